What follows belongs to an exercise in optimizing a design on an open flow for small area; a production flow would make more cautious choices.
RTL that was checked went through simulation tests only; none was proved equivalent to the original.
Runs are listed by start time; runs that overlapped did not see each other's results, and the first one shown may already differ from the original design.
The series may have gaps, and a smaller design here may also do less where the tests do not look.
Only the layout flow was run in runs 1 to 9 and 22; the RTL was not checked for function there.

==> design/flow/run.sh <==
#!/bin/bash
# synth_recipe.tcl (not shown) runs the flow's synth.tcl, then flattens the netlist and writes it again
# the make line also repeats each setting of config.mk as NAME=value (left out here)
make -C /OpenROAD-flow-scripts/flow DESIGN_CONFIG=/design/flow/config.mk WORK_HOME=/design/flow/orfs CLKGATE_MAP_FILE= SYNTH_SCRIPT=/design/flow/synth_recipe.tcl finish
==> design/flow/config.mk <==
export PLATFORM = sky130hd
export DESIGN_NAME = complex_butterfly_bfp
export DESIGN_NICKNAME = complex_butterfly_bfp
export VERILOG_FILES = /design/flow/design.v
export SDC_FILE = /design/flow/constraint.sdc
export NUM_CORES = 4
export LEC_CHECK = 0
export ABC_AREA = 1
export CAP_MARGIN = 20
export CORE_MARGIN = 2
export CORE_UTILIZATION = 40
export SLEW_MARGIN = 20
==> design/flow/constraint.sdc <==
create_clock -name core_clock -period 11.0 [get_ports {clk}]
set_input_delay 2.2000 -clock core_clock [delete_from_list [all_inputs] [get_ports {clk}]]
set_output_delay 2.2000 -clock core_clock [all_outputs]
set_load 0.01 [all_outputs]
==> design/flow/design.v <==
module complex_butterfly_bfp #(
  parameter int IWL1    = 16,
  parameter int IWL2    = 16,
  parameter int OWL     = 16,
  parameter int LATENCY = 4,
  parameter int EXPW    = 5
) (
  input  logic            clk,
  input  logic            rst,
  input  logic            strb_in,
  input  logic [1:0]      mode,
  input  logic [IWL1-1:0] din1_re,
  input  logic [IWL1-1:0] din1_im,
  input  logic [IWL2-1:0] din2_re,
  input  logic [IWL2-1:0] din2_im,
  input  logic [IWL1-1:0] din3_re,
  input  logic [IWL1-1:0] din3_im,
  input  logic            stage_clr,
  input  logic            frame_start,
  output logic [OWL-1:0]  dout1_re,
  output logic [OWL-1:0]  dout1_im,
  output logic [OWL-1:0]  dout2_re,
  output logic [OWL-1:0]  dout2_im,
  output logic            strb_out,
  output logic            sat_out,
  output logic            grow,
  output logic [EXPW-1:0] blk_exp,
  output logic            busy,
  output logic            clr_err
);
  logic        auto_sh, auto_sh_new, clr_acc, grow_hit;
  logic [1:0]  sh_in, sh1;
  logic [3:0]  vld;
  logic [15:0] b_re, b_im, w_re, w_im;
  logic [16:0] q_re_d, q_im_d, ap_re_d, ap_im_d;
  logic [16:0] q_re, q_im, ap_re, ap_im;
  logic [64:0] w2, w3, w3b, w4;
  assign b_re = din1_re;
  assign b_im = din1_im;
  assign w_re = din2_re;
  assign w_im = din2_im;
  logic one1;
  logic two2;
  logic pp3;
  logic pp4;
  logic pp5;
  logic pp6;
  logic pp7;
  logic pp8;
  logic pp9;
  logic pp10;
  logic pp11;
  logic pp12;
  logic pp13;
  logic pp14;
  logic pp15;
  logic pp16;
  logic pp17;
  logic pp18;
  logic pp19;
  logic ng20;
  logic one21;
  logic two22;
  logic pp23;
  logic pp24;
  logic pp25;
  logic pp26;
  logic pp27;
  logic pp28;
  logic pp29;
  logic pp30;
  logic pp31;
  logic pp32;
  logic pp33;
  logic pp34;
  logic pp35;
  logic pp36;
  logic pp37;
  logic pp38;
  logic pp39;
  logic ng40;
  logic one41;
  logic two42;
  logic pp43;
  logic pp44;
  logic pp45;
  logic pp46;
  logic pp47;
  logic pp48;
  logic pp49;
  logic pp50;
  logic pp51;
  logic pp52;
  logic pp53;
  logic pp54;
  logic pp55;
  logic pp56;
  logic pp57;
  logic pp58;
  logic pp59;
  logic ng60;
  logic one61;
  logic two62;
  logic pp63;
  logic pp64;
  logic pp65;
  logic pp66;
  logic pp67;
  logic pp68;
  logic pp69;
  logic pp70;
  logic pp71;
  logic pp72;
  logic pp73;
  logic pp74;
  logic pp75;
  logic pp76;
  logic pp77;
  logic pp78;
  logic pp79;
  logic ng80;
  logic one81;
  logic two82;
  logic pp83;
  logic pp84;
  logic pp85;
  logic pp86;
  logic pp87;
  logic pp88;
  logic pp89;
  logic pp90;
  logic pp91;
  logic pp92;
  logic pp93;
  logic pp94;
  logic pp95;
  logic pp96;
  logic pp97;
  logic pp98;
  logic pp99;
  logic ng100;
  logic one101;
  logic two102;
  logic pp103;
  logic pp104;
  logic pp105;
  logic pp106;
  logic pp107;
  logic pp108;
  logic pp109;
  logic pp110;
  logic pp111;
  logic pp112;
  logic pp113;
  logic pp114;
  logic pp115;
  logic pp116;
  logic pp117;
  logic pp118;
  logic pp119;
  logic ng120;
  logic one121;
  logic two122;
  logic pp123;
  logic pp124;
  logic pp125;
  logic pp126;
  logic pp127;
  logic pp128;
  logic pp129;
  logic pp130;
  logic pp131;
  logic pp132;
  logic pp133;
  logic pp134;
  logic pp135;
  logic pp136;
  logic pp137;
  logic pp138;
  logic pp139;
  logic ng140;
  logic one141;
  logic two142;
  logic pp143;
  logic pp144;
  logic pp145;
  logic pp146;
  logic pp147;
  logic pp148;
  logic pp149;
  logic pp150;
  logic pp151;
  logic pp152;
  logic pp153;
  logic pp154;
  logic pp155;
  logic pp156;
  logic pp157;
  logic pp158;
  logic pp159;
  logic ng160;
  logic one161;
  logic two162;
  logic pp163;
  logic pp164;
  logic pp165;
  logic pp166;
  logic pp167;
  logic pp168;
  logic pp169;
  logic pp170;
  logic pp171;
  logic pp172;
  logic pp173;
  logic pp174;
  logic pp175;
  logic pp176;
  logic pp177;
  logic pp178;
  logic pp179;
  logic ng180;
  logic one181;
  logic two182;
  logic pp183;
  logic pp184;
  logic pp185;
  logic pp186;
  logic pp187;
  logic pp188;
  logic pp189;
  logic pp190;
  logic pp191;
  logic pp192;
  logic pp193;
  logic pp194;
  logic pp195;
  logic pp196;
  logic pp197;
  logic pp198;
  logic pp199;
  logic ng200;
  logic one201;
  logic two202;
  logic pp203;
  logic pp204;
  logic pp205;
  logic pp206;
  logic pp207;
  logic pp208;
  logic pp209;
  logic pp210;
  logic pp211;
  logic pp212;
  logic pp213;
  logic pp214;
  logic pp215;
  logic pp216;
  logic pp217;
  logic pp218;
  logic pp219;
  logic ng220;
  logic one221;
  logic two222;
  logic pp223;
  logic pp224;
  logic pp225;
  logic pp226;
  logic pp227;
  logic pp228;
  logic pp229;
  logic pp230;
  logic pp231;
  logic pp232;
  logic pp233;
  logic pp234;
  logic pp235;
  logic pp236;
  logic pp237;
  logic pp238;
  logic pp239;
  logic ng240;
  logic one241;
  logic two242;
  logic pp243;
  logic pp244;
  logic pp245;
  logic pp246;
  logic pp247;
  logic pp248;
  logic pp249;
  logic pp250;
  logic pp251;
  logic pp252;
  logic pp253;
  logic pp254;
  logic pp255;
  logic pp256;
  logic pp257;
  logic pp258;
  logic pp259;
  logic ng260;
  logic one261;
  logic two262;
  logic pp263;
  logic pp264;
  logic pp265;
  logic pp266;
  logic pp267;
  logic pp268;
  logic pp269;
  logic pp270;
  logic pp271;
  logic pp272;
  logic pp273;
  logic pp274;
  logic pp275;
  logic pp276;
  logic pp277;
  logic pp278;
  logic pp279;
  logic ng280;
  logic one281;
  logic two282;
  logic pp283;
  logic pp284;
  logic pp285;
  logic pp286;
  logic pp287;
  logic pp288;
  logic pp289;
  logic pp290;
  logic pp291;
  logic pp292;
  logic pp293;
  logic pp294;
  logic pp295;
  logic pp296;
  logic pp297;
  logic pp298;
  logic pp299;
  logic ng300;
  logic one301;
  logic two302;
  logic pp303;
  logic pp304;
  logic pp305;
  logic pp306;
  logic pp307;
  logic pp308;
  logic pp309;
  logic pp310;
  logic pp311;
  logic pp312;
  logic pp313;
  logic pp314;
  logic pp315;
  logic pp316;
  logic pp317;
  logic pp318;
  logic pp319;
  logic ng320;
  logic s321;
  logic c322;
  logic s323;
  logic c324;
  logic s325;
  logic c326;
  logic s327;
  logic c328;
  logic s329;
  logic c330;
  logic s331;
  logic c332;
  logic s333;
  logic c334;
  logic s335;
  logic c336;
  logic s337;
  logic c338;
  logic s339;
  logic c340;
  logic s341;
  logic c342;
  logic s343;
  logic c344;
  logic s345;
  logic c346;
  logic s347;
  logic c348;
  logic s349;
  logic c350;
  logic s351;
  logic c352;
  logic s353;
  logic c354;
  logic s355;
  logic c356;
  logic s357;
  logic c358;
  logic s359;
  logic c360;
  logic s361;
  logic c362;
  logic s363;
  logic c364;
  logic s365;
  logic c366;
  logic s367;
  logic c368;
  logic s369;
  logic c370;
  logic s371;
  logic c372;
  logic s373;
  logic c374;
  logic s375;
  logic c376;
  logic s377;
  logic c378;
  logic s379;
  logic c380;
  logic s381;
  logic c382;
  logic s383;
  logic c384;
  logic s385;
  logic c386;
  logic s387;
  logic c388;
  logic s389;
  logic c390;
  logic s391;
  logic c392;
  logic s393;
  logic c394;
  logic s395;
  logic c396;
  logic s397;
  logic c398;
  logic s399;
  logic c400;
  logic s401;
  logic c402;
  logic s403;
  logic c404;
  logic s405;
  logic c406;
  logic s407;
  logic c408;
  logic s409;
  logic c410;
  logic s411;
  logic c412;
  logic s413;
  logic c414;
  logic s415;
  logic c416;
  logic s417;
  logic c418;
  logic s419;
  logic c420;
  logic s421;
  logic c422;
  logic s423;
  logic c424;
  logic s425;
  logic c426;
  logic s427;
  logic c428;
  logic s429;
  logic c430;
  logic s431;
  logic c432;
  logic s433;
  logic c434;
  logic s435;
  logic c436;
  logic s437;
  logic c438;
  logic s439;
  logic c440;
  logic s441;
  logic c442;
  logic s443;
  logic c444;
  logic s445;
  logic c446;
  logic s447;
  logic c448;
  logic s449;
  logic c450;
  logic s451;
  logic c452;
  logic s453;
  logic c454;
  logic s455;
  logic c456;
  logic s457;
  logic c458;
  logic s459;
  logic c460;
  logic s461;
  logic c462;
  logic s463;
  logic c464;
  logic s465;
  logic c466;
  logic s467;
  logic c468;
  logic s469;
  logic c470;
  logic s471;
  logic c472;
  logic s473;
  logic c474;
  logic s475;
  logic c476;
  logic s477;
  logic c478;
  logic s479;
  logic c480;
  logic s481;
  logic c482;
  logic s483;
  logic c484;
  logic s485;
  logic c486;
  logic s487;
  logic c488;
  logic s489;
  logic c490;
  logic s491;
  logic c492;
  logic s493;
  logic c494;
  logic s495;
  logic c496;
  logic s497;
  logic c498;
  logic s499;
  logic c500;
  logic s501;
  logic c502;
  logic s503;
  logic c504;
  logic s505;
  logic c506;
  logic s507;
  logic c508;
  logic s509;
  logic c510;
  logic s511;
  logic c512;
  logic s513;
  logic c514;
  logic s515;
  logic c516;
  logic s517;
  logic c518;
  logic s519;
  logic c520;
  logic s521;
  logic c522;
  logic s523;
  logic c524;
  logic s525;
  logic c526;
  logic s527;
  logic c528;
  logic s529;
  logic c530;
  logic s531;
  logic c532;
  logic s533;
  logic c534;
  logic s535;
  logic c536;
  logic s537;
  logic c538;
  logic s539;
  logic c540;
  logic s541;
  logic c542;
  logic s543;
  logic c544;
  logic s545;
  logic c546;
  logic s547;
  logic c548;
  logic s549;
  logic c550;
  logic s551;
  logic c552;
  logic s553;
  logic c554;
  logic s555;
  logic c556;
  logic s557;
  logic c558;
  logic s559;
  logic c560;
  logic s561;
  logic c562;
  logic s563;
  logic c564;
  logic s565;
  logic c566;
  logic s567;
  logic c568;
  logic s569;
  logic c570;
  logic s571;
  logic c572;
  logic s573;
  logic c574;
  logic s575;
  logic c576;
  logic s577;
  logic c578;
  logic s579;
  logic c580;
  logic s581;
  logic c582;
  logic s583;
  logic c584;
  logic s585;
  logic c586;
  logic s587;
  logic c588;
  logic s589;
  logic c590;
  logic s591;
  logic c592;
  logic s593;
  logic c594;
  logic s595;
  logic c596;
  logic s597;
  logic c598;
  logic s599;
  logic c600;
  logic s601;
  logic c602;
  logic s603;
  logic c604;
  logic s605;
  logic c606;
  logic s607;
  logic c608;
  logic s609;
  logic c610;
  logic s611;
  logic c612;
  logic s613;
  logic c614;
  logic s615;
  logic c616;
  logic s617;
  logic c618;
  logic s619;
  logic c620;
  logic s621;
  logic c622;
  logic s623;
  logic c624;
  logic s625;
  logic c626;
  logic s627;
  logic c628;
  logic s629;
  logic c630;
  logic s631;
  logic c632;
  logic s633;
  logic c634;
  logic s635;
  logic c636;
  logic s637;
  logic c638;
  logic s639;
  logic c640;
  logic s641;
  logic c642;
  logic s643;
  logic c644;
  logic s645;
  logic c646;
  logic s647;
  logic c648;
  logic s649;
  logic c650;
  logic s651;
  logic c652;
  logic s653;
  logic c654;
  logic s655;
  logic c656;
  logic s657;
  logic c658;
  logic s659;
  logic c660;
  logic s661;
  logic c662;
  logic s663;
  logic c664;
  logic s665;
  logic c666;
  logic s667;
  logic c668;
  logic s669;
  logic c670;
  logic s671;
  logic c672;
  logic s673;
  logic c674;
  logic s675;
  logic c676;
  logic s677;
  logic c678;
  logic s679;
  logic c680;
  logic s681;
  logic c682;
  logic s683;
  logic c684;
  logic s685;
  logic c686;
  logic s687;
  logic c688;
  logic s689;
  logic c690;
  logic s691;
  logic c692;
  logic s693;
  logic c694;
  logic s695;
  logic c696;
  logic s697;
  logic c698;
  logic s699;
  logic c700;
  logic s701;
  logic c702;
  logic s703;
  logic c704;
  logic s705;
  logic c706;
  logic s707;
  logic c708;
  logic s709;
  logic c710;
  logic s711;
  logic c712;
  logic s713;
  logic c714;
  logic s715;
  logic c716;
  logic s717;
  logic c718;
  logic s719;
  logic c720;
  logic s721;
  logic c722;
  logic s723;
  logic c724;
  logic s725;
  logic c726;
  logic s727;
  logic c728;
  logic s729;
  logic c730;
  logic s731;
  logic c732;
  logic s733;
  logic c734;
  logic s735;
  logic c736;
  logic s737;
  logic c738;
  logic s739;
  logic c740;
  logic s741;
  logic c742;
  logic s743;
  logic c744;
  logic s745;
  logic c746;
  logic s747;
  logic c748;
  logic s749;
  logic c750;
  logic s751;
  logic c752;
  logic s753;
  logic c754;
  logic s755;
  logic c756;
  logic s757;
  logic c758;
  logic s759;
  logic c760;
  logic s761;
  logic c762;
  logic s763;
  logic c764;
  logic s765;
  logic c766;
  logic s767;
  logic c768;
  logic s769;
  logic c770;
  logic s771;
  logic c772;
  logic s773;
  logic c774;
  logic s775;
  logic c776;
  logic s777;
  logic c778;
  logic s779;
  logic c780;
  logic s781;
  logic c782;
  logic s783;
  logic c784;
  logic s785;
  logic c786;
  logic s787;
  logic c788;
  logic s789;
  logic c790;
  logic s791;
  logic c792;
  logic s793;
  logic c794;
  logic s795;
  logic c796;
  logic s797;
  logic c798;
  logic s799;
  logic c800;
  logic s801;
  logic c802;
  logic s803;
  logic c804;
  logic s805;
  logic c806;
  logic s807;
  logic c808;
  logic s809;
  logic c810;
  logic s811;
  logic c812;
  logic s813;
  logic c814;
  logic s815;
  logic c816;
  logic s817;
  logic c818;
  logic s819;
  logic c820;
  logic s821;
  logic c822;
  logic s823;
  logic c824;
  logic s825;
  logic c826;
  logic s827;
  logic c828;
  logic s829;
  logic c830;
  logic s831;
  logic c832;
  logic pp833;
  logic pp834;
  logic pp835;
  logic pp836;
  logic pp837;
  logic pp838;
  logic pp839;
  logic pp840;
  logic pp841;
  logic pp842;
  logic pp843;
  logic pp844;
  logic pp845;
  logic pp846;
  logic pp847;
  logic pp848;
  logic pp849;
  logic ng850;
  logic pp851;
  logic pp852;
  logic pp853;
  logic pp854;
  logic pp855;
  logic pp856;
  logic pp857;
  logic pp858;
  logic pp859;
  logic pp860;
  logic pp861;
  logic pp862;
  logic pp863;
  logic pp864;
  logic pp865;
  logic pp866;
  logic pp867;
  logic ng868;
  logic pp869;
  logic pp870;
  logic pp871;
  logic pp872;
  logic pp873;
  logic pp874;
  logic pp875;
  logic pp876;
  logic pp877;
  logic pp878;
  logic pp879;
  logic pp880;
  logic pp881;
  logic pp882;
  logic pp883;
  logic pp884;
  logic pp885;
  logic ng886;
  logic pp887;
  logic pp888;
  logic pp889;
  logic pp890;
  logic pp891;
  logic pp892;
  logic pp893;
  logic pp894;
  logic pp895;
  logic pp896;
  logic pp897;
  logic pp898;
  logic pp899;
  logic pp900;
  logic pp901;
  logic pp902;
  logic pp903;
  logic ng904;
  logic pp905;
  logic pp906;
  logic pp907;
  logic pp908;
  logic pp909;
  logic pp910;
  logic pp911;
  logic pp912;
  logic pp913;
  logic pp914;
  logic pp915;
  logic pp916;
  logic pp917;
  logic pp918;
  logic pp919;
  logic pp920;
  logic pp921;
  logic ng922;
  logic pp923;
  logic pp924;
  logic pp925;
  logic pp926;
  logic pp927;
  logic pp928;
  logic pp929;
  logic pp930;
  logic pp931;
  logic pp932;
  logic pp933;
  logic pp934;
  logic pp935;
  logic pp936;
  logic pp937;
  logic pp938;
  logic pp939;
  logic ng940;
  logic pp941;
  logic pp942;
  logic pp943;
  logic pp944;
  logic pp945;
  logic pp946;
  logic pp947;
  logic pp948;
  logic pp949;
  logic pp950;
  logic pp951;
  logic pp952;
  logic pp953;
  logic pp954;
  logic pp955;
  logic pp956;
  logic pp957;
  logic ng958;
  logic pp959;
  logic pp960;
  logic pp961;
  logic pp962;
  logic pp963;
  logic pp964;
  logic pp965;
  logic pp966;
  logic pp967;
  logic pp968;
  logic pp969;
  logic pp970;
  logic pp971;
  logic pp972;
  logic pp973;
  logic pp974;
  logic pp975;
  logic ng976;
  logic pp977;
  logic pp978;
  logic pp979;
  logic pp980;
  logic pp981;
  logic pp982;
  logic pp983;
  logic pp984;
  logic pp985;
  logic pp986;
  logic pp987;
  logic pp988;
  logic pp989;
  logic pp990;
  logic pp991;
  logic pp992;
  logic pp993;
  logic ng994;
  logic pp995;
  logic pp996;
  logic pp997;
  logic pp998;
  logic pp999;
  logic pp1000;
  logic pp1001;
  logic pp1002;
  logic pp1003;
  logic pp1004;
  logic pp1005;
  logic pp1006;
  logic pp1007;
  logic pp1008;
  logic pp1009;
  logic pp1010;
  logic pp1011;
  logic ng1012;
  logic pp1013;
  logic pp1014;
  logic pp1015;
  logic pp1016;
  logic pp1017;
  logic pp1018;
  logic pp1019;
  logic pp1020;
  logic pp1021;
  logic pp1022;
  logic pp1023;
  logic pp1024;
  logic pp1025;
  logic pp1026;
  logic pp1027;
  logic pp1028;
  logic pp1029;
  logic ng1030;
  logic pp1031;
  logic pp1032;
  logic pp1033;
  logic pp1034;
  logic pp1035;
  logic pp1036;
  logic pp1037;
  logic pp1038;
  logic pp1039;
  logic pp1040;
  logic pp1041;
  logic pp1042;
  logic pp1043;
  logic pp1044;
  logic pp1045;
  logic pp1046;
  logic pp1047;
  logic ng1048;
  logic pp1049;
  logic pp1050;
  logic pp1051;
  logic pp1052;
  logic pp1053;
  logic pp1054;
  logic pp1055;
  logic pp1056;
  logic pp1057;
  logic pp1058;
  logic pp1059;
  logic pp1060;
  logic pp1061;
  logic pp1062;
  logic pp1063;
  logic pp1064;
  logic pp1065;
  logic ng1066;
  logic pp1067;
  logic pp1068;
  logic pp1069;
  logic pp1070;
  logic pp1071;
  logic pp1072;
  logic pp1073;
  logic pp1074;
  logic pp1075;
  logic pp1076;
  logic pp1077;
  logic pp1078;
  logic pp1079;
  logic pp1080;
  logic pp1081;
  logic pp1082;
  logic pp1083;
  logic ng1084;
  logic pp1085;
  logic pp1086;
  logic pp1087;
  logic pp1088;
  logic pp1089;
  logic pp1090;
  logic pp1091;
  logic pp1092;
  logic pp1093;
  logic pp1094;
  logic pp1095;
  logic pp1096;
  logic pp1097;
  logic pp1098;
  logic pp1099;
  logic pp1100;
  logic pp1101;
  logic ng1102;
  logic pp1103;
  logic pp1104;
  logic pp1105;
  logic pp1106;
  logic pp1107;
  logic pp1108;
  logic pp1109;
  logic pp1110;
  logic pp1111;
  logic pp1112;
  logic pp1113;
  logic pp1114;
  logic pp1115;
  logic pp1116;
  logic pp1117;
  logic pp1118;
  logic pp1119;
  logic ng1120;
  logic s1121;
  logic c1122;
  logic s1123;
  logic c1124;
  logic s1125;
  logic c1126;
  logic s1127;
  logic c1128;
  logic s1129;
  logic c1130;
  logic s1131;
  logic c1132;
  logic s1133;
  logic c1134;
  logic s1135;
  logic c1136;
  logic s1137;
  logic c1138;
  logic s1139;
  logic c1140;
  logic s1141;
  logic c1142;
  logic s1143;
  logic c1144;
  logic s1145;
  logic c1146;
  logic s1147;
  logic c1148;
  logic s1149;
  logic c1150;
  logic s1151;
  logic c1152;
  logic s1153;
  logic c1154;
  logic s1155;
  logic c1156;
  logic s1157;
  logic c1158;
  logic s1159;
  logic c1160;
  logic s1161;
  logic c1162;
  logic s1163;
  logic c1164;
  logic s1165;
  logic c1166;
  logic s1167;
  logic c1168;
  logic s1169;
  logic c1170;
  logic s1171;
  logic c1172;
  logic s1173;
  logic c1174;
  logic s1175;
  logic c1176;
  logic s1177;
  logic c1178;
  logic s1179;
  logic c1180;
  logic s1181;
  logic c1182;
  logic s1183;
  logic c1184;
  logic s1185;
  logic c1186;
  logic s1187;
  logic c1188;
  logic s1189;
  logic c1190;
  logic s1191;
  logic c1192;
  logic s1193;
  logic c1194;
  logic s1195;
  logic c1196;
  logic s1197;
  logic c1198;
  logic s1199;
  logic c1200;
  logic s1201;
  logic c1202;
  logic s1203;
  logic c1204;
  logic s1205;
  logic c1206;
  logic s1207;
  logic c1208;
  logic s1209;
  logic c1210;
  logic s1211;
  logic c1212;
  logic s1213;
  logic c1214;
  logic s1215;
  logic c1216;
  logic s1217;
  logic c1218;
  logic s1219;
  logic c1220;
  logic s1221;
  logic c1222;
  logic s1223;
  logic c1224;
  logic s1225;
  logic c1226;
  logic s1227;
  logic c1228;
  logic s1229;
  logic c1230;
  logic s1231;
  logic c1232;
  logic s1233;
  logic c1234;
  logic s1235;
  logic c1236;
  logic s1237;
  logic c1238;
  logic s1239;
  logic c1240;
  logic s1241;
  logic c1242;
  logic s1243;
  logic c1244;
  logic s1245;
  logic c1246;
  logic s1247;
  logic c1248;
  logic s1249;
  logic c1250;
  logic s1251;
  logic c1252;
  logic s1253;
  logic c1254;
  logic s1255;
  logic c1256;
  logic s1257;
  logic c1258;
  logic s1259;
  logic c1260;
  logic s1261;
  logic c1262;
  logic s1263;
  logic c1264;
  logic s1265;
  logic c1266;
  logic s1267;
  logic c1268;
  logic s1269;
  logic c1270;
  logic s1271;
  logic c1272;
  logic s1273;
  logic c1274;
  logic s1275;
  logic c1276;
  logic s1277;
  logic c1278;
  logic s1279;
  logic c1280;
  logic s1281;
  logic c1282;
  logic s1283;
  logic c1284;
  logic s1285;
  logic c1286;
  logic s1287;
  logic c1288;
  logic s1289;
  logic c1290;
  logic s1291;
  logic c1292;
  logic s1293;
  logic c1294;
  logic s1295;
  logic c1296;
  logic s1297;
  logic c1298;
  logic s1299;
  logic c1300;
  logic s1301;
  logic c1302;
  logic s1303;
  logic c1304;
  logic s1305;
  logic c1306;
  logic s1307;
  logic c1308;
  logic s1309;
  logic c1310;
  logic s1311;
  logic c1312;
  logic s1313;
  logic c1314;
  logic s1315;
  logic c1316;
  logic s1317;
  logic c1318;
  logic s1319;
  logic c1320;
  logic s1321;
  logic c1322;
  logic s1323;
  logic c1324;
  logic s1325;
  logic c1326;
  logic s1327;
  logic c1328;
  logic s1329;
  logic c1330;
  logic s1331;
  logic c1332;
  logic s1333;
  logic c1334;
  logic s1335;
  logic c1336;
  logic s1337;
  logic c1338;
  logic s1339;
  logic c1340;
  logic s1341;
  logic c1342;
  logic s1343;
  logic c1344;
  logic s1345;
  logic c1346;
  logic s1347;
  logic c1348;
  logic s1349;
  logic c1350;
  logic s1351;
  logic c1352;
  logic s1353;
  logic c1354;
  logic s1355;
  logic c1356;
  logic s1357;
  logic c1358;
  logic s1359;
  logic c1360;
  logic s1361;
  logic c1362;
  logic s1363;
  logic c1364;
  logic s1365;
  logic c1366;
  logic s1367;
  logic c1368;
  logic s1369;
  logic c1370;
  logic s1371;
  logic c1372;
  logic s1373;
  logic c1374;
  logic s1375;
  logic c1376;
  logic s1377;
  logic c1378;
  logic s1379;
  logic c1380;
  logic s1381;
  logic c1382;
  logic s1383;
  logic c1384;
  logic s1385;
  logic c1386;
  logic s1387;
  logic c1388;
  logic s1389;
  logic c1390;
  logic s1391;
  logic c1392;
  logic s1393;
  logic c1394;
  logic s1395;
  logic c1396;
  logic s1397;
  logic c1398;
  logic s1399;
  logic c1400;
  logic s1401;
  logic c1402;
  logic s1403;
  logic c1404;
  logic s1405;
  logic c1406;
  logic s1407;
  logic c1408;
  logic s1409;
  logic c1410;
  logic s1411;
  logic c1412;
  logic s1413;
  logic c1414;
  logic s1415;
  logic c1416;
  logic s1417;
  logic c1418;
  logic s1419;
  logic c1420;
  logic s1421;
  logic c1422;
  logic s1423;
  logic c1424;
  logic s1425;
  logic c1426;
  logic s1427;
  logic c1428;
  logic s1429;
  logic c1430;
  logic s1431;
  logic c1432;
  logic s1433;
  logic c1434;
  logic s1435;
  logic c1436;
  logic s1437;
  logic c1438;
  logic s1439;
  logic c1440;
  logic s1441;
  logic c1442;
  logic s1443;
  logic c1444;
  logic s1445;
  logic c1446;
  logic s1447;
  logic c1448;
  logic s1449;
  logic c1450;
  logic s1451;
  logic c1452;
  logic s1453;
  logic c1454;
  logic s1455;
  logic c1456;
  logic s1457;
  logic c1458;
  logic s1459;
  logic c1460;
  logic s1461;
  logic c1462;
  logic s1463;
  logic c1464;
  logic s1465;
  logic c1466;
  logic s1467;
  logic c1468;
  logic s1469;
  logic c1470;
  logic s1471;
  logic c1472;
  logic s1473;
  logic c1474;
  logic s1475;
  logic c1476;
  logic s1477;
  logic c1478;
  logic s1479;
  logic c1480;
  logic s1481;
  logic c1482;
  logic s1483;
  logic c1484;
  logic s1485;
  logic c1486;
  logic s1487;
  logic c1488;
  logic s1489;
  logic c1490;
  logic s1491;
  logic c1492;
  logic s1493;
  logic c1494;
  logic s1495;
  logic c1496;
  logic s1497;
  logic c1498;
  logic s1499;
  logic c1500;
  logic s1501;
  logic c1502;
  logic s1503;
  logic c1504;
  logic s1505;
  logic c1506;
  logic s1507;
  logic c1508;
  logic s1509;
  logic c1510;
  logic s1511;
  logic c1512;
  logic s1513;
  logic c1514;
  logic s1515;
  logic c1516;
  logic s1517;
  logic c1518;
  logic s1519;
  logic c1520;
  logic s1521;
  logic c1522;
  logic s1523;
  logic c1524;
  logic s1525;
  logic c1526;
  logic s1527;
  logic c1528;
  logic s1529;
  logic c1530;
  logic s1531;
  logic c1532;
  logic s1533;
  logic c1534;
  logic s1535;
  logic c1536;
  logic s1537;
  logic c1538;
  logic s1539;
  logic c1540;
  logic s1541;
  logic c1542;
  logic s1543;
  logic c1544;
  logic s1545;
  logic c1546;
  logic s1547;
  logic c1548;
  logic s1549;
  logic c1550;
  logic s1551;
  logic c1552;
  logic s1553;
  logic c1554;
  logic s1555;
  logic c1556;
  logic s1557;
  logic c1558;
  logic s1559;
  logic c1560;
  logic s1561;
  logic c1562;
  logic s1563;
  logic c1564;
  logic s1565;
  logic c1566;
  logic s1567;
  logic c1568;
  logic s1569;
  logic c1570;
  logic s1571;
  logic c1572;
  logic s1573;
  logic c1574;
  logic s1575;
  logic c1576;
  logic s1577;
  logic c1578;
  logic s1579;
  logic c1580;
  logic s1581;
  logic c1582;
  logic s1583;
  logic c1584;
  logic s1585;
  logic c1586;
  logic s1587;
  logic c1588;
  logic s1589;
  logic c1590;
  logic s1591;
  logic c1592;
  logic s1593;
  logic c1594;
  logic s1595;
  logic c1596;
  logic s1597;
  logic c1598;
  logic s1599;
  logic c1600;
  logic s1601;
  logic c1602;
  logic s1603;
  logic c1604;
  logic s1605;
  logic c1606;
  logic s1607;
  logic c1608;
  logic s1609;
  logic c1610;
  logic s1611;
  logic c1612;
  logic s1613;
  logic c1614;
  logic s1615;
  logic c1616;
  logic s1617;
  logic c1618;
  logic s1619;
  logic c1620;
  logic s1621;
  logic c1622;
  logic s1623;
  logic c1624;
  logic s1625;
  logic c1626;
  logic s1627;
  logic c1628;
  logic s1629;
  logic c1630;
  logic s1631;
  logic c1632;
  logic g1633;
  logic g1634;
  logic g1635;
  logic g1636;
  logic g1637;
  logic g1638;
  logic g1639;
  logic g1640;
  logic g1641;
  logic g1642;
  logic g1643;
  logic g1644;
  logic g1645;
  logic g1646;
  logic g1647;
  logic g1648;
  logic g1649;
  logic g1650;
  logic g1651;
  logic g1652;
  logic g1653;
  logic g1654;
  logic g1655;
  logic g1656;
  logic g1657;
  logic g1658;
  logic g1659;
  logic g1660;
  logic g1661;
  logic g1662;
  logic g1663;
  logic g1664;
  logic p1665;
  logic p1666;
  logic p1667;
  logic p1668;
  logic p1669;
  logic p1670;
  logic p1671;
  logic p1672;
  logic p1673;
  logic p1674;
  logic p1675;
  logic p1676;
  logic p1677;
  logic p1678;
  logic p1679;
  logic p1680;
  logic p1681;
  logic p1682;
  logic p1683;
  logic p1684;
  logic p1685;
  logic p1686;
  logic p1687;
  logic p1688;
  logic p1689;
  logic p1690;
  logic p1691;
  logic p1692;
  logic p1693;
  logic p1694;
  logic p1695;
  logic p1696;
  logic G1697;
  logic P1698;
  logic G1699;
  logic P1700;
  logic G1701;
  logic P1702;
  logic G1703;
  logic P1704;
  logic G1705;
  logic P1706;
  logic G1707;
  logic P1708;
  logic G1709;
  logic P1710;
  logic G1711;
  logic P1712;
  logic G1713;
  logic P1714;
  logic G1715;
  logic P1716;
  logic G1717;
  logic P1718;
  logic G1719;
  logic P1720;
  logic G1721;
  logic P1722;
  logic G1723;
  logic P1724;
  logic G1725;
  logic P1726;
  logic G1727;
  logic P1728;
  logic G1729;
  logic P1730;
  logic G1731;
  logic P1732;
  logic G1733;
  logic P1734;
  logic G1735;
  logic P1736;
  logic G1737;
  logic P1738;
  logic G1739;
  logic P1740;
  logic G1741;
  logic P1742;
  logic G1743;
  logic P1744;
  logic G1745;
  logic P1746;
  logic G1747;
  logic P1748;
  logic G1749;
  logic P1750;
  logic G1751;
  logic P1752;
  logic G1753;
  logic P1754;
  logic G1755;
  logic P1756;
  logic G1757;
  logic P1758;
  logic G1759;
  logic P1760;
  logic G1761;
  logic P1762;
  logic G1763;
  logic P1764;
  logic G1765;
  logic P1766;
  logic G1767;
  logic P1768;
  logic G1769;
  logic P1770;
  logic G1771;
  logic P1772;
  logic G1773;
  logic P1774;
  logic G1775;
  logic P1776;
  logic G1777;
  logic P1778;
  logic G1779;
  logic P1780;
  logic G1781;
  logic P1782;
  logic G1783;
  logic P1784;
  logic G1785;
  logic P1786;
  logic G1787;
  logic P1788;
  logic G1789;
  logic P1790;
  logic G1791;
  logic P1792;
  logic G1793;
  logic P1794;
  logic G1795;
  logic P1796;
  logic G1797;
  logic P1798;
  logic G1799;
  logic P1800;
  logic G1801;
  logic P1802;
  logic G1803;
  logic P1804;
  logic G1805;
  logic P1806;
  logic G1807;
  logic P1808;
  logic G1809;
  logic P1810;
  logic sum1811;
  logic sum1812;
  logic sum1813;
  logic sum1814;
  logic sum1815;
  logic sum1816;
  logic sum1817;
  logic sum1818;
  logic sum1819;
  logic sum1820;
  logic sum1821;
  logic sum1822;
  logic sum1823;
  logic sum1824;
  logic sum1825;
  logic sum1826;
  logic sum1827;
  logic g1828;
  logic g1829;
  logic g1830;
  logic g1831;
  logic g1832;
  logic g1833;
  logic g1834;
  logic g1835;
  logic g1836;
  logic g1837;
  logic g1838;
  logic g1839;
  logic g1840;
  logic g1841;
  logic g1842;
  logic g1843;
  logic g1844;
  logic g1845;
  logic g1846;
  logic g1847;
  logic g1848;
  logic g1849;
  logic g1850;
  logic g1851;
  logic g1852;
  logic g1853;
  logic g1854;
  logic g1855;
  logic g1856;
  logic g1857;
  logic g1858;
  logic g1859;
  logic p1860;
  logic p1861;
  logic p1862;
  logic p1863;
  logic p1864;
  logic p1865;
  logic p1866;
  logic p1867;
  logic p1868;
  logic p1869;
  logic p1870;
  logic p1871;
  logic p1872;
  logic p1873;
  logic p1874;
  logic p1875;
  logic p1876;
  logic p1877;
  logic p1878;
  logic p1879;
  logic p1880;
  logic p1881;
  logic p1882;
  logic p1883;
  logic p1884;
  logic p1885;
  logic p1886;
  logic p1887;
  logic p1888;
  logic p1889;
  logic p1890;
  logic p1891;
  logic G1892;
  logic P1893;
  logic G1894;
  logic P1895;
  logic G1896;
  logic P1897;
  logic G1898;
  logic P1899;
  logic G1900;
  logic P1901;
  logic G1902;
  logic P1903;
  logic G1904;
  logic P1905;
  logic G1906;
  logic P1907;
  logic G1908;
  logic P1909;
  logic G1910;
  logic P1911;
  logic G1912;
  logic P1913;
  logic G1914;
  logic P1915;
  logic G1916;
  logic P1917;
  logic G1918;
  logic P1919;
  logic G1920;
  logic P1921;
  logic G1922;
  logic P1923;
  logic G1924;
  logic P1925;
  logic G1926;
  logic P1927;
  logic G1928;
  logic P1929;
  logic G1930;
  logic P1931;
  logic G1932;
  logic P1933;
  logic G1934;
  logic P1935;
  logic G1936;
  logic P1937;
  logic G1938;
  logic P1939;
  logic G1940;
  logic P1941;
  logic G1942;
  logic P1943;
  logic G1944;
  logic P1945;
  logic G1946;
  logic P1947;
  logic G1948;
  logic P1949;
  logic G1950;
  logic P1951;
  logic G1952;
  logic P1953;
  logic G1954;
  logic P1955;
  logic G1956;
  logic P1957;
  logic G1958;
  logic P1959;
  logic G1960;
  logic P1961;
  logic G1962;
  logic P1963;
  logic G1964;
  logic P1965;
  logic G1966;
  logic P1967;
  logic G1968;
  logic P1969;
  logic G1970;
  logic P1971;
  logic G1972;
  logic P1973;
  logic G1974;
  logic P1975;
  logic G1976;
  logic P1977;
  logic G1978;
  logic P1979;
  logic G1980;
  logic P1981;
  logic G1982;
  logic P1983;
  logic G1984;
  logic P1985;
  logic G1986;
  logic P1987;
  logic G1988;
  logic P1989;
  logic G1990;
  logic P1991;
  logic G1992;
  logic P1993;
  logic G1994;
  logic P1995;
  logic G1996;
  logic P1997;
  logic G1998;
  logic P1999;
  logic G2000;
  logic P2001;
  logic G2002;
  logic P2003;
  logic G2004;
  logic P2005;
  logic sum2006;
  logic sum2007;
  logic sum2008;
  logic sum2009;
  logic sum2010;
  logic sum2011;
  logic sum2012;
  logic sum2013;
  logic sum2014;
  logic sum2015;
  logic sum2016;
  logic sum2017;
  logic sum2018;
  logic sum2019;
  logic sum2020;
  logic sum2021;
  logic sum2022;
  assign one1 = w_re[0] ^ 1'b0;
  assign two2 = (w_re[1] & ~w_re[0] & ~1'b0) | (~w_re[1] & w_re[0] & 1'b0);
  assign pp3 = (one1 & b_re[0]) ^ w_re[1];
  assign pp4 = ((one1 & b_re[1]) | (two2 & b_re[0])) ^ w_re[1];
  assign pp5 = ((one1 & b_re[2]) | (two2 & b_re[1])) ^ w_re[1];
  assign pp6 = ((one1 & b_re[3]) | (two2 & b_re[2])) ^ w_re[1];
  assign pp7 = ((one1 & b_re[4]) | (two2 & b_re[3])) ^ w_re[1];
  assign pp8 = ((one1 & b_re[5]) | (two2 & b_re[4])) ^ w_re[1];
  assign pp9 = ((one1 & b_re[6]) | (two2 & b_re[5])) ^ w_re[1];
  assign pp10 = ((one1 & b_re[7]) | (two2 & b_re[6])) ^ w_re[1];
  assign pp11 = ((one1 & b_re[8]) | (two2 & b_re[7])) ^ w_re[1];
  assign pp12 = ((one1 & b_re[9]) | (two2 & b_re[8])) ^ w_re[1];
  assign pp13 = ((one1 & b_re[10]) | (two2 & b_re[9])) ^ w_re[1];
  assign pp14 = ((one1 & b_re[11]) | (two2 & b_re[10])) ^ w_re[1];
  assign pp15 = ((one1 & b_re[12]) | (two2 & b_re[11])) ^ w_re[1];
  assign pp16 = ((one1 & b_re[13]) | (two2 & b_re[12])) ^ w_re[1];
  assign pp17 = ((one1 & b_re[14]) | (two2 & b_re[13])) ^ w_re[1];
  assign pp18 = ((one1 & b_re[15]) | (two2 & b_re[14])) ^ w_re[1];
  assign pp19 = ~(((one1 & b_re[15]) | (two2 & b_re[15])) ^ w_re[1]);
  assign ng20 = w_re[1];
  assign one21 = w_re[2] ^ w_re[1];
  assign two22 = (w_re[3] & ~w_re[2] & ~w_re[1]) | (~w_re[3] & w_re[2] & w_re[1]);
  assign pp23 = (one21 & b_re[0]) ^ w_re[3];
  assign pp24 = ((one21 & b_re[1]) | (two22 & b_re[0])) ^ w_re[3];
  assign pp25 = ((one21 & b_re[2]) | (two22 & b_re[1])) ^ w_re[3];
  assign pp26 = ((one21 & b_re[3]) | (two22 & b_re[2])) ^ w_re[3];
  assign pp27 = ((one21 & b_re[4]) | (two22 & b_re[3])) ^ w_re[3];
  assign pp28 = ((one21 & b_re[5]) | (two22 & b_re[4])) ^ w_re[3];
  assign pp29 = ((one21 & b_re[6]) | (two22 & b_re[5])) ^ w_re[3];
  assign pp30 = ((one21 & b_re[7]) | (two22 & b_re[6])) ^ w_re[3];
  assign pp31 = ((one21 & b_re[8]) | (two22 & b_re[7])) ^ w_re[3];
  assign pp32 = ((one21 & b_re[9]) | (two22 & b_re[8])) ^ w_re[3];
  assign pp33 = ((one21 & b_re[10]) | (two22 & b_re[9])) ^ w_re[3];
  assign pp34 = ((one21 & b_re[11]) | (two22 & b_re[10])) ^ w_re[3];
  assign pp35 = ((one21 & b_re[12]) | (two22 & b_re[11])) ^ w_re[3];
  assign pp36 = ((one21 & b_re[13]) | (two22 & b_re[12])) ^ w_re[3];
  assign pp37 = ((one21 & b_re[14]) | (two22 & b_re[13])) ^ w_re[3];
  assign pp38 = ((one21 & b_re[15]) | (two22 & b_re[14])) ^ w_re[3];
  assign pp39 = ~(((one21 & b_re[15]) | (two22 & b_re[15])) ^ w_re[3]);
  assign ng40 = w_re[3];
  assign one41 = w_re[4] ^ w_re[3];
  assign two42 = (w_re[5] & ~w_re[4] & ~w_re[3]) | (~w_re[5] & w_re[4] & w_re[3]);
  assign pp43 = (one41 & b_re[0]) ^ w_re[5];
  assign pp44 = ((one41 & b_re[1]) | (two42 & b_re[0])) ^ w_re[5];
  assign pp45 = ((one41 & b_re[2]) | (two42 & b_re[1])) ^ w_re[5];
  assign pp46 = ((one41 & b_re[3]) | (two42 & b_re[2])) ^ w_re[5];
  assign pp47 = ((one41 & b_re[4]) | (two42 & b_re[3])) ^ w_re[5];
  assign pp48 = ((one41 & b_re[5]) | (two42 & b_re[4])) ^ w_re[5];
  assign pp49 = ((one41 & b_re[6]) | (two42 & b_re[5])) ^ w_re[5];
  assign pp50 = ((one41 & b_re[7]) | (two42 & b_re[6])) ^ w_re[5];
  assign pp51 = ((one41 & b_re[8]) | (two42 & b_re[7])) ^ w_re[5];
  assign pp52 = ((one41 & b_re[9]) | (two42 & b_re[8])) ^ w_re[5];
  assign pp53 = ((one41 & b_re[10]) | (two42 & b_re[9])) ^ w_re[5];
  assign pp54 = ((one41 & b_re[11]) | (two42 & b_re[10])) ^ w_re[5];
  assign pp55 = ((one41 & b_re[12]) | (two42 & b_re[11])) ^ w_re[5];
  assign pp56 = ((one41 & b_re[13]) | (two42 & b_re[12])) ^ w_re[5];
  assign pp57 = ((one41 & b_re[14]) | (two42 & b_re[13])) ^ w_re[5];
  assign pp58 = ((one41 & b_re[15]) | (two42 & b_re[14])) ^ w_re[5];
  assign pp59 = ~(((one41 & b_re[15]) | (two42 & b_re[15])) ^ w_re[5]);
  assign ng60 = w_re[5];
  assign one61 = w_re[6] ^ w_re[5];
  assign two62 = (w_re[7] & ~w_re[6] & ~w_re[5]) | (~w_re[7] & w_re[6] & w_re[5]);
  assign pp63 = (one61 & b_re[0]) ^ w_re[7];
  assign pp64 = ((one61 & b_re[1]) | (two62 & b_re[0])) ^ w_re[7];
  assign pp65 = ((one61 & b_re[2]) | (two62 & b_re[1])) ^ w_re[7];
  assign pp66 = ((one61 & b_re[3]) | (two62 & b_re[2])) ^ w_re[7];
  assign pp67 = ((one61 & b_re[4]) | (two62 & b_re[3])) ^ w_re[7];
  assign pp68 = ((one61 & b_re[5]) | (two62 & b_re[4])) ^ w_re[7];
  assign pp69 = ((one61 & b_re[6]) | (two62 & b_re[5])) ^ w_re[7];
  assign pp70 = ((one61 & b_re[7]) | (two62 & b_re[6])) ^ w_re[7];
  assign pp71 = ((one61 & b_re[8]) | (two62 & b_re[7])) ^ w_re[7];
  assign pp72 = ((one61 & b_re[9]) | (two62 & b_re[8])) ^ w_re[7];
  assign pp73 = ((one61 & b_re[10]) | (two62 & b_re[9])) ^ w_re[7];
  assign pp74 = ((one61 & b_re[11]) | (two62 & b_re[10])) ^ w_re[7];
  assign pp75 = ((one61 & b_re[12]) | (two62 & b_re[11])) ^ w_re[7];
  assign pp76 = ((one61 & b_re[13]) | (two62 & b_re[12])) ^ w_re[7];
  assign pp77 = ((one61 & b_re[14]) | (two62 & b_re[13])) ^ w_re[7];
  assign pp78 = ((one61 & b_re[15]) | (two62 & b_re[14])) ^ w_re[7];
  assign pp79 = ~(((one61 & b_re[15]) | (two62 & b_re[15])) ^ w_re[7]);
  assign ng80 = w_re[7];
  assign one81 = w_re[8] ^ w_re[7];
  assign two82 = (w_re[9] & ~w_re[8] & ~w_re[7]) | (~w_re[9] & w_re[8] & w_re[7]);
  assign pp83 = (one81 & b_re[0]) ^ w_re[9];
  assign pp84 = ((one81 & b_re[1]) | (two82 & b_re[0])) ^ w_re[9];
  assign pp85 = ((one81 & b_re[2]) | (two82 & b_re[1])) ^ w_re[9];
  assign pp86 = ((one81 & b_re[3]) | (two82 & b_re[2])) ^ w_re[9];
  assign pp87 = ((one81 & b_re[4]) | (two82 & b_re[3])) ^ w_re[9];
  assign pp88 = ((one81 & b_re[5]) | (two82 & b_re[4])) ^ w_re[9];
  assign pp89 = ((one81 & b_re[6]) | (two82 & b_re[5])) ^ w_re[9];
  assign pp90 = ((one81 & b_re[7]) | (two82 & b_re[6])) ^ w_re[9];
  assign pp91 = ((one81 & b_re[8]) | (two82 & b_re[7])) ^ w_re[9];
  assign pp92 = ((one81 & b_re[9]) | (two82 & b_re[8])) ^ w_re[9];
  assign pp93 = ((one81 & b_re[10]) | (two82 & b_re[9])) ^ w_re[9];
  assign pp94 = ((one81 & b_re[11]) | (two82 & b_re[10])) ^ w_re[9];
  assign pp95 = ((one81 & b_re[12]) | (two82 & b_re[11])) ^ w_re[9];
  assign pp96 = ((one81 & b_re[13]) | (two82 & b_re[12])) ^ w_re[9];
  assign pp97 = ((one81 & b_re[14]) | (two82 & b_re[13])) ^ w_re[9];
  assign pp98 = ((one81 & b_re[15]) | (two82 & b_re[14])) ^ w_re[9];
  assign pp99 = ~(((one81 & b_re[15]) | (two82 & b_re[15])) ^ w_re[9]);
  assign ng100 = w_re[9];
  assign one101 = w_re[10] ^ w_re[9];
  assign two102 = (w_re[11] & ~w_re[10] & ~w_re[9]) | (~w_re[11] & w_re[10] & w_re[9]);
  assign pp103 = (one101 & b_re[0]) ^ w_re[11];
  assign pp104 = ((one101 & b_re[1]) | (two102 & b_re[0])) ^ w_re[11];
  assign pp105 = ((one101 & b_re[2]) | (two102 & b_re[1])) ^ w_re[11];
  assign pp106 = ((one101 & b_re[3]) | (two102 & b_re[2])) ^ w_re[11];
  assign pp107 = ((one101 & b_re[4]) | (two102 & b_re[3])) ^ w_re[11];
  assign pp108 = ((one101 & b_re[5]) | (two102 & b_re[4])) ^ w_re[11];
  assign pp109 = ((one101 & b_re[6]) | (two102 & b_re[5])) ^ w_re[11];
  assign pp110 = ((one101 & b_re[7]) | (two102 & b_re[6])) ^ w_re[11];
  assign pp111 = ((one101 & b_re[8]) | (two102 & b_re[7])) ^ w_re[11];
  assign pp112 = ((one101 & b_re[9]) | (two102 & b_re[8])) ^ w_re[11];
  assign pp113 = ((one101 & b_re[10]) | (two102 & b_re[9])) ^ w_re[11];
  assign pp114 = ((one101 & b_re[11]) | (two102 & b_re[10])) ^ w_re[11];
  assign pp115 = ((one101 & b_re[12]) | (two102 & b_re[11])) ^ w_re[11];
  assign pp116 = ((one101 & b_re[13]) | (two102 & b_re[12])) ^ w_re[11];
  assign pp117 = ((one101 & b_re[14]) | (two102 & b_re[13])) ^ w_re[11];
  assign pp118 = ((one101 & b_re[15]) | (two102 & b_re[14])) ^ w_re[11];
  assign pp119 = ~(((one101 & b_re[15]) | (two102 & b_re[15])) ^ w_re[11]);
  assign ng120 = w_re[11];
  assign one121 = w_re[12] ^ w_re[11];
  assign two122 = (w_re[13] & ~w_re[12] & ~w_re[11]) | (~w_re[13] & w_re[12] & w_re[11]);
  assign pp123 = (one121 & b_re[0]) ^ w_re[13];
  assign pp124 = ((one121 & b_re[1]) | (two122 & b_re[0])) ^ w_re[13];
  assign pp125 = ((one121 & b_re[2]) | (two122 & b_re[1])) ^ w_re[13];
  assign pp126 = ((one121 & b_re[3]) | (two122 & b_re[2])) ^ w_re[13];
  assign pp127 = ((one121 & b_re[4]) | (two122 & b_re[3])) ^ w_re[13];
  assign pp128 = ((one121 & b_re[5]) | (two122 & b_re[4])) ^ w_re[13];
  assign pp129 = ((one121 & b_re[6]) | (two122 & b_re[5])) ^ w_re[13];
  assign pp130 = ((one121 & b_re[7]) | (two122 & b_re[6])) ^ w_re[13];
  assign pp131 = ((one121 & b_re[8]) | (two122 & b_re[7])) ^ w_re[13];
  assign pp132 = ((one121 & b_re[9]) | (two122 & b_re[8])) ^ w_re[13];
  assign pp133 = ((one121 & b_re[10]) | (two122 & b_re[9])) ^ w_re[13];
  assign pp134 = ((one121 & b_re[11]) | (two122 & b_re[10])) ^ w_re[13];
  assign pp135 = ((one121 & b_re[12]) | (two122 & b_re[11])) ^ w_re[13];
  assign pp136 = ((one121 & b_re[13]) | (two122 & b_re[12])) ^ w_re[13];
  assign pp137 = ((one121 & b_re[14]) | (two122 & b_re[13])) ^ w_re[13];
  assign pp138 = ((one121 & b_re[15]) | (two122 & b_re[14])) ^ w_re[13];
  assign pp139 = ~(((one121 & b_re[15]) | (two122 & b_re[15])) ^ w_re[13]);
  assign ng140 = w_re[13];
  assign one141 = w_re[14] ^ w_re[13];
  assign two142 = (w_re[15] & ~w_re[14] & ~w_re[13]) | (~w_re[15] & w_re[14] & w_re[13]);
  assign pp143 = (one141 & b_re[0]) ^ w_re[15];
  assign pp144 = ((one141 & b_re[1]) | (two142 & b_re[0])) ^ w_re[15];
  assign pp145 = ((one141 & b_re[2]) | (two142 & b_re[1])) ^ w_re[15];
  assign pp146 = ((one141 & b_re[3]) | (two142 & b_re[2])) ^ w_re[15];
  assign pp147 = ((one141 & b_re[4]) | (two142 & b_re[3])) ^ w_re[15];
  assign pp148 = ((one141 & b_re[5]) | (two142 & b_re[4])) ^ w_re[15];
  assign pp149 = ((one141 & b_re[6]) | (two142 & b_re[5])) ^ w_re[15];
  assign pp150 = ((one141 & b_re[7]) | (two142 & b_re[6])) ^ w_re[15];
  assign pp151 = ((one141 & b_re[8]) | (two142 & b_re[7])) ^ w_re[15];
  assign pp152 = ((one141 & b_re[9]) | (two142 & b_re[8])) ^ w_re[15];
  assign pp153 = ((one141 & b_re[10]) | (two142 & b_re[9])) ^ w_re[15];
  assign pp154 = ((one141 & b_re[11]) | (two142 & b_re[10])) ^ w_re[15];
  assign pp155 = ((one141 & b_re[12]) | (two142 & b_re[11])) ^ w_re[15];
  assign pp156 = ((one141 & b_re[13]) | (two142 & b_re[12])) ^ w_re[15];
  assign pp157 = ((one141 & b_re[14]) | (two142 & b_re[13])) ^ w_re[15];
  assign pp158 = ((one141 & b_re[15]) | (two142 & b_re[14])) ^ w_re[15];
  assign pp159 = ~(((one141 & b_re[15]) | (two142 & b_re[15])) ^ w_re[15]);
  assign ng160 = w_re[15];
  assign one161 = w_im[0] ^ 1'b0;
  assign two162 = (w_im[1] & ~w_im[0] & ~1'b0) | (~w_im[1] & w_im[0] & 1'b0);
  assign pp163 = (one161 & b_im[0]) ^ ~w_im[1];
  assign pp164 = ((one161 & b_im[1]) | (two162 & b_im[0])) ^ ~w_im[1];
  assign pp165 = ((one161 & b_im[2]) | (two162 & b_im[1])) ^ ~w_im[1];
  assign pp166 = ((one161 & b_im[3]) | (two162 & b_im[2])) ^ ~w_im[1];
  assign pp167 = ((one161 & b_im[4]) | (two162 & b_im[3])) ^ ~w_im[1];
  assign pp168 = ((one161 & b_im[5]) | (two162 & b_im[4])) ^ ~w_im[1];
  assign pp169 = ((one161 & b_im[6]) | (two162 & b_im[5])) ^ ~w_im[1];
  assign pp170 = ((one161 & b_im[7]) | (two162 & b_im[6])) ^ ~w_im[1];
  assign pp171 = ((one161 & b_im[8]) | (two162 & b_im[7])) ^ ~w_im[1];
  assign pp172 = ((one161 & b_im[9]) | (two162 & b_im[8])) ^ ~w_im[1];
  assign pp173 = ((one161 & b_im[10]) | (two162 & b_im[9])) ^ ~w_im[1];
  assign pp174 = ((one161 & b_im[11]) | (two162 & b_im[10])) ^ ~w_im[1];
  assign pp175 = ((one161 & b_im[12]) | (two162 & b_im[11])) ^ ~w_im[1];
  assign pp176 = ((one161 & b_im[13]) | (two162 & b_im[12])) ^ ~w_im[1];
  assign pp177 = ((one161 & b_im[14]) | (two162 & b_im[13])) ^ ~w_im[1];
  assign pp178 = ((one161 & b_im[15]) | (two162 & b_im[14])) ^ ~w_im[1];
  assign pp179 = ~(((one161 & b_im[15]) | (two162 & b_im[15])) ^ ~w_im[1]);
  assign ng180 = ~w_im[1];
  assign one181 = w_im[2] ^ w_im[1];
  assign two182 = (w_im[3] & ~w_im[2] & ~w_im[1]) | (~w_im[3] & w_im[2] & w_im[1]);
  assign pp183 = (one181 & b_im[0]) ^ ~w_im[3];
  assign pp184 = ((one181 & b_im[1]) | (two182 & b_im[0])) ^ ~w_im[3];
  assign pp185 = ((one181 & b_im[2]) | (two182 & b_im[1])) ^ ~w_im[3];
  assign pp186 = ((one181 & b_im[3]) | (two182 & b_im[2])) ^ ~w_im[3];
  assign pp187 = ((one181 & b_im[4]) | (two182 & b_im[3])) ^ ~w_im[3];
  assign pp188 = ((one181 & b_im[5]) | (two182 & b_im[4])) ^ ~w_im[3];
  assign pp189 = ((one181 & b_im[6]) | (two182 & b_im[5])) ^ ~w_im[3];
  assign pp190 = ((one181 & b_im[7]) | (two182 & b_im[6])) ^ ~w_im[3];
  assign pp191 = ((one181 & b_im[8]) | (two182 & b_im[7])) ^ ~w_im[3];
  assign pp192 = ((one181 & b_im[9]) | (two182 & b_im[8])) ^ ~w_im[3];
  assign pp193 = ((one181 & b_im[10]) | (two182 & b_im[9])) ^ ~w_im[3];
  assign pp194 = ((one181 & b_im[11]) | (two182 & b_im[10])) ^ ~w_im[3];
  assign pp195 = ((one181 & b_im[12]) | (two182 & b_im[11])) ^ ~w_im[3];
  assign pp196 = ((one181 & b_im[13]) | (two182 & b_im[12])) ^ ~w_im[3];
  assign pp197 = ((one181 & b_im[14]) | (two182 & b_im[13])) ^ ~w_im[3];
  assign pp198 = ((one181 & b_im[15]) | (two182 & b_im[14])) ^ ~w_im[3];
  assign pp199 = ~(((one181 & b_im[15]) | (two182 & b_im[15])) ^ ~w_im[3]);
  assign ng200 = ~w_im[3];
  assign one201 = w_im[4] ^ w_im[3];
  assign two202 = (w_im[5] & ~w_im[4] & ~w_im[3]) | (~w_im[5] & w_im[4] & w_im[3]);
  assign pp203 = (one201 & b_im[0]) ^ ~w_im[5];
  assign pp204 = ((one201 & b_im[1]) | (two202 & b_im[0])) ^ ~w_im[5];
  assign pp205 = ((one201 & b_im[2]) | (two202 & b_im[1])) ^ ~w_im[5];
  assign pp206 = ((one201 & b_im[3]) | (two202 & b_im[2])) ^ ~w_im[5];
  assign pp207 = ((one201 & b_im[4]) | (two202 & b_im[3])) ^ ~w_im[5];
  assign pp208 = ((one201 & b_im[5]) | (two202 & b_im[4])) ^ ~w_im[5];
  assign pp209 = ((one201 & b_im[6]) | (two202 & b_im[5])) ^ ~w_im[5];
  assign pp210 = ((one201 & b_im[7]) | (two202 & b_im[6])) ^ ~w_im[5];
  assign pp211 = ((one201 & b_im[8]) | (two202 & b_im[7])) ^ ~w_im[5];
  assign pp212 = ((one201 & b_im[9]) | (two202 & b_im[8])) ^ ~w_im[5];
  assign pp213 = ((one201 & b_im[10]) | (two202 & b_im[9])) ^ ~w_im[5];
  assign pp214 = ((one201 & b_im[11]) | (two202 & b_im[10])) ^ ~w_im[5];
  assign pp215 = ((one201 & b_im[12]) | (two202 & b_im[11])) ^ ~w_im[5];
  assign pp216 = ((one201 & b_im[13]) | (two202 & b_im[12])) ^ ~w_im[5];
  assign pp217 = ((one201 & b_im[14]) | (two202 & b_im[13])) ^ ~w_im[5];
  assign pp218 = ((one201 & b_im[15]) | (two202 & b_im[14])) ^ ~w_im[5];
  assign pp219 = ~(((one201 & b_im[15]) | (two202 & b_im[15])) ^ ~w_im[5]);
  assign ng220 = ~w_im[5];
  assign one221 = w_im[6] ^ w_im[5];
  assign two222 = (w_im[7] & ~w_im[6] & ~w_im[5]) | (~w_im[7] & w_im[6] & w_im[5]);
  assign pp223 = (one221 & b_im[0]) ^ ~w_im[7];
  assign pp224 = ((one221 & b_im[1]) | (two222 & b_im[0])) ^ ~w_im[7];
  assign pp225 = ((one221 & b_im[2]) | (two222 & b_im[1])) ^ ~w_im[7];
  assign pp226 = ((one221 & b_im[3]) | (two222 & b_im[2])) ^ ~w_im[7];
  assign pp227 = ((one221 & b_im[4]) | (two222 & b_im[3])) ^ ~w_im[7];
  assign pp228 = ((one221 & b_im[5]) | (two222 & b_im[4])) ^ ~w_im[7];
  assign pp229 = ((one221 & b_im[6]) | (two222 & b_im[5])) ^ ~w_im[7];
  assign pp230 = ((one221 & b_im[7]) | (two222 & b_im[6])) ^ ~w_im[7];
  assign pp231 = ((one221 & b_im[8]) | (two222 & b_im[7])) ^ ~w_im[7];
  assign pp232 = ((one221 & b_im[9]) | (two222 & b_im[8])) ^ ~w_im[7];
  assign pp233 = ((one221 & b_im[10]) | (two222 & b_im[9])) ^ ~w_im[7];
  assign pp234 = ((one221 & b_im[11]) | (two222 & b_im[10])) ^ ~w_im[7];
  assign pp235 = ((one221 & b_im[12]) | (two222 & b_im[11])) ^ ~w_im[7];
  assign pp236 = ((one221 & b_im[13]) | (two222 & b_im[12])) ^ ~w_im[7];
  assign pp237 = ((one221 & b_im[14]) | (two222 & b_im[13])) ^ ~w_im[7];
  assign pp238 = ((one221 & b_im[15]) | (two222 & b_im[14])) ^ ~w_im[7];
  assign pp239 = ~(((one221 & b_im[15]) | (two222 & b_im[15])) ^ ~w_im[7]);
  assign ng240 = ~w_im[7];
  assign one241 = w_im[8] ^ w_im[7];
  assign two242 = (w_im[9] & ~w_im[8] & ~w_im[7]) | (~w_im[9] & w_im[8] & w_im[7]);
  assign pp243 = (one241 & b_im[0]) ^ ~w_im[9];
  assign pp244 = ((one241 & b_im[1]) | (two242 & b_im[0])) ^ ~w_im[9];
  assign pp245 = ((one241 & b_im[2]) | (two242 & b_im[1])) ^ ~w_im[9];
  assign pp246 = ((one241 & b_im[3]) | (two242 & b_im[2])) ^ ~w_im[9];
  assign pp247 = ((one241 & b_im[4]) | (two242 & b_im[3])) ^ ~w_im[9];
  assign pp248 = ((one241 & b_im[5]) | (two242 & b_im[4])) ^ ~w_im[9];
  assign pp249 = ((one241 & b_im[6]) | (two242 & b_im[5])) ^ ~w_im[9];
  assign pp250 = ((one241 & b_im[7]) | (two242 & b_im[6])) ^ ~w_im[9];
  assign pp251 = ((one241 & b_im[8]) | (two242 & b_im[7])) ^ ~w_im[9];
  assign pp252 = ((one241 & b_im[9]) | (two242 & b_im[8])) ^ ~w_im[9];
  assign pp253 = ((one241 & b_im[10]) | (two242 & b_im[9])) ^ ~w_im[9];
  assign pp254 = ((one241 & b_im[11]) | (two242 & b_im[10])) ^ ~w_im[9];
  assign pp255 = ((one241 & b_im[12]) | (two242 & b_im[11])) ^ ~w_im[9];
  assign pp256 = ((one241 & b_im[13]) | (two242 & b_im[12])) ^ ~w_im[9];
  assign pp257 = ((one241 & b_im[14]) | (two242 & b_im[13])) ^ ~w_im[9];
  assign pp258 = ((one241 & b_im[15]) | (two242 & b_im[14])) ^ ~w_im[9];
  assign pp259 = ~(((one241 & b_im[15]) | (two242 & b_im[15])) ^ ~w_im[9]);
  assign ng260 = ~w_im[9];
  assign one261 = w_im[10] ^ w_im[9];
  assign two262 = (w_im[11] & ~w_im[10] & ~w_im[9]) | (~w_im[11] & w_im[10] & w_im[9]);
  assign pp263 = (one261 & b_im[0]) ^ ~w_im[11];
  assign pp264 = ((one261 & b_im[1]) | (two262 & b_im[0])) ^ ~w_im[11];
  assign pp265 = ((one261 & b_im[2]) | (two262 & b_im[1])) ^ ~w_im[11];
  assign pp266 = ((one261 & b_im[3]) | (two262 & b_im[2])) ^ ~w_im[11];
  assign pp267 = ((one261 & b_im[4]) | (two262 & b_im[3])) ^ ~w_im[11];
  assign pp268 = ((one261 & b_im[5]) | (two262 & b_im[4])) ^ ~w_im[11];
  assign pp269 = ((one261 & b_im[6]) | (two262 & b_im[5])) ^ ~w_im[11];
  assign pp270 = ((one261 & b_im[7]) | (two262 & b_im[6])) ^ ~w_im[11];
  assign pp271 = ((one261 & b_im[8]) | (two262 & b_im[7])) ^ ~w_im[11];
  assign pp272 = ((one261 & b_im[9]) | (two262 & b_im[8])) ^ ~w_im[11];
  assign pp273 = ((one261 & b_im[10]) | (two262 & b_im[9])) ^ ~w_im[11];
  assign pp274 = ((one261 & b_im[11]) | (two262 & b_im[10])) ^ ~w_im[11];
  assign pp275 = ((one261 & b_im[12]) | (two262 & b_im[11])) ^ ~w_im[11];
  assign pp276 = ((one261 & b_im[13]) | (two262 & b_im[12])) ^ ~w_im[11];
  assign pp277 = ((one261 & b_im[14]) | (two262 & b_im[13])) ^ ~w_im[11];
  assign pp278 = ((one261 & b_im[15]) | (two262 & b_im[14])) ^ ~w_im[11];
  assign pp279 = ~(((one261 & b_im[15]) | (two262 & b_im[15])) ^ ~w_im[11]);
  assign ng280 = ~w_im[11];
  assign one281 = w_im[12] ^ w_im[11];
  assign two282 = (w_im[13] & ~w_im[12] & ~w_im[11]) | (~w_im[13] & w_im[12] & w_im[11]);
  assign pp283 = (one281 & b_im[0]) ^ ~w_im[13];
  assign pp284 = ((one281 & b_im[1]) | (two282 & b_im[0])) ^ ~w_im[13];
  assign pp285 = ((one281 & b_im[2]) | (two282 & b_im[1])) ^ ~w_im[13];
  assign pp286 = ((one281 & b_im[3]) | (two282 & b_im[2])) ^ ~w_im[13];
  assign pp287 = ((one281 & b_im[4]) | (two282 & b_im[3])) ^ ~w_im[13];
  assign pp288 = ((one281 & b_im[5]) | (two282 & b_im[4])) ^ ~w_im[13];
  assign pp289 = ((one281 & b_im[6]) | (two282 & b_im[5])) ^ ~w_im[13];
  assign pp290 = ((one281 & b_im[7]) | (two282 & b_im[6])) ^ ~w_im[13];
  assign pp291 = ((one281 & b_im[8]) | (two282 & b_im[7])) ^ ~w_im[13];
  assign pp292 = ((one281 & b_im[9]) | (two282 & b_im[8])) ^ ~w_im[13];
  assign pp293 = ((one281 & b_im[10]) | (two282 & b_im[9])) ^ ~w_im[13];
  assign pp294 = ((one281 & b_im[11]) | (two282 & b_im[10])) ^ ~w_im[13];
  assign pp295 = ((one281 & b_im[12]) | (two282 & b_im[11])) ^ ~w_im[13];
  assign pp296 = ((one281 & b_im[13]) | (two282 & b_im[12])) ^ ~w_im[13];
  assign pp297 = ((one281 & b_im[14]) | (two282 & b_im[13])) ^ ~w_im[13];
  assign pp298 = ((one281 & b_im[15]) | (two282 & b_im[14])) ^ ~w_im[13];
  assign pp299 = ~(((one281 & b_im[15]) | (two282 & b_im[15])) ^ ~w_im[13]);
  assign ng300 = ~w_im[13];
  assign one301 = w_im[14] ^ w_im[13];
  assign two302 = (w_im[15] & ~w_im[14] & ~w_im[13]) | (~w_im[15] & w_im[14] & w_im[13]);
  assign pp303 = (one301 & b_im[0]) ^ ~w_im[15];
  assign pp304 = ((one301 & b_im[1]) | (two302 & b_im[0])) ^ ~w_im[15];
  assign pp305 = ((one301 & b_im[2]) | (two302 & b_im[1])) ^ ~w_im[15];
  assign pp306 = ((one301 & b_im[3]) | (two302 & b_im[2])) ^ ~w_im[15];
  assign pp307 = ((one301 & b_im[4]) | (two302 & b_im[3])) ^ ~w_im[15];
  assign pp308 = ((one301 & b_im[5]) | (two302 & b_im[4])) ^ ~w_im[15];
  assign pp309 = ((one301 & b_im[6]) | (two302 & b_im[5])) ^ ~w_im[15];
  assign pp310 = ((one301 & b_im[7]) | (two302 & b_im[6])) ^ ~w_im[15];
  assign pp311 = ((one301 & b_im[8]) | (two302 & b_im[7])) ^ ~w_im[15];
  assign pp312 = ((one301 & b_im[9]) | (two302 & b_im[8])) ^ ~w_im[15];
  assign pp313 = ((one301 & b_im[10]) | (two302 & b_im[9])) ^ ~w_im[15];
  assign pp314 = ((one301 & b_im[11]) | (two302 & b_im[10])) ^ ~w_im[15];
  assign pp315 = ((one301 & b_im[12]) | (two302 & b_im[11])) ^ ~w_im[15];
  assign pp316 = ((one301 & b_im[13]) | (two302 & b_im[12])) ^ ~w_im[15];
  assign pp317 = ((one301 & b_im[14]) | (two302 & b_im[13])) ^ ~w_im[15];
  assign pp318 = ((one301 & b_im[15]) | (two302 & b_im[14])) ^ ~w_im[15];
  assign pp319 = ~(((one301 & b_im[15]) | (two302 & b_im[15])) ^ ~w_im[15]);
  assign ng320 = ~w_im[15];
  assign s321 = ng120 ^ ng280;
  assign c322 = ng120 & ng280;
  assign s323 = ng140 ^ ng300 ^ pp15;
  assign c324 = (ng140 & ng300) | (ng140 & pp15) | (ng300 & pp15);
  assign s325 = pp33 ^ pp51;
  assign c326 = pp33 & pp51;
  assign s327 = pp16 ^ pp34 ^ pp52;
  assign c328 = (pp16 & pp34) | (pp16 & pp52) | (pp34 & pp52);
  assign s329 = pp70 ^ pp88;
  assign c330 = pp70 & pp88;
  assign s331 = 1'b1 ^ ng160 ^ ng320;
  assign c332 = (1'b1 & ng160) | (1'b1 & ng320) | (ng160 & ng320);
  assign s333 = pp17 ^ pp35 ^ pp53;
  assign c334 = (pp17 & pp35) | (pp17 & pp53) | (pp35 & pp53);
  assign s335 = pp71 ^ pp89 ^ pp107;
  assign c336 = (pp71 & pp89) | (pp71 & pp107) | (pp89 & pp107);
  assign s337 = pp125 ^ pp143 ^ pp177;
  assign c338 = (pp125 & pp143) | (pp125 & pp177) | (pp143 & pp177);
  assign s339 = pp18 ^ pp36 ^ pp54;
  assign c340 = (pp18 & pp36) | (pp18 & pp54) | (pp36 & pp54);
  assign s341 = pp72 ^ pp90 ^ pp108;
  assign c342 = (pp72 & pp90) | (pp72 & pp108) | (pp90 & pp108);
  assign s343 = pp126 ^ pp144 ^ pp178;
  assign c344 = (pp126 & pp144) | (pp126 & pp178) | (pp144 & pp178);
  assign s345 = pp196 ^ pp214;
  assign c346 = pp196 & pp214;
  assign s347 = pp19 ^ pp37 ^ pp55;
  assign c348 = (pp19 & pp37) | (pp19 & pp55) | (pp37 & pp55);
  assign s349 = pp73 ^ pp91 ^ pp109;
  assign c350 = (pp73 & pp91) | (pp73 & pp109) | (pp91 & pp109);
  assign s351 = pp127 ^ pp145 ^ pp179;
  assign c352 = (pp127 & pp145) | (pp127 & pp179) | (pp145 & pp179);
  assign s353 = pp197 ^ pp215;
  assign c354 = pp197 & pp215;
  assign s355 = 1'b1 ^ pp38 ^ pp56;
  assign c356 = (1'b1 & pp38) | (1'b1 & pp56) | (pp38 & pp56);
  assign s357 = pp74 ^ pp92 ^ pp110;
  assign c358 = (pp74 & pp92) | (pp74 & pp110) | (pp92 & pp110);
  assign s359 = pp128 ^ pp146 ^ pp198;
  assign c360 = (pp128 & pp146) | (pp128 & pp198) | (pp146 & pp198);
  assign s361 = 1'b1 ^ pp39 ^ pp57;
  assign c362 = (1'b1 & pp39) | (1'b1 & pp57) | (pp39 & pp57);
  assign s363 = pp75 ^ pp93 ^ pp111;
  assign c364 = (pp75 & pp93) | (pp75 & pp111) | (pp93 & pp111);
  assign s365 = pp129 ^ pp147;
  assign c366 = pp129 & pp147;
  assign s367 = pp58 ^ pp76 ^ pp94;
  assign c368 = (pp58 & pp76) | (pp58 & pp94) | (pp76 & pp94);
  assign s369 = 1'b1 ^ pp59;
  assign c370 = 1'b1 & pp59;
  assign s371 = ng80 ^ ng240;
  assign c372 = ng80 & ng240;
  assign s373 = ng100 ^ ng260 ^ pp11;
  assign c374 = (ng100 & ng260) | (ng100 & pp11) | (ng260 & pp11);
  assign s375 = pp29 ^ pp47;
  assign c376 = pp29 & pp47;
  assign s377 = pp12 ^ pp30 ^ pp48;
  assign c378 = (pp12 & pp30) | (pp12 & pp48) | (pp30 & pp48);
  assign s379 = pp66 ^ pp84;
  assign c380 = pp66 & pp84;
  assign s381 = s321 ^ pp13 ^ pp31;
  assign c382 = (s321 & pp13) | (s321 & pp31) | (pp13 & pp31);
  assign s383 = pp49 ^ pp67 ^ pp85;
  assign c384 = (pp49 & pp67) | (pp49 & pp85) | (pp67 & pp85);
  assign s385 = pp103 ^ pp173 ^ pp191;
  assign c386 = (pp103 & pp173) | (pp103 & pp191) | (pp173 & pp191);
  assign s387 = c322 ^ pp14 ^ pp32;
  assign c388 = (c322 & pp14) | (c322 & pp32) | (pp14 & pp32);
  assign s389 = pp50 ^ pp68 ^ pp86;
  assign c390 = (pp50 & pp68) | (pp50 & pp86) | (pp68 & pp86);
  assign s391 = pp104 ^ pp174 ^ pp192;
  assign c392 = (pp104 & pp174) | (pp104 & pp192) | (pp174 & pp192);
  assign s393 = pp210 ^ pp228;
  assign c394 = pp210 & pp228;
  assign s395 = pp69 ^ pp87 ^ pp105;
  assign c396 = (pp69 & pp87) | (pp69 & pp105) | (pp87 & pp105);
  assign s397 = pp123 ^ pp175 ^ pp193;
  assign c398 = (pp123 & pp175) | (pp123 & pp193) | (pp175 & pp193);
  assign s399 = pp211 ^ pp229 ^ pp247;
  assign c400 = (pp211 & pp229) | (pp211 & pp247) | (pp229 & pp247);
  assign s401 = pp265 ^ pp283 ^ s325;
  assign c402 = (pp265 & pp283) | (pp265 & s325) | (pp283 & s325);
  assign s403 = pp106 ^ pp124 ^ pp176;
  assign c404 = (pp106 & pp124) | (pp106 & pp176) | (pp124 & pp176);
  assign s405 = pp194 ^ pp212 ^ pp230;
  assign c406 = (pp194 & pp212) | (pp194 & pp230) | (pp212 & pp230);
  assign s407 = pp248 ^ pp266 ^ pp284;
  assign c408 = (pp248 & pp266) | (pp248 & pp284) | (pp266 & pp284);
  assign s409 = c326 ^ s329 ^ c324;
  assign c410 = (c326 & s329) | (c326 & c324) | (s329 & c324);
  assign s411 = pp195 ^ pp213 ^ pp231;
  assign c412 = (pp195 & pp213) | (pp195 & pp231) | (pp213 & pp231);
  assign s413 = pp249 ^ pp267 ^ pp285;
  assign c414 = (pp249 & pp267) | (pp249 & pp285) | (pp267 & pp285);
  assign s415 = pp303 ^ s331 ^ c330;
  assign c416 = (pp303 & s331) | (pp303 & c330) | (s331 & c330);
  assign s417 = c328 ^ s333 ^ s335;
  assign c418 = (c328 & s333) | (c328 & s335) | (s333 & s335);
  assign s419 = pp232 ^ pp250 ^ pp268;
  assign c420 = (pp232 & pp250) | (pp232 & pp268) | (pp250 & pp268);
  assign s421 = pp286 ^ pp304 ^ c332;
  assign c422 = (pp286 & pp304) | (pp286 & c332) | (pp304 & c332);
  assign s423 = s345 ^ c334 ^ c336;
  assign c424 = (s345 & c334) | (s345 & c336) | (c334 & c336);
  assign s425 = c338 ^ s339 ^ s341;
  assign c426 = (c338 & s339) | (c338 & s341) | (s339 & s341);
  assign s427 = pp233 ^ pp251 ^ pp269;
  assign c428 = (pp233 & pp251) | (pp233 & pp269) | (pp251 & pp269);
  assign s429 = pp287 ^ pp305 ^ c346;
  assign c430 = (pp287 & pp305) | (pp287 & c346) | (pp305 & c346);
  assign s431 = s353 ^ c340 ^ c342;
  assign c432 = (s353 & c340) | (s353 & c342) | (c340 & c342);
  assign s433 = c344 ^ s347 ^ s349;
  assign c434 = (c344 & s347) | (c344 & s349) | (s347 & s349);
  assign s435 = pp216 ^ pp234 ^ pp252;
  assign c436 = (pp216 & pp234) | (pp216 & pp252) | (pp234 & pp252);
  assign s437 = pp270 ^ pp288 ^ pp306;
  assign c438 = (pp270 & pp288) | (pp270 & pp306) | (pp288 & pp306);
  assign s439 = c354 ^ c348 ^ c350;
  assign c440 = (c354 & c348) | (c354 & c350) | (c348 & c350);
  assign s441 = c352 ^ s355 ^ s357;
  assign c442 = (c352 & s355) | (c352 & s357) | (s355 & s357);
  assign s443 = pp199 ^ pp217 ^ pp235;
  assign c444 = (pp199 & pp217) | (pp199 & pp235) | (pp217 & pp235);
  assign s445 = pp253 ^ pp271 ^ pp289;
  assign c446 = (pp253 & pp271) | (pp253 & pp289) | (pp271 & pp289);
  assign s447 = pp307 ^ s365 ^ c356;
  assign c448 = (pp307 & s365) | (pp307 & c356) | (s365 & c356);
  assign s449 = c358 ^ c360 ^ s361;
  assign c450 = (c358 & c360) | (c358 & s361) | (c360 & s361);
  assign s451 = pp112 ^ pp130 ^ pp148;
  assign c452 = (pp112 & pp130) | (pp112 & pp148) | (pp130 & pp148);
  assign s453 = pp218 ^ pp236 ^ pp254;
  assign c454 = (pp218 & pp236) | (pp218 & pp254) | (pp236 & pp254);
  assign s455 = pp272 ^ pp290 ^ pp308;
  assign c456 = (pp272 & pp290) | (pp272 & pp308) | (pp290 & pp308);
  assign s457 = c366 ^ c362 ^ c364;
  assign c458 = (c366 & c362) | (c366 & c364) | (c362 & c364);
  assign s459 = pp77 ^ pp95 ^ pp113;
  assign c460 = (pp77 & pp95) | (pp77 & pp113) | (pp95 & pp113);
  assign s461 = pp131 ^ pp149 ^ pp219;
  assign c462 = (pp131 & pp149) | (pp131 & pp219) | (pp149 & pp219);
  assign s463 = pp237 ^ pp255 ^ pp273;
  assign c464 = (pp237 & pp255) | (pp237 & pp273) | (pp255 & pp273);
  assign s465 = pp291 ^ pp309 ^ s369;
  assign c466 = (pp291 & pp309) | (pp291 & s369) | (pp309 & s369);
  assign s467 = pp78 ^ pp96 ^ pp114;
  assign c468 = (pp78 & pp96) | (pp78 & pp114) | (pp96 & pp114);
  assign s469 = pp132 ^ pp150 ^ pp238;
  assign c470 = (pp132 & pp150) | (pp132 & pp238) | (pp150 & pp238);
  assign s471 = pp256 ^ pp274 ^ pp292;
  assign c472 = (pp256 & pp274) | (pp256 & pp292) | (pp274 & pp292);
  assign s473 = 1'b1 ^ pp79 ^ pp97;
  assign c474 = (1'b1 & pp79) | (1'b1 & pp97) | (pp79 & pp97);
  assign s475 = pp115 ^ pp133 ^ pp151;
  assign c476 = (pp115 & pp133) | (pp115 & pp151) | (pp133 & pp151);
  assign s477 = pp239 ^ pp257;
  assign c478 = pp239 & pp257;
  assign s479 = pp98 ^ pp116 ^ pp134;
  assign c480 = (pp98 & pp116) | (pp98 & pp134) | (pp116 & pp134);
  assign s481 = 1'b1 ^ pp99;
  assign c482 = 1'b1 & pp99;
  assign s483 = ng60 ^ ng220 ^ pp7;
  assign c484 = (ng60 & ng220) | (ng60 & pp7) | (ng220 & pp7);
  assign s485 = pp8 ^ pp26;
  assign c486 = pp8 & pp26;
  assign s487 = s371 ^ pp9 ^ pp27;
  assign c488 = (s371 & pp9) | (s371 & pp27) | (pp9 & pp27);
  assign s489 = pp45 ^ pp63 ^ pp169;
  assign c490 = (pp45 & pp63) | (pp45 & pp169) | (pp63 & pp169);
  assign s491 = c372 ^ pp10 ^ pp28;
  assign c492 = (c372 & pp10) | (c372 & pp28) | (pp10 & pp28);
  assign s493 = pp46 ^ pp64 ^ pp170;
  assign c494 = (pp46 & pp64) | (pp46 & pp170) | (pp64 & pp170);
  assign s495 = pp188 ^ pp206;
  assign c496 = pp188 & pp206;
  assign s497 = pp65 ^ pp83 ^ pp171;
  assign c498 = (pp65 & pp83) | (pp65 & pp171) | (pp83 & pp171);
  assign s499 = pp189 ^ pp207 ^ pp225;
  assign c500 = (pp189 & pp207) | (pp189 & pp225) | (pp207 & pp225);
  assign s501 = pp243 ^ s375 ^ s373;
  assign c502 = (pp243 & s375) | (pp243 & s373) | (s375 & s373);
  assign s503 = pp172 ^ pp190 ^ pp208;
  assign c504 = (pp172 & pp190) | (pp172 & pp208) | (pp190 & pp208);
  assign s505 = pp226 ^ pp244 ^ c376;
  assign c506 = (pp226 & pp244) | (pp226 & c376) | (pp244 & c376);
  assign s507 = s379 ^ c374 ^ s377;
  assign c508 = (s379 & c374) | (s379 & s377) | (c374 & s377);
  assign s509 = pp209 ^ pp227 ^ pp245;
  assign c510 = (pp209 & pp227) | (pp209 & pp245) | (pp227 & pp245);
  assign s511 = pp263 ^ c380 ^ c378;
  assign c512 = (pp263 & c380) | (pp263 & c378) | (c380 & c378);
  assign s513 = s381 ^ s383 ^ s385;
  assign c514 = (s381 & s383) | (s381 & s385) | (s383 & s385);
  assign s515 = pp246 ^ pp264 ^ s393;
  assign c516 = (pp246 & pp264) | (pp246 & s393) | (pp264 & s393);
  assign s517 = c382 ^ c384 ^ c386;
  assign c518 = (c382 & c384) | (c382 & c386) | (c384 & c386);
  assign s519 = s387 ^ s389 ^ s391;
  assign c520 = (s387 & s389) | (s387 & s391) | (s389 & s391);
  assign s521 = c394 ^ c388 ^ c390;
  assign c522 = (c394 & c388) | (c394 & c390) | (c388 & c390);
  assign s523 = c392 ^ s395 ^ s397;
  assign c524 = (c392 & s395) | (c392 & s397) | (s395 & s397);
  assign s525 = s399 ^ s323 ^ s401;
  assign c526 = (s399 & s323) | (s399 & s401) | (s323 & s401);
  assign s527 = c396 ^ c398 ^ c400;
  assign c528 = (c396 & c398) | (c396 & c400) | (c398 & c400);
  assign s529 = s403 ^ s405 ^ s407;
  assign c530 = (s403 & s405) | (s403 & s407) | (s405 & s407);
  assign s531 = s327 ^ c402 ^ s409;
  assign c532 = (s327 & c402) | (s327 & s409) | (c402 & s409);
  assign s533 = c404 ^ c406 ^ c408;
  assign c534 = (c404 & c406) | (c404 & c408) | (c406 & c408);
  assign s535 = s411 ^ s413 ^ s337;
  assign c536 = (s411 & s413) | (s411 & s337) | (s413 & s337);
  assign s537 = s415 ^ c410 ^ s417;
  assign c538 = (s415 & c410) | (s415 & s417) | (c410 & s417);
  assign s539 = c412 ^ c414 ^ s419;
  assign c540 = (c412 & c414) | (c412 & s419) | (c414 & s419);
  assign s541 = s343 ^ s421 ^ c416;
  assign c542 = (s343 & s421) | (s343 & c416) | (s421 & c416);
  assign s543 = c418 ^ s423 ^ s425;
  assign c544 = (c418 & s423) | (c418 & s425) | (s423 & s425);
  assign s545 = c420 ^ s427 ^ s351;
  assign c546 = (c420 & s427) | (c420 & s351) | (s427 & s351);
  assign s547 = c422 ^ s429 ^ c424;
  assign c548 = (c422 & s429) | (c422 & c424) | (s429 & c424);
  assign s549 = c426 ^ s431 ^ s433;
  assign c550 = (c426 & s431) | (c426 & s433) | (s431 & s433);
  assign s551 = c428 ^ s435 ^ s437;
  assign c552 = (c428 & s435) | (c428 & s437) | (s435 & s437);
  assign s553 = s359 ^ c430 ^ c432;
  assign c554 = (s359 & c430) | (s359 & c432) | (c430 & c432);
  assign s555 = c434 ^ s439 ^ s441;
  assign c556 = (c434 & s439) | (c434 & s441) | (s439 & s441);
  assign s557 = c436 ^ c438 ^ s443;
  assign c558 = (c436 & c438) | (c436 & s443) | (c438 & s443);
  assign s559 = s445 ^ s363 ^ c440;
  assign c560 = (s445 & s363) | (s445 & c440) | (s363 & c440);
  assign s561 = c442 ^ s447 ^ s449;
  assign c562 = (c442 & s447) | (c442 & s449) | (s447 & s449);
  assign s563 = c444 ^ c446 ^ s451;
  assign c564 = (c444 & c446) | (c444 & s451) | (c446 & s451);
  assign s565 = s453 ^ s455 ^ s367;
  assign c566 = (s453 & s455) | (s453 & s367) | (s455 & s367);
  assign s567 = c448 ^ c450 ^ s457;
  assign c568 = (c448 & c450) | (c448 & s457) | (c450 & s457);
  assign s569 = c452 ^ c454 ^ c456;
  assign c570 = (c452 & c454) | (c452 & c456) | (c454 & c456);
  assign s571 = c368 ^ s459 ^ s461;
  assign c572 = (c368 & s459) | (c368 & s461) | (s459 & s461);
  assign s573 = s463 ^ s465 ^ c458;
  assign c574 = (s463 & s465) | (s463 & c458) | (s465 & c458);
  assign s575 = pp310 ^ c370 ^ c460;
  assign c576 = (pp310 & c370) | (pp310 & c460) | (c370 & c460);
  assign s577 = c462 ^ c464 ^ s467;
  assign c578 = (c462 & c464) | (c462 & s467) | (c464 & s467);
  assign s579 = s469 ^ s471 ^ c466;
  assign c580 = (s469 & s471) | (s469 & c466) | (s471 & c466);
  assign s581 = pp275 ^ pp293 ^ pp311;
  assign c582 = (pp275 & pp293) | (pp275 & pp311) | (pp293 & pp311);
  assign s583 = s477 ^ c468 ^ c470;
  assign c584 = (s477 & c468) | (s477 & c470) | (c468 & c470);
  assign s585 = c472 ^ s473 ^ s475;
  assign c586 = (c472 & s473) | (c472 & s475) | (s473 & s475);
  assign s587 = pp152 ^ pp258 ^ pp276;
  assign c588 = (pp152 & pp258) | (pp152 & pp276) | (pp258 & pp276);
  assign s589 = pp294 ^ pp312 ^ c478;
  assign c590 = (pp294 & pp312) | (pp294 & c478) | (pp312 & c478);
  assign s591 = c474 ^ c476 ^ s479;
  assign c592 = (c474 & c476) | (c474 & s479) | (c476 & s479);
  assign s593 = pp117 ^ pp135 ^ pp153;
  assign c594 = (pp117 & pp135) | (pp117 & pp153) | (pp135 & pp153);
  assign s595 = pp259 ^ pp277 ^ pp295;
  assign c596 = (pp259 & pp277) | (pp259 & pp295) | (pp277 & pp295);
  assign s597 = pp313 ^ s481 ^ c480;
  assign c598 = (pp313 & s481) | (pp313 & c480) | (s481 & c480);
  assign s599 = pp118 ^ pp136 ^ pp154;
  assign c600 = (pp118 & pp136) | (pp118 & pp154) | (pp136 & pp154);
  assign s601 = pp278 ^ pp296 ^ pp314;
  assign c602 = (pp278 & pp296) | (pp278 & pp314) | (pp296 & pp314);
  assign s603 = 1'b1 ^ pp119 ^ pp137;
  assign c604 = (1'b1 & pp119) | (1'b1 & pp137) | (pp119 & pp137);
  assign s605 = pp155 ^ pp279;
  assign c606 = pp155 & pp279;
  assign s607 = ng40 ^ ng200 ^ pp5;
  assign c608 = (ng40 & ng200) | (ng40 & pp5) | (ng200 & pp5);
  assign s609 = pp6 ^ pp24;
  assign c610 = pp6 & pp24;
  assign s611 = pp25 ^ pp43 ^ pp167;
  assign c612 = (pp25 & pp43) | (pp25 & pp167) | (pp43 & pp167);
  assign s613 = pp185 ^ pp203;
  assign c614 = pp185 & pp203;
  assign s615 = pp44 ^ pp168 ^ pp186;
  assign c616 = (pp44 & pp168) | (pp44 & pp186) | (pp168 & pp186);
  assign s617 = pp204 ^ s485 ^ c484;
  assign c618 = (pp204 & s485) | (pp204 & c484) | (s485 & c484);
  assign s619 = pp187 ^ pp205 ^ pp223;
  assign c620 = (pp187 & pp205) | (pp187 & pp223) | (pp205 & pp223);
  assign s621 = c486 ^ s487 ^ s489;
  assign c622 = (c486 & s487) | (c486 & s489) | (s487 & s489);
  assign s623 = pp224 ^ s495 ^ c488;
  assign c624 = (pp224 & s495) | (pp224 & c488) | (s495 & c488);
  assign s625 = c490 ^ s491 ^ s493;
  assign c626 = (c490 & s491) | (c490 & s493) | (s491 & s493);
  assign s627 = c496 ^ c492 ^ c494;
  assign c628 = (c496 & c492) | (c496 & c494) | (c492 & c494);
  assign s629 = s497 ^ s499 ^ s501;
  assign c630 = (s497 & s499) | (s497 & s501) | (s499 & s501);
  assign s631 = c498 ^ c500 ^ s503;
  assign c632 = (c498 & c500) | (c498 & s503) | (c500 & s503);
  assign s633 = s505 ^ c502 ^ s507;
  assign c634 = (s505 & c502) | (s505 & s507) | (c502 & s507);
  assign s635 = c504 ^ s509 ^ c506;
  assign c636 = (c504 & s509) | (c504 & c506) | (s509 & c506);
  assign s637 = c508 ^ s511 ^ s513;
  assign c638 = (c508 & s511) | (c508 & s513) | (s511 & s513);
  assign s639 = c510 ^ s515 ^ c512;
  assign c640 = (c510 & s515) | (c510 & c512) | (s515 & c512);
  assign s641 = c514 ^ s517 ^ s519;
  assign c642 = (c514 & s517) | (c514 & s519) | (s517 & s519);
  assign s643 = c516 ^ c518 ^ c520;
  assign c644 = (c516 & c518) | (c516 & c520) | (c518 & c520);
  assign s645 = s521 ^ s523 ^ s525;
  assign c646 = (s521 & s523) | (s521 & s525) | (s523 & s525);
  assign s647 = c522 ^ c524 ^ s527;
  assign c648 = (c522 & c524) | (c522 & s527) | (c524 & s527);
  assign s649 = s529 ^ c526 ^ s531;
  assign c650 = (s529 & c526) | (s529 & s531) | (c526 & s531);
  assign s651 = c528 ^ c530 ^ s533;
  assign c652 = (c528 & c530) | (c528 & s533) | (c530 & s533);
  assign s653 = s535 ^ c532 ^ s537;
  assign c654 = (s535 & c532) | (s535 & s537) | (c532 & s537);
  assign s655 = c534 ^ c536 ^ s539;
  assign c656 = (c534 & c536) | (c534 & s539) | (c536 & s539);
  assign s657 = s541 ^ c538 ^ s543;
  assign c658 = (s541 & c538) | (s541 & s543) | (c538 & s543);
  assign s659 = c540 ^ s545 ^ c542;
  assign c660 = (c540 & s545) | (c540 & c542) | (s545 & c542);
  assign s661 = s547 ^ c544 ^ s549;
  assign c662 = (s547 & c544) | (s547 & s549) | (c544 & s549);
  assign s663 = c546 ^ s551 ^ c548;
  assign c664 = (c546 & s551) | (c546 & c548) | (s551 & c548);
  assign s665 = s553 ^ c550 ^ s555;
  assign c666 = (s553 & c550) | (s553 & s555) | (c550 & s555);
  assign s667 = c552 ^ s557 ^ c554;
  assign c668 = (c552 & s557) | (c552 & c554) | (s557 & c554);
  assign s669 = s559 ^ c556 ^ s561;
  assign c670 = (s559 & c556) | (s559 & s561) | (c556 & s561);
  assign s671 = c558 ^ s563 ^ s565;
  assign c672 = (c558 & s563) | (c558 & s565) | (s563 & s565);
  assign s673 = c560 ^ c562 ^ s567;
  assign c674 = (c560 & c562) | (c560 & s567) | (c562 & s567);
  assign s675 = c564 ^ c566 ^ s569;
  assign c676 = (c564 & c566) | (c564 & s569) | (c566 & s569);
  assign s677 = s571 ^ c568 ^ s573;
  assign c678 = (s571 & c568) | (s571 & s573) | (c568 & s573);
  assign s679 = c570 ^ c572 ^ s575;
  assign c680 = (c570 & c572) | (c570 & s575) | (c572 & s575);
  assign s681 = s577 ^ s579 ^ c574;
  assign c682 = (s577 & s579) | (s577 & c574) | (s579 & c574);
  assign s683 = s581 ^ c576 ^ c578;
  assign c684 = (s581 & c576) | (s581 & c578) | (c576 & c578);
  assign s685 = s583 ^ s585 ^ c580;
  assign c686 = (s583 & s585) | (s583 & c580) | (s585 & c580);
  assign s687 = c582 ^ s587 ^ s589;
  assign c688 = (c582 & s587) | (c582 & s589) | (s587 & s589);
  assign s689 = c584 ^ c586 ^ s591;
  assign c690 = (c584 & c586) | (c584 & s591) | (c586 & s591);
  assign s691 = c588 ^ s593 ^ s595;
  assign c692 = (c588 & s593) | (c588 & s595) | (s593 & s595);
  assign s693 = c590 ^ c592 ^ s597;
  assign c694 = (c590 & c592) | (c590 & s597) | (c592 & s597);
  assign s695 = c482 ^ c594 ^ c596;
  assign c696 = (c482 & c594) | (c482 & c596) | (c594 & c596);
  assign s697 = s599 ^ s601 ^ c598;
  assign c698 = (s599 & s601) | (s599 & c598) | (s601 & c598);
  assign s699 = pp297 ^ pp315 ^ s605;
  assign c700 = (pp297 & pp315) | (pp297 & s605) | (pp315 & s605);
  assign s701 = c600 ^ c602 ^ s603;
  assign c702 = (c600 & c602) | (c600 & s603) | (c602 & s603);
  assign s703 = pp138 ^ pp156 ^ pp298;
  assign c704 = (pp138 & pp156) | (pp138 & pp298) | (pp156 & pp298);
  assign s705 = pp316 ^ c606 ^ c604;
  assign c706 = (pp316 & c606) | (pp316 & c604) | (c606 & c604);
  assign s707 = 1'b1 ^ pp139 ^ pp157;
  assign c708 = (1'b1 & pp139) | (1'b1 & pp157) | (pp139 & pp157);
  assign s709 = pp299 ^ pp317;
  assign c710 = pp299 & pp317;
  assign s711 = ng20 ^ ng180;
  assign c712 = ng20 & ng180;
  assign s713 = pp23 ^ pp165;
  assign c714 = pp23 & pp165;
  assign s715 = pp166 ^ pp184 ^ s609;
  assign c716 = (pp166 & pp184) | (pp166 & s609) | (pp184 & s609);
  assign s717 = c610 ^ s613 ^ s611;
  assign c718 = (c610 & s613) | (c610 & s611) | (s613 & s611);
  assign s719 = c614 ^ c612 ^ s615;
  assign c720 = (c614 & c612) | (c614 & s615) | (c612 & s615);
  assign s721 = c616 ^ s619 ^ c618;
  assign c722 = (c616 & s619) | (c616 & c618) | (s619 & c618);
  assign s723 = c620 ^ c622 ^ s623;
  assign c724 = (c620 & c622) | (c620 & s623) | (c622 & s623);
  assign s725 = c624 ^ c626 ^ s627;
  assign c726 = (c624 & c626) | (c624 & s627) | (c626 & s627);
  assign s727 = c628 ^ s631 ^ c630;
  assign c728 = (c628 & s631) | (c628 & c630) | (s631 & c630);
  assign s729 = c632 ^ s635 ^ c634;
  assign c730 = (c632 & s635) | (c632 & c634) | (s635 & c634);
  assign s731 = c636 ^ s639 ^ c638;
  assign c732 = (c636 & s639) | (c636 & c638) | (s639 & c638);
  assign s733 = c640 ^ c642 ^ s643;
  assign c734 = (c640 & c642) | (c640 & s643) | (c642 & s643);
  assign s735 = c644 ^ s647 ^ c646;
  assign c736 = (c644 & s647) | (c644 & c646) | (s647 & c646);
  assign s737 = c648 ^ s651 ^ c650;
  assign c738 = (c648 & s651) | (c648 & c650) | (s651 & c650);
  assign s739 = c652 ^ s655 ^ c654;
  assign c740 = (c652 & s655) | (c652 & c654) | (s655 & c654);
  assign s741 = c656 ^ s659 ^ c658;
  assign c742 = (c656 & s659) | (c656 & c658) | (s659 & c658);
  assign s743 = c660 ^ s663 ^ c662;
  assign c744 = (c660 & s663) | (c660 & c662) | (s663 & c662);
  assign s745 = c664 ^ s667 ^ c666;
  assign c746 = (c664 & s667) | (c664 & c666) | (s667 & c666);
  assign s747 = s671 ^ c668 ^ c670;
  assign c748 = (s671 & c668) | (s671 & c670) | (c668 & c670);
  assign s749 = c672 ^ s675 ^ c674;
  assign c750 = (c672 & s675) | (c672 & c674) | (s675 & c674);
  assign s751 = c676 ^ s679 ^ c678;
  assign c752 = (c676 & s679) | (c676 & c678) | (s679 & c678);
  assign s753 = c680 ^ s683 ^ s685;
  assign c754 = (c680 & s683) | (c680 & s685) | (s683 & s685);
  assign s755 = s687 ^ c684 ^ s689;
  assign c756 = (s687 & c684) | (s687 & s689) | (c684 & s689);
  assign s757 = s691 ^ c688 ^ c690;
  assign c758 = (s691 & c688) | (s691 & c690) | (c688 & c690);
  assign s759 = c692 ^ s695 ^ c694;
  assign c760 = (c692 & s695) | (c692 & c694) | (s695 & c694);
  assign s761 = s699 ^ c696 ^ s701;
  assign c762 = (s699 & c696) | (s699 & s701) | (c696 & s701);
  assign s763 = s703 ^ c700 ^ c702;
  assign c764 = (s703 & c700) | (s703 & c702) | (c700 & c702);
  assign s765 = s709 ^ c704 ^ s707;
  assign c766 = (s709 & c704) | (s709 & s707) | (c704 & s707);
  assign s767 = pp158 ^ pp318 ^ c710;
  assign c768 = (pp158 & pp318) | (pp158 & c710) | (pp318 & c710);
  assign s769 = 1'b1 ^ pp159;
  assign c770 = 1'b1 & pp159;
  assign s771 = s711 ^ pp3;
  assign c772 = s711 & pp3;
  assign s773 = c712 ^ pp4 ^ pp164;
  assign c774 = (c712 & pp4) | (c712 & pp164) | (pp4 & pp164);
  assign s775 = pp183 ^ s713 ^ s607;
  assign c776 = (pp183 & s713) | (pp183 & s607) | (s713 & s607);
  assign s777 = c714 ^ c608 ^ s715;
  assign c778 = (c714 & c608) | (c714 & s715) | (c608 & s715);
  assign s779 = s483 ^ c716 ^ s717;
  assign c780 = (s483 & c716) | (s483 & s717) | (c716 & s717);
  assign s781 = c718 ^ s617 ^ s719;
  assign c782 = (c718 & s617) | (c718 & s719) | (s617 & s719);
  assign s783 = c720 ^ s621 ^ s721;
  assign c784 = (c720 & s621) | (c720 & s721) | (s621 & s721);
  assign s785 = s625 ^ c722 ^ s723;
  assign c786 = (s625 & c722) | (s625 & s723) | (c722 & s723);
  assign s787 = c724 ^ s725 ^ s629;
  assign c788 = (c724 & s725) | (c724 & s629) | (s725 & s629);
  assign s789 = c726 ^ s633 ^ s727;
  assign c790 = (c726 & s633) | (c726 & s727) | (s633 & s727);
  assign s791 = s637 ^ c728 ^ s729;
  assign c792 = (s637 & c728) | (s637 & s729) | (c728 & s729);
  assign s793 = s641 ^ c730 ^ s731;
  assign c794 = (s641 & c730) | (s641 & s731) | (c730 & s731);
  assign s795 = s645 ^ c732 ^ s733;
  assign c796 = (s645 & c732) | (s645 & s733) | (c732 & s733);
  assign s797 = c734 ^ s649 ^ s735;
  assign c798 = (c734 & s649) | (c734 & s735) | (s649 & s735);
  assign s799 = s653 ^ c736 ^ s737;
  assign c800 = (s653 & c736) | (s653 & s737) | (c736 & s737);
  assign s801 = s657 ^ c738 ^ s739;
  assign c802 = (s657 & c738) | (s657 & s739) | (c738 & s739);
  assign s803 = s661 ^ c740 ^ s741;
  assign c804 = (s661 & c740) | (s661 & s741) | (c740 & s741);
  assign s805 = s665 ^ c742 ^ s743;
  assign c806 = (s665 & c742) | (s665 & s743) | (c742 & s743);
  assign s807 = s669 ^ c744 ^ s745;
  assign c808 = (s669 & c744) | (s669 & s745) | (c744 & s745);
  assign s809 = s673 ^ c746 ^ s747;
  assign c810 = (s673 & c746) | (s673 & s747) | (c746 & s747);
  assign s811 = s677 ^ c748 ^ s749;
  assign c812 = (s677 & c748) | (s677 & s749) | (c748 & s749);
  assign s813 = s681 ^ c750 ^ s751;
  assign c814 = (s681 & c750) | (s681 & s751) | (c750 & s751);
  assign s815 = c682 ^ s753 ^ c752;
  assign c816 = (c682 & s753) | (c682 & c752) | (s753 & c752);
  assign s817 = c686 ^ s755 ^ c754;
  assign c818 = (c686 & s755) | (c686 & c754) | (s755 & c754);
  assign s819 = s693 ^ c756 ^ s757;
  assign c820 = (s693 & c756) | (s693 & s757) | (c756 & s757);
  assign s821 = s697 ^ c758 ^ s759;
  assign c822 = (s697 & c758) | (s697 & s759) | (c758 & s759);
  assign s823 = c698 ^ s761 ^ c760;
  assign c824 = (c698 & s761) | (c698 & c760) | (s761 & c760);
  assign s825 = s705 ^ c762 ^ s763;
  assign c826 = (s705 & c762) | (s705 & s763) | (c762 & s763);
  assign s827 = c706 ^ s765 ^ c764;
  assign c828 = (c706 & s765) | (c706 & c764) | (s765 & c764);
  assign s829 = c708 ^ s767 ^ c766;
  assign c830 = (c708 & s767) | (c708 & c766) | (s767 & c766);
  assign s831 = pp319 ^ s769 ^ c768;
  assign c832 = (pp319 & s769) | (pp319 & c768) | (s769 & c768);
  assign pp833 = (one161 & b_re[0]) ^ w_im[1];
  assign pp834 = ((one161 & b_re[1]) | (two162 & b_re[0])) ^ w_im[1];
  assign pp835 = ((one161 & b_re[2]) | (two162 & b_re[1])) ^ w_im[1];
  assign pp836 = ((one161 & b_re[3]) | (two162 & b_re[2])) ^ w_im[1];
  assign pp837 = ((one161 & b_re[4]) | (two162 & b_re[3])) ^ w_im[1];
  assign pp838 = ((one161 & b_re[5]) | (two162 & b_re[4])) ^ w_im[1];
  assign pp839 = ((one161 & b_re[6]) | (two162 & b_re[5])) ^ w_im[1];
  assign pp840 = ((one161 & b_re[7]) | (two162 & b_re[6])) ^ w_im[1];
  assign pp841 = ((one161 & b_re[8]) | (two162 & b_re[7])) ^ w_im[1];
  assign pp842 = ((one161 & b_re[9]) | (two162 & b_re[8])) ^ w_im[1];
  assign pp843 = ((one161 & b_re[10]) | (two162 & b_re[9])) ^ w_im[1];
  assign pp844 = ((one161 & b_re[11]) | (two162 & b_re[10])) ^ w_im[1];
  assign pp845 = ((one161 & b_re[12]) | (two162 & b_re[11])) ^ w_im[1];
  assign pp846 = ((one161 & b_re[13]) | (two162 & b_re[12])) ^ w_im[1];
  assign pp847 = ((one161 & b_re[14]) | (two162 & b_re[13])) ^ w_im[1];
  assign pp848 = ((one161 & b_re[15]) | (two162 & b_re[14])) ^ w_im[1];
  assign pp849 = ~(((one161 & b_re[15]) | (two162 & b_re[15])) ^ w_im[1]);
  assign ng850 = w_im[1];
  assign pp851 = (one181 & b_re[0]) ^ w_im[3];
  assign pp852 = ((one181 & b_re[1]) | (two182 & b_re[0])) ^ w_im[3];
  assign pp853 = ((one181 & b_re[2]) | (two182 & b_re[1])) ^ w_im[3];
  assign pp854 = ((one181 & b_re[3]) | (two182 & b_re[2])) ^ w_im[3];
  assign pp855 = ((one181 & b_re[4]) | (two182 & b_re[3])) ^ w_im[3];
  assign pp856 = ((one181 & b_re[5]) | (two182 & b_re[4])) ^ w_im[3];
  assign pp857 = ((one181 & b_re[6]) | (two182 & b_re[5])) ^ w_im[3];
  assign pp858 = ((one181 & b_re[7]) | (two182 & b_re[6])) ^ w_im[3];
  assign pp859 = ((one181 & b_re[8]) | (two182 & b_re[7])) ^ w_im[3];
  assign pp860 = ((one181 & b_re[9]) | (two182 & b_re[8])) ^ w_im[3];
  assign pp861 = ((one181 & b_re[10]) | (two182 & b_re[9])) ^ w_im[3];
  assign pp862 = ((one181 & b_re[11]) | (two182 & b_re[10])) ^ w_im[3];
  assign pp863 = ((one181 & b_re[12]) | (two182 & b_re[11])) ^ w_im[3];
  assign pp864 = ((one181 & b_re[13]) | (two182 & b_re[12])) ^ w_im[3];
  assign pp865 = ((one181 & b_re[14]) | (two182 & b_re[13])) ^ w_im[3];
  assign pp866 = ((one181 & b_re[15]) | (two182 & b_re[14])) ^ w_im[3];
  assign pp867 = ~(((one181 & b_re[15]) | (two182 & b_re[15])) ^ w_im[3]);
  assign ng868 = w_im[3];
  assign pp869 = (one201 & b_re[0]) ^ w_im[5];
  assign pp870 = ((one201 & b_re[1]) | (two202 & b_re[0])) ^ w_im[5];
  assign pp871 = ((one201 & b_re[2]) | (two202 & b_re[1])) ^ w_im[5];
  assign pp872 = ((one201 & b_re[3]) | (two202 & b_re[2])) ^ w_im[5];
  assign pp873 = ((one201 & b_re[4]) | (two202 & b_re[3])) ^ w_im[5];
  assign pp874 = ((one201 & b_re[5]) | (two202 & b_re[4])) ^ w_im[5];
  assign pp875 = ((one201 & b_re[6]) | (two202 & b_re[5])) ^ w_im[5];
  assign pp876 = ((one201 & b_re[7]) | (two202 & b_re[6])) ^ w_im[5];
  assign pp877 = ((one201 & b_re[8]) | (two202 & b_re[7])) ^ w_im[5];
  assign pp878 = ((one201 & b_re[9]) | (two202 & b_re[8])) ^ w_im[5];
  assign pp879 = ((one201 & b_re[10]) | (two202 & b_re[9])) ^ w_im[5];
  assign pp880 = ((one201 & b_re[11]) | (two202 & b_re[10])) ^ w_im[5];
  assign pp881 = ((one201 & b_re[12]) | (two202 & b_re[11])) ^ w_im[5];
  assign pp882 = ((one201 & b_re[13]) | (two202 & b_re[12])) ^ w_im[5];
  assign pp883 = ((one201 & b_re[14]) | (two202 & b_re[13])) ^ w_im[5];
  assign pp884 = ((one201 & b_re[15]) | (two202 & b_re[14])) ^ w_im[5];
  assign pp885 = ~(((one201 & b_re[15]) | (two202 & b_re[15])) ^ w_im[5]);
  assign ng886 = w_im[5];
  assign pp887 = (one221 & b_re[0]) ^ w_im[7];
  assign pp888 = ((one221 & b_re[1]) | (two222 & b_re[0])) ^ w_im[7];
  assign pp889 = ((one221 & b_re[2]) | (two222 & b_re[1])) ^ w_im[7];
  assign pp890 = ((one221 & b_re[3]) | (two222 & b_re[2])) ^ w_im[7];
  assign pp891 = ((one221 & b_re[4]) | (two222 & b_re[3])) ^ w_im[7];
  assign pp892 = ((one221 & b_re[5]) | (two222 & b_re[4])) ^ w_im[7];
  assign pp893 = ((one221 & b_re[6]) | (two222 & b_re[5])) ^ w_im[7];
  assign pp894 = ((one221 & b_re[7]) | (two222 & b_re[6])) ^ w_im[7];
  assign pp895 = ((one221 & b_re[8]) | (two222 & b_re[7])) ^ w_im[7];
  assign pp896 = ((one221 & b_re[9]) | (two222 & b_re[8])) ^ w_im[7];
  assign pp897 = ((one221 & b_re[10]) | (two222 & b_re[9])) ^ w_im[7];
  assign pp898 = ((one221 & b_re[11]) | (two222 & b_re[10])) ^ w_im[7];
  assign pp899 = ((one221 & b_re[12]) | (two222 & b_re[11])) ^ w_im[7];
  assign pp900 = ((one221 & b_re[13]) | (two222 & b_re[12])) ^ w_im[7];
  assign pp901 = ((one221 & b_re[14]) | (two222 & b_re[13])) ^ w_im[7];
  assign pp902 = ((one221 & b_re[15]) | (two222 & b_re[14])) ^ w_im[7];
  assign pp903 = ~(((one221 & b_re[15]) | (two222 & b_re[15])) ^ w_im[7]);
  assign ng904 = w_im[7];
  assign pp905 = (one241 & b_re[0]) ^ w_im[9];
  assign pp906 = ((one241 & b_re[1]) | (two242 & b_re[0])) ^ w_im[9];
  assign pp907 = ((one241 & b_re[2]) | (two242 & b_re[1])) ^ w_im[9];
  assign pp908 = ((one241 & b_re[3]) | (two242 & b_re[2])) ^ w_im[9];
  assign pp909 = ((one241 & b_re[4]) | (two242 & b_re[3])) ^ w_im[9];
  assign pp910 = ((one241 & b_re[5]) | (two242 & b_re[4])) ^ w_im[9];
  assign pp911 = ((one241 & b_re[6]) | (two242 & b_re[5])) ^ w_im[9];
  assign pp912 = ((one241 & b_re[7]) | (two242 & b_re[6])) ^ w_im[9];
  assign pp913 = ((one241 & b_re[8]) | (two242 & b_re[7])) ^ w_im[9];
  assign pp914 = ((one241 & b_re[9]) | (two242 & b_re[8])) ^ w_im[9];
  assign pp915 = ((one241 & b_re[10]) | (two242 & b_re[9])) ^ w_im[9];
  assign pp916 = ((one241 & b_re[11]) | (two242 & b_re[10])) ^ w_im[9];
  assign pp917 = ((one241 & b_re[12]) | (two242 & b_re[11])) ^ w_im[9];
  assign pp918 = ((one241 & b_re[13]) | (two242 & b_re[12])) ^ w_im[9];
  assign pp919 = ((one241 & b_re[14]) | (two242 & b_re[13])) ^ w_im[9];
  assign pp920 = ((one241 & b_re[15]) | (two242 & b_re[14])) ^ w_im[9];
  assign pp921 = ~(((one241 & b_re[15]) | (two242 & b_re[15])) ^ w_im[9]);
  assign ng922 = w_im[9];
  assign pp923 = (one261 & b_re[0]) ^ w_im[11];
  assign pp924 = ((one261 & b_re[1]) | (two262 & b_re[0])) ^ w_im[11];
  assign pp925 = ((one261 & b_re[2]) | (two262 & b_re[1])) ^ w_im[11];
  assign pp926 = ((one261 & b_re[3]) | (two262 & b_re[2])) ^ w_im[11];
  assign pp927 = ((one261 & b_re[4]) | (two262 & b_re[3])) ^ w_im[11];
  assign pp928 = ((one261 & b_re[5]) | (two262 & b_re[4])) ^ w_im[11];
  assign pp929 = ((one261 & b_re[6]) | (two262 & b_re[5])) ^ w_im[11];
  assign pp930 = ((one261 & b_re[7]) | (two262 & b_re[6])) ^ w_im[11];
  assign pp931 = ((one261 & b_re[8]) | (two262 & b_re[7])) ^ w_im[11];
  assign pp932 = ((one261 & b_re[9]) | (two262 & b_re[8])) ^ w_im[11];
  assign pp933 = ((one261 & b_re[10]) | (two262 & b_re[9])) ^ w_im[11];
  assign pp934 = ((one261 & b_re[11]) | (two262 & b_re[10])) ^ w_im[11];
  assign pp935 = ((one261 & b_re[12]) | (two262 & b_re[11])) ^ w_im[11];
  assign pp936 = ((one261 & b_re[13]) | (two262 & b_re[12])) ^ w_im[11];
  assign pp937 = ((one261 & b_re[14]) | (two262 & b_re[13])) ^ w_im[11];
  assign pp938 = ((one261 & b_re[15]) | (two262 & b_re[14])) ^ w_im[11];
  assign pp939 = ~(((one261 & b_re[15]) | (two262 & b_re[15])) ^ w_im[11]);
  assign ng940 = w_im[11];
  assign pp941 = (one281 & b_re[0]) ^ w_im[13];
  assign pp942 = ((one281 & b_re[1]) | (two282 & b_re[0])) ^ w_im[13];
  assign pp943 = ((one281 & b_re[2]) | (two282 & b_re[1])) ^ w_im[13];
  assign pp944 = ((one281 & b_re[3]) | (two282 & b_re[2])) ^ w_im[13];
  assign pp945 = ((one281 & b_re[4]) | (two282 & b_re[3])) ^ w_im[13];
  assign pp946 = ((one281 & b_re[5]) | (two282 & b_re[4])) ^ w_im[13];
  assign pp947 = ((one281 & b_re[6]) | (two282 & b_re[5])) ^ w_im[13];
  assign pp948 = ((one281 & b_re[7]) | (two282 & b_re[6])) ^ w_im[13];
  assign pp949 = ((one281 & b_re[8]) | (two282 & b_re[7])) ^ w_im[13];
  assign pp950 = ((one281 & b_re[9]) | (two282 & b_re[8])) ^ w_im[13];
  assign pp951 = ((one281 & b_re[10]) | (two282 & b_re[9])) ^ w_im[13];
  assign pp952 = ((one281 & b_re[11]) | (two282 & b_re[10])) ^ w_im[13];
  assign pp953 = ((one281 & b_re[12]) | (two282 & b_re[11])) ^ w_im[13];
  assign pp954 = ((one281 & b_re[13]) | (two282 & b_re[12])) ^ w_im[13];
  assign pp955 = ((one281 & b_re[14]) | (two282 & b_re[13])) ^ w_im[13];
  assign pp956 = ((one281 & b_re[15]) | (two282 & b_re[14])) ^ w_im[13];
  assign pp957 = ~(((one281 & b_re[15]) | (two282 & b_re[15])) ^ w_im[13]);
  assign ng958 = w_im[13];
  assign pp959 = (one301 & b_re[0]) ^ w_im[15];
  assign pp960 = ((one301 & b_re[1]) | (two302 & b_re[0])) ^ w_im[15];
  assign pp961 = ((one301 & b_re[2]) | (two302 & b_re[1])) ^ w_im[15];
  assign pp962 = ((one301 & b_re[3]) | (two302 & b_re[2])) ^ w_im[15];
  assign pp963 = ((one301 & b_re[4]) | (two302 & b_re[3])) ^ w_im[15];
  assign pp964 = ((one301 & b_re[5]) | (two302 & b_re[4])) ^ w_im[15];
  assign pp965 = ((one301 & b_re[6]) | (two302 & b_re[5])) ^ w_im[15];
  assign pp966 = ((one301 & b_re[7]) | (two302 & b_re[6])) ^ w_im[15];
  assign pp967 = ((one301 & b_re[8]) | (two302 & b_re[7])) ^ w_im[15];
  assign pp968 = ((one301 & b_re[9]) | (two302 & b_re[8])) ^ w_im[15];
  assign pp969 = ((one301 & b_re[10]) | (two302 & b_re[9])) ^ w_im[15];
  assign pp970 = ((one301 & b_re[11]) | (two302 & b_re[10])) ^ w_im[15];
  assign pp971 = ((one301 & b_re[12]) | (two302 & b_re[11])) ^ w_im[15];
  assign pp972 = ((one301 & b_re[13]) | (two302 & b_re[12])) ^ w_im[15];
  assign pp973 = ((one301 & b_re[14]) | (two302 & b_re[13])) ^ w_im[15];
  assign pp974 = ((one301 & b_re[15]) | (two302 & b_re[14])) ^ w_im[15];
  assign pp975 = ~(((one301 & b_re[15]) | (two302 & b_re[15])) ^ w_im[15]);
  assign ng976 = w_im[15];
  assign pp977 = (one1 & b_im[0]) ^ w_re[1];
  assign pp978 = ((one1 & b_im[1]) | (two2 & b_im[0])) ^ w_re[1];
  assign pp979 = ((one1 & b_im[2]) | (two2 & b_im[1])) ^ w_re[1];
  assign pp980 = ((one1 & b_im[3]) | (two2 & b_im[2])) ^ w_re[1];
  assign pp981 = ((one1 & b_im[4]) | (two2 & b_im[3])) ^ w_re[1];
  assign pp982 = ((one1 & b_im[5]) | (two2 & b_im[4])) ^ w_re[1];
  assign pp983 = ((one1 & b_im[6]) | (two2 & b_im[5])) ^ w_re[1];
  assign pp984 = ((one1 & b_im[7]) | (two2 & b_im[6])) ^ w_re[1];
  assign pp985 = ((one1 & b_im[8]) | (two2 & b_im[7])) ^ w_re[1];
  assign pp986 = ((one1 & b_im[9]) | (two2 & b_im[8])) ^ w_re[1];
  assign pp987 = ((one1 & b_im[10]) | (two2 & b_im[9])) ^ w_re[1];
  assign pp988 = ((one1 & b_im[11]) | (two2 & b_im[10])) ^ w_re[1];
  assign pp989 = ((one1 & b_im[12]) | (two2 & b_im[11])) ^ w_re[1];
  assign pp990 = ((one1 & b_im[13]) | (two2 & b_im[12])) ^ w_re[1];
  assign pp991 = ((one1 & b_im[14]) | (two2 & b_im[13])) ^ w_re[1];
  assign pp992 = ((one1 & b_im[15]) | (two2 & b_im[14])) ^ w_re[1];
  assign pp993 = ~(((one1 & b_im[15]) | (two2 & b_im[15])) ^ w_re[1]);
  assign ng994 = w_re[1];
  assign pp995 = (one21 & b_im[0]) ^ w_re[3];
  assign pp996 = ((one21 & b_im[1]) | (two22 & b_im[0])) ^ w_re[3];
  assign pp997 = ((one21 & b_im[2]) | (two22 & b_im[1])) ^ w_re[3];
  assign pp998 = ((one21 & b_im[3]) | (two22 & b_im[2])) ^ w_re[3];
  assign pp999 = ((one21 & b_im[4]) | (two22 & b_im[3])) ^ w_re[3];
  assign pp1000 = ((one21 & b_im[5]) | (two22 & b_im[4])) ^ w_re[3];
  assign pp1001 = ((one21 & b_im[6]) | (two22 & b_im[5])) ^ w_re[3];
  assign pp1002 = ((one21 & b_im[7]) | (two22 & b_im[6])) ^ w_re[3];
  assign pp1003 = ((one21 & b_im[8]) | (two22 & b_im[7])) ^ w_re[3];
  assign pp1004 = ((one21 & b_im[9]) | (two22 & b_im[8])) ^ w_re[3];
  assign pp1005 = ((one21 & b_im[10]) | (two22 & b_im[9])) ^ w_re[3];
  assign pp1006 = ((one21 & b_im[11]) | (two22 & b_im[10])) ^ w_re[3];
  assign pp1007 = ((one21 & b_im[12]) | (two22 & b_im[11])) ^ w_re[3];
  assign pp1008 = ((one21 & b_im[13]) | (two22 & b_im[12])) ^ w_re[3];
  assign pp1009 = ((one21 & b_im[14]) | (two22 & b_im[13])) ^ w_re[3];
  assign pp1010 = ((one21 & b_im[15]) | (two22 & b_im[14])) ^ w_re[3];
  assign pp1011 = ~(((one21 & b_im[15]) | (two22 & b_im[15])) ^ w_re[3]);
  assign ng1012 = w_re[3];
  assign pp1013 = (one41 & b_im[0]) ^ w_re[5];
  assign pp1014 = ((one41 & b_im[1]) | (two42 & b_im[0])) ^ w_re[5];
  assign pp1015 = ((one41 & b_im[2]) | (two42 & b_im[1])) ^ w_re[5];
  assign pp1016 = ((one41 & b_im[3]) | (two42 & b_im[2])) ^ w_re[5];
  assign pp1017 = ((one41 & b_im[4]) | (two42 & b_im[3])) ^ w_re[5];
  assign pp1018 = ((one41 & b_im[5]) | (two42 & b_im[4])) ^ w_re[5];
  assign pp1019 = ((one41 & b_im[6]) | (two42 & b_im[5])) ^ w_re[5];
  assign pp1020 = ((one41 & b_im[7]) | (two42 & b_im[6])) ^ w_re[5];
  assign pp1021 = ((one41 & b_im[8]) | (two42 & b_im[7])) ^ w_re[5];
  assign pp1022 = ((one41 & b_im[9]) | (two42 & b_im[8])) ^ w_re[5];
  assign pp1023 = ((one41 & b_im[10]) | (two42 & b_im[9])) ^ w_re[5];
  assign pp1024 = ((one41 & b_im[11]) | (two42 & b_im[10])) ^ w_re[5];
  assign pp1025 = ((one41 & b_im[12]) | (two42 & b_im[11])) ^ w_re[5];
  assign pp1026 = ((one41 & b_im[13]) | (two42 & b_im[12])) ^ w_re[5];
  assign pp1027 = ((one41 & b_im[14]) | (two42 & b_im[13])) ^ w_re[5];
  assign pp1028 = ((one41 & b_im[15]) | (two42 & b_im[14])) ^ w_re[5];
  assign pp1029 = ~(((one41 & b_im[15]) | (two42 & b_im[15])) ^ w_re[5]);
  assign ng1030 = w_re[5];
  assign pp1031 = (one61 & b_im[0]) ^ w_re[7];
  assign pp1032 = ((one61 & b_im[1]) | (two62 & b_im[0])) ^ w_re[7];
  assign pp1033 = ((one61 & b_im[2]) | (two62 & b_im[1])) ^ w_re[7];
  assign pp1034 = ((one61 & b_im[3]) | (two62 & b_im[2])) ^ w_re[7];
  assign pp1035 = ((one61 & b_im[4]) | (two62 & b_im[3])) ^ w_re[7];
  assign pp1036 = ((one61 & b_im[5]) | (two62 & b_im[4])) ^ w_re[7];
  assign pp1037 = ((one61 & b_im[6]) | (two62 & b_im[5])) ^ w_re[7];
  assign pp1038 = ((one61 & b_im[7]) | (two62 & b_im[6])) ^ w_re[7];
  assign pp1039 = ((one61 & b_im[8]) | (two62 & b_im[7])) ^ w_re[7];
  assign pp1040 = ((one61 & b_im[9]) | (two62 & b_im[8])) ^ w_re[7];
  assign pp1041 = ((one61 & b_im[10]) | (two62 & b_im[9])) ^ w_re[7];
  assign pp1042 = ((one61 & b_im[11]) | (two62 & b_im[10])) ^ w_re[7];
  assign pp1043 = ((one61 & b_im[12]) | (two62 & b_im[11])) ^ w_re[7];
  assign pp1044 = ((one61 & b_im[13]) | (two62 & b_im[12])) ^ w_re[7];
  assign pp1045 = ((one61 & b_im[14]) | (two62 & b_im[13])) ^ w_re[7];
  assign pp1046 = ((one61 & b_im[15]) | (two62 & b_im[14])) ^ w_re[7];
  assign pp1047 = ~(((one61 & b_im[15]) | (two62 & b_im[15])) ^ w_re[7]);
  assign ng1048 = w_re[7];
  assign pp1049 = (one81 & b_im[0]) ^ w_re[9];
  assign pp1050 = ((one81 & b_im[1]) | (two82 & b_im[0])) ^ w_re[9];
  assign pp1051 = ((one81 & b_im[2]) | (two82 & b_im[1])) ^ w_re[9];
  assign pp1052 = ((one81 & b_im[3]) | (two82 & b_im[2])) ^ w_re[9];
  assign pp1053 = ((one81 & b_im[4]) | (two82 & b_im[3])) ^ w_re[9];
  assign pp1054 = ((one81 & b_im[5]) | (two82 & b_im[4])) ^ w_re[9];
  assign pp1055 = ((one81 & b_im[6]) | (two82 & b_im[5])) ^ w_re[9];
  assign pp1056 = ((one81 & b_im[7]) | (two82 & b_im[6])) ^ w_re[9];
  assign pp1057 = ((one81 & b_im[8]) | (two82 & b_im[7])) ^ w_re[9];
  assign pp1058 = ((one81 & b_im[9]) | (two82 & b_im[8])) ^ w_re[9];
  assign pp1059 = ((one81 & b_im[10]) | (two82 & b_im[9])) ^ w_re[9];
  assign pp1060 = ((one81 & b_im[11]) | (two82 & b_im[10])) ^ w_re[9];
  assign pp1061 = ((one81 & b_im[12]) | (two82 & b_im[11])) ^ w_re[9];
  assign pp1062 = ((one81 & b_im[13]) | (two82 & b_im[12])) ^ w_re[9];
  assign pp1063 = ((one81 & b_im[14]) | (two82 & b_im[13])) ^ w_re[9];
  assign pp1064 = ((one81 & b_im[15]) | (two82 & b_im[14])) ^ w_re[9];
  assign pp1065 = ~(((one81 & b_im[15]) | (two82 & b_im[15])) ^ w_re[9]);
  assign ng1066 = w_re[9];
  assign pp1067 = (one101 & b_im[0]) ^ w_re[11];
  assign pp1068 = ((one101 & b_im[1]) | (two102 & b_im[0])) ^ w_re[11];
  assign pp1069 = ((one101 & b_im[2]) | (two102 & b_im[1])) ^ w_re[11];
  assign pp1070 = ((one101 & b_im[3]) | (two102 & b_im[2])) ^ w_re[11];
  assign pp1071 = ((one101 & b_im[4]) | (two102 & b_im[3])) ^ w_re[11];
  assign pp1072 = ((one101 & b_im[5]) | (two102 & b_im[4])) ^ w_re[11];
  assign pp1073 = ((one101 & b_im[6]) | (two102 & b_im[5])) ^ w_re[11];
  assign pp1074 = ((one101 & b_im[7]) | (two102 & b_im[6])) ^ w_re[11];
  assign pp1075 = ((one101 & b_im[8]) | (two102 & b_im[7])) ^ w_re[11];
  assign pp1076 = ((one101 & b_im[9]) | (two102 & b_im[8])) ^ w_re[11];
  assign pp1077 = ((one101 & b_im[10]) | (two102 & b_im[9])) ^ w_re[11];
  assign pp1078 = ((one101 & b_im[11]) | (two102 & b_im[10])) ^ w_re[11];
  assign pp1079 = ((one101 & b_im[12]) | (two102 & b_im[11])) ^ w_re[11];
  assign pp1080 = ((one101 & b_im[13]) | (two102 & b_im[12])) ^ w_re[11];
  assign pp1081 = ((one101 & b_im[14]) | (two102 & b_im[13])) ^ w_re[11];
  assign pp1082 = ((one101 & b_im[15]) | (two102 & b_im[14])) ^ w_re[11];
  assign pp1083 = ~(((one101 & b_im[15]) | (two102 & b_im[15])) ^ w_re[11]);
  assign ng1084 = w_re[11];
  assign pp1085 = (one121 & b_im[0]) ^ w_re[13];
  assign pp1086 = ((one121 & b_im[1]) | (two122 & b_im[0])) ^ w_re[13];
  assign pp1087 = ((one121 & b_im[2]) | (two122 & b_im[1])) ^ w_re[13];
  assign pp1088 = ((one121 & b_im[3]) | (two122 & b_im[2])) ^ w_re[13];
  assign pp1089 = ((one121 & b_im[4]) | (two122 & b_im[3])) ^ w_re[13];
  assign pp1090 = ((one121 & b_im[5]) | (two122 & b_im[4])) ^ w_re[13];
  assign pp1091 = ((one121 & b_im[6]) | (two122 & b_im[5])) ^ w_re[13];
  assign pp1092 = ((one121 & b_im[7]) | (two122 & b_im[6])) ^ w_re[13];
  assign pp1093 = ((one121 & b_im[8]) | (two122 & b_im[7])) ^ w_re[13];
  assign pp1094 = ((one121 & b_im[9]) | (two122 & b_im[8])) ^ w_re[13];
  assign pp1095 = ((one121 & b_im[10]) | (two122 & b_im[9])) ^ w_re[13];
  assign pp1096 = ((one121 & b_im[11]) | (two122 & b_im[10])) ^ w_re[13];
  assign pp1097 = ((one121 & b_im[12]) | (two122 & b_im[11])) ^ w_re[13];
  assign pp1098 = ((one121 & b_im[13]) | (two122 & b_im[12])) ^ w_re[13];
  assign pp1099 = ((one121 & b_im[14]) | (two122 & b_im[13])) ^ w_re[13];
  assign pp1100 = ((one121 & b_im[15]) | (two122 & b_im[14])) ^ w_re[13];
  assign pp1101 = ~(((one121 & b_im[15]) | (two122 & b_im[15])) ^ w_re[13]);
  assign ng1102 = w_re[13];
  assign pp1103 = (one141 & b_im[0]) ^ w_re[15];
  assign pp1104 = ((one141 & b_im[1]) | (two142 & b_im[0])) ^ w_re[15];
  assign pp1105 = ((one141 & b_im[2]) | (two142 & b_im[1])) ^ w_re[15];
  assign pp1106 = ((one141 & b_im[3]) | (two142 & b_im[2])) ^ w_re[15];
  assign pp1107 = ((one141 & b_im[4]) | (two142 & b_im[3])) ^ w_re[15];
  assign pp1108 = ((one141 & b_im[5]) | (two142 & b_im[4])) ^ w_re[15];
  assign pp1109 = ((one141 & b_im[6]) | (two142 & b_im[5])) ^ w_re[15];
  assign pp1110 = ((one141 & b_im[7]) | (two142 & b_im[6])) ^ w_re[15];
  assign pp1111 = ((one141 & b_im[8]) | (two142 & b_im[7])) ^ w_re[15];
  assign pp1112 = ((one141 & b_im[9]) | (two142 & b_im[8])) ^ w_re[15];
  assign pp1113 = ((one141 & b_im[10]) | (two142 & b_im[9])) ^ w_re[15];
  assign pp1114 = ((one141 & b_im[11]) | (two142 & b_im[10])) ^ w_re[15];
  assign pp1115 = ((one141 & b_im[12]) | (two142 & b_im[11])) ^ w_re[15];
  assign pp1116 = ((one141 & b_im[13]) | (two142 & b_im[12])) ^ w_re[15];
  assign pp1117 = ((one141 & b_im[14]) | (two142 & b_im[13])) ^ w_re[15];
  assign pp1118 = ((one141 & b_im[15]) | (two142 & b_im[14])) ^ w_re[15];
  assign pp1119 = ~(((one141 & b_im[15]) | (two142 & b_im[15])) ^ w_re[15]);
  assign ng1120 = w_re[15];
  assign s1121 = ng940 ^ ng1084;
  assign c1122 = ng940 & ng1084;
  assign s1123 = ng958 ^ ng1102 ^ pp845;
  assign c1124 = (ng958 & ng1102) | (ng958 & pp845) | (ng1102 & pp845);
  assign s1125 = pp861 ^ pp877;
  assign c1126 = pp861 & pp877;
  assign s1127 = pp846 ^ pp862 ^ pp878;
  assign c1128 = (pp846 & pp862) | (pp846 & pp878) | (pp862 & pp878);
  assign s1129 = pp894 ^ pp910;
  assign c1130 = pp894 & pp910;
  assign s1131 = 1'b1 ^ ng976 ^ ng1120;
  assign c1132 = (1'b1 & ng976) | (1'b1 & ng1120) | (ng976 & ng1120);
  assign s1133 = pp847 ^ pp863 ^ pp879;
  assign c1134 = (pp847 & pp863) | (pp847 & pp879) | (pp863 & pp879);
  assign s1135 = pp895 ^ pp911 ^ pp927;
  assign c1136 = (pp895 & pp911) | (pp895 & pp927) | (pp911 & pp927);
  assign s1137 = pp943 ^ pp959 ^ pp991;
  assign c1138 = (pp943 & pp959) | (pp943 & pp991) | (pp959 & pp991);
  assign s1139 = pp848 ^ pp864 ^ pp880;
  assign c1140 = (pp848 & pp864) | (pp848 & pp880) | (pp864 & pp880);
  assign s1141 = pp896 ^ pp912 ^ pp928;
  assign c1142 = (pp896 & pp912) | (pp896 & pp928) | (pp912 & pp928);
  assign s1143 = pp944 ^ pp960 ^ pp992;
  assign c1144 = (pp944 & pp960) | (pp944 & pp992) | (pp960 & pp992);
  assign s1145 = pp1008 ^ pp1024;
  assign c1146 = pp1008 & pp1024;
  assign s1147 = pp849 ^ pp865 ^ pp881;
  assign c1148 = (pp849 & pp865) | (pp849 & pp881) | (pp865 & pp881);
  assign s1149 = pp897 ^ pp913 ^ pp929;
  assign c1150 = (pp897 & pp913) | (pp897 & pp929) | (pp913 & pp929);
  assign s1151 = pp945 ^ pp961 ^ pp993;
  assign c1152 = (pp945 & pp961) | (pp945 & pp993) | (pp961 & pp993);
  assign s1153 = pp1009 ^ pp1025;
  assign c1154 = pp1009 & pp1025;
  assign s1155 = 1'b1 ^ pp866 ^ pp882;
  assign c1156 = (1'b1 & pp866) | (1'b1 & pp882) | (pp866 & pp882);
  assign s1157 = pp898 ^ pp914 ^ pp930;
  assign c1158 = (pp898 & pp914) | (pp898 & pp930) | (pp914 & pp930);
  assign s1159 = pp946 ^ pp962 ^ pp1010;
  assign c1160 = (pp946 & pp962) | (pp946 & pp1010) | (pp962 & pp1010);
  assign s1161 = 1'b1 ^ pp867 ^ pp883;
  assign c1162 = (1'b1 & pp867) | (1'b1 & pp883) | (pp867 & pp883);
  assign s1163 = pp899 ^ pp915 ^ pp931;
  assign c1164 = (pp899 & pp915) | (pp899 & pp931) | (pp915 & pp931);
  assign s1165 = pp947 ^ pp963;
  assign c1166 = pp947 & pp963;
  assign s1167 = pp884 ^ pp900 ^ pp916;
  assign c1168 = (pp884 & pp900) | (pp884 & pp916) | (pp900 & pp916);
  assign s1169 = 1'b1 ^ pp885;
  assign c1170 = 1'b1 & pp885;
  assign s1171 = ng904 ^ ng1048;
  assign c1172 = ng904 & ng1048;
  assign s1173 = ng922 ^ ng1066 ^ pp841;
  assign c1174 = (ng922 & ng1066) | (ng922 & pp841) | (ng1066 & pp841);
  assign s1175 = pp857 ^ pp873;
  assign c1176 = pp857 & pp873;
  assign s1177 = pp842 ^ pp858 ^ pp874;
  assign c1178 = (pp842 & pp858) | (pp842 & pp874) | (pp858 & pp874);
  assign s1179 = pp890 ^ pp906;
  assign c1180 = pp890 & pp906;
  assign s1181 = s1121 ^ pp843 ^ pp859;
  assign c1182 = (s1121 & pp843) | (s1121 & pp859) | (pp843 & pp859);
  assign s1183 = pp875 ^ pp891 ^ pp907;
  assign c1184 = (pp875 & pp891) | (pp875 & pp907) | (pp891 & pp907);
  assign s1185 = pp923 ^ pp987 ^ pp1003;
  assign c1186 = (pp923 & pp987) | (pp923 & pp1003) | (pp987 & pp1003);
  assign s1187 = c1122 ^ pp844 ^ pp860;
  assign c1188 = (c1122 & pp844) | (c1122 & pp860) | (pp844 & pp860);
  assign s1189 = pp876 ^ pp892 ^ pp908;
  assign c1190 = (pp876 & pp892) | (pp876 & pp908) | (pp892 & pp908);
  assign s1191 = pp924 ^ pp988 ^ pp1004;
  assign c1192 = (pp924 & pp988) | (pp924 & pp1004) | (pp988 & pp1004);
  assign s1193 = pp1020 ^ pp1036;
  assign c1194 = pp1020 & pp1036;
  assign s1195 = pp893 ^ pp909 ^ pp925;
  assign c1196 = (pp893 & pp909) | (pp893 & pp925) | (pp909 & pp925);
  assign s1197 = pp941 ^ pp989 ^ pp1005;
  assign c1198 = (pp941 & pp989) | (pp941 & pp1005) | (pp989 & pp1005);
  assign s1199 = pp1021 ^ pp1037 ^ pp1053;
  assign c1200 = (pp1021 & pp1037) | (pp1021 & pp1053) | (pp1037 & pp1053);
  assign s1201 = pp1069 ^ pp1085 ^ s1125;
  assign c1202 = (pp1069 & pp1085) | (pp1069 & s1125) | (pp1085 & s1125);
  assign s1203 = pp926 ^ pp942 ^ pp990;
  assign c1204 = (pp926 & pp942) | (pp926 & pp990) | (pp942 & pp990);
  assign s1205 = pp1006 ^ pp1022 ^ pp1038;
  assign c1206 = (pp1006 & pp1022) | (pp1006 & pp1038) | (pp1022 & pp1038);
  assign s1207 = pp1054 ^ pp1070 ^ pp1086;
  assign c1208 = (pp1054 & pp1070) | (pp1054 & pp1086) | (pp1070 & pp1086);
  assign s1209 = c1126 ^ s1129 ^ c1124;
  assign c1210 = (c1126 & s1129) | (c1126 & c1124) | (s1129 & c1124);
  assign s1211 = pp1007 ^ pp1023 ^ pp1039;
  assign c1212 = (pp1007 & pp1023) | (pp1007 & pp1039) | (pp1023 & pp1039);
  assign s1213 = pp1055 ^ pp1071 ^ pp1087;
  assign c1214 = (pp1055 & pp1071) | (pp1055 & pp1087) | (pp1071 & pp1087);
  assign s1215 = pp1103 ^ s1131 ^ c1130;
  assign c1216 = (pp1103 & s1131) | (pp1103 & c1130) | (s1131 & c1130);
  assign s1217 = c1128 ^ s1133 ^ s1135;
  assign c1218 = (c1128 & s1133) | (c1128 & s1135) | (s1133 & s1135);
  assign s1219 = pp1040 ^ pp1056 ^ pp1072;
  assign c1220 = (pp1040 & pp1056) | (pp1040 & pp1072) | (pp1056 & pp1072);
  assign s1221 = pp1088 ^ pp1104 ^ c1132;
  assign c1222 = (pp1088 & pp1104) | (pp1088 & c1132) | (pp1104 & c1132);
  assign s1223 = s1145 ^ c1134 ^ c1136;
  assign c1224 = (s1145 & c1134) | (s1145 & c1136) | (c1134 & c1136);
  assign s1225 = c1138 ^ s1139 ^ s1141;
  assign c1226 = (c1138 & s1139) | (c1138 & s1141) | (s1139 & s1141);
  assign s1227 = pp1041 ^ pp1057 ^ pp1073;
  assign c1228 = (pp1041 & pp1057) | (pp1041 & pp1073) | (pp1057 & pp1073);
  assign s1229 = pp1089 ^ pp1105 ^ c1146;
  assign c1230 = (pp1089 & pp1105) | (pp1089 & c1146) | (pp1105 & c1146);
  assign s1231 = s1153 ^ c1140 ^ c1142;
  assign c1232 = (s1153 & c1140) | (s1153 & c1142) | (c1140 & c1142);
  assign s1233 = c1144 ^ s1147 ^ s1149;
  assign c1234 = (c1144 & s1147) | (c1144 & s1149) | (s1147 & s1149);
  assign s1235 = pp1026 ^ pp1042 ^ pp1058;
  assign c1236 = (pp1026 & pp1042) | (pp1026 & pp1058) | (pp1042 & pp1058);
  assign s1237 = pp1074 ^ pp1090 ^ pp1106;
  assign c1238 = (pp1074 & pp1090) | (pp1074 & pp1106) | (pp1090 & pp1106);
  assign s1239 = c1154 ^ c1148 ^ c1150;
  assign c1240 = (c1154 & c1148) | (c1154 & c1150) | (c1148 & c1150);
  assign s1241 = c1152 ^ s1155 ^ s1157;
  assign c1242 = (c1152 & s1155) | (c1152 & s1157) | (s1155 & s1157);
  assign s1243 = pp1011 ^ pp1027 ^ pp1043;
  assign c1244 = (pp1011 & pp1027) | (pp1011 & pp1043) | (pp1027 & pp1043);
  assign s1245 = pp1059 ^ pp1075 ^ pp1091;
  assign c1246 = (pp1059 & pp1075) | (pp1059 & pp1091) | (pp1075 & pp1091);
  assign s1247 = pp1107 ^ s1165 ^ c1156;
  assign c1248 = (pp1107 & s1165) | (pp1107 & c1156) | (s1165 & c1156);
  assign s1249 = c1158 ^ c1160 ^ s1161;
  assign c1250 = (c1158 & c1160) | (c1158 & s1161) | (c1160 & s1161);
  assign s1251 = pp932 ^ pp948 ^ pp964;
  assign c1252 = (pp932 & pp948) | (pp932 & pp964) | (pp948 & pp964);
  assign s1253 = pp1028 ^ pp1044 ^ pp1060;
  assign c1254 = (pp1028 & pp1044) | (pp1028 & pp1060) | (pp1044 & pp1060);
  assign s1255 = pp1076 ^ pp1092 ^ pp1108;
  assign c1256 = (pp1076 & pp1092) | (pp1076 & pp1108) | (pp1092 & pp1108);
  assign s1257 = c1166 ^ c1162 ^ c1164;
  assign c1258 = (c1166 & c1162) | (c1166 & c1164) | (c1162 & c1164);
  assign s1259 = pp901 ^ pp917 ^ pp933;
  assign c1260 = (pp901 & pp917) | (pp901 & pp933) | (pp917 & pp933);
  assign s1261 = pp949 ^ pp965 ^ pp1029;
  assign c1262 = (pp949 & pp965) | (pp949 & pp1029) | (pp965 & pp1029);
  assign s1263 = pp1045 ^ pp1061 ^ pp1077;
  assign c1264 = (pp1045 & pp1061) | (pp1045 & pp1077) | (pp1061 & pp1077);
  assign s1265 = pp1093 ^ pp1109 ^ s1169;
  assign c1266 = (pp1093 & pp1109) | (pp1093 & s1169) | (pp1109 & s1169);
  assign s1267 = pp902 ^ pp918 ^ pp934;
  assign c1268 = (pp902 & pp918) | (pp902 & pp934) | (pp918 & pp934);
  assign s1269 = pp950 ^ pp966 ^ pp1046;
  assign c1270 = (pp950 & pp966) | (pp950 & pp1046) | (pp966 & pp1046);
  assign s1271 = pp1062 ^ pp1078 ^ pp1094;
  assign c1272 = (pp1062 & pp1078) | (pp1062 & pp1094) | (pp1078 & pp1094);
  assign s1273 = 1'b1 ^ pp903 ^ pp919;
  assign c1274 = (1'b1 & pp903) | (1'b1 & pp919) | (pp903 & pp919);
  assign s1275 = pp935 ^ pp951 ^ pp967;
  assign c1276 = (pp935 & pp951) | (pp935 & pp967) | (pp951 & pp967);
  assign s1277 = pp1047 ^ pp1063;
  assign c1278 = pp1047 & pp1063;
  assign s1279 = pp920 ^ pp936 ^ pp952;
  assign c1280 = (pp920 & pp936) | (pp920 & pp952) | (pp936 & pp952);
  assign s1281 = 1'b1 ^ pp921;
  assign c1282 = 1'b1 & pp921;
  assign s1283 = ng886 ^ ng1030 ^ pp837;
  assign c1284 = (ng886 & ng1030) | (ng886 & pp837) | (ng1030 & pp837);
  assign s1285 = pp838 ^ pp854;
  assign c1286 = pp838 & pp854;
  assign s1287 = s1171 ^ pp839 ^ pp855;
  assign c1288 = (s1171 & pp839) | (s1171 & pp855) | (pp839 & pp855);
  assign s1289 = pp871 ^ pp887 ^ pp983;
  assign c1290 = (pp871 & pp887) | (pp871 & pp983) | (pp887 & pp983);
  assign s1291 = c1172 ^ pp840 ^ pp856;
  assign c1292 = (c1172 & pp840) | (c1172 & pp856) | (pp840 & pp856);
  assign s1293 = pp872 ^ pp888 ^ pp984;
  assign c1294 = (pp872 & pp888) | (pp872 & pp984) | (pp888 & pp984);
  assign s1295 = pp1000 ^ pp1016;
  assign c1296 = pp1000 & pp1016;
  assign s1297 = pp889 ^ pp905 ^ pp985;
  assign c1298 = (pp889 & pp905) | (pp889 & pp985) | (pp905 & pp985);
  assign s1299 = pp1001 ^ pp1017 ^ pp1033;
  assign c1300 = (pp1001 & pp1017) | (pp1001 & pp1033) | (pp1017 & pp1033);
  assign s1301 = pp1049 ^ s1175 ^ s1173;
  assign c1302 = (pp1049 & s1175) | (pp1049 & s1173) | (s1175 & s1173);
  assign s1303 = pp986 ^ pp1002 ^ pp1018;
  assign c1304 = (pp986 & pp1002) | (pp986 & pp1018) | (pp1002 & pp1018);
  assign s1305 = pp1034 ^ pp1050 ^ c1176;
  assign c1306 = (pp1034 & pp1050) | (pp1034 & c1176) | (pp1050 & c1176);
  assign s1307 = s1179 ^ c1174 ^ s1177;
  assign c1308 = (s1179 & c1174) | (s1179 & s1177) | (c1174 & s1177);
  assign s1309 = pp1019 ^ pp1035 ^ pp1051;
  assign c1310 = (pp1019 & pp1035) | (pp1019 & pp1051) | (pp1035 & pp1051);
  assign s1311 = pp1067 ^ c1180 ^ c1178;
  assign c1312 = (pp1067 & c1180) | (pp1067 & c1178) | (c1180 & c1178);
  assign s1313 = s1181 ^ s1183 ^ s1185;
  assign c1314 = (s1181 & s1183) | (s1181 & s1185) | (s1183 & s1185);
  assign s1315 = pp1052 ^ pp1068 ^ s1193;
  assign c1316 = (pp1052 & pp1068) | (pp1052 & s1193) | (pp1068 & s1193);
  assign s1317 = c1182 ^ c1184 ^ c1186;
  assign c1318 = (c1182 & c1184) | (c1182 & c1186) | (c1184 & c1186);
  assign s1319 = s1187 ^ s1189 ^ s1191;
  assign c1320 = (s1187 & s1189) | (s1187 & s1191) | (s1189 & s1191);
  assign s1321 = c1194 ^ c1188 ^ c1190;
  assign c1322 = (c1194 & c1188) | (c1194 & c1190) | (c1188 & c1190);
  assign s1323 = c1192 ^ s1195 ^ s1197;
  assign c1324 = (c1192 & s1195) | (c1192 & s1197) | (s1195 & s1197);
  assign s1325 = s1199 ^ s1123 ^ s1201;
  assign c1326 = (s1199 & s1123) | (s1199 & s1201) | (s1123 & s1201);
  assign s1327 = c1196 ^ c1198 ^ c1200;
  assign c1328 = (c1196 & c1198) | (c1196 & c1200) | (c1198 & c1200);
  assign s1329 = s1203 ^ s1205 ^ s1207;
  assign c1330 = (s1203 & s1205) | (s1203 & s1207) | (s1205 & s1207);
  assign s1331 = s1127 ^ c1202 ^ s1209;
  assign c1332 = (s1127 & c1202) | (s1127 & s1209) | (c1202 & s1209);
  assign s1333 = c1204 ^ c1206 ^ c1208;
  assign c1334 = (c1204 & c1206) | (c1204 & c1208) | (c1206 & c1208);
  assign s1335 = s1211 ^ s1213 ^ s1137;
  assign c1336 = (s1211 & s1213) | (s1211 & s1137) | (s1213 & s1137);
  assign s1337 = s1215 ^ c1210 ^ s1217;
  assign c1338 = (s1215 & c1210) | (s1215 & s1217) | (c1210 & s1217);
  assign s1339 = c1212 ^ c1214 ^ s1219;
  assign c1340 = (c1212 & c1214) | (c1212 & s1219) | (c1214 & s1219);
  assign s1341 = s1143 ^ s1221 ^ c1216;
  assign c1342 = (s1143 & s1221) | (s1143 & c1216) | (s1221 & c1216);
  assign s1343 = c1218 ^ s1223 ^ s1225;
  assign c1344 = (c1218 & s1223) | (c1218 & s1225) | (s1223 & s1225);
  assign s1345 = c1220 ^ s1227 ^ s1151;
  assign c1346 = (c1220 & s1227) | (c1220 & s1151) | (s1227 & s1151);
  assign s1347 = c1222 ^ s1229 ^ c1224;
  assign c1348 = (c1222 & s1229) | (c1222 & c1224) | (s1229 & c1224);
  assign s1349 = c1226 ^ s1231 ^ s1233;
  assign c1350 = (c1226 & s1231) | (c1226 & s1233) | (s1231 & s1233);
  assign s1351 = c1228 ^ s1235 ^ s1237;
  assign c1352 = (c1228 & s1235) | (c1228 & s1237) | (s1235 & s1237);
  assign s1353 = s1159 ^ c1230 ^ c1232;
  assign c1354 = (s1159 & c1230) | (s1159 & c1232) | (c1230 & c1232);
  assign s1355 = c1234 ^ s1239 ^ s1241;
  assign c1356 = (c1234 & s1239) | (c1234 & s1241) | (s1239 & s1241);
  assign s1357 = c1236 ^ c1238 ^ s1243;
  assign c1358 = (c1236 & c1238) | (c1236 & s1243) | (c1238 & s1243);
  assign s1359 = s1245 ^ s1163 ^ c1240;
  assign c1360 = (s1245 & s1163) | (s1245 & c1240) | (s1163 & c1240);
  assign s1361 = c1242 ^ s1247 ^ s1249;
  assign c1362 = (c1242 & s1247) | (c1242 & s1249) | (s1247 & s1249);
  assign s1363 = c1244 ^ c1246 ^ s1251;
  assign c1364 = (c1244 & c1246) | (c1244 & s1251) | (c1246 & s1251);
  assign s1365 = s1253 ^ s1255 ^ s1167;
  assign c1366 = (s1253 & s1255) | (s1253 & s1167) | (s1255 & s1167);
  assign s1367 = c1248 ^ c1250 ^ s1257;
  assign c1368 = (c1248 & c1250) | (c1248 & s1257) | (c1250 & s1257);
  assign s1369 = c1252 ^ c1254 ^ c1256;
  assign c1370 = (c1252 & c1254) | (c1252 & c1256) | (c1254 & c1256);
  assign s1371 = c1168 ^ s1259 ^ s1261;
  assign c1372 = (c1168 & s1259) | (c1168 & s1261) | (s1259 & s1261);
  assign s1373 = s1263 ^ s1265 ^ c1258;
  assign c1374 = (s1263 & s1265) | (s1263 & c1258) | (s1265 & c1258);
  assign s1375 = pp1110 ^ c1170 ^ c1260;
  assign c1376 = (pp1110 & c1170) | (pp1110 & c1260) | (c1170 & c1260);
  assign s1377 = c1262 ^ c1264 ^ s1267;
  assign c1378 = (c1262 & c1264) | (c1262 & s1267) | (c1264 & s1267);
  assign s1379 = s1269 ^ s1271 ^ c1266;
  assign c1380 = (s1269 & s1271) | (s1269 & c1266) | (s1271 & c1266);
  assign s1381 = pp1079 ^ pp1095 ^ pp1111;
  assign c1382 = (pp1079 & pp1095) | (pp1079 & pp1111) | (pp1095 & pp1111);
  assign s1383 = s1277 ^ c1268 ^ c1270;
  assign c1384 = (s1277 & c1268) | (s1277 & c1270) | (c1268 & c1270);
  assign s1385 = c1272 ^ s1273 ^ s1275;
  assign c1386 = (c1272 & s1273) | (c1272 & s1275) | (s1273 & s1275);
  assign s1387 = pp968 ^ pp1064 ^ pp1080;
  assign c1388 = (pp968 & pp1064) | (pp968 & pp1080) | (pp1064 & pp1080);
  assign s1389 = pp1096 ^ pp1112 ^ c1278;
  assign c1390 = (pp1096 & pp1112) | (pp1096 & c1278) | (pp1112 & c1278);
  assign s1391 = c1274 ^ c1276 ^ s1279;
  assign c1392 = (c1274 & c1276) | (c1274 & s1279) | (c1276 & s1279);
  assign s1393 = pp937 ^ pp953 ^ pp969;
  assign c1394 = (pp937 & pp953) | (pp937 & pp969) | (pp953 & pp969);
  assign s1395 = pp1065 ^ pp1081 ^ pp1097;
  assign c1396 = (pp1065 & pp1081) | (pp1065 & pp1097) | (pp1081 & pp1097);
  assign s1397 = pp1113 ^ s1281 ^ c1280;
  assign c1398 = (pp1113 & s1281) | (pp1113 & c1280) | (s1281 & c1280);
  assign s1399 = pp938 ^ pp954 ^ pp970;
  assign c1400 = (pp938 & pp954) | (pp938 & pp970) | (pp954 & pp970);
  assign s1401 = pp1082 ^ pp1098 ^ pp1114;
  assign c1402 = (pp1082 & pp1098) | (pp1082 & pp1114) | (pp1098 & pp1114);
  assign s1403 = 1'b1 ^ pp939 ^ pp955;
  assign c1404 = (1'b1 & pp939) | (1'b1 & pp955) | (pp939 & pp955);
  assign s1405 = pp971 ^ pp1083;
  assign c1406 = pp971 & pp1083;
  assign s1407 = ng868 ^ ng1012 ^ pp835;
  assign c1408 = (ng868 & ng1012) | (ng868 & pp835) | (ng1012 & pp835);
  assign s1409 = pp836 ^ pp852;
  assign c1410 = pp836 & pp852;
  assign s1411 = pp853 ^ pp869 ^ pp981;
  assign c1412 = (pp853 & pp869) | (pp853 & pp981) | (pp869 & pp981);
  assign s1413 = pp997 ^ pp1013;
  assign c1414 = pp997 & pp1013;
  assign s1415 = pp870 ^ pp982 ^ pp998;
  assign c1416 = (pp870 & pp982) | (pp870 & pp998) | (pp982 & pp998);
  assign s1417 = pp1014 ^ s1285 ^ c1284;
  assign c1418 = (pp1014 & s1285) | (pp1014 & c1284) | (s1285 & c1284);
  assign s1419 = pp999 ^ pp1015 ^ pp1031;
  assign c1420 = (pp999 & pp1015) | (pp999 & pp1031) | (pp1015 & pp1031);
  assign s1421 = c1286 ^ s1287 ^ s1289;
  assign c1422 = (c1286 & s1287) | (c1286 & s1289) | (s1287 & s1289);
  assign s1423 = pp1032 ^ s1295 ^ c1288;
  assign c1424 = (pp1032 & s1295) | (pp1032 & c1288) | (s1295 & c1288);
  assign s1425 = c1290 ^ s1291 ^ s1293;
  assign c1426 = (c1290 & s1291) | (c1290 & s1293) | (s1291 & s1293);
  assign s1427 = c1296 ^ c1292 ^ c1294;
  assign c1428 = (c1296 & c1292) | (c1296 & c1294) | (c1292 & c1294);
  assign s1429 = s1297 ^ s1299 ^ s1301;
  assign c1430 = (s1297 & s1299) | (s1297 & s1301) | (s1299 & s1301);
  assign s1431 = c1298 ^ c1300 ^ s1303;
  assign c1432 = (c1298 & c1300) | (c1298 & s1303) | (c1300 & s1303);
  assign s1433 = s1305 ^ c1302 ^ s1307;
  assign c1434 = (s1305 & c1302) | (s1305 & s1307) | (c1302 & s1307);
  assign s1435 = c1304 ^ s1309 ^ c1306;
  assign c1436 = (c1304 & s1309) | (c1304 & c1306) | (s1309 & c1306);
  assign s1437 = c1308 ^ s1311 ^ s1313;
  assign c1438 = (c1308 & s1311) | (c1308 & s1313) | (s1311 & s1313);
  assign s1439 = c1310 ^ s1315 ^ c1312;
  assign c1440 = (c1310 & s1315) | (c1310 & c1312) | (s1315 & c1312);
  assign s1441 = c1314 ^ s1317 ^ s1319;
  assign c1442 = (c1314 & s1317) | (c1314 & s1319) | (s1317 & s1319);
  assign s1443 = c1316 ^ c1318 ^ c1320;
  assign c1444 = (c1316 & c1318) | (c1316 & c1320) | (c1318 & c1320);
  assign s1445 = s1321 ^ s1323 ^ s1325;
  assign c1446 = (s1321 & s1323) | (s1321 & s1325) | (s1323 & s1325);
  assign s1447 = c1322 ^ c1324 ^ s1327;
  assign c1448 = (c1322 & c1324) | (c1322 & s1327) | (c1324 & s1327);
  assign s1449 = s1329 ^ c1326 ^ s1331;
  assign c1450 = (s1329 & c1326) | (s1329 & s1331) | (c1326 & s1331);
  assign s1451 = c1328 ^ c1330 ^ s1333;
  assign c1452 = (c1328 & c1330) | (c1328 & s1333) | (c1330 & s1333);
  assign s1453 = s1335 ^ c1332 ^ s1337;
  assign c1454 = (s1335 & c1332) | (s1335 & s1337) | (c1332 & s1337);
  assign s1455 = c1334 ^ c1336 ^ s1339;
  assign c1456 = (c1334 & c1336) | (c1334 & s1339) | (c1336 & s1339);
  assign s1457 = s1341 ^ c1338 ^ s1343;
  assign c1458 = (s1341 & c1338) | (s1341 & s1343) | (c1338 & s1343);
  assign s1459 = c1340 ^ s1345 ^ c1342;
  assign c1460 = (c1340 & s1345) | (c1340 & c1342) | (s1345 & c1342);
  assign s1461 = s1347 ^ c1344 ^ s1349;
  assign c1462 = (s1347 & c1344) | (s1347 & s1349) | (c1344 & s1349);
  assign s1463 = c1346 ^ s1351 ^ c1348;
  assign c1464 = (c1346 & s1351) | (c1346 & c1348) | (s1351 & c1348);
  assign s1465 = s1353 ^ c1350 ^ s1355;
  assign c1466 = (s1353 & c1350) | (s1353 & s1355) | (c1350 & s1355);
  assign s1467 = c1352 ^ s1357 ^ c1354;
  assign c1468 = (c1352 & s1357) | (c1352 & c1354) | (s1357 & c1354);
  assign s1469 = s1359 ^ c1356 ^ s1361;
  assign c1470 = (s1359 & c1356) | (s1359 & s1361) | (c1356 & s1361);
  assign s1471 = c1358 ^ s1363 ^ s1365;
  assign c1472 = (c1358 & s1363) | (c1358 & s1365) | (s1363 & s1365);
  assign s1473 = c1360 ^ c1362 ^ s1367;
  assign c1474 = (c1360 & c1362) | (c1360 & s1367) | (c1362 & s1367);
  assign s1475 = c1364 ^ c1366 ^ s1369;
  assign c1476 = (c1364 & c1366) | (c1364 & s1369) | (c1366 & s1369);
  assign s1477 = s1371 ^ c1368 ^ s1373;
  assign c1478 = (s1371 & c1368) | (s1371 & s1373) | (c1368 & s1373);
  assign s1479 = c1370 ^ c1372 ^ s1375;
  assign c1480 = (c1370 & c1372) | (c1370 & s1375) | (c1372 & s1375);
  assign s1481 = s1377 ^ s1379 ^ c1374;
  assign c1482 = (s1377 & s1379) | (s1377 & c1374) | (s1379 & c1374);
  assign s1483 = s1381 ^ c1376 ^ c1378;
  assign c1484 = (s1381 & c1376) | (s1381 & c1378) | (c1376 & c1378);
  assign s1485 = s1383 ^ s1385 ^ c1380;
  assign c1486 = (s1383 & s1385) | (s1383 & c1380) | (s1385 & c1380);
  assign s1487 = c1382 ^ s1387 ^ s1389;
  assign c1488 = (c1382 & s1387) | (c1382 & s1389) | (s1387 & s1389);
  assign s1489 = c1384 ^ c1386 ^ s1391;
  assign c1490 = (c1384 & c1386) | (c1384 & s1391) | (c1386 & s1391);
  assign s1491 = c1388 ^ s1393 ^ s1395;
  assign c1492 = (c1388 & s1393) | (c1388 & s1395) | (s1393 & s1395);
  assign s1493 = c1390 ^ c1392 ^ s1397;
  assign c1494 = (c1390 & c1392) | (c1390 & s1397) | (c1392 & s1397);
  assign s1495 = c1282 ^ c1394 ^ c1396;
  assign c1496 = (c1282 & c1394) | (c1282 & c1396) | (c1394 & c1396);
  assign s1497 = s1399 ^ s1401 ^ c1398;
  assign c1498 = (s1399 & s1401) | (s1399 & c1398) | (s1401 & c1398);
  assign s1499 = pp1099 ^ pp1115 ^ s1405;
  assign c1500 = (pp1099 & pp1115) | (pp1099 & s1405) | (pp1115 & s1405);
  assign s1501 = c1400 ^ c1402 ^ s1403;
  assign c1502 = (c1400 & c1402) | (c1400 & s1403) | (c1402 & s1403);
  assign s1503 = pp956 ^ pp972 ^ pp1100;
  assign c1504 = (pp956 & pp972) | (pp956 & pp1100) | (pp972 & pp1100);
  assign s1505 = pp1116 ^ c1406 ^ c1404;
  assign c1506 = (pp1116 & c1406) | (pp1116 & c1404) | (c1406 & c1404);
  assign s1507 = 1'b1 ^ pp957 ^ pp973;
  assign c1508 = (1'b1 & pp957) | (1'b1 & pp973) | (pp957 & pp973);
  assign s1509 = pp1101 ^ pp1117;
  assign c1510 = pp1101 & pp1117;
  assign s1511 = ng850 ^ ng994;
  assign c1512 = ng850 & ng994;
  assign s1513 = pp851 ^ pp979;
  assign c1514 = pp851 & pp979;
  assign s1515 = pp980 ^ pp996 ^ s1409;
  assign c1516 = (pp980 & pp996) | (pp980 & s1409) | (pp996 & s1409);
  assign s1517 = c1410 ^ s1413 ^ s1411;
  assign c1518 = (c1410 & s1413) | (c1410 & s1411) | (s1413 & s1411);
  assign s1519 = c1414 ^ c1412 ^ s1415;
  assign c1520 = (c1414 & c1412) | (c1414 & s1415) | (c1412 & s1415);
  assign s1521 = c1416 ^ s1419 ^ c1418;
  assign c1522 = (c1416 & s1419) | (c1416 & c1418) | (s1419 & c1418);
  assign s1523 = c1420 ^ c1422 ^ s1423;
  assign c1524 = (c1420 & c1422) | (c1420 & s1423) | (c1422 & s1423);
  assign s1525 = c1424 ^ c1426 ^ s1427;
  assign c1526 = (c1424 & c1426) | (c1424 & s1427) | (c1426 & s1427);
  assign s1527 = c1428 ^ s1431 ^ c1430;
  assign c1528 = (c1428 & s1431) | (c1428 & c1430) | (s1431 & c1430);
  assign s1529 = c1432 ^ s1435 ^ c1434;
  assign c1530 = (c1432 & s1435) | (c1432 & c1434) | (s1435 & c1434);
  assign s1531 = c1436 ^ s1439 ^ c1438;
  assign c1532 = (c1436 & s1439) | (c1436 & c1438) | (s1439 & c1438);
  assign s1533 = c1440 ^ c1442 ^ s1443;
  assign c1534 = (c1440 & c1442) | (c1440 & s1443) | (c1442 & s1443);
  assign s1535 = c1444 ^ s1447 ^ c1446;
  assign c1536 = (c1444 & s1447) | (c1444 & c1446) | (s1447 & c1446);
  assign s1537 = c1448 ^ s1451 ^ c1450;
  assign c1538 = (c1448 & s1451) | (c1448 & c1450) | (s1451 & c1450);
  assign s1539 = c1452 ^ s1455 ^ c1454;
  assign c1540 = (c1452 & s1455) | (c1452 & c1454) | (s1455 & c1454);
  assign s1541 = c1456 ^ s1459 ^ c1458;
  assign c1542 = (c1456 & s1459) | (c1456 & c1458) | (s1459 & c1458);
  assign s1543 = c1460 ^ s1463 ^ c1462;
  assign c1544 = (c1460 & s1463) | (c1460 & c1462) | (s1463 & c1462);
  assign s1545 = c1464 ^ s1467 ^ c1466;
  assign c1546 = (c1464 & s1467) | (c1464 & c1466) | (s1467 & c1466);
  assign s1547 = s1471 ^ c1468 ^ c1470;
  assign c1548 = (s1471 & c1468) | (s1471 & c1470) | (c1468 & c1470);
  assign s1549 = c1472 ^ s1475 ^ c1474;
  assign c1550 = (c1472 & s1475) | (c1472 & c1474) | (s1475 & c1474);
  assign s1551 = c1476 ^ s1479 ^ c1478;
  assign c1552 = (c1476 & s1479) | (c1476 & c1478) | (s1479 & c1478);
  assign s1553 = c1480 ^ s1483 ^ s1485;
  assign c1554 = (c1480 & s1483) | (c1480 & s1485) | (s1483 & s1485);
  assign s1555 = s1487 ^ c1484 ^ s1489;
  assign c1556 = (s1487 & c1484) | (s1487 & s1489) | (c1484 & s1489);
  assign s1557 = s1491 ^ c1488 ^ c1490;
  assign c1558 = (s1491 & c1488) | (s1491 & c1490) | (c1488 & c1490);
  assign s1559 = c1492 ^ s1495 ^ c1494;
  assign c1560 = (c1492 & s1495) | (c1492 & c1494) | (s1495 & c1494);
  assign s1561 = s1499 ^ c1496 ^ s1501;
  assign c1562 = (s1499 & c1496) | (s1499 & s1501) | (c1496 & s1501);
  assign s1563 = s1503 ^ c1500 ^ c1502;
  assign c1564 = (s1503 & c1500) | (s1503 & c1502) | (c1500 & c1502);
  assign s1565 = s1509 ^ c1504 ^ s1507;
  assign c1566 = (s1509 & c1504) | (s1509 & s1507) | (c1504 & s1507);
  assign s1567 = pp974 ^ pp1118 ^ c1510;
  assign c1568 = (pp974 & pp1118) | (pp974 & c1510) | (pp1118 & c1510);
  assign s1569 = 1'b1 ^ pp975;
  assign c1570 = 1'b1 & pp975;
  assign s1571 = s1511 ^ pp833;
  assign c1572 = s1511 & pp833;
  assign s1573 = c1512 ^ pp834 ^ pp978;
  assign c1574 = (c1512 & pp834) | (c1512 & pp978) | (pp834 & pp978);
  assign s1575 = pp995 ^ s1513 ^ s1407;
  assign c1576 = (pp995 & s1513) | (pp995 & s1407) | (s1513 & s1407);
  assign s1577 = c1514 ^ c1408 ^ s1515;
  assign c1578 = (c1514 & c1408) | (c1514 & s1515) | (c1408 & s1515);
  assign s1579 = s1283 ^ c1516 ^ s1517;
  assign c1580 = (s1283 & c1516) | (s1283 & s1517) | (c1516 & s1517);
  assign s1581 = c1518 ^ s1417 ^ s1519;
  assign c1582 = (c1518 & s1417) | (c1518 & s1519) | (s1417 & s1519);
  assign s1583 = c1520 ^ s1421 ^ s1521;
  assign c1584 = (c1520 & s1421) | (c1520 & s1521) | (s1421 & s1521);
  assign s1585 = s1425 ^ c1522 ^ s1523;
  assign c1586 = (s1425 & c1522) | (s1425 & s1523) | (c1522 & s1523);
  assign s1587 = c1524 ^ s1525 ^ s1429;
  assign c1588 = (c1524 & s1525) | (c1524 & s1429) | (s1525 & s1429);
  assign s1589 = c1526 ^ s1433 ^ s1527;
  assign c1590 = (c1526 & s1433) | (c1526 & s1527) | (s1433 & s1527);
  assign s1591 = s1437 ^ c1528 ^ s1529;
  assign c1592 = (s1437 & c1528) | (s1437 & s1529) | (c1528 & s1529);
  assign s1593 = s1441 ^ c1530 ^ s1531;
  assign c1594 = (s1441 & c1530) | (s1441 & s1531) | (c1530 & s1531);
  assign s1595 = s1445 ^ c1532 ^ s1533;
  assign c1596 = (s1445 & c1532) | (s1445 & s1533) | (c1532 & s1533);
  assign s1597 = c1534 ^ s1449 ^ s1535;
  assign c1598 = (c1534 & s1449) | (c1534 & s1535) | (s1449 & s1535);
  assign s1599 = s1453 ^ c1536 ^ s1537;
  assign c1600 = (s1453 & c1536) | (s1453 & s1537) | (c1536 & s1537);
  assign s1601 = s1457 ^ c1538 ^ s1539;
  assign c1602 = (s1457 & c1538) | (s1457 & s1539) | (c1538 & s1539);
  assign s1603 = s1461 ^ c1540 ^ s1541;
  assign c1604 = (s1461 & c1540) | (s1461 & s1541) | (c1540 & s1541);
  assign s1605 = s1465 ^ c1542 ^ s1543;
  assign c1606 = (s1465 & c1542) | (s1465 & s1543) | (c1542 & s1543);
  assign s1607 = s1469 ^ c1544 ^ s1545;
  assign c1608 = (s1469 & c1544) | (s1469 & s1545) | (c1544 & s1545);
  assign s1609 = s1473 ^ c1546 ^ s1547;
  assign c1610 = (s1473 & c1546) | (s1473 & s1547) | (c1546 & s1547);
  assign s1611 = s1477 ^ c1548 ^ s1549;
  assign c1612 = (s1477 & c1548) | (s1477 & s1549) | (c1548 & s1549);
  assign s1613 = s1481 ^ c1550 ^ s1551;
  assign c1614 = (s1481 & c1550) | (s1481 & s1551) | (c1550 & s1551);
  assign s1615 = c1482 ^ s1553 ^ c1552;
  assign c1616 = (c1482 & s1553) | (c1482 & c1552) | (s1553 & c1552);
  assign s1617 = c1486 ^ s1555 ^ c1554;
  assign c1618 = (c1486 & s1555) | (c1486 & c1554) | (s1555 & c1554);
  assign s1619 = s1493 ^ c1556 ^ s1557;
  assign c1620 = (s1493 & c1556) | (s1493 & s1557) | (c1556 & s1557);
  assign s1621 = s1497 ^ c1558 ^ s1559;
  assign c1622 = (s1497 & c1558) | (s1497 & s1559) | (c1558 & s1559);
  assign s1623 = c1498 ^ s1561 ^ c1560;
  assign c1624 = (c1498 & s1561) | (c1498 & c1560) | (s1561 & c1560);
  assign s1625 = s1505 ^ c1562 ^ s1563;
  assign c1626 = (s1505 & c1562) | (s1505 & s1563) | (c1562 & s1563);
  assign s1627 = c1506 ^ s1565 ^ c1564;
  assign c1628 = (c1506 & s1565) | (c1506 & c1564) | (s1565 & c1564);
  assign s1629 = c1508 ^ s1567 ^ c1566;
  assign c1630 = (c1508 & s1567) | (c1508 & c1566) | (s1567 & c1566);
  assign s1631 = pp1119 ^ s1569 ^ c1568;
  assign c1632 = (pp1119 & s1569) | (pp1119 & c1568) | (s1569 & c1568);
  assign g1633 = s771 & pp163;
  assign g1634 = c772 & s773;
  assign g1635 = c774 & s775;
  assign g1636 = c776 & s777;
  assign g1637 = c778 & s779;
  assign g1638 = c780 & s781;
  assign g1639 = c782 & s783;
  assign g1640 = c784 & s785;
  assign g1641 = c786 & s787;
  assign g1642 = c788 & s789;
  assign g1643 = c790 & s791;
  assign g1644 = c792 & s793;
  assign g1645 = c794 & s795;
  assign g1646 = c796 & s797;
  assign g1647 = c798 & s799;
  assign g1648 = c800 & s801;
  assign g1649 = c802 & s803;
  assign g1650 = c804 & s805;
  assign g1651 = c806 & s807;
  assign g1652 = c808 & s809;
  assign g1653 = c810 & s811;
  assign g1654 = c812 & s813;
  assign g1655 = c814 & s815;
  assign g1656 = c816 & s817;
  assign g1657 = c818 & s819;
  assign g1658 = c820 & s821;
  assign g1659 = c822 & s823;
  assign g1660 = c824 & s825;
  assign g1661 = c826 & s827;
  assign g1662 = c828 & s829;
  assign g1663 = c830 & s831;
  assign g1664 = c832 & c770;
  assign p1665 = s771 ^ pp163;
  assign p1666 = c772 ^ s773;
  assign p1667 = c774 ^ s775;
  assign p1668 = c776 ^ s777;
  assign p1669 = c778 ^ s779;
  assign p1670 = c780 ^ s781;
  assign p1671 = c782 ^ s783;
  assign p1672 = c784 ^ s785;
  assign p1673 = c786 ^ s787;
  assign p1674 = c788 ^ s789;
  assign p1675 = c790 ^ s791;
  assign p1676 = c792 ^ s793;
  assign p1677 = c794 ^ s795;
  assign p1678 = c796 ^ s797;
  assign p1679 = c798 ^ s799;
  assign p1680 = c800 ^ s801;
  assign p1681 = c802 ^ s803;
  assign p1682 = c804 ^ s805;
  assign p1683 = c806 ^ s807;
  assign p1684 = c808 ^ s809;
  assign p1685 = c810 ^ s811;
  assign p1686 = c812 ^ s813;
  assign p1687 = c814 ^ s815;
  assign p1688 = c816 ^ s817;
  assign p1689 = c818 ^ s819;
  assign p1690 = c820 ^ s821;
  assign p1691 = c822 ^ s823;
  assign p1692 = c824 ^ s825;
  assign p1693 = c826 ^ s827;
  assign p1694 = c828 ^ s829;
  assign p1695 = c830 ^ s831;
  assign p1696 = c832 ^ c770;
  assign G1697 = g1634 | (p1666 & g1633);
  assign P1698 = p1666 & p1665;
  assign G1699 = g1636 | (p1668 & g1635);
  assign P1700 = p1668 & p1667;
  assign G1701 = g1638 | (p1670 & g1637);
  assign P1702 = p1670 & p1669;
  assign G1703 = g1640 | (p1672 & g1639);
  assign P1704 = p1672 & p1671;
  assign G1705 = g1642 | (p1674 & g1641);
  assign P1706 = p1674 & p1673;
  assign G1707 = g1644 | (p1676 & g1643);
  assign P1708 = p1676 & p1675;
  assign G1709 = g1646 | (p1678 & g1645);
  assign P1710 = p1678 & p1677;
  assign G1711 = g1648 | (p1680 & g1647);
  assign P1712 = p1680 & p1679;
  assign G1713 = g1650 | (p1682 & g1649);
  assign P1714 = p1682 & p1681;
  assign G1715 = g1652 | (p1684 & g1651);
  assign P1716 = p1684 & p1683;
  assign G1717 = g1654 | (p1686 & g1653);
  assign P1718 = p1686 & p1685;
  assign G1719 = g1656 | (p1688 & g1655);
  assign P1720 = p1688 & p1687;
  assign G1721 = g1658 | (p1690 & g1657);
  assign P1722 = p1690 & p1689;
  assign G1723 = g1660 | (p1692 & g1659);
  assign P1724 = p1692 & p1691;
  assign G1725 = g1662 | (p1694 & g1661);
  assign P1726 = p1694 & p1693;
  assign G1727 = g1664 | (p1696 & g1663);
  assign P1728 = p1696 & p1695;
  assign G1729 = G1699 | (P1700 & G1697);
  assign P1730 = P1700 & P1698;
  assign G1731 = G1703 | (P1704 & G1701);
  assign P1732 = P1704 & P1702;
  assign G1733 = G1707 | (P1708 & G1705);
  assign P1734 = P1708 & P1706;
  assign G1735 = G1711 | (P1712 & G1709);
  assign P1736 = P1712 & P1710;
  assign G1737 = G1715 | (P1716 & G1713);
  assign P1738 = P1716 & P1714;
  assign G1739 = G1719 | (P1720 & G1717);
  assign P1740 = P1720 & P1718;
  assign G1741 = G1723 | (P1724 & G1721);
  assign P1742 = P1724 & P1722;
  assign G1743 = G1727 | (P1728 & G1725);
  assign P1744 = P1728 & P1726;
  assign G1745 = G1731 | (P1732 & G1729);
  assign P1746 = P1732 & P1730;
  assign G1747 = G1735 | (P1736 & G1733);
  assign P1748 = P1736 & P1734;
  assign G1749 = G1739 | (P1740 & G1737);
  assign P1750 = P1740 & P1738;
  assign G1751 = G1743 | (P1744 & G1741);
  assign P1752 = P1744 & P1742;
  assign G1753 = G1747 | (P1748 & G1745);
  assign P1754 = P1748 & P1746;
  assign G1755 = G1751 | (P1752 & G1749);
  assign P1756 = P1752 & P1750;
  assign G1757 = G1755 | (P1756 & G1753);
  assign P1758 = P1756 & P1754;
  assign G1759 = G1749 | (P1750 & G1753);
  assign P1760 = P1750 & P1754;
  assign G1761 = G1733 | (P1734 & G1745);
  assign P1762 = P1734 & P1746;
  assign G1763 = G1737 | (P1738 & G1753);
  assign P1764 = P1738 & P1754;
  assign G1765 = G1741 | (P1742 & G1759);
  assign P1766 = P1742 & P1760;
  assign G1767 = G1701 | (P1702 & G1729);
  assign P1768 = P1702 & P1730;
  assign G1769 = G1705 | (P1706 & G1745);
  assign P1770 = P1706 & P1746;
  assign G1771 = G1709 | (P1710 & G1761);
  assign P1772 = P1710 & P1762;
  assign G1773 = G1713 | (P1714 & G1753);
  assign P1774 = P1714 & P1754;
  assign G1775 = G1717 | (P1718 & G1763);
  assign P1776 = P1718 & P1764;
  assign G1777 = G1721 | (P1722 & G1759);
  assign P1778 = P1722 & P1760;
  assign G1779 = G1725 | (P1726 & G1765);
  assign P1780 = P1726 & P1766;
  assign G1781 = g1635 | (p1667 & G1697);
  assign P1782 = p1667 & P1698;
  assign G1783 = g1637 | (p1669 & G1729);
  assign P1784 = p1669 & P1730;
  assign G1785 = g1639 | (p1671 & G1767);
  assign P1786 = p1671 & P1768;
  assign G1787 = g1641 | (p1673 & G1745);
  assign P1788 = p1673 & P1746;
  assign G1789 = g1643 | (p1675 & G1769);
  assign P1790 = p1675 & P1770;
  assign G1791 = g1645 | (p1677 & G1761);
  assign P1792 = p1677 & P1762;
  assign G1793 = g1647 | (p1679 & G1771);
  assign P1794 = p1679 & P1772;
  assign G1795 = g1649 | (p1681 & G1753);
  assign P1796 = p1681 & P1754;
  assign G1797 = g1651 | (p1683 & G1773);
  assign P1798 = p1683 & P1774;
  assign G1799 = g1653 | (p1685 & G1763);
  assign P1800 = p1685 & P1764;
  assign G1801 = g1655 | (p1687 & G1775);
  assign P1802 = p1687 & P1776;
  assign G1803 = g1657 | (p1689 & G1759);
  assign P1804 = p1689 & P1760;
  assign G1805 = g1659 | (p1691 & G1777);
  assign P1806 = p1691 & P1778;
  assign G1807 = g1661 | (p1693 & G1765);
  assign P1808 = p1693 & P1766;
  assign G1809 = g1663 | (p1695 & G1779);
  assign P1810 = p1695 & P1780;
  assign sum1811 = p1680 ^ G1793;
  assign sum1812 = p1681 ^ G1753;
  assign sum1813 = p1682 ^ G1795;
  assign sum1814 = p1683 ^ G1773;
  assign sum1815 = p1684 ^ G1797;
  assign sum1816 = p1685 ^ G1763;
  assign sum1817 = p1686 ^ G1799;
  assign sum1818 = p1687 ^ G1775;
  assign sum1819 = p1688 ^ G1801;
  assign sum1820 = p1689 ^ G1759;
  assign sum1821 = p1690 ^ G1803;
  assign sum1822 = p1691 ^ G1777;
  assign sum1823 = p1692 ^ G1805;
  assign sum1824 = p1693 ^ G1765;
  assign sum1825 = p1694 ^ G1807;
  assign sum1826 = p1695 ^ G1779;
  assign sum1827 = p1696 ^ G1809;
  assign g1828 = s1571 & pp977;
  assign g1829 = c1572 & s1573;
  assign g1830 = c1574 & s1575;
  assign g1831 = c1576 & s1577;
  assign g1832 = c1578 & s1579;
  assign g1833 = c1580 & s1581;
  assign g1834 = c1582 & s1583;
  assign g1835 = c1584 & s1585;
  assign g1836 = c1586 & s1587;
  assign g1837 = c1588 & s1589;
  assign g1838 = c1590 & s1591;
  assign g1839 = c1592 & s1593;
  assign g1840 = c1594 & s1595;
  assign g1841 = c1596 & s1597;
  assign g1842 = c1598 & s1599;
  assign g1843 = c1600 & s1601;
  assign g1844 = c1602 & s1603;
  assign g1845 = c1604 & s1605;
  assign g1846 = c1606 & s1607;
  assign g1847 = c1608 & s1609;
  assign g1848 = c1610 & s1611;
  assign g1849 = c1612 & s1613;
  assign g1850 = c1614 & s1615;
  assign g1851 = c1616 & s1617;
  assign g1852 = c1618 & s1619;
  assign g1853 = c1620 & s1621;
  assign g1854 = c1622 & s1623;
  assign g1855 = c1624 & s1625;
  assign g1856 = c1626 & s1627;
  assign g1857 = c1628 & s1629;
  assign g1858 = c1630 & s1631;
  assign g1859 = c1632 & c1570;
  assign p1860 = s1571 ^ pp977;
  assign p1861 = c1572 ^ s1573;
  assign p1862 = c1574 ^ s1575;
  assign p1863 = c1576 ^ s1577;
  assign p1864 = c1578 ^ s1579;
  assign p1865 = c1580 ^ s1581;
  assign p1866 = c1582 ^ s1583;
  assign p1867 = c1584 ^ s1585;
  assign p1868 = c1586 ^ s1587;
  assign p1869 = c1588 ^ s1589;
  assign p1870 = c1590 ^ s1591;
  assign p1871 = c1592 ^ s1593;
  assign p1872 = c1594 ^ s1595;
  assign p1873 = c1596 ^ s1597;
  assign p1874 = c1598 ^ s1599;
  assign p1875 = c1600 ^ s1601;
  assign p1876 = c1602 ^ s1603;
  assign p1877 = c1604 ^ s1605;
  assign p1878 = c1606 ^ s1607;
  assign p1879 = c1608 ^ s1609;
  assign p1880 = c1610 ^ s1611;
  assign p1881 = c1612 ^ s1613;
  assign p1882 = c1614 ^ s1615;
  assign p1883 = c1616 ^ s1617;
  assign p1884 = c1618 ^ s1619;
  assign p1885 = c1620 ^ s1621;
  assign p1886 = c1622 ^ s1623;
  assign p1887 = c1624 ^ s1625;
  assign p1888 = c1626 ^ s1627;
  assign p1889 = c1628 ^ s1629;
  assign p1890 = c1630 ^ s1631;
  assign p1891 = c1632 ^ c1570;
  assign G1892 = g1829 | (p1861 & g1828);
  assign P1893 = p1861 & p1860;
  assign G1894 = g1831 | (p1863 & g1830);
  assign P1895 = p1863 & p1862;
  assign G1896 = g1833 | (p1865 & g1832);
  assign P1897 = p1865 & p1864;
  assign G1898 = g1835 | (p1867 & g1834);
  assign P1899 = p1867 & p1866;
  assign G1900 = g1837 | (p1869 & g1836);
  assign P1901 = p1869 & p1868;
  assign G1902 = g1839 | (p1871 & g1838);
  assign P1903 = p1871 & p1870;
  assign G1904 = g1841 | (p1873 & g1840);
  assign P1905 = p1873 & p1872;
  assign G1906 = g1843 | (p1875 & g1842);
  assign P1907 = p1875 & p1874;
  assign G1908 = g1845 | (p1877 & g1844);
  assign P1909 = p1877 & p1876;
  assign G1910 = g1847 | (p1879 & g1846);
  assign P1911 = p1879 & p1878;
  assign G1912 = g1849 | (p1881 & g1848);
  assign P1913 = p1881 & p1880;
  assign G1914 = g1851 | (p1883 & g1850);
  assign P1915 = p1883 & p1882;
  assign G1916 = g1853 | (p1885 & g1852);
  assign P1917 = p1885 & p1884;
  assign G1918 = g1855 | (p1887 & g1854);
  assign P1919 = p1887 & p1886;
  assign G1920 = g1857 | (p1889 & g1856);
  assign P1921 = p1889 & p1888;
  assign G1922 = g1859 | (p1891 & g1858);
  assign P1923 = p1891 & p1890;
  assign G1924 = G1894 | (P1895 & G1892);
  assign P1925 = P1895 & P1893;
  assign G1926 = G1898 | (P1899 & G1896);
  assign P1927 = P1899 & P1897;
  assign G1928 = G1902 | (P1903 & G1900);
  assign P1929 = P1903 & P1901;
  assign G1930 = G1906 | (P1907 & G1904);
  assign P1931 = P1907 & P1905;
  assign G1932 = G1910 | (P1911 & G1908);
  assign P1933 = P1911 & P1909;
  assign G1934 = G1914 | (P1915 & G1912);
  assign P1935 = P1915 & P1913;
  assign G1936 = G1918 | (P1919 & G1916);
  assign P1937 = P1919 & P1917;
  assign G1938 = G1922 | (P1923 & G1920);
  assign P1939 = P1923 & P1921;
  assign G1940 = G1926 | (P1927 & G1924);
  assign P1941 = P1927 & P1925;
  assign G1942 = G1930 | (P1931 & G1928);
  assign P1943 = P1931 & P1929;
  assign G1944 = G1934 | (P1935 & G1932);
  assign P1945 = P1935 & P1933;
  assign G1946 = G1938 | (P1939 & G1936);
  assign P1947 = P1939 & P1937;
  assign G1948 = G1942 | (P1943 & G1940);
  assign P1949 = P1943 & P1941;
  assign G1950 = G1946 | (P1947 & G1944);
  assign P1951 = P1947 & P1945;
  assign G1952 = G1950 | (P1951 & G1948);
  assign P1953 = P1951 & P1949;
  assign G1954 = G1944 | (P1945 & G1948);
  assign P1955 = P1945 & P1949;
  assign G1956 = G1928 | (P1929 & G1940);
  assign P1957 = P1929 & P1941;
  assign G1958 = G1932 | (P1933 & G1948);
  assign P1959 = P1933 & P1949;
  assign G1960 = G1936 | (P1937 & G1954);
  assign P1961 = P1937 & P1955;
  assign G1962 = G1896 | (P1897 & G1924);
  assign P1963 = P1897 & P1925;
  assign G1964 = G1900 | (P1901 & G1940);
  assign P1965 = P1901 & P1941;
  assign G1966 = G1904 | (P1905 & G1956);
  assign P1967 = P1905 & P1957;
  assign G1968 = G1908 | (P1909 & G1948);
  assign P1969 = P1909 & P1949;
  assign G1970 = G1912 | (P1913 & G1958);
  assign P1971 = P1913 & P1959;
  assign G1972 = G1916 | (P1917 & G1954);
  assign P1973 = P1917 & P1955;
  assign G1974 = G1920 | (P1921 & G1960);
  assign P1975 = P1921 & P1961;
  assign G1976 = g1830 | (p1862 & G1892);
  assign P1977 = p1862 & P1893;
  assign G1978 = g1832 | (p1864 & G1924);
  assign P1979 = p1864 & P1925;
  assign G1980 = g1834 | (p1866 & G1962);
  assign P1981 = p1866 & P1963;
  assign G1982 = g1836 | (p1868 & G1940);
  assign P1983 = p1868 & P1941;
  assign G1984 = g1838 | (p1870 & G1964);
  assign P1985 = p1870 & P1965;
  assign G1986 = g1840 | (p1872 & G1956);
  assign P1987 = p1872 & P1957;
  assign G1988 = g1842 | (p1874 & G1966);
  assign P1989 = p1874 & P1967;
  assign G1990 = g1844 | (p1876 & G1948);
  assign P1991 = p1876 & P1949;
  assign G1992 = g1846 | (p1878 & G1968);
  assign P1993 = p1878 & P1969;
  assign G1994 = g1848 | (p1880 & G1958);
  assign P1995 = p1880 & P1959;
  assign G1996 = g1850 | (p1882 & G1970);
  assign P1997 = p1882 & P1971;
  assign G1998 = g1852 | (p1884 & G1954);
  assign P1999 = p1884 & P1955;
  assign G2000 = g1854 | (p1886 & G1972);
  assign P2001 = p1886 & P1973;
  assign G2002 = g1856 | (p1888 & G1960);
  assign P2003 = p1888 & P1961;
  assign G2004 = g1858 | (p1890 & G1974);
  assign P2005 = p1890 & P1975;
  assign sum2006 = p1875 ^ G1988;
  assign sum2007 = p1876 ^ G1948;
  assign sum2008 = p1877 ^ G1990;
  assign sum2009 = p1878 ^ G1968;
  assign sum2010 = p1879 ^ G1992;
  assign sum2011 = p1880 ^ G1958;
  assign sum2012 = p1881 ^ G1994;
  assign sum2013 = p1882 ^ G1970;
  assign sum2014 = p1883 ^ G1996;
  assign sum2015 = p1884 ^ G1954;
  assign sum2016 = p1885 ^ G1998;
  assign sum2017 = p1886 ^ G1972;
  assign sum2018 = p1887 ^ G2000;
  assign sum2019 = p1888 ^ G1960;
  assign sum2020 = p1889 ^ G2002;
  assign sum2021 = p1890 ^ G1974;
  assign sum2022 = p1891 ^ G2004;
  assign q_re_d = {sum1827, sum1826, sum1825, sum1824, sum1823, sum1822, sum1821, sum1820, sum1819, sum1818, sum1817, sum1816, sum1815, sum1814, sum1813, sum1812, sum1811};
  assign q_im_d = {sum2022, sum2021, sum2020, sum2019, sum2018, sum2017, sum2016, sum2015, sum2014, sum2013, sum2012, sum2011, sum2010, sum2009, sum2008, sum2007, sum2006};
  function automatic logic [16:0] add_rnd(input logic [15:0] a, input logic r0, input logic r1);
    logic [16:0] ax;
    logic c;
    ax = {a[15], a};
    add_rnd[0] = ax[0] ^ r0;
    c = (ax[0] & r0) | r1;
    for (int k = 1; k < 17; k++) begin
      add_rnd[k] = ax[k] ^ c;
      c = ax[k] & c;
    end
  endfunction
  function automatic logic [17:0] addsub(input logic [16:0] a, input logic [16:0] b, input logic sub);
    logic [17:0] ax, bx;
    logic c;
    ax = {a[16], a};
    bx = sub ? ~{b[16], b} : {b[16], b};
    c = sub;
    for (int k = 0; k < 18; k++) begin
      addsub[k] = ax[k] ^ bx[k] ^ c;
      c = (ax[k] & bx[k]) | (ax[k] & c) | (bx[k] & c);
    end
  endfunction
  function automatic logic [16:0] scale_sat(input logic [17:0] s, input logic [1:0] sh);
    logic ovf;
    logic [15:0] x;
    if (sh[1]) begin
      x = s[17:2]; ovf = 1'b0;
    end else if (sh[0]) begin
      x = s[16:1]; ovf = s[17] ^ s[16];
    end else begin
      x = s[15:0]; ovf = (s[17] ^ s[16]) | (s[16] ^ s[15]);
    end
    if (ovf) scale_sat = {1'b1, s[17], {15{~s[17]}}};
    else     scale_sat = {1'b0, x};
  endfunction
  assign clr_acc = stage_clr && !busy;
  always_comb begin
    auto_sh_new = auto_sh;
    if (frame_start)  auto_sh_new = 1'b0;
    else if (clr_acc) auto_sh_new = grow;
    sh_in = (mode == 2'd3) ? {1'b0, auto_sh_new} : mode;
    ap_re_d = add_rnd(din3_re, sh_in == 2'd1, sh_in == 2'd2);
    ap_im_d = add_rnd(din3_im, sh_in == 2'd1, sh_in == 2'd2);
  end
  always_ff @(posedge clk) begin
    q_re  <= q_re_d;
    q_im  <= q_im_d;
    ap_re <= ap_re_d;
    ap_im <= ap_im_d;
    sh1   <= sh_in;
  end
  logic [17:0] s1r, s1i, s2r, s2i;
  logic [16:0] f1r, f1i, f2r, f2i;
  always_comb begin
    s1r = addsub(ap_re, q_re, 1'b0);
    s1i = addsub(ap_im, q_im, 1'b0);
    s2r = addsub(ap_re, q_re, 1'b1);
    s2i = addsub(ap_im, q_im, 1'b1);
    f1r = scale_sat(s1r, sh1);
    f1i = scale_sat(s1i, sh1);
    f2r = scale_sat(s2r, sh1);
    f2i = scale_sat(s2i, sh1);
    w2  = {f1r[16] | f1i[16] | f2r[16] | f2i[16], f1r[15:0], f1i[15:0], f2r[15:0], f2i[15:0]};
  end
  always_ff @(posedge clk) begin
    w3  <= w2;
    w3b <= w3;
  end
  always_ff @(posedge clk) begin
    if (rst) begin
      vld <= '0;
      w4  <= '0;
    end else begin
      vld <= {vld[2:0], strb_in};
      if (vld[2]) w4 <= w3b;
    end
  end
  assign {sat_out, dout1_re, dout1_im, dout2_re, dout2_im} = w4;
  assign strb_out = vld[3];
  assign busy     = |vld;
  assign grow_hit = (dout1_re[15] ^ dout1_re[14]) | (dout1_im[15] ^ dout1_im[14]) |
                    (dout2_re[15] ^ dout2_re[14]) | (dout2_im[15] ^ dout2_im[14]);
  always_ff @(posedge clk) begin
    if (rst) begin
      auto_sh <= 1'b0;
      grow    <= 1'b0;
      blk_exp <= '0;
      clr_err <= 1'b0;
    end else begin
      auto_sh <= auto_sh_new;
      if (stage_clr && busy) clr_err <= 1'b1;
      if (clr_acc) begin
        grow <= 1'b0;
        if (grow && (blk_exp != '1)) blk_exp <= blk_exp + 5'd1;
      end
      if (strb_out && grow_hit) grow <= 1'b1;
      if (frame_start) blk_exp <= '0;
    end
  end
endmodule
==> reports/results.ini, run 1 <==
[synth]
synthTopCellsByCount=inv_1, fa_1, xor2_1, o22ai_1, dfxtp_1
synth_cell_types=42
ys_seq_area_frac=0.167
synth_seq_cells=277
synth-edff-count=0
synthTopCellsByArea=fa_1, dfxtp_1, xor2_1
syn_inst=3708
synth.most_common_cell=inv_1
synth.top_cell.area_share=0.323
synth_top_cell_by_area=fa_1
ys.flop_type=dfxtp_1
synth_warnings=1
async_reset_ff_frac=0
synth_area_sq_mm=0.0331
syn_avg_cell_area_sq_um=8.94

[critical_path]
crit_buf_inv=4
crit_slowest_cell=clkdlybuf4s50_1
required_ns=11.43
worst_path_most_repeated_cell=fa_1
slowest_delay_ns=0.78
crit_type=in2reg
cpLargestDelayFamily=adder cells
critPathCaptureType=flop
cp.arrival_ns=9.80
critPathLaunchType=input pin
crit_fanout=26

[die]
die_h_microns=292
ioPinCount=177
dieArea_sq_mm=0.0852
row_count=105
core_area_sq_mm=0.0821
die-width_microns=292
initial_utilization=0.404

[placed_design]
place_hpwl_mm=82.4
post_dp_cell_area_sq_mm=0.0360
place_congestion=1.00
port_buffers=176

[timing]
finalClockSkew_ns=0.0291
period_share=0.852
rsz0062_at_grt=false
maxSlewHeadroom=0.240
max_freq_mhz=107
finalSetupViolations=0
setup-tns-final_ns=0
hold_viol=0
maxSlewViolCount=0
post-route-min-period_ns=9.37
tightest_slew_ns=1.14

[clocking]
cts_root_buffer=clkbuf_16
post_cts_resized=0
cts.sinks=277
ctsHoldBuffers=0
clk_pin_slew_worst_paths_ns=0.06
cts_setup_buffers=0
cts_tree=done
clkLatencyLatePin_ns=0.56
clock_path_buffers=3
htreeDepth=1
cts_made_buffers=28

[route]
first_pass_iters=6
ant_nets=0
dr_total_vias=26700
route.detailed.drc=0
viasPerCell=5.54
drtIter0Drc=2623
routedWlPerCell_microns=22.0
wirelength_mm=106

[global_route]
grt_overflow_total=0
grt_max_degree=90
antenna_found_initial=7
track_usage=0.250
grt_pass1_vias=27200
grt_pass1_wl_mm=165

[min_path]
hp-class=reg2reg

[status]
status=no timing/DRC/antenna violations

[final_layout]
area_delta_synth_final_pct=11.2
fin_area_sq_mm=0.0369
drive_gt1_frac=0.0570
fill_cells=7968
nets=4520

[run]
drv_cap=0

[registers in the layout, indices dropped and copies added (netlist names)]
name	count
q_re	17
auto_sh	1
sh1	2
clr_err	1
w4	65
ap_re	17
w3	65
vld	4
blk_exp	5
w3b	65
q_im	17
ap_im	17
grow	1
[logic make-up after synthesis]
family	after synthesis	share of synthesized area
AOI/OAI and AO/OA	773	0.143
xor gates and xnor gates	530	0.140
adders and majority gates	682	0.379
buffers and inverters	941	0.111
DFF	277	0.167
and+or+nand+nor	505	0.0603
[through the flow]
stage / util / hold WS [ns] / setup WS (ns) / std cells
detailed placement: 0.438 / 0.312 / 1.10 / 4775
finish: 0.449 / 0.309 / 1.63 / 4825
global placement: 0.438 / 0.311 / 1.18 / 4774
global route: 0.449 / 0.318 / 1.23 / 4824
CTS: 0.449 / 0.313 / 1.69 / 4823
floorplan: - / 0.310 / 2.52 / 3708
[cell type report]
cell class | instances | area (sq um) | share of cell area
timing repair buffer | 300 | 2720 | 0.0737
sequential | 277 | 5550 | 0.151
tap | 1070 | 1340 | 0.0363
clock buffer | 43 | 807 | 0.0219
multi-input combinational | 2490 | 24000 | 0.650
clock inverter | 5 | 81.3 | 0.00221
antenna | 2 | 5.00 | 0.000136
inverter | 638 | 2400 | 0.0650
[layer usage]
metal / up-vias / wire length, microns / track usage
li1: 11900 / - / -
met3: 294 / 10600 / 0.0477
met5: - / 26 / 0
met4: 4 / 4990 / 0.100
met1: 13100 / 44300 / 0.344
met2: 1493 / 46500 / 0.388
[path summary, 6_finish.rpt]
check	cells past startpoint	startpoint	to	slack, ns
max	28	din2_re[9]	q_re[16]	1.63
min	0	w3[26]	w3b[26]	0.31
max reg2reg	24	ap_re[0]	w3[18]	2.83
min reg2reg	0	w3[26]	w3b[26]	0.31
[cells in the final DEF, fill, tap and decap left out, drive strengths merged, types with 2 or more instances in the layout]
cell           count
o221ai            37
o21bai             3
clkdlybuf4s50    176
a21boi             3
nor2             264
a21oi             36
dfxtp            277
buf              124
a31oi             10
nand4              7
diode              2
a211oi             5
o211ai            23
clkinv             6
fa               534
a21o               2
o22ai            476
nor3               3
clkbuf            43
xor2             526
or2                5
inv              635
nand3             36
xnor2              4
o21ai            173
ha               148
nand2            189
Power of run 1 is not shown: default switching activity piles up to over one toggle a cycle in this logic, so the estimate is an artifact.
==> run 2, diff against run 1 <==
--- a/design/flow/design.v
+++ b/design/flow/design.v
@@ -1849,133 +1849,133 @@
   logic P1808;
   logic G1809;
   logic P1810;
-  logic sum1811;
-  logic sum1812;
-  logic sum1813;
-  logic sum1814;
-  logic sum1815;
-  logic sum1816;
-  logic sum1817;
-  logic sum1818;
-  logic sum1819;
-  logic sum1820;
-  logic sum1821;
-  logic sum1822;
-  logic sum1823;
-  logic sum1824;
-  logic sum1825;
-  logic sum1826;
-  logic sum1827;
-  logic g1828;
-  logic g1829;
-  logic g1830;
-  logic g1831;
-  logic g1832;
-  logic g1833;
-  logic g1834;
-  logic g1835;
-  logic g1836;
-  logic g1837;
-  logic g1838;
-  logic g1839;
-  logic g1840;
-  logic g1841;
-  logic g1842;
-  logic g1843;
-  logic g1844;
-  logic g1845;
-  logic g1846;
-  logic g1847;
-  logic g1848;
-  logic g1849;
-  logic g1850;
-  logic g1851;
-  logic g1852;
-  logic g1853;
-  logic g1854;
-  logic g1855;
-  logic g1856;
-  logic g1857;
-  logic g1858;
-  logic g1859;
-  logic p1860;
-  logic p1861;
-  logic p1862;
-  logic p1863;
-  logic p1864;
-  logic p1865;
-  logic p1866;
-  logic p1867;
-  logic p1868;
-  logic p1869;
-  logic p1870;
-  logic p1871;
-  logic p1872;
-  logic p1873;
-  logic p1874;
-  logic p1875;
-  logic p1876;
-  logic p1877;
-  logic p1878;
-  logic p1879;
-  logic p1880;
-  logic p1881;
-  logic p1882;
-  logic p1883;
-  logic p1884;
-  logic p1885;
-  logic p1886;
-  logic p1887;
-  logic p1888;
-  logic p1889;
-  logic p1890;
-  logic p1891;
-  logic G1892;
-  logic P1893;
-  logic G1894;
-  logic P1895;
-  logic G1896;
-  logic P1897;
-  logic G1898;
-  logic P1899;
-  logic G1900;
-  logic P1901;
-  logic G1902;
-  logic P1903;
-  logic G1904;
-  logic P1905;
-  logic G1906;
-  logic P1907;
-  logic G1908;
-  logic P1909;
-  logic G1910;
-  logic P1911;
-  logic G1912;
-  logic P1913;
-  logic G1914;
-  logic P1915;
-  logic G1916;
-  logic P1917;
-  logic G1918;
-  logic P1919;
-  logic G1920;
-  logic P1921;
-  logic G1922;
-  logic P1923;
-  logic G1924;
-  logic P1925;
-  logic G1926;
-  logic P1927;
-  logic G1928;
-  logic P1929;
-  logic G1930;
-  logic P1931;
-  logic G1932;
-  logic P1933;
-  logic G1934;
-  logic P1935;
-  logic G1936;
-  logic P1937;
+  logic G1811;
+  logic P1812;
+  logic G1813;
+  logic P1814;
+  logic G1815;
+  logic P1816;
+  logic G1817;
+  logic P1818;
+  logic G1819;
+  logic P1820;
+  logic G1821;
+  logic P1822;
+  logic G1823;
+  logic P1824;
+  logic G1825;
+  logic P1826;
+  logic G1827;
+  logic P1828;
+  logic G1829;
+  logic P1830;
+  logic G1831;
+  logic P1832;
+  logic G1833;
+  logic P1834;
+  logic G1835;
+  logic P1836;
+  logic G1837;
+  logic P1838;
+  logic G1839;
+  logic P1840;
+  logic G1841;
+  logic P1842;
+  logic G1843;
+  logic P1844;
+  logic G1845;
+  logic P1846;
+  logic G1847;
+  logic P1848;
+  logic G1849;
+  logic P1850;
+  logic G1851;
+  logic P1852;
+  logic G1853;
+  logic P1854;
+  logic G1855;
+  logic P1856;
+  logic sum1857;
+  logic sum1858;
+  logic sum1859;
+  logic sum1860;
+  logic sum1861;
+  logic sum1862;
+  logic sum1863;
+  logic sum1864;
+  logic sum1865;
+  logic sum1866;
+  logic sum1867;
+  logic sum1868;
+  logic sum1869;
+  logic sum1870;
+  logic sum1871;
+  logic sum1872;
+  logic sum1873;
+  logic g1874;
+  logic g1875;
+  logic g1876;
+  logic g1877;
+  logic g1878;
+  logic g1879;
+  logic g1880;
+  logic g1881;
+  logic g1882;
+  logic g1883;
+  logic g1884;
+  logic g1885;
+  logic g1886;
+  logic g1887;
+  logic g1888;
+  logic g1889;
+  logic g1890;
+  logic g1891;
+  logic g1892;
+  logic g1893;
+  logic g1894;
+  logic g1895;
+  logic g1896;
+  logic g1897;
+  logic g1898;
+  logic g1899;
+  logic g1900;
+  logic g1901;
+  logic g1902;
+  logic g1903;
+  logic g1904;
+  logic g1905;
+  logic p1906;
+  logic p1907;
+  logic p1908;
+  logic p1909;
+  logic p1910;
+  logic p1911;
+  logic p1912;
+  logic p1913;
+  logic p1914;
+  logic p1915;
+  logic p1916;
+  logic p1917;
+  logic p1918;
+  logic p1919;
+  logic p1920;
+  logic p1921;
+  logic p1922;
+  logic p1923;
+  logic p1924;
+  logic p1925;
+  logic p1926;
+  logic p1927;
+  logic p1928;
+  logic p1929;
+  logic p1930;
+  logic p1931;
+  logic p1932;
+  logic p1933;
+  logic p1934;
+  logic p1935;
+  logic p1936;
+  logic p1937;
   logic G1938;
   logic P1939;
   logic G1940;
@@ -2044,23 +2044,115 @@
   logic P2003;
   logic G2004;
   logic P2005;
-  logic sum2006;
-  logic sum2007;
-  logic sum2008;
-  logic sum2009;
-  logic sum2010;
-  logic sum2011;
-  logic sum2012;
-  logic sum2013;
-  logic sum2014;
-  logic sum2015;
-  logic sum2016;
-  logic sum2017;
-  logic sum2018;
-  logic sum2019;
-  logic sum2020;
-  logic sum2021;
-  logic sum2022;
+  logic G2006;
+  logic P2007;
+  logic G2008;
+  logic P2009;
+  logic G2010;
+  logic P2011;
+  logic G2012;
+  logic P2013;
+  logic G2014;
+  logic P2015;
+  logic G2016;
+  logic P2017;
+  logic G2018;
+  logic P2019;
+  logic G2020;
+  logic P2021;
+  logic G2022;
+  logic P2023;
+  logic G2024;
+  logic P2025;
+  logic G2026;
+  logic P2027;
+  logic G2028;
+  logic P2029;
+  logic G2030;
+  logic P2031;
+  logic G2032;
+  logic P2033;
+  logic G2034;
+  logic P2035;
+  logic G2036;
+  logic P2037;
+  logic G2038;
+  logic P2039;
+  logic G2040;
+  logic P2041;
+  logic G2042;
+  logic P2043;
+  logic G2044;
+  logic P2045;
+  logic G2046;
+  logic P2047;
+  logic G2048;
+  logic P2049;
+  logic G2050;
+  logic P2051;
+  logic G2052;
+  logic P2053;
+  logic G2054;
+  logic P2055;
+  logic G2056;
+  logic P2057;
+  logic G2058;
+  logic P2059;
+  logic G2060;
+  logic P2061;
+  logic G2062;
+  logic P2063;
+  logic G2064;
+  logic P2065;
+  logic G2066;
+  logic P2067;
+  logic G2068;
+  logic P2069;
+  logic G2070;
+  logic P2071;
+  logic G2072;
+  logic P2073;
+  logic G2074;
+  logic P2075;
+  logic G2076;
+  logic P2077;
+  logic G2078;
+  logic P2079;
+  logic G2080;
+  logic P2081;
+  logic G2082;
+  logic P2083;
+  logic G2084;
+  logic P2085;
+  logic G2086;
+  logic P2087;
+  logic G2088;
+  logic P2089;
+  logic G2090;
+  logic P2091;
+  logic G2092;
+  logic P2093;
+  logic G2094;
+  logic P2095;
+  logic G2096;
+  logic P2097;
+  logic sum2098;
+  logic sum2099;
+  logic sum2100;
+  logic sum2101;
+  logic sum2102;
+  logic sum2103;
+  logic sum2104;
+  logic sum2105;
+  logic sum2106;
+  logic sum2107;
+  logic sum2108;
+  logic sum2109;
+  logic sum2110;
+  logic sum2111;
+  logic sum2112;
+  logic sum2113;
+  logic sum2114;
   assign one1 = w_re[0] ^ 1'b0;
   assign two2 = (w_re[1] & ~w_re[0] & ~1'b0) | (~w_re[1] & w_re[0] & 1'b0);
   assign pp3 = (one1 & b_re[0]) ^ w_re[1];
@@ -3789,302 +3881,394 @@
   assign P1726 = p1694 & p1693;
   assign G1727 = g1664 | (p1696 & g1663);
   assign P1728 = p1696 & p1695;
-  assign G1729 = G1699 | (P1700 & G1697);
-  assign P1730 = P1700 & P1698;
-  assign G1731 = G1703 | (P1704 & G1701);
-  assign P1732 = P1704 & P1702;
-  assign G1733 = G1707 | (P1708 & G1705);
-  assign P1734 = P1708 & P1706;
-  assign G1735 = G1711 | (P1712 & G1709);
-  assign P1736 = P1712 & P1710;
-  assign G1737 = G1715 | (P1716 & G1713);
-  assign P1738 = P1716 & P1714;
-  assign G1739 = G1719 | (P1720 & G1717);
-  assign P1740 = P1720 & P1718;
-  assign G1741 = G1723 | (P1724 & G1721);
-  assign P1742 = P1724 & P1722;
-  assign G1743 = G1727 | (P1728 & G1725);
-  assign P1744 = P1728 & P1726;
-  assign G1745 = G1731 | (P1732 & G1729);
-  assign P1746 = P1732 & P1730;
-  assign G1747 = G1735 | (P1736 & G1733);
-  assign P1748 = P1736 & P1734;
-  assign G1749 = G1739 | (P1740 & G1737);
-  assign P1750 = P1740 & P1738;
-  assign G1751 = G1743 | (P1744 & G1741);
-  assign P1752 = P1744 & P1742;
-  assign G1753 = G1747 | (P1748 & G1745);
-  assign P1754 = P1748 & P1746;
-  assign G1755 = G1751 | (P1752 & G1749);
-  assign P1756 = P1752 & P1750;
-  assign G1757 = G1755 | (P1756 & G1753);
-  assign P1758 = P1756 & P1754;
-  assign G1759 = G1749 | (P1750 & G1753);
-  assign P1760 = P1750 & P1754;
-  assign G1761 = G1733 | (P1734 & G1745);
-  assign P1762 = P1734 & P1746;
-  assign G1763 = G1737 | (P1738 & G1753);
-  assign P1764 = P1738 & P1754;
-  assign G1765 = G1741 | (P1742 & G1759);
-  assign P1766 = P1742 & P1760;
-  assign G1767 = G1701 | (P1702 & G1729);
-  assign P1768 = P1702 & P1730;
-  assign G1769 = G1705 | (P1706 & G1745);
-  assign P1770 = P1706 & P1746;
-  assign G1771 = G1709 | (P1710 & G1761);
-  assign P1772 = P1710 & P1762;
-  assign G1773 = G1713 | (P1714 & G1753);
-  assign P1774 = P1714 & P1754;
-  assign G1775 = G1717 | (P1718 & G1763);
-  assign P1776 = P1718 & P1764;
-  assign G1777 = G1721 | (P1722 & G1759);
-  assign P1778 = P1722 & P1760;
-  assign G1779 = G1725 | (P1726 & G1765);
-  assign P1780 = P1726 & P1766;
-  assign G1781 = g1635 | (p1667 & G1697);
-  assign P1782 = p1667 & P1698;
-  assign G1783 = g1637 | (p1669 & G1729);
-  assign P1784 = p1669 & P1730;
-  assign G1785 = g1639 | (p1671 & G1767);
-  assign P1786 = p1671 & P1768;
-  assign G1787 = g1641 | (p1673 & G1745);
-  assign P1788 = p1673 & P1746;
-  assign G1789 = g1643 | (p1675 & G1769);
-  assign P1790 = p1675 & P1770;
-  assign G1791 = g1645 | (p1677 & G1761);
-  assign P1792 = p1677 & P1762;
-  assign G1793 = g1647 | (p1679 & G1771);
-  assign P1794 = p1679 & P1772;
-  assign G1795 = g1649 | (p1681 & G1753);
-  assign P1796 = p1681 & P1754;
-  assign G1797 = g1651 | (p1683 & G1773);
-  assign P1798 = p1683 & P1774;
-  assign G1799 = g1653 | (p1685 & G1763);
-  assign P1800 = p1685 & P1764;
-  assign G1801 = g1655 | (p1687 & G1775);
-  assign P1802 = p1687 & P1776;
-  assign G1803 = g1657 | (p1689 & G1759);
-  assign P1804 = p1689 & P1760;
-  assign G1805 = g1659 | (p1691 & G1777);
-  assign P1806 = p1691 & P1778;
-  assign G1807 = g1661 | (p1693 & G1765);
-  assign P1808 = p1693 & P1766;
-  assign G1809 = g1663 | (p1695 & G1779);
-  assign P1810 = p1695 & P1780;
-  assign sum1811 = p1680 ^ G1793;
-  assign sum1812 = p1681 ^ G1753;
-  assign sum1813 = p1682 ^ G1795;
-  assign sum1814 = p1683 ^ G1773;
-  assign sum1815 = p1684 ^ G1797;
-  assign sum1816 = p1685 ^ G1763;
-  assign sum1817 = p1686 ^ G1799;
-  assign sum1818 = p1687 ^ G1775;
-  assign sum1819 = p1688 ^ G1801;
-  assign sum1820 = p1689 ^ G1759;
-  assign sum1821 = p1690 ^ G1803;
-  assign sum1822 = p1691 ^ G1777;
-  assign sum1823 = p1692 ^ G1805;
-  assign sum1824 = p1693 ^ G1765;
-  assign sum1825 = p1694 ^ G1807;
-  assign sum1826 = p1695 ^ G1779;
-  assign sum1827 = p1696 ^ G1809;
-  assign g1828 = s1571 & pp977;
-  assign g1829 = c1572 & s1573;
-  assign g1830 = c1574 & s1575;
-  assign g1831 = c1576 & s1577;
-  assign g1832 = c1578 & s1579;
-  assign g1833 = c1580 & s1581;
-  assign g1834 = c1582 & s1583;
-  assign g1835 = c1584 & s1585;
-  assign g1836 = c1586 & s1587;
-  assign g1837 = c1588 & s1589;
-  assign g1838 = c1590 & s1591;
-  assign g1839 = c1592 & s1593;
-  assign g1840 = c1594 & s1595;
-  assign g1841 = c1596 & s1597;
-  assign g1842 = c1598 & s1599;
-  assign g1843 = c1600 & s1601;
-  assign g1844 = c1602 & s1603;
-  assign g1845 = c1604 & s1605;
-  assign g1846 = c1606 & s1607;
-  assign g1847 = c1608 & s1609;
-  assign g1848 = c1610 & s1611;
-  assign g1849 = c1612 & s1613;
-  assign g1850 = c1614 & s1615;
-  assign g1851 = c1616 & s1617;
-  assign g1852 = c1618 & s1619;
-  assign g1853 = c1620 & s1621;
-  assign g1854 = c1622 & s1623;
-  assign g1855 = c1624 & s1625;
-  assign g1856 = c1626 & s1627;
-  assign g1857 = c1628 & s1629;
-  assign g1858 = c1630 & s1631;
-  assign g1859 = c1632 & c1570;
-  assign p1860 = s1571 ^ pp977;
-  assign p1861 = c1572 ^ s1573;
-  assign p1862 = c1574 ^ s1575;
-  assign p1863 = c1576 ^ s1577;
-  assign p1864 = c1578 ^ s1579;
-  assign p1865 = c1580 ^ s1581;
-  assign p1866 = c1582 ^ s1583;
-  assign p1867 = c1584 ^ s1585;
-  assign p1868 = c1586 ^ s1587;
-  assign p1869 = c1588 ^ s1589;
-  assign p1870 = c1590 ^ s1591;
-  assign p1871 = c1592 ^ s1593;
-  assign p1872 = c1594 ^ s1595;
-  assign p1873 = c1596 ^ s1597;
-  assign p1874 = c1598 ^ s1599;
-  assign p1875 = c1600 ^ s1601;
-  assign p1876 = c1602 ^ s1603;
-  assign p1877 = c1604 ^ s1605;
-  assign p1878 = c1606 ^ s1607;
-  assign p1879 = c1608 ^ s1609;
-  assign p1880 = c1610 ^ s1611;
-  assign p1881 = c1612 ^ s1613;
-  assign p1882 = c1614 ^ s1615;
-  assign p1883 = c1616 ^ s1617;
-  assign p1884 = c1618 ^ s1619;
-  assign p1885 = c1620 ^ s1621;
-  assign p1886 = c1622 ^ s1623;
-  assign p1887 = c1624 ^ s1625;
-  assign p1888 = c1626 ^ s1627;
-  assign p1889 = c1628 ^ s1629;
-  assign p1890 = c1630 ^ s1631;
-  assign p1891 = c1632 ^ c1570;
-  assign G1892 = g1829 | (p1861 & g1828);
-  assign P1893 = p1861 & p1860;
-  assign G1894 = g1831 | (p1863 & g1830);
-  assign P1895 = p1863 & p1862;
-  assign G1896 = g1833 | (p1865 & g1832);
-  assign P1897 = p1865 & p1864;
-  assign G1898 = g1835 | (p1867 & g1834);
-  assign P1899 = p1867 & p1866;
-  assign G1900 = g1837 | (p1869 & g1836);
-  assign P1901 = p1869 & p1868;
-  assign G1902 = g1839 | (p1871 & g1838);
-  assign P1903 = p1871 & p1870;
-  assign G1904 = g1841 | (p1873 & g1840);
-  assign P1905 = p1873 & p1872;
-  assign G1906 = g1843 | (p1875 & g1842);
-  assign P1907 = p1875 & p1874;
-  assign G1908 = g1845 | (p1877 & g1844);
-  assign P1909 = p1877 & p1876;
-  assign G1910 = g1847 | (p1879 & g1846);
-  assign P1911 = p1879 & p1878;
-  assign G1912 = g1849 | (p1881 & g1848);
-  assign P1913 = p1881 & p1880;
-  assign G1914 = g1851 | (p1883 & g1850);
-  assign P1915 = p1883 & p1882;
-  assign G1916 = g1853 | (p1885 & g1852);
-  assign P1917 = p1885 & p1884;
-  assign G1918 = g1855 | (p1887 & g1854);
-  assign P1919 = p1887 & p1886;
-  assign G1920 = g1857 | (p1889 & g1856);
-  assign P1921 = p1889 & p1888;
-  assign G1922 = g1859 | (p1891 & g1858);
-  assign P1923 = p1891 & p1890;
-  assign G1924 = G1894 | (P1895 & G1892);
-  assign P1925 = P1895 & P1893;
-  assign G1926 = G1898 | (P1899 & G1896);
-  assign P1927 = P1899 & P1897;
-  assign G1928 = G1902 | (P1903 & G1900);
-  assign P1929 = P1903 & P1901;
-  assign G1930 = G1906 | (P1907 & G1904);
-  assign P1931 = P1907 & P1905;
-  assign G1932 = G1910 | (P1911 & G1908);
-  assign P1933 = P1911 & P1909;
-  assign G1934 = G1914 | (P1915 & G1912);
-  assign P1935 = P1915 & P1913;
-  assign G1936 = G1918 | (P1919 & G1916);
-  assign P1937 = P1919 & P1917;
-  assign G1938 = G1922 | (P1923 & G1920);
-  assign P1939 = P1923 & P1921;
-  assign G1940 = G1926 | (P1927 & G1924);
-  assign P1941 = P1927 & P1925;
-  assign G1942 = G1930 | (P1931 & G1928);
-  assign P1943 = P1931 & P1929;
-  assign G1944 = G1934 | (P1935 & G1932);
-  assign P1945 = P1935 & P1933;
-  assign G1946 = G1938 | (P1939 & G1936);
-  assign P1947 = P1939 & P1937;
-  assign G1948 = G1942 | (P1943 & G1940);
-  assign P1949 = P1943 & P1941;
-  assign G1950 = G1946 | (P1947 & G1944);
-  assign P1951 = P1947 & P1945;
-  assign G1952 = G1950 | (P1951 & G1948);
-  assign P1953 = P1951 & P1949;
-  assign G1954 = G1944 | (P1945 & G1948);
-  assign P1955 = P1945 & P1949;
-  assign G1956 = G1928 | (P1929 & G1940);
-  assign P1957 = P1929 & P1941;
-  assign G1958 = G1932 | (P1933 & G1948);
-  assign P1959 = P1933 & P1949;
-  assign G1960 = G1936 | (P1937 & G1954);
-  assign P1961 = P1937 & P1955;
-  assign G1962 = G1896 | (P1897 & G1924);
-  assign P1963 = P1897 & P1925;
-  assign G1964 = G1900 | (P1901 & G1940);
-  assign P1965 = P1901 & P1941;
-  assign G1966 = G1904 | (P1905 & G1956);
-  assign P1967 = P1905 & P1957;
-  assign G1968 = G1908 | (P1909 & G1948);
-  assign P1969 = P1909 & P1949;
-  assign G1970 = G1912 | (P1913 & G1958);
-  assign P1971 = P1913 & P1959;
-  assign G1972 = G1916 | (P1917 & G1954);
-  assign P1973 = P1917 & P1955;
-  assign G1974 = G1920 | (P1921 & G1960);
-  assign P1975 = P1921 & P1961;
-  assign G1976 = g1830 | (p1862 & G1892);
-  assign P1977 = p1862 & P1893;
-  assign G1978 = g1832 | (p1864 & G1924);
-  assign P1979 = p1864 & P1925;
-  assign G1980 = g1834 | (p1866 & G1962);
-  assign P1981 = p1866 & P1963;
-  assign G1982 = g1836 | (p1868 & G1940);
-  assign P1983 = p1868 & P1941;
-  assign G1984 = g1838 | (p1870 & G1964);
-  assign P1985 = p1870 & P1965;
-  assign G1986 = g1840 | (p1872 & G1956);
-  assign P1987 = p1872 & P1957;
-  assign G1988 = g1842 | (p1874 & G1966);
-  assign P1989 = p1874 & P1967;
-  assign G1990 = g1844 | (p1876 & G1948);
-  assign P1991 = p1876 & P1949;
-  assign G1992 = g1846 | (p1878 & G1968);
-  assign P1993 = p1878 & P1969;
-  assign G1994 = g1848 | (p1880 & G1958);
-  assign P1995 = p1880 & P1959;
-  assign G1996 = g1850 | (p1882 & G1970);
-  assign P1997 = p1882 & P1971;
-  assign G1998 = g1852 | (p1884 & G1954);
-  assign P1999 = p1884 & P1955;
-  assign G2000 = g1854 | (p1886 & G1972);
-  assign P2001 = p1886 & P1973;
-  assign G2002 = g1856 | (p1888 & G1960);
-  assign P2003 = p1888 & P1961;
-  assign G2004 = g1858 | (p1890 & G1974);
-  assign P2005 = p1890 & P1975;
-  assign sum2006 = p1875 ^ G1988;
-  assign sum2007 = p1876 ^ G1948;
-  assign sum2008 = p1877 ^ G1990;
-  assign sum2009 = p1878 ^ G1968;
-  assign sum2010 = p1879 ^ G1992;
-  assign sum2011 = p1880 ^ G1958;
-  assign sum2012 = p1881 ^ G1994;
-  assign sum2013 = p1882 ^ G1970;
-  assign sum2014 = p1883 ^ G1996;
-  assign sum2015 = p1884 ^ G1954;
-  assign sum2016 = p1885 ^ G1998;
-  assign sum2017 = p1886 ^ G1972;
-  assign sum2018 = p1887 ^ G2000;
-  assign sum2019 = p1888 ^ G1960;
-  assign sum2020 = p1889 ^ G2002;
-  assign sum2021 = p1890 ^ G1974;
-  assign sum2022 = p1891 ^ G2004;
-  assign q_re_d = {sum1827, sum1826, sum1825, sum1824, sum1823, sum1822, sum1821, sum1820, sum1819, sum1818, sum1817, sum1816, sum1815, sum1814, sum1813, sum1812, sum1811};
-  assign q_im_d = {sum2022, sum2021, sum2020, sum2019, sum2018, sum2017, sum2016, sum2015, sum2014, sum2013, sum2012, sum2011, sum2010, sum2009, sum2008, sum2007, sum2006};
+  assign G1729 = g1635 | (p1667 & G1697);
+  assign P1730 = p1667 & P1698;
+  assign G1731 = G1699 | (P1700 & G1697);
+  assign P1732 = P1700 & P1698;
+  assign G1733 = g1639 | (p1671 & G1701);
+  assign P1734 = p1671 & P1702;
+  assign G1735 = G1703 | (P1704 & G1701);
+  assign P1736 = P1704 & P1702;
+  assign G1737 = g1643 | (p1675 & G1705);
+  assign P1738 = p1675 & P1706;
+  assign G1739 = G1707 | (P1708 & G1705);
+  assign P1740 = P1708 & P1706;
+  assign G1741 = g1647 | (p1679 & G1709);
+  assign P1742 = p1679 & P1710;
+  assign G1743 = G1711 | (P1712 & G1709);
+  assign P1744 = P1712 & P1710;
+  assign G1745 = g1651 | (p1683 & G1713);
+  assign P1746 = p1683 & P1714;
+  assign G1747 = G1715 | (P1716 & G1713);
+  assign P1748 = P1716 & P1714;
+  assign G1749 = g1655 | (p1687 & G1717);
+  assign P1750 = p1687 & P1718;
+  assign G1751 = G1719 | (P1720 & G1717);
+  assign P1752 = P1720 & P1718;
+  assign G1753 = g1659 | (p1691 & G1721);
+  assign P1754 = p1691 & P1722;
+  assign G1755 = G1723 | (P1724 & G1721);
+  assign P1756 = P1724 & P1722;
+  assign G1757 = g1663 | (p1695 & G1725);
+  assign P1758 = p1695 & P1726;
+  assign G1759 = G1727 | (P1728 & G1725);
+  assign P1760 = P1728 & P1726;
+  assign G1761 = g1637 | (p1669 & G1731);
+  assign P1762 = p1669 & P1732;
+  assign G1763 = G1701 | (P1702 & G1731);
+  assign P1764 = P1702 & P1732;
+  assign G1765 = G1733 | (P1734 & G1731);
+  assign P1766 = P1734 & P1732;
+  assign G1767 = G1735 | (P1736 & G1731);
+  assign P1768 = P1736 & P1732;
+  assign G1769 = g1645 | (p1677 & G1739);
+  assign P1770 = p1677 & P1740;
+  assign G1771 = G1709 | (P1710 & G1739);
+  assign P1772 = P1710 & P1740;
+  assign G1773 = G1741 | (P1742 & G1739);
+  assign P1774 = P1742 & P1740;
+  assign G1775 = G1743 | (P1744 & G1739);
+  assign P1776 = P1744 & P1740;
+  assign G1777 = g1653 | (p1685 & G1747);
+  assign P1778 = p1685 & P1748;
+  assign G1779 = G1717 | (P1718 & G1747);
+  assign P1780 = P1718 & P1748;
+  assign G1781 = G1749 | (P1750 & G1747);
+  assign P1782 = P1750 & P1748;
+  assign G1783 = G1751 | (P1752 & G1747);
+  assign P1784 = P1752 & P1748;
+  assign G1785 = g1661 | (p1693 & G1755);
+  assign P1786 = p1693 & P1756;
+  assign G1787 = G1725 | (P1726 & G1755);
+  assign P1788 = P1726 & P1756;
+  assign G1789 = G1757 | (P1758 & G1755);
+  assign P1790 = P1758 & P1756;
+  assign G1791 = G1759 | (P1760 & G1755);
+  assign P1792 = P1760 & P1756;
+  assign G1793 = g1641 | (p1673 & G1767);
+  assign P1794 = p1673 & P1768;
+  assign G1795 = G1705 | (P1706 & G1767);
+  assign P1796 = P1706 & P1768;
+  assign G1797 = G1737 | (P1738 & G1767);
+  assign P1798 = P1738 & P1768;
+  assign G1799 = G1739 | (P1740 & G1767);
+  assign P1800 = P1740 & P1768;
+  assign G1801 = G1769 | (P1770 & G1767);
+  assign P1802 = P1770 & P1768;
+  assign G1803 = G1771 | (P1772 & G1767);
+  assign P1804 = P1772 & P1768;
+  assign G1805 = G1773 | (P1774 & G1767);
+  assign P1806 = P1774 & P1768;
+  assign G1807 = G1775 | (P1776 & G1767);
+  assign P1808 = P1776 & P1768;
+  assign G1809 = g1657 | (p1689 & G1783);
+  assign P1810 = p1689 & P1784;
+  assign G1811 = G1721 | (P1722 & G1783);
+  assign P1812 = P1722 & P1784;
+  assign G1813 = G1753 | (P1754 & G1783);
+  assign P1814 = P1754 & P1784;
+  assign G1815 = G1755 | (P1756 & G1783);
+  assign P1816 = P1756 & P1784;
+  assign G1817 = G1785 | (P1786 & G1783);
+  assign P1818 = P1786 & P1784;
+  assign G1819 = G1787 | (P1788 & G1783);
+  assign P1820 = P1788 & P1784;
+  assign G1821 = G1789 | (P1790 & G1783);
+  assign P1822 = P1790 & P1784;
+  assign G1823 = G1791 | (P1792 & G1783);
+  assign P1824 = P1792 & P1784;
+  assign G1825 = g1649 | (p1681 & G1807);
+  assign P1826 = p1681 & P1808;
+  assign G1827 = G1713 | (P1714 & G1807);
+  assign P1828 = P1714 & P1808;
+  assign G1829 = G1745 | (P1746 & G1807);
+  assign P1830 = P1746 & P1808;
+  assign G1831 = G1747 | (P1748 & G1807);
+  assign P1832 = P1748 & P1808;
+  assign G1833 = G1777 | (P1778 & G1807);
+  assign P1834 = P1778 & P1808;
+  assign G1835 = G1779 | (P1780 & G1807);
+  assign P1836 = P1780 & P1808;
+  assign G1837 = G1781 | (P1782 & G1807);
+  assign P1838 = P1782 & P1808;
+  assign G1839 = G1783 | (P1784 & G1807);
+  assign P1840 = P1784 & P1808;
+  assign G1841 = G1809 | (P1810 & G1807);
+  assign P1842 = P1810 & P1808;
+  assign G1843 = G1811 | (P1812 & G1807);
+  assign P1844 = P1812 & P1808;
+  assign G1845 = G1813 | (P1814 & G1807);
+  assign P1846 = P1814 & P1808;
+  assign G1847 = G1815 | (P1816 & G1807);
+  assign P1848 = P1816 & P1808;
+  assign G1849 = G1817 | (P1818 & G1807);
+  assign P1850 = P1818 & P1808;
+  assign G1851 = G1819 | (P1820 & G1807);
+  assign P1852 = P1820 & P1808;
+  assign G1853 = G1821 | (P1822 & G1807);
+  assign P1854 = P1822 & P1808;
+  assign G1855 = G1823 | (P1824 & G1807);
+  assign P1856 = P1824 & P1808;
+  assign sum1857 = p1680 ^ G1805;
+  assign sum1858 = p1681 ^ G1807;
+  assign sum1859 = p1682 ^ G1825;
+  assign sum1860 = p1683 ^ G1827;
+  assign sum1861 = p1684 ^ G1829;
+  assign sum1862 = p1685 ^ G1831;
+  assign sum1863 = p1686 ^ G1833;
+  assign sum1864 = p1687 ^ G1835;
+  assign sum1865 = p1688 ^ G1837;
+  assign sum1866 = p1689 ^ G1839;
+  assign sum1867 = p1690 ^ G1841;
+  assign sum1868 = p1691 ^ G1843;
+  assign sum1869 = p1692 ^ G1845;
+  assign sum1870 = p1693 ^ G1847;
+  assign sum1871 = p1694 ^ G1849;
+  assign sum1872 = p1695 ^ G1851;
+  assign sum1873 = p1696 ^ G1853;
+  assign g1874 = s1571 & pp977;
+  assign g1875 = c1572 & s1573;
+  assign g1876 = c1574 & s1575;
+  assign g1877 = c1576 & s1577;
+  assign g1878 = c1578 & s1579;
+  assign g1879 = c1580 & s1581;
+  assign g1880 = c1582 & s1583;
+  assign g1881 = c1584 & s1585;
+  assign g1882 = c1586 & s1587;
+  assign g1883 = c1588 & s1589;
+  assign g1884 = c1590 & s1591;
+  assign g1885 = c1592 & s1593;
+  assign g1886 = c1594 & s1595;
+  assign g1887 = c1596 & s1597;
+  assign g1888 = c1598 & s1599;
+  assign g1889 = c1600 & s1601;
+  assign g1890 = c1602 & s1603;
+  assign g1891 = c1604 & s1605;
+  assign g1892 = c1606 & s1607;
+  assign g1893 = c1608 & s1609;
+  assign g1894 = c1610 & s1611;
+  assign g1895 = c1612 & s1613;
+  assign g1896 = c1614 & s1615;
+  assign g1897 = c1616 & s1617;
+  assign g1898 = c1618 & s1619;
+  assign g1899 = c1620 & s1621;
+  assign g1900 = c1622 & s1623;
+  assign g1901 = c1624 & s1625;
+  assign g1902 = c1626 & s1627;
+  assign g1903 = c1628 & s1629;
+  assign g1904 = c1630 & s1631;
+  assign g1905 = c1632 & c1570;
+  assign p1906 = s1571 ^ pp977;
+  assign p1907 = c1572 ^ s1573;
+  assign p1908 = c1574 ^ s1575;
+  assign p1909 = c1576 ^ s1577;
+  assign p1910 = c1578 ^ s1579;
+  assign p1911 = c1580 ^ s1581;
+  assign p1912 = c1582 ^ s1583;
+  assign p1913 = c1584 ^ s1585;
+  assign p1914 = c1586 ^ s1587;
+  assign p1915 = c1588 ^ s1589;
+  assign p1916 = c1590 ^ s1591;
+  assign p1917 = c1592 ^ s1593;
+  assign p1918 = c1594 ^ s1595;
+  assign p1919 = c1596 ^ s1597;
+  assign p1920 = c1598 ^ s1599;
+  assign p1921 = c1600 ^ s1601;
+  assign p1922 = c1602 ^ s1603;
+  assign p1923 = c1604 ^ s1605;
+  assign p1924 = c1606 ^ s1607;
+  assign p1925 = c1608 ^ s1609;
+  assign p1926 = c1610 ^ s1611;
+  assign p1927 = c1612 ^ s1613;
+  assign p1928 = c1614 ^ s1615;
+  assign p1929 = c1616 ^ s1617;
+  assign p1930 = c1618 ^ s1619;
+  assign p1931 = c1620 ^ s1621;
+  assign p1932 = c1622 ^ s1623;
+  assign p1933 = c1624 ^ s1625;
+  assign p1934 = c1626 ^ s1627;
+  assign p1935 = c1628 ^ s1629;
+  assign p1936 = c1630 ^ s1631;
+  assign p1937 = c1632 ^ c1570;
+  assign G1938 = g1875 | (p1907 & g1874);
+  assign P1939 = p1907 & p1906;
+  assign G1940 = g1877 | (p1909 & g1876);
+  assign P1941 = p1909 & p1908;
+  assign G1942 = g1879 | (p1911 & g1878);
+  assign P1943 = p1911 & p1910;
+  assign G1944 = g1881 | (p1913 & g1880);
+  assign P1945 = p1913 & p1912;
+  assign G1946 = g1883 | (p1915 & g1882);
+  assign P1947 = p1915 & p1914;
+  assign G1948 = g1885 | (p1917 & g1884);
+  assign P1949 = p1917 & p1916;
+  assign G1950 = g1887 | (p1919 & g1886);
+  assign P1951 = p1919 & p1918;
+  assign G1952 = g1889 | (p1921 & g1888);
+  assign P1953 = p1921 & p1920;
+  assign G1954 = g1891 | (p1923 & g1890);
+  assign P1955 = p1923 & p1922;
+  assign G1956 = g1893 | (p1925 & g1892);
+  assign P1957 = p1925 & p1924;
+  assign G1958 = g1895 | (p1927 & g1894);
+  assign P1959 = p1927 & p1926;
+  assign G1960 = g1897 | (p1929 & g1896);
+  assign P1961 = p1929 & p1928;
+  assign G1962 = g1899 | (p1931 & g1898);
+  assign P1963 = p1931 & p1930;
+  assign G1964 = g1901 | (p1933 & g1900);
+  assign P1965 = p1933 & p1932;
+  assign G1966 = g1903 | (p1935 & g1902);
+  assign P1967 = p1935 & p1934;
+  assign G1968 = g1905 | (p1937 & g1904);
+  assign P1969 = p1937 & p1936;
+  assign G1970 = g1876 | (p1908 & G1938);
+  assign P1971 = p1908 & P1939;
+  assign G1972 = G1940 | (P1941 & G1938);
+  assign P1973 = P1941 & P1939;
+  assign G1974 = g1880 | (p1912 & G1942);
+  assign P1975 = p1912 & P1943;
+  assign G1976 = G1944 | (P1945 & G1942);
+  assign P1977 = P1945 & P1943;
+  assign G1978 = g1884 | (p1916 & G1946);
+  assign P1979 = p1916 & P1947;
+  assign G1980 = G1948 | (P1949 & G1946);
+  assign P1981 = P1949 & P1947;
+  assign G1982 = g1888 | (p1920 & G1950);
+  assign P1983 = p1920 & P1951;
+  assign G1984 = G1952 | (P1953 & G1950);
+  assign P1985 = P1953 & P1951;
+  assign G1986 = g1892 | (p1924 & G1954);
+  assign P1987 = p1924 & P1955;
+  assign G1988 = G1956 | (P1957 & G1954);
+  assign P1989 = P1957 & P1955;
+  assign G1990 = g1896 | (p1928 & G1958);
+  assign P1991 = p1928 & P1959;
+  assign G1992 = G1960 | (P1961 & G1958);
+  assign P1993 = P1961 & P1959;
+  assign G1994 = g1900 | (p1932 & G1962);
+  assign P1995 = p1932 & P1963;
+  assign G1996 = G1964 | (P1965 & G1962);
+  assign P1997 = P1965 & P1963;
+  assign G1998 = g1904 | (p1936 & G1966);
+  assign P1999 = p1936 & P1967;
+  assign G2000 = G1968 | (P1969 & G1966);
+  assign P2001 = P1969 & P1967;
+  assign G2002 = g1878 | (p1910 & G1972);
+  assign P2003 = p1910 & P1973;
+  assign G2004 = G1942 | (P1943 & G1972);
+  assign P2005 = P1943 & P1973;
+  assign G2006 = G1974 | (P1975 & G1972);
+  assign P2007 = P1975 & P1973;
+  assign G2008 = G1976 | (P1977 & G1972);
+  assign P2009 = P1977 & P1973;
+  assign G2010 = g1886 | (p1918 & G1980);
+  assign P2011 = p1918 & P1981;
+  assign G2012 = G1950 | (P1951 & G1980);
+  assign P2013 = P1951 & P1981;
+  assign G2014 = G1982 | (P1983 & G1980);
+  assign P2015 = P1983 & P1981;
+  assign G2016 = G1984 | (P1985 & G1980);
+  assign P2017 = P1985 & P1981;
+  assign G2018 = g1894 | (p1926 & G1988);
+  assign P2019 = p1926 & P1989;
+  assign G2020 = G1958 | (P1959 & G1988);
+  assign P2021 = P1959 & P1989;
+  assign G2022 = G1990 | (P1991 & G1988);
+  assign P2023 = P1991 & P1989;
+  assign G2024 = G1992 | (P1993 & G1988);
+  assign P2025 = P1993 & P1989;
+  assign G2026 = g1902 | (p1934 & G1996);
+  assign P2027 = p1934 & P1997;
+  assign G2028 = G1966 | (P1967 & G1996);
+  assign P2029 = P1967 & P1997;
+  assign G2030 = G1998 | (P1999 & G1996);
+  assign P2031 = P1999 & P1997;
+  assign G2032 = G2000 | (P2001 & G1996);
+  assign P2033 = P2001 & P1997;
+  assign G2034 = g1882 | (p1914 & G2008);
+  assign P2035 = p1914 & P2009;
+  assign G2036 = G1946 | (P1947 & G2008);
+  assign P2037 = P1947 & P2009;
+  assign G2038 = G1978 | (P1979 & G2008);
+  assign P2039 = P1979 & P2009;
+  assign G2040 = G1980 | (P1981 & G2008);
+  assign P2041 = P1981 & P2009;
+  assign G2042 = G2010 | (P2011 & G2008);
+  assign P2043 = P2011 & P2009;
+  assign G2044 = G2012 | (P2013 & G2008);
+  assign P2045 = P2013 & P2009;
+  assign G2046 = G2014 | (P2015 & G2008);
+  assign P2047 = P2015 & P2009;
+  assign G2048 = G2016 | (P2017 & G2008);
+  assign P2049 = P2017 & P2009;
+  assign G2050 = g1898 | (p1930 & G2024);
+  assign P2051 = p1930 & P2025;
+  assign G2052 = G1962 | (P1963 & G2024);
+  assign P2053 = P1963 & P2025;
+  assign G2054 = G1994 | (P1995 & G2024);
+  assign P2055 = P1995 & P2025;
+  assign G2056 = G1996 | (P1997 & G2024);
+  assign P2057 = P1997 & P2025;
+  assign G2058 = G2026 | (P2027 & G2024);
+  assign P2059 = P2027 & P2025;
+  assign G2060 = G2028 | (P2029 & G2024);
+  assign P2061 = P2029 & P2025;
+  assign G2062 = G2030 | (P2031 & G2024);
+  assign P2063 = P2031 & P2025;
+  assign G2064 = G2032 | (P2033 & G2024);
+  assign P2065 = P2033 & P2025;
+  assign G2066 = g1890 | (p1922 & G2048);
+  assign P2067 = p1922 & P2049;
+  assign G2068 = G1954 | (P1955 & G2048);
+  assign P2069 = P1955 & P2049;
+  assign G2070 = G1986 | (P1987 & G2048);
+  assign P2071 = P1987 & P2049;
+  assign G2072 = G1988 | (P1989 & G2048);
+  assign P2073 = P1989 & P2049;
+  assign G2074 = G2018 | (P2019 & G2048);
+  assign P2075 = P2019 & P2049;
+  assign G2076 = G2020 | (P2021 & G2048);
+  assign P2077 = P2021 & P2049;
+  assign G2078 = G2022 | (P2023 & G2048);
+  assign P2079 = P2023 & P2049;
+  assign G2080 = G2024 | (P2025 & G2048);
+  assign P2081 = P2025 & P2049;
+  assign G2082 = G2050 | (P2051 & G2048);
+  assign P2083 = P2051 & P2049;
+  assign G2084 = G2052 | (P2053 & G2048);
+  assign P2085 = P2053 & P2049;
+  assign G2086 = G2054 | (P2055 & G2048);
+  assign P2087 = P2055 & P2049;
+  assign G2088 = G2056 | (P2057 & G2048);
+  assign P2089 = P2057 & P2049;
+  assign G2090 = G2058 | (P2059 & G2048);
+  assign P2091 = P2059 & P2049;
+  assign G2092 = G2060 | (P2061 & G2048);
+  assign P2093 = P2061 & P2049;
+  assign G2094 = G2062 | (P2063 & G2048);
+  assign P2095 = P2063 & P2049;
+  assign G2096 = G2064 | (P2065 & G2048);
+  assign P2097 = P2065 & P2049;
+  assign sum2098 = p1921 ^ G2046;
+  assign sum2099 = p1922 ^ G2048;
+  assign sum2100 = p1923 ^ G2066;
+  assign sum2101 = p1924 ^ G2068;
+  assign sum2102 = p1925 ^ G2070;
+  assign sum2103 = p1926 ^ G2072;
+  assign sum2104 = p1927 ^ G2074;
+  assign sum2105 = p1928 ^ G2076;
+  assign sum2106 = p1929 ^ G2078;
+  assign sum2107 = p1930 ^ G2080;
+  assign sum2108 = p1931 ^ G2082;
+  assign sum2109 = p1932 ^ G2084;
+  assign sum2110 = p1933 ^ G2086;
+  assign sum2111 = p1934 ^ G2088;
+  assign sum2112 = p1935 ^ G2090;
+  assign sum2113 = p1936 ^ G2092;
+  assign sum2114 = p1937 ^ G2094;
+  assign q_re_d = {sum1873, sum1872, sum1871, sum1870, sum1869, sum1868, sum1867, sum1866, sum1865, sum1864, sum1863, sum1862, sum1861, sum1860, sum1859, sum1858, sum1857};
+  assign q_im_d = {sum2114, sum2113, sum2112, sum2111, sum2110, sum2109, sum2108, sum2107, sum2106, sum2105, sum2104, sum2103, sum2102, sum2101, sum2100, sum2099, sum2098};
   function automatic logic [16:0] add_rnd(input logic [15:0] a, input logic r0, input logic r1);
     logic [16:0] ax;
     logic c;
==> run 2 against run 1 <==
Still clean. Flip-flop and latch count unchanged. Die area increased by 1.6%. Synthesized cell count increased by 5.4%. Area after synthesis increased by 1.6%. Non-clock buffer count decreased by 11. Register-to-register slack got worse by 0.17 ns. Worst setup slack improved by 0.28 ns. Via count increased by 3.4%. Critical path type unchanged. Highest routed layer unchanged.
==> reports/results.ini, run 2 <==
[placed_design]
place_congestion=0.978  ; -2.6%
place_inst=4971  ; +4.1%
port_buffers=176  ; unchanged
place_hpwl_mm=82.0  ; -0.45%

[die]
dieArea_sq_mm=0.0865  ; +1.6%
die-width_microns=294  ; +0.79%
row_count=106  ; +0.95%
die_h_microns=294  ; +0.79%
ioPinCount=177  ; unchanged
initial_utilization=0.403  ; -0.000615
core_area_sq_mm=0.0836  ; +1.8%

[synth]
syn_avg_cell_area_sq_um=8.61  ; -3.6%
synth_warnings=1  ; unchanged
synth_seq_cells=277  ; unchanged
synth.top_cell.area_share=0.309  ; -0.0134
synthTopCellsByArea=fa_1, dfxtp_1, xor2_1
yosys.area_share.simple=0.0777  ; +0.0174
synth_area_sq_mm=0.0337  ; +1.6%
async_reset_ff_frac=0  ; unchanged
synth.most_common_cell=inv_1
synth_fa_ha_area_frac=0.365  ; -0.0136
synthTopCellsByCount=inv_1, fa_1, xor2_1, o22ai_1, nand2_1
synth_mux_area_frac=0  ; unchanged
ys_seq_area_frac=0.165  ; -0.00264
syn_inst=3908  ; +5.4%
synth_comb_area_leader=adder cells
synth_compound_area_frac=0.144  ; +0.00124
ys.flop_type=dfxtp_1
synth_top_cell_by_area=fa_1
synth_xor_area_frac=0.134  ; -0.00585
synth-edff-count=0  ; unchanged
synth_cell_types=41  ; -2.4%

[critical_path]
critPathCaptureType=flop
reg2reg_slack_ns=2.66  ; -0.17 ns
crit_type=in2reg
crit_fanout=27  ; +3.8%
cp.arrival_ns=9.51  ; -0.29 ns
critPathLaunchType=input pin
required_ns=11.42  ; about the same

[route]
first_pass_iters=6  ; unchanged
wirelength_mm=108  ; +1.5%
viasPerCell=5.51  ; -0.66%
drtIter0Drc=2852  ; +8.7%
routedWlPerCell_microns=21.5  ; -2.4%
route.detailed.drc=0  ; unchanged
dr_total_vias=27600  ; +3.4%
ant_nets=0  ; unchanged

[clocking]
clock_path_buffers=3  ; unchanged
ctsHoldBuffers=0  ; unchanged
cts_root_buffer=clkbuf_16
cts_made_buffers=27  ; -3.6%
post_cts_resized=0  ; unchanged
cts.sinks=277  ; unchanged
htreeDepth=1  ; unchanged
cts_tree=done
clkLatencyLatePin_ns=0.53  ; -0.03 ns
clk_pin_slew_worst_paths_ns=0.06  ; about the same
cts_setup_buffers=0  ; unchanged

[final_layout]
drive_gt1_frac=0.0505  ; -0.00651
fill_cells=8269  ; +3.8%
final_cells=5021  ; +4.1%
most-common-layout-cells=inv_1, fa_1, xor2_1
largestRegisters=w3: 65 flops, w3b: 65 flops, w4: 65 flops
final_util=0.447  ; -0.00174
nets=4693  ; +3.8%
mostFrequentLayoutCell=inv_1
area_delta_synth_final_pct=11.0

[timing]
tightest_slew_ns=1.17  ; +0.0278 ns
maxSlewViolCount=0  ; unchanged
post-route-min-period_ns=9.09  ; -0.281 ns
setup-tns-final_ns=0  ; unchanged
rsz0062_at_grt=false
finalSetupViolations=0  ; unchanged
hold_viol=0  ; unchanged
maxSlewHeadroom=0.218  ; -0.0225
period_share=0.826  ; -0.0256
finalClockSkew_ns=0.0177  ; -0.0114 ns
max_freq_mhz=110  ; +3.1%

[global_route]
track_usage=0.249  ; -0.000527
grt_pass1_wl_mm=166  ; +0.79%
grt_pass1_vias=27600  ; +1.5%
grt_overflow_total=0  ; unchanged
antenna_found_initial=2  ; -5
grt_max_degree=86  ; -4.4%

[status]
status=no timing/DRC/antenna violations

[run]
drv_cap=0  ; unchanged

[min_path]
hp-class=reg2reg

-- run 2: changes by cell type after synthesis, sizes merged, moves of 16 or more --
cell    change
inv        +40
o21ai      -16
nand2     +104
nand3      +19
nor2       +25
o211ai     +23
a21oi      +19
-- run 2: final cells by class --
type | count | area (sq um) | share of cell area
Antenna cell | 1 | 2.50 | 0.0000670
Multi-Input combinational cell | 2642 | 24300 | 0.651
Inverter | 683 | 2570 | 0.0688
Clock buffer | 37 | 783 | 0.0210
Clock inverter | 12 | 171 | 0.00459
Timing Repair Buffer | 289 | 2610 | 0.0699
Sequential cell | 277 | 5550 | 0.148
Tap cell | 1080 | 1350 | 0.0362
-- run 2: critical path, stage by stage --
cell,delay [ns]
clkdlybuf4s50_1,0.90
inv_2,0.53
o21ai_2,0.53
buf_4,0.37
o22ai_1,0.15
xor2_1,0.29
fa_1,0.50
fa_1,0.53
fa_1,0.52
fa_1,0.47
fa_1,0.51
fa_1,0.54
inv_1,0.04
ha_1,0.31
nand2_1,0.10
nand2_1,0.06
nand2_1,0.09
nand2_1,0.11
nand2_1,0.10
nand2_1,0.19
a21oi_1,0.26
nand2_1,0.08
nand2_1,0.05
nand2_1,0.04
-- run 2: per-layer routing --
metal,vias up,share of wire,wire [microns],track usage
met2,1523,0.44,47700,0.392
met3,289,0.10,10800,0.0476
li1,12500,-,-,-
met4,2,0.054,5820,0.116
met1,13300,0.40,43600,0.332
met5,-,0.00012,13,0
-- run 2: worst paths after layout --
kind | start | to | depth (start not counted)
setup reg to reg | q_im[0] | w3[45] | 25
hold reg to reg | w3[55] | w3b[55] | 0
hold / removal | w3[55] | w3b[55] | 0
setup / recovery | din2_re[9] | q_re[10] | 24
-- run 2: logic make-up (layout without fill, tap and decap cells) --
family / Yosys count / in the layout
AO/OA/AOI/OAI: 793 / 793
XOR/XNOR: 516 / 516
flip-flops: 277 / 277
AND/OR/NAND/NOR: 663 / 663
buffers and inverters: 989 / 1021
other: 0 / 1
adder cells (fa/ha/maj): 670 / 670
-- run 2: stage by stage --
| step | hold WS [ns] | area, sq um | setup slack (ns) |
|---|---|---|---|
| floorplan | 0.310 | 33700 | 3.12 |
| global placement | 0.311 | 36400 | 1.56 |
| detailed placement | 0.312 | 36400 | 1.47 |
| CTS | 0.324 | 37400 | 2.02 |
| global route | 0.324 | 37400 | 1.58 |
| finish | 0.322 | 37400 | 1.91 |
Power of run 2 is left out for the same reason.
==> run 3: too many edits to list; what changed since run 2 <==
design/flow/design.v: 4371 -> 3683 lines; modules unchanged: 0
  complex_butterfly_bfp: edited, 4371 -> 3675 lines, shown in part
  bfa: new, 4 lines
  bha: new, 4 lines
==> module complex_butterfly_bfp as of run 3, first 76 of 3675 lines <==
module complex_butterfly_bfp #(
  parameter int IWL1    = 16,
  parameter int IWL2    = 16,
  parameter int OWL     = 16,
  parameter int LATENCY = 4,
  parameter int EXPW    = 5
) (
  input  logic            clk,
  input  logic            rst,
  input  logic            strb_in,
  input  logic [1:0]      mode,
  input  logic [IWL1-1:0] din1_re,
  input  logic [IWL1-1:0] din1_im,
  input  logic [IWL2-1:0] din2_re,
  input  logic [IWL2-1:0] din2_im,
  input  logic [IWL1-1:0] din3_re,
  input  logic [IWL1-1:0] din3_im,
  input  logic            stage_clr,
  input  logic            frame_start,
  output logic [OWL-1:0]  dout1_re,
  output logic [OWL-1:0]  dout1_im,
  output logic [OWL-1:0]  dout2_re,
  output logic [OWL-1:0]  dout2_im,
  output logic            strb_out,
  output logic            sat_out,
  output logic            grow,
  output logic [EXPW-1:0] blk_exp,
  output logic            busy,
  output logic            clr_err
);
  logic        auto_sh, auto_sh_new, clr_acc, grow_hit;
  logic [1:0]  sh_in, sh1;
  logic [3:0]  vld;
  logic [15:0] b_re, b_im, w_re, w_im;
  logic [16:0] q_re_d, q_im_d, ap_re_d, ap_im_d;
  logic [16:0] q_re, q_im, ap_re, ap_im;
  logic [64:0] w2, w3, w3b, w4;
  assign b_re = din1_re;
  assign b_im = din1_im;
  assign w_re = din2_re;
  assign w_im = din2_im;
  logic one1;
  logic two2;
  logic pp3;
  logic pp4;
  logic pp5;
  logic pp6;
  logic pp7;
  logic pp8;
  logic pp9;
  logic pp10;
  logic pp11;
  logic pp12;
  logic pp13;
  logic pp14;
  logic pp15;
  logic pp16;
  logic pp17;
  logic pp18;
  logic pp19;
  logic ng20;
  logic one21;
  logic two22;
  logic pp23;
  logic pp24;
  logic pp25;
  logic pp26;
  logic pp27;
  logic pp28;
  logic pp29;
  logic pp30;
  logic pp31;
  logic pp32;
  logic pp33;
  logic pp34;
  logic pp35;
==> module bfa as of run 3 <==
module bfa (input logic a, input logic b, input logic c, output logic s, output logic co);
  assign s  = a ^ b ^ c;
  assign co = (a & b) | (a & c) | (b & c);
endmodule
==> module bha as of run 3 <==
module bha (input logic a, input logic b, output logic s, output logic co);
  assign s  = a ^ b;
  assign co = a & b;
endmodule
--- a/design/flow/config.mk
+++ b/design/flow/config.mk
@@ -9,4 +9,7 @@
 export CAP_MARGIN = 20
 export CORE_MARGIN = 2
 export CORE_UTILIZATION = 40
+export CTS_BUF_LIST = sky130_fd_sc_hd__clkbuf_4
 export SLEW_MARGIN = 20
+export SYNTH_HIERARCHICAL = 1
+export SYNTH_MINIMUM_KEEP_SIZE = 0
==> run 3 against run 2 <==
Still clean on timing, DRC and antenna. Global-route usage increased by 0.19 points. Critical path depth increased by 1. Via count decreased by 7.4%. Synthesized cell count decreased by 16%. Cell area decreased by 5.2%. Worst setup slack improved by 0.49 ns. Routed wire length decreased by 4.7%. Critical endpoint is now q_im[16]. Largest cell class unchanged. Highest routed layer unchanged.
==> reports/results.ini, run 3 <==
[clocking]
cts_root_buffer=clkbuf_4
cts_tree=done
cts_setup_buffers=0  ; unchanged
clkLatencyLatePin_ns=0.77  ; +0.24 ns
clk_pin_slew_worst_paths_ns=0.06  ; about the same
cts_made_buffers=70  ; +160%
cts.sinks=277  ; unchanged
post_cts_resized=0  ; unchanged
ctsHoldBuffers=0  ; unchanged
clock_path_buffers=3  ; unchanged
htreeDepth=3  ; +2

[synth]
ys.flop_type=dfxtp_1
synth.most_common_cell=fa_1
async_reset_ff_frac=0  ; unchanged
syn_inst=3276  ; -16%
synthTopCellsByCount=fa_1, xor2_1, o22ai_1, dfxtp_1, nor2_1
synth_warnings=7  ; +6
synth_seq_cells=277  ; unchanged
ys_seq_area_frac=0.174  ; +0.00957
synth_top_cell_by_area=fa_1
synth.top_cell.area_share=0.344  ; +0.0343
synthTopCellsByArea=fa_1, dfxtp_1, xor2_1
synth-edff-count=0  ; unchanged
synth_cell_types=48  ; +17%
synth_area_sq_mm=0.0318  ; -5.5%
syn_avg_cell_area_sq_um=9.71  ; +13%

[critical_path]
cp.depth=25  ; +4.2%
reg2reg_depth=26  ; +4.0%
slowest_delay_ns=0.95  ; +0.05 ns
crit_slowest_cell=clkdlybuf4s50_1
required_ns=11.62  ; +0.20 ns
cp.arrival_ns=9.22  ; -0.29 ns
crit_type=in2reg
worst_path_most_repeated_cell=fa_1
critPathLaunchType=input pin
crit_fanout=21  ; -22%
crit_buf_inv=3  ; -1
critPathCaptureType=flop
cpLargestDelayFamily=adder cells

[timing]
finalSetupViolations=0  ; unchanged
tightest_slew_ns=1.18  ; +0.0156 ns
rsz0062_at_grt=false
maxSlewHeadroom=0.211  ; -0.00646
post-route-min-period_ns=8.60  ; -0.488 ns
setup-tns-final_ns=0  ; unchanged
max_freq_mhz=116  ; +5.7%
period_share=0.782  ; -0.0444
hold_viol=0  ; unchanged
maxSlewViolCount=0  ; unchanged
finalClockSkew_ns=0.0782  ; +0.0605 ns
hold_ws_ns=0.321  ; -0.000470 ns

[final_layout]
area_delta_synth_final_pct=11.3
most-common-layout-cells=fa_1, xor2_1, o22ai_1
nets=4129  ; -12%
mostFrequentLayoutCell=fa_1
final_util=0.449  ; +0.00170
drive_gt1_frac=0.0852  ; +0.0346
largestRegisters=w3: 65 flops, w3b: 65 flops, w4: 65 flops
fill_cells=7673  ; -7.2%

[die]
row_count=103  ; -2.8%
die-width_microns=286  ; -2.7%
dieArea_sq_mm=0.0818  ; -5.4%
initial_utilization=0.403  ; +0.000500
core_area_sq_mm=0.0789  ; -5.6%
die_h_microns=286  ; -2.7%
ioPinCount=177  ; unchanged

[global_route]
grt_pass1_wl_mm=157  ; -5.3%
grt_overflow_total=0  ; unchanged
grt_pass1_vias=26000  ; -5.8%
grt_max_degree=71  ; -17%
track_usage=0.251  ; +0.00186
antenna_found_initial=3  ; +1

[route]
routedWlPerCell_microns=23.1  ; +7.6%
ant_nets=0  ; unchanged
first_pass_iters=5  ; -1
viasPerCell=5.76  ; +4.6%
dr_total_vias=25600  ; -7.4%
wirelength_mm=103  ; -4.7%
route.detailed.drc=0  ; unchanged
drtIter0Drc=2281  ; -20%

[run]
drv_cap=0  ; unchanged

[placed_design]
place_congestion=0.964  ; -1.4%
port_buffers=176  ; unchanged
place_hpwl_mm=76.3  ; -7.1%

[min_path]
hp-class=reg2reg
holdPathStages=0  ; unchanged

[status]
status=no timing/DRC/antenna violations

==> run 3: cell types whose count changed in the layout (fill, tap and decap cells not counted), moves of 36 or more <==
| cell | before | now |
|---|---|---|
| nand3_1 | 55 | 19 |
| nand2_1 | 289 | 195 |
| clkbuf_4 | 0 | 101 |
| o211ai_1 | 46 | 83 |
| o21ai_0 | 143 | 98 |
| nor2_1 | 289 | 246 |
| inv_1 | 660 | 179 |
==> run 3: modules after synthesis, one instance, submodules excluded <==
module | times used | flops+latches | area (sq um)
bfa | 466 | 0 | 20.0
bha | 46 | 0 | 12.5
complex_butterfly_bfp | 1 | 277 | 21900
==> run 3: through the flow <==
stage	instance area, sq um	instances	worst slack, ns
4_1_cts	35400	4444	2.60
3_3_place_gp	34500	4316	1.82
6_report	35400	4445	2.40
2_1_floorplan	31900	3293	3.15
5_1_grt	35400	4445	2.19
3_5_place_dp	34500	4316	1.74
==> run 3: final cells by class <==
class                      count  area [sq um]  area share
antenna                        1          2.50   0.0000707
clock buffer                 101           758      0.0214
clock inverter                27           188     0.00530
inverter                     197           741      0.0209
multi-input combinational   2509         24300       0.687
sequential                   277          5550       0.157
tap                         1050          1310      0.0371
timing repair buffer         283          2540      0.0717
==> run 3: kinds of logic (layout without fill, tap and decap cells) <==
| family | after synthesis | count (layout) | share of synthesized area |
|---|---|---|---|
| flip-flops | 277 | 277 | 0.174 |
| buffers and inverters | 507 | 608 | 0.0657 |
| AND/OR/NAND/NOR | 506 | 506 | 0.0639 |
| AO/OA/AOI/OAI | 767 | 767 | 0.151 |
| XOR/XNOR | 530 | 530 | 0.146 |
| other | 1 | 19 | 0.000118 |
| adder cells (fa/ha/maj) | 688 | 688 | 0.399 |
==> run 3: layer usage <==
layer  global-route usage  vias to the layer above  wire [microns]
met4                0.118                        4            4780
met1                0.338                    12600           42800
li1                     -                    11200               -
met5                    0                        -              27
met3               0.0659                      279           10600
met2                0.377                     1532           44600
==> run 3: final timing paths <==
check | from | end | slack [ns]
setup / recovery | din2_im[13] | q_im[16] | 2.40
setup reg to reg | ap_im[0] | w3[5] | 2.85
hold reg to reg | w3[36] | w3b[36] | 0.32
hold / removal | w3[36] | w3b[36] | 0.32
==> run 3: worst reg2reg max path: cells and delay by family, from the launching register on <==
| kind | cells | cell delay (ns) |
|---|---|---|
| AO/OA/AOI/OAI | 3 | 0.46 |
| flip-flops | 1 | 0.38 |
| AND/OR/NAND/NOR | 2 | 0.57 |
| buffers and inverters | 4 | 0.25 |
| adder cells (fa/ha/maj) | 17 | 6.41 |
Power of run 3 is left out for the same reason.
==> run 4, diff against run 3 <==
--- a/design/flow/config.mk
+++ b/design/flow/config.mk
@@ -9,7 +9,6 @@
 export CAP_MARGIN = 20
 export CORE_MARGIN = 2
 export CORE_UTILIZATION = 40
-export CTS_BUF_LIST = sky130_fd_sc_hd__clkbuf_4
 export SLEW_MARGIN = 20
 export SYNTH_HIERARCHICAL = 1
 export SYNTH_MINIMUM_KEEP_SIZE = 0
==> run 4 against run 3 <==
Synthesized cell count unchanged. Global-route usage is 0.19 points lower. Worst setup slack worse by 0.15 ns. Via count down 1.2%. Clock skew down 0.053 ns. Non-clock buffer count did not move. Clock-buffer cell count shrank 66.
==> reports/results.ini, run 4 <==
[synth]
ys.flop_type=dfxtp_1
synth_top_cell_by_area=fa_1
synthTopCellsByArea=fa_1, dfxtp_1, xor2_1
synth_warnings=7  ; unchanged
async_reset_ff_frac=0  ; unchanged
ys_seq_area_frac=0.174  ; unchanged
syn_inst=3276  ; unchanged
synth_cell_types=48  ; unchanged
synth.most_common_cell=fa_1
synth_seq_cells=277  ; unchanged
synth-edff-count=0  ; unchanged
synth.top_cell.area_share=0.344  ; unchanged
synth_area_sq_mm=0.0318  ; unchanged
synthTopCellsByCount=fa_1, xor2_1, o22ai_1, dfxtp_1, nor2_1
syn_avg_cell_area_sq_um=9.71  ; unchanged

[final_layout]
drive_gt1_frac=0.0672  ; -0.0179
largestRegisters=w3: 65 flops, w3b: 65 flops, w4: 65 flops
area_delta_synth_final_pct=11.3  ; about the same
most-common-layout-cells=fa_1, xor2_1, o22ai_1
final_cells=4371  ; -1.7%
mostFrequentLayoutCell=fa_1
nets=4087  ; -1.0%
fin_area_sq_mm=0.0354  ; about the same

[placed_design]
place_hpwl_mm=76.3  ; unchanged
port_buffers=176  ; unchanged
dpl_worst_slack_ns=1.74  ; unchanged
place_congestion=0.964  ; unchanged
place_inst=4316  ; unchanged
post_dp_cell_area_sq_mm=0.0345  ; unchanged

[timing]
finalClockSkew_ns=0.0248  ; -0.0534 ns
period_share=0.796  ; +0.0139
max_freq_mhz=114  ; -1.7%
finalSetupViolations=0  ; unchanged
hold_viol=0  ; unchanged
post-route-min-period_ns=8.75  ; +0.153 ns
maxSlewViolCount=0  ; unchanged
tightest_slew_ns=1.17  ; -0.00769 ns
maxSlewHeadroom=0.216  ; +0.00514
rsz0062_at_grt=false
setup-tns-final_ns=0  ; unchanged
fin_ws_ns=2.25  ; -0.153 ns

[global_route]
grt_pass1_wl_mm=157  ; -0.19%
antenna_found_initial=2  ; -1
grt_max_degree=71  ; unchanged
grt_overflow_total=0  ; unchanged
track_usage=0.249  ; -0.00185
grt_pass1_vias=25700  ; -1.3%

[die]
die-width_microns=286  ; unchanged
die_h_microns=286  ; unchanged
core_area_sq_mm=0.0789  ; unchanged
dieArea_sq_mm=0.0818  ; unchanged
row_count=103  ; unchanged
initial_utilization=0.403  ; unchanged
ioPinCount=177  ; unchanged

[clocking]
cts.sinks=277  ; unchanged
cts_root_buffer=clkbuf_16
cts_made_buffers=28  ; -60%
clk_pin_slew_worst_paths_ns=0.07  ; about the same
clkLatencyLatePin_ns=0.56  ; -0.21 ns
post_cts_resized=0  ; unchanged
clock_path_buffers=3  ; unchanged
cts_setup_buffers=0  ; unchanged
cts_tree=done
htreeDepth=1  ; -2
ctsHoldBuffers=0  ; unchanged

[route]
first_pass_iters=5  ; unchanged
route.detailed.drc=0  ; unchanged
wirelength_mm=103  ; about the same
drtIter0Drc=2453  ; +7.5%
dr_total_vias=25300  ; -1.2%
viasPerCell=5.78  ; +0.43%
ant_nets=0  ; unchanged
routedWlPerCell_microns=23.5  ; +1.7%

[critical_path]
critPathCaptureType=flop
startpoint=din2_im[13]
r2r_start=ap_im[0]
cp.arrival_ns=9.19  ; -0.03 ns
required_ns=11.44  ; -0.18 ns
crit_type=in2reg
critPathLaunchType=input pin
crit_fanout=21  ; unchanged

[min_path]
hp-class=reg2reg
hp-start=w3[39]

[status]
status=no timing/DRC/antenna violations

[run]
drv_cap=0  ; unchanged

[run 4: changes by cell type in the layout (fill, tap and decap cells not counted), sizes merged]
cell,delta
clkbuf,-66
clkinv,-13
inv,+2
diode,+2
clkinvlp,+1
[run 4: critical path, stage by stage]
cell             delay [ns]
clkdlybuf4s50_1        0.94
inv_1                  0.08
buf_4                  0.28
o21ai_2                0.47
o22ai_1                0.15
xor2_1                 0.20
fa_1                   0.47
fa_1                   0.59
fa_1                   0.45
fa_1                   0.41
fa_1                   0.51
fa_1                   0.41
ha_1                   0.35
a21oi_1                0.27
nor2_1                 0.09
a211oi_2               0.21
nor2_1                 0.08
nor2_2                 0.13
nand2_4                0.10
nand2_2                0.07
nand2_2                0.06
nand2_1                0.07
nand2_1                0.06
fa_1                   0.37
xnor2_1                0.14
[run 4: worst paths after layout]
check              to  slack [ns]  cells after the start
max reg2reg     w3[5]        2.85                     26
min           w3b[39]        0.32                      0
min reg2reg   w3b[39]        0.32                      0
max          q_im[16]        2.25                     25
[run 4: stage by stage]
| stage | util | hold slack [ns] |
|---|---|---|
| CTS | 0.449 | 0.322 |
| global route | 0.449 | 0.329 |
| detailed placement | 0.437 | 0.312 |
| floorplan | - | 0.310 |
| finish | 0.449 | 0.323 |
| global placement | 0.437 | 0.309 |
[run 4: metal layers]
layer / vias up / GRT usage / share of wire
met5: - / 0 / 0
met4: 0 / 0.110 / 0.045
met3: 279 / 0.0549 / 0.10
met2: 1483 / 0.377 / 0.43
met1: 12500 / 0.343 / 0.42
li1: 11000 / - / -
[run 4: layout make-up]
class                           count  area, sq um
Antenna cell                        3         7.51
Sequential cell                   277         5550
Inverter                          197          741
Timing Repair Buffer              283         2540
Multi-Input combinational cell   2509        24300
Clock inverter                     17          188
Fill cell                        7636        43500
Clock buffer                       35          768
Tap cell                         1050         1310
[run 4: kinds of logic (layout without fill, tap and decap cells)]
logic type               count (synthesis)  count (layout)  share of synthesized area
buffers and inverters                  507             532                     0.0657
AO/OA/AOI/OAI                          767             767                      0.151
adder cells (fa/ha/maj)                688             688                      0.399
flip-flops                             277             277                      0.174
XOR/XNOR                               530             530                      0.146
AND/OR/NAND/NOR                        506             506                     0.0639
other                                    1              21                   0.000118
[run 4: per-module statistics from Yosys (local to each module, per instance)]
module / cells / cell area [sq um] / flops+latches
complex_butterfly_bfp: 2764 / 21900 / 277
bfa: 1 / 20.0 / 0
bha: 1 / 12.5 / 0
Power of run 4 is left out for the same reason.
==> run 5, diff against run 4 <==
--- a/design/flow/design.v
+++ b/design/flow/design.v
@@ -2386,7 +2386,8 @@
   bha u_s325 (.a(pp33), .b(pp51), .s(s325), .co(c326));
   bfa u_s327 (.a(pp16), .b(pp34), .c(pp52), .s(s327), .co(c328));
   bha u_s329 (.a(pp70), .b(pp88), .s(s329), .co(c330));
-  bfa u_s331 (.a(1'b1), .b(ng160), .c(ng320), .s(s331), .co(c332));
+  assign s331 = 1'b1 ^ ng160 ^ ng320;
+  assign c332 = (1'b1 & ng160) | (1'b1 & ng320) | (ng160 & ng320);
   bfa u_s333 (.a(pp17), .b(pp35), .c(pp53), .s(s333), .co(c334));
   bfa u_s335 (.a(pp71), .b(pp89), .c(pp107), .s(s335), .co(c336));
   bfa u_s337 (.a(pp125), .b(pp143), .c(pp177), .s(s337), .co(c338));
@@ -2398,14 +2399,17 @@
   bfa u_s349 (.a(pp73), .b(pp91), .c(pp109), .s(s349), .co(c350));
   bfa u_s351 (.a(pp127), .b(pp145), .c(pp179), .s(s351), .co(c352));
   bha u_s353 (.a(pp197), .b(pp215), .s(s353), .co(c354));
-  bfa u_s355 (.a(1'b1), .b(pp38), .c(pp56), .s(s355), .co(c356));
+  assign s355 = 1'b1 ^ pp38 ^ pp56;
+  assign c356 = (1'b1 & pp38) | (1'b1 & pp56) | (pp38 & pp56);
   bfa u_s357 (.a(pp74), .b(pp92), .c(pp110), .s(s357), .co(c358));
   bfa u_s359 (.a(pp128), .b(pp146), .c(pp198), .s(s359), .co(c360));
-  bfa u_s361 (.a(1'b1), .b(pp39), .c(pp57), .s(s361), .co(c362));
+  assign s361 = 1'b1 ^ pp39 ^ pp57;
+  assign c362 = (1'b1 & pp39) | (1'b1 & pp57) | (pp39 & pp57);
   bfa u_s363 (.a(pp75), .b(pp93), .c(pp111), .s(s363), .co(c364));
   bha u_s365 (.a(pp129), .b(pp147), .s(s365), .co(c366));
   bfa u_s367 (.a(pp58), .b(pp76), .c(pp94), .s(s367), .co(c368));
-  bha u_s369 (.a(1'b1), .b(pp59), .s(s369), .co(c370));
+  assign s369 = 1'b1 ^ pp59;
+  assign c370 = 1'b1 & pp59;
   bha u_s371 (.a(ng80), .b(ng240), .s(s371), .co(c372));
   bfa u_s373 (.a(ng100), .b(ng260), .c(pp11), .s(s373), .co(c374));
   bha u_s375 (.a(pp29), .b(pp47), .s(s375), .co(c376));
@@ -2457,11 +2461,13 @@
   bfa u_s467 (.a(pp78), .b(pp96), .c(pp114), .s(s467), .co(c468));
   bfa u_s469 (.a(pp132), .b(pp150), .c(pp238), .s(s469), .co(c470));
   bfa u_s471 (.a(pp256), .b(pp274), .c(pp292), .s(s471), .co(c472));
-  bfa u_s473 (.a(1'b1), .b(pp79), .c(pp97), .s(s473), .co(c474));
+  assign s473 = 1'b1 ^ pp79 ^ pp97;
+  assign c474 = (1'b1 & pp79) | (1'b1 & pp97) | (pp79 & pp97);
   bfa u_s475 (.a(pp115), .b(pp133), .c(pp151), .s(s475), .co(c476));
   bha u_s477 (.a(pp239), .b(pp257), .s(s477), .co(c478));
   bfa u_s479 (.a(pp98), .b(pp116), .c(pp134), .s(s479), .co(c480));
-  bha u_s481 (.a(1'b1), .b(pp99), .s(s481), .co(c482));
+  assign s481 = 1'b1 ^ pp99;
+  assign c482 = 1'b1 & pp99;
   bfa u_s483 (.a(ng60), .b(ng220), .c(pp7), .s(s483), .co(c484));
   bha u_s485 (.a(pp8), .b(pp26), .s(s485), .co(c486));
   bfa u_s487 (.a(s371), .b(pp9), .c(pp27), .s(s487), .co(c488));
@@ -2522,7 +2528,8 @@
   bfa u_s597 (.a(pp313), .b(s481), .c(c480), .s(s597), .co(c598));
   bfa u_s599 (.a(pp118), .b(pp136), .c(pp154), .s(s599), .co(c600));
   bfa u_s601 (.a(pp278), .b(pp296), .c(pp314), .s(s601), .co(c602));
-  bfa u_s603 (.a(1'b1), .b(pp119), .c(pp137), .s(s603), .co(c604));
+  assign s603 = 1'b1 ^ pp119 ^ pp137;
+  assign c604 = (1'b1 & pp119) | (1'b1 & pp137) | (pp119 & pp137);
   bha u_s605 (.a(pp155), .b(pp279), .s(s605), .co(c606));
   bfa u_s607 (.a(ng40), .b(ng200), .c(pp5), .s(s607), .co(c608));
   bha u_s609 (.a(pp6), .b(pp24), .s(s609), .co(c610));
@@ -2574,7 +2581,8 @@
   bfa u_s701 (.a(c600), .b(c602), .c(s603), .s(s701), .co(c702));
   bfa u_s703 (.a(pp138), .b(pp156), .c(pp298), .s(s703), .co(c704));
   bfa u_s705 (.a(pp316), .b(c606), .c(c604), .s(s705), .co(c706));
-  bfa u_s707 (.a(1'b1), .b(pp139), .c(pp157), .s(s707), .co(c708));
+  assign s707 = 1'b1 ^ pp139 ^ pp157;
+  assign c708 = (1'b1 & pp139) | (1'b1 & pp157) | (pp139 & pp157);
   bha u_s709 (.a(pp299), .b(pp317), .s(s709), .co(c710));
   bha u_s711 (.a(ng20), .b(ng180), .s(s711), .co(c712));
   bha u_s713 (.a(pp23), .b(pp165), .s(s713), .co(c714));
@@ -2605,7 +2613,8 @@
   bfa u_s763 (.a(s703), .b(c700), .c(c702), .s(s763), .co(c764));
   bfa u_s765 (.a(s709), .b(c704), .c(s707), .s(s765), .co(c766));
   bfa u_s767 (.a(pp158), .b(pp318), .c(c710), .s(s767), .co(c768));
-  bha u_s769 (.a(1'b1), .b(pp159), .s(s769), .co(c770));
+  assign s769 = 1'b1 ^ pp159;
+  assign c770 = 1'b1 & pp159;
   bha u_s771 (.a(s711), .b(pp3), .s(s771), .co(c772));
   bfa u_s773 (.a(c712), .b(pp4), .c(pp164), .s(s773), .co(c774));
   bfa u_s775 (.a(pp183), .b(s713), .c(s607), .s(s775), .co(c776));
@@ -2930,7 +2939,8 @@
   bha u_s1125 (.a(pp861), .b(pp877), .s(s1125), .co(c1126));
   bfa u_s1127 (.a(pp846), .b(pp862), .c(pp878), .s(s1127), .co(c1128));
   bha u_s1129 (.a(pp894), .b(pp910), .s(s1129), .co(c1130));
-  bfa u_s1131 (.a(1'b1), .b(ng976), .c(ng1120), .s(s1131), .co(c1132));
+  assign s1131 = 1'b1 ^ ng976 ^ ng1120;
+  assign c1132 = (1'b1 & ng976) | (1'b1 & ng1120) | (ng976 & ng1120);
   bfa u_s1133 (.a(pp847), .b(pp863), .c(pp879), .s(s1133), .co(c1134));
   bfa u_s1135 (.a(pp895), .b(pp911), .c(pp927), .s(s1135), .co(c1136));
   bfa u_s1137 (.a(pp943), .b(pp959), .c(pp991), .s(s1137), .co(c1138));
@@ -2942,14 +2952,17 @@
   bfa u_s1149 (.a(pp897), .b(pp913), .c(pp929), .s(s1149), .co(c1150));
   bfa u_s1151 (.a(pp945), .b(pp961), .c(pp993), .s(s1151), .co(c1152));
   bha u_s1153 (.a(pp1009), .b(pp1025), .s(s1153), .co(c1154));
-  bfa u_s1155 (.a(1'b1), .b(pp866), .c(pp882), .s(s1155), .co(c1156));
+  assign s1155 = 1'b1 ^ pp866 ^ pp882;
+  assign c1156 = (1'b1 & pp866) | (1'b1 & pp882) | (pp866 & pp882);
   bfa u_s1157 (.a(pp898), .b(pp914), .c(pp930), .s(s1157), .co(c1158));
   bfa u_s1159 (.a(pp946), .b(pp962), .c(pp1010), .s(s1159), .co(c1160));
-  bfa u_s1161 (.a(1'b1), .b(pp867), .c(pp883), .s(s1161), .co(c1162));
+  assign s1161 = 1'b1 ^ pp867 ^ pp883;
+  assign c1162 = (1'b1 & pp867) | (1'b1 & pp883) | (pp867 & pp883);
   bfa u_s1163 (.a(pp899), .b(pp915), .c(pp931), .s(s1163), .co(c1164));
   bha u_s1165 (.a(pp947), .b(pp963), .s(s1165), .co(c1166));
   bfa u_s1167 (.a(pp884), .b(pp900), .c(pp916), .s(s1167), .co(c1168));
-  bha u_s1169 (.a(1'b1), .b(pp885), .s(s1169), .co(c1170));
+  assign s1169 = 1'b1 ^ pp885;
+  assign c1170 = 1'b1 & pp885;
   bha u_s1171 (.a(ng904), .b(ng1048), .s(s1171), .co(c1172));
   bfa u_s1173 (.a(ng922), .b(ng1066), .c(pp841), .s(s1173), .co(c1174));
   bha u_s1175 (.a(pp857), .b(pp873), .s(s1175), .co(c1176));
@@ -3001,11 +3014,13 @@
   bfa u_s1267 (.a(pp902), .b(pp918), .c(pp934), .s(s1267), .co(c1268));
   bfa u_s1269 (.a(pp950), .b(pp966), .c(pp1046), .s(s1269), .co(c1270));
   bfa u_s1271 (.a(pp1062), .b(pp1078), .c(pp1094), .s(s1271), .co(c1272));
-  bfa u_s1273 (.a(1'b1), .b(pp903), .c(pp919), .s(s1273), .co(c1274));
+  assign s1273 = 1'b1 ^ pp903 ^ pp919;
+  assign c1274 = (1'b1 & pp903) | (1'b1 & pp919) | (pp903 & pp919);
   bfa u_s1275 (.a(pp935), .b(pp951), .c(pp967), .s(s1275), .co(c1276));
   bha u_s1277 (.a(pp1047), .b(pp1063), .s(s1277), .co(c1278));
   bfa u_s1279 (.a(pp920), .b(pp936), .c(pp952), .s(s1279), .co(c1280));
-  bha u_s1281 (.a(1'b1), .b(pp921), .s(s1281), .co(c1282));
+  assign s1281 = 1'b1 ^ pp921;
+  assign c1282 = 1'b1 & pp921;
   bfa u_s1283 (.a(ng886), .b(ng1030), .c(pp837), .s(s1283), .co(c1284));
   bha u_s1285 (.a(pp838), .b(pp854), .s(s1285), .co(c1286));
   bfa u_s1287 (.a(s1171), .b(pp839), .c(pp855), .s(s1287), .co(c1288));
@@ -3066,7 +3081,8 @@
   bfa u_s1397 (.a(pp1113), .b(s1281), .c(c1280), .s(s1397), .co(c1398));
   bfa u_s1399 (.a(pp938), .b(pp954), .c(pp970), .s(s1399), .co(c1400));
   bfa u_s1401 (.a(pp1082), .b(pp1098), .c(pp1114), .s(s1401), .co(c1402));
-  bfa u_s1403 (.a(1'b1), .b(pp939), .c(pp955), .s(s1403), .co(c1404));
+  assign s1403 = 1'b1 ^ pp939 ^ pp955;
+  assign c1404 = (1'b1 & pp939) | (1'b1 & pp955) | (pp939 & pp955);
   bha u_s1405 (.a(pp971), .b(pp1083), .s(s1405), .co(c1406));
   bfa u_s1407 (.a(ng868), .b(ng1012), .c(pp835), .s(s1407), .co(c1408));
   bha u_s1409 (.a(pp836), .b(pp852), .s(s1409), .co(c1410));
@@ -3118,7 +3134,8 @@
   bfa u_s1501 (.a(c1400), .b(c1402), .c(s1403), .s(s1501), .co(c1502));
   bfa u_s1503 (.a(pp956), .b(pp972), .c(pp1100), .s(s1503), .co(c1504));
   bfa u_s1505 (.a(pp1116), .b(c1406), .c(c1404), .s(s1505), .co(c1506));
-  bfa u_s1507 (.a(1'b1), .b(pp957), .c(pp973), .s(s1507), .co(c1508));
+  assign s1507 = 1'b1 ^ pp957 ^ pp973;
+  assign c1508 = (1'b1 & pp957) | (1'b1 & pp973) | (pp957 & pp973);
   bha u_s1509 (.a(pp1101), .b(pp1117), .s(s1509), .co(c1510));
   bha u_s1511 (.a(ng850), .b(ng994), .s(s1511), .co(c1512));
   bha u_s1513 (.a(pp851), .b(pp979), .s(s1513), .co(c1514));
@@ -3149,7 +3166,8 @@
   bfa u_s1563 (.a(s1503), .b(c1500), .c(c1502), .s(s1563), .co(c1564));
   bfa u_s1565 (.a(s1509), .b(c1504), .c(s1507), .s(s1565), .co(c1566));
   bfa u_s1567 (.a(pp974), .b(pp1118), .c(c1510), .s(s1567), .co(c1568));
-  bha u_s1569 (.a(1'b1), .b(pp975), .s(s1569), .co(c1570));
+  assign s1569 = 1'b1 ^ pp975;
+  assign c1570 = 1'b1 & pp975;
   bha u_s1571 (.a(s1511), .b(pp833), .s(s1571), .co(c1572));
   bfa u_s1573 (.a(c1512), .b(pp834), .c(pp978), .s(s1573), .co(c1574));
   bfa u_s1575 (.a(pp995), .b(s1513), .c(s1407), .s(s1575), .co(c1576));
==> design/flow/flow/run.sh (new file) <==
#!/bin/bash
# The standard ORFS layout, except that the ports are buffered with the platform's
# smallest buffer instead of the delay buffer buffer_ports picks by default.
set -euo pipefail
export BUFFER_PORTS_ARGS="-buffer_cell sky130_fd_sc_hd__buf_1"
bash standard.sh > standard_flow.log 2>&1
==> design/flow/standard.sh (new file) <==
#!/bin/bash
# synth_recipe.tcl (not shown) runs the flow's synth.tcl, then flattens the netlist and writes it again
# the make line also repeats each setting of config.mk as NAME=value (left out here)
make -C /OpenROAD-flow-scripts/flow DESIGN_CONFIG=/design/flow/config.mk WORK_HOME=/design/flow/orfs CLKGATE_MAP_FILE= SYNTH_SCRIPT=/design/flow/synth_recipe.tcl "${@:-finish}"
removed: design/flow/run.sh
==> run 5 against run 4 <==
Global-route usage is 0.081 points higher. Flip-flop and latch count unchanged. Clock-buffer cell count increased by 3. Sequential share of layout area rose by 0.52 points. Area after synthesis is 0.46% higher. Die area up 0.45%. Final cell count is 0.16% higher. Routed wire length increased by 1.0%. Worst setup slack got worse by 0.44 ns. Synthesized cell count increased by 0.85%.
==> reports/results.ini, run 5 <==
[synth]
synth_area_sq_mm=0.0320  ; +0.46%
synth_top_cell_by_area=fa_1
async_reset_ff_frac=0  ; unchanged
synth.top_cell.area_share=0.334  ; -0.00908
synth_seq_cells=277  ; unchanged
synth-edff-count=0  ; unchanged
ys.flop_type=dfxtp_1
synth_warnings=7  ; unchanged
synthTopCellsByCount=fa_1, xor2_1, o22ai_1, dfxtp_1, nor2_1
synth_cell_types=44  ; -8.3%
syn_inst=3304  ; +0.85%
syn_avg_cell_area_sq_um=9.67  ; -0.40%
ys_seq_area_frac=0.173  ; -0.000791
synth.most_common_cell=fa_1
synthTopCellsByArea=fa_1, dfxtp_1, xor2_1

[placed_design]
port_buffers=176  ; unchanged
place_inst=4327  ; +0.25%
place_hpwl_mm=78.2  ; +2.5%
place_congestion=0.985  ; +2.2%

[clocking]
cts_tree=done
cts_setup_buffers=0  ; unchanged
post_cts_resized=0  ; unchanged
cts_root_buffer=clkbuf_16
cts.sinks=277  ; unchanged
clkLatencyLatePin_ns=0.53  ; -0.03 ns
ctsHoldBuffers=0  ; unchanged
cts_made_buffers=27  ; -3.6%
htreeDepth=1  ; unchanged
clock_path_buffers=3  ; unchanged
clk_pin_slew_worst_paths_ns=0.06  ; about the same

[critical_path]
worst_path_most_repeated_cell=fa_1
cp.arrival_ns=9.59  ; +0.40 ns
slowest_delay_ns=0.83  ; -0.11 ns
required_ns=11.40  ; -0.04 ns
critPathLaunchType=input pin
r2r_start=ap_re[0]
critPathCaptureType=flop
startpoint=din2_im[3]
crit_slowest_cell=o21ai_2
crit_fanout=23  ; +9.5%
crit_type=in2reg

[timing]
hold_viol=0  ; unchanged
finalClockSkew_ns=0.0158  ; -0.00905 ns
period_share=0.836  ; +0.0403
post-route-min-period_ns=9.20  ; +0.443 ns
tightest_slew_ns=1.03  ; -0.146 ns
maxSlewViolCount=0  ; unchanged
maxSlewHeadroom=0.314  ; +0.0980
rsz0062_at_grt=false
hold_ws_ns=0.319  ; -0.00411 ns
max_freq_mhz=109  ; -4.8%
setup-tns-final_ns=0  ; unchanged
finalSetupViolations=0  ; unchanged

[final_layout]
final_util=0.434  ; -0.0150
multi_input_area_sq_mm=0.0242  ; -0.61%
fill_cells=7740  ; +1.4%
nets=4091  ; +0.098%
most-common-layout-cells=fa_1, xor2_1, o22ai_1
largestRegisters=w3: 65 flops, w3b: 65 flops, w4: 65 flops
mostFrequentLayoutCell=fa_1
seq_area_sq_mm=0.00555  ; unchanged
area_delta_synth_final_pct=7.27
final_cells=4378  ; +0.16%
drive_gt1_frac=0.0700  ; +0.00282

[global_route]
grtUsageMet3=0.0521  ; -0.00280
grt_overflow_total=0  ; unchanged
track_usage=0.250  ; +0.000806
top_usage_layer=met2
grt_pass1_vias=25800  ; +0.51%
grt_pass1_wl_mm=158  ; +0.75%
antenna_found_initial=2  ; unchanged
gr-usage-met1=0.343  ; -0.000392
grt_max_degree=77  ; +8.5%
grt_use_met2=0.381  ; +0.00434

[status]
status=no timing/DRC/antenna violations

[die]
initial_utilization=0.405  ; +0.00118
die_h_microns=287  ; +0.23%
dieArea_sq_mm=0.0822  ; +0.45%
die-width_microns=287  ; +0.23%
core_area_sq_mm=0.0790  ; +0.16%
ioPinCount=177  ; unchanged
row_count=103  ; unchanged

[min_path]
hp-start=w3[31]
hp-class=reg2reg

[run]
drv_cap=0  ; unchanged

[route]
route.detailed.drc=0  ; unchanged
wirelength_mm=104  ; +1.0%
drtIter0Drc=2858  ; +17%
viasPerCell=5.85  ; +1.1%
first_pass_iters=7  ; +2
dr_total_vias=25600  ; +1.3%
ant_nets=0  ; unchanged
routedWlPerCell_microns=23.7  ; +0.84%

[run 5: stage by stage]
| step | area [sq um] | setup slack [ns] |
|---|---|---|
| after floorplan | 32000 | 3.00 |
| after global placement | 33400 | 1.36 |
| after detailed placement | 33400 | 1.40 |
| after CTS | 34300 | 1.95 |
| after global routing | 34300 | 1.53 |
| final | 34300 | 1.80 |
[run 5: layout make-up]
class	count	area share
Timing Repair Buffer	281	0.0425
Inverter	235	0.0257
Multi-Input combinational cell	2484	0.705
Antenna cell	1	0.0000730
Sequential cell	277	0.162
Tap cell	1050	0.0383
Clock buffer	38	0.0221
Clock inverter	12	0.00463
[run 5: kinds of logic (layout without fill, tap and decap cells)]
kind of cell,after synthesis,count (layout),synth area share
other,0,1,0
flip-flops,277,277,0.173
AND/OR/NAND/NOR,506,506,0.0630
buffers and inverters,543,566,0.0721
multiplexers,1,1,0.000313
XOR/XNOR,532,532,0.146
AO/OA/AOI/OAI,763,763,0.153
adder cells (fa/ha/maj),682,682,0.392
[run 5: final timing paths]
kind                            endpoint  slack [ns]  depth (start not counted)
worst min register to register   w3b[31]        0.32                          0
worst min-delay path             w3b[31]        0.32                          0
worst max register to register    w3[17]        2.50                         24
worst max-delay path            q_im[16]        1.80                         26
[run 5: metal layers]
metal  routed length (microns)  part of all wire
met1                     42400              0.41
met2                     45000              0.43
met3                     11100              0.11
met4                      5320             0.051
met5                         0                 0
[run 5: critical path, delay by kind of cell]
family,cells,cell delay [ns]
AO/OA/AOI/OAI,4,1.54
XOR/XNOR,3,0.52
adder cells (fa/ha/maj),8,3.58
buffers and inverters,3,1.06
AND/OR/NAND/NOR,8,0.67
[run 5: per-module statistics from Yosys (local to each module, per instance)]
module / flops+latches / cells
complex_butterfly_bfp: 277 / 2810
bfa: 0 / 1
bha: 0 / 1
Power of run 5 is left out for the same reason.
==> run 6, diff against run 5 <==
==> design/flow/flow/run.sh (replaced) <==
#!/bin/bash
set -euo pipefail
export BUFFER_PORTS_ARGS="-buffer_cell sky130_fd_sc_hd__buf_1"
export RECOVER_POWER=100
bash standard.sh > standard_flow.log 2>&1
--- a/design/flow/config.mk
+++ b/design/flow/config.mk
@@ -6,9 +6,9 @@
 export NUM_CORES = 4
 export LEC_CHECK = 0
 export ABC_AREA = 1
-export CAP_MARGIN = 20
+export CAP_MARGIN = 0
 export CORE_MARGIN = 2
 export CORE_UTILIZATION = 40
-export SLEW_MARGIN = 20
+export SLEW_MARGIN = 0
 export SYNTH_HIERARCHICAL = 1
 export SYNTH_MINIMUM_KEEP_SIZE = 0
==> run 6 against run 5 <==
Now fails the layout checks on capacitance limit, slew limit. Non-clock buffer count unchanged. Largest cell class unchanged. Critical path depth up 1. Routed wire length about the same. Sequential share of layout area barely moved.
==> reports/results.ini, run 6 <==
[status]
status=failed layout checks
violations=capacitance limit, slew limit

[critical_path]
crit_fanout=23  ; unchanged
crit_type=in2reg
critPathLaunchType=input pin
reg2reg_slack_ns=2.45  ; -0.05 ns
required_ns=11.39  ; about the same
critPathCaptureType=flop
cp.arrival_ns=9.76  ; +0.17 ns

[timing]
max_freq_mhz=107  ; -1.8%
period_share=0.851  ; +0.0151
post-route-min-period_ns=9.36  ; +0.167 ns
hold_viol=0  ; unchanged
finalClockSkew_ns=0.0149  ; -0.000885 ns
setup-tns-final_ns=0  ; unchanged
finalSetupViolations=0  ; unchanged
maxSlewHeadroom=-0.966  ; -1.28
tightest_slew_ns=2.95  ; +1.92 ns
maxSlewViolCount=201  ; +201
rsz0062_at_grt=false

[synth]
synth_top_cell_by_area=fa_1
synth_cell_types=44  ; unchanged
synth_warnings=7  ; unchanged
ys_seq_area_frac=0.173  ; unchanged
syn_inst=3304  ; unchanged
synth-edff-count=0  ; unchanged
synthTopCellsByArea=fa_1, dfxtp_1, xor2_1
ys.flop_type=dfxtp_1
synth_seq_cells=277  ; unchanged
async_reset_ff_frac=0  ; unchanged
synth.top_cell.area_share=0.334  ; unchanged
synth_area_sq_mm=0.0320  ; unchanged
synthTopCellsByCount=fa_1, xor2_1, o22ai_1, dfxtp_1, nor2_1
syn_avg_cell_area_sq_um=9.67  ; unchanged
synth.most_common_cell=fa_1

[final_layout]
mostFrequentLayoutCell=fa_1
drive_gt1_frac=0.0655  ; -0.00451
area_delta_synth_final_pct=7.15
nets=4091  ; unchanged
largestRegisters=w3: 65 flops, w3b: 65 flops, w4: 65 flops
most-common-layout-cells=fa_1, xor2_1, o22ai_1
fill_cells=7749  ; +0.12%

[route]
dr_total_vias=25500  ; -0.56%
route.detailed.drc=0  ; unchanged
routedWlPerCell_microns=23.7  ; about the same
ant_nets=0  ; unchanged
drtIter0Drc=2722  ; -4.8%
viasPerCell=5.82  ; -0.56%
first_pass_iters=6  ; -1
wirelength_mm=104  ; about the same

[clocking]
cts.sinks=277  ; unchanged
clk_pin_slew_worst_paths_ns=0.06  ; about the same
clkLatencyLatePin_ns=0.53  ; about the same
ctsHoldBuffers=0  ; unchanged
cts_root_buffer=clkbuf_16
clock_path_buffers=3  ; unchanged
cts_made_buffers=27  ; unchanged
cts_tree=done
post_cts_resized=0  ; unchanged
htreeDepth=1  ; unchanged
cts_setup_buffers=0  ; unchanged

[run]
drv_cap=3  ; +3

[placed_design]
port_buffers=176  ; unchanged
place_congestion=0.985  ; unchanged
place_hpwl_mm=78.2  ; unchanged

[global_route]
grt_overflow_total=0  ; unchanged
grt_max_degree=77  ; unchanged
antenna_found_initial=2  ; unchanged
grt_pass1_wl_mm=158  ; unchanged
track_usage=0.250  ; unchanged
grt_pass1_vias=25800  ; unchanged

[die]
core_area_sq_mm=0.0790  ; unchanged
dieArea_sq_mm=0.0822  ; unchanged
die-width_microns=287  ; unchanged
row_count=103  ; unchanged
die_h_microns=287  ; unchanged
ioPinCount=177  ; unchanged
initial_utilization=0.405  ; unchanged

[min_path]
hp-class=reg2reg

==> run 6: cell type report <==
| class | count | area (sq um) | area share |
|---|---|---|---|
| Timing Repair Buffer | 281 | 1440 | 0.0421 |
| Sequential cell | 277 | 5550 | 0.162 |
| Multi-Input combinational cell | 2484 | 24100 | 0.705 |
| Clock buffer | 38 | 757 | 0.0221 |
| Clock inverter | 12 | 159 | 0.00464 |
| Inverter | 235 | 882 | 0.0258 |
| Tap cell | 1050 | 1310 | 0.0384 |
| Antenna cell | 1 | 2.50 | 0.0000731 |
==> run 6: routing by layer <==
layer  part of all wire  GRT usage
met1               0.41      0.343
met2               0.43      0.381
met3               0.11     0.0521
met4              0.049      0.112
met5                  0          0
==> run 6: cells by family (layout without fill, tap and decap cells) <==
family          count (synthesis)  after routing  share of synthesized area
fa+ha+maj                     682            682                      0.392
flops                         277            277                      0.173
xor+xnor                      532            532                      0.146
mux                             1              1                   0.000313
buf+inv                       543            566                     0.0721
compound gates                763            763                      0.153
simple gates                  506            506                     0.0630
other cells                     0              1                          0
==> run 6: final timing paths <==
kind | startpoint | endpoint | cells past startpoint
hold reg to reg | w3[31] | w3b[31] | 0
setup reg to reg | q_im[0] | w3[45] | 25
setup / recovery | din2_im[3] | q_re[16] | 27
hold / removal | w3[31] | w3b[31] | 0
==> run 6: critical path, cell delays in order <==
cell      delay (ns)
clkbuf_1        0.62
clkinv_1        0.15
buf_4           0.30
o21ai_2         0.85
clkbuf_1        0.77
o22ai_1         0.17
xor2_1          0.24
fa_1            0.47
fa_1            0.41
fa_1            0.49
fa_1            0.55
fa_1            0.42
ha_1            0.30
a21o_1          0.16
a21oi_1         0.15
o21bai_1        0.08
nor2_1          0.08
nand2_1         0.14
nand2_1         0.10
nand2_1         0.12
nand2_1         0.09
nand2_1         0.08
nand2_1         0.07
nand2_1         0.06
fa_1            0.37
xnor2_1         0.15
xor2_1          0.15
==> run 6: stage by stage <==
step	setup WS (ns)	cells	hold slack [ns]	util	instance area, sq um
floorplan	3.00	3304	0.310	-	32000
global placement	1.36	4327	0.311	0.422	33400
detailed placement	1.40	4327	0.312	0.422	33400
CTS	1.95	4377	0.313	0.434	34300
global route	1.35	4377	0.316	0.433	34200
finish	1.64	4378	0.320	0.434	34200
==> run 6: per-module statistics from Yosys (local to each module, per instance) <==
module                 cell area (sq um)  cells
bha                                 12.5      1
complex_butterfly_bfp              22400   2810
bfa                                 20.0      1
Power of run 6 is left out for the same reason.
==> run 7, diff against run 6 <==
--- a/design/flow/design.v
+++ b/design/flow/design.v
@@ -32,8 +32,9 @@
   logic [1:0]  sh_in, sh1;
   logic [3:0]  vld;
   logic [15:0] b_re, b_im, w_re, w_im;
-  logic [16:0] q_re_d, q_im_d, ap_re_d, ap_im_d;
-  logic [16:0] q_re, q_im, ap_re, ap_im;
+  logic [16:0] q_re_d, q_im_d, q_re, q_im;
+  logic [15:0] a_re, a_im;
+  logic        ld4, hold4;
   logic [64:0] w2, w3, w3b, w4;
   assign b_re = din1_re;
   assign b_im = din1_im;
@@ -3231,21 +3232,21 @@
   assign g1662 = c828 & s829;
   assign g1663 = c830 & s831;
   assign g1664 = c832 & c770;
-  assign p1665 = s771 ^ pp163;
-  assign p1666 = c772 ^ s773;
-  assign p1667 = c774 ^ s775;
-  assign p1668 = c776 ^ s777;
-  assign p1669 = c778 ^ s779;
-  assign p1670 = c780 ^ s781;
-  assign p1671 = c782 ^ s783;
-  assign p1672 = c784 ^ s785;
-  assign p1673 = c786 ^ s787;
-  assign p1674 = c788 ^ s789;
-  assign p1675 = c790 ^ s791;
-  assign p1676 = c792 ^ s793;
-  assign p1677 = c794 ^ s795;
-  assign p1678 = c796 ^ s797;
-  assign p1679 = c798 ^ s799;
+  assign p1665 = s771 | pp163;
+  assign p1666 = c772 | s773;
+  assign p1667 = c774 | s775;
+  assign p1668 = c776 | s777;
+  assign p1669 = c778 | s779;
+  assign p1670 = c780 | s781;
+  assign p1671 = c782 | s783;
+  assign p1672 = c784 | s785;
+  assign p1673 = c786 | s787;
+  assign p1674 = c788 | s789;
+  assign p1675 = c790 | s791;
+  assign p1676 = c792 | s793;
+  assign p1677 = c794 | s795;
+  assign p1678 = c796 | s797;
+  assign p1679 = c798 | s799;
   assign p1680 = c800 ^ s801;
   assign p1681 = c802 ^ s803;
   assign p1682 = c804 ^ s805;
@@ -3426,21 +3427,21 @@
   assign g1857 = c1628 & s1629;
   assign g1858 = c1630 & s1631;
   assign g1859 = c1632 & c1570;
-  assign p1860 = s1571 ^ pp977;
-  assign p1861 = c1572 ^ s1573;
-  assign p1862 = c1574 ^ s1575;
-  assign p1863 = c1576 ^ s1577;
-  assign p1864 = c1578 ^ s1579;
-  assign p1865 = c1580 ^ s1581;
-  assign p1866 = c1582 ^ s1583;
-  assign p1867 = c1584 ^ s1585;
-  assign p1868 = c1586 ^ s1587;
-  assign p1869 = c1588 ^ s1589;
-  assign p1870 = c1590 ^ s1591;
-  assign p1871 = c1592 ^ s1593;
-  assign p1872 = c1594 ^ s1595;
-  assign p1873 = c1596 ^ s1597;
-  assign p1874 = c1598 ^ s1599;
+  assign p1860 = s1571 | pp977;
+  assign p1861 = c1572 | s1573;
+  assign p1862 = c1574 | s1575;
+  assign p1863 = c1576 | s1577;
+  assign p1864 = c1578 | s1579;
+  assign p1865 = c1580 | s1581;
+  assign p1866 = c1582 | s1583;
+  assign p1867 = c1584 | s1585;
+  assign p1868 = c1586 | s1587;
+  assign p1869 = c1588 | s1589;
+  assign p1870 = c1590 | s1591;
+  assign p1871 = c1592 | s1593;
+  assign p1872 = c1594 | s1595;
+  assign p1873 = c1596 | s1597;
+  assign p1874 = c1598 | s1599;
   assign p1875 = c1600 ^ s1601;
   assign p1876 = c1602 ^ s1603;
   assign p1877 = c1604 ^ s1605;
@@ -3632,19 +3633,19 @@
     if (frame_start)  auto_sh_new = 1'b0;
     else if (clr_acc) auto_sh_new = grow;
     sh_in = (mode == 2'd3) ? {1'b0, auto_sh_new} : mode;
-    ap_re_d = add_rnd(din3_re, sh_in == 2'd1, sh_in == 2'd2);
-    ap_im_d = add_rnd(din3_im, sh_in == 2'd1, sh_in == 2'd2);
   end
   always_ff @(posedge clk) begin
     q_re  <= q_re_d;
     q_im  <= q_im_d;
-    ap_re <= ap_re_d;
-    ap_im <= ap_im_d;
+    a_re  <= din3_re;
+    a_im  <= din3_im;
     sh1   <= sh_in;
   end
   logic [17:0] s1r, s1i, s2r, s2i;
-  logic [16:0] f1r, f1i, f2r, f2i;
+  logic [16:0] f1r, f1i, f2r, f2i, ap_re, ap_im;
   always_comb begin
+    ap_re = add_rnd(a_re, sh1 == 2'd1, sh1 == 2'd2);
+    ap_im = add_rnd(a_im, sh1 == 2'd1, sh1 == 2'd2);
     s1r = addsub(ap_re, q_re, 1'b0);
     s1i = addsub(ap_im, q_im, 1'b0);
     s2r = addsub(ap_re, q_re, 1'b1);
@@ -3659,14 +3660,14 @@
     w3  <= w2;
     w3b <= w3;
   end
+  assign ld4   = vld[2] & ~rst;
+  assign hold4 = ~vld[2] & ~rst;
   always_ff @(posedge clk) begin
-    if (rst) begin
-      vld <= '0;
-      w4  <= '0;
-    end else begin
-      vld <= {vld[2:0], strb_in};
-      if (vld[2]) w4 <= w3b;
-    end
+    w4 <= ({65{ld4}} & w3b) | ({65{hold4}} & w4);
+  end
+  always_ff @(posedge clk) begin
+    if (rst) vld <= '0;
+    else     vld <= {vld[2:0], strb_in};
   end
   assign {sat_out, dout1_re, dout1_im, dout2_re, dout2_im} = w4;
   assign strb_out = vld[3];
==> design/flow/flow/run.sh (replaced) <==
#!/bin/bash
# The standard ORFS layout, except that the ports are buffered with the platform's
# smallest buffer instead of the delay buffer buffer_ports picks by default.
set -euo pipefail
export BUFFER_PORTS_ARGS="-buffer_cell sky130_fd_sc_hd__buf_1"
export CTS_ARGS="-sink_clustering_enable -repair_clock_nets -dont_use_dummy_load -sink_clustering_size 30 -sink_clustering_max_diameter 60 -buf_list sky130_fd_sc_hd__clkbuf_16"
bash standard.sh > standard_flow.log 2>&1
--- a/design/flow/config.mk
+++ b/design/flow/config.mk
@@ -6,9 +6,9 @@
 export NUM_CORES = 4
 export LEC_CHECK = 0
 export ABC_AREA = 1
-export CAP_MARGIN = 0
+export CAP_MARGIN = 20
 export CORE_MARGIN = 2
 export CORE_UTILIZATION = 40
-export SLEW_MARGIN = 0
+export SLEW_MARGIN = 20
 export SYNTH_HIERARCHICAL = 1
 export SYNTH_MINIMUM_KEEP_SIZE = 0
==> run 7 against run 6 <==
The run now finishes clean. Critical endpoint is now w3[18]. First-iteration DRC count down 0.37%. Flip-flop and latch count fell by 2. Routed wire length decreased by 0.89%. Synthesized cell count is 1.8% higher.
==> reports/results.ini, run 7 <==
[placed_design]
post_dp_cell_area_sq_mm=0.0333  ; about the same
place_congestion=0.978  ; -0.69%
place_hpwl_mm=76.4  ; -2.3%
dpl_worst_slack_ns=1.63  ; +0.237 ns
port_buffers=176  ; unchanged

[clocking]
post_cts_resized=0  ; unchanged
cts.sinks=275  ; -0.72%
cts_made_buffers=19  ; -30%
cts_tree=done
cts_root_buffer=clkbuf_16
clk_pin_slew_worst_paths_ns=0.09  ; +0.03 ns
ctsHoldBuffers=0  ; unchanged
htreeDepth=1  ; unchanged
clock_path_buffers=3  ; unchanged
clkLatencyLatePin_ns=0.50  ; -0.03 ns
cts_setup_buffers=0  ; unchanged

[final_layout]
mostFrequentLayoutCell=fa_1
most-common-layout-cells=fa_1, xor2_1, o22ai_1
area_delta_synth_final_pct=6.10
largestRegisters=w3: 65 flops, w3b: 65 flops, w4: 65 flops
nets=4116  ; +0.61%
drive_gt1_frac=0.0670  ; +0.00150
fin_area_sq_mm=0.0338  ; -1.2%

[synth]
synthTopCellsByCount=fa_1, xor2_1, o22ai_1, nand2_1, dfxtp_1
synth.most_common_cell=fa_1
synth_area_sq_mm=0.0319  ; -0.22%
synth-edff-count=0  ; unchanged
synth.top_cell.area_share=0.333  ; -0.00179
syn_avg_cell_area_sq_um=9.48  ; -2.0%
synth_warnings=7  ; unchanged
yosys.area_share.simple=0.0861  ; +0.0231
synth_xor_area_frac=0.146  ; +0.000589
async_reset_ff_frac=0  ; unchanged
synth_mux_area_frac=0  ; -0.000313
ys.flop_type=dfxtp_1
synthTopCellsByArea=fa_1, dfxtp_1, xor2_1
syn_inst=3364  ; +1.8%
synth_cell_types=49  ; +11%
synth_top_cell_by_area=fa_1
synth_comb_area_leader=adder cells
synth_seq_cells=275  ; -0.72%
synth_compound_area_frac=0.140  ; -0.0130
synth_fa_ha_area_frac=0.381  ; -0.0111
ys_seq_area_frac=0.173  ; -0.000881

[route]
viasPerCell=5.78  ; -0.69%
routedWlPerCell_microns=23.3  ; -1.6%
first_pass_iters=6  ; unchanged
ant_nets=0  ; unchanged
route.detailed.drc=0  ; unchanged
drtIter0Drc=2712  ; -0.37%
dr_total_vias=25500  ; -0.012%
wirelength_mm=103  ; -0.89%

[timing]
setup-tns-final_ns=0  ; unchanged
post-route-min-period_ns=9.34  ; -0.0249 ns
rsz0062_at_grt=false
max_freq_mhz=107  ; +0.27%
maxSlewHeadroom=0.243  ; +1.21
finalClockSkew_ns=0.0507  ; +0.0358 ns
period_share=0.849  ; -0.00226
hold_viol=0  ; unchanged
fin_ws_ns=1.66  ; +0.0249 ns
maxSlewViolCount=0  ; -100%
tightest_slew_ns=1.13  ; -1.82 ns
finalSetupViolations=0  ; unchanged
hold_ws_ns=0.282  ; -0.0373 ns

[critical_path]
cp.arrival_ns=9.72  ; -0.04 ns
critPathLaunchType=flop
crit_fanout=37  ; +61%
required_ns=11.38  ; about the same
reg2reg_slack_ns=1.66  ; -0.79 ns
crit_type=reg2reg
critPathCaptureType=flop
reg2reg_depth=26  ; +4.0%

[global_route]
grt_max_degree=71  ; -7.8%
grt_pass1_vias=25700  ; -0.58%
grt_pass1_wl_mm=157  ; -0.82%
grt_overflow_total=0  ; unchanged
antenna_found_initial=5  ; +3
track_usage=0.248  ; -0.00196

[min_path]
hp-class=reg2reg
holdPathStages=0  ; unchanged

[die]
initial_utilization=0.404  ; -0.000871
die_h_microns=286  ; -0.11%
core_area_sq_mm=0.0790  ; unchanged
dieArea_sq_mm=0.0820  ; -0.21%
row_count=103  ; unchanged
die-width_microns=286  ; -0.11%
ioPinCount=177  ; unchanged

[status]
status=no timing/DRC/antenna violations

[run]
drv_cap=0  ; -3

run 7: critical path: stages, from the launching register on:
cell and delay, ns:
dfxtp_1 0.32, buf_4 0.34, inv_1 0.10, buf_4 0.28, o21bai_1 0.18, ha_1 0.29
ha_1 0.19, o21bai_1 0.17, fa_1 0.43, fa_1 0.42, fa_1 0.43, fa_1 0.43
fa_1 0.43, fa_1 0.43, fa_1 0.44, fa_1 0.43, fa_1 0.43, fa_1 0.43
fa_1 0.43, fa_1 0.43, fa_1 0.40, inv_1 0.08, fa_1 0.20, fa_1 0.46
o211ai_1 0.21, nand4_1 0.57, nand3_1 0.26
run 7: cells by family (layout without fill, tap and decap cells):
logic type | count (synthesis) | in the layout
and+or+nand+nor | 651 | 651
adders and majority gates | 654 | 654
xor gates and xnor gates | 533 | 533
buffers and inverters | 560 | 553
other | 0 | 1
AOI/OAI and AO/OA | 691 | 691
DFF | 275 | 275
run 7: per-layer routing:
| metal | part of all wire | GRT usage | vias up |
|---|---|---|---|
| li1 | - | - | 11200 |
| met1 | 0.40 | 0.337 | 12400 |
| met4 | 0.048 | 0.108 | 2 |
| met5 | 0.00016 | 0 | - |
| met2 | 0.44 | 0.385 | 1572 |
| met3 | 0.11 | 0.0494 | 309 |
run 7: path summary, 6_finish.rpt:
kind	from	end
hold reg to reg	w3[23]	w3b[23]
hold / removal	w3[23]	w3b[23]
setup / recovery	sh1[1]	w3[18]
setup reg to reg	sh1[1]	w3[18]
run 7: final cells by class:
cell class              count  area [sq um]
fillers                  7797         45200
repair buffers            280          1460
clock buffers              19           475
multi-input cells        2529         24100
flip-flops and latches    275          5510
well taps                1050          1310
inverters                 254           956
diodes                      1          2.50
run 7: Yosys stat by module, one instance, submodules excluded:
module / cells inside / copies in the design / cell area [sq um] / flip-flops and latches
bfa: 1 / 454 / 20.0 / 0
bha: 1 / 40 / 12.5 / 0
complex_butterfly_bfp: 2870 / 1 / 22300 / 275
run 7: metrics by stage:
stage | utilization | instances
2_1_floorplan | - | 3364
3_3_place_gp | 0.422 | 4387
3_5_place_dp | 0.422 | 4387
4_1_cts | 0.428 | 4406
5_1_grt | 0.428 | 4407
6_report | 0.428 | 4408
Power of run 7 is left out for the same reason.
==> run 8, diff against run 7 <==
==> design/flow/flow/run.sh (replaced) <==
#!/bin/bash
# The standard ORFS layout, except that the ports are buffered with the platform's
# smallest buffer instead of the delay buffer buffer_ports picks by default.
set -euo pipefail
export BUFFER_PORTS_ARGS="-buffer_cell sky130_fd_sc_hd__buf_1"
export CTS_ARGS="-sink_clustering_enable -repair_clock_nets -dont_use_dummy_load -sink_clustering_size 20 -sink_clustering_max_diameter 50 -buf_list sky130_fd_sc_hd__clkbuf_8"
bash standard.sh > standard_flow.log 2>&1
==> run 8 against run 7 <==
Largest cell class unchanged. Core utilization shrank 0.16 points. Die area did not move. Final cell count up 0.16%. Routed wire length barely moved. Clock-buffer cell count is 6 higher. Sequential share of layout area increased by 0.062 points. Critical path depth stayed put. Clock skew grew 0.023 ns. Highest routed layer unchanged. Cell area is 0.38% lower. Register-to-register slack worse by 0.06 ns. Critical path type unchanged.
==> reports/results.ini, run 8 <==
[synth]
synthTopCellsByArea=fa_1, dfxtp_1, xor2_1
ys.flop_type=dfxtp_1
synth.most_common_cell=fa_1
syn_inst=3364  ; unchanged
synth.top_cell.area_share=0.333  ; unchanged
async_reset_ff_frac=0  ; unchanged
synth_area_sq_mm=0.0319  ; unchanged
ys_seq_area_frac=0.173  ; unchanged
synth_seq_cells=275  ; unchanged
synth_cell_types=49  ; unchanged
synthTopCellsByCount=fa_1, xor2_1, o22ai_1, nand2_1, dfxtp_1
synth-edff-count=0  ; unchanged
synth_top_cell_by_area=fa_1
syn_avg_cell_area_sq_um=9.48  ; unchanged
synth_warnings=7  ; unchanged

[global_route]
grt_max_degree=71  ; unchanged
grt_pass1_vias=25700  ; +0.15%
track_usage=0.248  ; about the same
grt_overflow_total=0  ; unchanged
antenna_found_initial=6  ; +1
grt_pass1_wl_mm=157  ; about the same

[timing]
maxSlewHeadroom=0.230  ; -0.0130
tightest_slew_ns=1.15  ; +0.0194 ns
hold_viol=0  ; unchanged
maxSlewViolCount=0  ; unchanged
post-route-min-period_ns=9.40  ; +0.0601 ns
setup-tns-final_ns=0  ; unchanged
period_share=0.854  ; +0.00546
finalClockSkew_ns=0.0734  ; +0.0227 ns
max_freq_mhz=106  ; -0.64%
rsz0062_at_grt=false
fin_ws_ns=1.60  ; -0.0601 ns
finalSetupViolations=0  ; unchanged

[critical_path]
cpLargestDelayFamily=adder cells
cp.arrival_ns=9.84  ; +0.12 ns
slowest_delay_ns=0.58  ; about the same
crit_buf_inv=4  ; unchanged
cp.depth=26  ; unchanged
worst_path_most_repeated_cell=fa_1
startpoint=sh1[1]
critPathLaunchType=flop
reg2reg_slack_ns=1.60  ; -0.06 ns
crit_fanout=37  ; unchanged
required_ns=11.44  ; +0.06 ns
critical_path.endpoint=w3[19]
r2r_start=sh1[1]
crit_type=reg2reg
reg2reg_depth=26  ; unchanged
crit_slowest_cell=nand4_1
rr_endpoint=w3[19]
critPathCaptureType=flop

[final_layout]
seq_area_sq_mm=0.00551  ; unchanged
mostFrequentLayoutCell=fa_1
most-common-layout-cells=fa_1, xor2_1, o22ai_1
drive_gt1_frac=0.0687  ; +0.00166
final_cells=4415  ; +0.16%
area_delta_synth_final_pct=5.69
largestRegisters=w3: 65 flops, w3b: 65 flops, w4: 65 flops
fill_cells=7828  ; +0.40%
final_util=0.427  ; -0.00163
multi_input_area_sq_mm=0.0241  ; unchanged
nets=4122  ; +0.15%

[die]
core_area_sq_mm=0.0790  ; unchanged
initial_utilization=0.404  ; unchanged
ioPinCount=177  ; unchanged
row_count=103  ; unchanged
die_h_microns=286  ; unchanged
dieArea_sq_mm=0.0820  ; unchanged
die-width_microns=286  ; unchanged

[placed_design]
dpl_worst_slack_ns=1.63  ; unchanged
port_buffers=176  ; unchanged
place_congestion=0.978  ; unchanged
place_inst=4387  ; unchanged
place_hpwl_mm=76.4  ; unchanged

[route]
wirelength_mm=103  ; about the same
viasPerCell=5.77  ; about the same
route.detailed.drc=0  ; unchanged
routedWlPerCell_microns=23.3  ; about the same
ant_nets=0  ; unchanged
drtIter0Drc=2719  ; +0.26%
dr_total_vias=25500  ; +0.071%
first_pass_iters=7  ; +1

[clocking]
cts_root_buffer=clkbuf_8
cts_made_buffers=25  ; +6
clkLatencyLatePin_ns=0.58  ; +0.08 ns
cts_tree=done
post_cts_resized=0  ; unchanged
htreeDepth=1  ; unchanged
cts.sinks=275  ; unchanged
ctsHoldBuffers=0  ; unchanged
cts_setup_buffers=0  ; unchanged
clk_pin_slew_worst_paths_ns=0.10  ; about the same
clock_path_buffers=3  ; unchanged

[status]
status=no timing/DRC/antenna violations

[run]
drv_cap=0  ; unchanged

[min_path]
hp-class=reg2reg

run 8: cell types whose count changed in the layout (fill, tap and decap cells not counted):
cell / delta
clkbuf_8: +25
clkbuf_16: -19
diode_2: +1
run 8: worst min path at each step:
stage	startpoint	end	depth (start not counted)
after floorplan	w3[0]	w3b[0]	0
after global placement	w3[47]	w3b[47]	0
after detailed placement	w3[47]	w3b[47]	0
after CTS	w3[16]	w3b[16]	0
after global routing	w3[16]	w3b[16]	0
final	w3[16]	w3b[16]	0
run 8: cell type report:
type                    instances  share of cell area
repair buffers                280              0.0433
diodes                          2            0.000148
clock buffers                  25              0.0102
well taps                    1050              0.0390
flip-flops and latches        275               0.163
multi-input cells            2529               0.716
inverters                     254              0.0284
run 8: logic make-up (layout without fill, tap and decap cells):
logic type	after synthesis	count (layout)	synth area share
xor gates and xnor gates	533	533	0.146
adders and majority gates	654	654	0.381
DFF	275	275	0.173
other	0	2	0
AOI/OAI and AO/OA	691	691	0.140
buffers and inverters	560	559	0.0737
and+or+nand+nor	651	651	0.0861
run 8: metal layers:
layer  GRT usage  share of wire
met2       0.383           0.44
met4       0.109          0.047
met1       0.338           0.41
met5           0        0.00023
met3      0.0514           0.10
run 8: Yosys stat by module, one instance, submodules excluded:
module	flops+latches	copies in the design	cell area [sq um]	cells inside
complex_butterfly_bfp	275	1	22300	2870
bfa	0	454	20.0	1
bha	0	40	12.5	1
run 8: per-stage QoR:
step	hold WS, ns	area [sq um]
after floorplan	0.310	31900
after global placement	0.312	33300
after detailed placement	0.312	33300
after CTS	0.287	33700
after global routing	0.283	33700
final	0.293	33700
Power of run 8 is left out for the same reason.
==> run 9, diff against run 8 <==
==> design/flow/flow/run.sh (replaced) <==
#!/bin/bash
# The standard ORFS layout, except that the ports are buffered with the platform's
# smallest buffer instead of the delay buffer buffer_ports picks by default.
set -euo pipefail
export BUFFER_PORTS_ARGS="-buffer_cell sky130_fd_sc_hd__buf_1"
bash standard.sh > standard_flow.log 2>&1
==> run 9 against run 8 <==
Cell area is 1.5% higher. Still clean. Final cell count is 0.54% higher. Worst setup slack better by 0.041 ns. Largest cell class unchanged. Synthesized cell count stayed put. Routed wire length is 0.11% higher. Area after synthesis stayed put. Maximum frequency is 0.44% higher. Sequential share of layout area is 0.24 points lower. Clock skew is 0.061 ns lower. Hold slack better by 0.029 ns. Clock-buffer cell count is 11 higher. Non-clock buffer count stayed put.
==> reports/results.ini, run 9 <==
[status]
status=no timing/DRC/antenna violations

[final_layout]
nets=4124  ; +0.049%
area_delta_synth_final_pct=7.27
mostFrequentLayoutCell=fa_1
largestRegisters=w3: 65 flops, w3b: 65 flops, w4: 65 flops
drive_gt1_frac=0.0738  ; +0.00510
most-common-layout-cells=fa_1, xor2_1, o22ai_1
final_util=0.433  ; +0.00635

[route]
route.detailed.drc=0  ; unchanged
viasPerCell=5.76  ; about the same
routedWlPerCell_microns=23.2  ; -0.43%
first_pass_iters=6  ; -1
drtIter0Drc=2624  ; -3.5%
dr_total_vias=25600  ; +0.45%
wirelength_mm=103  ; +0.11%
ant_nets=0  ; unchanged

[critical_path]
crit_slowest_cell=nand4_1
required_ns=11.44  ; about the same
cp.arrival_ns=9.79  ; -0.05 ns
slowest_delay_ns=0.57  ; about the same
crit_type=reg2reg
critPathCaptureType=flop
crit_fanout=37  ; unchanged
critPathLaunchType=flop
worst_path_most_repeated_cell=fa_1

[clocking]
clock_path_buffers=3  ; unchanged
clk_pin_slew_worst_paths_ns=0.06  ; -0.04 ns
cts_root_buffer=clkbuf_16
ctsHoldBuffers=0  ; unchanged
cts.sinks=275  ; unchanged
cts_setup_buffers=0  ; unchanged
cts_made_buffers=27  ; +8.0%
htreeDepth=1  ; unchanged
clkLatencyLatePin_ns=0.53  ; -0.05 ns
cts_tree=done
post_cts_resized=0  ; unchanged

[timing]
hold_viol=0  ; unchanged
maxSlewViolCount=0  ; unchanged
max_freq_mhz=107  ; +0.44%
finalClockSkew_ns=0.0123  ; -0.0611 ns
finalSetupViolations=0  ; unchanged
maxSlewHeadroom=0.224  ; -0.00635
setup-tns-final_ns=0  ; unchanged
post-route-min-period_ns=9.36  ; -0.0409 ns
tightest_slew_ns=1.16  ; +0.00951 ns
rsz0062_at_grt=false
period_share=0.851  ; -0.00372

[synth]
synth-edff-count=0  ; unchanged
async_reset_ff_frac=0  ; unchanged
synth_warnings=7  ; unchanged
synth.most_common_cell=fa_1
synth_top_cell_by_area=fa_1
synthTopCellsByArea=fa_1, dfxtp_1, xor2_1
syn_avg_cell_area_sq_um=9.48  ; unchanged
synth_area_sq_mm=0.0319  ; unchanged
ys.flop_type=dfxtp_1
syn_inst=3364  ; unchanged
synth_seq_cells=275  ; unchanged
synth_cell_types=49  ; unchanged
synth.top_cell.area_share=0.333  ; unchanged
ys_seq_area_frac=0.173  ; unchanged
synthTopCellsByCount=fa_1, xor2_1, o22ai_1, nand2_1, dfxtp_1

[min_path]
hp-class=reg2reg

[die]
dieArea_sq_mm=0.0820  ; unchanged
row_count=103  ; unchanged
initial_utilization=0.404  ; unchanged
ioPinCount=177  ; unchanged
core_area_sq_mm=0.0790  ; unchanged
die_h_microns=286  ; unchanged
die-width_microns=286  ; unchanged

[placed_design]
place_hpwl_mm=76.4  ; unchanged
place_congestion=0.978  ; unchanged
port_buffers=176  ; unchanged

[global_route]
grt_pass1_wl_mm=157  ; +0.18%
antenna_found_initial=4  ; -2
grt_max_degree=71  ; unchanged
track_usage=0.248  ; about the same
grt_pass1_vias=25800  ; +0.19%
grt_overflow_total=0  ; unchanged

[run]
drv_cap=0  ; unchanged

## run 9: changes by cell type in the layout (fill, tap and decap cells not counted), sizes merged
cell | previous run | this run
clkinv | 9 | 19
inv | 245 | 247
clkinvlp | 0 | 1
clkbuf | 33 | 44
bufinv | 0 | 1
diode | 2 | 1
## run 9: logic make-up after synthesis
| family | after synthesis | synth area share |
|---|---|---|
| compound gates | 691 | 0.140 |
| simple gates | 651 | 0.0861 |
| fa+ha+maj | 654 | 0.381 |
| xor+xnor | 533 | 0.146 |
| buf+inv | 560 | 0.0737 |
| flops | 275 | 0.173 |
## run 9: per-layer routing
metal  track usage  share of wire  up-vias
met5             0        0.00014        -
met4         0.105          0.046        2
met3        0.0470           0.10      310
met2         0.384           0.44     1559
met1         0.341           0.41    12500
li1              -              -    11200
## run 9: Yosys stat by module (local to each module, per instance)
module	cells inside	times used	area, sq um	flip-flops and latches
bfa	1	454	20.0	0
bha	1	40	12.5	0
complex_butterfly_bfp	2870	1	22300	275
## run 9: layout make-up
| class | instances | area (sq um) |
|---|---|---|
| diodes | 1 | 2.50 |
| fillers | 7793 | 44800 |
| well taps | 1050 | 1310 |
| clock inverters | 14 | 109 |
| clock buffers | 36 | 739 |
| flip-flops and latches | 275 | 5510 |
| inverters | 254 | 956 |
| repair buffers | 280 | 1460 |
| multi-input cells | 2529 | 24100 |
## run 9: worst max-delay path, delay by kind of cell, from the launching register on
family	cells	cell delay, ns
AOI/OAI and AO/OA	4	0.84
adders and majority gates	17	6.71
buffers and inverters	4	0.80
DFF	1	0.33
and+or+nand+nor	1	0.57
## run 9: worst paths after layout
path	slack (ns)	end	cells past startpoint	start
setup / recovery	1.64	w3[29]	26	sh1[1]
hold / removal	0.32	w3b[47]	0	w3[47]
setup reg to reg	1.64	w3[29]	26	sh1[1]
hold reg to reg	0.32	w3b[47]	0	w3[47]
## run 9: stage by stage
step           cells  hold slack [ns]  area (sq um)  setup slack [ns]
2_1_floorplan   3364            0.310         31900              1.89
3_3_place_gp    4387            0.312         33300              1.71
3_5_place_dp    4387            0.312         33300              1.63
4_1_cts         4437            0.311         34200              1.58
5_1_grt         4438            0.326         34200              1.11
6_report        4439            0.322         34200              1.64
Power of run 9 is left out for the same reason.
==> run 10, diff against run 9 <==
--- a/design/flow/design.v
+++ b/design/flow/design.v
@@ -1719,171 +1719,171 @@
   logic p1677;
   logic p1678;
   logic p1679;
-  logic p1680;
-  logic p1681;
-  logic p1682;
-  logic p1683;
-  logic p1684;
-  logic p1685;
-  logic p1686;
-  logic p1687;
-  logic p1688;
-  logic p1689;
-  logic p1690;
-  logic p1691;
-  logic p1692;
-  logic p1693;
-  logic p1694;
-  logic p1695;
-  logic p1696;
-  logic G1697;
-  logic P1698;
-  logic G1699;
-  logic P1700;
-  logic G1701;
-  logic P1702;
-  logic G1703;
-  logic P1704;
-  logic G1705;
-  logic P1706;
-  logic G1707;
-  logic P1708;
-  logic G1709;
-  logic P1710;
-  logic G1711;
-  logic P1712;
-  logic G1713;
-  logic P1714;
-  logic G1715;
-  logic P1716;
-  logic G1717;
-  logic P1718;
-  logic G1719;
-  logic P1720;
-  logic G1721;
-  logic P1722;
-  logic G1723;
-  logic P1724;
-  logic G1725;
-  logic P1726;
-  logic G1727;
-  logic P1728;
-  logic G1729;
-  logic P1730;
-  logic G1731;
-  logic P1732;
-  logic G1733;
-  logic P1734;
-  logic G1735;
-  logic P1736;
-  logic G1737;
-  logic P1738;
-  logic G1739;
-  logic P1740;
-  logic G1741;
-  logic P1742;
-  logic G1743;
-  logic P1744;
-  logic G1745;
-  logic P1746;
-  logic G1747;
-  logic P1748;
-  logic G1749;
-  logic P1750;
-  logic G1751;
-  logic P1752;
-  logic G1753;
-  logic P1754;
-  logic G1755;
-  logic P1756;
-  logic G1757;
-  logic P1758;
-  logic G1759;
-  logic P1760;
-  logic G1761;
-  logic P1762;
-  logic G1763;
-  logic P1764;
-  logic G1765;
-  logic P1766;
-  logic G1767;
-  logic P1768;
-  logic G1769;
-  logic P1770;
-  logic G1771;
-  logic P1772;
-  logic G1773;
-  logic P1774;
-  logic G1775;
-  logic P1776;
-  logic G1777;
-  logic P1778;
-  logic G1779;
-  logic P1780;
-  logic G1781;
-  logic P1782;
-  logic G1783;
-  logic P1784;
-  logic G1785;
-  logic P1786;
-  logic G1787;
-  logic P1788;
-  logic G1789;
-  logic P1790;
-  logic G1791;
-  logic P1792;
-  logic G1793;
-  logic P1794;
-  logic G1795;
-  logic P1796;
-  logic G1797;
-  logic P1798;
-  logic G1799;
-  logic P1800;
-  logic G1801;
-  logic P1802;
-  logic G1803;
-  logic P1804;
-  logic G1805;
-  logic P1806;
-  logic G1807;
-  logic P1808;
-  logic G1809;
-  logic P1810;
-  logic sum1811;
-  logic sum1812;
-  logic sum1813;
-  logic sum1814;
-  logic sum1815;
-  logic sum1816;
-  logic sum1817;
-  logic sum1818;
-  logic sum1819;
-  logic sum1820;
-  logic sum1821;
-  logic sum1822;
-  logic sum1823;
-  logic sum1824;
-  logic sum1825;
-  logic sum1826;
-  logic sum1827;
-  logic g1828;
-  logic g1829;
-  logic g1830;
-  logic g1831;
-  logic g1832;
-  logic g1833;
-  logic g1834;
-  logic g1835;
-  logic g1836;
-  logic g1837;
-  logic g1838;
-  logic g1839;
-  logic g1840;
-  logic g1841;
-  logic g1842;
-  logic g1843;
-  logic g1844;
+  logic s1680;
+  logic c1681;
+  logic s1682;
+  logic c1683;
+  logic s1684;
+  logic c1685;
+  logic s1686;
+  logic c1687;
+  logic s1688;
+  logic c1689;
+  logic s1690;
+  logic c1691;
+  logic s1692;
+  logic c1693;
+  logic s1694;
+  logic c1695;
+  logic s1696;
+  logic c1697;
+  logic s1698;
+  logic c1699;
+  logic s1700;
+  logic c1701;
+  logic s1702;
+  logic c1703;
+  logic s1704;
+  logic c1705;
+  logic s1706;
+  logic c1707;
+  logic s1708;
+  logic c1709;
+  logic s1710;
+  logic c1711;
+  logic s1712;
+  logic c1713;
+  logic G1714;
+  logic P1715;
+  logic G1716;
+  logic P1717;
+  logic G1718;
+  logic P1719;
+  logic G1720;
+  logic P1721;
+  logic G1722;
+  logic P1723;
+  logic G1724;
+  logic P1725;
+  logic G1726;
+  logic P1727;
+  logic G1728;
+  logic P1729;
+  logic G1730;
+  logic P1731;
+  logic G1732;
+  logic P1733;
+  logic G1734;
+  logic P1735;
+  logic G1736;
+  logic P1737;
+  logic G1738;
+  logic P1739;
+  logic G1740;
+  logic P1741;
+  logic G1742;
+  logic P1743;
+  logic G1744;
+  logic P1745;
+  logic G1746;
+  logic P1747;
+  logic G1748;
+  logic P1749;
+  logic G1750;
+  logic P1751;
+  logic G1752;
+  logic P1753;
+  logic G1754;
+  logic P1755;
+  logic G1756;
+  logic P1757;
+  logic G1758;
+  logic P1759;
+  logic G1760;
+  logic P1761;
+  logic G1762;
+  logic P1763;
+  logic G1764;
+  logic P1765;
+  logic G1766;
+  logic P1767;
+  logic G1768;
+  logic P1769;
+  logic G1770;
+  logic P1771;
+  logic G1772;
+  logic P1773;
+  logic G1774;
+  logic P1775;
+  logic G1776;
+  logic P1777;
+  logic G1778;
+  logic P1779;
+  logic G1780;
+  logic P1781;
+  logic G1782;
+  logic P1783;
+  logic G1784;
+  logic P1785;
+  logic G1786;
+  logic P1787;
+  logic G1788;
+  logic P1789;
+  logic G1790;
+  logic P1791;
+  logic G1792;
+  logic P1793;
+  logic G1794;
+  logic P1795;
+  logic G1796;
+  logic P1797;
+  logic G1798;
+  logic P1799;
+  logic G1800;
+  logic P1801;
+  logic G1802;
+  logic P1803;
+  logic G1804;
+  logic P1805;
+  logic G1806;
+  logic P1807;
+  logic G1808;
+  logic P1809;
+  logic G1810;
+  logic P1811;
+  logic G1812;
+  logic P1813;
+  logic G1814;
+  logic P1815;
+  logic G1816;
+  logic P1817;
+  logic G1818;
+  logic P1819;
+  logic G1820;
+  logic P1821;
+  logic G1822;
+  logic P1823;
+  logic G1824;
+  logic P1825;
+  logic G1826;
+  logic P1827;
+  logic sum1828;
+  logic sum1829;
+  logic sum1830;
+  logic sum1831;
+  logic sum1832;
+  logic sum1833;
+  logic sum1834;
+  logic sum1835;
+  logic sum1836;
+  logic sum1837;
+  logic sum1838;
+  logic sum1839;
+  logic sum1840;
+  logic sum1841;
+  logic sum1842;
+  logic sum1843;
+  logic sum1844;
   logic g1845;
   logic g1846;
   logic g1847;
@@ -1899,23 +1899,23 @@
   logic g1857;
   logic g1858;
   logic g1859;
-  logic p1860;
-  logic p1861;
-  logic p1862;
-  logic p1863;
-  logic p1864;
-  logic p1865;
-  logic p1866;
-  logic p1867;
-  logic p1868;
-  logic p1869;
-  logic p1870;
-  logic p1871;
-  logic p1872;
-  logic p1873;
-  logic p1874;
-  logic p1875;
-  logic p1876;
+  logic g1860;
+  logic g1861;
+  logic g1862;
+  logic g1863;
+  logic g1864;
+  logic g1865;
+  logic g1866;
+  logic g1867;
+  logic g1868;
+  logic g1869;
+  logic g1870;
+  logic g1871;
+  logic g1872;
+  logic g1873;
+  logic g1874;
+  logic g1875;
+  logic g1876;
   logic p1877;
   logic p1878;
   logic p1879;
@@ -1931,40 +1931,40 @@
   logic p1889;
   logic p1890;
   logic p1891;
-  logic G1892;
-  logic P1893;
-  logic G1894;
-  logic P1895;
-  logic G1896;
-  logic P1897;
-  logic G1898;
-  logic P1899;
-  logic G1900;
-  logic P1901;
-  logic G1902;
-  logic P1903;
-  logic G1904;
-  logic P1905;
-  logic G1906;
-  logic P1907;
-  logic G1908;
-  logic P1909;
-  logic G1910;
-  logic P1911;
-  logic G1912;
-  logic P1913;
-  logic G1914;
-  logic P1915;
-  logic G1916;
-  logic P1917;
-  logic G1918;
-  logic P1919;
-  logic G1920;
-  logic P1921;
-  logic G1922;
-  logic P1923;
-  logic G1924;
-  logic P1925;
+  logic s1892;
+  logic c1893;
+  logic s1894;
+  logic c1895;
+  logic s1896;
+  logic c1897;
+  logic s1898;
+  logic c1899;
+  logic s1900;
+  logic c1901;
+  logic s1902;
+  logic c1903;
+  logic s1904;
+  logic c1905;
+  logic s1906;
+  logic c1907;
+  logic s1908;
+  logic c1909;
+  logic s1910;
+  logic c1911;
+  logic s1912;
+  logic c1913;
+  logic s1914;
+  logic c1915;
+  logic s1916;
+  logic c1917;
+  logic s1918;
+  logic c1919;
+  logic s1920;
+  logic c1921;
+  logic s1922;
+  logic c1923;
+  logic s1924;
+  logic c1925;
   logic G1926;
   logic P1927;
   logic G1928;
@@ -2045,23 +2045,57 @@
   logic P2003;
   logic G2004;
   logic P2005;
-  logic sum2006;
-  logic sum2007;
-  logic sum2008;
-  logic sum2009;
-  logic sum2010;
-  logic sum2011;
-  logic sum2012;
-  logic sum2013;
-  logic sum2014;
-  logic sum2015;
-  logic sum2016;
-  logic sum2017;
-  logic sum2018;
-  logic sum2019;
-  logic sum2020;
-  logic sum2021;
-  logic sum2022;
+  logic G2006;
+  logic P2007;
+  logic G2008;
+  logic P2009;
+  logic G2010;
+  logic P2011;
+  logic G2012;
+  logic P2013;
+  logic G2014;
+  logic P2015;
+  logic G2016;
+  logic P2017;
+  logic G2018;
+  logic P2019;
+  logic G2020;
+  logic P2021;
+  logic G2022;
+  logic P2023;
+  logic G2024;
+  logic P2025;
+  logic G2026;
+  logic P2027;
+  logic G2028;
+  logic P2029;
+  logic G2030;
+  logic P2031;
+  logic G2032;
+  logic P2033;
+  logic G2034;
+  logic P2035;
+  logic G2036;
+  logic P2037;
+  logic G2038;
+  logic P2039;
+  logic sum2040;
+  logic sum2041;
+  logic sum2042;
+  logic sum2043;
+  logic sum2044;
+  logic sum2045;
+  logic sum2046;
+  logic sum2047;
+  logic sum2048;
+  logic sum2049;
+  logic sum2050;
+  logic sum2051;
+  logic sum2052;
+  logic sum2053;
+  logic sum2054;
+  logic sum2055;
+  logic sum2056;
   assign one1 = w_re[0] ^ 1'b0;
   assign two2 = (w_re[1] & ~w_re[0] & ~1'b0) | (~w_re[1] & w_re[0] & 1'b0);
   assign pp3 = (one1 & b_re[0]) ^ w_re[1];
@@ -3247,373 +3281,351 @@
   assign p1677 = c794 | s795;
   assign p1678 = c796 | s797;
   assign p1679 = c798 | s799;
-  assign p1680 = c800 ^ s801;
-  assign p1681 = c802 ^ s803;
-  assign p1682 = c804 ^ s805;
-  assign p1683 = c806 ^ s807;
-  assign p1684 = c808 ^ s809;
-  assign p1685 = c810 ^ s811;
-  assign p1686 = c812 ^ s813;
-  assign p1687 = c814 ^ s815;
-  assign p1688 = c816 ^ s817;
-  assign p1689 = c818 ^ s819;
-  assign p1690 = c820 ^ s821;
-  assign p1691 = c822 ^ s823;
-  assign p1692 = c824 ^ s825;
-  assign p1693 = c826 ^ s827;
-  assign p1694 = c828 ^ s829;
-  assign p1695 = c830 ^ s831;
-  assign p1696 = c832 ^ c770;
-  assign G1697 = g1634 | (p1666 & g1633);
-  assign P1698 = p1666 & p1665;
-  assign G1699 = g1636 | (p1668 & g1635);
-  assign P1700 = p1668 & p1667;
-  assign G1701 = g1638 | (p1670 & g1637);
-  assign P1702 = p1670 & p1669;
-  assign G1703 = g1640 | (p1672 & g1639);
-  assign P1704 = p1672 & p1671;
-  assign G1705 = g1642 | (p1674 & g1641);
-  assign P1706 = p1674 & p1673;
-  assign G1707 = g1644 | (p1676 & g1643);
-  assign P1708 = p1676 & p1675;
-  assign G1709 = g1646 | (p1678 & g1645);
-  assign P1710 = p1678 & p1677;
-  assign G1711 = g1648 | (p1680 & g1647);
-  assign P1712 = p1680 & p1679;
-  assign G1713 = g1650 | (p1682 & g1649);
-  assign P1714 = p1682 & p1681;
-  assign G1715 = g1652 | (p1684 & g1651);
-  assign P1716 = p1684 & p1683;
-  assign G1717 = g1654 | (p1686 & g1653);
-  assign P1718 = p1686 & p1685;
-  assign G1719 = g1656 | (p1688 & g1655);
-  assign P1720 = p1688 & p1687;
-  assign G1721 = g1658 | (p1690 & g1657);
-  assign P1722 = p1690 & p1689;
-  assign G1723 = g1660 | (p1692 & g1659);
-  assign P1724 = p1692 & p1691;
-  assign G1725 = g1662 | (p1694 & g1661);
-  assign P1726 = p1694 & p1693;
-  assign G1727 = g1664 | (p1696 & g1663);
-  assign P1728 = p1696 & p1695;
-  assign G1729 = G1699 | (P1700 & G1697);
-  assign P1730 = P1700 & P1698;
-  assign G1731 = G1703 | (P1704 & G1701);
-  assign P1732 = P1704 & P1702;
-  assign G1733 = G1707 | (P1708 & G1705);
-  assign P1734 = P1708 & P1706;
-  assign G1735 = G1711 | (P1712 & G1709);
-  assign P1736 = P1712 & P1710;
-  assign G1737 = G1715 | (P1716 & G1713);
-  assign P1738 = P1716 & P1714;
-  assign G1739 = G1719 | (P1720 & G1717);
-  assign P1740 = P1720 & P1718;
-  assign G1741 = G1723 | (P1724 & G1721);
-  assign P1742 = P1724 & P1722;
-  assign G1743 = G1727 | (P1728 & G1725);
-  assign P1744 = P1728 & P1726;
-  assign G1745 = G1731 | (P1732 & G1729);
-  assign P1746 = P1732 & P1730;
-  assign G1747 = G1735 | (P1736 & G1733);
-  assign P1748 = P1736 & P1734;
-  assign G1749 = G1739 | (P1740 & G1737);
-  assign P1750 = P1740 & P1738;
-  assign G1751 = G1743 | (P1744 & G1741);
-  assign P1752 = P1744 & P1742;
-  assign G1753 = G1747 | (P1748 & G1745);
-  assign P1754 = P1748 & P1746;
-  assign G1755 = G1751 | (P1752 & G1749);
-  assign P1756 = P1752 & P1750;
-  assign G1757 = G1755 | (P1756 & G1753);
-  assign P1758 = P1756 & P1754;
-  assign G1759 = G1749 | (P1750 & G1753);
-  assign P1760 = P1750 & P1754;
-  assign G1761 = G1733 | (P1734 & G1745);
-  assign P1762 = P1734 & P1746;
-  assign G1763 = G1737 | (P1738 & G1753);
-  assign P1764 = P1738 & P1754;
-  assign G1765 = G1741 | (P1742 & G1759);
-  assign P1766 = P1742 & P1760;
-  assign G1767 = G1701 | (P1702 & G1729);
-  assign P1768 = P1702 & P1730;
-  assign G1769 = G1705 | (P1706 & G1745);
-  assign P1770 = P1706 & P1746;
-  assign G1771 = G1709 | (P1710 & G1761);
-  assign P1772 = P1710 & P1762;
-  assign G1773 = G1713 | (P1714 & G1753);
-  assign P1774 = P1714 & P1754;
-  assign G1775 = G1717 | (P1718 & G1763);
-  assign P1776 = P1718 & P1764;
-  assign G1777 = G1721 | (P1722 & G1759);
-  assign P1778 = P1722 & P1760;
-  assign G1779 = G1725 | (P1726 & G1765);
-  assign P1780 = P1726 & P1766;
-  assign G1781 = g1635 | (p1667 & G1697);
-  assign P1782 = p1667 & P1698;
-  assign G1783 = g1637 | (p1669 & G1729);
-  assign P1784 = p1669 & P1730;
-  assign G1785 = g1639 | (p1671 & G1767);
-  assign P1786 = p1671 & P1768;
-  assign G1787 = g1641 | (p1673 & G1745);
-  assign P1788 = p1673 & P1746;
-  assign G1789 = g1643 | (p1675 & G1769);
-  assign P1790 = p1675 & P1770;
-  assign G1791 = g1645 | (p1677 & G1761);
-  assign P1792 = p1677 & P1762;
-  assign G1793 = g1647 | (p1679 & G1771);
-  assign P1794 = p1679 & P1772;
-  assign G1795 = g1649 | (p1681 & G1753);
-  assign P1796 = p1681 & P1754;
-  assign G1797 = g1651 | (p1683 & G1773);
-  assign P1798 = p1683 & P1774;
-  assign G1799 = g1653 | (p1685 & G1763);
-  assign P1800 = p1685 & P1764;
-  assign G1801 = g1655 | (p1687 & G1775);
-  assign P1802 = p1687 & P1776;
-  assign G1803 = g1657 | (p1689 & G1759);
-  assign P1804 = p1689 & P1760;
-  assign G1805 = g1659 | (p1691 & G1777);
-  assign P1806 = p1691 & P1778;
-  assign G1807 = g1661 | (p1693 & G1765);
-  assign P1808 = p1693 & P1766;
-  assign G1809 = g1663 | (p1695 & G1779);
-  assign P1810 = p1695 & P1780;
-  assign sum1811 = p1680 ^ G1793;
-  assign sum1812 = p1681 ^ G1753;
-  assign sum1813 = p1682 ^ G1795;
-  assign sum1814 = p1683 ^ G1773;
-  assign sum1815 = p1684 ^ G1797;
-  assign sum1816 = p1685 ^ G1763;
-  assign sum1817 = p1686 ^ G1799;
-  assign sum1818 = p1687 ^ G1775;
-  assign sum1819 = p1688 ^ G1801;
-  assign sum1820 = p1689 ^ G1759;
-  assign sum1821 = p1690 ^ G1803;
-  assign sum1822 = p1691 ^ G1777;
-  assign sum1823 = p1692 ^ G1805;
-  assign sum1824 = p1693 ^ G1765;
-  assign sum1825 = p1694 ^ G1807;
-  assign sum1826 = p1695 ^ G1779;
-  assign sum1827 = p1696 ^ G1809;
-  assign g1828 = s1571 & pp977;
-  assign g1829 = c1572 & s1573;
-  assign g1830 = c1574 & s1575;
-  assign g1831 = c1576 & s1577;
-  assign g1832 = c1578 & s1579;
-  assign g1833 = c1580 & s1581;
-  assign g1834 = c1582 & s1583;
-  assign g1835 = c1584 & s1585;
-  assign g1836 = c1586 & s1587;
-  assign g1837 = c1588 & s1589;
-  assign g1838 = c1590 & s1591;
-  assign g1839 = c1592 & s1593;
-  assign g1840 = c1594 & s1595;
-  assign g1841 = c1596 & s1597;
-  assign g1842 = c1598 & s1599;
-  assign g1843 = c1600 & s1601;
-  assign g1844 = c1602 & s1603;
-  assign g1845 = c1604 & s1605;
-  assign g1846 = c1606 & s1607;
-  assign g1847 = c1608 & s1609;
-  assign g1848 = c1610 & s1611;
-  assign g1849 = c1612 & s1613;
-  assign g1850 = c1614 & s1615;
-  assign g1851 = c1616 & s1617;
-  assign g1852 = c1618 & s1619;
-  assign g1853 = c1620 & s1621;
-  assign g1854 = c1622 & s1623;
-  assign g1855 = c1624 & s1625;
-  assign g1856 = c1626 & s1627;
-  assign g1857 = c1628 & s1629;
-  assign g1858 = c1630 & s1631;
-  assign g1859 = c1632 & c1570;
-  assign p1860 = s1571 | pp977;
-  assign p1861 = c1572 | s1573;
-  assign p1862 = c1574 | s1575;
-  assign p1863 = c1576 | s1577;
-  assign p1864 = c1578 | s1579;
-  assign p1865 = c1580 | s1581;
-  assign p1866 = c1582 | s1583;
-  assign p1867 = c1584 | s1585;
-  assign p1868 = c1586 | s1587;
-  assign p1869 = c1588 | s1589;
-  assign p1870 = c1590 | s1591;
-  assign p1871 = c1592 | s1593;
-  assign p1872 = c1594 | s1595;
-  assign p1873 = c1596 | s1597;
-  assign p1874 = c1598 | s1599;
-  assign p1875 = c1600 ^ s1601;
-  assign p1876 = c1602 ^ s1603;
-  assign p1877 = c1604 ^ s1605;
-  assign p1878 = c1606 ^ s1607;
-  assign p1879 = c1608 ^ s1609;
-  assign p1880 = c1610 ^ s1611;
-  assign p1881 = c1612 ^ s1613;
-  assign p1882 = c1614 ^ s1615;
-  assign p1883 = c1616 ^ s1617;
-  assign p1884 = c1618 ^ s1619;
-  assign p1885 = c1620 ^ s1621;
-  assign p1886 = c1622 ^ s1623;
-  assign p1887 = c1624 ^ s1625;
-  assign p1888 = c1626 ^ s1627;
-  assign p1889 = c1628 ^ s1629;
-  assign p1890 = c1630 ^ s1631;
-  assign p1891 = c1632 ^ c1570;
-  assign G1892 = g1829 | (p1861 & g1828);
-  assign P1893 = p1861 & p1860;
-  assign G1894 = g1831 | (p1863 & g1830);
-  assign P1895 = p1863 & p1862;
-  assign G1896 = g1833 | (p1865 & g1832);
-  assign P1897 = p1865 & p1864;
-  assign G1898 = g1835 | (p1867 & g1834);
-  assign P1899 = p1867 & p1866;
-  assign G1900 = g1837 | (p1869 & g1836);
-  assign P1901 = p1869 & p1868;
-  assign G1902 = g1839 | (p1871 & g1838);
-  assign P1903 = p1871 & p1870;
-  assign G1904 = g1841 | (p1873 & g1840);
-  assign P1905 = p1873 & p1872;
-  assign G1906 = g1843 | (p1875 & g1842);
-  assign P1907 = p1875 & p1874;
-  assign G1908 = g1845 | (p1877 & g1844);
-  assign P1909 = p1877 & p1876;
-  assign G1910 = g1847 | (p1879 & g1846);
-  assign P1911 = p1879 & p1878;
-  assign G1912 = g1849 | (p1881 & g1848);
-  assign P1913 = p1881 & p1880;
-  assign G1914 = g1851 | (p1883 & g1850);
-  assign P1915 = p1883 & p1882;
-  assign G1916 = g1853 | (p1885 & g1852);
-  assign P1917 = p1885 & p1884;
-  assign G1918 = g1855 | (p1887 & g1854);
-  assign P1919 = p1887 & p1886;
-  assign G1920 = g1857 | (p1889 & g1856);
-  assign P1921 = p1889 & p1888;
-  assign G1922 = g1859 | (p1891 & g1858);
-  assign P1923 = p1891 & p1890;
-  assign G1924 = G1894 | (P1895 & G1892);
-  assign P1925 = P1895 & P1893;
-  assign G1926 = G1898 | (P1899 & G1896);
-  assign P1927 = P1899 & P1897;
-  assign G1928 = G1902 | (P1903 & G1900);
-  assign P1929 = P1903 & P1901;
-  assign G1930 = G1906 | (P1907 & G1904);
-  assign P1931 = P1907 & P1905;
-  assign G1932 = G1910 | (P1911 & G1908);
-  assign P1933 = P1911 & P1909;
-  assign G1934 = G1914 | (P1915 & G1912);
-  assign P1935 = P1915 & P1913;
-  assign G1936 = G1918 | (P1919 & G1916);
-  assign P1937 = P1919 & P1917;
-  assign G1938 = G1922 | (P1923 & G1920);
-  assign P1939 = P1923 & P1921;
-  assign G1940 = G1926 | (P1927 & G1924);
-  assign P1941 = P1927 & P1925;
-  assign G1942 = G1930 | (P1931 & G1928);
-  assign P1943 = P1931 & P1929;
-  assign G1944 = G1934 | (P1935 & G1932);
-  assign P1945 = P1935 & P1933;
-  assign G1946 = G1938 | (P1939 & G1936);
-  assign P1947 = P1939 & P1937;
-  assign G1948 = G1942 | (P1943 & G1940);
-  assign P1949 = P1943 & P1941;
-  assign G1950 = G1946 | (P1947 & G1944);
-  assign P1951 = P1947 & P1945;
-  assign G1952 = G1950 | (P1951 & G1948);
-  assign P1953 = P1951 & P1949;
-  assign G1954 = G1944 | (P1945 & G1948);
-  assign P1955 = P1945 & P1949;
-  assign G1956 = G1928 | (P1929 & G1940);
-  assign P1957 = P1929 & P1941;
-  assign G1958 = G1932 | (P1933 & G1948);
-  assign P1959 = P1933 & P1949;
-  assign G1960 = G1936 | (P1937 & G1954);
-  assign P1961 = P1937 & P1955;
-  assign G1962 = G1896 | (P1897 & G1924);
-  assign P1963 = P1897 & P1925;
-  assign G1964 = G1900 | (P1901 & G1940);
-  assign P1965 = P1901 & P1941;
-  assign G1966 = G1904 | (P1905 & G1956);
-  assign P1967 = P1905 & P1957;
-  assign G1968 = G1908 | (P1909 & G1948);
-  assign P1969 = P1909 & P1949;
-  assign G1970 = G1912 | (P1913 & G1958);
-  assign P1971 = P1913 & P1959;
-  assign G1972 = G1916 | (P1917 & G1954);
-  assign P1973 = P1917 & P1955;
-  assign G1974 = G1920 | (P1921 & G1960);
-  assign P1975 = P1921 & P1961;
-  assign G1976 = g1830 | (p1862 & G1892);
-  assign P1977 = p1862 & P1893;
-  assign G1978 = g1832 | (p1864 & G1924);
-  assign P1979 = p1864 & P1925;
-  assign G1980 = g1834 | (p1866 & G1962);
-  assign P1981 = p1866 & P1963;
-  assign G1982 = g1836 | (p1868 & G1940);
-  assign P1983 = p1868 & P1941;
-  assign G1984 = g1838 | (p1870 & G1964);
-  assign P1985 = p1870 & P1965;
-  assign G1986 = g1840 | (p1872 & G1956);
-  assign P1987 = p1872 & P1957;
-  assign G1988 = g1842 | (p1874 & G1966);
-  assign P1989 = p1874 & P1967;
-  assign G1990 = g1844 | (p1876 & G1948);
-  assign P1991 = p1876 & P1949;
-  assign G1992 = g1846 | (p1878 & G1968);
-  assign P1993 = p1878 & P1969;
-  assign G1994 = g1848 | (p1880 & G1958);
-  assign P1995 = p1880 & P1959;
-  assign G1996 = g1850 | (p1882 & G1970);
-  assign P1997 = p1882 & P1971;
-  assign G1998 = g1852 | (p1884 & G1954);
-  assign P1999 = p1884 & P1955;
-  assign G2000 = g1854 | (p1886 & G1972);
-  assign P2001 = p1886 & P1973;
-  assign G2002 = g1856 | (p1888 & G1960);
-  assign P2003 = p1888 & P1961;
-  assign G2004 = g1858 | (p1890 & G1974);
-  assign P2005 = p1890 & P1975;
-  assign sum2006 = p1875 ^ G1988;
-  assign sum2007 = p1876 ^ G1948;
-  assign sum2008 = p1877 ^ G1990;
-  assign sum2009 = p1878 ^ G1968;
-  assign sum2010 = p1879 ^ G1992;
-  assign sum2011 = p1880 ^ G1958;
-  assign sum2012 = p1881 ^ G1994;
-  assign sum2013 = p1882 ^ G1970;
-  assign sum2014 = p1883 ^ G1996;
-  assign sum2015 = p1884 ^ G1954;
-  assign sum2016 = p1885 ^ G1998;
-  assign sum2017 = p1886 ^ G1972;
-  assign sum2018 = p1887 ^ G2000;
-  assign sum2019 = p1888 ^ G1960;
-  assign sum2020 = p1889 ^ G2002;
-  assign sum2021 = p1890 ^ G1974;
-  assign sum2022 = p1891 ^ G2004;
-  assign q_re_d = {sum1827, sum1826, sum1825, sum1824, sum1823, sum1822, sum1821, sum1820, sum1819, sum1818, sum1817, sum1816, sum1815, sum1814, sum1813, sum1812, sum1811};
-  assign q_im_d = {sum2022, sum2021, sum2020, sum2019, sum2018, sum2017, sum2016, sum2015, sum2014, sum2013, sum2012, sum2011, sum2010, sum2009, sum2008, sum2007, sum2006};
-  function automatic logic [16:0] add_rnd(input logic [15:0] a, input logic r0, input logic r1);
-    logic [16:0] ax;
-    logic c;
-    ax = {a[15], a};
-    add_rnd[0] = ax[0] ^ r0;
-    c = (ax[0] & r0) | r1;
-    for (int k = 1; k < 17; k++) begin
-      add_rnd[k] = ax[k] ^ c;
-      c = ax[k] & c;
-    end
-  endfunction
-  function automatic logic [17:0] addsub(input logic [16:0] a, input logic [16:0] b, input logic sub);
-    logic [17:0] ax, bx;
-    logic c;
-    ax = {a[16], a};
-    bx = sub ? ~{b[16], b} : {b[16], b};
-    c = sub;
-    for (int k = 0; k < 18; k++) begin
-      addsub[k] = ax[k] ^ bx[k] ^ c;
-      c = (ax[k] & bx[k]) | (ax[k] & c) | (bx[k] & c);
-    end
-  endfunction
+  bha u_s1680 (.a(c800), .b(s801), .s(s1680), .co(c1681));
+  bha u_s1682 (.a(c802), .b(s803), .s(s1682), .co(c1683));
+  bha u_s1684 (.a(c804), .b(s805), .s(s1684), .co(c1685));
+  bha u_s1686 (.a(c806), .b(s807), .s(s1686), .co(c1687));
+  bha u_s1688 (.a(c808), .b(s809), .s(s1688), .co(c1689));
+  bha u_s1690 (.a(c810), .b(s811), .s(s1690), .co(c1691));
+  bha u_s1692 (.a(c812), .b(s813), .s(s1692), .co(c1693));
+  bha u_s1694 (.a(c814), .b(s815), .s(s1694), .co(c1695));
+  bha u_s1696 (.a(c816), .b(s817), .s(s1696), .co(c1697));
+  bha u_s1698 (.a(c818), .b(s819), .s(s1698), .co(c1699));
+  bha u_s1700 (.a(c820), .b(s821), .s(s1700), .co(c1701));
+  bha u_s1702 (.a(c822), .b(s823), .s(s1702), .co(c1703));
+  bha u_s1704 (.a(c824), .b(s825), .s(s1704), .co(c1705));
+  bha u_s1706 (.a(c826), .b(s827), .s(s1706), .co(c1707));
+  bha u_s1708 (.a(c828), .b(s829), .s(s1708), .co(c1709));
+  bha u_s1710 (.a(c830), .b(s831), .s(s1710), .co(c1711));
+  bha u_s1712 (.a(c832), .b(c770), .s(s1712), .co(c1713));
+  assign G1714 = g1634 | (p1666 & g1633);
+  assign P1715 = p1666 & p1665;
+  assign G1716 = g1636 | (p1668 & g1635);
+  assign P1717 = p1668 & p1667;
+  assign G1718 = g1638 | (p1670 & g1637);
+  assign P1719 = p1670 & p1669;
+  assign G1720 = g1640 | (p1672 & g1639);
+  assign P1721 = p1672 & p1671;
+  assign G1722 = g1642 | (p1674 & g1641);
+  assign P1723 = p1674 & p1673;
+  assign G1724 = g1644 | (p1676 & g1643);
+  assign P1725 = p1676 & p1675;
+  assign G1726 = g1646 | (p1678 & g1645);
+  assign P1727 = p1678 & p1677;
+  assign G1728 = c1681 | (s1680 & g1647);
+  assign P1729 = s1680 & p1679;
+  assign G1730 = c1685 | (s1684 & c1683);
+  assign P1731 = s1684 & s1682;
+  assign G1732 = c1689 | (s1688 & c1687);
+  assign P1733 = s1688 & s1686;
+  assign G1734 = c1693 | (s1692 & c1691);
+  assign P1735 = s1692 & s1690;
+  assign G1736 = c1697 | (s1696 & c1695);
+  assign P1737 = s1696 & s1694;
+  assign G1738 = c1701 | (s1700 & c1699);
+  assign P1739 = s1700 & s1698;
+  assign G1740 = c1705 | (s1704 & c1703);
+  assign P1741 = s1704 & s1702;
+  assign G1742 = c1709 | (s1708 & c1707);
+  assign P1743 = s1708 & s1706;
+  assign G1744 = c1713 | (s1712 & c1711);
+  assign P1745 = s1712 & s1710;
+  assign G1746 = G1716 | (P1717 & G1714);
+  assign P1747 = P1717 & P1715;
+  assign G1748 = G1720 | (P1721 & G1718);
+  assign P1749 = P1721 & P1719;
+  assign G1750 = G1724 | (P1725 & G1722);
+  assign P1751 = P1725 & P1723;
+  assign G1752 = G1728 | (P1729 & G1726);
+  assign P1753 = P1729 & P1727;
+  assign G1754 = G1732 | (P1733 & G1730);
+  assign P1755 = P1733 & P1731;
+  assign G1756 = G1736 | (P1737 & G1734);
+  assign P1757 = P1737 & P1735;
+  assign G1758 = G1740 | (P1741 & G1738);
+  assign P1759 = P1741 & P1739;
+  assign G1760 = G1744 | (P1745 & G1742);
+  assign P1761 = P1745 & P1743;
+  assign G1762 = G1748 | (P1749 & G1746);
+  assign P1763 = P1749 & P1747;
+  assign G1764 = G1752 | (P1753 & G1750);
+  assign P1765 = P1753 & P1751;
+  assign G1766 = G1756 | (P1757 & G1754);
+  assign P1767 = P1757 & P1755;
+  assign G1768 = G1760 | (P1761 & G1758);
+  assign P1769 = P1761 & P1759;
+  assign G1770 = G1764 | (P1765 & G1762);
+  assign P1771 = P1765 & P1763;
+  assign G1772 = G1768 | (P1769 & G1766);
+  assign P1773 = P1769 & P1767;
+  assign G1774 = G1772 | (P1773 & G1770);
+  assign P1775 = P1773 & P1771;
+  assign G1776 = G1766 | (P1767 & G1770);
+  assign P1777 = P1767 & P1771;
+  assign G1778 = G1750 | (P1751 & G1762);
+  assign P1779 = P1751 & P1763;
+  assign G1780 = G1754 | (P1755 & G1770);
+  assign P1781 = P1755 & P1771;
+  assign G1782 = G1758 | (P1759 & G1776);
+  assign P1783 = P1759 & P1777;
+  assign G1784 = G1718 | (P1719 & G1746);
+  assign P1785 = P1719 & P1747;
+  assign G1786 = G1722 | (P1723 & G1762);
+  assign P1787 = P1723 & P1763;
+  assign G1788 = G1726 | (P1727 & G1778);
+  assign P1789 = P1727 & P1779;
+  assign G1790 = G1730 | (P1731 & G1770);
+  assign P1791 = P1731 & P1771;
+  assign G1792 = G1734 | (P1735 & G1780);
+  assign P1793 = P1735 & P1781;
+  assign G1794 = G1738 | (P1739 & G1776);
+  assign P1795 = P1739 & P1777;
+  assign G1796 = G1742 | (P1743 & G1782);
+  assign P1797 = P1743 & P1783;
+  assign G1798 = g1635 | (p1667 & G1714);
+  assign P1799 = p1667 & P1715;
+  assign G1800 = g1637 | (p1669 & G1746);
+  assign P1801 = p1669 & P1747;
+  assign G1802 = g1639 | (p1671 & G1784);
+  assign P1803 = p1671 & P1785;
+  assign G1804 = g1641 | (p1673 & G1762);
+  assign P1805 = p1673 & P1763;
+  assign G1806 = g1643 | (p1675 & G1786);
+  assign P1807 = p1675 & P1787;
+  assign G1808 = g1645 | (p1677 & G1778);
+  assign P1809 = p1677 & P1779;
+  assign G1810 = g1647 | (p1679 & G1788);
+  assign P1811 = p1679 & P1789;
+  assign G1812 = c1683 | (s1682 & G1770);
+  assign P1813 = s1682 & P1771;
+  assign G1814 = c1687 | (s1686 & G1790);
+  assign P1815 = s1686 & P1791;
+  assign G1816 = c1691 | (s1690 & G1780);
+  assign P1817 = s1690 & P1781;
+  assign G1818 = c1695 | (s1694 & G1792);
+  assign P1819 = s1694 & P1793;
+  assign G1820 = c1699 | (s1698 & G1776);
+  assign P1821 = s1698 & P1777;
+  assign G1822 = c1703 | (s1702 & G1794);
+  assign P1823 = s1702 & P1795;
+  assign G1824 = c1707 | (s1706 & G1782);
+  assign P1825 = s1706 & P1783;
+  assign G1826 = c1711 | (s1710 & G1796);
+  assign P1827 = s1710 & P1797;
+  assign sum1828 = s1680 ^ G1810;
+  assign sum1829 = s1682 ^ G1770;
+  assign sum1830 = s1684 ^ G1812;
+  assign sum1831 = s1686 ^ G1790;
+  assign sum1832 = s1688 ^ G1814;
+  assign sum1833 = s1690 ^ G1780;
+  assign sum1834 = s1692 ^ G1816;
+  assign sum1835 = s1694 ^ G1792;
+  assign sum1836 = s1696 ^ G1818;
+  assign sum1837 = s1698 ^ G1776;
+  assign sum1838 = s1700 ^ G1820;
+  assign sum1839 = s1702 ^ G1794;
+  assign sum1840 = s1704 ^ G1822;
+  assign sum1841 = s1706 ^ G1782;
+  assign sum1842 = s1708 ^ G1824;
+  assign sum1843 = s1710 ^ G1796;
+  assign sum1844 = s1712 ^ G1826;
+  assign g1845 = s1571 & pp977;
+  assign g1846 = c1572 & s1573;
+  assign g1847 = c1574 & s1575;
+  assign g1848 = c1576 & s1577;
+  assign g1849 = c1578 & s1579;
+  assign g1850 = c1580 & s1581;
+  assign g1851 = c1582 & s1583;
+  assign g1852 = c1584 & s1585;
+  assign g1853 = c1586 & s1587;
+  assign g1854 = c1588 & s1589;
+  assign g1855 = c1590 & s1591;
+  assign g1856 = c1592 & s1593;
+  assign g1857 = c1594 & s1595;
+  assign g1858 = c1596 & s1597;
+  assign g1859 = c1598 & s1599;
+  assign g1860 = c1600 & s1601;
+  assign g1861 = c1602 & s1603;
+  assign g1862 = c1604 & s1605;
+  assign g1863 = c1606 & s1607;
+  assign g1864 = c1608 & s1609;
+  assign g1865 = c1610 & s1611;
+  assign g1866 = c1612 & s1613;
+  assign g1867 = c1614 & s1615;
+  assign g1868 = c1616 & s1617;
+  assign g1869 = c1618 & s1619;
+  assign g1870 = c1620 & s1621;
+  assign g1871 = c1622 & s1623;
+  assign g1872 = c1624 & s1625;
+  assign g1873 = c1626 & s1627;
+  assign g1874 = c1628 & s1629;
+  assign g1875 = c1630 & s1631;
+  assign g1876 = c1632 & c1570;
+  assign p1877 = s1571 | pp977;
+  assign p1878 = c1572 | s1573;
+  assign p1879 = c1574 | s1575;
+  assign p1880 = c1576 | s1577;
+  assign p1881 = c1578 | s1579;
+  assign p1882 = c1580 | s1581;
+  assign p1883 = c1582 | s1583;
+  assign p1884 = c1584 | s1585;
+  assign p1885 = c1586 | s1587;
+  assign p1886 = c1588 | s1589;
+  assign p1887 = c1590 | s1591;
+  assign p1888 = c1592 | s1593;
+  assign p1889 = c1594 | s1595;
+  assign p1890 = c1596 | s1597;
+  assign p1891 = c1598 | s1599;
+  bha u_s1892 (.a(c1600), .b(s1601), .s(s1892), .co(c1893));
+  bha u_s1894 (.a(c1602), .b(s1603), .s(s1894), .co(c1895));
+  bha u_s1896 (.a(c1604), .b(s1605), .s(s1896), .co(c1897));
+  bha u_s1898 (.a(c1606), .b(s1607), .s(s1898), .co(c1899));
+  bha u_s1900 (.a(c1608), .b(s1609), .s(s1900), .co(c1901));
+  bha u_s1902 (.a(c1610), .b(s1611), .s(s1902), .co(c1903));
+  bha u_s1904 (.a(c1612), .b(s1613), .s(s1904), .co(c1905));
+  bha u_s1906 (.a(c1614), .b(s1615), .s(s1906), .co(c1907));
+  bha u_s1908 (.a(c1616), .b(s1617), .s(s1908), .co(c1909));
+  bha u_s1910 (.a(c1618), .b(s1619), .s(s1910), .co(c1911));
+  bha u_s1912 (.a(c1620), .b(s1621), .s(s1912), .co(c1913));
+  bha u_s1914 (.a(c1622), .b(s1623), .s(s1914), .co(c1915));
+  bha u_s1916 (.a(c1624), .b(s1625), .s(s1916), .co(c1917));
+  bha u_s1918 (.a(c1626), .b(s1627), .s(s1918), .co(c1919));
+  bha u_s1920 (.a(c1628), .b(s1629), .s(s1920), .co(c1921));
+  bha u_s1922 (.a(c1630), .b(s1631), .s(s1922), .co(c1923));
+  bha u_s1924 (.a(c1632), .b(c1570), .s(s1924), .co(c1925));
+  assign G1926 = g1846 | (p1878 & g1845);
+  assign P1927 = p1878 & p1877;
+  assign G1928 = g1848 | (p1880 & g1847);
+  assign P1929 = p1880 & p1879;
+  assign G1930 = g1850 | (p1882 & g1849);
+  assign P1931 = p1882 & p1881;
+  assign G1932 = g1852 | (p1884 & g1851);
+  assign P1933 = p1884 & p1883;
+  assign G1934 = g1854 | (p1886 & g1853);
+  assign P1935 = p1886 & p1885;
+  assign G1936 = g1856 | (p1888 & g1855);
+  assign P1937 = p1888 & p1887;
+  assign G1938 = g1858 | (p1890 & g1857);
+  assign P1939 = p1890 & p1889;
+  assign G1940 = c1893 | (s1892 & g1859);
+  assign P1941 = s1892 & p1891;
+  assign G1942 = c1897 | (s1896 & c1895);
+  assign P1943 = s1896 & s1894;
+  assign G1944 = c1901 | (s1900 & c1899);
+  assign P1945 = s1900 & s1898;
+  assign G1946 = c1905 | (s1904 & c1903);
+  assign P1947 = s1904 & s1902;
+  assign G1948 = c1909 | (s1908 & c1907);
+  assign P1949 = s1908 & s1906;
+  assign G1950 = c1913 | (s1912 & c1911);
+  assign P1951 = s1912 & s1910;
+  assign G1952 = c1917 | (s1916 & c1915);
+  assign P1953 = s1916 & s1914;
+  assign G1954 = c1921 | (s1920 & c1919);
+  assign P1955 = s1920 & s1918;
+  assign G1956 = c1925 | (s1924 & c1923);
+  assign P1957 = s1924 & s1922;
+  assign G1958 = G1928 | (P1929 & G1926);
+  assign P1959 = P1929 & P1927;
+  assign G1960 = G1932 | (P1933 & G1930);
+  assign P1961 = P1933 & P1931;
+  assign G1962 = G1936 | (P1937 & G1934);
+  assign P1963 = P1937 & P1935;
+  assign G1964 = G1940 | (P1941 & G1938);
+  assign P1965 = P1941 & P1939;
+  assign G1966 = G1944 | (P1945 & G1942);
+  assign P1967 = P1945 & P1943;
+  assign G1968 = G1948 | (P1949 & G1946);
+  assign P1969 = P1949 & P1947;
+  assign G1970 = G1952 | (P1953 & G1950);
+  assign P1971 = P1953 & P1951;
+  assign G1972 = G1956 | (P1957 & G1954);
+  assign P1973 = P1957 & P1955;
+  assign G1974 = G1960 | (P1961 & G1958);
+  assign P1975 = P1961 & P1959;
+  assign G1976 = G1964 | (P1965 & G1962);
+  assign P1977 = P1965 & P1963;
+  assign G1978 = G1968 | (P1969 & G1966);
+  assign P1979 = P1969 & P1967;
+  assign G1980 = G1972 | (P1973 & G1970);
+  assign P1981 = P1973 & P1971;
+  assign G1982 = G1976 | (P1977 & G1974);
+  assign P1983 = P1977 & P1975;
+  assign G1984 = G1980 | (P1981 & G1978);
+  assign P1985 = P1981 & P1979;
+  assign G1986 = G1984 | (P1985 & G1982);
+  assign P1987 = P1985 & P1983;
+  assign G1988 = G1978 | (P1979 & G1982);
+  assign P1989 = P1979 & P1983;
+  assign G1990 = G1962 | (P1963 & G1974);
+  assign P1991 = P1963 & P1975;
+  assign G1992 = G1966 | (P1967 & G1982);
+  assign P1993 = P1967 & P1983;
+  assign G1994 = G1970 | (P1971 & G1988);
+  assign P1995 = P1971 & P1989;
+  assign G1996 = G1930 | (P1931 & G1958);
+  assign P1997 = P1931 & P1959;
+  assign G1998 = G1934 | (P1935 & G1974);
+  assign P1999 = P1935 & P1975;
+  assign G2000 = G1938 | (P1939 & G1990);
+  assign P2001 = P1939 & P1991;
+  assign G2002 = G1942 | (P1943 & G1982);
+  assign P2003 = P1943 & P1983;
+  assign G2004 = G1946 | (P1947 & G1992);
+  assign P2005 = P1947 & P1993;
+  assign G2006 = G1950 | (P1951 & G1988);
+  assign P2007 = P1951 & P1989;
+  assign G2008 = G1954 | (P1955 & G1994);
+  assign P2009 = P1955 & P1995;
+  assign G2010 = g1847 | (p1879 & G1926);
+  assign P2011 = p1879 & P1927;
+  assign G2012 = g1849 | (p1881 & G1958);
+  assign P2013 = p1881 & P1959;
+  assign G2014 = g1851 | (p1883 & G1996);
+  assign P2015 = p1883 & P1997;
+  assign G2016 = g1853 | (p1885 & G1974);
+  assign P2017 = p1885 & P1975;
+  assign G2018 = g1855 | (p1887 & G1998);
+  assign P2019 = p1887 & P1999;
+  assign G2020 = g1857 | (p1889 & G1990);
+  assign P2021 = p1889 & P1991;
+  assign G2022 = g1859 | (p1891 & G2000);
+  assign P2023 = p1891 & P2001;
+  assign G2024 = c1895 | (s1894 & G1982);
+  assign P2025 = s1894 & P1983;
+  assign G2026 = c1899 | (s1898 & G2002);
+  assign P2027 = s1898 & P2003;
+  assign G2028 = c1903 | (s1902 & G1992);
+  assign P2029 = s1902 & P1993;
+  assign G2030 = c1907 | (s1906 & G2004);
+  assign P2031 = s1906 & P2005;
+  assign G2032 = c1911 | (s1910 & G1988);
+  assign P2033 = s1910 & P1989;
+  assign G2034 = c1915 | (s1914 & G2006);
+  assign P2035 = s1914 & P2007;
+  assign G2036 = c1919 | (s1918 & G1994);
+  assign P2037 = s1918 & P1995;
+  assign G2038 = c1923 | (s1922 & G2008);
+  assign P2039 = s1922 & P2009;
+  assign sum2040 = s1892 ^ G2022;
+  assign sum2041 = s1894 ^ G1982;
+  assign sum2042 = s1896 ^ G2024;
+  assign sum2043 = s1898 ^ G2002;
+  assign sum2044 = s1900 ^ G2026;
+  assign sum2045 = s1902 ^ G1992;
+  assign sum2046 = s1904 ^ G2028;
+  assign sum2047 = s1906 ^ G2004;
+  assign sum2048 = s1908 ^ G2030;
+  assign sum2049 = s1910 ^ G1988;
+  assign sum2050 = s1912 ^ G2032;
+  assign sum2051 = s1914 ^ G2006;
+  assign sum2052 = s1916 ^ G2034;
+  assign sum2053 = s1918 ^ G1994;
+  assign sum2054 = s1920 ^ G2036;
+  assign sum2055 = s1922 ^ G2008;
+  assign sum2056 = s1924 ^ G2038;
+  assign q_re_d = {sum1844, sum1843, sum1842, sum1841, sum1840, sum1839, sum1838, sum1837, sum1836, sum1835, sum1834, sum1833, sum1832, sum1831, sum1830, sum1829, sum1828};
+  assign q_im_d = {sum2056, sum2055, sum2054, sum2053, sum2052, sum2051, sum2050, sum2049, sum2048, sum2047, sum2046, sum2045, sum2044, sum2043, sum2042, sum2041, sum2040};
   function automatic logic [16:0] scale_sat(input logic [17:0] s, input logic [1:0] sh);
     logic ovf;
     logic [15:0] x;
@@ -3642,14 +3654,13 @@
     sh1   <= sh_in;
   end
   logic [17:0] s1r, s1i, s2r, s2i;
-  logic [16:0] f1r, f1i, f2r, f2i, ap_re, ap_im;
+  logic [16:0] f1r, f1i, f2r, f2i;
+  logic        r0, r1;
+  assign r0 = sh1 == 2'd1;
+  assign r1 = sh1 == 2'd2;
+  bsum u_sum_re (.a(a_re), .q(q_re), .r0(r0), .r1(r1), .s1(s1r), .s2(s2r));
+  bsum u_sum_im (.a(a_im), .q(q_im), .r0(r0), .r1(r1), .s1(s1i), .s2(s2i));
   always_comb begin
-    ap_re = add_rnd(a_re, sh1 == 2'd1, sh1 == 2'd2);
-    ap_im = add_rnd(a_im, sh1 == 2'd1, sh1 == 2'd2);
-    s1r = addsub(ap_re, q_re, 1'b0);
-    s1i = addsub(ap_im, q_im, 1'b0);
-    s2r = addsub(ap_re, q_re, 1'b1);
-    s2i = addsub(ap_im, q_im, 1'b1);
     f1r = scale_sat(s1r, sh1);
     f1i = scale_sat(s1i, sh1);
     f2r = scale_sat(s2r, sh1);
@@ -3692,6 +3703,36 @@
     end
   end
 endmodule
+module bsum (
+  input  logic [15:0] a,
+  input  logic [16:0] q,
+  input  logic        r0,
+  input  logic        r1,
+  output logic [17:0] s1,
+  output logic [17:0] s2
+);
+  logic [16:0] ap;
+  logic [16:0] ci;
+  logic [17:0] qx, nq, c1, c2;
+  assign ap[0] = a[0] ^ r0;
+  assign ci[1] = (a[0] & r0) | r1;
+  for (genvar k = 1; k < 16; k++) begin : g_inc
+    bha u_ha (.a(a[k]), .b(ci[k]), .s(ap[k]), .co(ci[k+1]));
+  end
+  assign ap[16] = a[15] ^ ci[16];
+  assign qx = {q[16], q};
+  assign nq = ~qx;
+  assign s1[0] = ap[0] ^ qx[0];
+  assign c1[1] = ap[0] & qx[0];
+  assign s2[0] = ap[0] ^ qx[0];
+  assign c2[1] = ap[0] | nq[0];
+  for (genvar k = 1; k < 17; k++) begin : g_add
+    bfa u_fa1 (.a(ap[k]), .b(qx[k]), .c(c1[k]), .s(s1[k]), .co(c1[k+1]));
+    bfa u_fa2 (.a(ap[k]), .b(nq[k]), .c(c2[k]), .s(s2[k]), .co(c2[k+1]));
+  end
+  assign s1[17] = ap[16] ^ qx[17] ^ c1[17];
+  assign s2[17] = ap[16] ^ nq[17] ^ c2[17];
+endmodule
 module bfa (input logic a, input logic b, input logic c, output logic s, output logic co);
   assign s  = a ^ b ^ c;
   assign co = (a & b) | (a & c) | (b & c);
==> design/flow/flow/run.sh (replaced) <==
#!/bin/bash
# The standard ORFS layout (standard.sh) with two changes:
#  - the ports are buffered with the platform's smallest buffer (buf_1) instead of the
#    delay buffer that buffer_ports picks by default;
#  - clock tree synthesis clusters the flip-flops into larger groups driven by clkbuf_8
#    and inserts no dummy loads.
set -euo pipefail
export BUFFER_PORTS_ARGS="-buffer_cell sky130_fd_sc_hd__buf_1"
export CTS_ARGS="-sink_clustering_enable -repair_clock_nets -dont_use_dummy_load -sink_clustering_size 20 -sink_clustering_max_diameter 50 -buf_list sky130_fd_sc_hd__clkbuf_8"
bash standard.sh > standard_flow.log 2>&1
==> run 10 against run 9 <==
Critical endpoint is now w3[57]. Sequential share of layout area grew 0.19 points. Cell area decreased by 1.2%. Global-route usage grew 0.38 points. Core utilization fell by 0.57 points. Maximum frequency fell by 4.6%. Via count increased by 0.30%. Flip-flop and latch count unchanged. Final cell count about the same. Die area rose by 0.30%. Register-to-register slack worse by 0.45 ns. Critical path type unchanged. Synthesized cell count rose by 0.77%. Non-clock buffer count up 4.
==> reports/results.ini, run 10 <==
[status]
status=no timing/DRC/antenna violations

[timing]
hold_viol=0  ; unchanged
period_share=0.891  ; +0.0407
maxSlewViolCount=0  ; unchanged
finalClockSkew_ns=0.0761  ; +0.0638 ns
fin_ws_ns=1.20  ; -0.447 ns
post-route-min-period_ns=9.80  ; +0.447 ns
max_freq_mhz=102  ; -4.6%
rsz0062_at_grt=false
maxSlewHeadroom=0.248  ; +0.0239
setup-tns-final_ns=0  ; unchanged
finalSetupViolations=0  ; unchanged
tightest_slew_ns=1.13  ; -0.0358 ns

[placed_design]
port_buffers=176  ; unchanged
place_hpwl_mm=76.4  ; about the same
dpl_worst_slack_ns=1.21  ; -0.428 ns
place_congestion=1.00  ; +2.4%
place_inst=4408  ; +0.48%

[critical_path]
crit_slowest_cell=buf_4
cpLargestDelayFamily=adder cells
startpoint=sh1[0]
required_ns=11.37  ; -0.07 ns
reg2reg_slack_ns=1.20  ; -0.45 ns
critPathCaptureType=flop
rr_endpoint=w3[57]
critPathLaunchType=flop
slowest_delay_ns=0.56  ; about the same
worst_path_most_repeated_cell=fa_1
crit_buf_inv=2  ; -2
r2r_start=sh1[0]
crit_type=reg2reg
reg2reg_depth=28  ; +7.7%
crit_fanout=65  ; +76%
cp.arrival_ns=10.17  ; +0.38 ns

[final_layout]
area_delta_synth_final_pct=5.69
final_util=0.427  ; -0.00572
most-common-layout-cells=fa_1, xor2_1, o22ai_1
fill_cells=7881  ; +1.1%
final_cells=4438  ; -0.023%
mostFrequentLayoutCell=fa_1
seq_area_sq_mm=0.00551  ; about the same
drive_gt1_frac=0.0777  ; +0.00388
nets=4149  ; +0.61%
largestRegisters=w3: 65 flops, w3b: 65 flops, w4: 65 flops
multi_input_area_sq_mm=0.0243  ; +0.93%

[global_route]
track_usage=0.252  ; +0.00380
grt_pass1_vias=26100  ; +1.4%
antenna_found_initial=4  ; unchanged
grt_max_degree=69  ; -2.8%
grt_overflow_total=0  ; unchanged
grt_pass1_wl_mm=159  ; +1.3%

[synth]
syn_inst=3390  ; +0.77%
synth-edff-count=0  ; unchanged
synth.top_cell.area_share=0.324  ; -0.00854
synth_top_cell_by_area=fa_1
ys.flop_type=dfxtp_1
synth_seq_cells=275  ; unchanged
synth.most_common_cell=fa_1
synthTopCellsByCount=fa_1, xor2_1, o22ai_1, nand2_1, dfxtp_1
synthTopCellsByArea=fa_1, dfxtp_1, xor2_1
async_reset_ff_frac=0  ; unchanged
synth_area_sq_mm=0.0320  ; +0.31%
synth_cell_types=45  ; -8.2%
syn_avg_cell_area_sq_um=9.44  ; -0.46%
ys_seq_area_frac=0.172  ; -0.000533
synth_warnings=7  ; unchanged

[clocking]
cts_root_buffer=clkbuf_8
cts_made_buffers=27  ; unchanged
htreeDepth=1  ; unchanged
clock_path_buffers=3  ; unchanged
ctsHoldBuffers=0  ; unchanged
cts_setup_buffers=0  ; unchanged
post_cts_resized=0  ; unchanged
clkLatencyLatePin_ns=0.60  ; +0.07 ns
clk_pin_slew_worst_paths_ns=0.11  ; +0.05 ns
cts.sinks=275  ; unchanged
cts_tree=done

[min_path]
holdPathStages=0  ; unchanged
hp-start=w3[22]
whs_endpoint=w3b[22]
hp-class=reg2reg

[route]
drtIter0Drc=2490  ; -5.1%
ant_nets=0  ; unchanged
viasPerCell=5.78  ; +0.32%
wirelength_mm=105  ; +1.8%
first_pass_iters=6  ; unchanged
routedWlPerCell_microns=23.6  ; +1.8%
route.detailed.drc=0  ; unchanged
dr_total_vias=25700  ; +0.30%

[die]
core_area_sq_mm=0.0791  ; +0.16%
initial_utilization=0.404  ; +0.000592
die_h_microns=287  ; +0.15%
ioPinCount=177  ; unchanged
row_count=103  ; unchanged
die-width_microns=287  ; +0.15%
dieArea_sq_mm=0.0823  ; +0.30%

[run]
drv_cap=0  ; unchanged

[run 10: worst max-delay path by stage]
stage                         to  slack [ns]  cells after the start
after floorplan           w3[37]        1.76                     34
after global placement     w3[0]        1.33                     28
after detailed placement  w3[20]        1.21                     28
after CTS                 w3[57]        1.21                     28
after global routing      w3[57]        0.79                     28
final                     w3[57]        1.20                     28
[run 10: final cells by class]
type | count | share of cell area
multi-input cells | 2596 | 0.720
flip-flops and latches | 275 | 0.163
repair buffers | 284 | 0.0443
well taps | 1050 | 0.0389
inverters | 204 | 0.0227
clock buffers | 27 | 0.0110
diodes | 2 | 0.000148
[run 10: logic make-up after synthesis]
logic type	after synthesis	synth area share
DFF	275	0.172
and+or+nand+nor	755	0.105
AOI/OAI and AO/OA	655	0.131
xor gates and xnor gates	528	0.145
adders and majority gates	658	0.379
buffers and inverters	519	0.0689
[run 10: Yosys stat by module (local to each module, per instance)]
module | flops+latches | cells
bsum | 0 | 42
bfa | 0 | 1
bha | 0 | 1
complex_butterfly_bfp | 275 | 2684
[run 10: worst reg2reg max path: cells and delay by family, from the launching register on]
family          cells  cell delay [ns]
fa+ha+maj          17             6.75
flops               1             0.33
buf+inv             2             0.67
compound gates      1             0.30
simple gates        8             1.56
[run 10: routing by layer]
layer	GRT usage	share of wire	vias to the layer above	wire length, microns
met5	0	0	-	0
met4	0.111	0.047	0	4970
met3	0.0639	0.11	313	11900
met2	0.387	0.44	1547	45900
met1	0.337	0.40	12600	42200
li1	-	-	11300	-
[run 10: per-stage QoR]
step	area [sq um]	hold slack, ns
floorplan	32000	0.310
global placement	33400	0.313
detailed placement	33400	0.312
CTS	33800	0.277
global route	33800	0.269
finish	33800	0.275
Power of run 10 is left out for the same reason.
==> run 11, diff against run 10 <==
--- a/design/flow/design.v
+++ b/design/flow/design.v
@@ -35,6 +35,7 @@
   logic [16:0] q_re_d, q_im_d, q_re, q_im;
   logic [15:0] a_re, a_im;
   logic        ld4, hold4;
+  logic [64:0] w4_d;
   logic [64:0] w2, w3, w3b, w4;
   assign b_re = din1_re;
   assign b_im = din1_im;
@@ -3626,19 +3627,6 @@
   assign sum2056 = s1924 ^ G2038;
   assign q_re_d = {sum1844, sum1843, sum1842, sum1841, sum1840, sum1839, sum1838, sum1837, sum1836, sum1835, sum1834, sum1833, sum1832, sum1831, sum1830, sum1829, sum1828};
   assign q_im_d = {sum2056, sum2055, sum2054, sum2053, sum2052, sum2051, sum2050, sum2049, sum2048, sum2047, sum2046, sum2045, sum2044, sum2043, sum2042, sum2041, sum2040};
-  function automatic logic [16:0] scale_sat(input logic [17:0] s, input logic [1:0] sh);
-    logic ovf;
-    logic [15:0] x;
-    if (sh[1]) begin
-      x = s[17:2]; ovf = 1'b0;
-    end else if (sh[0]) begin
-      x = s[16:1]; ovf = s[17] ^ s[16];
-    end else begin
-      x = s[15:0]; ovf = (s[17] ^ s[16]) | (s[16] ^ s[15]);
-    end
-    if (ovf) scale_sat = {1'b1, s[17], {15{~s[17]}}};
-    else     scale_sat = {1'b0, x};
-  endfunction
   assign clr_acc = stage_clr && !busy;
   always_comb begin
     auto_sh_new = auto_sh;
@@ -3660,11 +3648,11 @@
   assign r1 = sh1 == 2'd2;
   bsum u_sum_re (.a(a_re), .q(q_re), .r0(r0), .r1(r1), .s1(s1r), .s2(s2r));
   bsum u_sum_im (.a(a_im), .q(q_im), .r0(r0), .r1(r1), .s1(s1i), .s2(s2i));
+  bscale u_sc1r (.s(s1r), .sh(sh1), .f(f1r));
+  bscale u_sc1i (.s(s1i), .sh(sh1), .f(f1i));
+  bscale u_sc2r (.s(s2r), .sh(sh1), .f(f2r));
+  bscale u_sc2i (.s(s2i), .sh(sh1), .f(f2i));
   always_comb begin
-    f1r = scale_sat(s1r, sh1);
-    f1i = scale_sat(s1i, sh1);
-    f2r = scale_sat(s2r, sh1);
-    f2i = scale_sat(s2i, sh1);
     w2  = {f1r[16] | f1i[16] | f2r[16] | f2i[16], f1r[15:0], f1i[15:0], f2r[15:0], f2i[15:0]};
   end
   always_ff @(posedge clk) begin
@@ -3673,8 +3661,11 @@
   end
   assign ld4   = vld[2] & ~rst;
   assign hold4 = ~vld[2] & ~rst;
+  for (genvar k = 0; k < 65; k++) begin : g_hold
+    bao22 u_ao (.a0(ld4), .a1(w3b[k]), .b0(hold4), .b1(w4[k]), .y(w4_d[k]));
+  end
   always_ff @(posedge clk) begin
-    w4 <= ({65{ld4}} & w3b) | ({65{hold4}} & w4);
+    w4 <= w4_d;
   end
   always_ff @(posedge clk) begin
     if (rst) vld <= '0;
@@ -3733,6 +3724,38 @@
   assign s1[17] = ap[16] ^ qx[17] ^ c1[17];
   assign s2[17] = ap[16] ^ nq[17] ^ c2[17];
 endmodule
+module bscale (
+  input  logic [17:0] s,
+  input  logic [1:0]  sh,
+  output logic [16:0] f
+);
+  logic ovf, sel0, sel1, sel2, spos, sneg;
+  logic [15:0] ones;
+  assign ovf  = (~sh[1] & (s[17] ^ s[16])) | (~sh[1] & ~sh[0] & (s[16] ^ s[15]));
+  assign sel0 = ~sh[1] & ~sh[0] & ~ovf;
+  assign sel1 = ~sh[1] &  sh[0] & ~ovf;
+  assign sel2 =  sh[1];
+  assign spos = ovf & ~s[17];
+  assign sneg = ovf &  s[17];
+  assign ones = {sneg, {15{spos}}};
+  for (genvar k = 0; k < 16; k++) begin : g_bit
+    bsel3 u_sel (.e0(sel0), .x0(s[k]), .e1(sel1), .x1(s[k+1]), .e2(sel2), .x2(s[k+2]),
+                 .one(ones[k]), .y(f[k]));
+  end
+  assign f[16] = ovf;
+endmodule
+module bsel3 (
+  input  logic e0, x0, e1, x1, e2, x2, one,
+  output logic y
+);
+  assign y = (e0 & x0) | (e1 & x1) | (e2 & x2) | one;
+endmodule
+module bao22 (
+  input  logic a0, a1, b0, b1,
+  output logic y
+);
+  assign y = (a0 & a1) | (b0 & b1);
+endmodule
 module bfa (input logic a, input logic b, input logic c, output logic s, output logic co);
   assign s  = a ^ b ^ c;
   assign co = (a & b) | (a & c) | (b & c);
==> design/flow/flow/run.sh (replaced) <==
#!/bin/bash
# The standard ORFS layout (standard.sh) with these changes:
#  - synthesis is the standard flow's own script, except that ABC maps with an area-oriented script
#    (flow/abc_area.script, hooked in by flow/abc_override.tcl);
#  - the ports are buffered with the platform's smallest buffer (buf_1) instead of the
#    delay buffer that buffer_ports picks by default;
#  - clock tree synthesis clusters the flip-flops into larger groups driven by clkbuf_8
#    and inserts no dummy loads.
set -euo pipefail
W=$(pwd)
export BUFFER_PORTS_ARGS="-buffer_cell sky130_fd_sc_hd__buf_1"
export CTS_ARGS="-sink_clustering_enable -repair_clock_nets -dont_use_dummy_load -sink_clustering_size 20 -sink_clustering_max_diameter 50 -buf_list sky130_fd_sc_hd__clkbuf_8"
export MY_ABC_SCRIPT=$W/flow/abc_area.script
{ head -n 1 synth_recipe.tcl; cat flow/abc_override.tcl; tail -n +2 synth_recipe.tcl; } > area_synth.tcl
sed "s#SYNTH_SCRIPT=[^ ]*#SYNTH_SCRIPT=$W/area_synth.tcl#" standard.sh > area_synth.sh
bash area_synth.sh synth > synth_flow.log 2>&1
bash standard.sh > standard_flow.log 2>&1
==> design/flow/flow/abc_area.script (new file) <==
strash
dch -f
map -a
mfs2
strash
dch -f
map -a
topo
stime -c
==> design/flow/flow/abc_override.tcl (new file) <==
# Inserted into the standard flow's synthesis script (synth_recipe.tcl) after its first line: the final ABC
# technology mapping runs flow/abc_area.script (area-oriented mapping) instead of ORFS's
# script. Everything else, including the flip-flop mapping, stays as in the standard flow's synthesis.
rename synth ::synth_recipe
proc synth {args} {
  ::synth_recipe {*}$args
  if { [info commands ::orig_abc] eq "" } {
    rename ::abc ::orig_abc
    proc ::abc {args} {
      set i [lsearch -exact $args -script]
      if { $i >= 0 } {
        set args [lreplace $args $i [expr {$i + 1}] -script $::env(MY_ABC_SCRIPT)]
      }
      puts "abc with flow/abc_area.script: $args"
      ::orig_abc {*}$args
    }
  }
}
==> run 11 against run 10 <==
Still clean on timing, DRC and antenna. First-iteration DRC count grew 5.9%. Die area decreased by 6.7%. Core utilization is 1.8 points higher. Worst setup slack lost 0.066 ns. Maximum frequency is 0.67% lower. Sequential share of layout area rose by 0.41 points. Clock skew is 0.0064 ns higher. Register-to-register slack got worse by 0.07 ns. Flip-flop and latch count did not move. Routed wire length down 3.1%. Global-route usage is 1.1 points higher. Final cell count down 6.4%. Critical endpoint is now w3[0]. Highest routed layer is now met5.
==> reports/results.ini, run 11 <==
[status]
status=no timing/DRC/antenna violations

[final_layout]
fill_cells=7116  ; -9.7%
drive_gt1_frac=0.0764  ; -0.00128
multi_input_area_sq_mm=0.0236  ; -3.1%
largestRegisters=w3: 65 flops, w3b: 65 flops, w4: 65 flops
nets=3944  ; -4.9%
area_delta_synth_final_pct=10.6
mostFrequentLayoutCell=fa_1
most-common-layout-cells=fa_1, o22ai_1, xor2_1
seq_area_sq_mm=0.00551  ; about the same

[clocking]
cts.sinks=275  ; unchanged
cts_setup_buffers=0  ; unchanged
cts_root_buffer=clkbuf_8
post_cts_resized=0  ; unchanged
htreeDepth=1  ; unchanged
clk_pin_slew_worst_paths_ns=0.11  ; about the same
cts_made_buffers=26  ; -3.7%
clock_path_buffers=3  ; unchanged
ctsHoldBuffers=0  ; unchanged
clkLatencyLatePin_ns=0.57  ; -0.03 ns
cts_tree=done

[critical_path]
reg2reg_depth=27  ; -3.6%
required_ns=11.49  ; +0.12 ns
reg2reg_slack_ns=1.13  ; -0.07 ns
crit_type=reg2reg
critPathLaunchType=flop
r2r_start=sh1[0]
startpoint=sh1[0]
critical_path.endpoint=w3[0]
cp.arrival_ns=10.36  ; +0.19 ns
critPathCaptureType=flop
crit_fanout=16  ; -75%
rr_endpoint=w3[0]

[placed_design]
place_hpwl_mm=75.5  ; -1.2%
place_congestion=1.01  ; +0.55%
port_buffers=176  ; unchanged

[timing]
max_freq_mhz=101  ; -0.67%
hold_viol=0  ; unchanged
hold_ws_ns=0.284  ; +0.00840 ns
tightest_slew_ns=1.12  ; -0.00694 ns
maxSlewViolCount=0  ; unchanged
post-route-min-period_ns=9.87  ; +0.0660 ns
setup-tns-final_ns=0  ; unchanged
period_share=0.897  ; +0.00600
rsz0062_at_grt=false
finalSetupViolations=0  ; unchanged
maxSlewHeadroom=0.253  ; +0.00545
finalClockSkew_ns=0.0825  ; +0.00645 ns

[synth]
synth.top_cell.area_share=0.348  ; +0.0237
syn_avg_cell_area_sq_um=10.4  ; +9.8%
synthTopCellsByCount=fa_1, o22ai_1, xor2_1, dfxtp_1, clkinv_1
synth.most_common_cell=fa_1
synthTopCellsByArea=fa_1, dfxtp_1, xor2_1
ys_seq_area_frac=0.185  ; +0.0126
synth-edff-count=0  ; unchanged
ys.flop_type=dfxtp_1
synth_area_sq_mm=0.0298  ; -6.8%
async_reset_ff_frac=0  ; unchanged
synth_seq_cells=275  ; unchanged
synth_warnings=7  ; unchanged
syn_inst=2876  ; -15%
synth_top_cell_by_area=fa_1
synth_cell_types=35  ; -22%

[global_route]
grt_overflow_total=0  ; unchanged
track_usage=0.263  ; +0.0108
antenna_found_initial=4  ; unchanged
grt_max_degree=77  ; +12%
grt_pass1_wl_mm=156  ; -1.8%
grt_pass1_vias=25700  ; -1.7%

[run]
drv_cap=0  ; unchanged

[route]
drtIter0Drc=2637  ; +5.9%
ant_nets=0  ; unchanged
viasPerCell=5.99  ; +3.6%
routedWlPerCell_microns=24.5  ; +3.6%
first_pass_iters=6  ; unchanged
route.detailed.drc=0  ; unchanged
dr_total_vias=24900  ; -3.1%
wirelength_mm=102  ; -3.1%

[die]
ioPinCount=177  ; unchanged
die-width_microns=277  ; -3.4%
die_h_microns=277  ; -3.4%
initial_utilization=0.403  ; -0.00182
row_count=100  ; -2.9%
core_area_sq_mm=0.0741  ; -6.4%
dieArea_sq_mm=0.0767  ; -6.7%

[min_path]
hp-class=reg2reg

## run 11: final cells by class
cell class | instances | share of cell area
diodes | 2 | 0.000152
well taps | 969 | 0.0368
repair buffers | 286 | 0.0460
clock buffers | 26 | 0.0109
inverters | 207 | 0.0236
multi-input cells | 2387 | 0.716
flip-flops and latches | 275 | 0.167
## run 11: per-layer routing
metal / global-route usage / wire, microns / vias up
li1: - / - / 10800
met1: 0.350 / 41200 / 12200
met2: 0.407 / 44900 / 1497
met3: 0.0633 / 10600 / 296
met4: 0.117 / 4960 / 4
met5: 0 / 26 / -
## run 11: through the flow
stage	worst slack (ns)	instances	area (sq um)	utilization
after CTS	0.987	4149	32900	0.445
after global routing	0.531	4152	33000	0.445
after detailed placement	1.04	4123	32600	0.440
after global placement	1.10	4123	32600	0.440
final	1.13	4152	33000	0.445
after floorplan	0.312	2876	29800	-
## run 11: cells by family (layout without fill, tap and decap cells)
| group | Yosys count | count (layout) | synth area share |
|---|---|---|---|
| AO/OA/AOI/OAI | 865 | 865 | 0.187 |
| XOR/XNOR | 495 | 495 | 0.145 |
| adder cells (fa/ha/maj) | 658 | 658 | 0.407 |
| buffers and inverters | 214 | 519 | 0.0277 |
| flip-flops | 275 | 275 | 0.185 |
| other | 0 | 2 | 0 |
| AND/OR/NAND/NOR | 369 | 369 | 0.0491 |
## run 11: critical path, cell delays in order, from the launching register on
cell and delay (ns):
dfxtp_1 0.62, clkinv_1 0.12, nor2_1 0.16, ha_1 0.16, or2_2 0.10, ha_1 0.27, fa_1 0.46, fa_1 0.42
fa_1 0.41, fa_1 0.39, fa_1 0.40, fa_1 0.40, fa_1 0.39, fa_1 0.39, fa_1 0.39, fa_1 0.39
fa_1 0.40, fa_1 0.39, fa_1 0.40, fa_1 0.40, fa_1 0.41, fa_1 0.39, xor2_1 0.38, a21oi_1 0.12
o21a_1 0.27, nor3b_2 0.84, a22oi_1 0.16, nand2_1 0.14
## run 11: Yosys stat by module, one instance, submodules excluded
module | times used | flops+latches | cells
bha | 104 | 0 | 1
bsel3 | 64 | 0 | 3
bscale | 4 | 0 | 13
bsum | 2 | 0 | 27
bao22 | 65 | 0 | 1
complex_butterfly_bfp | 1 | 275 | 1891
bfa | 518 | 0 | 1
## run 11: worst min path at each step
stage	depth (start not counted)	from	to	slack, ns
final	0	w3[35]	w3b[35]	0.28
after global routing	0	w3[56]	w3b[56]	0.29
after CTS	0	w3[35]	w3b[35]	0.29
after detailed placement	0	w3[10]	w3b[10]	0.31
after global placement	0	w3[59]	w3b[59]	0.31
after floorplan	0	w3[0]	w3b[0]	0.31
Power of run 11 is left out for the same reason.
==> run 12, diff against run 11 <==
--- a/design/flow/config.mk
+++ b/design/flow/config.mk
@@ -6,9 +6,9 @@
 export NUM_CORES = 4
 export LEC_CHECK = 0
 export ABC_AREA = 1
-export CAP_MARGIN = 20
+export CAP_MARGIN = 0
 export CORE_MARGIN = 2
 export CORE_UTILIZATION = 40
-export SLEW_MARGIN = 20
+export SLEW_MARGIN = 0
 export SYNTH_HIERARCHICAL = 1
 export SYNTH_MINIMUM_KEEP_SIZE = 0
==> run 12 against run 11 <==
Worst setup slack worse by 0.084 ns. Flip-flop and latch count unchanged. Hold slack worse by 0.00093 ns. Routed wire length is essentially flat. Clock skew barely moved. Maximum frequency fell by 0.84%. Final cell count about the same. Area after synthesis stayed put. Clock-buffer cell count stayed put.
==> reports/results.ini, run 12 <==
[synth]
async_reset_ff_frac=0  ; unchanged
synth_warnings=7  ; unchanged
synth-edff-count=0  ; unchanged
syn_avg_cell_area_sq_um=10.4  ; unchanged
synthTopCellsByArea=fa_1, dfxtp_1, xor2_1
synth_area_sq_mm=0.0298  ; unchanged
syn_inst=2876  ; unchanged
synth_seq_cells=275  ; unchanged
ys_seq_area_frac=0.185  ; unchanged
synthTopCellsByCount=fa_1, o22ai_1, xor2_1, dfxtp_1, clkinv_1
synth_top_cell_by_area=fa_1
synth.top_cell.area_share=0.348  ; unchanged
synth.most_common_cell=fa_1
ys.flop_type=dfxtp_1
synth_cell_types=35  ; unchanged

[die]
die-width_microns=277  ; unchanged
core_area_sq_mm=0.0741  ; unchanged
die_h_microns=277  ; unchanged
dieArea_sq_mm=0.0767  ; unchanged
row_count=100  ; unchanged
initial_utilization=0.403  ; unchanged
ioPinCount=177  ; unchanged

[timing]
post-route-min-period_ns=9.95  ; +0.0837 ns
tightest_slew_ns=1.19  ; +0.0678 ns
finalSetupViolations=0  ; unchanged
max_freq_mhz=100  ; -0.84%
rsz0062_at_grt=false
setup-tns-final_ns=0  ; unchanged
hold_viol=0  ; unchanged
maxSlewViolCount=0  ; unchanged
period_share=0.905  ; +0.00761
finalClockSkew_ns=0.0830  ; +0.000432 ns
maxSlewHeadroom=0.205  ; -0.0481
fin_ws_ns=1.05  ; -0.0837 ns

[clocking]
clock_path_buffers=3  ; unchanged
cts_made_buffers=26  ; unchanged
cts_setup_buffers=0  ; unchanged
cts_root_buffer=clkbuf_8
ctsHoldBuffers=0  ; unchanged
htreeDepth=1  ; unchanged
post_cts_resized=0  ; unchanged
clkLatencyLatePin_ns=0.57  ; about the same
clk_pin_slew_worst_paths_ns=0.11  ; about the same
cts.sinks=275  ; unchanged
cts_tree=done

[min_path]
hp-class=reg2reg

[final_layout]
fill_cells=7115  ; -0.014%
largestRegisters=w3: 65 flops, w3b: 65 flops, w4: 65 flops
final_cells=4151  ; -0.024%
final_util=0.445  ; -0.000524
drive_gt1_frac=0.0755  ; -0.000919
most-common-layout-cells=fa_1, o22ai_1, xor2_1
multi_input_area_sq_mm=0.0236  ; about the same
area_delta_synth_final_pct=10.5
nets=3943  ; -0.025%
seq_area_sq_mm=0.00551  ; unchanged
mostFrequentLayoutCell=fa_1

[critical_path]
crit_fanout=15  ; -1
crit_slowest_cell=nor2_1
required_ns=11.48  ; about the same
critPathCaptureType=flop
slowest_delay_ns=0.89  ; +0.05 ns
cp.arrival_ns=10.44  ; +0.08 ns
crit_type=reg2reg
worst_path_most_repeated_cell=fa_1
critPathLaunchType=flop

[route]
drtIter0Drc=2390  ; -9.4%
first_pass_iters=8  ; +2
ant_nets=0  ; unchanged
viasPerCell=5.98  ; -0.19%
routedWlPerCell_microns=24.5  ; about the same
dr_total_vias=24800  ; -0.22%
route.detailed.drc=0  ; unchanged
wirelength_mm=102  ; about the same

[global_route]
grt_pass1_vias=25700  ; unchanged
grt_pass1_wl_mm=156  ; unchanged
antenna_found_initial=4  ; unchanged
grt_max_degree=77  ; unchanged
track_usage=0.263  ; unchanged
grt_overflow_total=0  ; unchanged

[status]
status=no timing/DRC/antenna violations

[placed_design]
place_inst=4123  ; unchanged
place_hpwl_mm=75.5  ; unchanged
port_buffers=176  ; unchanged
place_congestion=1.01  ; unchanged
dpl_worst_slack_ns=1.04  ; unchanged

[run]
drv_cap=0  ; unchanged

-- run 12: cell counts after synthesis --
Identical to the previous run, type by type.
-- run 12: final cells by class --
cell class              instances  share of cell area
repair buffers                285              0.0452
clock buffers                  26              0.0109
multi-input cells            2387               0.716
diodes                          2            0.000152
well taps                     969              0.0368
flip-flops and latches        275               0.167
inverters                     207              0.0236
-- run 12: kinds of logic after synthesis --
family	Yosys count	share of synthesized area
AOI/OAI and AO/OA	865	0.187
xor gates and xnor gates	495	0.145
adders and majority gates	658	0.407
buffers and inverters	214	0.0277
DFF	275	0.185
and+or+nand+nor	369	0.0491
-- run 12: per-stage QoR --
step	hold WS, ns	cell area (sq um)
2_1_floorplan	0.310	29800
3_3_place_gp	0.310	32600
3_5_place_dp	0.312	32600
4_1_cts	0.286	32900
5_1_grt	0.288	32900
6_report	0.283	32900
-- run 12: modules after synthesis, one instance, submodules excluded --
module / cells / times used
bsum: 27 / 2
complex_butterfly_bfp: 1891 / 1
bha: 1 / 104
bsel3: 3 / 64
bao22: 1 / 65
bscale: 13 / 4
bfa: 1 / 518
-- run 12: worst paths after layout --
path,start,end,slack [ns],cells after the start
max,sh1[0],w3[53],1.05,28
min,w3[35],w3b[35],0.28,0
min reg2reg,w3[35],w3b[35],0.28,0
max reg2reg,sh1[0],w3[53],1.05,28
-- run 12: worst max-delay path, delay by kind of cell, from the launching register on --
kind	cells	cell delay [ns]
XOR/XNOR	1	0.36
flip-flops	1	0.62
adder cells (fa/ha/maj)	18	6.79
AO/OA/AOI/OAI	3	0.55
buffers and inverters	2	0.25
AND/OR/NAND/NOR	4	1.27
-- run 12: metal layers --
| metal | global-route usage | routed length (microns) |
|---|---|---|
| met1 | 0.350 | 41600 |
| met2 | 0.407 | 44800 |
| met3 | 0.0633 | 10500 |
| met4 | 0.117 | 4910 |
| met5 | 0 | 27 |
Power of run 12 is left out for the same reason.
==> run 13, diff against run 12 <==
==> design/flow/flow/abc_area.script (replaced) <==
strash
dc2
dch -f
amap
--- a/design/flow/config.mk
+++ b/design/flow/config.mk
@@ -8,7 +8,8 @@
 export ABC_AREA = 1
 export CAP_MARGIN = 0
 export CORE_MARGIN = 2
-export CORE_UTILIZATION = 40
+export CORE_UTILIZATION = 60
+export GPL_TIMING_DRIVEN = 0
 export SLEW_MARGIN = 0
 export SYNTH_HIERARCHICAL = 1
 export SYNTH_MINIMUM_KEEP_SIZE = 0
==> run 13 against run 12 <==
Critical endpoint is now w3[64]. Area after synthesis fell by 1.0%. Core utilization rose by 23 points. Via count rose by 14%. Now fails the layout checks on capacitance limit, slew limit. Non-clock buffer count fell by 57.
==> reports/results.ini, run 13 <==
[final_layout]
largestRegisters=w3: 65 flops, w3b: 65 flops, w4: 65 flops
area_delta_synth_final_pct=11.0
nets=4241  ; +7.6%
final_cells=4149  ; -0.048%
drive_gt1_frac=0.0380  ; -0.0375
most-common-layout-cells=nand2_1, o21ai_0, fa_1
mostFrequentLayoutCell=nand2_1

[clocking]
clock_path_buffers=3  ; unchanged
cts_root_buffer=clkbuf_8
cts.sinks=275  ; unchanged
htreeDepth=1  ; unchanged
clkLatencyLatePin_ns=0.60  ; +0.03 ns
clk_pin_slew_worst_paths_ns=0.11  ; about the same
cts_tree=done
cts_made_buffers=24  ; -7.7%
ctsHoldBuffers=0  ; unchanged

[synth]
synth_cell_types=35  ; unchanged
syn_avg_cell_area_sq_um=9.13  ; -12%
synthTopCellsByArea=fa_1, dfxtp_1, o22ai_1
synth_area_sq_mm=0.0295  ; -1.0%
ys_seq_area_frac=0.187  ; +0.00189
synth_top_cell_by_area=fa_1
synth-edff-count=0  ; unchanged
async_reset_ff_frac=0  ; unchanged
syn_inst=3233  ; +12%
synth.top_cell.area_share=0.351  ; +0.00355
synthTopCellsByCount=nand2_1, o21ai_0, fa_1, o22ai_1, dfxtp_1
synth_seq_cells=275  ; unchanged
synth.most_common_cell=nand2_1
synth_warnings=7  ; unchanged
ys.flop_type=dfxtp_1

[route]
first_pass_iters=10  ; +2
viasPerCell=6.84  ; +14%
dr_total_vias=28400  ; +14%
drtIter0Drc=2851  ; +19%
routedWlPerCell_microns=24.1  ; -1.9%
route.detailed.drc=0  ; unchanged
ant_nets=0  ; unchanged
wirelength_mm=99.8  ; -1.9%

[global_route]
grt_max_degree=83  ; +7.8%
grt_pass1_vias=28800  ; +12%
grt_pass1_wl_mm=157  ; +0.44%
grt_overflow_total=0  ; unchanged
track_usage=0.396  ; +0.133
antenna_found_initial=8  ; +4

[die]
die-width_microns=226  ; -18%
ioPinCount=177  ; unchanged
dieArea_sq_mm=0.0510  ; -34%
die_h_microns=226  ; -18%
core_area_sq_mm=0.0487  ; -34%
row_count=81  ; -19%
initial_utilization=0.605  ; +0.203

[critical_path]
cp.arrival_ns=11.02  ; +0.58 ns
crit_buf_inv=2  ; unchanged
crit_type=reg2reg
critPathCaptureType=flop
crit_fanout=42  ; +27
cpLargestDelayFamily=adder cells
slowest_delay_ns=0.75  ; -0.14 ns
required_ns=11.47  ; about the same
worst_path_most_repeated_cell=fa_1
crit_slowest_cell=dfxtp_4
critPathLaunchType=flop

[placed_design]
place_congestion=0.923  ; -8.2%
place_inst=4111  ; -0.29%
place_hpwl_mm=70.3  ; -6.9%
port_buffers=176  ; unchanged

[status]
status=failed layout checks
violations=capacitance limit, slew limit

[timing]
rsz0062_at_grt=false
finalClockSkew_ns=0.0837  ; +0.000716 ns
finalSetupViolations=0  ; unchanged
period_share=0.959  ; +0.0546
hold_viol=0  ; unchanged
maxSlewViolCount=1  ; +1
maxSlewHeadroom=-0.00510  ; -0.210
tightest_slew_ns=1.50  ; +0.310 ns
post-route-min-period_ns=10.55  ; +0.601 ns
max_freq_mhz=94.8  ; -5.7%

[run]
drv_cap=3  ; +3

[min_path]
hp-class=reg2reg

## run 13: changes by cell type after synthesis, sizes merged, moves of 27 or more
cell    delta
a21oi     -52
nand2    +370
clkinv    -78
o32ai     +43
o21ai    +511
xor2     -475
nor2      +27
o22ai     -39
## run 13: kinds of logic (layout without fill, tap and decap cells)
logic type      count (synthesis)  count (layout)  synth area share
compound gates               1356            1356             0.276
fa+ha+maj                     658             658             0.411
flops                         275             275             0.187
other cells                     0               7                 0
simple gates                  808             808             0.109
buf+inv                       136             381            0.0181
## run 13: metrics by stage
step / setup TNS (ns) / setup slack, ns / utilization / instance area [sq um] / hold WS, ns
floorplan: 0 / 0.230 / - / 29500 / 0.310
global placement: -197.60 / -3.41 / 0.636 / 31000 / 0.310
detailed placement: -21.16 / -1.48 / 0.660 / 32200 / 0.312
CTS: 0 / 0.0325 / 0.667 / 32500 / 0.253
global route: 0 / 0.0344 / 0.672 / 32700 / 0.258
finish: 0 / 0.446 / 0.672 / 32700 / 0.250
## run 13: timing repair
action                                  CTS  global route
setup buffers                             0             1
gates resized for setup                   8            16
endpoints found under the setup margin   18            76
## run 13: worst paths after layout
path	start	end	slack (ns)	cells after the start
min reg2reg	w3[63]	w3b[63]	0.25	0
max	sh1[1]	w3[64]	0.45	26
min	w3[63]	w3b[63]	0.25	0
max reg2reg	sh1[1]	w3[64]	0.45	26
## run 13: final cells by class
type,instances,area (sq um)
diodes,7,17.5
flip-flops and latches,275,5510
plain buffers,7,48.8
fillers,3964,16000
repair buffers,221,1750
well taps,664,831
multi-input cells,2822,23700
inverters,129,533
clock buffers,24,330
## run 13: Yosys stat by module, one instance, submodules excluded
module | cells | copies in the design | cell area [sq um]
bao22 | 1 | 65 | 8.76
bfa | 1 | 518 | 20.0
complex_butterfly_bfp | 2244 | 1 | 15700
bsel3 | 3 | 64 | 16.3
bsum | 31 | 2 | 154
bha | 1 | 104 | 12.5
bscale | 12 | 4 | 65.1
## run 13: routing by layer
metal | up-vias | part of all wire | track usage
li1 | 12400 | - | -
met1 | 13500 | 0.37 | 0.513
met2 | 2060 | 0.45 | 0.620
met3 | 354 | 0.14 | 0.119
met4 | 6 | 0.040 | 0.170
met5 | - | 0.00031 | 0
Power of run 13 is not shown: the default activity estimate is doubtful for this run.
==> run 14, diff against run 13 <==
--- a/design/flow/config.mk
+++ b/design/flow/config.mk
@@ -9,7 +9,6 @@
 export CAP_MARGIN = 0
 export CORE_MARGIN = 2
 export CORE_UTILIZATION = 60
-export GPL_TIMING_DRIVEN = 0
 export SLEW_MARGIN = 0
 export SYNTH_HIERARCHICAL = 1
 export SYNTH_MINIMUM_KEEP_SIZE = 0
==> run 14 against run 13 <==
Now clean on timing, DRC and antenna. Register-to-register slack lost 0.10 ns. Die area is the same. First-iteration DRC count grew 19%. Hold slack lost 0.011 ns. Clock skew grew 0.042 ns. Via count grew 0.93%. Final cell count grew 1.6%. Area after synthesis is the same. Sequential share of layout area grew 0.18 points. Core utilization shrank 0.76 points. Flip-flop and latch count is the same. Cell area shrank 1.1%.
==> reports/results.ini, run 14 <==
[timing]
post-route-min-period_ns=10.66  ; +0.103 ns
finalSetupViolations=0  ; unchanged
finalClockSkew_ns=0.126  ; +0.0422 ns
period_share=0.969  ; +0.00937
max_freq_mhz=93.8  ; -0.97%
hold_ws_ns=0.240  ; -0.0108 ns
hold_viol=0  ; unchanged
maxSlewHeadroom=0.218  ; +0.224
maxSlewViolCount=0  ; -1
tightest_slew_ns=1.17  ; -0.331 ns

[final_layout]
mostFrequentLayoutCell=nand2_1
drive_gt1_frac=0.0496  ; +0.0117
area_delta_synth_final_pct=9.72
fill_cells=4074  ; +2.8%
seq_area_sq_mm=0.00551  ; about the same
largestRegisters=w3: 65 flops, w3b: 65 flops, w4: 65 flops
most-common-layout-cells=nand2_1, o21ai_0, fa_1
multi_input_area_sq_mm=0.0236  ; -0.40%
final_cells=4217  ; +1.6%
nets=4310  ; +1.6%

[synth]
syn_inst=3233  ; unchanged
synth_cell_types=35  ; unchanged
syn_avg_cell_area_sq_um=9.13  ; unchanged
ys_seq_area_frac=0.187  ; unchanged
ys.flop_type=dfxtp_1
synth_warnings=7  ; unchanged
synth-edff-count=0  ; unchanged
synth_seq_cells=275  ; unchanged
async_reset_ff_frac=0  ; unchanged
synth_area_sq_mm=0.0295  ; unchanged
synth.most_common_cell=nand2_1
synth_top_cell_by_area=fa_1
synthTopCellsByCount=nand2_1, o21ai_0, fa_1, o22ai_1, dfxtp_1
synthTopCellsByArea=fa_1, dfxtp_1, o22ai_1
synth.top_cell.area_share=0.351  ; unchanged

[clocking]
clk_pin_slew_worst_paths_ns=0.11  ; about the same
cts_made_buffers=23  ; -4.2%
cts_tree=done
htreeDepth=1  ; unchanged
clkLatencyLatePin_ns=0.60  ; about the same
ctsHoldBuffers=0  ; unchanged
clock_path_buffers=3  ; unchanged
cts_root_buffer=clkbuf_8
cts.sinks=275  ; unchanged

[critical_path]
cp.arrival_ns=11.15  ; +0.13 ns
critPathCaptureType=flop
critPathLaunchType=flop
required_ns=11.49  ; +0.02 ns
reg2reg_slack_ns=0.34  ; -0.10 ns
crit_fanout=22  ; -48%
crit_type=reg2reg

[run]
drv_cap=0  ; -3

[global_route]
grt_pass1_wl_mm=161  ; +2.6%
grt_pass1_vias=28300  ; -1.8%
grt_max_degree=68  ; -18%
antenna_found_initial=5  ; -3
track_usage=0.417  ; +0.0205
grt_overflow_total=0  ; unchanged

[die]
ioPinCount=177  ; unchanged
row_count=81  ; unchanged
core_area_sq_mm=0.0487  ; unchanged
die-width_microns=226  ; unchanged
dieArea_sq_mm=0.0510  ; unchanged
die_h_microns=226  ; unchanged
initial_utilization=0.605  ; unchanged

[placed_design]
place_inst=4187  ; +1.8%
place_hpwl_mm=76.9  ; +9.4%
port_buffers=176  ; unchanged
place_congestion=0.998  ; +8.1%

[route]
first_pass_iters=8  ; -2
wirelength_mm=105  ; +5.2%
ant_nets=0  ; unchanged
drtIter0Drc=3383  ; +19%
route.detailed.drc=0  ; unchanged
dr_total_vias=28700  ; +0.93%
viasPerCell=6.80  ; -0.70%
routedWlPerCell_microns=24.9  ; +3.5%

[min_path]
hp-class=reg2reg

[status]
status=no timing/DRC/antenna violations

## run 14: final cells by class
cell class | instances | share of cell area
antenna | 6 | 0.000464
clock buffer | 23 | 0.00978
inverter | 129 | 0.0150
multi-input combinational | 2822 | 0.730
sequential | 275 | 0.170
tap | 664 | 0.0257
timing repair buffer | 298 | 0.0493
## run 14: cell families after synthesis
family,count (synthesis),share of synthesized area
simple gates,808,0.109
buf+inv,136,0.0181
fa+ha+maj,658,0.411
flops,275,0.187
compound gates,1356,0.276
## run 14: final timing paths
kind / from / to / cells past startpoint
worst max-delay path: sh1[1] / w3[17] / 27
worst max register to register: sh1[1] / w3[17] / 27
worst min-delay path: w3[28] / w3b[28] / 0
worst min register to register: w3[28] / w3b[28] / 0
## run 14: critical path, stage by stage, from the launching register on
cell and delay, ns:
dfxtp_2 0.61, nor2b_1 0.13, ha_1 0.20, or2_0 0.44, ha_1 0.45, fa_1 0.44
fa_1 0.39, fa_1 0.39, fa_1 0.41, fa_1 0.40, fa_1 0.41, fa_1 0.41
fa_1 0.41, fa_1 0.41, fa_1 0.41, fa_1 0.41, fa_1 0.43, fa_1 0.42
fa_1 0.42, fa_1 0.43, fa_1 0.39, a21oi_1 0.39, nor2_1 0.09, a211oi_1 0.32
a31oi_1 0.15, nor2_1 0.90, a21oi_1 0.10, nand2_1 0.15
## run 14: modules after synthesis (local to each module, per instance)
module / cell area [sq um] / flip-flops and latches
bao22: 8.76 / 0
bscale: 65.1 / 0
bsel3: 16.3 / 0
bsum: 154 / 0
bha: 12.5 / 0
bfa: 20.0 / 0
complex_butterfly_bfp: 15700 / 275
## run 14: stage by stage
stage          setup TNS [ns]  worst slack, ns  utilization  instance area, sq um
6_report                    0            0.343        0.664                 32400
5_1_grt              -0.00153         -0.00153        0.664                 32400
4_1_cts                     0            0.453        0.663                 32300
3_5_place_dp                0            0.604        0.657                 32000
3_3_place_gp                0            0.900        0.657                 32000
2_1_floorplan               0            0.230            -                 29500
## run 14: routing by layer
metal  track usage  up-vias  wire length, microns
met2         0.624     2076                 45500
met1         0.544    13600                 38900
met5             0        -                     0
met4         0.207        0                  5550
li1              -    12600                     -
met3         0.137      401                 15000
## run 14: what timing repair did
action | 4_1_cts | 5_1_grt
setup buffers | 0 | 1
resized for setup | 0 | 3
setup endpoints to repair | 0 | 32
Power of run 14 is not shown: the default activity estimate is doubtful for this run.
==> run 15, diff against run 14 <==
--- a/design/flow/flow/run.sh
+++ b/design/flow/flow/run.sh
@@ -9,7 +9,7 @@
 set -euo pipefail
 W=$(pwd)
 export BUFFER_PORTS_ARGS="-buffer_cell sky130_fd_sc_hd__buf_1"
-export CTS_ARGS="-sink_clustering_enable -repair_clock_nets -dont_use_dummy_load -sink_clustering_size 20 -sink_clustering_max_diameter 50 -buf_list sky130_fd_sc_hd__clkbuf_8"
+export CTS_ARGS="-sink_clustering_enable -repair_clock_nets -dont_use_dummy_load -sink_clustering_size 12 -sink_clustering_max_diameter 40 -buf_list sky130_fd_sc_hd__clkbuf_4"
 export MY_ABC_SCRIPT=$W/flow/abc_area.script
 { head -n 1 synth_recipe.tcl; cat flow/abc_override.tcl; tail -n +2 synth_recipe.tcl; } > area_synth.tcl
 sed "s#SYNTH_SCRIPT=[^ ]*#SYNTH_SCRIPT=$W/area_synth.tcl#" standard.sh > area_synth.sh
==> design/flow/flow/abc_area.script (replaced) <==
strash
dch -f
map -a
mfs2
strash
dch -f
map -a
topo
stime -c
==> run 15 against run 14 <==
Die area is 1.0% higher. Synthesized cell count is 11% lower. Clock-buffer cell count is 5 higher. Still clean on timing, DRC and antenna. Largest cell class unchanged.
==> reports/results.ini, run 15 <==
[clocking]
cts_tree=done
ctsHoldBuffers=0  ; unchanged
cts.sinks=275  ; unchanged
clkLatencyLatePin_ns=0.68  ; +0.08 ns
htreeDepth=1  ; unchanged
post_cts_resized=0  ; unchanged
clock_path_buffers=3  ; unchanged
cts_made_buffers=28  ; +22%
cts_setup_buffers=0  ; unchanged
cts_root_buffer=clkbuf_4
clk_pin_slew_worst_paths_ns=0.11  ; about the same

[synth]
synth_cell_types=35  ; unchanged
synthTopCellsByArea=fa_1, dfxtp_1, xor2_1
synth_seq_cells=275  ; unchanged
syn_inst=2876  ; -11%
synth_comb_area_leader=adder cells
synth_top_cell_by_area=fa_1
synth-edff-count=0  ; unchanged
synth_area_sq_mm=0.0298  ; +1.0%
synth_compound_area_frac=0.187  ; -0.0889
async_reset_ff_frac=0  ; unchanged
synth_warnings=7  ; unchanged
synth_xor_area_frac=0.145  ; +0.145
synth.top_cell.area_share=0.348  ; -0.00355
synthTopCellsByCount=fa_1, o22ai_1, xor2_1, dfxtp_1, clkinv_1
ys.flop_type=dfxtp_1
yosys.area_share.simple=0.0491  ; -0.0601
synth_fa_ha_area_frac=0.407  ; -0.00415
ys_seq_area_frac=0.185  ; -0.00189
syn_avg_cell_area_sq_um=10.4  ; +14%
synth_mux_area_frac=0  ; unchanged
synth.most_common_cell=fa_1

[global_route]
grt_pass1_wl_mm=155  ; -3.8%
grt_overflow_total=0  ; unchanged
grt_max_degree=77  ; +13%
antenna_found_initial=5  ; unchanged
grt_pass1_vias=26400  ; -6.9%
track_usage=0.402  ; -0.0145

[die]
dieArea_sq_mm=0.0515  ; +1.0%
die-width_microns=227  ; +0.50%
core_area_sq_mm=0.0490  ; +0.42%
row_count=81  ; unchanged
ioPinCount=177  ; unchanged
initial_utilization=0.609  ; +0.00365
die_h_microns=227  ; +0.50%

[timing]
rsz0062_at_grt=false
setup-tns-final_ns=0  ; unchanged
finalSetupViolations=0  ; unchanged
fin_ws_ns=1.02  ; +0.681 ns
finalClockSkew_ns=0.0523  ; -0.0737 ns
tightest_slew_ns=1.19  ; +0.0248 ns
maxSlewHeadroom=0.202  ; -0.0162
post-route-min-period_ns=9.98  ; -0.681 ns
period_share=0.907  ; -0.0619
maxSlewViolCount=0  ; unchanged
hold_viol=0  ; unchanged
max_freq_mhz=100  ; +6.8%

[min_path]
holdPathStages=0  ; unchanged
hp-start=w3[59]
whs_endpoint=w3b[59]
hp-class=reg2reg

[route]
dr_total_vias=25800  ; -10%
first_pass_iters=10  ; +2
viasPerCell=6.70  ; -1.4%
drtIter0Drc=2913  ; -14%
routedWlPerCell_microns=26.7  ; +7.4%
wirelength_mm=103  ; -2.0%
ant_nets=0  ; unchanged
route.detailed.drc=0  ; unchanged

[final_layout]
largestRegisters=w3: 65 flops, w3b: 65 flops, w4: 65 flops
fin_area_sq_mm=0.0324  ; about the same
drive_gt1_frac=0.0745  ; +0.0249
mostFrequentLayoutCell=fa_1
nets=3944  ; -8.5%
most-common-layout-cells=fa_1, o22ai_1, xor2_1
area_delta_synth_final_pct=8.71

[status]
status=no timing/DRC/antenna violations

[critical_path]
crit_fanout=16  ; -27%
reg2reg_slack_ns=1.02  ; +0.68 ns
crit_type=reg2reg
critPathCaptureType=flop
reg2reg_depth=27  ; unchanged
cp.arrival_ns=10.54  ; -0.61 ns
required_ns=11.57  ; +0.08 ns
critPathLaunchType=flop
r2r_start=sh1[0]
rr_endpoint=w3[39]

[run]
drv_cap=0  ; unchanged

[placed_design]
post_dp_cell_area_sq_mm=0.0322  ; +0.56%
place_hpwl_mm=76.3  ; -0.74%
port_buffers=176  ; unchanged
place_congestion=1.04  ; +4.2%
dpl_worst_slack_ns=1.09  ; +0.487 ns

-- run 15: changes by cell type after synthesis, sizes merged, moves of 39 or more --
| cell | delta |
|---|---|
| xor2 | +475 |
| nand2 | -370 |
| o32ai | -43 |
| clkinv | +78 |
| o22ai | +39 |
| a21oi | +52 |
| o21ai | -511 |
-- run 15: cells by family (layout without fill, tap and decap cells) --
family,count (synthesis),after routing
adders and majority gates,658,658
buffers and inverters,214,519
AOI/OAI and AO/OA,865,865
DFF,275,275
xor gates and xnor gates,495,495
and+or+nand+nor,369,369
other,0,4
-- run 15: per-stage QoR --
stage / hold slack [ns] / util / std cells
2_1_floorplan: 0.310 / - / 2876
3_3_place_gp: 0.310 / 0.658 / 3817
3_5_place_dp: 0.312 / 0.658 / 3817
4_1_cts: 0.291 / 0.662 / 3845
5_1_grt: 0.275 / 0.662 / 3847
6_report: 0.278 / 0.662 / 3849
-- run 15: area by class of cell --
| class | instances | area (sq um) |
|---|---|---|
| multi-input combinational | 2387 | 23600 |
| fill | 4049 | 16500 |
| sequential | 275 | 5510 |
| timing repair buffer | 284 | 1490 |
| tap | 664 | 831 |
| inverter | 207 | 777 |
| clock buffer | 28 | 210 |
| antenna | 4 | 10.0 |
-- run 15: modules after synthesis, one instance, submodules excluded --
module / cells inside / copies in the design / flip-flops and latches / cell area [sq um]
bao22: 1 / 65 / 0 / 10.0
bscale: 13 / 4 / 0 / 67.6
complex_butterfly_bfp: 1891 / 1 / 275 / 15900
bsel3: 3 / 64 / 0 / 16.3
bfa: 1 / 518 / 0 / 20.0
bha: 1 / 104 / 0 / 12.5
bsum: 27 / 2 / 0 / 154
-- run 15: critical path: stages, from the launching register on --
cell and delay [ns]:
dfxtp_1 0.58, clkinv_1 0.12, nor2_1 0.25, ha_1 0.20, or2_2 0.10, ha_1 0.27
fa_1 0.46, fa_1 0.40, fa_1 0.39, fa_1 0.39, fa_1 0.39, fa_1 0.39
fa_1 0.40, fa_1 0.40, fa_1 0.42, fa_1 0.41, fa_1 0.41, fa_1 0.40
fa_1 0.39, fa_1 0.40, fa_1 0.40, fa_1 0.39, xnor2_1 0.38, a21oi_1 0.13
o21a_1 0.26, nor2_1 0.86, a21oi_1 0.17, nand2_1 0.13
-- run 15: how the worst max path moves through the flow --
stage | startpoint | end | cells past startpoint
floorplan | sh1[1] | w3[32] | 26
global placement | sh1[0] | w3[58] | 27
detailed placement | sh1[0] | w3[60] | 27
CTS | sh1[0] | w3[40] | 27
global route | sh1[0] | w3[40] | 27
finish | sh1[0] | w3[39] | 27
-- run 15: routing by layer --
metal,global-route usage,vias to the layer above,wire (microns)
met4,0.237,2,6780
met5,0,-,13
li1,-,10900,-
met1,0.502,12400,37000
met2,0.622,2015,45700
met3,0.119,498,13500
Power of run 15 is left out: the tool's default activity adds up to more than one toggle a clock period on the data nets, which glitch-free logic cannot reach.
==> run 16, diff against run 15 <==
--- a/design/flow/flow/run.sh
+++ b/design/flow/flow/run.sh
@@ -9,7 +9,7 @@
 set -euo pipefail
 W=$(pwd)
 export BUFFER_PORTS_ARGS="-buffer_cell sky130_fd_sc_hd__buf_1"
-export CTS_ARGS="-sink_clustering_enable -repair_clock_nets -dont_use_dummy_load -sink_clustering_size 12 -sink_clustering_max_diameter 40 -buf_list sky130_fd_sc_hd__clkbuf_4"
+export CTS_ARGS="-sink_clustering_enable -repair_clock_nets -dont_use_dummy_load -sink_clustering_size 20 -sink_clustering_max_diameter 50 -buf_list sky130_fd_sc_hd__clkbuf_8"
 export MY_ABC_SCRIPT=$W/flow/abc_area.script
 { head -n 1 synth_recipe.tcl; cat flow/abc_override.tcl; tail -n +2 synth_recipe.tcl; } > area_synth.tcl
 sed "s#SYNTH_SCRIPT=[^ ]*#SYNTH_SCRIPT=$W/area_synth.tcl#" standard.sh > area_synth.sh
==> run 16 against run 15 <==
Worst setup slack gained 0.032 ns. Area after synthesis unchanged. Largest cell class unchanged. Cell area increased by 0.12%. Register-to-register slack better by 0.03 ns. Via count about the same. Final cell count is 0.26% lower. Still clean on timing, DRC and antenna. Synthesized cell count unchanged.
==> reports/results.ini, run 16 <==
[min_path]
whs_endpoint=w3b[59]
holdPathStages=0  ; unchanged
hp-start=w3[59]
hp-class=reg2reg

[route]
dr_total_vias=25800  ; -0.050%
wirelength_mm=103  ; -0.30%
viasPerCell=6.72  ; +0.21%
route.detailed.drc=0  ; unchanged
first_pass_iters=7  ; -3
routedWlPerCell_microns=26.7  ; about the same
drtIter0Drc=2932  ; +0.65%
ant_nets=0  ; unchanged

[timing]
rsz0062_at_grt=false
max_freq_mhz=101  ; +0.32%
hold_viol=0  ; unchanged
finalSetupViolations=0  ; unchanged
tightest_slew_ns=1.22  ; +0.0252 ns
maxSlewHeadroom=0.185  ; -0.0168
finalClockSkew_ns=0.0473  ; -0.00497 ns
maxSlewViolCount=0  ; unchanged
period_share=0.904  ; -0.00291
setup-tns-final_ns=0  ; unchanged
post-route-min-period_ns=9.94  ; -0.0320 ns

[global_route]
grt_max_degree=77  ; unchanged
track_usage=0.401  ; -0.00155
grtUsageMet3=0.116  ; -0.00220
grt_overflow_total=0  ; unchanged
gr-usage-met1=0.503  ; about the same
grt_pass1_wl_mm=155  ; -0.34%
grt_pass1_vias=26200  ; -0.52%
top_usage_layer=met2
antenna_found_initial=5  ; unchanged
grt_use_met2=0.619  ; -0.00306

[clocking]
clk_pin_slew_worst_paths_ns=0.11  ; about the same
htreeDepth=1  ; unchanged
post_cts_resized=0  ; unchanged
cts_made_buffers=18  ; -36%
cts_root_buffer=clkbuf_8
clkLatencyLatePin_ns=0.54  ; -0.14 ns
cts_setup_buffers=0  ; unchanged
cts_tree=done
ctsHoldBuffers=0  ; unchanged
clock_path_buffers=3  ; unchanged
cts.sinks=275  ; unchanged

[final_layout]
most-common-layout-cells=fa_1, o22ai_1, xor2_1
nets=3934  ; -0.25%
drive_gt1_frac=0.0716  ; -0.00292
mostFrequentLayoutCell=fa_1
seq_area_sq_mm=0.00551  ; unchanged
fill_cells=4041  ; -0.20%
area_delta_synth_final_pct=8.84
largestRegisters=w3: 65 flops, w3b: 65 flops, w4: 65 flops
multi_input_area_sq_mm=0.0236  ; unchanged

[synth]
synth.most_common_cell=fa_1
syn_inst=2876  ; unchanged
ys.flop_type=dfxtp_1
synth_area_sq_mm=0.0298  ; unchanged
ys_seq_area_frac=0.185  ; unchanged
synth_seq_cells=275  ; unchanged
synth.top_cell.area_share=0.348  ; unchanged
synth_cell_types=35  ; unchanged
async_reset_ff_frac=0  ; unchanged
synth-edff-count=0  ; unchanged
synthTopCellsByArea=fa_1, dfxtp_1, xor2_1
syn_avg_cell_area_sq_um=10.4  ; unchanged
synth_warnings=7  ; unchanged
synth_top_cell_by_area=fa_1
synthTopCellsByCount=fa_1, o22ai_1, xor2_1, dfxtp_1, clkinv_1

[die]
initial_utilization=0.609  ; unchanged
die_h_microns=227  ; unchanged
row_count=81  ; unchanged
die-width_microns=227  ; unchanged
dieArea_sq_mm=0.0515  ; unchanged
core_area_sq_mm=0.0490  ; unchanged
ioPinCount=177  ; unchanged

[critical_path]
crit_buf_inv=1  ; unchanged
worst_path_most_repeated_cell=fa_1
critPathLaunchType=flop
required_ns=11.44  ; -0.13 ns
cp.arrival_ns=10.38  ; -0.16 ns
rr_endpoint=w3[40]
reg2reg_depth=27  ; unchanged
slowest_delay_ns=0.85  ; about the same
crit_fanout=16  ; unchanged
crit_slowest_cell=nor2_1
critPathCaptureType=flop
r2r_start=sh1[0]
reg2reg_slack_ns=1.06  ; +0.03 ns
crit_type=reg2reg
cpLargestDelayFamily=adder cells

[placed_design]
place_hpwl_mm=76.3  ; unchanged
place_congestion=1.04  ; unchanged
port_buffers=176  ; unchanged

[status]
status=no timing/DRC/antenna violations

[run]
drv_cap=0  ; unchanged

run 16: worst max path at each step:
stage / start / to / cells after the start
after global placement: sh1[0] / w3[58] / 27
after global routing: sh1[0] / w3[59] / 28
after CTS: sh1[0] / w3[40] / 27
final: sh1[0] / w3[40] / 27
after detailed placement: sh1[0] / w3[60] / 27
after floorplan: sh1[1] / w3[32] / 26
run 16: logic make-up (layout without fill, tap and decap cells):
logic type               after synthesis  count (layout)  share of synthesized area
XOR/XNOR                             495             495                      0.145
buffers and inverters                214             509                     0.0277
AND/OR/NAND/NOR                      369             369                     0.0491
flip-flops                           275             275                      0.185
adder cells (fa/ha/maj)              658             658                      0.407
AO/OA/AOI/OAI                        865             865                      0.187
other                                  0               4                          0
run 16: layout make-up:
| class | instances | share of cell area |
|---|---|---|
| clock buffers | 18 | 0.00763 |
| flip-flops and latches | 275 | 0.170 |
| diodes | 4 | 0.000308 |
| inverters | 207 | 0.0239 |
| well taps | 664 | 0.0256 |
| multi-input cells | 2387 | 0.727 |
| repair buffers | 284 | 0.0460 |
run 16: stage by stage:
stage | hold WS, ns | util | std cells | cell area, sq um | setup WS [ns]
after global placement | 0.310 | 0.658 | 3817 | 32200 | 1.23
final | 0.283 | 0.663 | 3839 | 32400 | 1.06
after global routing | 0.278 | 0.663 | 3837 | 32400 | 0.575
after CTS | 0.286 | 0.663 | 3835 | 32400 | 1.06
after floorplan | 0.310 | - | 2876 | 29800 | 0.312
after detailed placement | 0.312 | 0.658 | 3817 | 32200 | 1.09
run 16: layer usage:
layer,wire length (microns),vias to the layer above
li1,-,10800
met1,37000,12400
met5,13,-
met3,13400,505
met4,6840,2
met2,45300,2025
run 16: modules after synthesis (local to each module, per instance):
module | copies in the design | flops+latches
bscale | 4 | 0
bsel3 | 64 | 0
bha | 104 | 0
bsum | 2 | 0
complex_butterfly_bfp | 1 | 275
bao22 | 65 | 0
bfa | 518 | 0
Power of run 16 is left out for the same reason.
==> run 17, diff against run 16 <==
--- a/design/flow/flow/run.sh
+++ b/design/flow/flow/run.sh
@@ -9,7 +9,7 @@
 set -euo pipefail
 W=$(pwd)
 export BUFFER_PORTS_ARGS="-buffer_cell sky130_fd_sc_hd__buf_1"
-export CTS_ARGS="-sink_clustering_enable -repair_clock_nets -dont_use_dummy_load -sink_clustering_size 20 -sink_clustering_max_diameter 50 -buf_list sky130_fd_sc_hd__clkbuf_8"
+export CTS_ARGS="-sink_clustering_enable -repair_clock_nets -dont_use_dummy_load -sink_clustering_size 10 -sink_clustering_max_diameter 30 -buf_list sky130_fd_sc_hd__clkbuf_4"
 export MY_ABC_SCRIPT=$W/flow/abc_area.script
 { head -n 1 synth_recipe.tcl; cat flow/abc_override.tcl; tail -n +2 synth_recipe.tcl; } > area_synth.tcl
 sed "s#SYNTH_SCRIPT=[^ ]*#SYNTH_SCRIPT=$W/area_synth.tcl#" standard.sh > area_synth.sh
==> run 17 against run 16 <==
Hold slack got worse by 0.037 ns. Via count up 0.19%. Cell area hardly changed. Critical path depth unchanged. Flip-flop and latch count stayed put. Register-to-register slack got worse by 0.08 ns. Die area did not move. Final cell count is 0.49% higher. Core utilization is 0.061 points higher. Maximum frequency shrank 0.75%.
==> reports/results.ini, run 17 <==
[status]
status=no timing/DRC/antenna violations

[min_path]
hp-class=reg2reg
hp-start=w3[45]

[placed_design]
place_hpwl_mm=76.3  ; unchanged
port_buffers=176  ; unchanged
place_congestion=1.04  ; unchanged

[timing]
max_freq_mhz=99.8  ; -0.75%
post-route-min-period_ns=10.02  ; +0.0753 ns
finalSetupViolations=0  ; unchanged
setup-tns-final_ns=0  ; unchanged
maxSlewViolCount=0  ; unchanged
maxSlewHeadroom=0.231  ; +0.0455
period_share=0.911  ; +0.00684
hold_viol=0  ; unchanged
rsz0062_at_grt=false
tightest_slew_ns=1.15  ; -0.0678 ns
finalClockSkew_ns=0.0769  ; +0.0296 ns

[synth]
synth-edff-count=0  ; unchanged
ys_seq_area_frac=0.185  ; unchanged
synth_area_sq_mm=0.0298  ; unchanged
synth.top_cell.area_share=0.348  ; unchanged
syn_avg_cell_area_sq_um=10.4  ; unchanged
synth_top_cell_by_area=fa_1
ys.flop_type=dfxtp_1
synth_cell_types=35  ; unchanged
synth_seq_cells=275  ; unchanged
synthTopCellsByArea=fa_1, dfxtp_1, xor2_1
syn_inst=2876  ; unchanged
synth.most_common_cell=fa_1
async_reset_ff_frac=0  ; unchanged
synth_warnings=7  ; unchanged
synthTopCellsByCount=fa_1, o22ai_1, xor2_1, dfxtp_1, clkinv_1

[clocking]
htreeDepth=2  ; +1
clk_pin_slew_worst_paths_ns=0.10  ; about the same
cts_root_buffer=clkbuf_4
clock_path_buffers=3  ; unchanged
ctsHoldBuffers=0  ; unchanged
cts_setup_buffers=0  ; unchanged
cts_made_buffers=37  ; +19
cts.sinks=275  ; unchanged
post_cts_resized=0  ; unchanged
clkLatencyLatePin_ns=0.64  ; +0.10 ns
cts_tree=done

[route]
wirelength_mm=103  ; +0.15%
drtIter0Drc=2935  ; +0.10%
route.detailed.drc=0  ; unchanged
viasPerCell=6.70  ; -0.31%
ant_nets=0  ; unchanged
routedWlPerCell_microns=26.6  ; -0.35%
first_pass_iters=6  ; -1
dr_total_vias=25800  ; +0.19%

[critical_path]
r2r_start=sh1[0]
crit_type=reg2reg
critPathCaptureType=flop
cp.arrival_ns=10.52  ; +0.14 ns
startpoint=sh1[0]
crit_fanout=16  ; unchanged
critPathLaunchType=flop
required_ns=11.50  ; +0.06 ns

[die]
row_count=81  ; unchanged
die-width_microns=227  ; unchanged
dieArea_sq_mm=0.0515  ; unchanged
initial_utilization=0.609  ; unchanged
die_h_microns=227  ; unchanged
core_area_sq_mm=0.0490  ; unchanged
ioPinCount=177  ; unchanged

[final_layout]
most-common-layout-cells=fa_1, o22ai_1, xor2_1
area_delta_synth_final_pct=8.94  ; about the same
fill_cells=4065  ; +0.59%
mostFrequentLayoutCell=fa_1
nets=3953  ; +0.48%
largestRegisters=w3: 65 flops, w3b: 65 flops, w4: 65 flops
drive_gt1_frac=0.0771  ; +0.00553

[global_route]
grt_max_degree=77  ; unchanged
antenna_found_initial=5  ; unchanged
grt_overflow_total=0  ; unchanged
grt_pass1_vias=26400  ; +0.71%
grt_pass1_wl_mm=155  ; +0.39%
track_usage=0.403  ; +0.00204

[run]
drv_cap=0  ; unchanged

==> run 17: cell counts after synthesis <==
Identical to the previous run, type by type.
==> run 17: cell type report <==
cell class	instances	area [sq um]	area share
antenna	4	10.0	0.000308
clock buffer	37	278	0.00855
inverter	207	777	0.0239
multi-input combinational	2387	23600	0.726
sequential	275	5510	0.170
tap	664	831	0.0256
timing repair buffer	284	1490	0.0460
==> run 17: layer usage <==
metal | up-vias | GRT usage | share of wire
met2 | 1945 | 0.623 | 0.44
li1 | 10900 | - | -
met4 | 2 | 0.233 | 0.065
met5 | - | 0 | 0.00013
met1 | 12500 | 0.500 | 0.36
met3 | 516 | 0.124 | 0.13
==> run 17: worst max-delay path, cell delays in order, from the launching register on <==
cell and delay (ns):
dfxtp_1 0.58, clkinv_1 0.12, nor2_1 0.25, ha_1 0.19
or2_2 0.10, ha_1 0.28, fa_1 0.46, fa_1 0.40
fa_1 0.39, fa_1 0.39, fa_1 0.39, fa_1 0.39
fa_1 0.40, fa_1 0.40, fa_1 0.42, fa_1 0.41
fa_1 0.41, fa_1 0.41, fa_1 0.39, fa_1 0.41
fa_1 0.40, fa_1 0.39, xnor2_1 0.37, a21oi_1 0.13
o21a_1 0.26, nor2_1 0.87, a21oi_1 0.17, nand2_1 0.12
==> run 17: final timing paths <==
check	to	slack [ns]	cells after the start
setup / recovery	w3[45]	0.98	27
hold / removal	w3b[45]	0.25	0
setup reg to reg	w3[45]	0.98	27
hold reg to reg	w3b[45]	0.25	0
==> run 17: Yosys stat by module, one instance, submodules excluded <==
| module | cells inside | times used | flip-flops and latches | cell area, sq um |
|---|---|---|---|---|
| bao22 | 1 | 65 | 0 | 10.0 |
| bfa | 1 | 518 | 0 | 20.0 |
| bha | 1 | 104 | 0 | 12.5 |
| bscale | 13 | 4 | 0 | 67.6 |
| bsel3 | 3 | 64 | 0 | 16.3 |
| bsum | 27 | 2 | 0 | 154 |
| complex_butterfly_bfp | 1891 | 1 | 275 | 15900 |
==> run 17: cell families (layout without fill, tap and decap cells) <==
kind of cell | Yosys count | count (layout) | share of synthesized area
other | 0 | 4 | 0
buffers and inverters | 214 | 528 | 0.0277
AOI/OAI and AO/OA | 865 | 865 | 0.187
adders and majority gates | 658 | 658 | 0.407
DFF | 275 | 275 | 0.185
xor gates and xnor gates | 495 | 495 | 0.145
and+or+nand+nor | 369 | 369 | 0.0491
==> run 17: stage by stage <==
stage               setup slack, ns  hold slack [ns]  utilization  instances  instance area, sq um
floorplan                     0.312            0.310            -       2876                 29800
global placement               1.23            0.310        0.658       3817                 32200
detailed placement             1.09            0.312        0.658       3817                 32200
CTS                            1.01            0.237        0.663       3854                 32500
global route                  0.532            0.239        0.663       3856                 32500
finish                        0.981            0.246        0.663       3858                 32500
Power of run 17 is left out for the same reason.
==> run 18, diff against run 17 <==
--- a/design/flow/design.v
+++ b/design/flow/design.v
@@ -3730,25 +3730,32 @@
   output logic [16:0] f
 );
   logic ovf, sel0, sel1, sel2, spos, sneg;
-  logic [15:0] ones;
+  logic [15:0] ones_n, m;
   assign ovf  = (~sh[1] & (s[17] ^ s[16])) | (~sh[1] & ~sh[0] & (s[16] ^ s[15]));
   assign sel0 = ~sh[1] & ~sh[0] & ~ovf;
   assign sel1 = ~sh[1] &  sh[0] & ~ovf;
   assign sel2 =  sh[1];
   assign spos = ovf & ~s[17];
   assign sneg = ovf &  s[17];
-  assign ones = {sneg, {15{spos}}};
+  assign ones_n = ~{sneg, {15{spos}}};
   for (genvar k = 0; k < 16; k++) begin : g_bit
-    bsel3 u_sel (.e0(sel0), .x0(s[k]), .e1(sel1), .x1(s[k+1]), .e2(sel2), .x2(s[k+2]),
-                 .one(ones[k]), .y(f[k]));
+    bao222n u_sel (.e0(sel0), .x0(s[k]), .e1(sel1), .x1(s[k+1]), .e2(sel2), .x2(s[k+2]),
+                   .y(m[k]));
+    bnand2 u_or (.a(m[k]), .b(ones_n[k]), .y(f[k]));
   end
   assign f[16] = ovf;
 endmodule
-module bsel3 (
-  input  logic e0, x0, e1, x1, e2, x2, one,
+module bao222n (
+  input  logic e0, x0, e1, x1, e2, x2,
   output logic y
 );
-  assign y = (e0 & x0) | (e1 & x1) | (e2 & x2) | one;
+  assign y = ~((e0 & x0) | (e1 & x1) | (e2 & x2));
+endmodule
+module bnand2 (
+  input  logic a, b,
+  output logic y
+);
+  assign y = ~(a & b);
 endmodule
 module bao22 (
   input  logic a0, a1, b0, b1,
==> design/flow/flow/run.sh (replaced) <==
#!/bin/bash
# The standard ORFS layout (standard.sh) with these changes:
#  - synthesis is the standard flow's own script, except that ABC maps with area-oriented scripts
#    (flow/abc_leaf.script and flow/abc_area.script, hooked in by flow/abc_override.tcl);
#  - the ports are buffered with the platform's smallest buffer (buf_1) instead of the
#    delay buffer that buffer_ports picks by default;
#  - clock tree synthesis clusters the flip-flops into larger groups driven by clkbuf_8
#    and inserts no dummy loads.
set -euo pipefail
W=$(pwd)
export BUFFER_PORTS_ARGS="-buffer_cell sky130_fd_sc_hd__buf_1"
export CTS_ARGS="-sink_clustering_enable -repair_clock_nets -dont_use_dummy_load -sink_clustering_size 10 -sink_clustering_max_diameter 30 -buf_list sky130_fd_sc_hd__clkbuf_4"
export MY_ABC_SCRIPT=$W/flow/abc_area.script
export MY_ABC_LEAF_SCRIPT=$W/flow/abc_leaf.script
{ head -n 1 synth_recipe.tcl; cat flow/abc_override.tcl; tail -n +2 synth_recipe.tcl; } > area_synth.tcl
sed "s#SYNTH_SCRIPT=[^ ]*#SYNTH_SCRIPT=$W/area_synth.tcl#" standard.sh > area_synth.sh
bash area_synth.sh synth > synth_flow.log 2>&1
bash standard.sh > standard_flow.log 2>&1
==> design/flow/flow/abc_leaf.script (new file) <==
strash
dc2
dch -f
amap
==> design/flow/flow/abc_override.tcl (replaced) <==
# Inserted into the standard flow's synthesis script (synth_recipe.tcl) after its first line. Only the
# final ABC technology mapping changes: the small gate modules (bao22, bao222n, bnand2) are
# mapped first with flow/abc_leaf.script (ABC's area mapper amap), then the rest of the design
# with flow/abc_area.script (area-oriented map). Everything else, including the flip-flop
# mapping, stays as in the standard flow's synthesis.
rename synth ::synth_recipe
proc synth {args} {
  ::synth_recipe {*}$args
  if { [info commands ::orig_abc] eq "" } {
    rename ::abc ::orig_abc
    proc ::abc {args} {
      set i [lsearch -exact $args -script]
      if { $i >= 0 } {
        set leaf [lreplace $args $i [expr {$i + 1}] -script $::env(MY_ABC_LEAF_SCRIPT)]
        puts "abc with flow/abc_leaf.script: $leaf bao22 bao222n bnand2"
        ::orig_abc {*}$leaf bao22 bao222n bnand2
        set args [lreplace $args $i [expr {$i + 1}] -script $::env(MY_ABC_SCRIPT)]
      }
      puts "abc with flow/abc_area.script: $args"
      ::orig_abc {*}$args
    }
  }
}
==> run 18 against run 17 <==
Flip-flop and latch count stayed put. Hold slack better by 0.023 ns. Non-clock buffer count is 5 higher. Clock-buffer cell count is 1 lower. Core utilization is 0.32 points lower. Clock skew is 0.016 ns higher. Routed wire length is 2.5% lower. Highest routed layer unchanged. Sequential share of layout area is 0.12 points higher. Maximum frequency is 1.0% lower. Register-to-register slack worse by 0.10 ns. Critical endpoint is now w3[62]. Global-route usage is 0.85 points lower. Synthesized cell count is 2.2% lower.
==> reports/results.ini, run 18 <==
[status]
status=no timing/DRC/antenna violations

[synth]
synthTopCellsByArea=fa_1, dfxtp_1, xor2_1
syn_inst=2814  ; -2.2%
synth.top_cell.area_share=0.351  ; +0.00277
ys_seq_area_frac=0.186  ; +0.00147
synth_seq_cells=275  ; unchanged
synth_cell_types=39  ; +11%
synth.most_common_cell=fa_1
synth_warnings=7  ; unchanged
synthTopCellsByCount=fa_1, o22ai_1, xor2_1, dfxtp_1, clkinv_1
async_reset_ff_frac=0  ; unchanged
synth_area_sq_mm=0.0296  ; -0.79%
synth-edff-count=0  ; unchanged
synth_top_cell_by_area=fa_1
ys.flop_type=dfxtp_1
syn_avg_cell_area_sq_um=10.5  ; +1.4%

[die]
die-width_microns=226  ; -0.39%
core_area_sq_mm=0.0488  ; -0.21%
initial_utilization=0.606  ; -0.00355
dieArea_sq_mm=0.0511  ; -0.77%
ioPinCount=177  ; unchanged
row_count=81  ; unchanged
die_h_microns=226  ; -0.39%

[clocking]
clk_pin_slew_worst_paths_ns=0.10  ; about the same
cts.sinks=275  ; unchanged
ctsHoldBuffers=0  ; unchanged
cts_made_buffers=36  ; -2.7%
cts_root_buffer=clkbuf_4
cts_setup_buffers=0  ; unchanged
post_cts_resized=0  ; unchanged
clkLatencyLatePin_ns=0.64  ; about the same
htreeDepth=2  ; unchanged
cts_tree=done
clock_path_buffers=3  ; unchanged

[critical_path]
crit_slowest_cell=o32ai_1
worst_path_most_repeated_cell=fa_1
cp.arrival_ns=10.62  ; +0.10 ns
crit_buf_inv=1  ; unchanged
cpLargestDelayFamily=adder cells
required_ns=11.50  ; about the same
critPathLaunchType=flop
crit_fanout=16  ; unchanged
crit_type=reg2reg
critPathCaptureType=flop
slowest_delay_ns=0.76  ; -0.11 ns

[timing]
rsz0062_at_grt=false
tightest_slew_ns=1.21  ; +0.0632 ns
post-route-min-period_ns=10.12  ; +0.102 ns
max_freq_mhz=98.8  ; -1.0%
finalSetupViolations=0  ; unchanged
period_share=0.920  ; +0.00931
fin_ws_ns=0.878  ; -0.102 ns
finalClockSkew_ns=0.0925  ; +0.0156 ns
maxSlewViolCount=0  ; unchanged
setup-tns-final_ns=0  ; unchanged
hold_viol=0  ; unchanged
maxSlewHeadroom=0.189  ; -0.0424

[final_layout]
mostFrequentLayoutCell=fa_1
largestRegisters=w3: 65 flops, w3b: 65 flops, w4: 65 flops
fill_cells=4039  ; -0.64%
most-common-layout-cells=fa_1, o22ai_1, xor2_1
drive_gt1_frac=0.0594  ; -0.0177
fin_area_sq_mm=0.0323  ; -0.69%
nets=3895  ; -1.5%
area_delta_synth_final_pct=9.04  ; about the same

[route]
ant_nets=0  ; unchanged
route.detailed.drc=0  ; unchanged
drtIter0Drc=3232  ; +10%
routedWlPerCell_microns=26.4  ; -1.0%
wirelength_mm=100  ; -2.5%
dr_total_vias=25400  ; -1.7%
first_pass_iters=8  ; +2
viasPerCell=6.68  ; -0.20%

[placed_design]
place_hpwl_mm=75.3  ; -1.3%
place_congestion=1.05  ; +0.59%
post_dp_cell_area_sq_mm=0.0320  ; -0.67%
port_buffers=176  ; unchanged
dpl_worst_slack_ns=0.951  ; -0.141 ns

[run]
drv_cap=0  ; unchanged

[global_route]
grt_pass1_vias=26200  ; -0.93%
grt_pass1_wl_mm=151  ; -2.5%
grt_overflow_total=0  ; unchanged
grt_max_degree=77  ; unchanged
antenna_found_initial=7  ; +2
track_usage=0.394  ; -0.00849

[min_path]
hp-class=reg2reg

[run 18: layer usage]
layer | share of wire | vias up | global-route usage
met1 | 0.36 | 12300 | 0.487
li1 | - | 10800 | -
met3 | 0.12 | 483 | 0.107
met4 | 0.063 | 4 | 0.225
met5 | 0.00027 | - | 0
met2 | 0.45 | 1835 | 0.627
[run 18: final cells by class]
cell class / count / area [sq um] / share of cell area
flip-flops and latches: 275 / 5510 / 0.171
clock buffers: 36 / 270 / 0.00838
repair buffers: 289 / 1520 / 0.0471
multi-input cells: 2325 / 23300 / 0.724
diodes: 3 / 7.51 / 0.000233
well taps: 664 / 831 / 0.0258
inverters: 207 / 777 / 0.0241
[run 18: worst paths after layout]
path              startpoint       to  slack [ns]  cells after the start
setup reg to reg      sh1[0]   w3[62]        0.88                     27
setup / recovery      sh1[0]   w3[62]        0.88                     27
hold reg to reg       w3[14]  w3b[14]        0.27                      0
hold / removal        w3[14]  w3b[14]        0.27                      0
[run 18: worst reg2reg max path, cell delays in order, from the launching register on]
cell and delay (ns):
dfxtp_1 0.58, clkinv_1 0.11, nor2_1 0.22, ha_1 0.18, or2_2 0.10, ha_1 0.27
fa_1 0.45, fa_1 0.40, fa_1 0.39, fa_1 0.40, fa_1 0.41, fa_1 0.40
fa_1 0.40, fa_1 0.39, fa_1 0.39, fa_1 0.39, fa_1 0.40, fa_1 0.39
fa_1 0.42, fa_1 0.41, fa_1 0.41, fa_1 0.39, xnor2_1 0.31, nor2_1 0.08
o32ai_1 0.76, nor2_1 0.44, a222oi_1 0.44, nand2_1 0.11
[run 18: cell families (layout without fill, tap and decap cells)]
logic type / count (synthesis) / count (layout) / share of synthesized area
and+or+nand+nor: 374 / 374 / 0.0500
buffers and inverters: 214 / 532 / 0.0279
DFF: 275 / 275 / 0.186
other: 0 / 3 / 0
AOI/OAI and AO/OA: 794 / 794 / 0.178
xor gates and xnor gates: 499 / 499 / 0.148
adders and majority gates: 658 / 658 / 0.410
[run 18: Yosys stat by module (local to each module, per instance)]
module,flops+latches,cells inside,area [sq um]
bfa,0,1,20.0
bnand2,0,1,3.75
complex_butterfly_bfp,275,1893,15900
bao22,0,1,8.76
bha,0,1,12.5
bscale,0,13,66.3
bsum,0,27,154
bao222n,0,1,10.0
[run 18: per-stage QoR]
stage,util,hold slack (ns),cells
2_1_floorplan,-,0.310,2814
3_3_place_gp,0.655,0.310,3760
3_5_place_dp,0.655,0.312,3760
4_1_cts,0.660,0.264,3796
5_1_grt,0.660,0.265,3799
6_report,0.660,0.270,3799
Power of run 18 is left out for the same reason.
==> run 19, diff against run 18 <==
--- a/design/flow/config.mk
+++ b/design/flow/config.mk
@@ -8,7 +8,7 @@
 export ABC_AREA = 1
 export CAP_MARGIN = 0
 export CORE_MARGIN = 2
-export CORE_UTILIZATION = 60
+export CORE_UTILIZATION = 70
 export SLEW_MARGIN = 0
 export SYNTH_HIERARCHICAL = 1
 export SYNTH_MINIMUM_KEEP_SIZE = 0
==> run 19 against run 18 <==
Critical path depth unchanged. Cell area decreased by 0.83%. Area after synthesis unchanged.
==> reports/results.ini, run 19 <==
[timing]
post-route-min-period_ns=10.31  ; +0.185 ns
rsz0062_at_grt=false
tightest_slew_ns=1.28  ; +0.0684 ns
hold_ws_ns=0.323  ; +0.0532 ns
period_share=0.937  ; +0.0168
finalSetupViolations=0  ; unchanged
setup-tns-final_ns=0  ; unchanged
max_freq_mhz=97.0  ; -1.8%
maxSlewHeadroom=0.143  ; -0.0458
finalClockSkew_ns=0.0458  ; -0.0466 ns
hold_viol=0  ; unchanged
maxSlewViolCount=0  ; unchanged

[clocking]
cts_root_buffer=clkbuf_4
post_cts_resized=0  ; unchanged
cts_tree=done
htreeDepth=2  ; unchanged
cts_setup_buffers=0  ; unchanged
clk_pin_slew_worst_paths_ns=0.09  ; about the same
cts_made_buffers=34  ; -5.6%
clock_path_buffers=3  ; unchanged
clkLatencyLatePin_ns=0.60  ; -0.04 ns
cts.sinks=275  ; unchanged
ctsHoldBuffers=0  ; unchanged

[die]
ioPinCount=177  ; unchanged
row_count=75  ; -7.4%
die-width_microns=210  ; -7.3%
initial_utilization=0.707  ; +0.101
core_area_sq_mm=0.0419  ; -14%
die_h_microns=210  ; -7.3%
dieArea_sq_mm=0.0439  ; -14%

[placed_design]
place_hpwl_mm=72.9  ; -3.2%
place_congestion=1.16  ; +10%
port_buffers=176  ; unchanged
post_dp_cell_area_sq_mm=0.0317  ; -0.79%

[critical_path]
cpLargestDelayFamily=adder cells
critPathLaunchType=flop
crit_type=reg2reg
cp.arrival_ns=10.73  ; +0.11 ns
worst_path_most_repeated_cell=fa_1
critPathCaptureType=flop
required_ns=11.43  ; -0.07 ns
crit_fanout=16  ; unchanged
crit_slowest_cell=o32ai_1
crit_buf_inv=1  ; unchanged
slowest_delay_ns=0.84  ; +0.08 ns

[synth]
synthTopCellsByCount=fa_1, o22ai_1, xor2_1, dfxtp_1, clkinv_1
synth_xor_area_frac=0.148  ; unchanged
syn_avg_cell_area_sq_um=10.5  ; unchanged
synth_fa_ha_area_frac=0.410  ; unchanged
synth_compound_area_frac=0.178  ; unchanged
ys_seq_area_frac=0.186  ; unchanged
synthTopCellsByArea=fa_1, dfxtp_1, xor2_1
synth_cell_types=39  ; unchanged
synth_top_cell_by_area=fa_1
synth_comb_area_leader=adder cells
synth.most_common_cell=fa_1
synth_warnings=7  ; unchanged
ys.flop_type=dfxtp_1
synth_mux_area_frac=0  ; unchanged
synth.top_cell.area_share=0.351  ; unchanged
synth_seq_cells=275  ; unchanged
async_reset_ff_frac=0  ; unchanged
yosys.area_share.simple=0.0500  ; unchanged
synth-edff-count=0  ; unchanged
syn_inst=2814  ; unchanged
synth_area_sq_mm=0.0296  ; unchanged

[final_layout]
fin_area_sq_mm=0.0320  ; -0.83%
drive_gt1_frac=0.0549  ; -0.00451
mostFrequentLayoutCell=fa_1
area_delta_synth_final_pct=8.14
most-common-layout-cells=fa_1, o22ai_1, xor2_1
nets=3879  ; -0.41%
largestRegisters=w3: 65 flops, w3b: 65 flops, w4: 65 flops

[global_route]
grt_pass1_wl_mm=154  ; +1.8%
grt_overflow_total=0  ; unchanged
grt_pass1_vias=27400  ; +4.6%
track_usage=0.462  ; +0.0683
antenna_found_initial=3  ; -4
grt_max_degree=67  ; -13%

[run]
drv_cap=0  ; unchanged

[route]
drtIter0Drc=4019  ; +24%
routedWlPerCell_microns=27.6  ; +4.7%
first_pass_iters=10  ; +2
wirelength_mm=101  ; +0.86%
dr_total_vias=26500  ; +4.4%
ant_nets=0  ; unchanged
route.detailed.drc=0  ; unchanged
viasPerCell=7.25  ; +8.5%

[status]
status=no timing/DRC/antenna violations

[min_path]
hp-class=reg2reg

run 19: cell counts after synthesis:
No cell type changed its count.
run 19: worst reg2reg max path, cell delays in order (launching register included):
cell and delay [ns]:
dfxtp_1 0.55, clkinv_1 0.14, nor2_1 0.15, ha_1 0.16, or2_2 0.17, ha_1 0.30, fa_1 0.45, fa_1 0.39
fa_1 0.40, fa_1 0.40, fa_1 0.40, fa_1 0.40, fa_1 0.40, fa_1 0.40, fa_1 0.39, fa_1 0.39
fa_1 0.41, fa_1 0.40, fa_1 0.41, fa_1 0.41, fa_1 0.40, fa_1 0.39, xnor2_1 0.36, nor2_1 0.10
o32ai_1 0.84, nor2_1 0.48, a222oi_1 0.41, nand2_1 0.09
run 19: kinds of logic after synthesis:
family	after synthesis
XOR/XNOR	499
adder cells (fa/ha/maj)	658
flip-flops	275
AND/OR/NAND/NOR	374
AO/OA/AOI/OAI	794
buffers and inverters	214
run 19: through the flow:
stage          utilization  cells  setup slack (ns)
4_1_cts              0.764   3655             0.940
6_report             0.764   3658             0.693
2_1_floorplan            -   2814             0.236
3_3_place_gp         0.758   3621              1.16
3_5_place_dp         0.758   3621              1.01
5_1_grt              0.764   3656             0.339
run 19: final timing paths:
kind / start / endpoint / slack, ns / cells after the start
min: w3[46] / w3b[46] / 0.32 / 0
max reg2reg: sh1[0] / w3[46] / 0.69 / 27
max: sh1[0] / w3[46] / 0.69 / 27
min reg2reg: w3[46] / w3b[46] / 0.32 / 0
run 19: final cells by class:
| cell class | count | area (sq um) |
|---|---|---|
| Multi-Input combinational cell | 2325 | 23400 |
| Fill cell | 3021 | 9870 |
| Sequential cell | 275 | 5510 |
| Timing Repair Buffer | 275 | 1410 |
| Inverter | 207 | 777 |
| Tap cell | 539 | 674 |
| Clock buffer | 34 | 255 |
| Antenna cell | 3 | 7.51 |
run 19: metal layers:
metal  global-route usage  vias to the layer above  share of wire
met4                0.276                        2          0.076
met2                0.712                     2544           0.43
li1                     -                    10700              -
met1                0.555                    12600           0.34
met5                    0                        -       0.000079
met3                0.178                      706           0.16
run 19: per-module statistics from Yosys (local to each module, per instance):
module                 cells inside  flops+latches  area (sq um)
bnand2                            1              0          3.75
bscale                           13              0          66.3
bsum                             27              0           154
bao222n                           1              0          10.0
bfa                               1              0          20.0
bao22                             1              0          8.76
bha                               1              0          12.5
complex_butterfly_bfp          1893            275         15900
Power of run 19 is left out for the same reason.
==> run 20, diff against run 19 <==
--- a/design/flow/flow/run.sh
+++ b/design/flow/flow/run.sh
@@ -4,7 +4,7 @@
 #    (flow/abc_leaf.script and flow/abc_area.script, hooked in by flow/abc_override.tcl);
 #  - the ports are buffered with the platform's smallest buffer (buf_1) instead of the
 #    delay buffer that buffer_ports picks by default;
-#  - clock tree synthesis clusters the flip-flops into larger groups driven by clkbuf_8
+#  - clock tree synthesis clusters the flip-flops into groups of at most 10 driven by clkbuf_4
 #    and inserts no dummy loads.
 set -euo pipefail
 W=$(pwd)
==> design/flow/flow/abc_area.script (replaced) <==
strash
dc2
dch -f
map -a
mfs2
strash
dch -f
map -a
topo
stime -c
==> run 20 against run 19 <==
Area after synthesis shrank 0.58%. Critical path type unchanged. Largest cell class unchanged. Sequential share of layout area barely moved. Non-clock buffer count is 19 higher. Clock-buffer cell count increased by 1. First-iteration DRC count rose by 0.15%. Register-to-register slack improved by 0.03 ns. Cell area is 0.20% lower. Global-route usage increased by 0.26 points. Final cell count is 0.36% lower. Critical path depth stayed put. Core utilization increased by 0.19 points.
==> reports/results.ini, run 20 <==
[placed_design]
post_dp_cell_area_sq_mm=0.0317  ; -0.21%
place_hpwl_mm=73.5  ; +0.85%
place_congestion=1.09  ; -6.0%
dpl_worst_slack_ns=0.829  ; -0.184 ns
place_inst=3608  ; -0.36%
port_buffers=176  ; unchanged

[critical_path]
critPathLaunchType=flop
reg2reg_depth=27  ; unchanged
critPathCaptureType=flop
crit_type=reg2reg
required_ns=11.50  ; +0.07 ns
r2r_start=sh1[1]
crit_buf_inv=1  ; unchanged
cpLargestDelayFamily=adder cells
rr_endpoint=w3[63]
slowest_delay_ns=0.83  ; about the same
cp.arrival_ns=10.78  ; +0.05 ns
crit_slowest_cell=dfxtp_2
startpoint=sh1[1]
reg2reg_slack_ns=0.72  ; +0.03 ns
cp.depth=27  ; unchanged
crit_fanout=43  ; +27
worst_path_most_repeated_cell=fa_1

[synth]
synth_seq_cells=275  ; unchanged
synth.top_cell.area_share=0.353  ; +0.00204
synthTopCellsByArea=fa_1, dfxtp_1, xor2_1
synth_warnings=7  ; unchanged
ys.flop_type=dfxtp_1
synth-edff-count=0  ; unchanged
synth_cell_types=35  ; -10%
syn_inst=2782  ; -1.1%
async_reset_ff_frac=0  ; unchanged
synthTopCellsByCount=fa_1, o22ai_1, xor2_1, dfxtp_1, clkinv_1
syn_avg_cell_area_sq_um=10.6  ; +0.56%
synth_top_cell_by_area=fa_1
synth.most_common_cell=fa_1
ys_seq_area_frac=0.187  ; +0.00108
synth_area_sq_mm=0.0294  ; -0.58%

[die]
die-width_microns=209  ; -0.28%
dieArea_sq_mm=0.0437  ; -0.57%
row_count=75  ; unchanged
initial_utilization=0.706  ; -0.000931
core_area_sq_mm=0.0417  ; -0.45%
ioPinCount=177  ; unchanged
die_h_microns=209  ; -0.28%

[timing]
fin_ws_ns=0.725  ; +0.0312 ns
period_share=0.934  ; -0.00284
setup-tns-final_ns=0  ; unchanged
rsz0062_at_grt=false
maxSlewHeadroom=0.215  ; +0.0720
hold_viol=0  ; unchanged
finalSetupViolations=0  ; unchanged
tightest_slew_ns=1.18  ; -0.103 ns
finalClockSkew_ns=0.0494  ; +0.00357 ns
maxSlewViolCount=0  ; unchanged
max_freq_mhz=97.3  ; +0.30%
post-route-min-period_ns=10.28  ; -0.0312 ns

[min_path]
holdPathStages=0  ; unchanged
hp-class=reg2reg
whs_endpoint=w3b[64]
hp-start=w3[64]

[clocking]
cts_made_buffers=35  ; +2.9%
clkLatencyLatePin_ns=0.63  ; +0.03 ns
cts.sinks=275  ; unchanged
post_cts_resized=0  ; unchanged
clock_path_buffers=3  ; unchanged
cts_root_buffer=clkbuf_4
clk_pin_slew_worst_paths_ns=0.10  ; about the same
cts_setup_buffers=0  ; unchanged
ctsHoldBuffers=0  ; unchanged
htreeDepth=2  ; unchanged
cts_tree=done

[route]
route.detailed.drc=0  ; unchanged
viasPerCell=7.26  ; +0.18%
ant_nets=0  ; unchanged
wirelength_mm=100  ; -0.47%
drtIter0Drc=4025  ; +0.15%
first_pass_iters=12  ; +2
dr_total_vias=26500  ; -0.17%
routedWlPerCell_microns=27.6  ; -0.11%

[final_layout]
area_delta_synth_final_pct=8.56
final_cells=3645  ; -0.36%
fin_area_sq_mm=0.0319  ; -0.20%
nets=3867  ; -0.31%
mostFrequentLayoutCell=fa_1
fill_cells=2984  ; -1.2%
largestRegisters=w3: 65 flops, w3b: 65 flops, w4: 65 flops
drive_gt1_frac=0.0625  ; +0.00762
most-common-layout-cells=fa_1, o22ai_1, xor2_1

[run]
drv_cap=0  ; unchanged

[global_route]
grt_pass1_wl_mm=154  ; +0.14%
grt_overflow_total=0  ; unchanged
grt_pass1_vias=27200  ; -0.68%
grt_max_degree=67  ; unchanged
antenna_found_initial=1  ; -2
track_usage=0.465  ; +0.00264

[status]
status=no timing/DRC/antenna violations

[run 20: changes by cell type after synthesis, moves of 5 or more]
cell / delta
nor2_1: +9
a221oi_1: +5
o21ai_0: +48
clkinv_1: -13
xor2_1: -16
a21oi_1: -45
nand2_1: -20
a22oi_1: +12
a21o_2: +7
nor3_1: +5
[run 20: layout make-up]
type,count,area [sq um],area share
Antenna cell,2,5.00,0.000157
Clock buffer,35,263,0.00823
Inverter,194,728,0.0228
Multi-Input combinational cell,2306,23200,0.726
Sequential cell,275,5510,0.172
Tap cell,539,674,0.0211
Timing Repair Buffer,294,1560,0.0487
[run 20: cells by family after synthesis]
logic type | count (synthesis) | synth area share
compound gates | 808 | 0.183
fa+ha+maj | 658 | 0.412
xor+xnor | 481 | 0.143
simple gates | 359 | 0.0479
flops | 275 | 0.187
buf+inv | 201 | 0.0264
[run 20: how the worst max path moves through the flow]
stage                     endpoint
after floorplan             w3[32]
after global placement      w3[44]
after detailed placement     w3[4]
after CTS                    w3[4]
after global routing         w3[9]
final                       w3[63]
[run 20: metrics by stage]
stage | utilization | hold WS (ns)
3_5_place_dp | 0.760 | 0.312
5_1_grt | 0.766 | 0.297
6_report | 0.766 | 0.321
3_3_place_gp | 0.760 | 0.313
4_1_cts | 0.766 | 0.311
2_1_floorplan | - | 0.310
[run 20: modules after synthesis, one instance, submodules excluded]
| module | flops+latches | area, sq um | times used | cells inside |
|---|---|---|---|---|
| bao222n | 0 | 10.0 | 64 | 1 |
| bao22 | 0 | 8.76 | 65 | 1 |
| bscale | 0 | 61.3 | 4 | 11 |
| bsum | 0 | 154 | 2 | 27 |
| bha | 0 | 12.5 | 104 | 1 |
| complex_butterfly_bfp | 275 | 15700 | 1 | 1869 |
| bfa | 0 | 20.0 | 518 | 1 |
| bnand2 | 0 | 3.75 | 64 | 1 |
[run 20: layer usage]
| layer | up-vias | global-route usage | routed length [microns] |
|---|---|---|---|
| li1 | 10700 | - | - |
| met1 | 12600 | 0.561 | 33600 |
| met2 | 2465 | 0.712 | 43700 |
| met3 | 734 | 0.166 | 14800 |
| met4 | 0 | 0.302 | 8320 |
| met5 | - | 0 | 0 |
Power of run 20 is left out for the same reason.
==> run 21, diff against run 20 <==
--- a/design/flow/config.mk
+++ b/design/flow/config.mk
@@ -8,7 +8,7 @@
 export ABC_AREA = 1
 export CAP_MARGIN = 0
 export CORE_MARGIN = 2
-export CORE_UTILIZATION = 70
+export CORE_UTILIZATION = 80
 export SLEW_MARGIN = 0
 export SYNTH_HIERARCHICAL = 1
 export SYNTH_MINIMUM_KEEP_SIZE = 0
==> run 21 against run 20 <==
Now fails the layout checks on setup timing. Register-to-register slack lost 0.74 ns. Synthesized cell count is the same. Die area shrank 12%. First-iteration DRC count grew 49%. Routed wire length grew 13%. Area after synthesis is the same. Sequential share of layout area grew 0.057 points. Via count grew 8.9%. Non-clock buffer count shrank 3. Core utilization grew 11 points. Hold slack lost 0.014 ns.
==> reports/results.ini, run 21 <==
[route]
viasPerCell=8.07  ; +11%
wirelength_mm=113  ; +13%
routedWlPerCell_microns=31.7  ; +15%
dr_total_vias=28800  ; +8.9%
first_pass_iters=22  ; +10
route.detailed.drc=0  ; unchanged
drtIter0Drc=5998  ; +49%
ant_nets=0  ; unchanged

[synth]
synthTopCellsByCount=fa_1, o22ai_1, xor2_1, dfxtp_1, clkinv_1
synth_area_sq_mm=0.0294  ; unchanged
async_reset_ff_frac=0  ; unchanged
syn_inst=2782  ; unchanged
yosys.area_share.simple=0.0479  ; unchanged
synth_cell_types=35  ; unchanged
synth_warnings=7  ; unchanged
synth_top_cell_by_area=fa_1
synth-edff-count=0  ; unchanged
synth_xor_area_frac=0.143  ; unchanged
synth_compound_area_frac=0.183  ; unchanged
synth_seq_cells=275  ; unchanged
synth.top_cell.area_share=0.353  ; unchanged
synth_fa_ha_area_frac=0.412  ; unchanged
synth.most_common_cell=fa_1
syn_avg_cell_area_sq_um=10.6  ; unchanged
ys.flop_type=dfxtp_1
synth_mux_area_frac=0  ; unchanged
synthTopCellsByArea=fa_1, dfxtp_1, xor2_1
synth_comb_area_leader=adder cells
ys_seq_area_frac=0.187  ; unchanged

[die]
initial_utilization=0.807  ; +0.101
die-width_microns=196  ; -6.3%
die_h_microns=196  ; -6.3%
row_count=70  ; -6.7%
dieArea_sq_mm=0.0383  ; -12%
core_area_sq_mm=0.0364  ; -13%
ioPinCount=177  ; unchanged

[global_route]
grt_overflow_total=0  ; unchanged
grt_max_degree=67  ; unchanged
grt_pass1_wl_mm=171  ; +11%
antenna_found_initial=5  ; +4
track_usage=0.597  ; +0.131
grt_pass1_vias=29900  ; +9.9%

[critical_path]
required_ns=11.47  ; -0.03 ns
slowest_delay_ns=0.74  ; -0.09 ns
reg2reg_slack_ns=-0.02  ; -0.74 ns
crit_type=reg2reg
crit_slowest_cell=a222oi_1
cp.arrival_ns=11.49  ; +0.71 ns
r2r_start=sh1[1]
crit_fanout=58  ; +35%
worst_path_most_repeated_cell=fa_1
rr_endpoint=w3[35]
critPathCaptureType=flop
crit_buf_inv=3  ; +2
cpLargestDelayFamily=adder cells
reg2reg_depth=28  ; +3.7%
critPathLaunchType=flop

[timing]
period_share=1.00  ; +0.0675
finalClockSkew_ns=0.0630  ; +0.0135 ns
max_freq_mhz=90.8  ; -6.7%
maxSlewViolCount=0  ; unchanged
tightest_slew_ns=0.997  ; -0.180 ns
finalSetupViolations=1  ; +1
post-route-min-period_ns=11.02  ; +0.743 ns
fin_ws_ns=-0.0180  ; -0.743 ns
hold_viol=0  ; unchanged
maxSlewHeadroom=0.335  ; +0.120

[placed_design]
place_inst=3534  ; -2.1%
port_buffers=176  ; unchanged
place_hpwl_mm=78.2  ; +6.4%
place_congestion=1.11  ; +2.0%

[run]
drv_cap=0  ; unchanged

[final_layout]
most-common-layout-cells=fa_1, o22ai_1, xor2_1
fill_cells=1746  ; -41%
multi_input_area_sq_mm=0.0232  ; unchanged
nets=3864  ; -0.078%
mostFrequentLayoutCell=fa_1
seq_area_sq_mm=0.00551  ; unchanged
drive_gt1_frac=0.0616  ; -0.000907
final_cells=3572  ; -2.0%
area_delta_synth_final_pct=8.20
largestRegisters=w3: 65 flops, w3b: 65 flops, w4: 65 flops

[status]
violations=setup timing
status=failed layout checks

[min_path]
hp-start=w3[54]
whs_endpoint=w3b[54]
hp-class=reg2reg
holdPathStages=0  ; unchanged

[clocking]
htreeDepth=2  ; unchanged
clkLatencyLatePin_ns=0.66  ; +0.03 ns
cts.sinks=275  ; unchanged
clk_pin_slew_worst_paths_ns=0.12  ; +0.02 ns
cts_tree=done
ctsHoldBuffers=0  ; unchanged
clock_path_buffers=3  ; unchanged
cts_setup_buffers=0  ; unchanged
cts_root_buffer=clkbuf_4
cts_made_buffers=35  ; unchanged

run 21: cell count changes in the layout (fill, tap and decap cells not counted), sizes merged:
cell and delta:
buf -3, diode +1
run 21: repair_timing:
action                                  4_1_cts  5_1_grt
resized for setup                             0        3
endpoints found under the setup margin        0       28
endpoints found under the hold margin         0        0
run 21: final cells by class:
cell class / count / share of cell area
Sequential cell: 275 / 0.173
Clock buffer: 35 / 0.00826
Multi-Input combinational cell: 2306 / 0.729
Tap cell: 468 / 0.0184
Timing Repair Buffer: 291 / 0.0483
Antenna cell: 3 / 0.000236
Inverter: 194 / 0.0229
run 21: routing by layer:
layer	vias up	part of all wire	routed length, microns	global-route usage
li1	10600	-	-	-
met1	13200	0.29	33000	0.667
met2	3619	0.41	46600	0.872
met3	1402	0.17	19800	0.264
met4	2	0.12	13900	0.522
met5	-	0.000044	5	0
run 21: kinds of logic (layout without fill, tap and decap cells):
kind of cell | after synthesis | count (layout)
buffers and inverters | 201 | 520
and+or+nand+nor | 359 | 359
DFF | 275 | 275
xor gates and xnor gates | 481 | 481
adders and majority gates | 658 | 658
AOI/OAI and AO/OA | 808 | 808
other | 0 | 3
run 21: per-stage QoR:
step	utilization	hold slack (ns)	cell area (sq um)	TNS, ns	worst slack, ns
floorplan	-	0.310	29400	0	0.335
global placement	0.866	0.310	31500	0	1.33
detailed placement	0.866	0.312	31500	0	0.920
CTS	0.873	0.300	31800	0	0.579
global route	0.873	0.313	31800	-0.0508	-0.0508
finish	0.873	0.307	31800	-0.0180	-0.0180
run 21: how the worst max path moves through the flow:
stage / startpoint / to / depth (start not counted) / slack (ns)
detailed placement: sh1[1] / w3[46] / 28 / 0.92
floorplan: sh1[1] / w3[32] / 26 / 0.33
global placement: sh1[1] / w3[46] / 28 / 1.33
global route: sh1[1] / w3[35] / 28 / -0.05
finish: sh1[1] / w3[35] / 28 / -0.02
CTS: sh1[1] / w3[35] / 28 / 0.58
run 21: per-module statistics from Yosys, one instance, submodules excluded:
module | flops+latches | copies in the design | cells | cell area, sq um
bsum | 0 | 2 | 27 | 154
bfa | 0 | 518 | 1 | 20.0
bnand2 | 0 | 64 | 1 | 3.75
bao22 | 0 | 65 | 1 | 8.76
bao222n | 0 | 64 | 1 | 10.0
bha | 0 | 104 | 1 | 12.5
complex_butterfly_bfp | 275 | 1 | 1869 | 15700
bscale | 0 | 4 | 11 | 61.3
Power of run 21 is left out for the same reason.
==> run 22, diff against run 21 <==
--- a/design/flow/design.v
+++ b/design/flow/design.v
@@ -33,9 +33,11 @@
   logic [3:0]  vld;
   logic [15:0] b_re, b_im, w_re, w_im;
   logic [16:0] q_re_d, q_im_d, q_re, q_im;
-  logic [15:0] a_re, a_im;
+  logic [16:0] a_re, a_im;
   logic        ld4, hold4;
   logic [64:0] w4_d;
+  logic [16:0] ap_re_d, ap_im_d;
+  logic        r0_in, r1_in;
   logic [64:0] w2, w3, w3b, w4;
   assign b_re = din1_re;
   assign b_im = din1_im;
@@ -3633,21 +3635,22 @@
     if (frame_start)  auto_sh_new = 1'b0;
     else if (clr_acc) auto_sh_new = grow;
     sh_in = (mode == 2'd3) ? {1'b0, auto_sh_new} : mode;
+    r0_in = sh_in == 2'd1;
+    r1_in = sh_in == 2'd2;
   end
+  binc u_inc_re (.a(din3_re), .r0(r0_in), .r1(r1_in), .ap(ap_re_d));
+  binc u_inc_im (.a(din3_im), .r0(r0_in), .r1(r1_in), .ap(ap_im_d));
   always_ff @(posedge clk) begin
     q_re  <= q_re_d;
     q_im  <= q_im_d;
-    a_re  <= din3_re;
-    a_im  <= din3_im;
+    a_re  <= ap_re_d;
+    a_im  <= ap_im_d;
     sh1   <= sh_in;
   end
   logic [17:0] s1r, s1i, s2r, s2i;
   logic [16:0] f1r, f1i, f2r, f2i;
-  logic        r0, r1;
-  assign r0 = sh1 == 2'd1;
-  assign r1 = sh1 == 2'd2;
-  bsum u_sum_re (.a(a_re), .q(q_re), .r0(r0), .r1(r1), .s1(s1r), .s2(s2r));
-  bsum u_sum_im (.a(a_im), .q(q_im), .r0(r0), .r1(r1), .s1(s1i), .s2(s2i));
+  bsum u_sum_re (.ap(a_re), .q(q_re), .s1(s1r), .s2(s2r));
+  bsum u_sum_im (.ap(a_im), .q(q_im), .s1(s1i), .s2(s2i));
   bscale u_sc1r (.s(s1r), .sh(sh1), .f(f1r));
   bscale u_sc1i (.s(s1i), .sh(sh1), .f(f1i));
   bscale u_sc2r (.s(s2r), .sh(sh1), .f(f2r));
@@ -3694,23 +3697,27 @@
     end
   end
 endmodule
-module bsum (
+module binc (
   input  logic [15:0] a,
-  input  logic [16:0] q,
   input  logic        r0,
   input  logic        r1,
-  output logic [17:0] s1,
-  output logic [17:0] s2
+  output logic [16:0] ap
 );
-  logic [16:0] ap;
   logic [16:0] ci;
-  logic [17:0] qx, nq, c1, c2;
   assign ap[0] = a[0] ^ r0;
   assign ci[1] = (a[0] & r0) | r1;
   for (genvar k = 1; k < 16; k++) begin : g_inc
     bha u_ha (.a(a[k]), .b(ci[k]), .s(ap[k]), .co(ci[k+1]));
   end
   assign ap[16] = a[15] ^ ci[16];
+endmodule
+module bsum (
+  input  logic [16:0] ap,
+  input  logic [16:0] q,
+  output logic [17:0] s1,
+  output logic [17:0] s2
+);
+  logic [17:0] qx, nq, c1, c2;
   assign qx = {q[16], q};
   assign nq = ~qx;
   assign s1[0] = ap[0] ^ qx[0];
--- a/design/flow/config.mk
+++ b/design/flow/config.mk
@@ -8,7 +8,7 @@
 export ABC_AREA = 1
 export CAP_MARGIN = 0
 export CORE_MARGIN = 2
-export CORE_UTILIZATION = 80
+export CORE_UTILIZATION = 70
 export SLEW_MARGIN = 0
 export SYNTH_HIERARCHICAL = 1
 export SYNTH_MINIMUM_KEEP_SIZE = 0
==> run 22 against run 21 <==
Now clean on timing, DRC and antenna. Sequential share of layout area rose by 0.058 points. Cell area rose by 0.39%. Clock-buffer cell count fell by 1. Synthesized cell count barely moved. Critical endpoint is now q_im[16]. Hold slack improved by 0.0034 ns. Core utilization fell by 11 points. Die area rose by 14%. Critical path type is now in2reg.
==> reports/results.ini, run 22 <==
[synth]
synth.most_common_cell=fa_1
synth_top_cell_by_area=fa_1
synth_seq_cells=277  ; +0.73%
synth_area_sq_mm=0.0294  ; about the same
ys_seq_area_frac=0.188  ; +0.00119
synth-edff-count=0  ; unchanged
synth.top_cell.area_share=0.352  ; about the same
syn_inst=2781  ; -0.036%
synth_cell_types=35  ; unchanged
synth_warnings=7  ; unchanged
ys.flop_type=dfxtp_1
async_reset_ff_frac=0  ; unchanged
synthTopCellsByCount=fa_1, o22ai_1, xor2_1, dfxtp_1, clkinv_1
syn_avg_cell_area_sq_um=10.6  ; +0.13%
synthTopCellsByArea=fa_1, dfxtp_1, xor2_1

[critical_path]
crit_fanout=21  ; -64%
reg2reg_depth=23  ; -18%
critPathLaunchType=input pin
critPathCaptureType=flop
crit_slowest_cell=clkinv_1
crit_type=in2reg
cp.arrival_ns=10.40  ; -1.09 ns
required_ns=11.52  ; +0.05 ns
slowest_delay_ns=0.87  ; +0.13 ns

[final_layout]
nets=3865  ; +0.026%
area_delta_synth_final_pct=8.53
fin_area_sq_mm=0.0319  ; +0.39%
mostFrequentLayoutCell=fa_1
drive_gt1_frac=0.0629  ; +0.00127
most-common-layout-cells=fa_1, o22ai_1, xor2_1
largestRegisters=w3: 65 flops, w3b: 65 flops, w4: 65 flops

[route]
wirelength_mm=106  ; -6.3%
route.detailed.drc=0  ; unchanged
dr_total_vias=26700  ; -7.5%
viasPerCell=7.33  ; -9.3%
drtIter0Drc=4063  ; -32%
first_pass_iters=12  ; -45%
ant_nets=0  ; unchanged
routedWlPerCell_microns=29.2  ; -8.1%

[die]
ioPinCount=177  ; unchanged
initial_utilization=0.705  ; -0.102
die-width_microns=209  ; +6.8%
row_count=75  ; +7.1%
die_h_microns=209  ; +6.8%
core_area_sq_mm=0.0418  ; +15%
dieArea_sq_mm=0.0437  ; +14%

[clocking]
clk_pin_slew_worst_paths_ns=0.10  ; -0.02 ns
clkLatencyLatePin_ns=0.62  ; -0.04 ns
htreeDepth=2  ; unchanged
clock_path_buffers=3  ; unchanged
cts.sinks=277  ; +0.73%
cts_tree=done
cts_made_buffers=34  ; -2.9%
cts_setup_buffers=0  ; unchanged
ctsHoldBuffers=0  ; unchanged
post_cts_resized=0  ; unchanged
cts_root_buffer=clkbuf_4

[timing]
tightest_slew_ns=1.18  ; +0.184 ns
rsz0062_at_grt=false
hold_ws_ns=0.311  ; +0.00341 ns
maxSlewHeadroom=0.208  ; -0.127
max_freq_mhz=101  ; +12%
maxSlewViolCount=0  ; unchanged
finalSetupViolations=0  ; -1
finalClockSkew_ns=0.0699  ; +0.00694 ns
period_share=0.898  ; -0.103
setup-tns-final_ns=0  ; +0.0180 ns
post-route-min-period_ns=9.88  ; -1.14 ns
hold_viol=0  ; unchanged

[placed_design]
port_buffers=176  ; unchanged
place_hpwl_mm=77.9  ; -0.43%
post_dp_cell_area_sq_mm=0.0317  ; +0.45%
place_congestion=1.11  ; -0.32%

[status]
status=no timing/DRC/antenna violations

[global_route]
grt_overflow_total=0  ; unchanged
grt_max_degree=81  ; +21%
antenna_found_initial=1  ; -4
grt_pass1_vias=27700  ; -7.2%
grt_pass1_wl_mm=161  ; -6.1%
track_usage=0.491  ; -0.106

[min_path]
holdPathStages=0  ; unchanged
hp-class=reg2reg

[run]
drv_cap=0  ; unchanged

## run 22: changes by cell type after synthesis, moves of 4 or more
cell and delta:
nand2_1 -6, nor2_1 +7, nor3_1 -5, o21ai_0 +4, clkinv_1 -4
## run 22: cells by family (layout without fill, tap and decap cells)
| group | count (synthesis) | after routing | synth area share |
|---|---|---|---|
| other cells | 0 | 1 | 0 |
| flops | 277 | 277 | 0.188 |
| xor+xnor | 481 | 481 | 0.143 |
| simple gates | 359 | 359 | 0.0480 |
| compound gates | 808 | 808 | 0.183 |
| buf+inv | 198 | 519 | 0.0260 |
| fa+ha+maj | 658 | 658 | 0.412 |
## run 22: layer usage
layer	part of all wire	vias up	wire, microns	GRT usage
met2	0.43	2609	45400	0.732
met5	0	-	0	0
met3	0.16	696	16600	0.171
met1	0.33	12700	35200	0.600
li1	-	10700	-	-
met4	0.084	0	8890	0.343
## run 22: metrics by stage
step,utilization,instances,setup WS (ns)
4_1_cts,0.765,3641,1.43
3_5_place_dp,0.759,3607,0.771
5_1_grt,0.765,3642,0.793
6_report,0.765,3642,1.12
3_3_place_gp,0.759,3607,1.09
2_1_floorplan,-,2781,1.19
## run 22: final timing paths
path | from | endpoint | slack (ns)
setup / recovery | din2_im[5] | q_im[16] | 1.12
setup reg to reg | a_re[0] | w3[58] | 2.06
hold reg to reg | w3[59] | w3b[59] | 0.31
hold / removal | w3[59] | w3b[59] | 0.31
## run 22: cell type report
type	instances	area, sq um
multi-input combinational	2306	23200
fill	2902	9810
sequential	277	5550
timing repair buffer	295	1560
inverter	190	713
tap	539	674
clock buffer	34	255
antenna	1	2.50
## run 22: modules after synthesis (local to each module, per instance)
module	cells	flip-flops and latches	cell area [sq um]
complex_butterfly_bfp	1866	277	15800
bsum	25	0	130
bscale	11	0	61.3
binc	3	0	27.5
bfa	1	0	20.0
bha	1	0	12.5
bao222n	1	0	10.0
bao22	1	0	8.76
bnand2	1	0	3.75
## run 22: worst max-delay path: cells and delay by family
kind                       cells  cell delay, ns
AOI/OAI and AO/OA             10            1.84
buffers and inverters          4            1.69
xor gates and xnor gates       2            0.35
and+or+nand+nor               13            1.73
adders and majority gates      6            2.58
Power of run 22 is left out for the same reason.
==> run 23, diff against run 22 <==
--- a/design/flow/design.v
+++ b/design/flow/design.v
@@ -33,11 +33,9 @@
   logic [3:0]  vld;
   logic [15:0] b_re, b_im, w_re, w_im;
   logic [16:0] q_re_d, q_im_d, q_re, q_im;
-  logic [16:0] a_re, a_im;
+  logic [15:0] a_re, a_im;
   logic        ld4, hold4;
   logic [64:0] w4_d;
-  logic [16:0] ap_re_d, ap_im_d;
-  logic        r0_in, r1_in;
   logic [64:0] w2, w3, w3b, w4;
   assign b_re = din1_re;
   assign b_im = din1_im;
@@ -3635,22 +3633,21 @@
     if (frame_start)  auto_sh_new = 1'b0;
     else if (clr_acc) auto_sh_new = grow;
     sh_in = (mode == 2'd3) ? {1'b0, auto_sh_new} : mode;
-    r0_in = sh_in == 2'd1;
-    r1_in = sh_in == 2'd2;
   end
-  binc u_inc_re (.a(din3_re), .r0(r0_in), .r1(r1_in), .ap(ap_re_d));
-  binc u_inc_im (.a(din3_im), .r0(r0_in), .r1(r1_in), .ap(ap_im_d));
   always_ff @(posedge clk) begin
     q_re  <= q_re_d;
     q_im  <= q_im_d;
-    a_re  <= ap_re_d;
-    a_im  <= ap_im_d;
+    a_re  <= din3_re;
+    a_im  <= din3_im;
     sh1   <= sh_in;
   end
   logic [17:0] s1r, s1i, s2r, s2i;
   logic [16:0] f1r, f1i, f2r, f2i;
-  bsum u_sum_re (.ap(a_re), .q(q_re), .s1(s1r), .s2(s2r));
-  bsum u_sum_im (.ap(a_im), .q(q_im), .s1(s1i), .s2(s2i));
+  logic        r0, r1;
+  assign r0 = sh1 == 2'd1;
+  assign r1 = sh1 == 2'd2;
+  bsum u_sum_re (.a(a_re), .q(q_re), .r0(r0), .r1(r1), .s1(s1r), .s2(s2r));
+  bsum u_sum_im (.a(a_im), .q(q_im), .r0(r0), .r1(r1), .s1(s1i), .s2(s2i));
   bscale u_sc1r (.s(s1r), .sh(sh1), .f(f1r));
   bscale u_sc1i (.s(s1i), .sh(sh1), .f(f1i));
   bscale u_sc2r (.s(s2r), .sh(sh1), .f(f2r));
@@ -3697,27 +3694,23 @@
     end
   end
 endmodule
-module binc (
+module bsum (
   input  logic [15:0] a,
+  input  logic [16:0] q,
   input  logic        r0,
   input  logic        r1,
-  output logic [16:0] ap
+  output logic [17:0] s1,
+  output logic [17:0] s2
 );
+  logic [16:0] ap;
   logic [16:0] ci;
+  logic [17:0] qx, nq, c1, c2;
   assign ap[0] = a[0] ^ r0;
   assign ci[1] = (a[0] & r0) | r1;
   for (genvar k = 1; k < 16; k++) begin : g_inc
     bha u_ha (.a(a[k]), .b(ci[k]), .s(ap[k]), .co(ci[k+1]));
   end
   assign ap[16] = a[15] ^ ci[16];
-endmodule
-module bsum (
-  input  logic [16:0] ap,
-  input  logic [16:0] q,
-  output logic [17:0] s1,
-  output logic [17:0] s2
-);
-  logic [17:0] qx, nq, c1, c2;
   assign qx = {q[16], q};
   assign nq = ~qx;
   assign s1[0] = ap[0] ^ qx[0];
--- a/design/flow/config.mk
+++ b/design/flow/config.mk
@@ -8,7 +8,7 @@
 export ABC_AREA = 1
 export CAP_MARGIN = 0
 export CORE_MARGIN = 2
-export CORE_UTILIZATION = 70
+export CORE_UTILIZATION = 75
 export SLEW_MARGIN = 0
 export SYNTH_HIERARCHICAL = 1
 export SYNTH_MINIMUM_KEEP_SIZE = 0
==> run 23 against run 22 <==
Hold slack got worse by 0.019 ns. Critical path type is now reg2reg. Still clean. Routed wire length fell by 2.6%. Final cell count fell by 0.47%. Sequential share of layout area fell by 0.094 points. Core utilization rose by 6.0 points. Area after synthesis barely moved.
==> reports/results.ini, run 23 <==
[clocking]
cts_made_buffers=35  ; +2.9%
cts_tree=done
cts.sinks=275  ; -0.72%
ctsHoldBuffers=0  ; unchanged
post_cts_resized=0  ; unchanged
clk_pin_slew_worst_paths_ns=0.09  ; about the same
cts_setup_buffers=0  ; unchanged
clock_path_buffers=3  ; unchanged
clkLatencyLatePin_ns=0.63  ; about the same
cts_root_buffer=clkbuf_4
htreeDepth=2  ; unchanged

[die]
ioPinCount=177  ; unchanged
row_count=72  ; -4.0%
die-width_microns=202  ; -3.4%
initial_utilization=0.761  ; +0.0561
die_h_microns=202  ; -3.4%
core_area_sq_mm=0.0386  ; -7.5%
dieArea_sq_mm=0.0408  ; -6.6%

[route]
wirelength_mm=103  ; -2.6%
route.detailed.drc=0  ; unchanged
viasPerCell=7.49  ; +2.3%
drtIter0Drc=4249  ; +4.6%
dr_total_vias=27200  ; +1.8%
ant_nets=0  ; unchanged
routedWlPerCell_microns=28.5  ; -2.1%
first_pass_iters=13  ; +1

[global_route]
grt_overflow_total=0  ; unchanged
grt_pass1_vias=28100  ; +1.3%
track_usage=0.512  ; +0.0211
grt_max_degree=81  ; unchanged
top_usage_layer=met2
grt_pass1_wl_mm=158  ; -1.5%
grt_use_met2=0.780  ; +0.0476
antenna_found_initial=2  ; +1
grtUsageMet3=0.173  ; +0.00168
gr-usage-met1=0.593  ; -0.00727

[synth]
synthTopCellsByCount=fa_1, o22ai_1, xor2_1, dfxtp_1, clkinv_1
synth_warnings=7  ; unchanged
synth_top_cell_by_area=fa_1
synth.most_common_cell=fa_1
ys_seq_area_frac=0.187  ; -0.00119
synth_area_sq_mm=0.0294  ; about the same
async_reset_ff_frac=0  ; unchanged
synth-edff-count=0  ; unchanged
synth.top_cell.area_share=0.353  ; about the same
syn_avg_cell_area_sq_um=10.6  ; -0.13%
synth_cell_types=35  ; unchanged
synth_seq_cells=275  ; -0.72%
ys.flop_type=dfxtp_1
synthTopCellsByArea=fa_1, dfxtp_1, xor2_1
syn_inst=2782  ; +0.036%

[critical_path]
critPathLaunchType=flop
required_ns=11.48  ; -0.04 ns
crit_slowest_cell=dfxtp_1
crit_fanout=14  ; -33%
slowest_delay_ns=0.58  ; -0.29 ns
cp.arrival_ns=10.43  ; +0.03 ns
crit_type=reg2reg
worst_path_most_repeated_cell=fa_1
critPathCaptureType=flop

[timing]
tightest_slew_ns=1.01  ; -0.171 ns
period_share=0.905  ; +0.00627
setup-tns-final_ns=0  ; unchanged
max_freq_mhz=101  ; -0.69%
rsz0062_at_grt=false
finalSetupViolations=0  ; unchanged
hold_viol=0  ; unchanged
maxSlewViolCount=0  ; unchanged
finalClockSkew_ns=0.0678  ; -0.00207 ns
maxSlewHeadroom=0.323  ; +0.115
post-route-min-period_ns=9.95  ; +0.0690 ns

[final_layout]
most-common-layout-cells=fa_1, o22ai_1, xor2_1
nets=3864  ; -0.026%
mostFrequentLayoutCell=fa_1
largestRegisters=w3: 65 flops, w3b: 65 flops, w4: 65 flops
drive_gt1_frac=0.0616  ; -0.00127
area_delta_synth_final_pct=8.43  ; about the same

[placed_design]
place_hpwl_mm=75.9  ; -2.6%
place_congestion=1.09  ; -0.95%
port_buffers=176  ; unchanged

[status]
status=no timing/DRC/antenna violations

[run]
drv_cap=0  ; unchanged

[min_path]
hp-class=reg2reg

==> run 23: cell types whose count changed in the layout (fill, tap and decap cells not counted), moves of 2 or more <==
cell      previous run  this run
buf_4              119       115
clkinv_1           190       194
dfxtp_1            276       274
diode_2              1         6
nand2_1            171       177
nor2_1             156       149
nor3_1               6        11
o21ai_0             78        74
xnor2_1             24        22
xor2_1             457       459
==> run 23: per-stage QoR <==
stage	utilization	cell area (sq um)	std cells	setup WS, ns	hold WS (ns)
4_1_cts	0.825	31900	3619	1.26	0.286
2_1_floorplan	-	29400	2782	0.335	0.310
6_report	0.825	31900	3625	1.05	0.291
3_3_place_gp	0.818	31600	3584	1.49	0.311
5_1_grt	0.825	31900	3620	0.825	0.291
3_5_place_dp	0.818	31600	3584	1.27	0.312
==> run 23: logic make-up (layout without fill, tap and decap cells) <==
family / Yosys count / in the layout / synth area share
buffers and inverters: 201 / 520 / 0.0264
flip-flops: 275 / 275 / 0.187
AND/OR/NAND/NOR: 359 / 359 / 0.0479
other: 0 / 6 / 0
XOR/XNOR: 481 / 481 / 0.143
AO/OA/AOI/OAI: 808 / 808 / 0.183
adder cells (fa/ha/maj): 658 / 658 / 0.412
==> run 23: layer usage <==
metal	vias to the layer above	wire (microns)
met5	-	0
met4	0	10400
met3	971	16100
met2	2888	44900
met1	12600	32200
li1	10700	-
==> run 23: worst max-delay path, delay by kind of cell, from the launching register on <==
family / cells / cell delay (ns)
xor gates and xnor gates: 2 / 0.61
AOI/OAI and AO/OA: 2 / 0.81
buffers and inverters: 2 / 0.37
adders and majority gates: 18 / 6.93
DFF: 1 / 0.58
and+or+nand+nor: 4 / 0.55
==> run 23: final cells by class <==
cell class / count / area (sq um)
inverter: 194 / 728
sequential: 275 / 5510
clock buffer: 35 / 263
tap: 518 / 648
multi-input combinational: 2306 / 23200
fill: 2240 / 6760
timing repair buffer: 291 / 1530
antenna: 6 / 15.0
==> run 23: worst paths after layout <==
path	start	endpoint	cells after the start	slack [ns]
worst max register to register	sh1[0]	w3[11]	28	1.05
worst min register to register	w3[54]	w3b[54]	0	0.29
worst min-delay path	w3[54]	w3b[54]	0	0.29
worst max-delay path	sh1[0]	w3[11]	28	1.05
==> run 23: per-module statistics from Yosys, one instance, submodules excluded <==
module,copies in the design,flip-flops and latches,cell area (sq um),cells
bao22,65,0,8.76,1
bsum,2,0,154,27
complex_butterfly_bfp,1,275,15700,1869
bnand2,64,0,3.75,1
bfa,518,0,20.0,1
bha,104,0,12.5,1
bscale,4,0,61.3,11
bao222n,64,0,10.0,1
Power of run 23 is left out for the same reason.
==> run 24, diff against run 23 <==
--- a/design/flow/flow/run.sh
+++ b/design/flow/flow/run.sh
@@ -9,7 +9,7 @@
 set -euo pipefail
 W=$(pwd)
 export BUFFER_PORTS_ARGS="-buffer_cell sky130_fd_sc_hd__buf_1"
-export CTS_ARGS="-sink_clustering_enable -repair_clock_nets -dont_use_dummy_load -sink_clustering_size 10 -sink_clustering_max_diameter 30 -buf_list sky130_fd_sc_hd__clkbuf_4"
+export CTS_ARGS="-sink_clustering_enable -repair_clock_nets -dont_use_dummy_load -sink_clustering_size 8 -sink_clustering_max_diameter 25 -buf_list {sky130_fd_sc_hd__clkbuf_2 sky130_fd_sc_hd__clkbuf_4}"
 export MY_ABC_SCRIPT=$W/flow/abc_area.script
 export MY_ABC_LEAF_SCRIPT=$W/flow/abc_leaf.script
 { head -n 1 synth_recipe.tcl; cat flow/abc_override.tcl; tail -n +2 synth_recipe.tcl; } > area_synth.tcl
==> run 24 against run 23 <==
Flip-flop and latch count stayed put. Routed wire length is 0.44% lower. Cell area is 0.13% higher. Hold slack better by 0.0091 ns. Global-route usage is 0.25 points lower. Critical path type unchanged. Largest cell class unchanged.
==> reports/results.ini, run 24 <==
[critical_path]
crit_slowest_cell=dfxtp_1
crit_type=reg2reg
crit_fanout=14  ; unchanged
critPathCaptureType=flop
cp.arrival_ns=10.51  ; +0.08 ns
worst_path_most_repeated_cell=fa_1
required_ns=11.51  ; +0.03 ns
slowest_delay_ns=0.59  ; about the same
reg2reg_depth=28  ; unchanged
critPathLaunchType=flop

[final_layout]
seq_area_sq_mm=0.00551  ; unchanged
most-common-layout-cells=fa_1, o22ai_1, xor2_1
fill_cells=2244  ; +0.18%
nets=3871  ; +0.18%
drive_gt1_frac=0.0637  ; +0.00211
multi_input_area_sq_mm=0.0232  ; unchanged
final_cells=3628  ; +0.083%
mostFrequentLayoutCell=fa_1
area_delta_synth_final_pct=8.57
largestRegisters=w3: 65 flops, w3b: 65 flops, w4: 65 flops

[synth]
synthTopCellsByCount=fa_1, o22ai_1, xor2_1, dfxtp_1, clkinv_1
ys_seq_area_frac=0.187  ; unchanged
synth.most_common_cell=fa_1
synth_top_cell_by_area=fa_1
ys.flop_type=dfxtp_1
syn_inst=2782  ; unchanged
async_reset_ff_frac=0  ; unchanged
synth_seq_cells=275  ; unchanged
synth.top_cell.area_share=0.353  ; unchanged
synth_warnings=7  ; unchanged
synth_area_sq_mm=0.0294  ; unchanged
synth-edff-count=0  ; unchanged
synthTopCellsByArea=fa_1, dfxtp_1, xor2_1
synth_cell_types=35  ; unchanged
syn_avg_cell_area_sq_um=10.6  ; unchanged

[route]
ant_nets=0  ; unchanged
viasPerCell=7.48  ; -0.20%
routedWlPerCell_microns=28.4  ; -0.53%
route.detailed.drc=0  ; unchanged
first_pass_iters=14  ; +1
drtIter0Drc=4211  ; -0.89%
wirelength_mm=103  ; -0.44%
dr_total_vias=27100  ; -0.12%

[clocking]
cts_tree=done
cts_setup_buffers=0  ; unchanged
post_cts_resized=0  ; unchanged
cts_root_buffer=clkbuf_4
htreeDepth=2  ; unchanged
clock_path_buffers=3  ; unchanged
clkLatencyLatePin_ns=0.65  ; +0.02 ns
clk_pin_slew_worst_paths_ns=0.10  ; about the same
cts_made_buffers=42  ; +20%
ctsHoldBuffers=0  ; unchanged
cts.sinks=275  ; unchanged

[timing]
finalClockSkew_ns=0.104  ; +0.0359 ns
period_share=0.908  ; +0.00393
maxSlewViolCount=0  ; unchanged
max_freq_mhz=100  ; -0.43%
maxSlewHeadroom=0.320  ; -0.00267
rsz0062_at_grt=false
finalSetupViolations=0  ; unchanged
post-route-min-period_ns=9.99  ; +0.0432 ns
tightest_slew_ns=1.01  ; +0.00398 ns
hold_viol=0  ; unchanged
setup-tns-final_ns=0  ; unchanged

[status]
status=no timing/DRC/antenna violations

[die]
die_h_microns=202  ; unchanged
core_area_sq_mm=0.0386  ; unchanged
ioPinCount=177  ; unchanged
dieArea_sq_mm=0.0408  ; unchanged
die-width_microns=202  ; unchanged
row_count=72  ; unchanged
initial_utilization=0.761  ; unchanged

[min_path]
hp-class=reg2reg
holdPathStages=0  ; unchanged

[global_route]
grt_pass1_wl_mm=157  ; -0.55%
track_usage=0.509  ; -0.00248
antenna_found_initial=2  ; unchanged
grt_pass1_vias=28300  ; +0.61%
grt_overflow_total=0  ; unchanged
grt_max_degree=81  ; unchanged

[placed_design]
place_inst=3584  ; unchanged
place_congestion=1.09  ; unchanged
port_buffers=176  ; unchanged
place_hpwl_mm=75.9  ; unchanged

[run]
drv_cap=0  ; unchanged

run 24: final timing paths:
kind	startpoint	endpoint	slack, ns
worst max-delay path	sh1[0]	w3[10]	1.01
worst min-delay path	w3[16]	w3b[16]	0.30
worst max register to register	sh1[0]	w3[10]	1.01
worst min register to register	w3[16]	w3b[16]	0.30
run 24: area by class of cell:
cell class | count | share of cell area
Antenna cell | 2 | 0.000157
Multi-Input combinational cell | 2306 | 0.726
Inverter | 194 | 0.0228
Tap cell | 518 | 0.0203
Clock buffer | 42 | 0.00988
Sequential cell | 275 | 0.172
Timing Repair Buffer | 291 | 0.0480
run 24: cells by family after synthesis:
logic type      after synthesis  synth area share
compound gates              808             0.183
fa+ha+maj                   658             0.412
xor+xnor                    481             0.143
simple gates                359            0.0479
flops                       275             0.187
buf+inv                     201            0.0264
run 24: per-stage QoR:
step / hold WS, ns / instance area [sq um] / utilization / setup slack (ns)
final: 0.300 / 31900 / 0.826 / 1.01
after global routing: 0.295 / 31900 / 0.826 / 0.833
after CTS: 0.295 / 31900 / 0.826 / 1.19
after detailed placement: 0.312 / 31600 / 0.818 / 1.27
after global placement: 0.311 / 31600 / 0.818 / 1.49
after floorplan: 0.310 / 29400 / - / 0.335
run 24: modules after synthesis (local to each module, per instance):
| module | copies in the design | cells inside | cell area [sq um] | flops+latches |
|---|---|---|---|---|
| bnand2 | 64 | 1 | 3.75 | 0 |
| bfa | 518 | 1 | 20.0 | 0 |
| bao222n | 64 | 1 | 10.0 | 0 |
| bao22 | 65 | 1 | 8.76 | 0 |
| complex_butterfly_bfp | 1 | 1869 | 15700 | 275 |
| bha | 104 | 1 | 12.5 | 0 |
| bscale | 4 | 11 | 61.3 | 0 |
| bsum | 2 | 27 | 154 | 0 |
run 24: layer usage:
layer | vias to the layer above | track usage | part of all wire
li1 | 10700 | - | -
met1 | 12600 | 0.596 | 0.32
met2 | 2886 | 0.771 | 0.43
met3 | 926 | 0.160 | 0.15
met4 | 0 | 0.425 | 0.10
met5 | - | 0 | 0
run 24: worst max-delay path: cells and delay by family, from the launching register on:
kind | cells | cell delay [ns]
XOR/XNOR | 2 | 0.56
AO/OA/AOI/OAI | 2 | 0.83
adder cells (fa/ha/maj) | 18 | 6.99
flip-flops | 1 | 0.59
AND/OR/NAND/NOR | 4 | 0.54
buffers and inverters | 2 | 0.37
Power of run 24 is left out for the same reason.

static timing again, ports no longer ideal:
In the flow no input, the clock included, has a driving cell. The finished layouts below were timed again as built, in two steps.
Step 1 assumes that a clkbuf_16 drives the clock port and a buf_2 every other input.
Step 2, shift: input delay + t, output delay - t, t = (earliest + latest rising clock arrival at the registers) / 2. This alone moves slack from input paths to output paths.
Three values: ideal, step 1, step 2; two values: the first two.
run | t (ns) | setup slack, ns | worst hold slack (ns) | worst register clock-pin slew, ns
run 1 | 0.603 | 1.632 / 1.636 / 1.034 | 0.309 / 0.309 / 0.309 | 0.06 / 0.06
run 2 | 0.576 | 1.913 / 1.939 / 1.363 | 0.322 / 0.322 / 0.322 | 0.07 / 0.07
run 3 | 0.786 | 2.401 / 2.364 / 1.578 | 0.321 / 0.321 / 0.321 | 0.07 / 0.07
run 4 | 0.603 | 2.248 / 2.215 / 1.612 | 0.323 / 0.323 / 0.323 | 0.08 / 0.08
run 5 | 0.576 | 1.805 / 1.825 / 1.249 | 0.319 / 0.319 / 0.319 | 0.07 / 0.07
run 6 | 0.577 | 1.638 / 1.659 / 1.082 | 0.320 / 0.320 / 0.320 | 0.07 / 0.07
run 7 | 0.535 | 1.663 / 1.663 / 1.663 | 0.282 / 0.282 / 0.282 | 0.10 / 0.10
run 8 | 0.595 | 1.603 / 1.603 / 1.603 | 0.293 / 0.293 / 0.293 | 0.11 / 0.11
run 9 | 0.577 | 1.644 / 1.644 / 1.644 | 0.322 / 0.322 / 0.322 | 0.07 / 0.07
run 10 | 0.600 | 1.197 / 1.197 / 1.197 | 0.275 / 0.275 / 0.275 | 0.11 / 0.11
run 11 | 0.582 | 1.131 / 1.131 / 1.131 | 0.284 / 0.284 / 0.284 | 0.11 / 0.11
run 12 | 0.580 | 1.047 / 1.047 / 1.047 | 0.283 / 0.283 / 0.283 | 0.11 / 0.11
run 13 | 0.614 | 0.446 / 0.446 / 0.003 | 0.250 / 0.250 / 0.250 | 0.11 / 0.11
run 14 | 0.600 | 0.343 / 0.343 / 0.343 | 0.240 / 0.240 / 0.240 | 0.12 / 0.12
run 15 | 0.696 | 1.024 / 1.024 / 1.009 | 0.278 / 0.278 / 0.278 | 0.12 / 0.12
run 16 | 0.561 | 1.056 / 1.056 / 1.012 | 0.283 / 0.283 / 0.283 | 0.12 / 0.12
run 17 | 0.648 | 0.981 / 0.981 / 0.975 | 0.246 / 0.246 / 0.246 | 0.11 / 0.11
run 18 | 0.637 | 0.878 / 0.878 / 0.878 | 0.270 / 0.270 / 0.270 | 0.11 / 0.11
run 19 | 0.611 | 0.693 / 0.693 / 0.693 | 0.323 / 0.323 / 0.323 | 0.10 / 0.10
run 20 | 0.655 | 0.725 / 0.725 / 0.725 | 0.321 / 0.321 / 0.321 | 0.10 / 0.10
run 21 | 0.669 | -0.018 / -0.018 / -0.018 | 0.307 / 0.307 / 0.307 | 0.12 / 0.12
run 22 | 0.629 | 1.119 / 1.120 / 0.492 | 0.311 / 0.311 / 0.311 | 0.10 / 0.10
run 23 | 0.652 | 1.050 / 1.050 / 1.050 | 0.291 / 0.291 / 0.291 | 0.11 / 0.11
run 24 | 0.657 | 1.007 / 1.007 / 1.007 | 0.300 / 0.300 / 0.300 | 0.10 / 0.10
The setup slack of run 3, which loses most, moves by -0.037 ns with the drivers and by -0.823 ns with both steps.
